From an optimization exercise on the open Yosys and OpenROAD flow, aimed at small area and a short achievable clock period; shortcuts taken in it are not production practice. RTL that was checked went through simulation tests only; none was proved equivalent to the original. Order is by start time. A run may have started before the one above it ended, and the first run may already hold edits. Some runs may be left out. An edit can pass the tests and still lose a function that they never use. The RTL of runs 1 to 5, 12 to 17, 21 and 31 was laid out without a check of its function. Power and IR drop assume default switching activity.

<file path="flow/design.v">
package ex_pkg;
	localparam int XLEN = 32;
	typedef logic [XLEN-1:0] word_t;
	typedef logic [4:0]      reg_addr_t;
	typedef logic [11:0]     csr_addr_t;
	typedef logic [6:0]      opcode_t;
	typedef logic [2:0]      funct3_t;
	localparam opcode_t OPC_OP     = 7'b0110011;
	localparam opcode_t OPC_OP_IMM = 7'b0010011;
	localparam opcode_t OPC_LOAD   = 7'b0000011;
	localparam opcode_t OPC_STORE  = 7'b0100011;
	localparam opcode_t OPC_BRANCH = 7'b1100011;
	localparam opcode_t OPC_JAL    = 7'b1101111;
	localparam opcode_t OPC_JALR   = 7'b1100111;
	localparam opcode_t OPC_LUI    = 7'b0110111;
	localparam opcode_t OPC_AUIPC  = 7'b0010111;
	localparam opcode_t OPC_SYSTEM = 7'b1110011;
	localparam funct3_t F3_ADD  = 3'b000;
	localparam funct3_t F3_SLL  = 3'b001;
	localparam funct3_t F3_SLT  = 3'b010;
	localparam funct3_t F3_SLTU = 3'b011;
	localparam funct3_t F3_XOR  = 3'b100;
	localparam funct3_t F3_SR   = 3'b101;  
	localparam funct3_t F3_OR   = 3'b110;
	localparam funct3_t F3_AND  = 3'b111;
	localparam funct3_t F3_BEQ  = 3'b000;
	localparam funct3_t F3_BNE  = 3'b001;
	localparam funct3_t F3_BLT  = 3'b100;
	localparam funct3_t F3_BGE  = 3'b101;
	localparam funct3_t F3_BLTU = 3'b110;
	localparam funct3_t F3_BGEU = 3'b111;
	localparam funct3_t F3_LB  = 3'b000;
	localparam funct3_t F3_LH  = 3'b001;
	localparam funct3_t F3_LW  = 3'b010;
	localparam funct3_t F3_LBU = 3'b100;
	localparam funct3_t F3_LHU = 3'b101;
	localparam funct3_t F3_SB = 3'b000;
	localparam funct3_t F3_SH = 3'b001;
	localparam funct3_t F3_SW = 3'b010;
	localparam funct3_t F3_CSRRW  = 3'b001;
	localparam funct3_t F3_CSRRS  = 3'b010;
	localparam funct3_t F3_CSRRC  = 3'b011;
	localparam funct3_t F3_CSRRWI = 3'b101;
	localparam funct3_t F3_CSRRSI = 3'b110;
	localparam funct3_t F3_CSRRCI = 3'b111;
	typedef union packed {
		struct packed {
			logic [6:0] funct7;
			reg_addr_t  rs2;
			reg_addr_t  rs1;
			funct3_t    funct3;
			reg_addr_t  rd;
			opcode_t    opcode;
		} r_fmt;
		struct packed {
			logic [11:0] imm12;
			reg_addr_t   rs1;  
			funct3_t     funct3;
			reg_addr_t   rd;
			opcode_t     opcode;
		} i_fmt;
		struct packed {
			logic [6:0] imm_hi;
			reg_addr_t  rs2;
			reg_addr_t  rs1;
			funct3_t    funct3;
			logic [4:0] imm_lo;
			opcode_t    opcode;
		} s_fmt;
	} rv_inst_u;
	typedef struct packed {
		rv_inst_u  inst;
		word_t     inst_addr;
		word_t     op1;
		word_t     op2;
		word_t     op1_jump;
		word_t     op2_jump;
		word_t     reg1_data;
		word_t     reg2_data;
		logic      reg_wr_en;
		reg_addr_t reg_wr_addr;
		logic      csr_wr_en;
		csr_addr_t csr_wr_addr;
		word_t     csr_data;  
	} ex_in_t;
	typedef struct packed {
		logic  req;
		logic  wr_en;
		word_t rd_addr;
		word_t wr_addr;
		word_t wdata;
	} mem_req_t;
	typedef struct packed {
		logic      reg_wr_en;
		reg_addr_t reg_wr_addr;
		word_t     reg_data;
		logic      csr_wr_en;
		csr_addr_t csr_wr_addr;
		word_t     csr_data;
	} wb_t;
	typedef struct packed {
		logic  flag;
		word_t addr;
	} jump_t;
endpackage
module ex_stage (
	input  logic        clk,
	input  logic        arst_n_i,
	input  logic [306:0] ex_in_flat_i,  
	input  logic [31:0] mem_rdata_i,
	input  logic        irq_i,
	input  logic [31:0] irq_addr_i,
	output logic [97:0] mem_flat_o,    
	output logic [82:0] wb_flat_o,     
	output logic [32:0] jump_flat_o    
);
	logic [31:0] inst, op1, op2, opj1, opj2, rs1, rs2, csrd;
	logic        rwe, cwe;
	logic [4:0]  rwa;
	logic [11:0] cwa;
	assign inst = ex_in_flat_i[306:275];
	assign op1  = ex_in_flat_i[242:211];
	assign op2  = ex_in_flat_i[210:179];
	assign opj1 = ex_in_flat_i[178:147];
	assign opj2 = ex_in_flat_i[146:115];
	assign rs1  = ex_in_flat_i[114:83];
	assign rs2  = ex_in_flat_i[82:51];
	assign rwe  = ex_in_flat_i[50];
	assign rwa  = ex_in_flat_i[49:45];
	assign cwe  = ex_in_flat_i[44];
	assign cwa  = ex_in_flat_i[43:32];
	assign csrd = ex_in_flat_i[31:0];
	logic [6:0] opc;
	logic [2:0] f3;
	assign opc = inst[6:0];
	assign f3  = inst[14:12];
	logic is_op_any, is_link, is_lui, is_load, is_store, is_branch, is_jump, is_system;
	assign is_op_any = (opc == ex_pkg::OPC_OP) || (opc == ex_pkg::OPC_OP_IMM);
	assign is_link   = (opc == ex_pkg::OPC_JAL) || (opc == ex_pkg::OPC_JALR) || (opc == ex_pkg::OPC_AUIPC);
	assign is_lui    = opc == ex_pkg::OPC_LUI;
	assign is_load   = opc == ex_pkg::OPC_LOAD;
	assign is_store  = opc == ex_pkg::OPC_STORE;
	assign is_branch = opc == ex_pkg::OPC_BRANCH;
	assign is_jump   = (opc == ex_pkg::OPC_JAL) || (opc == ex_pkg::OPC_JALR);
	assign is_system = opc == ex_pkg::OPC_SYSTEM;
	logic ld_ok, st_ok, csr_ok;
	assign ld_ok  = !(f3 == 3'd3 || f3 == 3'd6 || f3 == 3'd7);
	assign st_ok  = !f3[2] && !(f3[1] && f3[0]);
	assign csr_ok = f3[1:0] != 2'd0;
	logic        sub;
	logic [32:0] sum33;
	logic [31:0] sum;
	logic        ltu, lt, eq;
	assign sub   = !inst[2] && (inst[6] || f3[1] || (!f3[0] && inst[5] && inst[30]));
	assign sum33 = {1'b0, op1} + {1'b0, op2 ^ {32{sub}}} + {32'd0, sub};
	assign sum   = sum33[31:0];
	assign ltu   = !sum33[32];
	assign lt    = ltu ^ op1[31] ^ op2[31];
	assign eq    = op1 == op2;
	logic [4:0]  sh;
	logic [31:0] sh_in, sh_out, sh_rev;
	logic        fill;
	assign sh   = inst[5] ? rs2[4:0] : inst[24:20];
	assign fill = inst[14] && inst[30] && rs1[31];
	always_comb begin
		for (int i = 0; i < 32; i++) sh_in[i] = inst[14] ? rs1[i] : rs1[31-i];
	end
	assign sh_out = 32'($signed({fill, sh_in}) >>> sh);
	always_comb begin
		for (int i = 0; i < 32; i++) sh_rev[i] = sh_out[31-i];
	end
	logic [31:0] alu;
	always_comb begin
		case (f3)
			3'd0:    alu = sum;
			3'd1:    alu = sh_rev;
			3'd2:    alu = {31'd0, lt};
			3'd3:    alu = {31'd0, ltu};
			3'd4:    alu = op1 ^ op2;
			3'd5:    alu = sh_out;
			3'd6:    alu = op1 | op2;
			default: alu = op1 & op2;
		endcase
	end
	logic [11:0] imm;
	logic [31:0] addr;
	assign imm  = {inst[31:25], inst[5] ? inst[11:7] : inst[24:20]};
	assign addr = rs1 + {{20{imm[11]}}, imm};
	logic [7:0]  ld_byte;
	logic [15:0] ld_half;
	logic [31:0] ld_data;
	always_comb begin
		case (addr[1:0])
			2'd0:    ld_byte = mem_rdata_i[7:0];
			2'd1:    ld_byte = mem_rdata_i[15:8];
			2'd2:    ld_byte = mem_rdata_i[23:16];
			default: ld_byte = mem_rdata_i[31:24];
		endcase
	end
	assign ld_half = addr[1] ? mem_rdata_i[31:16] : mem_rdata_i[15:0];
	always_comb begin
		case (f3)
			3'd0:    ld_data = {{24{ld_byte[7]}}, ld_byte};
			3'd1:    ld_data = {{16{ld_half[15]}}, ld_half};
			3'd2:    ld_data = mem_rdata_i;
			3'd4:    ld_data = {24'd0, ld_byte};
			3'd5:    ld_data = {16'd0, ld_half};
			default: ld_data = '0;
		endcase
	end
	logic [31:0] st_data;
	always_comb begin
		for (int k = 0; k < 4; k++) begin
			case (f3[1:0])
				2'd0:    st_data[8*k +: 8] = (addr[1:0] == 2'(k)) ? rs2[7:0] : mem_rdata_i[8*k +: 8];
				2'd1:    st_data[8*k +: 8] = (addr[1] == k[1]) ? rs2[8*(k%2) +: 8] : mem_rdata_i[8*k +: 8];
				default: st_data[8*k +: 8] = rs2[8*k +: 8];
			endcase
		end
	end
	logic [31:0] csr_src, csr_w;
	assign csr_src = f3[2] ? {27'd0, inst[19:15]} : rs1;
	always_comb begin
		case (f3[1:0])
			2'd1:    csr_w = csr_src;
			2'd2:    csr_w = csrd | csr_src;
			2'd3:    csr_w = csrd & ~csr_src;
			default: csr_w = '0;
		endcase
	end
	logic [31:0] reg_data;
	always_comb begin
		reg_data = '0;
		if (is_op_any)             reg_data = alu;
		if (is_link)               reg_data = sum;
		if (is_lui)                reg_data = op1;
		if (is_load)               reg_data = ld_data;
		if (is_system && csr_ok)   reg_data = csrd;
	end
	logic taken;
	always_comb begin
		case (f3)
			3'd0:    taken = eq;
			3'd1:    taken = !eq;
			3'd4:    taken = lt;
			3'd5:    taken = !lt;
			3'd6:    taken = ltu;
			3'd7:    taken = !ltu;
			default: taken = 1'b0;
		endcase
	end
	logic [31:0] target;
	logic        jflag;
	logic [31:0] jaddr;
	assign target = opj1 + opj2;
	assign jflag  = irq_i || is_jump || (is_branch && taken);
	assign jaddr  = irq_i ? irq_addr_i : (jflag ? target : '0);
	logic req0, wen0;
	assign req0 = (is_load && ld_ok) || (is_store && st_ok);
	assign wen0 = is_store && st_ok;
	logic        q_req, q_wen, q_wen0;
	logic [31:0] q_addr, q_wdata;
	logic        q_rwe, q_cwe;
	logic [4:0]  q_rwa;
	logic [11:0] q_cwa;
	logic [31:0] q_rdata, q_cdata;
	logic        q_jflag;
	logic [31:0] q_jaddr;
	always_ff @(posedge clk or negedge arst_n_i) begin
		if (!arst_n_i) begin
			q_req   <= 1'b0;
			q_wen   <= 1'b0;
			q_wen0  <= 1'b0;
			q_addr  <= '0;
			q_wdata <= '0;
			q_rwe   <= 1'b0;
			q_rwa   <= '0;
			q_rdata <= '0;
			q_cwe   <= 1'b0;
			q_cwa   <= '0;
			q_cdata <= '0;
			q_jflag <= 1'b0;
			q_jaddr <= '0;
		end else begin
			q_req   <= req0 && !irq_i;
			q_wen   <= wen0 && !irq_i;
			q_wen0  <= wen0;
			q_addr  <= req0 ? addr : '0;
			q_wdata <= wen0 ? st_data : '0;
			q_rwe   <= rwe && !irq_i;
			q_rwa   <= rwa;
			q_rdata <= reg_data;
			q_cwe   <= cwe && !irq_i;
			q_cwa   <= cwa;
			q_cdata <= is_system ? csr_w : '0;
			q_jflag <= jflag;
			q_jaddr <= jaddr;
		end
	end
	assign mem_flat_o  = {q_req, q_wen, q_addr, q_addr & {32{q_wen0}}, q_wdata};
	assign wb_flat_o   = {q_rwe, q_rwa, q_rdata, q_cwe, q_cwa, q_cdata};
	assign jump_flat_o = {q_jflag, q_jaddr};
endmodule
</file>
<file path="flow/run.sh">
#!/bin/bash
# synth_recipe.tcl (not shown) runs the flow's synth.tcl, then flattens the netlist and writes it again
# the make line also repeats each setting of config.mk as NAME=value (left out here)
make -C /OpenROAD-flow-scripts/flow DESIGN_CONFIG=/design/flow/config.mk WORK_HOME=/design/flow/orfs CLKGATE_MAP_FILE= SYNTH_SCRIPT=/design/flow/synth_recipe.tcl finish
</file>
<file path="flow/config.mk">
export PLATFORM = sky130hd
export DESIGN_NAME = ex_stage
export DESIGN_NICKNAME = ex_stage
export VERILOG_FILES = /design/flow/design.v
export SDC_FILE = /design/flow/constraint.sdc
export NUM_CORES = 4
export LEC_CHECK = 0
export CAP_MARGIN = 20
export CORE_MARGIN = 2
export CORE_UTILIZATION = 25
export SLEW_MARGIN = 20
</file>
<file path="flow/constraint.sdc">
create_clock -name core_clock -period 5.0 [get_ports {clk}]
set_input_delay 1.0000 -clock core_clock [delete_from_list [all_inputs] [get_ports {clk}]]
set_output_delay 1.0000 -clock core_clock [all_outputs]
set_load 0.01 [all_outputs]
</file>
==> summary.txt, run 1 <==
most crowded layer after global routing -> met2
Achievable Freq -> 212 MHz
CP max FO -> 16
post-synthesis mux area share -> 0.0996
Slew headroom -> 0.251
largest net degree at the start of global routing -> 91
final count of hold timing violations -> 0
register area share after synthesis -> 0.247
CP Class -> in -> reg
Mapped Avg Cell Area -> 8.06 sq um
row cnt -> 99
Final min period -> 4730 ps
final setup vio count -> 0
hold buffer count at cts -> 0
YS warnings -> 1
top_reg_cell synth -> dfrtp_1
post-synthesis compound-gate area fraction -> 0.269
Adder-Cell Fraction of Synth Area -> 0.109
CP max stage delay -> 510 ps
met1 Use GR -> 0.308
DRC Markers -> 0
setup ws final -> 272 ps
Die Ht -> 276 um
DR iter-0 viols -> 1787
top-count cell post-synth -> nor2_1
Setup WS pre-CTS -> -362 ps
main combinational cell family by area after synthesis -> compound AO/OA/AOI/OAI gates
Worst EP required -> 5450 ps
top cells by count, synth -> nor2_1, nand2_1, a21oi_1
Synth area leader -> dfrtp_1
H-tree depth -> 4
share of cells above drive strength 1 -> 0.112
FF+latch count, synth -> 183
vias per cell -> 5.40
CTS Buffer Depth -> 2
Starting Density -> 0.253
routing usage on met3 -> 0.0859
antenna-violating nets left -> 0
die area -> 0.0763 sq mm
Area Growth Syn to Fin -> 45.8%
Clock Sinks -> 183
first-pass GRT wire length -> 146 mm
met2 Track Usage GR -> 0.436
actual slew at the worst max-slew pin -> 1120 ps
simple-gate share of the synthesized area -> 0.173
count of pins over their slew limit -> 0
Core Box Area -> 0.0732 sq mm
DP Wirelength -> 83.2 mm
vias in the first global route -> 20800
initial antenna violation count -> 20
TritonRoute pass-1 iters -> 15
Post-Route Utilization -> 0.369
Synth cell types -> 78
gr ovfl total -> 0
CP delay by family, top -> buffers and inverters
crit path cell chain -> clkdlybuf4s50_1 -> nand3b_1 -> buf_4 -> a21oi_4 -> buf_12 -> xnor2_1 -> ha_1 -> a21oi_1 -> buf_4 -> a21oi_1 -> o311ai_0 -> buf_4 -> a41oi_1 -> buf_4 -> nor2_1 -> xnor2_1 -> buf_4 -> nand2_1 -> a31oi_1 -> buf_4
Nets -> 3478
status -> no timing/DRC/antenna violations
WL per Instance -> 25.9 um
gr usage total -> 0.260
RSZ-0062 raised after global routing -> no
I/O pin cnt -> 588
Most Frequent Cell on Critical Path -> buf_4
final cycle utilization of the critical path -> 0.946
share of the synthesized area in the top cell type -> 0.247
CTS tree -> done
top cells by area, synth -> dfrtp_1, ha_1, a21oi_1
Inserted Clock Buffers -> 17
Vias -> 21100
Peak supply drop -> 0.205 mV
Leak Pwr -> 11.6 nW
Root Buffer -> clkbuf_16
die width -> 276 um
Post-synth EDFFs -> 0
min-delay worst type -> in -> async
Post-Synthesis Cells -> 2297
CP max stage cell -> clkdlybuf4s50_1
CP Data Arrival Time -> 5170 ps
Setup crit end kind -> flip-flop
xor-xnor portion of the synthesized cell area -> 0.0482
Startpoint Class -> primary input
Async SR Flop Fraction -> 1.00
Port-buffer cells -> 555
final weighted congestion in routability-driven placement -> 0.993
Worst-path clk slew -> 90 ps
mapped cell area -> 0.0185 sq mm
drt total wl -> 102 mm
Max Cap Violations -> 0
WP buf/inv -> 8
PD cells -> 208 mW/mm^2
net count after synthesis -> 2831
[state kept, by name (all words and copies together) (netlist names)]
name / cells
q_addr: 32
q_cdata: 32
q_cwa: 12
q_cwe: 1
q_jaddr: 32
q_jflag: 1
q_rdata: 32
q_req: 1
q_rwa: 5
q_rwe: 1
q_wdata: 32
q_wen: 1
q_wen0: 1
[metrics by stage]
step	hold slack [ps]	cells	area [sq um]	power, W	setup TNS (ps)
after floorplan	704	2297	18500	0.00291	0
after global placement	1050	3884	26400	0.00418	-13590
after detailed placement	1050	3884	26400	0.00418	-13090
after CTS	476	3915	27000	0.00566	0
after global routing	511	3915	27000	0.00592	0
final	465	3918	27000	0.00563	0
[cells by family after synthesis]
group / count (synthesis)
xor+xnor: 102
buf+inv: 250
fa+ha+maj: 160
simple gates: 707
flops: 183
compound gates: 762
mux: 133
[layout by cell type (no fill, tap or decap), types with 40 or more instances in the layout]
cell,instances
a22oi_1,45
and2_1,46
nor3_1,40
clkdlybuf4s50_1,550
xnor2_1,63
nand2_1,219
mux2i_1,75
dfrtp_1,183
a21oi_1,209
o21ai_0,152
inv_1,98
ha_1,157
buf_4,218
nor2_1,248
[power by group]
group,switching (W),leakage (nW),internal [W]
Clock,0.000768,0.270,0.000665
Sequential,0.0000195,2.46,0.00153
Combinational,0.00148,8.82,0.00117
[how the worst max path moves through the flow]
stage | startpoint | endpoint | slack [ps] | depth (start not counted)
floorplan | ex_in_flat_i[287] | q_jaddr[10]$_DFF_PN0_ | 140 | 16
global placement | ex_in_flat_i[281] | q_jaddr[25]$_DFF_PN0_ | -370 | 15
detailed placement | ex_in_flat_i[281] | q_jaddr[3]$_DFF_PN0_ | -360 | 15
CTS | ex_in_flat_i[281] | q_jaddr[3]$_DFF_PN0_ | 160 | 15
global route | ex_in_flat_i[280] | q_rdata[21]$_DFF_PN0_ | 40 | 20
finish | ex_in_flat_i[280] | q_rdata[15]$_DFF_PN0_ | 270 | 20
[layer usage]
metal / vias up / routed length (um)
met1: 10100 / 39700
met4: 34 / 3780
met2: 1088 / 48000
met5: - / 225
li1: 9766 / -
met3: 182 / 9850
[timing repair]
item / 4_1_cts / 5_1_grt
setup endpoints to repair: 0 / 36
setup buffers: 0 / 0
gates resized for setup: 0 / 7
[final cells by class]
class                      instances  area, sq um
multi-input combinational       1864        13000
tap                              959         1200
clock inverter                    12          105
clock buffer                      19          443
antenna                            3         7.51
sequential                       183         4580
inverter                          99          372
fill                            7621        46200
timing repair buffer             779         7320
==> inputs of run 2 (changes only) <==
==> flow/flow/run.sh (new file) <==
#!/bin/bash
cp standard.sh standard_sh_copy.txt
export BUFFER_PORTS_ARGS="-buffer_cell sky130_fd_sc_hd__buf_1"
bash standard.sh > standard.log 2>&1
==> flow/standard.sh (new file) <==
#!/bin/bash
# synth_recipe.tcl (not shown) runs the flow's synth.tcl, then flattens the netlist and writes it again
# the make line also repeats each setting of config.mk as NAME=value (left out here)
make -C /OpenROAD-flow-scripts/flow DESIGN_CONFIG=/design/flow/config.mk WORK_HOME=/design/flow/orfs CLKGATE_MAP_FILE= SYNTH_SCRIPT=/design/flow/synth_recipe.tcl "${@:-finish}"
removed: flow/run.sh
==> run 2 against run 1 <==
Synthesized cell count unchanged; still clean; maximum frequency down 1.1%; global-route usage down 0.57 points; area after synthesis did not move; non-clock buffer count decreased by 80; setup slack worse by 52 ps; combinational power fell by 12%; sequential share of layout area is 3.0 points higher; total power down 6.7%; routed wire length shrank 1.6%; critical path depth is 3 lower; cell count down 1.9%.
==> summary.txt, run 2 <==
status -> no timing/DRC/antenna violations
CP max FO -> 33
top-count cell post-synth -> nor2_1
setup bufs post-CTS -> 0
Post-Synthesis Cells -> 2297
setup ws final -> 220 ps
vias per cell -> 5.49
Slew headroom -> 0.285
CP max stage delay -> 570 ps
largest net degree at the start of global routing -> 87
Nets -> 3398
main combinational cell family by area after synthesis -> compound AO/OA/AOI/OAI gates
TritonRoute pass-1 iters -> 9
most frequent cells in the layout -> buf_1, nor2_1, nand2_1
Synth cell types -> 78
antenna-violating nets left -> 0
PostCTS Resize Cnt -> 0
CP Class -> in -> reg
Fillers -> 7988
Vias -> 21100
CTS Buffer Depth -> 2
RSZ-0062 raised after global routing -> no
Synth area leader -> dfrtp_1
CP max stage cell -> o31ai_1
Inst Count DP -> 3804
I/O pin cnt -> 588
WL per Instance -> 26.0 um
Worst-path clk slew -> 80 ps
mapped cell area -> 0.0185 sq mm
Inserted Clock Buffers -> 17
hold buffer count at cts -> 0
Async SR Flop Fraction -> 1.00
Post-synth EDFFs -> 0
Root Buffer -> clkbuf_16
Die Ht -> 276 um
Starting Density -> 0.253
Achievable Freq -> 209 MHz
final weighted congestion in routability-driven placement -> 1.01
Mapped Avg Cell Area -> 8.06 sq um
crit path cell chain -> clkbuf_2 -> nand3b_1 -> a21oi_4 -> buf_12 -> buf_12 -> buf_4 -> xnor2_1 -> ha_1 -> nand2_1 -> o21ai_0 -> nor4_1 -> o31ai_1 -> a21oi_1 -> o311a_1 -> o32a_1 -> buf_12 -> o41ai_1
register area share after synthesis -> 0.247
CP Data Arrival Time -> 5160 ps
H-tree depth -> 4
gr ovfl total -> 0
Most Frequent Cell on Critical Path -> buf_12
xor-xnor portion of the synthesized cell area -> 0.0482
final non-filler cell total -> 3844
CTS tree -> done
gr usage total -> 0.255
top cells by area, synth -> dfrtp_1, ha_1, a21oi_1
DRC Markers -> 0
Leak Pwr -> 9.74 nW
Area Growth Syn to Fin -> 23.9%
final setup vio count -> 0
post-synthesis mux area share -> 0.0996
Setup crit end kind -> flip-flop
drt total wl -> 99.9 mm
top cells by count, synth -> nor2_1, nand2_1, a21oi_1
Setup WS pre-CTS -> -230 ps
CP delay by family, top -> compound AO/OA/AOI/OAI gates
Core Box Area -> 0.0732 sq mm
actual slew at the worst max-slew pin -> 1060 ps
Port-buffer cells -> 555
count of pins over their slew limit -> 0
YS warnings -> 1
net count after synthesis -> 2831
FF+latch count, synth -> 183
share of cells above drive strength 1 -> 0.0862
share of the synthesized area in the top cell type -> 0.247
Adder-Cell Fraction of Synth Area -> 0.109
PD cells -> 229 mW/mm^2
Final min period -> 4780 ps
top_reg_cell synth -> dfrtp_1
Startpoint Class -> primary input
simple-gate share of the synthesized area -> 0.173
row cnt -> 99
Clock Sinks -> 183
post-synthesis compound-gate area fraction -> 0.269
WP buf/inv -> 5
initial antenna violation count -> 30
Max Cap Violations -> 0
commonest non-fill, non-tap cell in the layout -> buf_1
DR iter-0 viols -> 1963
min-delay worst type -> in -> async
vias in the first global route -> 20200
Peak supply drop -> 0.174 mV
die width -> 276 um
final count of hold timing violations -> 0
die area -> 0.0763 sq mm
Worst EP required -> 5380 ps
DP Wirelength -> 81.8 mm
final cycle utilization of the critical path -> 0.956
first-pass GRT wire length -> 142 mm
run 2: cell counts after synthesis:
Identical to the previous run, type by type.
run 2: final timing paths:
kind	from	end	slack, ps	depth (start not counted)
worst max-delay path	ex_in_flat_i[287]	q_jaddr[30]$_DFF_PN0_	220	17
min in group core_clock	ex_in_flat_i[47]	q_rwa[2]$_DFF_PN0_	590	1
max in group asynchronous	arst_n_i	q_jaddr[14]$_DFF_PN0_	3470	2
worst min-delay path	arst_n_i	q_wen0$_DFF_PN0_	550	1
run 2: power by group:
group	switching, W	internal [W]
combinational	0.00146	0.000864
clock	0.000717	0.000670
sequential	0.0000194	0.00153
run 2: per-stage QoR:
step	power [W]	hold slack [ps]	setup TNS (ps)	instance area, sq um	util
after global routing	0.00554	562	0	22900	0.313
after global placement	0.00385	1090	-3580	22400	0.306
after detailed placement	0.00385	1100	-4100	22400	0.306
final	0.00525	547	0	23000	0.314
after CTS	0.00528	546	0	22900	0.313
after floorplan	0.00291	704	0	18500	-
run 2: cell type report:
type                            instances  area (sq um)  area share
Multi-Input combinational cell       1864         13000       0.565
Clock buffer                           21           460      0.0201
Sequential cell                       183          4580       0.199
Inverter                               99           372      0.0162
Antenna cell                            8          20.0    0.000872
Clock inverter                         11          87.6     0.00382
Timing Repair Buffer                  699          3270       0.142
Tap cell                              959          1200      0.0523
run 2: layer usage:
| metal | wire, um | share of wire | global-route usage |
|---|---|---|---|
| met1 | 38800 | 0.39 | 0.303 |
| met2 | 47300 | 0.47 | 0.431 |
| met3 | 9760 | 0.098 | 0.0777 |
| met4 | 3780 | 0.038 | 0.0951 |
| met5 | 279 | 0.0028 | 0 |
run 2: logic make-up (layout without fill, tap and decap cells):
logic type      Yosys count  in the layout
flops                   183            183
buf+inv                 250            830
other cells               0              8
fa+ha+maj               160            160
compound gates          762            762
simple gates            707            707
xor+xnor                102            102
mux                     133            133
==> inputs of run 3 (changes only) <==
--- a/flow/design.v
+++ b/flow/design.v
@@ -103,6 +103,84 @@
 		word_t addr;
 	} jump_t;
 endpackage
+module ex_add #(
+	parameter int ARCH = 1
+) (
+	input  logic [31:0] a_i,
+	input  logic [31:0] b_i,
+	input  logic        ci_i,
+	output logic [31:0] s_o,
+	output logic [31:0] p_o,
+	output logic        co_o
+);
+	logic [31:0] g0, p0;
+	logic [31:0] gl [0:9];
+	logic [31:0] pl [0:9];
+	logic [31:0] gc;  
+	assign p0 = a_i ^ b_i;
+	assign g0 = (a_i & b_i) | {31'd0, p0[0] & ci_i};
+	always_comb begin
+		for (int l = 0; l < 10; l++) begin
+			gl[l] = '0;
+			pl[l] = '0;
+		end
+		gl[0] = g0;
+		pl[0] = p0;
+		gc    = '0;
+		if (ARCH == 0) begin
+			for (int l = 0; l < 5; l++) begin
+				gl[l+1] = gl[l];
+				pl[l+1] = pl[l];
+				for (int i = 0; i < 32; i++) begin
+					if (i >= (1 << l)) begin
+						gl[l+1][i] = gl[l][i] | (pl[l][i] & gl[l][i-(1<<l)]);
+						pl[l+1][i] = pl[l][i] & pl[l][i-(1<<l)];
+					end
+				end
+			end
+			gc = gl[5];
+		end else if (ARCH == 1) begin
+			for (int l = 0; l < 5; l++) begin
+				gl[l+1] = gl[l];
+				pl[l+1] = pl[l];
+				for (int i = 0; i < 32; i++) begin
+					if (((i >> l) & 1) == 1) begin
+						gl[l+1][i] = gl[l][i] | (pl[l][i] & gl[l][((i >> l) << l) - 1]);
+						pl[l+1][i] = pl[l][i] & pl[l][((i >> l) << l) - 1];
+					end
+				end
+			end
+			gc = gl[5];
+		end else begin
+			for (int l = 0; l < 5; l++) begin
+				gl[l+1] = gl[l];
+				pl[l+1] = pl[l];
+				for (int i = 0; i < 32; i++) begin
+					if (((i + 1) % (2 << l)) == 0) begin
+						gl[l+1][i] = gl[l][i] | (pl[l][i] & gl[l][i-(1<<l)]);
+						pl[l+1][i] = pl[l][i] & pl[l][i-(1<<l)];
+					end
+				end
+			end
+			for (int k = 0; k < 4; k++) begin
+				int l;
+				l = 3 - k;
+				gl[k+6] = gl[k+5];
+				pl[k+6] = pl[k+5];
+				for (int i = 0; i < 32; i++) begin
+					if (i >= (2 << l) && ((i + 1) % (2 << l)) == (1 << l)) begin
+						gl[k+6][i] = gl[k+5][i] | (pl[k+5][i] & gl[k+5][i-(1<<l)]);
+						pl[k+6][i] = pl[k+5][i] & pl[k+5][i-(1<<l)];
+					end
+				end
+			end
+			gc = gl[9];
+		end
+	end
+	assign s_o  = p0 ^ {gc[30:0], ci_i};
+	assign p_o  = p0;
+	assign co_o = gc[31];
+endmodule
 module ex_stage (
 	input  logic        clk,
 	input  logic        arst_n_i,
@@ -147,16 +225,25 @@
 	assign ld_ok  = !(f3 == 3'd3 || f3 == 3'd6 || f3 == 3'd7);
 	assign st_ok  = !f3[2] && !(f3[1] && f3[0]);
 	assign csr_ok = f3[1:0] != 2'd0;
+	localparam int ARCH_ALU = 1;
+	localparam int ARCH_AT  = 1;
+	localparam bit JGATE    = 1'b0;
 	logic        sub;
-	logic [32:0] sum33;
-	logic [31:0] sum;
+	logic [31:0] sum, alu_p;
+	logic        alu_co;
 	logic        ltu, lt, eq;
-	assign sub   = !inst[2] && (inst[6] || f3[1] || (!f3[0] && inst[5] && inst[30]));
-	assign sum33 = {1'b0, op1} + {1'b0, op2 ^ {32{sub}}} + {32'd0, sub};
-	assign sum   = sum33[31:0];
-	assign ltu   = !sum33[32];
-	assign lt    = ltu ^ op1[31] ^ op2[31];
-	assign eq    = op1 == op2;
+	assign sub = !inst[2] && (inst[6] || f3[1] || (!f3[0] && inst[5] && inst[30]));
+	ex_add #(.ARCH(ARCH_ALU)) u_alu_add (
+		.a_i  (op1),
+		.b_i  (op2 ^ {32{sub}}),
+		.ci_i (sub),
+		.s_o  (sum),
+		.p_o  (alu_p),
+		.co_o (alu_co)
+	);
+	assign ltu = !alu_co;
+	assign lt  = ltu ^ op1[31] ^ op2[31];
+	assign eq  = &alu_p;  
 	logic [4:0]  sh;
 	logic [31:0] sh_in, sh_out, sh_rev;
 	logic        fill;
@@ -183,9 +270,21 @@
 		endcase
 	end
 	logic [11:0] imm;
-	logic [31:0] addr;
+	logic [31:0] at_a, at_b, at_sum, at_p, addr, target;
+	logic        at_co;
 	assign imm  = {inst[31:25], inst[5] ? inst[11:7] : inst[24:20]};
-	assign addr = rs1 + {{20{imm[11]}}, imm};
+	assign at_a = inst[6] ? opj1 : rs1;
+	assign at_b = inst[6] ? opj2 : {{20{imm[11]}}, imm};
+	ex_add #(.ARCH(ARCH_AT)) u_at_add (
+		.a_i  (at_a),
+		.b_i  (at_b),
+		.ci_i (1'b0),
+		.s_o  (at_sum),
+		.p_o  (at_p),
+		.co_o (at_co)
+	);
+	assign addr   = at_sum;
+	assign target = at_sum;
 	logic [7:0]  ld_byte;
 	logic [15:0] ld_half;
 	logic [31:0] ld_data;
@@ -249,12 +348,10 @@
 			default: taken = 1'b0;
 		endcase
 	end
-	logic [31:0] target;
 	logic        jflag;
 	logic [31:0] jaddr;
-	assign target = opj1 + opj2;
-	assign jflag  = irq_i || is_jump || (is_branch && taken);
-	assign jaddr  = irq_i ? irq_addr_i : (jflag ? target : '0);
+	assign jflag = irq_i || is_jump || (is_branch && taken);
+	assign jaddr = irq_i ? irq_addr_i : ((JGATE || jflag) ? target : '0);
 	logic req0, wen0;
 	assign req0 = (is_load && ld_ok) || (is_store && st_ok);
 	assign wen0 = is_store && st_ok;
@@ -299,5 +396,5 @@
 	end
 	assign mem_flat_o  = {q_req, q_wen, q_addr, q_addr & {32{q_wen0}}, q_wdata};
 	assign wb_flat_o   = {q_rwe, q_rwa, q_rdata, q_cwe, q_cwa, q_cdata};
-	assign jump_flat_o = {q_jflag, q_jaddr};
+	assign jump_flat_o = {q_jflag, JGATE ? (q_jaddr & {32{q_jflag}}) : q_jaddr};
 endmodule
==> flow/flow/run.sh (replaced) <==
#!/bin/bash
export BUFFER_PORTS_ARGS="-buffer_cell sky130_fd_sc_hd__buf_1"
bash standard.sh > standard.log 2>&1
--- a/flow/config.mk
+++ b/flow/config.mk
@@ -7,5 +7,6 @@
 export LEC_CHECK = 0
 export CAP_MARGIN = 20
 export CORE_MARGIN = 2
-export CORE_UTILIZATION = 25
+export CORE_UTILIZATION = 40
+export SETUP_SLACK_MARGIN = 2.0
 export SLEW_MARGIN = 20
==> run 3 against run 2 <==
Sequential share of layout area shrank 1.2 points; sequential cell count is the same; global-route usage grew 16 points; first-iteration DRC count up 32%; clock power grew 6%; still clean; sequential power about the same; combinational power grew 24%; largest cell class unchanged; routed wire length shrank 2.2%; clock-buffer cell count fell by 4; die area is 41% lower; synthesized cell count decreased by 8.8%; setup slack better by 460 ps.
==> summary.txt, run 3 <==
Area Growth Syn to Fin -> 41.5%
CTS Buffer Depth -> 2
final cycle utilization of the critical path -> 0.863
FF+latch count, synth -> 183
final count of hold timing violations -> 0
H-tree depth -> 4
Nets -> 3305
first-pass GRT wire length -> 135 mm
YS warnings -> 4
Inserted Clock Buffers -> 17
Worst Hold Margin -> 464 ps
multi-input logic area -> 0.0134 sq mm
Leak Pwr -> 10.6 nW
share of cells above drive strength 1 -> 0.237
Final min period -> 4320 ps
xor-xnor portion of the synthesized cell area -> 0.0440
Clock Sinks -> 183
PD cells -> 239 mW/mm^2
die area -> 0.0449 sq mm
routing usage on met3 -> 0.0981
largest net degree at the start of global routing -> 158
vias in the first global route -> 19500
commonest non-fill, non-tap cell in the layout -> buf_1
setup ws final -> 683 ps
Worst-path clk slew -> 100 ps
I/O pin cnt -> 588
Die Ht -> 212 um
met2 Track Usage GR -> 0.630
Post-synth EDFFs -> 0
top cells by count, synth -> nand2_1, nor2_1, dfrtp_1
top-count cell post-synth -> nand2_1
DR iter-0 viols -> 2590
CP Class -> in -> reg
hold buffer count at cts -> 0
Fillers -> 4000
Worst EP required -> 5350 ps
actual slew at the worst max-slew pin -> 1390 ps
TritonRoute pass-1 iters -> 6
Adder-Cell Fraction of Synth Area -> 0.102
status -> no timing/DRC/antenna violations
Port-buffer cells -> 555
min-delay worst type -> in -> async
Root Buffer -> clkbuf_16
gr ovfl total -> 0
count of pins over their slew limit -> 0
Async SR Flop Fraction -> 1.00
initial antenna violation count -> 9
Starting Density -> 0.403
Mapped Avg Cell Area -> 8.26 sq um
Vias -> 20700
CTS tree -> done
most crowded layer after global routing -> met2
main combinational cell family by area after synthesis -> compound AO/OA/AOI/OAI gates
die width -> 212 um
CP max FO -> 8
drt total wl -> 97.7 mm
Synth area leader -> dfrtp_1
share of the synthesized area in the top cell type -> 0.265
Startpoint Class -> primary input
mapped cell area -> 0.0173 sq mm
net count after synthesis -> 2603
DP Wirelength -> 74.0 mm
Achievable Freq -> 232 MHz
register area -> 0.00458 sq mm
post-synthesis mux area share -> 0.130
final setup vio count -> 0
gr usage total -> 0.419
total power -> 0.00586 W
vias per cell -> 6.09
antenna-violating nets left -> 0
Peak supply drop -> 0.227 mV
Max Cap Violations -> 0
Setup WS pre-CTS -> -41.7 ps
top_reg_cell synth -> dfrtp_1
top cells by area, synth -> dfrtp_1, ha_1, mux2i_1
simple-gate share of the synthesized area -> 0.146
Setup crit end kind -> flip-flop
row cnt -> 76
Post-Route Utilization -> 0.571
Synth cell types -> 77
Post-Synthesis Cells -> 2094
RSZ-0062 raised after global routing -> yes
CP Data Arrival Time -> 4670 ps
Core Box Area -> 0.0429 sq mm
Slew headroom -> 0.0668
DRC Markers -> 0
WL per Instance -> 28.7 um
final weighted congestion in routability-driven placement -> 1.04
register area share after synthesis -> 0.265
met1 Use GR -> 0.539
most frequent cells in the layout -> buf_1, nand2_1, buf_4
post-synthesis compound-gate area fraction -> 0.250
==> run 3: final timing paths <==
kind	from	slack, ps	endpoint
worst max-delay path	ex_in_flat_i[280]	680	q_jaddr[25]$_DFF_PN0_
worst min-delay path	arst_n_i	460	q_rdata[29]$_DFF_PN0_
max in group asynchronous	arst_n_i	3180	q_rdata[6]$_DFF_PN0_
min in group core_clock	ex_in_flat_i[38]	600	q_cwa[6]$_DFF_PN0_
==> run 3: area by class of cell <==
| cell class | instances | share of cell area |
|---|---|---|
| repair buffers | 831 | 0.195 |
| diodes | 6 | 0.000613 |
| multi-input cells | 1657 | 0.546 |
| flip-flops and latches | 183 | 0.187 |
| clock inverters | 15 | 0.00695 |
| clock buffers | 17 | 0.0174 |
| well taps | 585 | 0.0299 |
| inverters | 106 | 0.0168 |
==> run 3: kinds of logic after synthesis <==
logic type	count (synthesis)
buffers and inverters	260
AOI/OAI and AO/OA	657
DFF	183
and+or+nand+nor	591
adders and majority gates	135
xor gates and xnor gates	87
muxes	181
==> run 3: routing by layer <==
metal	up-vias	wire length (um)
li1	8989	-
met1	10100	38200
met2	1302	43100
met3	290	9750
met4	2	6650
met5	-	11
==> run 3: report_power, final <==
part / switching, W / total [W] / internal, W
Sequential: 0.0000106 / 0.00152 / 0.00151
Clock: 0.000791 / 0.00147 / 0.000676
Combinational: 0.00162 / 0.00287 / 0.00125
Total: 0.00242 / 0.00586 / 0.00343
==> run 3: what timing repair did <==
item / CTS / global route
setup buffers: 61 / 47
pin swaps: 103 / 111
gates resized for setup: 203 / 183
gates cloned: 5 / 7
endpoints found under the hold margin: 0 / 0
endpoints found under the setup margin: 123 / 122
==> run 3: critical path: stages <==
cell and delay, ps:
buf_8 110, a311oi_4 340, nor2_4 130, buf_6 170, xnor2_2 120, ha_1 310, a211oi_2 260, nor2_2 70
or4_4 430, a31o_1 240, a221o_1 410, xnor2_2 160, a211o_2 340, o211ai_4 210, clkbuf_16 270, o31ai_1 70
==> run 3: stage by stage <==
stage / cells / TNS [ps] / area, sq um
detailed placement: 3242 / -754 / 21000
global route: 3400 / 0 / 24500
finish: 3400 / 0 / 24500
global placement: 3242 / -14.3 / 21000
floorplan: 2094 / 0 / 17600
CTS: 3340 / 0 / 23100
==> inputs of run 4 (changes only) <==
--- a/flow/config.mk
+++ b/flow/config.mk
@@ -8,5 +8,5 @@
 export CAP_MARGIN = 20
 export CORE_MARGIN = 2
 export CORE_UTILIZATION = 40
-export SETUP_SLACK_MARGIN = 2.0
+export SETUP_SLACK_MARGIN = 1.0
 export SLEW_MARGIN = 20
==> run 4 against run 3 <==
Sequential power about the same; sequential cell count unchanged; non-clock buffer count down 87; clock-buffer cell count unchanged; critical endpoint is now q_jaddr[19]$_DFF_PN0_; highest routed layer unchanged.
==> summary.txt, run 4 <==
Async SR Flop Fraction -> 1.00
Setup crit end kind -> flip-flop
first-pass GRT wire length -> 127 mm
largest net degree at the start of global routing -> 92
PD cells -> 237 mW/mm^2
CP max stage cell -> or4_4
Nets -> 3212
Startpoint Class -> primary input
final count of hold timing violations -> 0
Final min period -> 4370 ps
register area -> 0.00458 sq mm
DRC Markers -> 0
RSZ-0062 raised after global routing -> yes
die width -> 212 um
Synth cell types -> 77
crit path cell chain -> buf_2 -> a311oi_4 -> nor2_4 -> buf_6 -> buf_12 -> buf_4 -> xnor2_1 -> ha_1 -> o21ai_2 -> nor2_2 -> or4_4 -> a31o_1 -> a221o_1 -> xnor2_1 -> a211o_2 -> o211ai_4 -> buf_6 -> clkbuf_16 -> o31ai_1
Root Buffer -> clkbuf_16
Comb pwr share -> 0.441
CP max FO -> 6
net count after synthesis -> 2603
Worst-path clk slew -> 80 ps
Slew headroom -> 0.249
Starting Density -> 0.403
setup ws final -> 627 ps
gr ovfl total -> 0
final cycle utilization of the critical path -> 0.875
actual slew at the worst max-slew pin -> 1120 ps
CP Data Arrival Time -> 4740 ps
top cells by count, synth -> nand2_1, nor2_1, dfrtp_1
Fillers -> 4141
CTS tree -> done
Post-Synthesis Cells -> 2094
most frequent cells in the layout -> buf_1, nand2_1, nor2_1
Achievable Freq -> 229 MHz
Leak Pwr -> 9.77 nW
Worst EP required -> 5370 ps
CP delay by family, top -> compound AO/OA/AOI/OAI gates
Mapped Avg Cell Area -> 8.26 sq um
top_reg_cell synth -> dfrtp_1
commonest non-fill, non-tap cell in the layout -> buf_1
share of the synthesized area in the top cell type -> 0.265
die area -> 0.0449 sq mm
hold buffer count at cts -> 0
drt total wl -> 91.1 mm
Clk pwr share -> 0.272
YS warnings -> 4
vias per cell -> 6.05
mapped cell area -> 0.0173 sq mm
Psw -> 0.00218 W
vias in the first global route -> 18800
row cnt -> 76
Vias -> 20100
min-delay worst type -> in -> async
Pint -> 0.00310 W
status -> no timing/DRC/antenna violations
Area Growth Syn to Fin -> 29.0%
gr usage total -> 0.394
Clock Sinks -> 183
count of pins over their slew limit -> 0
FF+latch count, synth -> 183
final setup vio count -> 0
TritonRoute pass-1 iters -> 8
Core Box Area -> 0.0429 sq mm
Switching Fraction -> 0.413
CP Class -> in -> reg
CTS Buffer Depth -> 2
antenna-violating nets left -> 0
Post-synth EDFFs -> 0
Port-buffer cells -> 555
Post-Route Utilization -> 0.520
Die Ht -> 212 um
multi-input logic area -> 0.0121 sq mm
sequential power share -> 0.288
DR iter-0 viols -> 2422
Synth area leader -> dfrtp_1
Max Cap Violations -> 0
top-count cell post-synth -> nand2_1
initial antenna violation count -> 13
register area share after synthesis -> 0.265
Setup WS pre-CTS -> -128 ps
WL per Instance -> 27.5 um
Inserted Clock Buffers -> 17
WP buf/inv -> 6
final weighted congestion in routability-driven placement -> 1.02
CP max stage delay -> 430 ps
share of cells above drive strength 1 -> 0.146
DP Wirelength -> 71.8 mm
top cells by area, synth -> dfrtp_1, ha_1, mux2i_1
I/O pin cnt -> 588
Peak supply drop -> 0.242 mV
H-tree depth -> 4
## run 4: cell families after synthesis
kind of cell	synth area share
buffers and inverters	0.0639
AOI/OAI and AO/OA	0.250
muxes	0.130
xor gates and xnor gates	0.0440
DFF	0.265
and+or+nand+nor	0.146
adders and majority gates	0.102
## run 4: worst paths after layout
| kind | start | endpoint | slack (ps) | depth (start not counted) |
|---|---|---|---|---|
| worst max-delay path | ex_in_flat_i[288] | q_jaddr[19]$_DFF_PN0_ | 630 | 19 |
| worst min-delay path | arst_n_i | q_cdata[27]$_DFF_PN0_ | 530 | 1 |
| max in group asynchronous | arst_n_i | q_addr[20]$_DFF_PN0_ | 3480 | 2 |
| min in group core_clock | ex_in_flat_i[37] | q_cwa[5]$_DFF_PN0_ | 570 | 1 |
## run 4: power by group through the flow
| stage | clock network (W) | registers, W | logic (W) |
|---|---|---|---|
| finish | 0.00143 | 0.00152 | 0.00233 |
| global route | 0.00152 | 0.00152 | 0.00247 |
| CTS | 0.00146 | 0.00152 | 0.00216 |
| detailed placement | 0 | 0.00155 | 0.00212 |
| global placement | 0 | 0.00155 | 0.00209 |
| floorplan | 0 | 0.00157 | 0.00125 |
## run 4: what timing repair did
| item | 4_1_cts | 5_1_grt |
|---|---|---|
| setup buffers | 7 | 19 |
| gates cloned | 1 | 4 |
| setup endpoints to repair | 70 | 72 |
| pin swaps | 11 | 35 |
| endpoints found under the hold margin | 0 | 0 |
| gates resized for setup | 25 | 82 |
## run 4: final cells by class
cell class	count	area share
Timing Repair Buffer	744	0.173
Tap cell	585	0.0328
Clock inverter	15	0.00763
Clock buffer	17	0.0191
Antenna cell	13	0.00146
Multi-Input combinational cell	1651	0.542
Inverter	106	0.0184
Sequential cell	183	0.205
## run 4: stage by stage
stage                     setup TNS (ps)  area (sq um)  power (W)  cells  hold slack (ps)
after floorplan                        0         17500    0.00282   2094              704
after global placement             -3890         20800    0.00364   3238             1070
after detailed placement           -3260         20800    0.00367   3238             1080
after CTS                              0         21700    0.00514   3278              526
after global routing                   0         22300    0.00551   3310              566
final                                  0         22300    0.00528   3314              530
## run 4: routing by layer
metal | GRT usage | vias to the layer above | part of all wire
met5 | 0 | - | 0.00092
met4 | 0.257 | 2 | 0.062
met3 | 0.0963 | 267 | 0.099
met2 | 0.600 | 1298 | 0.45
met1 | 0.497 | 9674 | 0.39
li1 | - | 8809 | -
==> inputs of run 5 (changes only) <==
--- a/flow/design.v
+++ b/flow/design.v
@@ -228,22 +228,28 @@
 	localparam int ARCH_ALU = 1;
 	localparam int ARCH_AT  = 1;
 	localparam bit JGATE    = 1'b0;
-	logic        sub;
-	logic [31:0] sum, alu_p;
-	logic        alu_co;
+	logic [31:0] sum, diff, add_p, sub_p;
+	logic        add_co, sub_co;
 	logic        ltu, lt, eq;
-	assign sub = !inst[2] && (inst[6] || f3[1] || (!f3[0] && inst[5] && inst[30]));
-	ex_add #(.ARCH(ARCH_ALU)) u_alu_add (
+	ex_add #(.ARCH(ARCH_ALU)) u_add (
 		.a_i  (op1),
-		.b_i  (op2 ^ {32{sub}}),
-		.ci_i (sub),
+		.b_i  (op2),
+		.ci_i (1'b0),
 		.s_o  (sum),
-		.p_o  (alu_p),
-		.co_o (alu_co)
+		.p_o  (add_p),
+		.co_o (add_co)
+	);
+	ex_add #(.ARCH(ARCH_ALU)) u_sub (
+		.a_i  (op1),
+		.b_i  (~op2),
+		.ci_i (1'b1),
+		.s_o  (diff),
+		.p_o  (sub_p),
+		.co_o (sub_co)
 	);
-	assign ltu = !alu_co;
+	assign ltu = !sub_co;
 	assign lt  = ltu ^ op1[31] ^ op2[31];
-	assign eq  = &alu_p;  
+	assign eq  = &sub_p;  
 	logic [4:0]  sh;
 	logic [31:0] sh_in, sh_out, sh_rev;
 	logic        fill;
@@ -259,7 +265,7 @@
 	logic [31:0] alu;
 	always_comb begin
 		case (f3)
-			3'd0:    alu = sum;
+			3'd0:    alu = (inst[5] && inst[30]) ? diff : sum;  
 			3'd1:    alu = sh_rev;
 			3'd2:    alu = {31'd0, lt};
 			3'd3:    alu = {31'd0, ltu};
@@ -285,18 +291,21 @@
 	);
 	assign addr   = at_sum;
 	assign target = at_sum;
+	logic [1:0] ld_lo, st_lo;
+	assign ld_lo = rs1[1:0] + inst[21:20];
+	assign st_lo = rs1[1:0] + inst[8:7];
 	logic [7:0]  ld_byte;
 	logic [15:0] ld_half;
 	logic [31:0] ld_data;
 	always_comb begin
-		case (addr[1:0])
+		case (ld_lo)
 			2'd0:    ld_byte = mem_rdata_i[7:0];
 			2'd1:    ld_byte = mem_rdata_i[15:8];
 			2'd2:    ld_byte = mem_rdata_i[23:16];
 			default: ld_byte = mem_rdata_i[31:24];
 		endcase
 	end
-	assign ld_half = addr[1] ? mem_rdata_i[31:16] : mem_rdata_i[15:0];
+	assign ld_half = ld_lo[1] ? mem_rdata_i[31:16] : mem_rdata_i[15:0];
 	always_comb begin
 		case (f3)
 			3'd0:    ld_data = {{24{ld_byte[7]}}, ld_byte};
@@ -311,8 +320,8 @@
 	always_comb begin
 		for (int k = 0; k < 4; k++) begin
 			case (f3[1:0])
-				2'd0:    st_data[8*k +: 8] = (addr[1:0] == 2'(k)) ? rs2[7:0] : mem_rdata_i[8*k +: 8];
-				2'd1:    st_data[8*k +: 8] = (addr[1] == k[1]) ? rs2[8*(k%2) +: 8] : mem_rdata_i[8*k +: 8];
+				2'd0:    st_data[8*k +: 8] = (st_lo == 2'(k)) ? rs2[7:0] : mem_rdata_i[8*k +: 8];
+				2'd1:    st_data[8*k +: 8] = (st_lo[1] == k[1]) ? rs2[8*(k%2) +: 8] : mem_rdata_i[8*k +: 8];
 				default: st_data[8*k +: 8] = rs2[8*k +: 8];
 			endcase
 		end
==> run 5 against run 4 <==
First-iteration DRC count up 1.9%; highest routed layer unchanged; non-clock buffer count down 63; critical path depth down 2; routed wire length up 3.1%; clock-buffer cell count unchanged; cell area up 1.4%; sequential power about the same; still clean on timing, DRC and antenna; total power down 2.0%; area after synthesis up 6.2%; clock power up 6%.
==> summary.txt, run 5 <==
most frequent cells in the layout -> buf_1, nand2_1, nor2_1
Worst Hold Margin -> 466 ps
Async SR Flop Fraction -> 1.00
TritonRoute pass-1 iters -> 10
share of cells above drive strength 1 -> 0.118
hold buffer count at cts -> 0
die width -> 218 um
Final min period -> 4010 ps
first-pass GRT wire length -> 134 mm
final count of hold timing violations -> 0
Inst Count DP -> 3383
status -> no timing/DRC/antenna violations
Leak Pwr -> 9.73 nW
share of the synthesized area in the top cell type -> 0.249
WL per Instance -> 27.4 um
Synth area leader -> dfrtp_1
vias in the first global route -> 19900
Root Buffer -> clkbuf_16
row cnt -> 78
I/O pin cnt -> 588
Startpoint Class -> primary input
CP max stage cell -> or4_1
commonest non-fill, non-tap cell in the layout -> buf_1
Peak supply drop -> 0.284 mV
Vias -> 20900
final cycle utilization of the critical path -> 0.803
Inserted Clock Buffers -> 17
largest net degree at the start of global routing -> 111
Most Frequent Cell on Critical Path -> buf_12
top-count cell post-synth -> nand2_1
PD cells -> 229 mW/mm^2
DP Wirelength -> 75.2 mm
Post-DP Area -> 0.0215 sq mm
CP max FO -> 6
Worst EP required -> 5410 ps
net count after synthesis -> 2796
DR iter-0 viols -> 2467
register area share after synthesis -> 0.249
CP max stage delay -> 490 ps
final non-filler cell total -> 3434
antenna-violating nets left -> 0
final weighted congestion in routability-driven placement -> 0.993
crit path cell chain -> buf_8 -> inv_4 -> ha_4 -> inv_2 -> fa_2 -> nor3b_4 -> o31a_1 -> o311a_1 -> a31oi_1 -> a41oi_2 -> xnor2_1 -> or4_1 -> o211ai_2 -> o2111ai_4 -> buf_12 -> buf_12 -> o31ai_2
top cells by count, synth -> nand2_1, nor2_1, a21oi_1
vias per cell -> 6.07
Nets -> 3329
DRC Markers -> 0
CP Class -> in -> reg
setup TNS -> 0 ps
setup ws final -> 986 ps
gr ovfl total -> 0
Worst-path clk slew -> 110 ps
Setup crit end kind -> flip-flop
Achievable Freq -> 249 MHz
RSZ-0062 raised after global routing -> yes
CP Data Arrival Time -> 4420 ps
top_reg_cell synth -> dfrtp_1
Die Ht -> 218 um
final setup vio count -> 0
Mapped Avg Cell Area -> 8.06 sq um
actual slew at the worst max-slew pin -> 1050 ps
FF+latch count, synth -> 183
Area Growth Syn to Fin -> 23.2%
H-tree depth -> 4
Port-buffer cells -> 555
Post-Synthesis Cells -> 2280
CTS tree -> done
CP delay by family, top -> compound AO/OA/AOI/OAI gates
Slew headroom -> 0.299
drt total wl -> 93.9 mm
Setup WS pre-CTS -> 105 ps
Clock Sinks -> 183
WP buf/inv -> 5
Fillers -> 4578
gr usage total -> 0.384
mapped cell area -> 0.0184 sq mm
min-delay worst type -> in -> async
final instance area -> 0.0226 sq mm
CTS Buffer Depth -> 2
die area -> 0.0477 sq mm
Max Cap Violations -> 0
top cells by area, synth -> dfrtp_1, ha_1, nand2_1
Core Box Area -> 0.0454 sq mm
Starting Density -> 0.405
count of pins over their slew limit -> 0
Post-synth EDFFs -> 0
Synth cell types -> 79
YS warnings -> 4
initial antenna violation count -> 10
run 5: cell count changes in the layout (fill, tap and decap cells not counted), moves of 19 or more:
cell	previous run	this run
a21oi_1	147	178
a22oi_1	43	22
buf_4	160	118
nand2_1	238	289
o31a_1	1	25
inv_1	102	131
o211ai_1	29	48
o31ai_1	42	6
run 5: area by class of cell:
| type | count | area, sq um | share of cell area |
|---|---|---|---|
| multi-input cells | 1794 | 13000 | 0.572 |
| flip-flops and latches | 183 | 4580 | 0.202 |
| repair buffers | 681 | 3170 | 0.140 |
| well taps | 600 | 751 | 0.0332 |
| inverters | 136 | 513 | 0.0227 |
| clock buffers | 17 | 425 | 0.0188 |
| clock inverters | 15 | 218 | 0.00962 |
| diodes | 8 | 20.0 | 0.000885 |
run 5: logic make-up (layout without fill, tap and decap cells):
group           Yosys count  in the layout  synth area share
compound gates          717            717             0.268
simple gates            689            689             0.164
buf+inv                 303            849            0.0661
flops                   183            183             0.249
mux                     172            172             0.115
fa+ha+maj               142            142             0.103
xor+xnor                 74             74            0.0353
other cells               0              8                 0
run 5: timing repair:
item                       in CTS  in global routing
setup endpoints to repair      44                 68
gates cloned                    1                  1
resized for setup              16                 69
setup buffers                   4                  5
pin swaps                       4                 14
run 5: layer usage:
metal  vias to the layer above  part of all wire  GRT usage  wire length (um)
li1                       9273                 -          -                 -
met1                     10100              0.39      0.474             36500
met2                      1171              0.47      0.626             44100
met3                       272             0.082     0.0759              7660
met4                         4             0.060      0.215              5610
met5                         -           0.00029          0                27
run 5: where the power goes:
part	leakage, nW	total (W)	switching (W)	internal (W)
clock network	0.309	0.00151	0.000781	0.000734
registers	2.47	0.00152	0.0000105	0.00151
logic	6.95	0.00214	0.00136	0.000775
total	9.73	0.00517	0.00215	0.00302
run 5: per-stage QoR:
step | utilization | total power (W)
after floorplan | - | 0.00279
after global placement | 0.473 | 0.00356
after detailed placement | 0.473 | 0.00357
after CTS | 0.490 | 0.00511
after global routing | 0.499 | 0.00540
final | 0.499 | 0.00517
run 5: how the worst max path moves through the flow:
| stage | startpoint | to | slack, ps | depth (start not counted) |
|---|---|---|---|---|
| after floorplan | ex_in_flat_i[280] | q_jaddr[17]$_DFF_PN0_ | 1000 | 17 |
| after global placement | ex_in_flat_i[179] | q_jaddr[2]$_DFF_PN0_ | 100 | 15 |
| after detailed placement | ex_in_flat_i[179] | q_jaddr[2]$_DFF_PN0_ | 100 | 15 |
| after CTS | ex_in_flat_i[280] | q_jaddr[19]$_DFF_PN0_ | 1000 | 15 |
| after global routing | ex_in_flat_i[211] | q_jaddr[19]$_DFF_PN0_ | 910 | 17 |
| final | ex_in_flat_i[211] | q_jaddr[22]$_DFF_PN0_ | 990 | 17 |
==> inputs of run 6 (changes only) <==
--- a/flow/design.v
+++ b/flow/design.v
@@ -227,7 +227,7 @@
 	assign csr_ok = f3[1:0] != 2'd0;
 	localparam int ARCH_ALU = 1;
 	localparam int ARCH_AT  = 1;
-	localparam bit JGATE    = 1'b0;
+	localparam bit JGATE    = 1'b1;
 	logic [31:0] sum, diff, add_p, sub_p;
 	logic        add_co, sub_co;
 	logic        ltu, lt, eq;
==> run 6 against run 5 <==
Highest routed layer unchanged; non-clock buffer count is 17 higher; sequential power is 3% higher; critical path depth is 6 lower; sequential share of layout area is 0.30 points lower.
==> summary.txt, run 6 <==
final setup vio count -> 0
Starting Density -> 0.405
DR iter-0 viols -> 3021
final cycle utilization of the critical path -> 0.794
mapped cell area -> 0.0188 sq mm
Most Frequent Cell on Critical Path -> mux2i_1
Psw -> 0.00227 W
row cnt -> 79
Inserted Clock Buffers -> 17
most frequent cells in the layout -> buf_1, nand2_1, nor2_1
total power -> 0.00532 W
Worst-path clk slew -> 90 ps
Async SR Flop Fraction -> 1.00
CP max FO -> 19
DRC Markers -> 0
antenna-violating nets left -> 0
Post-synth EDFFs -> 0
gr usage total -> 0.414
Slew headroom -> 0.309
initial antenna violation count -> 12
CP max stage delay -> 610 ps
Nets -> 3441
share of cells above drive strength 1 -> 0.111
Port-buffer cells -> 555
TritonRoute pass-1 iters -> 7
crit path cell chain -> buf_1 -> mux2_2 -> mux2i_1 -> mux2i_1 -> mux2i_1 -> a21oi_1 -> a21oi_1 -> a221oi_1 -> o211a_1 -> a211oi_1 -> buf_4
final weighted congestion in routability-driven placement -> 1.06
top cells by area, synth -> dfrtp_1, ha_1, nand2_1
CTS Buffer Depth -> 2
largest net degree at the start of global routing -> 82
die width -> 221 um
RSZ-0062 raised after global routing -> yes
hold buffer count at cts -> 0
Root Buffer -> clkbuf_16
Post-Synthesis Cells -> 2372
commonest non-fill, non-tap cell in the layout -> buf_1
CTS tree -> done
count of pins over their slew limit -> 0
Synth area leader -> dfrtp_1
CP delay by family, top -> multiplexers
gr ovfl total -> 0
vias per cell -> 6.23
Achievable Freq -> 252 MHz
final count of hold timing violations -> 0
WL per Instance -> 29.4 um
Clock Sinks -> 183
Startpoint Class -> primary input
share of the synthesized area in the top cell type -> 0.243
PD cells -> 232 mW/mm^2
first-pass GRT wire length -> 149 mm
Synth cell types -> 92
sequential power share -> 0.294
setup bufs post-CTS -> 0
Comb pwr share -> 0.418
Pint -> 0.00305 W
DP Wirelength -> 84.0 mm
I/O pin cnt -> 588
Die Ht -> 221 um
CP Class -> in -> reg
die area -> 0.0488 sq mm
Setup crit end kind -> flip-flop
Final min period -> 3970 ps
Leak Pwr -> 9.95 nW
actual slew at the worst max-slew pin -> 1040 ps
YS warnings -> 4
top cells by count, synth -> nand2_1, nor2_1, dfrtp_1
WP buf/inv -> 2
Vias -> 22200
Switching Fraction -> 0.427
CP max stage cell -> mux2_2
net count after synthesis -> 2888
vias in the first global route -> 21200
drt total wl -> 104 mm
FF+latch count, synth -> 183
Core Box Area -> 0.0466 sq mm
CP Data Arrival Time -> 4420 ps
status -> no timing/DRC/antenna violations
setup TNS -> 0 ps
register area share after synthesis -> 0.243
Peak supply drop -> 0.275 mV
Max Cap Violations -> 0
top-count cell post-synth -> nand2_1
Worst EP required -> 5450 ps
Mapped Avg Cell Area -> 7.94 sq um
Area Growth Syn to Fin -> 22.0%
top_reg_cell synth -> dfrtp_1
Clk pwr share -> 0.288
H-tree depth -> 4
min-delay worst type -> in -> async
## run 6: cell types whose count changed after synthesis, sizes merged, moves of 17 or more
cell    delta
a31oi     +33
mux2      +19
and2      +30
nor2      +17
o31a      -19
nand2     +21
o31ai     -26
o211ai    -20
## run 6: repair_timing
item	4_1_cts	5_1_grt
setup endpoints to repair	17	41
pin swaps	0	5
hold endpoints to repair	0	0
gates resized for setup	5	26
## run 6: per-layer routing
metal,track usage,share of wire,wire [um]
met1,0.539,0.40,41400
met2,0.638,0.44,46100
met4,0.235,0.063,6630
met3,0.0858,0.099,10300
met5,0,0.00012,13
## run 6: cell families (layout without fill, tap and decap cells)
family                     after synthesis  count (layout)  synth area share
AOI/OAI and AO/OA                      705             705             0.248
xor gates and xnor gates                75              75            0.0357
adders and majority gates              142             142             0.100
buffers and inverters                  285             851            0.0615
DFF                                    183             183             0.243
muxes                                  202             202             0.127
other                                    0              12                 0
and+or+nand+nor                        780             780             0.184
## run 6: metrics by stage
| step | instance area (sq um) | util | cells | setup WS [ps] | hold WS [ps] |
|---|---|---|---|---|---|
| 3_3_place_gp | 22200 | 0.476 | 3513 | 370 | 1010 |
| 6_report | 23000 | 0.494 | 3557 | 1030 | 457 |
| 4_1_cts | 22800 | 0.491 | 3545 | 1030 | 439 |
| 2_1_floorplan | 18900 | - | 2372 | 1040 | 704 |
| 5_1_grt | 23000 | 0.493 | 3555 | 967 | 474 |
| 3_5_place_dp | 22200 | 0.476 | 3513 | 349 | 1010 |
## run 6: final cells by class
class / instances / area (sq um)
multi-input combinational: 1904 / 13300
antenna: 12 / 30.0
inverter: 121 / 454
clock inverter: 15 / 225
clock buffer: 17 / 425
tap: 607 / 759
timing repair buffer: 698 / 3240
sequential: 183 / 4580
fill: 4718 / 23600
## run 6: worst paths after layout
| check | startpoint | end | slack, ps | cells past startpoint |
|---|---|---|---|---|
| min | arst_n_i | q_cwa[10]$_DFF_PN0_ | 460 | 1 |
| max in group asynchronous | arst_n_i | q_rdata[21]$_DFF_PN0_ | 3570 | 2 |
| min in group core_clock | ex_in_flat_i[33] | q_cwa[1]$_DFF_PN0_ | 580 | 1 |
| max | ex_in_flat_i[51] | q_rdata[23]$_DFF_PN0_ | 1030 | 11 |
## run 6: power groups by stage
stage                     logic (W)  registers [W]  clock network, W
after floorplan             0.00130        0.00159                 0
after global placement      0.00211        0.00159                 0
after detailed placement    0.00212        0.00159                 0
after CTS                   0.00214        0.00156           0.00156
after global routing        0.00236        0.00157           0.00161
final                       0.00223        0.00157           0.00153
==> inputs of run 7 (changes only) <==
==> flow/flow/run.sh (replaced) <==
#!/bin/bash
set -e
rm -rf scripts_mod
cp -r "$FLOW_HOME/scripts" scripts_mod
printf 'strash\ndch\nmap -a\ntopo\nstime -c\nbuffer -c\nupsize -c\ndnsize -c\n' > scripts_mod/abc_area.script
export BUFFER_PORTS_ARGS="-buffer_cell sky130_fd_sc_hd__buf_1"
bash standard.sh SCRIPTS_DIR="$PWD/scripts_mod" ABC_AREA=1 ABC_CLOCK_PERIOD_IN_PS=3000 finish > standard.log 2>&1
==> run 7 against run 6 <==
Core utilization grew 1.2 points; first-iteration DRC count decreased by 22%; via count fell by 5.3%; clock power is 5% lower; global-route usage fell by 1.2 points; sequential cell count unchanged; maximum frequency increased by 2.0%; still clean; setup slack gained 79 ps; area after synthesis down 8.6%; cell count up 3.0%; routed wire length decreased by 12%; total power fell by 6.6%.
==> summary.txt, run 7 <==
setup TNS -> 0 ps
setup ws final -> 1110 ps
Synth area leader -> dfrtp_1
YS warnings -> 4
CP Data Arrival Time -> 4260 ps
multi-input logic area -> 0.0109 sq mm
drt total wl -> 91.7 mm
vias per cell -> 5.73
DR iter-0 viols -> 2344
register area -> 0.00458 sq mm
Vias -> 21000
H-tree depth -> 4
CP Class -> in -> reg
Max Cap Violations -> 0
Achievable Freq -> 257 MHz
Synth cell types -> 58
Final min period -> 3890 ps
Root Buffer -> clkbuf_16
Core Box Area -> 0.0422 sq mm
Async SR Flop Fraction -> 1.00
WL per Instance -> 25.0 um
final weighted congestion in routability-driven placement -> 1.05
I/O pin cnt -> 588
Clock Sinks -> 183
most frequent cells in the layout -> buf_1, nand2_1, inv_1
Mapped Avg Cell Area -> 6.74 sq um
die width -> 211 um
largest net degree at the start of global routing -> 80
CP max FO -> 4
status -> no timing/DRC/antenna violations
Fillers -> 4492
Post-Synthesis Cells -> 2554
Slew headroom -> 0.297
antenna-violating nets left -> 0
final setup vio count -> 0
Setup crit end kind -> flip-flop
vias in the first global route -> 19800
initial antenna violation count -> 14
RSZ-0062 raised after global routing -> yes
top cells by count, synth -> nand2_1, inv_1, nor2_1
Port-buffer cells -> 555
PD cells -> 233 mW/mm^2
Worst EP required -> 5370 ps
top cells by area, synth -> dfrtp_1, nand2_1, ha_1
count of pins over their slew limit -> 0
Setup WS pre-CTS -> 364 ps
gr ovfl total -> 0
DRC Markers -> 0
Inserted Clock Buffers -> 17
FF+latch count, synth -> 183
crit path launch -> ex_in_flat_i[211]
commonest non-fill, non-tap cell in the layout -> buf_1
crit path to -> q_rdata[30]$_DFF_PN0_
actual slew at the worst max-slew pin -> 1050 ps
Leak Pwr -> 9.93 nW
die area -> 0.0447 sq mm
CTS Buffer Depth -> 2
DP Wirelength -> 74.7 mm
top_reg_cell synth -> dfrtp_1
final cycle utilization of the critical path -> 0.778
CTS tree -> done
gr usage total -> 0.402
share of cells above drive strength 1 -> 0.0822
Area Growth Syn to Fin -> 24.0%
net count after synthesis -> 3070
Starting Density -> 0.407
share of the synthesized area in the top cell type -> 0.266
Post-synth EDFFs -> 0
first-pass GRT wire length -> 130 mm
register area share after synthesis -> 0.266
Nets -> 3619
Peak supply drop -> 0.200 mV
Worst-path clk slew -> 90 ps
min-delay worst type -> in -> async
TritonRoute pass-1 iters -> 6
Startpoint Class -> primary input
final count of hold timing violations -> 0
top-count cell post-synth -> nand2_1
mapped cell area -> 0.0172 sq mm
row cnt -> 75
Die Ht -> 211 um
[run 7: changes by cell type after synthesis, moves of 72 or more]
cell / delta
inv_1: +239
nand2_1: +122
nor2_1: +72
mux2i_1: -102
a21oi_1: +96
o21ai_0: +102
[run 7: kinds of logic after synthesis]
group,count (synthesis),share of synthesized area
compound gates,828,0.287
xor+xnor,60,0.0305
fa+ha+maj,142,0.110
buf+inv,515,0.115
flops,183,0.266
mux,5,0.00291
simple gates,821,0.189
[run 7: layout make-up]
cell class	count	area share
antenna	10	0.00117
clock buffer	17	0.0199
clock inverter	15	0.00897
inverter	375	0.0664
multi-input combinational	1856	0.513
sequential	183	0.215
tap	539	0.0316
timing repair buffer	670	0.145
[run 7: metal layers]
layer	vias up	track usage	share of wire
met3	264	0.0807	0.089
met4	8	0.276	0.072
met1	9863	0.507	0.40
met2	1201	0.619	0.44
li1	9656	-	-
met5	-	0	0.00053
[run 7: report_power, final]
group / internal [W] / switching, W
combinational: 0.000633 / 0.00132
sequential: 0.00154 / 0.0000202
clock: 0.000683 / 0.000776
[run 7: worst min-delay path by stage]
stage	from	to	cells past startpoint
after floorplan	arst_n_i	q_addr[0]$_DFF_PN0_	0
after global routing	arst_n_i	q_rdata[26]$_DFF_PN0_	1
after detailed placement	arst_n_i	q_cdata[20]$_DFF_PN0_	1
final	arst_n_i	q_rdata[26]$_DFF_PN0_	1
after global placement	arst_n_i	q_cdata[20]$_DFF_PN0_	1
after CTS	arst_n_i	q_rdata[26]$_DFF_PN0_	1
[run 7: through the flow]
step	hold WS, ps	power, W	instances	instance area [sq um]	util
finish	526	0.00497	3665	21300	0.505
global route	569	0.00523	3663	21300	0.505
CTS	525	0.00488	3641	21000	0.496
detailed placement	1080	0.00342	3605	20300	0.481
global placement	1070	0.00340	3605	20300	0.481
floorplan	704	0.00268	2554	17300	-
[run 7: repair_timing]
item	CTS	global route
hold buffers	0	0
pin swaps	3	26
endpoints found under the setup margin	8	51
resized for setup	5	67
setup buffers	4	14
[run 7: critical path, stage by stage]
cell      delay [ps]
buf_4            140
ha_4             150
inv_2             70
fa_2             280
o21bai_4          80
a21oi_4          160
nand3b_1         180
nor2_2            70
nor2_4           160
inv_2             60
nand3_2           80
nand3_4           90
nand4_2           80
inv_2             50
nor2_4           160
inv_2             60
a221oi_2         320
xor2_1           150
o211ai_1         180
a41oi_1          120
a221oi_1         320
buf_4            200
o211ai_1          90
==> inputs of run 8 (changes only) <==
==> flow/flow/run.sh (replaced) <==
#!/bin/bash
export BUFFER_PORTS_ARGS="-buffer_cell sky130_fd_sc_hd__buf_1"
bash standard.sh > standard.log 2>&1
--- a/flow/config.mk
+++ b/flow/config.mk
@@ -8,5 +8,5 @@
 export CAP_MARGIN = 20
 export CORE_MARGIN = 2
 export CORE_UTILIZATION = 40
-export SETUP_SLACK_MARGIN = 1.0
+export SETUP_SLACK_MARGIN = 1.5
 export SLEW_MARGIN = 20
==> run 8 against run 7 <==
Clock-buffer cell count stayed put; critical endpoint is now q_jaddr[16]$_DFF_PN0_; largest cell class unchanged; critical path depth decreased by 10; first-iteration DRC count up 26%; highest routed layer unchanged; global-route usage is 0.16 points higher; die area up 9.3%; setup slack better by 230 ps; largest power group unchanged.
==> summary.txt, run 8 <==
Worst EP required -> 5390 ps
Root Buffer -> clkbuf_16
drt total wl -> 103 mm
main combinational cell family by area after synthesis -> compound AO/OA/AOI/OAI gates
final weighted congestion in routability-driven placement -> 1.06
Setup WS pre-CTS -> 378 ps
Mapped Avg Cell Area -> 7.94 sq um
count of pins over their slew limit -> 0
DR iter-0 viols -> 2959
WL per Instance -> 28.8 um
setup TNS -> 0 ps
Synth cell types -> 92
commonest non-fill, non-tap cell in the layout -> buf_1
Startpoint Class -> primary input
initial antenna violation count -> 7
die width -> 221 um
vias per cell -> 6.29
gr usage total -> 0.403
Clock Sinks -> 183
most frequent cells in the layout -> buf_1, nand2_1, nor2_1
CP Data Arrival Time -> 4050 ps
top cells by count, synth -> nand2_1, nor2_1, dfrtp_1
I/O pin cnt -> 588
CTS tree -> done
Inserted Clock Buffers -> 17
Port-buffer cells -> 555
CP max stage delay -> 450 ps
status -> no timing/DRC/antenna violations
Area Growth Syn to Fin -> 27.8%
Peak supply drop -> 0.256 mV
Post-synth EDFFs -> 0
RSZ-0062 raised after global routing -> yes
final cycle utilization of the critical path -> 0.733
post-synthesis mux area share -> 0.127
H-tree depth -> 4
CP max stage cell -> fa_2
Async SR Flop Fraction -> 1.00
Final min period -> 3670 ps
actual slew at the worst max-slew pin -> 1120 ps
simple-gate share of the synthesized area -> 0.184
mapped cell area -> 0.0188 sq mm
antenna-violating nets left -> 0
min-delay worst type -> in -> async
DRC Markers -> 0
vias in the first global route -> 21400
xor-xnor portion of the synthesized cell area -> 0.0357
row cnt -> 79
crit path cell chain -> clkbuf_16 -> mux2i_4 -> o21ai_2 -> ha_4 -> fa_2 -> a211oi_2 -> o21a_1 -> o31ai_4 -> a2111oi_4 -> inv_2 -> buf_6 -> fa_2 -> mux2_2
largest net degree at the start of global routing -> 73
setup ws final -> 1330 ps
crit path launch -> ex_in_flat_i[280]
Starting Density -> 0.405
Slew headroom -> 0.254
PD cells -> 231 mW/mm^2
Max Cap Violations -> 0
share of cells above drive strength 1 -> 0.166
top-count cell post-synth -> nand2_1
Nets -> 3464
Die Ht -> 221 um
Leak Pwr -> 10.3 nW
FF+latch count, synth -> 183
hold buffer count at cts -> 0
top_reg_cell synth -> dfrtp_1
Synth area leader -> dfrtp_1
die area -> 0.0488 sq mm
Vias -> 22400
total power -> 0.00557 W
share of the synthesized area in the top cell type -> 0.243
register area share after synthesis -> 0.243
DP Wirelength -> 81.3 mm
CP Class -> in -> reg
gr ovfl total -> 0
YS warnings -> 4
final setup vio count -> 0
top cells by area, synth -> dfrtp_1, ha_1, nand2_1
Core Box Area -> 0.0466 sq mm
net count after synthesis -> 2888
first-pass GRT wire length -> 146 mm
final count of hold timing violations -> 0
post-synthesis compound-gate area fraction -> 0.248
TritonRoute pass-1 iters -> 10
Worst-path clk slew -> 90 ps
Adder-Cell Fraction of Synth Area -> 0.100
Most Frequent Cell on Critical Path -> fa_2
Post-Synthesis Cells -> 2372
Setup crit end kind -> flip-flop
Achievable Freq -> 273 MHz
CTS Buffer Depth -> 2
CP max FO -> 5
run 8: worst max-delay path, delay by kind of cell:
family	cells	cell delay (ps)
AOI/OAI and AO/OA	5	1110
adders and majority gates	3	950
buffers and inverters	3	420
muxes	2	550
run 8: logic make-up after synthesis:
family	after synthesis
compound gates	705
mux	202
flops	183
buf+inv	285
simple gates	780
xor+xnor	75
fa+ha+maj	142
run 8: final timing paths:
path	endpoint	slack, ps
max in group asynchronous	q_cdata[18]$_DFF_PN0_	3480
setup / recovery	q_jaddr[16]$_DFF_PN0_	1330
hold / removal	q_cwa[2]$_DFF_PN0_	580
min in group core_clock	q_cwa[11]$_DFF_PN0_	590
run 8: per-layer routing:
layer  vias to the layer above  track usage  part of all wire
met1                     10900        0.515              0.39
met4                        10        0.199             0.060
li1                       9692            -                 -
met5                         -            0           0.00067
met2                      1525        0.649              0.46
met3                       328       0.0819             0.093
run 8: where the power goes:
| group | total, W | switching, W | leakage, nW | internal, W |
|---|---|---|---|---|
| clock network | 0.00155 | 0.000846 | 0.312 | 0.000706 |
| logic | 0.00245 | 0.00151 | 7.58 | 0.000938 |
| registers | 0.00156 | 0.0000212 | 2.44 | 0.00154 |
| total | 0.00557 | 0.00238 | 10.3 | 0.00319 |
run 8: cell type report:
| class | count | area [sq um] |
|---|---|---|
| clock buffers | 17 | 425 |
| clock inverters | 15 | 228 |
| multi-input cells | 1904 | 14100 |
| repair buffers | 721 | 3550 |
| well taps | 607 | 759 |
| diodes | 2 | 5.00 |
| inverters | 121 | 475 |
| flip-flops and latches | 183 | 4580 |
| fillers | 4639 | 22500 |
run 8: metrics by stage:
step | instance area [sq um] | utilization | hold WS, ps | std cells
after floorplan | 19000 | - | 704 | 2372
final | 24100 | 0.517 | 582 | 3570
after CTS | 23500 | 0.504 | 562 | 3554
after global routing | 24100 | 0.517 | 574 | 3569
after detailed placement | 22100 | 0.475 | 1100 | 3498
after global placement | 22100 | 0.475 | 1100 | 3498
run 8: repair_timing:
action                     in CTS  in global routing
gates resized for setup       108                129
setup endpoints to repair      71                 61
setup buffers                  24                 14
pin swaps                      36                 48
==> inputs of run 9 (changes only) <==
==> flow/flow/run.sh (replaced) <==
#!/bin/bash
set -e
rm -rf scripts_mod
cp -r "$FLOW_HOME/scripts" scripts_mod
printf 'strash\ndch\nmap -a\ntopo\n' > scripts_mod/abc_area.script
export BUFFER_PORTS_ARGS="-buffer_cell sky130_fd_sc_hd__buf_1"
bash standard.sh SCRIPTS_DIR="$PWD/scripts_mod" ABC_AREA=1 ABC_CLOCK_PERIOD_IN_PS=3000 finish > standard.log 2>&1
--- a/flow/config.mk
+++ b/flow/config.mk
@@ -8,5 +8,5 @@
 export CAP_MARGIN = 20
 export CORE_MARGIN = 2
 export CORE_UTILIZATION = 40
-export SETUP_SLACK_MARGIN = 1.5
+export SETUP_SLACK_MARGIN = 1.0
 export SLEW_MARGIN = 20
==> run 9 against run 8 <==
Sequential cell count is the same; cell count grew 4.0%; area after synthesis shrank 12%; non-clock buffer count grew 6; via count shrank 3.9%; synthesized cell count grew 2.0%; global-route usage grew 1.4 points; first-iteration DRC count shrank 17%; total power shrank 8.3%; combinational power shrank 14%; still clean on timing, DRC and antenna; clock power shrank 8%.
==> summary.txt, run 9 <==
CP Class -> in -> reg
Post-Synthesis Cells -> 2419
die width -> 208 um
row cnt -> 74
Root Buffer -> clkbuf_16
Clock Sinks -> 183
CTS Buffer Depth -> 2
PD cells -> 232 mW/mm^2
vias in the first global route -> 20600
actual slew at the worst max-slew pin -> 978 ps
Worst EP required -> 5360 ps
Comb pwr share -> 0.413
Fillers -> 4194
mapped cell area -> 0.0166 sq mm
setup TNS -> 0 ps
Peak supply drop -> 0.260 mV
DP Wirelength -> 75.8 mm
RSZ-0062 raised after global routing -> yes
Leak Pwr -> 9.17 nW
Psw -> 0.00213 W
Synth area leader -> dfrtp_1
crit path launch -> ex_in_flat_i[211]
Port-buffer cells -> 555
die area -> 0.0431 sq mm
Nets -> 3676
YS warnings -> 4
largest net degree at the start of global routing -> 100
Vias -> 21600
gr usage total -> 0.417
CP max FO -> 3
H-tree depth -> 4
Final min period -> 3950 ps
TritonRoute pass-1 iters -> 6
Starting Density -> 0.405
drt total wl -> 93.7 mm
total power -> 0.00510 W
WP buf/inv -> 7
most frequent cells in the layout -> buf_1, nand2_1, clkinv_1
Startpoint Class -> primary input
Post-synth EDFFs -> 0
Worst-path clk slew -> 80 ps
top_reg_cell synth -> dfrtp_1
Setup crit end kind -> flip-flop
register area -> 0.00458 sq mm
Slew headroom -> 0.345
Core Box Area -> 0.0409 sq mm
Area Growth Syn to Fin -> 32.8%
share of cells above drive strength 1 -> 0.121
net count after synthesis -> 2935
Switching Fraction -> 0.417
gr ovfl total -> 0
sequential power share -> 0.307
CP Data Arrival Time -> 4310 ps
CTS tree -> done
Mapped Avg Cell Area -> 6.86 sq um
CP delay by family, top -> compound AO/OA/AOI/OAI gates
Max Cap Violations -> 0
final count of hold timing violations -> 0
final cycle utilization of the critical path -> 0.790
top cells by count, synth -> nand2_1, clkinv_1, nor2_1
WL per Instance -> 25.2 um
CP max stage cell -> fa_2
commonest non-fill, non-tap cell in the layout -> buf_1
final setup vio count -> 0
Post-Route Utilization -> 0.538
initial antenna violation count -> 7
Inserted Clock Buffers -> 17
first-pass GRT wire length -> 133 mm
FF+latch count, synth -> 183
Inst Count DP -> 3655
I/O pin cnt -> 588
count of pins over their slew limit -> 0
min-delay worst type -> in -> async
Clk pwr share -> 0.281
final weighted congestion in routability-driven placement -> 1.03
antenna-violating nets left -> 0
final non-filler cell total -> 3712
share of the synthesized area in the top cell type -> 0.276
register area share after synthesis -> 0.276
DRC Markers -> 0
Synth cell types -> 40
Worst Hold Margin -> 549 ps
multi-input logic area -> 0.0112 sq mm
Achievable Freq -> 253 MHz
status -> no timing/DRC/antenna violations
vias per cell -> 5.81
top-count cell post-synth -> nand2_1
DR iter-0 viols -> 2461
Die Ht -> 208 um
Async SR Flop Fraction -> 1.00
CP max stage delay -> 410 ps
Pint -> 0.00298 W
top cells by area, synth -> dfrtp_1, nand2_1, ha_1
==> run 9: changes by cell type in the layout (fill, tap and decap cells not counted), sizes merged, moves of 71 or more <==
cell	previous run	this run
and2	73	2
a21oi	173	272
mux2	72	0
clkinv	7	346
nand2	310	432
nor2	244	317
inv	129	42
o21ai	165	287
mux2i	110	5
==> run 9: layer usage <==
metal,wire length (um),vias to the layer above,GRT usage
li1,-,9796,-
met1,35600,10200,0.508
met2,42700,1320,0.674
met3,9060,285,0.0955
met4,6240,2,0.253
met5,12,-,0
==> run 9: worst max-delay path by stage <==
stage                             to  slack (ps)  cells past startpoint
5_1_grt        q_rdata[25]$_DFF_PN0_         890                     25
3_5_place_dp   q_rdata[31]$_DFF_PN0_          30                     25
4_1_cts        q_rdata[31]$_DFF_PN0_         940                     25
6_report       q_rdata[25]$_DFF_PN0_        1050                     25
2_1_floorplan   q_rdata[6]$_DFF_PN0_         930                     10
3_3_place_gp   q_rdata[31]$_DFF_PN0_          70                     25
==> run 9: area by class of cell <==
class | count | area share
tap | 532 | 0.0302
multi-input combinational | 1856 | 0.507
sequential | 183 | 0.208
inverter | 375 | 0.0652
clock inverter | 14 | 0.00812
antenna | 7 | 0.000795
timing repair buffer | 727 | 0.161
clock buffer | 18 | 0.0195
==> run 9: cells by family (layout without fill, tap and decap cells) <==
logic type	after synthesis	after routing	share of synthesized area
buffers and inverters	380	1134	0.0871
AO/OA/AOI/OAI	828	828	0.295
adder cells (fa/ha/maj)	142	142	0.114
AND/OR/NAND/NOR	821	821	0.194
flip-flops	183	183	0.276
XOR/XNOR	60	60	0.0317
other	0	7	0
multiplexers	5	5	0.00302
==> run 9: metrics by stage <==
| step | area (sq um) | worst slack, ps |
|---|---|---|
| finish | 22000 | 1050 |
| global route | 22000 | 889 |
| CTS | 21500 | 942 |
| detailed placement | 20700 | 29.7 |
| global placement | 20700 | 72.4 |
| floorplan | 16700 | 931 |
==> run 9: timing repair <==
| item | 4_1_cts | 5_1_grt |
|---|---|---|
| hold buffers | 0 | 0 |
| setup endpoints to repair | 45 | 55 |
| setup buffers | 5 | 13 |
| gates resized for setup | 55 | 145 |
| pin swaps | 6 | 47 |
==> run 9: power by group through the flow <==
stage / logic [W] / clock network (W) / registers, W
after floorplan: 0.00104 / 0 / 0.00160
after global placement: 0.00189 / 0 / 0.00159
after detailed placement: 0.00190 / 0 / 0.00159
after CTS: 0.00196 / 0.00144 / 0.00156
after global routing: 0.00227 / 0.00150 / 0.00157
final: 0.00210 / 0.00143 / 0.00156
==> inputs of run 10 (changes only) <==
==> flow/flow/run.sh (replaced) <==
#!/bin/bash
set -e
rm -rf scripts_mod
cp -r "$FLOW_HOME/scripts" scripts_mod
printf 'strash\ndch\nmap -a\ntopo\nstime -c\nbuffer -c\nupsize -c\ndnsize -c\n' > scripts_mod/abc_area.script
export BUFFER_PORTS_ARGS="-buffer_cell sky130_fd_sc_hd__buf_1"
bash standard.sh SCRIPTS_DIR="$PWD/scripts_mod" ABC_AREA=1 ABC_CLOCK_PERIOD_IN_PS=3000 ADDER_MAP_FILE= finish > standard.log 2>&1
--- a/flow/config.mk
+++ b/flow/config.mk
@@ -8,5 +8,5 @@
 export CAP_MARGIN = 20
 export CORE_MARGIN = 2
 export CORE_UTILIZATION = 40
-export SETUP_SLACK_MARGIN = 1.0
+export SETUP_SLACK_MARGIN = 1.5
 export SLEW_MARGIN = 20
==> run 10 against run 9 <==
Still clean; core utilization shrank 0.36 points; setup slack gained 410 ps; cell area shrank 1.1%; sequential cell count is the same; total power shrank 0.13%; clock-buffer cell count shrank 1.
==> summary.txt, run 10 <==
DR iter-0 viols -> 2213
Clock Sinks -> 183
setup ws final -> 1470 ps
CP max stage cell -> a21oi_2
RSZ-0062 raised after global routing -> yes
net count after synthesis -> 3029
most crowded layer after global routing -> met2
commonest non-fill, non-tap cell in the layout -> buf_1
CP Data Arrival Time -> 3870 ps
Post-DP Area -> 0.0193 sq mm
WL per Instance -> 24.7 um
YS warnings -> 4
Post-Synthesis Cells -> 2655
Starting Density -> 0.404
CTS Buffer Depth -> 2
Setup WS pre-CTS -> 403 ps
Post-Route Utilization -> 0.535
actual slew at the worst max-slew pin -> 1050 ps
Final min period -> 3530 ps
Most Frequent Cell on Critical Path -> a21oi_2
final instance area -> 0.0218 sq mm
vias in the first global route -> 19900
mapped cell area -> 0.0164 sq mm
final weighted congestion in routability-driven placement -> 1.06
Achievable Freq -> 283 MHz
min-delay worst type -> in -> async
WP buf/inv -> 7
top-count cell post-synth -> nor2_1
Die Ht -> 207 um
CP max stage delay -> 190 ps
I/O pin cnt -> 588
final setup vio count -> 0
CP Class -> in -> reg
die area -> 0.0427 sq mm
Fillers -> 4269
vias per cell -> 5.80
crit path cell chain -> buf_4 -> inv_4 -> nor2_4 -> inv_2 -> a21oi_2 -> nor2_1 -> nor2_1 -> a21oi_1 -> inv_1 -> a21oi_2 -> a21oi_2 -> a21oi_2 -> inv_2 -> nand2_2 -> nand2_4 -> a31oi_4 -> buf_4 -> a21oi_2 -> xor2_1 -> inv_1 -> o211ai_1 -> o2111ai_1 -> a22oi_1 -> o2111ai_1
share of cells above drive strength 1 -> 0.144
count of pins over their slew limit -> 0
Leak Pwr -> 9.85 nW
initial antenna violation count -> 12
gr ovfl total -> 0
hold buffer count at cts -> 0
Max Cap Violations -> 0
Slew headroom -> 0.295
register area share after synthesis -> 0.279
status -> no timing/DRC/antenna violations
row cnt -> 74
Inserted Clock Buffers -> 17
Post-synth EDFFs -> 0
TritonRoute pass-1 iters -> 8
H-tree depth -> 4
gr usage total -> 0.420
Worst EP required -> 5330 ps
setup TNS -> 0 ps
top_reg_cell synth -> dfrtp_1
Nets -> 3639
top cells by area, synth -> dfrtp_1, nor2_1, inv_1
final cycle utilization of the critical path -> 0.707
final count of hold timing violations -> 0
Setup crit end kind -> flip-flop
Startpoint Class -> primary input
Root Buffer -> clkbuf_16
Port-buffer cells -> 555
share of the synthesized area in the top cell type -> 0.279
largest net degree at the start of global routing -> 106
Peak supply drop -> 0.163 mV
FF+latch count, synth -> 183
CTS tree -> done
die width -> 207 um
Async SR Flop Fraction -> 1.00
total power -> 0.00509 W
CP delay by family, top -> compound AO/OA/AOI/OAI gates
CP max FO -> 2
Mapped Avg Cell Area -> 6.19 sq um
DP Wirelength -> 74.8 mm
Synth cell types -> 56
met1 Use GR -> 0.533
first-pass GRT wire length -> 130 mm
DRC Markers -> 0
routing usage on met3 -> 0.0823
most frequent cells in the layout -> buf_1, nor2_1, nand2_1
Core Box Area -> 0.0407 sq mm
PD cells -> 234 mW/mm^2
Worst-path clk slew -> 90 ps
Synth area leader -> dfrtp_1
met2 Track Usage GR -> 0.651
Vias -> 22200
top cells by count, synth -> nor2_1, inv_1, nand2_1
Area Growth Syn to Fin -> 32.5%
drt total wl -> 94.4 mm
antenna-violating nets left -> 0
[run 10: cell types whose count changed in the layout (fill, tap and decap cells not counted), moves of 11 or more]
cell / before / now
nor2_1: 303 / 406
clkinv_1: 333 / 8
nand2_1: 422 / 386
nor2_2: 10 / 32
ha_1: 117 / 0
o21ai_0: 256 / 231
o21ai_2: 7 / 26
o21ai_1: 22 / 58
nor2_4: 4 / 24
fa_1: 11 / 0
inv_1: 0 / 382
a22oi_1: 29 / 42
a21oi_2: 12 / 37
[run 10: routing by layer]
metal  share of wire  routed length (um)
met1            0.38               36200
met2            0.44               41900
met3            0.10                9560
met4           0.071                6750
met5         0.00014                  13
[run 10: layout make-up]
type	instances	area, sq um	area share
Timing Repair Buffer	721	3580	0.164
Multi-Input combinational cell	1906	10600	0.487
Timing Repair inverter	1	6.26	0.000287
Sequential cell	183	4580	0.210
Tap cell	532	666	0.0306
Clock buffer	17	425	0.0195
Antenna cell	14	35.0	0.00161
Inverter	435	1690	0.0776
Clock inverter	15	189	0.00867
[run 10: report_power, final]
part           total [W]  internal, W  switching [W]
combinational    0.00206     0.000681        0.00138
clock            0.00147     0.000689       0.000785
sequential       0.00156      0.00154      0.0000187
total            0.00509      0.00291        0.00219
[run 10: logic make-up after synthesis]
| family | after synthesis | synth area share |
|---|---|---|
| AND/OR/NAND/NOR | 934 | 0.223 |
| AO/OA/AOI/OAI | 883 | 0.318 |
| buffers and inverters | 566 | 0.132 |
| flip-flops | 183 | 0.279 |
| XOR/XNOR | 76 | 0.0405 |
| multiplexers | 10 | 0.00609 |
| adder cells (fa/ha/maj) | 3 | 0.00198 |
[run 10: worst paths after layout]
kind	from	to	slack, ps	depth (start not counted)
max	ex_in_flat_i[196]	q_rdata[29]$_DFF_PN0_	1470	24
min	arst_n_i	q_cdata[10]$_DFF_PN0_	560	1
max in group asynchronous	arst_n_i	q_wdata[2]$_DFF_PN0_	3370	2
min in group core_clock	ex_in_flat_i[33]	q_cwa[1]$_DFF_PN0_	620	1
[run 10: per-stage QoR]
| stage | cells | hold slack, ps |
|---|---|---|
| floorplan | 2655 | 704 |
| global placement | 3689 | 1100 |
| detailed placement | 3689 | 1100 |
| CTS | 3770 | 583 |
| global route | 3819 | 610 |
| finish | 3824 | 561 |
[run 10: timing repair]
action                                  in CTS  in global routing
setup buffers                               47                 39
cloned                                       2                  1
pin swaps                                   35                 82
endpoints found under the setup margin      72                 60
resized for setup                          133                248
==> inputs of run 11 (changes only) <==
--- a/flow/config.mk
+++ b/flow/config.mk
@@ -8,5 +8,5 @@
 export CAP_MARGIN = 20
 export CORE_MARGIN = 2
 export CORE_UTILIZATION = 40
-export SETUP_SLACK_MARGIN = 1.5
+export SETUP_SLACK_MARGIN = 1.0
 export SLEW_MARGIN = 20
==> run 11 against run 10 <==
Total power decreased by 4.7%; critical path depth is 3 lower; maximum frequency down 9.5%; highest routed layer unchanged; routed wire length shrank 3.3%; combinational power decreased by about 10%; still clean; setup slack worse by 370 ps.
==> summary.txt, run 11 <==
crit path cell chain -> buf_1 -> nor2_1 -> nor2_2 -> inv_1 -> nor2_1 -> inv_1 -> o221ai_1 -> nor2_4 -> inv_2 -> nand4_1 -> nand2_4 -> inv_2 -> nor3_4 -> o21ai_2 -> nor2_2 -> a21oi_1 -> xor2_1 -> o211ai_1 -> o2111ai_1 -> a22oi_1 -> o2111ai_1
initial antenna violation count -> 6
Max Cap Violations -> 0
Worst EP required -> 5360 ps
CTS tree -> done
TritonRoute pass-1 iters -> 6
I/O pin cnt -> 588
most frequent cells in the layout -> buf_1, nor2_1, inv_1
top cells by count, synth -> nor2_1, inv_1, nand2_1
CP max FO -> 5
top-count cell post-synth -> nor2_1
CP Class -> in -> reg
most crowded layer after global routing -> met2
largest net degree at the start of global routing -> 135
Switching Fraction -> 0.425
Clk pwr share -> 0.298
final weighted congestion in routability-driven placement -> 1.07
commonest non-fill, non-tap cell in the layout -> buf_1
final setup vio count -> 0
CP max stage cell -> nor3_4
actual slew at the worst max-slew pin -> 1050 ps
final cycle utilization of the critical path -> 0.781
vias per cell -> 5.75
CP delay by family, top -> simple AND/OR/NAND/NOR gates
Synth area leader -> dfrtp_1
Pint -> 0.00279 W
Post-synth EDFFs -> 0
final instance area -> 0.0204 sq mm
Vias -> 21600
H-tree depth -> 4
Core Box Area -> 0.0407 sq mm
Inserted Clock Buffers -> 17
WL per Instance -> 24.3 um
count of pins over their slew limit -> 0
Clock Sinks -> 183
status -> no timing/DRC/antenna violations
gr ovfl total -> 0
met2 Track Usage GR -> 0.642
share of the synthesized area in the top cell type -> 0.279
Synth cell types -> 56
min-delay worst type -> in -> async
gr usage total -> 0.411
register area share after synthesis -> 0.279
DR iter-0 viols -> 2538
Final min period -> 3900 ps
mapped cell area -> 0.0164 sq mm
CTS Buffer Depth -> 2
Post-Route Utilization -> 0.502
top cells by area, synth -> dfrtp_1, nor2_1, inv_1
final count of hold timing violations -> 0
Port-buffer cells -> 555
FF+latch count, synth -> 183
Startpoint Class -> primary input
Comb pwr share -> 0.381
die area -> 0.0427 sq mm
CP Data Arrival Time -> 4260 ps
vias in the first global route -> 19500
total power -> 0.00485 W
Achievable Freq -> 256 MHz
Worst-path clk slew -> 80 ps
Nets -> 3578
DRC Markers -> 0
setup TNS -> 0 ps
drt total wl -> 91.3 mm
met1 Use GR -> 0.527
sequential power share -> 0.321
first-pass GRT wire length -> 127 mm
Psw -> 0.00206 W
share of cells above drive strength 1 -> 0.0780
Post-DP Area -> 0.0194 sq mm
antenna-violating nets left -> 0
Root Buffer -> clkbuf_16
Async SR Flop Fraction -> 1.00
Leak Pwr -> 9.27 nW
Die Ht -> 207 um
Setup crit end kind -> flip-flop
Peak supply drop -> 0.166 mV
Starting Density -> 0.404
Mapped Avg Cell Area -> 6.19 sq um
row cnt -> 74
net count after synthesis -> 3029
RSZ-0062 raised after global routing -> yes
Slew headroom -> 0.294
WP buf/inv -> 5
CP max stage delay -> 330 ps
DP Wirelength -> 74.3 mm
top_reg_cell synth -> dfrtp_1
YS warnings -> 4
Post-Synthesis Cells -> 2655
die width -> 207 um
routing usage on met3 -> 0.0735
PD cells -> 238 mW/mm^2
Area Growth Syn to Fin -> 24.3%
-- run 11: worst max-delay path by stage --
stage                            from                    end  slack [ps]  depth (start not counted)
detailed placement  ex_in_flat_i[289]  q_rdata[24]$_DFF_PN0_         180                         20
floorplan           ex_in_flat_i[181]  q_rdata[27]$_DFF_PN0_        1470                         21
global route        ex_in_flat_i[211]  q_rdata[27]$_DFF_PN0_         910                         23
global placement    ex_in_flat_i[289]  q_rdata[24]$_DFF_PN0_         160                         20
CTS                 ex_in_flat_i[179]  q_rdata[27]$_DFF_PN0_        1000                         23
finish              ex_in_flat_i[185]  q_rdata[27]$_DFF_PN0_        1100                         21
-- run 11: power by group through the flow --
stage	clock network [W]	logic (W)	registers [W]
3_5_place_dp	0	0.00173	0.00159
2_1_floorplan	0	0.00103	0.00159
5_1_grt	0.00153	0.00201	0.00156
3_3_place_gp	0	0.00172	0.00158
4_1_cts	0.00147	0.00174	0.00156
6_report	0.00145	0.00185	0.00156
-- run 11: metrics by stage --
step / instances / hold WS [ps] / setup WS, ps
floorplan: 2655 / 704 / 1470
global placement: 3698 / 1100 / 163
detailed placement: 3698 / 1100 / 183
CTS: 3731 / 570 / 1000
global route: 3752 / 577 / 908
finish: 3757 / 515 / 1100
-- run 11: cells by family (layout without fill, tap and decap cells) --
logic type	count (synthesis)	count (layout)	share of synthesized area
AND/OR/NAND/NOR	934	934	0.223
AO/OA/AOI/OAI	883	883	0.318
buffers and inverters	566	1128	0.132
flip-flops	183	183	0.279
XOR/XNOR	76	76	0.0405
multiplexers	10	10	0.00609
adder cells (fa/ha/maj)	3	3	0.00198
other	0	8	0
-- run 11: layout make-up --
class / instances / area, sq um
fill: 4371 / 20300
antenna: 8 / 20.0
multi-input combinational: 1906 / 9940
timing repair buffer: 659 / 2950
sequential: 183 / 4580
clock inverter: 15 / 191
timing repair inverter: 2 / 10.0
clock buffer: 17 / 425
inverter: 435 / 1650
tap: 532 / 666
-- run 11: metal layers --
metal	wire, um	part of all wire	vias to the layer above
met3	8590	0.094	246
met1	36000	0.39	10100
li1	-	-	9926
met4	6120	0.067	2
met5	13	0.00014	-
met2	40500	0.44	1308
-- run 11: what timing repair did --
| action | CTS | global route |
|---|---|---|
| hold buffers | 0 | 0 |
| setup buffers | 1 | 16 |
| pin swaps | 1 | 20 |
| cloned | 0 | 2 |
| endpoints found under the setup margin | 9 | 47 |
| gates resized for setup | 6 | 78 |
==> inputs of run 12 (changes only) <==
--- a/flow/design.v
+++ b/flow/design.v
@@ -262,19 +262,6 @@
 	always_comb begin
 		for (int i = 0; i < 32; i++) sh_rev[i] = sh_out[31-i];
 	end
-	logic [31:0] alu;
-	always_comb begin
-		case (f3)
-			3'd0:    alu = (inst[5] && inst[30]) ? diff : sum;  
-			3'd1:    alu = sh_rev;
-			3'd2:    alu = {31'd0, lt};
-			3'd3:    alu = {31'd0, ltu};
-			3'd4:    alu = op1 ^ op2;
-			3'd5:    alu = sh_out;
-			3'd6:    alu = op1 | op2;
-			default: alu = op1 & op2;
-		endcase
-	end
 	logic [11:0] imm;
 	logic [31:0] at_a, at_b, at_sum, at_p, addr, target;
 	logic        at_co;
@@ -336,15 +323,33 @@
 			default: csr_w = '0;
 		endcase
 	end
-	logic [31:0] reg_data;
-	always_comb begin
-		reg_data = '0;
-		if (is_op_any)             reg_data = alu;
-		if (is_link)               reg_data = sum;
-		if (is_lui)                reg_data = op1;
-		if (is_load)               reg_data = ld_data;
-		if (is_system && csr_ok)   reg_data = csrd;
-	end
+	logic        sel_add, sel_sub, sel_sll, sel_sr, sel_slt, sel_sltu;
+	logic        sel_xor, sel_or, sel_and, sel_lui, sel_load, sel_csr;
+	assign sel_add  = is_link || (is_op_any && f3 == 3'd0 && !(inst[5] && inst[30]));
+	assign sel_sub  = is_op_any && f3 == 3'd0 && inst[5] && inst[30];
+	assign sel_sll  = is_op_any && f3 == 3'd1;
+	assign sel_slt  = is_op_any && f3 == 3'd2;
+	assign sel_sltu = is_op_any && f3 == 3'd3;
+	assign sel_xor  = is_op_any && f3 == 3'd4;
+	assign sel_sr   = is_op_any && f3 == 3'd5;
+	assign sel_or   = is_op_any && f3 == 3'd6;
+	assign sel_and  = is_op_any && f3 == 3'd7;
+	assign sel_lui  = is_lui;
+	assign sel_load = is_load;
+	assign sel_csr  = is_system && csr_ok;
+	logic [31:0] reg_early, reg_data;
+	assign reg_early = ({32{sel_xor}}  & (op1 ^ op2)) |
+	                   ({32{sel_or}}   & (op1 | op2)) |
+	                   ({32{sel_and}}  & (op1 & op2)) |
+	                   ({32{sel_lui}}  & op1) |
+	                   ({32{sel_load}} & ld_data) |
+	                   ({32{sel_csr}}  & csrd);
+	assign reg_data  = reg_early |
+	                   ({32{sel_add}} & sum) |
+	                   ({32{sel_sub}} & diff) |
+	                   ({32{sel_sll}} & sh_rev) |
+	                   ({32{sel_sr}}  & sh_out) |
+	                   {31'd0, (sel_slt && lt) || (sel_sltu && ltu)};
 	logic taken;
 	always_comb begin
 		case (f3)
--- a/flow/config.mk
+++ b/flow/config.mk
@@ -8,5 +8,5 @@
 export CAP_MARGIN = 20
 export CORE_MARGIN = 2
 export CORE_UTILIZATION = 40
-export SETUP_SLACK_MARGIN = 1.0
+export SETUP_SLACK_MARGIN = 1.5
 export SLEW_MARGIN = 20
==> run 12 against run 11 <==
Clock power barely moved; worst hold slack improved by 36 ps; setup slack improved by 360 ps; combinational power fell by 3%; non-clock buffer count rose by 37; die area fell by 2.2%; cell count fell by 1.7%; routed wire length fell by 5.1%.
==> summary.txt, run 12 <==
CTS Buffer Depth -> 2
final weighted congestion in routability-driven placement -> 1.02
Peak supply drop -> 0.270 mV
share of the synthesized area in the top cell type -> 0.285
most frequent cells in the layout -> buf_1, nor2_1, nand2_1
Async SR Flop Fraction -> 1.00
xor-xnor portion of the synthesized cell area -> 0.0283
I/O pin cnt -> 588
gr ovfl total -> 0
H-tree depth -> 4
count of pins over their slew limit -> 0
largest net degree at the start of global routing -> 99
simple-gate share of the synthesized area -> 0.246
post-synthesis mux area share -> 0.0106
first-pass GRT wire length -> 122 mm
post-synthesis compound-gate area fraction -> 0.306
Clock Sinks -> 183
DRC Markers -> 0
Final min period -> 3540 ps
main combinational cell family by area after synthesis -> compound AO/OA/AOI/OAI gates
actual slew at the worst max-slew pin -> 1080 ps
Mapped Avg Cell Area -> 6.32 sq um
setup TNS -> 0 ps
top_reg_cell synth -> dfrtp_1
final instance area -> 0.0209 sq mm
RSZ-0062 raised after global routing -> yes
DR iter-0 viols -> 2287
TritonRoute pass-1 iters -> 8
DP Wirelength -> 69.8 mm
WL per Instance -> 23.5 um
Root Buffer -> clkbuf_16
CP Data Arrival Time -> 3910 ps
initial antenna violation count -> 18
Worst EP required -> 5370 ps
CP max FO -> 3
row cnt -> 73
hold buffer count at cts -> 0
top cells by area, synth -> dfrtp_1, nor2_1, nand2_1
CP Class -> in -> reg
Starting Density -> 0.404
Synth cell types -> 61
Nets -> 3515
Post-DP Area -> 0.0190 sq mm
final cycle utilization of the critical path -> 0.709
mapped cell area -> 0.0161 sq mm
Area Growth Syn to Fin -> 29.8%
Core Box Area -> 0.0397 sq mm
final setup vio count -> 0
Port-buffer cells -> 555
vias in the first global route -> 19300
status -> no timing/DRC/antenna violations
FF+latch count, synth -> 183
top cells by count, synth -> nor2_1, nand2_1, inv_1
Vias -> 21200
commonest non-fill, non-tap cell in the layout -> buf_1
gr usage total -> 0.397
total power -> 0.00481 W
Setup crit end kind -> flip-flop
Adder-Cell Fraction of Synth Area -> 0.000701
antenna-violating nets left -> 0
PD cells -> 231 mW/mm^2
Synth area leader -> dfrtp_1
Inserted Clock Buffers -> 17
Post-Synthesis Cells -> 2543
Leak Pwr -> 9.43 nW
final count of hold timing violations -> 0
Worst-path clk slew -> 100 ps
share of cells above drive strength 1 -> 0.114
min-delay worst type -> in -> async
Die Ht -> 204 um
drt total wl -> 86.7 mm
Slew headroom -> 0.277
top-count cell post-synth -> nor2_1
die width -> 204 um
Post-synth EDFFs -> 0
vias per cell -> 5.73
YS warnings -> 4
Achievable Freq -> 282 MHz
net count after synthesis -> 2917
register area share after synthesis -> 0.285
Startpoint Class -> primary input
CTS tree -> done
die area -> 0.0418 sq mm
Max Cap Violations -> 0
-- run 12: changes by cell type after synthesis, moves of 9 or more --
cell / change
a211oi_1: +16
clkbuf_1: -18
inv_2: +15
inv_1: -53
xor2_1: -15
a31oi_1: +17
a21oi_1: -63
o2111ai_1: -34
a221oi_1: +21
nor3_1: +20
o21ai_0: -86
o21ai_1: +24
a22oi_1: -13
xnor2_1: -9
-- run 12: stage by stage --
stage / util / cells / hold slack [ps] / setup WS (ps)
after floorplan: - / 2543 / 704 / 1630
after global placement: 0.478 / 3590 / 1060 / 617
after detailed placement: 0.478 / 3590 / 1070 / 494
after CTS: 0.500 / 3635 / 553 / 1500
after global routing: 0.525 / 3693 / 589 / 1230
final: 0.525 / 3695 / 551 / 1460
-- run 12: where the power goes --
group          internal, W  switching, W  total (W)
Sequential         0.00154     0.0000183    0.00156
Clock             0.000718      0.000740    0.00146
Combinational     0.000565       0.00123    0.00180
Total              0.00282       0.00199    0.00481
-- run 12: cell type report --
type	count	area, sq um
Multi-Input combinational cell	1848	10100
Timing Repair inverter	2	16.3
Antenna cell	16	40.0
Clock buffer	17	425
Clock inverter	15	175
Inverter	393	1540
Tap cell	525	657
Timing Repair Buffer	696	3360
Sequential cell	183	4580
Fill cell	4204	18900
-- run 12: cells by family (layout without fill, tap and decap cells) --
| group | Yosys count | count (layout) |
|---|---|---|
| compound gates | 800 | 800 |
| fa+ha+maj | 1 | 1 |
| flops | 183 | 183 |
| mux | 17 | 17 |
| simple gates | 978 | 978 |
| xor+xnor | 52 | 52 |
| buf+inv | 512 | 1123 |
| other cells | 0 | 16 |
-- run 12: critical path: stages --
cell	delay [ps]
buf_12	110
clkinv_8	50
nor2_4	30
nor2_4	110
inv_2	60
nor3_4	250
o21ai_2	110
nand2_2	100
nand2_2	50
inv_2	70
nor2_4	40
nor2_4	140
nor2_4	60
nor2_4	120
nor2_4	60
nor2_4	120
inv_2	60
a31oi_4	170
nand4_2	130
nand2_4	160
inv_6	50
nor2_4	110
nor2_2	50
o21ai_1	150
o2111ai_1	120
a31oi_1	170
buf_4	150
o221ai_2	80
-- run 12: metal layers --
metal | up-vias | track usage | wire length, um
met4 | 2 | 0.225 | 4980
met1 | 9984 | 0.516 | 34500
met5 | - | 0 | 10
met3 | 220 | 0.0649 | 7600
met2 | 1199 | 0.626 | 39600
li1 | 9755 | - | -
-- run 12: path summary, 6_finish.rpt --
kind                              startpoint               endpoint  slack [ps]
hold / removal                      arst_n_i  q_rdata[14]$_DFF_PN0_         550
max in group asynchronous           arst_n_i  q_wdata[16]$_DFF_PN0_        3440
setup / recovery           ex_in_flat_i[180]  q_rdata[17]$_DFF_PN0_        1460
min in group core_clock     ex_in_flat_i[47]     q_rwa[2]$_DFF_PN0_         610
-- run 12: what timing repair did --
action,CTS,global route
gates cloned,1,2
resized for setup,44,170
setup endpoints to repair,66,77
pin swaps,6,34
setup buffers,12,41
endpoints found under the hold margin,0,0
==> inputs of run 13 (changes only) <==
--- a/flow/design.v
+++ b/flow/design.v
@@ -281,37 +281,62 @@
 	logic [1:0] ld_lo, st_lo;
 	assign ld_lo = rs1[1:0] + inst[21:20];
 	assign st_lo = rs1[1:0] + inst[8:7];
-	logic [7:0]  ld_byte;
-	logic [15:0] ld_half;
+	logic [3:0]  ld_b;
+	logic        ld_byte_op, ld_half_op, ld_word_op;
+	logic [3:0]  ld_s;
+	logic        ld_t1, ld_t3, ld_bsign, ld_hsign, ld_fill8, ld_fill16;
 	logic [31:0] ld_data;
 	always_comb begin
-		case (ld_lo)
-			2'd0:    ld_byte = mem_rdata_i[7:0];
-			2'd1:    ld_byte = mem_rdata_i[15:8];
-			2'd2:    ld_byte = mem_rdata_i[23:16];
-			default: ld_byte = mem_rdata_i[31:24];
-		endcase
+		for (int k = 0; k < 4; k++) ld_b[k] = ld_lo == 2'(k);
 	end
-	assign ld_half = ld_lo[1] ? mem_rdata_i[31:16] : mem_rdata_i[15:0];
+	assign ld_byte_op = f3[1:0] == 2'b00;
+	assign ld_half_op = f3[1:0] == 2'b01;
+	assign ld_word_op = f3 == 3'b010;
+	assign ld_s[0]   = ld_word_op || (ld_byte_op && ld_b[0]) || (ld_half_op && !ld_lo[1]);
+	assign ld_s[1]   = ld_byte_op && ld_b[1];
+	assign ld_s[2]   = (ld_byte_op && ld_b[2]) || (ld_half_op && ld_lo[1]);
+	assign ld_s[3]   = ld_byte_op && ld_b[3];
+	assign ld_t1     = ld_word_op || (ld_half_op && !ld_lo[1]);
+	assign ld_t3     = ld_half_op && ld_lo[1];
+	assign ld_bsign  = (ld_b[0] && mem_rdata_i[7]) || (ld_b[1] && mem_rdata_i[15]) ||
+	                   (ld_b[2] && mem_rdata_i[23]) || (ld_b[3] && mem_rdata_i[31]);
+	assign ld_hsign  = ld_lo[1] ? mem_rdata_i[31] : mem_rdata_i[15];
+	assign ld_fill8  = !f3[2] && ld_byte_op && ld_bsign;
+	assign ld_fill16 = !f3[2] && ((ld_byte_op && ld_bsign) || (ld_half_op && ld_hsign));
+	assign ld_data[7:0]   = ({8{ld_s[0]}} & mem_rdata_i[7:0]) | ({8{ld_s[1]}} & mem_rdata_i[15:8]) |
+	                        ({8{ld_s[2]}} & mem_rdata_i[23:16]) | ({8{ld_s[3]}} & mem_rdata_i[31:24]);
+	assign ld_data[15:8]  = ({8{ld_t1}} & mem_rdata_i[15:8]) | ({8{ld_t3}} & mem_rdata_i[31:24]) |
+	                        {8{ld_fill8}};
+	assign ld_data[31:16] = ({16{ld_word_op}} & mem_rdata_i[31:16]) | {16{ld_fill16}};
+	logic       st_sb, st_sh, st_sw;
+	logic [3:0] st_b;
+	logic [3:0] st_own, st_b0, st_mem;
+	logic       st_h3;
+	logic [31:0] st_data;
 	always_comb begin
-		case (f3)
-			3'd0:    ld_data = {{24{ld_byte[7]}}, ld_byte};
-			3'd1:    ld_data = {{16{ld_half[15]}}, ld_half};
-			3'd2:    ld_data = mem_rdata_i;
-			3'd4:    ld_data = {24'd0, ld_byte};
-			3'd5:    ld_data = {16'd0, ld_half};
-			default: ld_data = '0;
-		endcase
+		for (int k = 0; k < 4; k++) st_b[k] = st_lo == 2'(k);
+	end
+	assign st_sb = is_store && f3 == 3'd0;
+	assign st_sh = is_store && f3 == 3'd1;
+	assign st_sw = is_store && f3 == 3'd2;
+	assign st_own[0] = st_sw || (st_sb && st_b[0]) || (st_sh && !st_lo[1]);
+	assign st_own[1] = st_sw || (st_sh && !st_lo[1]);
+	assign st_own[2] = st_sw;
+	assign st_own[3] = st_sw;
+	assign st_b0[0]  = 1'b0;
+	assign st_b0[1]  = st_sb && st_b[1];
+	assign st_b0[2]  = (st_sb && st_b[2]) || (st_sh && st_lo[1]);
+	assign st_b0[3]  = st_sb && st_b[3];
+	assign st_h3     = st_sh && st_lo[1];
+	always_comb begin
+		for (int k = 0; k < 4; k++) st_mem[k] = (st_sb && !st_b[k]) || (st_sh && (st_lo[1] != k[1]));
 	end
-	logic [31:0] st_data;
 	always_comb begin
 		for (int k = 0; k < 4; k++) begin
-			case (f3[1:0])
-				2'd0:    st_data[8*k +: 8] = (st_lo == 2'(k)) ? rs2[7:0] : mem_rdata_i[8*k +: 8];
-				2'd1:    st_data[8*k +: 8] = (st_lo[1] == k[1]) ? rs2[8*(k%2) +: 8] : mem_rdata_i[8*k +: 8];
-				default: st_data[8*k +: 8] = rs2[8*k +: 8];
-			endcase
+			st_data[8*k +: 8] = ({8{st_own[k]}} & rs2[8*k +: 8]) | ({8{st_b0[k]}} & rs2[7:0]) |
+			                    ({8{st_mem[k]}} & mem_rdata_i[8*k +: 8]);
 		end
+		st_data[31:24] = st_data[31:24] | ({8{st_h3}} & rs2[15:8]);
 	end
 	logic [31:0] csr_src, csr_w;
 	assign csr_src = f3[2] ? {27'd0, inst[19:15]} : rs1;
@@ -397,7 +422,7 @@
 			q_wen   <= wen0 && !irq_i;
 			q_wen0  <= wen0;
 			q_addr  <= req0 ? addr : '0;
-			q_wdata <= wen0 ? st_data : '0;
+			q_wdata <= st_data;
 			q_rwe   <= rwe && !irq_i;
 			q_rwa   <= rwa;
 			q_rdata <= reg_data;
==> run 13 against run 12 <==
Clock-buffer cell count did not move; area after synthesis is 1.8% lower; maximum frequency up 2.0%; synthesized cell count down 0.83%; via count decreased by 1.5%; core utilization is 0.58 points higher; routed wire length fell by 0.96%.
==> summary.txt, run 13 <==
CP max FO -> 4
min-delay worst type -> in -> async
share of the synthesized area in the top cell type -> 0.290
Inserted Clock Buffers -> 17
PD cells -> 227 mW/mm^2
drt total wl -> 85.8 mm
net count after synthesis -> 2896
initial antenna violation count -> 2
mapped cell area -> 0.0158 sq mm
top-count cell post-synth -> nor2_1
Slew headroom -> 0.317
Setup WS pre-CTS -> 544 ps
die area -> 0.0411 sq mm
Adder-Cell Fraction of Synth Area -> 0.00143
Leak Pwr -> 9.40 nW
final instance area -> 0.0206 sq mm
CP Data Arrival Time -> 3840 ps
Max Cap Violations -> 0
antenna-violating nets left -> 0
gr ovfl total -> 0
DRC Markers -> 0
H-tree depth -> 4
xor-xnor portion of the synthesized cell area -> 0.0261
vias in the first global route -> 19400
main combinational cell family by area after synthesis -> compound AO/OA/AOI/OAI gates
final setup vio count -> 0
CP Class -> in -> reg
count of pins over their slew limit -> 0
top_reg_cell synth -> dfrtp_1
row cnt -> 72
Synth cell types -> 64
Core Box Area -> 0.0388 sq mm
Post-synth EDFFs -> 0
vias per cell -> 5.72
Async SR Flop Fraction -> 1.00
DP Wirelength -> 68.3 mm
Vias -> 20800
Starting Density -> 0.406
top cells by area, synth -> dfrtp_1, nor2_1, nand2_1
status -> no timing/DRC/antenna violations
first-pass GRT wire length -> 121 mm
setup ws final -> 1530 ps
DR iter-0 viols -> 2048
RSZ-0062 raised after global routing -> yes
die width -> 203 um
Die Ht -> 203 um
Peak supply drop -> 0.274 mV
Post-Synthesis Cells -> 2522
Area Growth Syn to Fin -> 30.6%
WL per Instance -> 23.6 um
CTS tree -> done
share of cells above drive strength 1 -> 0.115
simple-gate share of the synthesized area -> 0.258
most frequent cells in the layout -> buf_1, nor2_1, nand2_1
Setup crit end kind -> flip-flop
post-synthesis mux area share -> 0.00951
largest net degree at the start of global routing -> 70
YS warnings -> 4
Root Buffer -> clkbuf_16
commonest non-fill, non-tap cell in the layout -> buf_1
Clock Sinks -> 183
Fillers -> 4075
Port-buffer cells -> 555
Mapped Avg Cell Area -> 6.26 sq um
Worst EP required -> 5370 ps
FF+latch count, synth -> 183
final cycle utilization of the critical path -> 0.695
register area share after synthesis -> 0.290
final weighted congestion in routability-driven placement -> 1.06
actual slew at the worst max-slew pin -> 1020 ps
CTS Buffer Depth -> 2
final count of hold timing violations -> 0
Worst-path clk slew -> 80 ps
Startpoint Class -> primary input
top cells by count, synth -> nor2_1, nand2_1, inv_1
Post-Route Utilization -> 0.531
Achievable Freq -> 288 MHz
gr usage total -> 0.401
setup TNS -> 0 ps
Final min period -> 3470 ps
Post-DP Area -> 0.0186 sq mm
post-synthesis compound-gate area fraction -> 0.287
TritonRoute pass-1 iters -> 6
I/O pin cnt -> 588
Synth area leader -> dfrtp_1
Nets -> 3483
-- run 13: cell types whose count changed after synthesis, sizes merged, moves of 17 or more --
cell | previous run | this run
a211oi | 38 | 13
a21oi | 235 | 211
a221oi | 51 | 26
a31oi | 55 | 28
inv | 387 | 406
nand2 | 399 | 425
o211ai | 24 | 42
o22ai | 19 | 36
-- run 13: final cells by class --
class                           count  area, sq um  share of cell area
Multi-Input combinational cell   1820         9940               0.482
Sequential cell                   183         4580               0.222
Timing Repair Buffer              674         3260               0.158
Inverter                          412         1590              0.0771
Tap cell                          518          648              0.0314
Clock buffer                       17          425              0.0206
Clock inverter                     15          161             0.00783
Timing Repair inverter              1         7.51            0.000364
Antenna cell                        2         5.00            0.000243
-- run 13: worst max path at each step --
| stage | depth (start not counted) | endpoint | from |
|---|---|---|---|
| floorplan | 20 | q_jaddr[26]$_DFF_PN0_ | ex_in_flat_i[280] |
| global placement | 15 | q_rdata[24]$_DFF_PN0_ | ex_in_flat_i[280] |
| detailed placement | 15 | q_rdata[24]$_DFF_PN0_ | ex_in_flat_i[280] |
| CTS | 20 | q_jaddr[21]$_DFF_PN0_ | ex_in_flat_i[280] |
| global route | 17 | q_rdata[19]$_DFF_PN0_ | ex_in_flat_i[83] |
| finish | 19 | q_rdata[15]$_DFF_PN0_ | ex_in_flat_i[180] |
-- run 13: stage by stage --
stage	hold slack (ps)	power, W	instances
2_1_floorplan	704	0.00247	2522
3_3_place_gp	1090	0.00306	3550
3_5_place_dp	1110	0.00306	3550
4_1_cts	556	0.00455	3616
5_1_grt	577	0.00489	3642
6_report	561	0.00468	3642
-- run 13: layer usage --
layer	global-route usage	vias to the layer above	share of wire
met5	0	-	0
met4	0.231	0	0.064
met3	0.0843	261	0.091
met2	0.645	1219	0.45
met1	0.498	9810	0.39
li1	-	9554	-
-- run 13: critical path, stage by stage --
cell and delay, ps:
buf_1 140, inv_2 70, buf_4 130, buf_4 120, buf_4 120, a21oi_1 150, nor2_1 70, a21oi_1 160
inv_1 110, a21oi_4 260, o21ai_4 110, a31oi_2 280, o21ai_1 130, nand2_1 90, o21ai_0 140, xor2_1 180
nor2_1 80, a2111oi_4 310, o221ai_1 180
-- run 13: where the power goes --
group | leakage [nW] | internal [W] | switching, W
Clock | 0.284 | 0.000665 | 0.000722
Sequential | 2.44 | 0.00154 | 0.0000194
Combinational | 6.67 | 0.000544 | 0.00119
Total | 9.40 | 0.00275 | 0.00193
-- run 13: cell families (layout without fill, tap and decap cells) --
| kind of cell | count (synthesis) | in the layout |
|---|---|---|
| simple gates | 1009 | 1010 |
| flops | 183 | 183 |
| xor+xnor | 47 | 47 |
| fa+ha+maj | 2 | 2 |
| mux | 15 | 15 |
| buf+inv | 520 | 1119 |
| other cells | 0 | 2 |
| compound gates | 746 | 746 |
-- run 13: what timing repair did --
item / 4_1_cts / 5_1_grt
gates cloned: 4 / 1
resized for setup: 89 / 178
setup buffers: 30 / 22
setup endpoints to repair: 52 / 94
hold buffers: 0 / 0
pin swaps: 23 / 58
==> inputs of run 14 (changes only) <==
==> flow/flow/run.sh (replaced) <==
#!/bin/bash
set -e
rm -rf scripts_mod
cp -r "$FLOW_HOME/scripts" scripts_mod
printf 'strash\ndch\nif -K 4\nstrash\nmap -a\ntopo\nstime -c\nbuffer -c\nupsize -c\ndnsize -c\n' > scripts_mod/abc_area.script
export BUFFER_PORTS_ARGS="-buffer_cell sky130_fd_sc_hd__buf_1"
bash standard.sh SCRIPTS_DIR="$PWD/scripts_mod" ABC_AREA=1 ABC_CLOCK_PERIOD_IN_PS=3000 ADDER_MAP_FILE= finish > standard.log 2>&1
==> run 14 against run 13 <==
Routed wire length increased by 4.6%; core utilization decreased by 3.5 points; still clean; sequential share of layout area increased by 0.49 points; largest power group unchanged; largest cell class unchanged; combinational power decreased by 3%; maximum frequency decreased by 4.0%.
==> summary.txt, run 14 <==
RSZ-0062 raised after global routing -> yes
main combinational cell family by area after synthesis -> compound AO/OA/AOI/OAI gates
Setup crit end kind -> flip-flop
Pint -> 0.00269 W
Die Ht -> 206 um
Clk pwr share -> 0.295
Psw -> 0.00191 W
mapped cell area -> 0.0164 sq mm
post-synthesis compound-gate area fraction -> 0.280
xor-xnor portion of the synthesized cell area -> 0.0399
CTS tree -> done
drt total wl -> 89.8 mm
Root Buffer -> clkbuf_16
vias per cell -> 5.76
share of the synthesized area in the top cell type -> 0.280
Worst-path clk slew -> 80 ps
setup ws final -> 1380 ps
Comb pwr share -> 0.365
I/O pin cnt -> 588
Async SR Flop Fraction -> 1.00
top cells by area, synth -> dfrtp_1, nor2_1, nand2_1
min-delay worst type -> in -> async
final count of hold timing violations -> 0
die width -> 206 um
Post-Synthesis Cells -> 2576
FF+latch count, synth -> 183
final setup vio count -> 0
sequential power share -> 0.340
actual slew at the worst max-slew pin -> 1030 ps
commonest non-fill, non-tap cell in the layout -> buf_1
antenna-violating nets left -> 0
post-synthesis mux area share -> 0.0125
largest net degree at the start of global routing -> 115
simple-gate share of the synthesized area -> 0.262
most frequent cells in the layout -> buf_1, nor2_1, nand2_1
CP Class -> in -> reg
Synth cell types -> 71
top-count cell post-synth -> nor2_1
register area -> 0.00458 sq mm
Achievable Freq -> 276 MHz
Vias -> 21100
Final min period -> 3620 ps
row cnt -> 74
gr ovfl total -> 0
gr usage total -> 0.410
DRC Markers -> 0
share of cells above drive strength 1 -> 0.0798
die area -> 0.0426 sq mm
Area Growth Syn to Fin -> 23.1%
DP Wirelength -> 73.0 mm
Mapped Avg Cell Area -> 6.36 sq um
first-pass GRT wire length -> 125 mm
hold buffer count at cts -> 0
PD cells -> 228 mW/mm^2
final weighted congestion in routability-driven placement -> 1.02
Clock Sinks -> 183
Setup WS pre-CTS -> 578 ps
Peak supply drop -> 0.271 mV
Slew headroom -> 0.313
top cells by count, synth -> nor2_1, nand2_1, inv_1
Switching Fraction -> 0.415
TritonRoute pass-1 iters -> 8
Max Cap Violations -> 0
WL per Instance -> 24.5 um
Post-synth EDFFs -> 0
initial antenna violation count -> 7
Port-buffer cells -> 555
Fillers -> 4428
top_reg_cell synth -> dfrtp_1
Nets -> 3482
Startpoint Class -> primary input
Leak Pwr -> 9.10 nW
register area share after synthesis -> 0.280
setup TNS -> 0 ps
final cycle utilization of the critical path -> 0.724
H-tree depth -> 4
Core Box Area -> 0.0406 sq mm
CTS Buffer Depth -> 2
Starting Density -> 0.403
net count after synthesis -> 2950
status -> no timing/DRC/antenna violations
CP max FO -> 20
YS warnings -> 4
count of pins over their slew limit -> 0
multi-input logic area -> 0.0101 sq mm
vias in the first global route -> 19600
CP Data Arrival Time -> 3980 ps
Adder-Cell Fraction of Synth Area -> 0.000687
Inserted Clock Buffers -> 17
DR iter-0 viols -> 2299
Worst EP required -> 5360 ps
Synth area leader -> dfrtp_1
==> run 14: changes by cell type in the layout (fill, tap and decap cells not counted), sizes merged, moves of 15 or more <==
cell / before / now
o21ai: 264 / 201
buf: 658 / 608
a21oi: 211 / 255
o2111ai: 12 / 34
nand3: 51 / 71
xor2: 38 / 58
o221ai: 26 / 41
==> run 14: layout make-up <==
| cell class | count | area share |
|---|---|---|
| Timing Repair Buffer | 616 | 0.132 |
| Tap cell | 532 | 0.0330 |
| Antenna cell | 5 | 0.000620 |
| Clock buffer | 18 | 0.0213 |
| Inverter | 409 | 0.0774 |
| Multi-Input combinational cell | 1881 | 0.502 |
| Clock inverter | 14 | 0.00658 |
| Sequential cell | 183 | 0.227 |
==> run 14: path summary, 6_finish.rpt <==
| check | start | to | slack [ps] |
|---|---|---|---|
| min | arst_n_i | q_addr[22]$_DFF_PN0_ | 370 |
| max | ex_in_flat_i[281] | q_rdata[24]$_DFF_PN0_ | 1380 |
| min in group core_clock | ex_in_flat_i[37] | q_cwa[5]$_DFF_PN0_ | 610 |
| max in group asynchronous | arst_n_i | q_rdata[7]$_DFF_PN0_ | 3620 |
==> run 14: through the flow <==
stage	total power [W]	area [sq um]	hold WS [ps]	utilization	std cells
3_3_place_gp	0.00315	19100	860	0.470	3611
6_report	0.00461	20200	365	0.496	3658
4_1_cts	0.00453	19800	340	0.487	3644
2_1_floorplan	0.00257	16400	704	-	2576
5_1_grt	0.00483	20200	350	0.496	3657
3_5_place_dp	0.00316	19100	862	0.471	3612
==> run 14: power by group through the flow <==
stage	combinational [W]	clock (W)	sequential, W
after detailed placement	0.00157	0	0.00159
final	0.00168	0.00136	0.00157
after floorplan	0.000975	0	0.00159
after global placement	0.00156	0	0.00159
after global routing	0.00183	0.00143	0.00157
after CTS	0.00159	0.00138	0.00156
==> run 14: cell families after synthesis <==
logic type / count (synthesis)
multiplexers: 20
AO/OA/AOI/OAI: 741
XOR/XNOR: 72
flip-flops: 183
adder cells (fa/ha/maj): 1
AND/OR/NAND/NOR: 1047
buffers and inverters: 512
==> run 14: per-layer routing <==
layer	track usage	vias up	routed length [um]
li1	-	9645	-
met1	0.494	9862	33900
met2	0.652	1280	40000
met3	0.0717	280	7780
met4	0.314	4	8050
met5	0	-	24
==> run 14: worst max-delay path, cell delays in order <==
cell	delay [ps]
clkbuf_4	210
buf_16	210
nor2_1	180
inv_2	60
nor2_2	250
inv_2	100
nor2_1	240
clkinvlp_4	610
o2111ai_1	640
a221oi_1	190
o2111ai_1	250
==> run 14: repair_timing <==
item,4_1_cts,5_1_grt
pin swaps,1,9
gates cloned,0,2
setup endpoints to repair,50,57
gates resized for setup,21,59
setup buffers,0,7
==> inputs of run 15 (changes only) <==
==> flow/flow/run.sh (replaced) <==
#!/bin/bash
set -e
rm -rf scripts_mod
cp -r "$FLOW_HOME/scripts" scripts_mod
printf 'strash\ndch\nmap -a\ntopo\nstime -c\nbuffer -c\nupsize -c\ndnsize -c\n' > scripts_mod/abc_area.script
export BUFFER_PORTS_ARGS="-buffer_cell sky130_fd_sc_hd__buf_1"
bash standard.sh SCRIPTS_DIR="$PWD/scripts_mod" ABC_AREA=1 ABC_CLOCK_PERIOD_IN_PS=3000 ADDER_MAP_FILE= finish > standard.log 2>&1
--- a/flow/config.mk
+++ b/flow/config.mk
@@ -8,5 +8,5 @@
 export CAP_MARGIN = 20
 export CORE_MARGIN = 2
 export CORE_UTILIZATION = 40
-export SETUP_SLACK_MARGIN = 1.5
+export SETUP_SLACK_MARGIN = 2.0
 export SLEW_MARGIN = 20
==> run 15 against run 14 <==
First-iteration DRC count is 1.7% lower; non-clock buffer count is 163 higher; core utilization is 9.3 points higher; clock power is 6% higher; via count is 2.9% higher; synthesized cell count is 2.1% lower; sequential share of layout area is 2.7 points lower; cell area is 14% higher; cell count is 2.5% higher; total power is 11% higher; worst hold slack better by 220 ps; global-route usage hardly changed.
==> summary.txt, run 15 <==
status -> no timing/DRC/antenna violations
Mapped Avg Cell Area -> 6.26 sq um
final instance area -> 0.0229 sq mm
CP Class -> in -> reg
I/O pin cnt -> 588
gr ovfl total -> 0
gr usage total -> 0.410
DP Wirelength -> 68.9 mm
CP max stage cell -> xor2_1
register area -> 0.00458 sq mm
drt total wl -> 89.4 mm
Post-DP Area -> 0.0189 sq mm
vias per cell -> 5.79
top-count cell post-synth -> nor2_1
Starting Density -> 0.406
CTS tree -> done
hold endpoint -> q_rwa[0]$_DFF_PN0_
multi-input logic area -> 0.0110 sq mm
largest net degree at the start of global routing -> 86
crit path cell chain -> buf_1 -> buf_6 -> nor2_4 -> nor2_4 -> inv_2 -> nor2_4 -> o21ai_4 -> a21oi_4 -> nor2_4 -> nor3_4 -> nand2_1 -> o21ai_2 -> nand3_2 -> nor3_4 -> nand2_1 -> nand2_4 -> inv_6 -> buf_12 -> nor2_4 -> inv_2 -> a21oi_2 -> xor2_1 -> nand2_1 -> o311ai_2
share of the synthesized area in the top cell type -> 0.290
Inserted Clock Buffers -> 17
share of cells above drive strength 1 -> 0.192
WL per Instance -> 23.9 um
DR iter-0 viols -> 2259
top_reg_cell synth -> dfrtp_1
Pint -> 0.00298 W
min-delay worst type -> in -> reg
CTS Buffer Depth -> 2
count of pins over their slew limit -> 0
die area -> 0.0411 sq mm
net count after synthesis -> 2896
Post-synth EDFFs -> 0
hold path startpoint -> ex_in_flat_i[45]
hold buffer count at cts -> 0
Die Ht -> 203 um
Worst EP required -> 5410 ps
final count of hold timing violations -> 0
Peak supply drop -> 0.297 mV
Comb pwr share -> 0.412
final setup vio count -> 0
main combinational cell family by area after synthesis -> compound AO/OA/AOI/OAI gates
simple-gate share of the synthesized area -> 0.258
row cnt -> 72
CP Data Arrival Time -> 3900 ps
die width -> 203 um
Clk pwr share -> 0.282
Psw -> 0.00211 W
commonest non-fill, non-tap cell in the layout -> buf_1
Adder-Cell Fraction of Synth Area -> 0.00143
RSZ-0062 raised after global routing -> yes
CP delay by family, top -> simple AND/OR/NAND/NOR gates
top cells by area, synth -> dfrtp_1, nor2_1, nand2_1
Synth area leader -> dfrtp_1
final cycle utilization of the critical path -> 0.699
PD cells -> 223 mW/mm^2
DRC Markers -> 0
Port-buffer cells -> 555
Final min period -> 3490 ps
Nets -> 3588
Synth cell types -> 64
FF+latch count, synth -> 183
Max Cap Violations -> 0
Async SR Flop Fraction -> 1.00
vias in the first global route -> 20000
post-synthesis mux area share -> 0.00951
Hold Path Depth -> 1
xor-xnor portion of the synthesized cell area -> 0.0261
most frequent cells in the layout -> buf_1, nor2_1, nand2_1
Startpoint Class -> primary input
Post-Synthesis Cells -> 2522
TritonRoute pass-1 iters -> 9
Vias -> 21700
Achievable Freq -> 286 MHz
Switching Fraction -> 0.415
CP max FO -> 6
Leak Pwr -> 10.3 nW
sequential power share -> 0.306
Root Buffer -> clkbuf_16
Most Frequent Cell on Critical Path -> nor2_4
first-pass GRT wire length -> 125 mm
Area Growth Syn to Fin -> 45.1%
post-synthesis compound-gate area fraction -> 0.287
register area share after synthesis -> 0.290
initial antenna violation count -> 3
YS warnings -> 4
actual slew at the worst max-slew pin -> 1010 ps
final weighted congestion in routability-driven placement -> 1.02
WP buf/inv -> 6
mapped cell area -> 0.0158 sq mm
top cells by count, synth -> nor2_1, nand2_1, inv_1
Setup crit end kind -> flip-flop
H-tree depth -> 4
Worst-path clk slew -> 80 ps
Fillers -> 3746
antenna-violating nets left -> 0
Clock Sinks -> 183
CP max stage delay -> 240 ps
setup TNS -> 0 ps
Core Box Area -> 0.0388 sq mm
Slew headroom -> 0.324
==> run 15: changes by cell type in the layout (fill, tap and decap cells not counted), moves of 24 or more <==
cell	before	now
buf_4	54	166
a21oi_1	239	177
nand2_1	434	387
o21ai_1	28	73
o21ai_2	5	47
nor2_1	436	401
o21ai_0	165	133
buf_6	1	32
o2111ai_1	33	9
xor2_1	52	28
==> run 15: how the worst max path moves through the flow <==
stage / start / to / slack, ps / cells past startpoint
after global placement: ex_in_flat_i[280] / q_rdata[21]$_DFF_PN0_ / 280 / 16
after floorplan: ex_in_flat_i[280] / q_jaddr[26]$_DFF_PN0_ / 1590 / 21
after global routing: ex_in_flat_i[180] / q_rdata[22]$_DFF_PN0_ / 1380 / 24
after detailed placement: ex_in_flat_i[280] / q_rdata[19]$_DFF_PN0_ / 250 / 16
after CTS: ex_in_flat_i[180] / q_rdata[15]$_DFF_PN0_ / 1450 / 22
final: ex_in_flat_i[180] / q_rdata[22]$_DFF_PN0_ / 1510 / 24
==> run 15: routing by layer <==
| metal | GRT usage | wire length, um | vias to the layer above | part of all wire |
|---|---|---|---|---|
| met3 | 0.0836 | 8170 | 311 | 0.091 |
| met1 | 0.506 | 34100 | 10300 | 0.38 |
| met4 | 0.242 | 6490 | 0 | 0.073 |
| met5 | 0 | 0 | - | 0 |
| li1 | - | - | 9795 | - |
| met2 | 0.663 | 40700 | 1325 | 0.45 |
==> run 15: stage by stage <==
stage | power [W] | hold WS, ps | setup slack, ps | cells | utilization
final | 0.00510 | 583 | 1510 | 3748 | 0.590
after global routing | 0.00532 | 565 | 1380 | 3747 | 0.590
after CTS | 0.00479 | 561 | 1450 | 3682 | 0.548
after detailed placement | 0.00310 | 1100 | 253 | 3565 | 0.487
after global placement | 0.00309 | 1110 | 284 | 3565 | 0.487
after floorplan | 0.00249 | 704 | 1590 | 2522 | -
==> run 15: timing repair <==
action,CTS,global route
gates cloned,6,6
resized for setup,249,308
setup buffers,79,57
pin swaps,72,98
setup endpoints to repair,100,103
==> run 15: layout make-up <==
| class | instances | share of cell area |
|---|---|---|
| inverters | 412 | 0.0725 |
| repair buffers | 779 | 0.192 |
| diodes | 3 | 0.000328 |
| flip-flops and latches | 183 | 0.200 |
| repair inverters | 2 | 0.000437 |
| clock buffers | 17 | 0.0186 |
| clock inverters | 15 | 0.00738 |
| multi-input cells | 1819 | 0.481 |
| well taps | 518 | 0.0283 |
==> run 15: power by group through the flow <==
stage | sequential (W) | clock [W] | combinational [W]
floorplan | 0.00159 | 0 | 0.000903
global placement | 0.00158 | 0 | 0.00150
detailed placement | 0.00159 | 0 | 0.00151
CTS | 0.00156 | 0.00145 | 0.00179
global route | 0.00156 | 0.00151 | 0.00224
finish | 0.00156 | 0.00144 | 0.00210
==> run 15: logic make-up (layout without fill, tap and decap cells) <==
family | count (synthesis) | count (layout)
xor gates and xnor gates | 47 | 47
adders and majority gates | 2 | 2
and+or+nand+nor | 1009 | 1009
DFF | 183 | 183
other | 0 | 3
buffers and inverters | 520 | 1225
AOI/OAI and AO/OA | 746 | 746
muxes | 15 | 15
==> inputs of run 16 (changes only) <==
--- a/flow/design.v
+++ b/flow/design.v
@@ -227,7 +227,6 @@
 	assign csr_ok = f3[1:0] != 2'd0;
 	localparam int ARCH_ALU = 1;
 	localparam int ARCH_AT  = 1;
-	localparam bit JGATE    = 1'b1;
 	logic [31:0] sum, diff, add_p, sub_p;
 	logic        add_co, sub_co;
 	logic        ltu, lt, eq;
@@ -390,50 +389,51 @@
 	logic        jflag;
 	logic [31:0] jaddr;
 	assign jflag = irq_i || is_jump || (is_branch && taken);
-	assign jaddr = irq_i ? irq_addr_i : ((JGATE || jflag) ? target : '0);
+	assign jaddr = irq_i ? irq_addr_i : target;  
 	logic req0, wen0;
 	assign req0 = (is_load && ld_ok) || (is_store && st_ok);
 	assign wen0 = is_store && st_ok;
-	logic        q_req, q_wen, q_wen0;
-	logic [31:0] q_addr, q_wdata;
-	logic        q_rwe, q_cwe;
+	logic        q_req, q_wen, q_rwe, q_cwe;
 	logic [4:0]  q_rwa;
 	logic [11:0] q_cwa;
-	logic [31:0] q_rdata, q_cdata;
-	logic        q_jflag;
-	logic [31:0] q_jaddr;
+	logic        qn_req0, qn_wen0, qn_sys, qn_st, qn_nst, qn_jflag;
+	logic [31:0] qn_a, qn_b, qn_j;
 	always_ff @(posedge clk or negedge arst_n_i) begin
 		if (!arst_n_i) begin
-			q_req   <= 1'b0;
-			q_wen   <= 1'b0;
-			q_wen0  <= 1'b0;
-			q_addr  <= '0;
-			q_wdata <= '0;
-			q_rwe   <= 1'b0;
-			q_rwa   <= '0;
-			q_rdata <= '0;
-			q_cwe   <= 1'b0;
-			q_cwa   <= '0;
-			q_cdata <= '0;
-			q_jflag <= 1'b0;
-			q_jaddr <= '0;
+			q_req    <= 1'b0;
+			q_wen    <= 1'b0;
+			q_rwe    <= 1'b0;
+			q_rwa    <= '0;
+			q_cwe    <= 1'b0;
+			q_cwa    <= '0;
+			qn_req0  <= 1'b1;
+			qn_wen0  <= 1'b1;
+			qn_sys   <= 1'b1;
+			qn_st    <= 1'b1;
+			qn_nst   <= 1'b1;
+			qn_jflag <= 1'b1;
+			qn_a     <= '1;
+			qn_b     <= '1;
+			qn_j     <= '1;
 		end else begin
-			q_req   <= req0 && !irq_i;
-			q_wen   <= wen0 && !irq_i;
-			q_wen0  <= wen0;
-			q_addr  <= req0 ? addr : '0;
-			q_wdata <= st_data;
-			q_rwe   <= rwe && !irq_i;
-			q_rwa   <= rwa;
-			q_rdata <= reg_data;
-			q_cwe   <= cwe && !irq_i;
-			q_cwa   <= cwa;
-			q_cdata <= is_system ? csr_w : '0;
-			q_jflag <= jflag;
-			q_jaddr <= jaddr;
+			q_req    <= req0 && !irq_i;
+			q_wen    <= wen0 && !irq_i;
+			q_rwe    <= rwe && !irq_i;
+			q_rwa    <= rwa;
+			q_cwe    <= cwe && !irq_i;
+			q_cwa    <= cwa;
+			qn_req0  <= !req0;
+			qn_wen0  <= !wen0;
+			qn_sys   <= !is_system;
+			qn_st    <= !is_store;
+			qn_nst   <= is_store;
+			qn_jflag <= !jflag;
+			qn_a     <= ~(({32{req0}} & addr) | ({32{is_system}} & csr_w));
+			qn_b     <= ~(st_data | reg_data);
+			qn_j     <= ~jaddr;
 		end
 	end
-	assign mem_flat_o  = {q_req, q_wen, q_addr, q_addr & {32{q_wen0}}, q_wdata};
-	assign wb_flat_o   = {q_rwe, q_rwa, q_rdata, q_cwe, q_cwa, q_cdata};
-	assign jump_flat_o = {q_jflag, JGATE ? (q_jaddr & {32{q_jflag}}) : q_jaddr};
+	assign mem_flat_o  = {q_req, q_wen, ~(qn_a | {32{qn_req0}}), ~(qn_a | {32{qn_wen0}}), ~(qn_b | {32{qn_st}})};
+	assign wb_flat_o   = {q_rwe, q_rwa, ~(qn_b | {32{qn_nst}}), q_cwe, q_cwa, ~(qn_a | {32{qn_sys}})};
+	assign jump_flat_o = {!qn_jflag, ~(qn_j | {32{qn_jflag}})};
 endmodule
--- a/flow/config.mk
+++ b/flow/config.mk
@@ -8,5 +8,5 @@
 export CAP_MARGIN = 20
 export CORE_MARGIN = 2
 export CORE_UTILIZATION = 40
-export SETUP_SLACK_MARGIN = 2.0
+export SETUP_SLACK_MARGIN = 1.5
 export SLEW_MARGIN = 20
==> run 16 against run 15 <==
Clock power about the same; still clean; worst hold slack better by 66 ps; critical path type unchanged; largest power group unchanged; synthesized cell count up 0.12%; cell count down 2.0%; highest routed layer is now met5.
==> summary.txt, run 16 <==
Clock Sinks -> 123
setup TNS -> 0 ps
DRC Markers -> 0
PD cells -> 215 mW/mm^2
Post-Route Utilization -> 0.564
Die Ht -> 197 um
Worst Hold Margin -> 649 ps
Setup WS pre-CTS -> 312 ps
die width -> 197 um
Core Box Area -> 0.0367 sq mm
Starting Density -> 0.407
top_reg_cell synth -> dfstp_2
Max Cap Violations -> 0
DR iter-0 viols -> 2598
vias in the first global route -> 20500
Psw -> 0.00184 W
most crowded layer after global routing -> met2
RSZ-0062 raised after global routing -> yes
DP Wirelength -> 75.7 mm
Hold Path Depth -> 1
commonest non-fill, non-tap cell in the layout -> nor2_1
count of pins over their slew limit -> 0
first-pass GRT wire length -> 132 mm
YS warnings -> 4
CTS tree -> done
setup ws final -> 1460 ps
CP Data Arrival Time -> 3920 ps
met1 Use GR -> 0.541
vias per cell -> 6.01
final setup vio count -> 0
CP Class -> in -> reg
Synth area leader -> dfstp_2
Nets -> 3556
final weighted congestion in routability-driven placement -> 1.09
share of the synthesized area in the top cell type -> 0.179
Comb pwr share -> 0.421
sequential power share -> 0.256
Worst-path clk slew -> 60 ps
mapped cell area -> 0.0149 sq mm
Mapped Avg Cell Area -> 5.91 sq um
Root Buffer -> clkbuf_16
Leak Pwr -> 8.92 nW
Post-synth EDFFs -> 0
routing usage on met3 -> 0.133
Post-Synthesis Cells -> 2525
gr ovfl total -> 0
antenna-violating nets left -> 0
CTS Buffer Depth -> 2
I/O pin cnt -> 588
met2 Track Usage GR -> 0.739
top-count cell post-synth -> nor2_1
largest net degree at the start of global routing -> 79
min-delay worst type -> in -> reg
Port-buffer cells -> 555
Area Growth Syn to Fin -> 38.7%
Vias -> 22100
Synth cell types -> 71
FF+latch count, synth -> 123
Worst EP required -> 5380 ps
Fillers -> 3711
final cycle utilization of the critical path -> 0.709
Achievable Freq -> 282 MHz
status -> no timing/DRC/antenna violations
top cells by count, synth -> nor2_1, nand2_1, inv_1
Peak supply drop -> 0.244 mV
initial antenna violation count -> 13
Clk pwr share -> 0.323
Async SR Flop Fraction -> 1.00
top cells by area, synth -> dfstp_2, nor2_1, nand2_1
die area -> 0.0389 sq mm
Startpoint Class -> primary input
TritonRoute pass-1 iters -> 7
row cnt -> 70
Inserted Clock Buffers -> 17
WL per Instance -> 25.6 um
share of cells above drive strength 1 -> 0.195
drt total wl -> 94.0 mm
Final min period -> 3540 ps
gr usage total -> 0.464
Setup crit end kind -> flip-flop
biggest regs -> qn_a x32, qn_b x32, qn_j x32
final count of hold timing violations -> 0
register area share after synthesis -> 0.215
actual slew at the worst max-slew pin -> 997 ps
net count after synthesis -> 2899
H-tree depth -> 4
Pint -> 0.00261 W
CP max FO -> 4
Switching Fraction -> 0.414
Slew headroom -> 0.334
most frequent cells in the layout -> nor2_1, buf_1, nand2_1
## run 16: cell count changes in the layout (fill, tap and decap cells not counted), moves of 30 or more
cell / previous run / this run
dfrtp_1: 183 / 21
nor2_1: 401 / 546
dfstp_2: 0 / 102
inv_1: 368 / 304
o21ai_1: 73 / 35
o21ai_0: 133 / 164
mux2i_1: 13 / 43
## run 16: final timing paths
kind	slack, ps	from	end
setup / recovery	1460	ex_in_flat_i[180]	qn_b[31]$_DFF_PN1_
hold / removal	650	ex_in_flat_i[34]	q_cwa[2]$_DFF_PN0_
max in group asynchronous	3440	arst_n_i	qn_wen0$_DFF_PN1_
min in group asynchronous	700	arst_n_i	q_cwa[0]$_DFF_PN0_
## run 16: critical path, cell delays in order
cell	delay [ps]
buf_8	90
inv_4	40
nor2_4	160
nor2_4	70
a21oi_4	140
a21oi_2	60
nor2_1	170
a21oi_2	80
a21oi_2	120
nor2_1	80
nor2_2	210
o21ai_4	130
o21ai_4	210
inv_4	80
o21ai_4	220
inv_2	100
o21ai_4	170
inv_2	70
o21ai_2	120
nor2_1	60
a211oi_2	290
a2111oi_4	50
buf_4	170
## run 16: repair_timing
action,in CTS,in global routing
gates resized for setup,151,237
gates cloned,4,3
endpoints found under the setup margin,68,64
setup buffers,23,52
hold buffers,0,0
pin swaps,37,80
## run 16: layer usage
metal | vias up | wire length, um
met1 | 10300 | 33800
met5 | - | 56
met2 | 1623 | 41300
li1 | 9766 | -
met3 | 435 | 10900
met4 | 10 | 7900
## run 16: power by group through the flow
stage | Combinational, W | Clock [W] | Sequential [W]
floorplan | 0.000902 | 0 | 0.00114
global placement | 0.00152 | 0 | 0.00115
detailed placement | 0.00153 | 0 | 0.00116
CTS | 0.00165 | 0.00144 | 0.00114
global route | 0.00199 | 0.00149 | 0.00115
finish | 0.00187 | 0.00144 | 0.00114
## run 16: stage by stage
stage          instance area (sq um)  total power, W  instances
5_1_grt                        20700         0.00463       3666
6_report                       20700         0.00446       3672
2_1_floorplan                  14900         0.00205       2525
3_3_place_gp                   18000         0.00267       3549
3_5_place_dp                   18000         0.00269       3549
4_1_cts                        19500         0.00423       3608
## run 16: cell families (layout without fill, tap and decap cells)
logic type	Yosys count	after routing	synth area share
flops	123	123	0.215
buf+inv	467	1137	0.124
simple gates	1123	1123	0.305
mux	43	43	0.0288
other cells	0	9	0
compound gates	717	717	0.295
fa+ha+maj	2	2	0.00151
xor+xnor	50	50	0.0298
## run 16: final cells by class
cell class / count / area, sq um / share of cell area
antenna: 9 / 22.5 / 0.00109
clock buffer: 19 / 433 / 0.0209
clock inverter: 13 / 214 / 0.0103
inverter: 356 / 1410 / 0.0678
multi-input combinational: 1935 / 11000 / 0.529
sequential: 123 / 3210 / 0.155
tap: 468 / 586 / 0.0283
timing repair buffer: 748 / 3870 / 0.187
timing repair inverter: 1 / 7.51 / 0.000362
==> inputs of run 17 (changes only) <==
--- a/flow/config.mk
+++ b/flow/config.mk
@@ -10,3 +10,4 @@
 export CORE_UTILIZATION = 40
 export SETUP_SLACK_MARGIN = 1.5
 export SLEW_MARGIN = 20
+export TNS_END_PERCENT = 10
==> run 17 against run 16 <==
Total power is 1.7% lower; routed wire length fell by 1.1%; sequential power about the same; cell count is 0.71% lower; combinational power fell by 4%; sequential share of layout area rose by 0.44 points; via count is 1.1% lower; critical path depth shrank 4; cell area fell by 2.8%; critical endpoint is now qn_a[30]$_DFF_PN1_; non-clock buffer count decreased by 26; clock power hardly changed; maximum frequency decreased by 2.4%.
==> summary.txt, run 17 <==
status -> no timing/DRC/antenna violations
I/O pin cnt -> 588
CP Data Arrival Time -> 3980 ps
CTS Buffer Depth -> 2
PD cells -> 217 mW/mm^2
WL per Instance -> 25.5 um
largest net degree at the start of global routing -> 79
Die Ht -> 197 um
die area -> 0.0389 sq mm
final count of hold timing violations -> 0
Clock Sinks -> 123
Port-buffer cells -> 555
FF+latch count, synth -> 123
Async SR Flop Fraction -> 1.00
Starting Density -> 0.407
DRC Markers -> 0
Peak supply drop -> 0.246 mV
mapped cell area -> 0.0149 sq mm
gr usage total -> 0.464
gr ovfl total -> 0
biggest regs -> qn_a x32, qn_b x32, qn_j x32
Mapped Avg Cell Area -> 5.91 sq um
final setup vio count -> 0
setup TNS -> 0 ps
hold endpoint -> q_cwa[2]$_DFF_PN0_
Comb pwr share -> 0.409
hold buffer count at cts -> 0
drt total wl -> 93.0 mm
row cnt -> 70
Hold Path Depth -> 1
commonest non-fill, non-tap cell in the layout -> nor2_1
share of cells above drive strength 1 -> 0.169
vias per cell -> 5.99
Worst EP required -> 5350 ps
most frequent cells in the layout -> nor2_1, buf_1, nand2_1
Pint -> 0.00257 W
sequential power share -> 0.261
Slew headroom -> 0.314
Setup crit end kind -> flip-flop
DP Wirelength -> 75.7 mm
RSZ-0062 raised after global routing -> yes
Core Box Area -> 0.0367 sq mm
Max Cap Violations -> 0
Achievable Freq -> 275 MHz
YS warnings -> 4
net count after synthesis -> 2899
Inst Count DP -> 3549
CTS tree -> done
final weighted congestion in routability-driven placement -> 1.09
Root Buffer -> clkbuf_16
initial antenna violation count -> 13
Post-Synthesis Cells -> 2525
CP max FO -> 8
share of the synthesized area in the top cell type -> 0.179
top cells by area, synth -> dfstp_2, nor2_1, nand2_1
vias in the first global route -> 20400
Nets -> 3530
top cells by count, synth -> nor2_1, nand2_1, inv_1
top-count cell post-synth -> nor2_1
Clk pwr share -> 0.330
first-pass GRT wire length -> 132 mm
final non-filler cell total -> 3646
Startpoint Class -> primary input
TritonRoute pass-1 iters -> 8
Inserted Clock Buffers -> 17
CP Class -> in -> reg
Worst-path clk slew -> 60 ps
Vias -> 21800
Leak Pwr -> 8.69 nW
register area share after synthesis -> 0.215
H-tree depth -> 4
crit path launch -> ex_in_flat_i[280]
Final min period -> 3630 ps
Area Growth Syn to Fin -> 34.8%
Psw -> 0.00180 W
die width -> 197 um
hold path startpoint -> ex_in_flat_i[34]
min-delay worst type -> in -> reg
Synth cell types -> 71
antenna-violating nets left -> 0
top_reg_cell synth -> dfstp_2
Post-synth EDFFs -> 0
Switching Fraction -> 0.412
final cycle utilization of the critical path -> 0.726
Synth area leader -> dfstp_2
count of pins over their slew limit -> 0
actual slew at the worst max-slew pin -> 1030 ps
DR iter-0 viols -> 2485
run 17: cell counts after synthesis:
No cell type changed its count.
run 17: timing repair:
action                     CTS  global route
pin swaps                   32            52
setup buffers               23            28
gates resized for setup    131           150
setup endpoints to repair   68            63
cloned                       4             1
run 17: final cells by class:
type | count | area [sq um]
Inverter | 356 | 1390
Fill cell | 3761 | 16600
Antenna cell | 9 | 22.5
Clock buffer | 19 | 433
Sequential cell | 123 | 3210
Clock inverter | 13 | 214
Timing Repair Buffer | 722 | 3620
Tap cell | 468 | 586
Timing Repair inverter | 1 | 7.51
Multi-Input combinational cell | 1935 | 10700
run 17: stage by stage:
stage               setup WS, ps  instance area, sq um  utilization  hold slack [ps]  power [W]
CTS                         1400                 19400        0.529              635    0.00423
global route                1230                 20100        0.548              640    0.00455
global placement            9.92                 18000        0.491             1100    0.00267
floorplan                   1520                 14900            -              704    0.00205
detailed placement           312                 18000        0.491             1100    0.00269
finish                      1370                 20100        0.549              647    0.00438
run 17: power by group through the flow:
stage | logic (W) | clock network, W | registers (W)
CTS | 0.00164 | 0.00144 | 0.00114
global placement | 0.00152 | 0 | 0.00115
global route | 0.00191 | 0.00149 | 0.00115
finish | 0.00179 | 0.00144 | 0.00114
floorplan | 0.000902 | 0 | 0.00114
detailed placement | 0.00153 | 0 | 0.00116
run 17: logic make-up after synthesis:
logic type,after synthesis,synth area share
simple gates,1123,0.305
buf+inv,467,0.124
fa+ha+maj,2,0.00151
flops,123,0.215
compound gates,717,0.295
xor+xnor,50,0.0298
mux,43,0.0288
run 17: how the worst max path moves through the flow:
stage	cells past startpoint	slack, ps	end
2_1_floorplan	17	1520	qn_j[31]$_DFF_PN1_
3_3_place_gp	19	10	qn_b[24]$_DFF_PN1_
3_5_place_dp	19	310	qn_b[24]$_DFF_PN1_
4_1_cts	17	1400	qn_b[28]$_DFF_PN1_
5_1_grt	24	1230	qn_a[31]$_DFF_PN1_
6_report	19	1370	qn_a[30]$_DFF_PN1_
run 17: layer usage:
metal,up-vias,GRT usage,share of wire
li1,9710,-,-
met1,10200,0.540,0.36
met2,1562,0.736,0.44
met3,402,0.135,0.12
met4,14,0.318,0.081
met5,-,0,0.00096
run 17: critical path, stage by stage:
cell and delay (ps):
buf_2 150, buf_8 160, a21oi_4 150, nand2_1 80, o21ai_2 80, inv_2 60
nor2_2 90, o21ai_2 80, maj3_2 350, maj3_2 340, nor4b_4 140, nor2_4 140
inv_2 60, nand3_2 80, nand2_4 110, buf_4 190, a311oi_1 340, xor2_1 240
a21oi_1 120
==> inputs of run 18 (changes only) <==
--- a/flow/design.v
+++ b/flow/design.v
@@ -227,6 +227,7 @@
 	assign csr_ok = f3[1:0] != 2'd0;
 	localparam int ARCH_ALU = 1;
 	localparam int ARCH_AT  = 1;
+	localparam bit JGATE    = 1'b1;
 	logic [31:0] sum, diff, add_p, sub_p;
 	logic        add_co, sub_co;
 	logic        ltu, lt, eq;
@@ -389,51 +390,53 @@
 	logic        jflag;
 	logic [31:0] jaddr;
 	assign jflag = irq_i || is_jump || (is_branch && taken);
-	assign jaddr = irq_i ? irq_addr_i : target;  
+	assign jaddr = irq_i ? irq_addr_i : ((JGATE || jflag) ? target : '0);
 	logic req0, wen0;
 	assign req0 = (is_load && ld_ok) || (is_store && st_ok);
 	assign wen0 = is_store && st_ok;
-	logic        q_req, q_wen, q_rwe, q_cwe;
+	logic        q_req, q_wen, q_req0, q_wen0, q_sys, q_st, q_nst;
+	logic [31:0] q_a, q_b;
+	logic        q_rwe, q_cwe;
 	logic [4:0]  q_rwa;
 	logic [11:0] q_cwa;
-	logic        qn_req0, qn_wen0, qn_sys, qn_st, qn_nst, qn_jflag;
-	logic [31:0] qn_a, qn_b, qn_j;
+	logic        q_jflag;
+	logic [31:0] q_jaddr;
 	always_ff @(posedge clk or negedge arst_n_i) begin
 		if (!arst_n_i) begin
-			q_req    <= 1'b0;
-			q_wen    <= 1'b0;
-			q_rwe    <= 1'b0;
-			q_rwa    <= '0;
-			q_cwe    <= 1'b0;
-			q_cwa    <= '0;
-			qn_req0  <= 1'b1;
-			qn_wen0  <= 1'b1;
-			qn_sys   <= 1'b1;
-			qn_st    <= 1'b1;
-			qn_nst   <= 1'b1;
-			qn_jflag <= 1'b1;
-			qn_a     <= '1;
-			qn_b     <= '1;
-			qn_j     <= '1;
+			q_req   <= 1'b0;
+			q_wen   <= 1'b0;
+			q_wen0  <= 1'b0;
+			q_sys   <= 1'b0;
+			q_st    <= 1'b0;
+			q_req0  <= 1'b0;
+			q_nst   <= 1'b0;
+			q_a     <= '0;
+			q_b     <= '0;
+			q_rwe   <= 1'b0;
+			q_rwa   <= '0;
+			q_cwe   <= 1'b0;
+			q_cwa   <= '0;
+			q_jflag <= 1'b0;
+			q_jaddr <= '0;
 		end else begin
-			q_req    <= req0 && !irq_i;
-			q_wen    <= wen0 && !irq_i;
-			q_rwe    <= rwe && !irq_i;
-			q_rwa    <= rwa;
-			q_cwe    <= cwe && !irq_i;
-			q_cwa    <= cwa;
-			qn_req0  <= !req0;
-			qn_wen0  <= !wen0;
-			qn_sys   <= !is_system;
-			qn_st    <= !is_store;
-			qn_nst   <= is_store;
-			qn_jflag <= !jflag;
-			qn_a     <= ~(({32{req0}} & addr) | ({32{is_system}} & csr_w));
-			qn_b     <= ~(st_data | reg_data);
-			qn_j     <= ~jaddr;
+			q_req   <= req0 && !irq_i;
+			q_wen   <= wen0 && !irq_i;
+			q_wen0  <= wen0;
+			q_sys   <= is_system;
+			q_st    <= is_store;
+			q_req0  <= req0;
+			q_nst   <= !is_store;
+			q_a     <= ({32{req0}} & addr) | ({32{is_system}} & csr_w);
+			q_b     <= st_data | reg_data;
+			q_rwe   <= rwe && !irq_i;
+			q_rwa   <= rwa;
+			q_cwe   <= cwe && !irq_i;
+			q_cwa   <= cwa;
+			q_jflag <= jflag;
+			q_jaddr <= jaddr;
 		end
 	end
-	assign mem_flat_o  = {q_req, q_wen, ~(qn_a | {32{qn_req0}}), ~(qn_a | {32{qn_wen0}}), ~(qn_b | {32{qn_st}})};
-	assign wb_flat_o   = {q_rwe, q_rwa, ~(qn_b | {32{qn_nst}}), q_cwe, q_cwa, ~(qn_a | {32{qn_sys}})};
-	assign jump_flat_o = {!qn_jflag, ~(qn_j | {32{qn_jflag}})};
+	assign mem_flat_o  = {q_req, q_wen, q_a & {32{q_req0}}, q_a & {32{q_wen0}}, q_b & {32{q_st}}};
+	assign wb_flat_o   = {q_rwe, q_rwa, q_b & {32{q_nst}}, q_cwe, q_cwa, q_a & {32{q_sys}}};
+	assign jump_flat_o = {q_jflag, JGATE ? (q_jaddr & {32{q_jflag}}) : q_jaddr};
 endmodule
--- a/flow/config.mk
+++ b/flow/config.mk
@@ -10,4 +10,3 @@
 export CORE_UTILIZATION = 40
 export SETUP_SLACK_MARGIN = 1.5
 export SLEW_MARGIN = 20
-export TNS_END_PERCENT = 10
==> run 18 against run 17 <==
Routed wire length fell by 2.3%; non-clock buffer count fell by 43; sequential cell count did not move; largest power group unchanged; still clean; critical path type unchanged; highest routed layer is now met4; critical path depth fell by 3.
==> summary.txt, run 18 <==
largest net degree at the start of global routing -> 72
Final min period -> 3510 ps
count of pins over their slew limit -> 0
Fillers -> 3944
most frequent cells in the layout -> nor2_1, buf_1, inv_1
mapped cell area -> 0.0151 sq mm
Area Growth Syn to Fin -> 30.8%
Mapped Avg Cell Area -> 5.56 sq um
final instance area -> 0.0198 sq mm
vias per cell -> 5.81
Core Box Area -> 0.0374 sq mm
final count of hold timing violations -> 0
Post-DP Area -> 0.0180 sq mm
DR iter-0 viols -> 2950
top cells by area, synth -> dfrtp_1, nor2_1, inv_1
Vias -> 22200
drt total wl -> 90.8 mm
register area share after synthesis -> 0.204
Nets -> 3674
Post-synth EDFFs -> 0
Post-Synthesis Cells -> 2717
first-pass GRT wire length -> 125 mm
YS warnings -> 4
gr usage total -> 0.438
die area -> 0.0394 sq mm
Slew headroom -> 0.279
initial antenna violation count -> 5
Worst-path clk slew -> 60 ps
Synth area leader -> dfrtp_1
total power -> 0.00408 W
FF+latch count, synth -> 123
Root Buffer -> clkbuf_16
CP Class -> in -> reg
commonest non-fill, non-tap cell in the layout -> nor2_1
biggest regs -> q_a x32, q_b x32, q_jaddr x32
status -> no timing/DRC/antenna violations
top_reg_cell synth -> dfrtp_1
Port-buffer cells -> 555
Starting Density -> 0.404
Achievable Freq -> 285 MHz
Synth cell types -> 63
Die Ht -> 198 um
H-tree depth -> 4
Leak Pwr -> 8.94 nW
vias in the first global route -> 19600
Max Used Layer -> met4
metal1 wirelength -> 36.0 mm
final weighted congestion in routability-driven placement -> 1.11
Startpoint Class -> primary input
DR WL met2 -> 38.1 mm
Clock Sinks -> 123
share of the synthesized area in the top cell type -> 0.204
CP max FO -> 5
multi-input logic area -> 0.0103 sq mm
detailed-routed wire length on met3 -> 10.4 mm
WL per Instance -> 23.7 um
net count after synthesis -> 3091
die width -> 198 um
Async SR Flop Fraction -> 1.00
hold buffer count at cts -> 0
TritonRoute pass-1 iters -> 12
gr ovfl total -> 0
Setup crit end kind -> flip-flop
final cycle utilization of the critical path -> 0.701
CP Data Arrival Time -> 3820 ps
top cells by count, synth -> nor2_1, inv_1, nand2_1
top-count cell post-synth -> nor2_1
I/O pin cnt -> 588
PD cells -> 206 mW/mm^2
Peak supply drop -> 0.265 mV
setup TNS -> 0 ps
DP Wirelength -> 73.9 mm
Worst EP required -> 5320 ps
CTS Buffer Depth -> 2
min-delay worst type -> in -> async
actual slew at the worst max-slew pin -> 1080 ps
share of cells above drive strength 1 -> 0.111
Inserted Clock Buffers -> 17
antenna-violating nets left -> 0
register area -> 0.00308 sq mm
row cnt -> 71
DRC Markers -> 0
Max Cap Violations -> 0
final setup vio count -> 0
RSZ-0062 raised after global routing -> yes
CTS tree -> done
==> run 18: cell types whose count changed after synthesis, sizes merged, moves of 8 or more <==
cell     previous run  this run
inv               348       500
dfrtp              21       123
dfstp             102         0
o21ai             227       321
nor3               44        89
a21oi             228       190
mux2i              43         6
a22oi              33        20
a21boi             10         1
o221ai             24        15
a2111oi            20        12
a31oi              25        17
and2                8         0
o311ai              1         9
==> run 18: final cells by class <==
type | count | share of cell area
clock buffer | 18 | 0.0222
timing repair buffer | 679 | 0.162
clock inverter | 14 | 0.00683
tap | 511 | 0.0323
antenna | 6 | 0.000759
multi-input combinational | 1974 | 0.522
inverter | 505 | 0.0981
sequential | 123 | 0.156
==> run 18: metrics by stage <==
stage	worst slack [ps]	util	hold WS, ps	std cells
after global routing	1350	0.529	586	3828
after CTS	1460	0.499	557	3775
after global placement	604	0.480	1040	3743
after floorplan	1740	-	704	2717
after detailed placement	526	0.480	1040	3743
final	1490	0.529	552	3830
==> run 18: timing repair <==
action                                  4_1_cts  5_1_grt
pin swaps                                     1       51
endpoints found under the setup margin       68       58
cloned                                        0        3
setup buffers                                 0       44
resized for setup                            45      189
==> run 18: worst paths after layout <==
check                             startpoint                     to  slack, ps
hold / removal                      arst_n_i  q_jaddr[16]$_DFF_PN0_        550
max in group asynchronous           arst_n_i       q_b[3]$_DFF_PN0_       3310
setup / recovery           ex_in_flat_i[228]      q_jflag$_DFF_PN0_       1490
min in group core_clock     ex_in_flat_i[47]     q_rwa[2]$_DFF_PN0_        630
==> run 18: logic make-up (layout without fill, tap and decap cells) <==
kind of cell | after synthesis | count (layout) | synth area share
adders and majority gates | 1 | 1 | 0.000745
AOI/OAI and AO/OA | 738 | 738 | 0.290
and+or+nand+nor | 1179 | 1180 | 0.315
DFF | 123 | 123 | 0.204
muxes | 6 | 6 | 0.00397
xor gates and xnor gates | 49 | 49 | 0.0284
other | 0 | 6 | 0
buffers and inverters | 621 | 1216 | 0.158
==> run 18: worst max-delay path, stage by stage <==
cell       delay, ps
clkbuf_2         110
inv_1             80
nor2_2            60
nor2_2           150
inv_2             80
a21oi_2          140
inv_2             60
a221oi_4         330
nor2_1           110
nor3_2           320
nor2_1           100
a211oi_2         330
o21ai_4          140
a221oi_2         280
o2111ai_2        150
a211o_1          380
==> run 18: metal layers <==
layer / vias to the layer above / GRT usage
li1: 10000 / -
met1: 10300 / 0.582
met2: 1588 / 0.651
met3: 325 / 0.0921
met4: 0 / 0.260
met5: - / 0
==> run 18: where the power goes <==
part           switching (W)  internal (W)  total, W  leakage (nW)
combinational        0.00119      0.000520   0.00171          7.05
sequential         0.0000192       0.00106   0.00107          1.60
clock               0.000590      0.000707   0.00130         0.282
total                0.00180       0.00228   0.00408          8.94
==> inputs of run 19 (changes only) <==
==> flow/flow/run.sh (replaced) <==
#!/bin/bash
set -e
rm -rf scripts_mod
cp -r "$FLOW_HOME/scripts" scripts_mod
printf 'strash\ndch\nmap -a\ntopo\nstime -c\nbuffer -c\nupsize -c\ndnsize -c\n' > scripts_mod/abc_area.script
export BUFFER_PORTS_ARGS="-buffer_cell sky130_fd_sc_hd__buf_1"
bash standard.sh SCRIPTS_DIR="$PWD/scripts_mod" ABC_AREA=1 ABC_CLOCK_PERIOD_IN_PS=3000 ADDER_MAP_FILE= RECOVER_POWER=100 finish > standard.log 2>&1
==> run 19 against run 18 <==
Now fails the layout checks on max-capacitance violations, max-slew violations; core utilization down 0.75 points; critical endpoint is now q_b[24]$_DFF_PN0_; largest cell class unchanged; area after synthesis unchanged; total power fell by 0.67%; sequential cell count is the same; via count hardly changed.
==> summary.txt, run 19 <==
DR iter-0 viols -> 3058
Vias -> 22200
mapped cell area -> 0.0151 sq mm
die width -> 198 um
CP delay by family, top -> compound AO/OA/AOI/OAI gates
PD cells -> 208 mW/mm^2
WL per Instance -> 23.7 um
count of pins over their slew limit -> 121
Slew headroom -> -0.429
crit path cell chain -> buf_1 -> nor3_1 -> inv_1 -> nor2_1 -> clkinv_1 -> nor2_1 -> inv_1 -> nor2_1 -> inv_1 -> nor2_1 -> inv_1 -> o21ai_0 -> a21oi_1 -> o2111ai_1 -> a211oi_1 -> buf_4 -> o311ai_0
CP Data Arrival Time -> 4380 ps
actual slew at the worst max-slew pin -> 2140 ps
Max Cap Violations -> 3
WP buf/inv -> 7
Root Buffer -> clkbuf_16
share of the synthesized area in the top cell type -> 0.204
CP max stage delay -> 660 ps
biggest regs -> q_a x32, q_b x32, q_jaddr x32
DRC Markers -> 0
top cells by area, synth -> dfrtp_1, nor2_1, inv_1
met1 Use GR -> 0.582
CP Class -> in -> reg
gr usage total -> 0.438
initial antenna violation count -> 5
gr ovfl total -> 0
Inserted Clock Buffers -> 17
Clock Sinks -> 123
final cycle utilization of the critical path -> 0.817
final weighted congestion in routability-driven placement -> 1.11
die area -> 0.0394 sq mm
Synth area leader -> dfrtp_1
Core Box Area -> 0.0374 sq mm
CP max FO -> 8
Achievable Freq -> 245 MHz
final setup vio count -> 0
first-pass GRT wire length -> 125 mm
most crowded layer after global routing -> met2
CTS Buffer Depth -> 2
Mapped Avg Cell Area -> 5.56 sq um
setup TNS -> 0 ps
CP max stage cell -> a21oi_1
Nets -> 3674
vias in the first global route -> 19600
drt total wl -> 91.0 mm
commonest non-fill, non-tap cell in the layout -> nor2_1
Post-synth EDFFs -> 0
FF+latch count, synth -> 123
TritonRoute pass-1 iters -> 6
Startpoint Class -> primary input
Synth cell types -> 63
antenna-violating nets left -> 0
status -> complete, but fails checks
most frequent cells in the layout -> nor2_1, buf_1, inv_1
Inst Count DP -> 3743
Async SR Flop Fraction -> 1.00
Area Growth Syn to Fin -> 29.0%
CTS tree -> done
share of cells above drive strength 1 -> 0.0945
Worst Hold Margin -> 631 ps
vias per cell -> 5.80
Worst-path clk slew -> 70 ps
YS warnings -> 4
Port-buffer cells -> 555
Leak Pwr -> 8.81 nW
Peak supply drop -> 0.262 mV
final count of hold timing violations -> 0
H-tree depth -> 4
layout violations -> max-capacitance violations, max-slew violations
hold buffer count at cts -> 0
routing usage on met3 -> 0.0921
Starting Density -> 0.404
top-count cell post-synth -> nor2_1
RSZ-0062 raised after global routing -> yes
net count after synthesis -> 3091
largest net degree at the start of global routing -> 72
row cnt -> 71
top_reg_cell synth -> dfrtp_1
DP Wirelength -> 73.9 mm
min-delay worst type -> in -> reg
Worst EP required -> 5300 ps
final non-filler cell total -> 3831
Die Ht -> 198 um
Setup crit end kind -> flip-flop
I/O pin cnt -> 588
top cells by count, synth -> nor2_1, inv_1, nand2_1
Post-Synthesis Cells -> 2717
met2 Track Usage GR -> 0.651
register area share after synthesis -> 0.204
Final min period -> 4090 ps
Post-Route Utilization -> 0.521
==> run 19: per-stage QoR <==
stage / total power, W / cell area (sq um) / worst slack [ps]
floorplan: 0.00199 / 15100 / 1740
global placement: 0.00256 / 18000 / 604
detailed placement: 0.00257 / 18000 / 526
CTS: 0.00388 / 18700 / 1460
global route: 0.00422 / 19500 / 725
finish: 0.00405 / 19500 / 913
==> run 19: final cells by class <==
| cell class | instances | area [sq um] |
|---|---|---|
| inverters | 505 | 1940 |
| fillers | 4007 | 17900 |
| diodes | 7 | 17.5 |
| multi-input cells | 1974 | 10100 |
| clock inverters | 14 | 135 |
| well taps | 511 | 639 |
| repair buffers | 679 | 3100 |
| clock buffers | 18 | 439 |
| flip-flops and latches | 123 | 3080 |
==> run 19: final timing paths <==
| kind | slack (ps) | cells after the start | start | end |
|---|---|---|---|---|
| max in group asynchronous | 1550 | 2 | arst_n_i | q_b[3]$_DFF_PN0_ |
| min in group asynchronous | 1160 | 1 | arst_n_i | q_jaddr[16]$_DFF_PN0_ |
| worst max-delay path | 910 | 17 | ex_in_flat_i[278] | q_b[24]$_DFF_PN0_ |
| worst min-delay path | 630 | 1 | ex_in_flat_i[47] | q_rwa[2]$_DFF_PN0_ |
==> run 19: cell families after synthesis <==
group,Yosys count,share of synthesized area
AOI/OAI and AO/OA,738,0.290
adders and majority gates,1,0.000745
DFF,123,0.204
and+or+nand+nor,1179,0.315
xor gates and xnor gates,49,0.0284
buffers and inverters,621,0.158
muxes,6,0.00397
==> run 19: where the power goes <==
part | internal [W] | switching, W | total (W)
Sequential | 0.00106 | 0.0000192 | 0.00107
Combinational | 0.000503 | 0.00117 | 0.00168
Clock | 0.000707 | 0.000593 | 0.00130
==> run 19: timing repair <==
| action | CTS | global route |
|---|---|---|
| pin swaps | 1 | 51 |
| gates cloned | 0 | 3 |
| gates resized for setup | 45 | 189 |
| setup buffers | 0 | 44 |
| endpoints found under the setup margin | 68 | 58 |
==> run 19: per-layer routing <==
metal | share of wire | routed length, um
met1 | 0.39 | 35800
met2 | 0.42 | 38400
met3 | 0.12 | 10700
met4 | 0.067 | 6100
met5 | 0 | 0
==> inputs of run 20 (changes only) <==
==> flow/flow/run.sh (replaced) <==
#!/bin/bash
set -e
rm -rf scripts_mod
cp -r "$FLOW_HOME/scripts" scripts_mod
printf 'strash\ndch\nmap -a\ntopo\nstime -c\nbuffer -c\nupsize -c\ndnsize -c\n' > scripts_mod/abc_area.script
export BUFFER_PORTS_ARGS="-buffer_cell sky130_fd_sc_hd__buf_1"
bash standard.sh SCRIPTS_DIR="$PWD/scripts_mod" ABC_AREA=1 ABC_CLOCK_PERIOD_IN_PS=3000 ADDER_MAP_FILE= finish > standard.log 2>&1
--- a/flow/config.mk
+++ b/flow/config.mk
@@ -10,3 +10,4 @@
 export CORE_UTILIZATION = 40
 export SETUP_SLACK_MARGIN = 1.5
 export SLEW_MARGIN = 20
+export TNS_END_PERCENT = 10
==> run 20 against run 19 <==
The run now finishes clean; global-route usage shrank 0.098 points; synthesized cell count is the same; critical path depth shrank 4; non-clock buffer count is the same; critical endpoint is now q_b[13]$_DFF_PN0_; highest routed layer is now met5.
==> summary.txt, run 20 <==
DR iter-0 viols -> 3171
CTS tree -> done
actual slew at the worst max-slew pin -> 1100 ps
net count after synthesis -> 3091
share of the synthesized area in the top cell type -> 0.204
final instance area -> 0.0198 sq mm
Achievable Freq -> 283 MHz
final count of hold timing violations -> 0
CP Class -> in -> reg
die area -> 0.0394 sq mm
WL per Instance -> 23.8 um
Root Buffer -> clkbuf_16
status -> no timing/DRC/antenna violations
DRC Markers -> 0
register area -> 0.00308 sq mm
final setup vio count -> 0
Nets -> 3675
hold buffer count at cts -> 0
FF+latch count, synth -> 123
Worst EP required -> 5330 ps
gr usage total -> 0.437
Core Box Area -> 0.0374 sq mm
final cycle utilization of the critical path -> 0.706
initial antenna violation count -> 5
TritonRoute pass-1 iters -> 8
I/O pin cnt -> 588
top_reg_cell synth -> dfrtp_1
Die Ht -> 198 um
drt total wl -> 91.1 mm
Post-synth EDFFs -> 0
Leak Pwr -> 8.92 nW
Port-buffer cells -> 555
final weighted congestion in routability-driven placement -> 1.11
CP max FO -> 13
Inserted Clock Buffers -> 17
mapped cell area -> 0.0151 sq mm
Synth cell types -> 63
Clock Sinks -> 123
Final min period -> 3530 ps
Fillers -> 3934
first-pass GRT wire length -> 125 mm
Synth area leader -> dfrtp_1
Post-DP Area -> 0.0180 sq mm
largest net degree at the start of global routing -> 72
row cnt -> 71
RSZ-0062 raised after global routing -> yes
most frequent cells in the layout -> nor2_1, buf_1, inv_1
YS warnings -> 4
commonest non-fill, non-tap cell in the layout -> nor2_1
Starting Density -> 0.404
Max Cap Violations -> 0
gr ovfl total -> 0
Slew headroom -> 0.264
die width -> 198 um
top cells by area, synth -> dfrtp_1, nor2_1, inv_1
DP Wirelength -> 73.9 mm
biggest regs -> q_a x32, q_b x32, q_jaddr x32
antenna-violating nets left -> 0
setup TNS -> 0 ps
CTS Buffer Depth -> 2
vias per cell -> 5.82
PD cells -> 206 mW/mm^2
vias in the first global route -> 19600
Worst-path clk slew -> 70 ps
Peak supply drop -> 0.269 mV
top cells by count, synth -> nor2_1, inv_1, nand2_1
Post-Synthesis Cells -> 2717
H-tree depth -> 4
CP Data Arrival Time -> 3860 ps
Setup crit end kind -> flip-flop
Area Growth Syn to Fin -> 30.8%
count of pins over their slew limit -> 0
share of cells above drive strength 1 -> 0.110
register area share after synthesis -> 0.204
Vias -> 22300
Startpoint Class -> primary input
top-count cell post-synth -> nor2_1
Async SR Flop Fraction -> 1.00
multi-input logic area -> 0.0103 sq mm
min-delay worst type -> in -> async
Mapped Avg Cell Area -> 5.56 sq um
==> run 20: metrics by stage <==
step	hold WS [ps]	power (W)	worst slack, ps	utilization	std cells
after floorplan	704	0.00199	1740	-	2717
after global placement	1040	0.00256	604	0.480	3743
after detailed placement	1040	0.00257	526	0.480	3743
after CTS	557	0.00388	1420	0.498	3775
after global routing	586	0.00425	1420	0.528	3828
final	548	0.00408	1470	0.529	3833
==> run 20: final cells by class <==
class | count | area share
multi-input combinational | 1974 | 0.522
inverter | 505 | 0.0978
timing repair inverter | 1 | 0.000380
tap | 511 | 0.0323
antenna | 8 | 0.00101
clock buffer | 18 | 0.0222
sequential | 123 | 0.156
clock inverter | 14 | 0.00684
timing repair buffer | 679 | 0.162
==> run 20: how the worst max path moves through the flow <==
stage / start / to / cells after the start
after CTS: ex_in_flat_i[228] / q_jflag$_DFF_PN0_ / 16
final: ex_in_flat_i[288] / q_b[13]$_DFF_PN0_ / 13
after detailed placement: ex_in_flat_i[281] / q_a[29]$_DFF_PN0_ / 19
after floorplan: ex_in_flat_i[220] / q_jflag$_DFF_PN0_ / 15
after global routing: ex_in_flat_i[296] / q_jaddr[17]$_DFF_PN0_ / 20
after global placement: ex_in_flat_i[281] / q_a[29]$_DFF_PN0_ / 19
==> run 20: where the power goes <==
part           switching [W]  internal, W  total [W]
logic                0.00119     0.000512    0.00170
registers          0.0000192      0.00106    0.00107
clock network       0.000594     0.000707    0.00130
total                0.00180      0.00227    0.00408
==> run 20: timing repair <==
action | 4_1_cts | 5_1_grt
setup endpoints to repair | 68 | 60
endpoints found under the hold margin | 0 | 0
pin swaps | 1 | 43
gates cloned | 0 | 4
setup buffers | 0 | 44
gates resized for setup | 32 | 193
==> run 20: critical path, cell delays in order <==
cell and delay, ps:
buf_1 350, nor2_4 110, inv_1 310, nor2_1 110, nand2_1 110, buf_4 300
o22ai_1 120, a221oi_1 500, buf_4 220, o221ai_1 160, nor4_1 230, buf_4 210
o311ai_1 120
==> run 20: layer usage <==
layer  vias to the layer above  routed length [um]  track usage  share of wire
li1                      10000                   -            -              -
met1                     10200               35800        0.582           0.39
met2                      1697               38400        0.651           0.42
met4                         2                5990        0.259          0.066
met3                       336               10800       0.0894           0.12
met5                         -                  11            0        0.00012
==> run 20: logic make-up (layout without fill, tap and decap cells) <==
| kind of cell | count (synthesis) | in the layout | share of synthesized area |
|---|---|---|---|
| muxes | 6 | 6 | 0.00397 |
| adders and majority gates | 1 | 1 | 0.000745 |
| and+or+nand+nor | 1179 | 1180 | 0.315 |
| xor gates and xnor gates | 49 | 49 | 0.0284 |
| AOI/OAI and AO/OA | 738 | 738 | 0.290 |
| buffers and inverters | 621 | 1217 | 0.158 |
| DFF | 123 | 123 | 0.204 |
| other | 0 | 8 | 0 |
==> inputs of run 21 (changes only) <==
--- a/flow/design.v
+++ b/flow/design.v
@@ -375,18 +375,13 @@
 	                   ({32{sel_sll}} & sh_rev) |
 	                   ({32{sel_sr}}  & sh_out) |
 	                   {31'd0, (sel_slt && lt) || (sel_sltu && ltu)};
+	logic sgn_diff, tk_lt1, tk_lt0, tk_eq;
 	logic taken;
-	always_comb begin
-		case (f3)
-			3'd0:    taken = eq;
-			3'd1:    taken = !eq;
-			3'd4:    taken = lt;
-			3'd5:    taken = !lt;
-			3'd6:    taken = ltu;
-			3'd7:    taken = !ltu;
-			default: taken = 1'b0;
-		endcase
-	end
+	assign sgn_diff = op1[31] ^ op2[31];  
+	assign tk_lt1   = (f3 == 3'd4 && !sgn_diff) || (f3 == 3'd5 && sgn_diff) || f3 == 3'd6;
+	assign tk_lt0   = (f3 == 3'd4 && sgn_diff) || (f3 == 3'd5 && !sgn_diff) || f3 == 3'd7;
+	assign tk_eq    = (f3 == 3'd0 && eq) || (f3 == 3'd1 && !eq);
+	assign taken    = tk_eq || (ltu ? tk_lt1 : tk_lt0);
 	logic        jflag;
 	logic [31:0] jaddr;
 	assign jflag = irq_i || is_jump || (is_branch && taken);
--- a/flow/config.mk
+++ b/flow/config.mk
@@ -10,4 +10,3 @@
 export CORE_UTILIZATION = 40
 export SETUP_SLACK_MARGIN = 1.5
 export SLEW_MARGIN = 20
-export TNS_END_PERCENT = 10
==> run 21 against run 20 <==
Routed wire length increased by 0.37%; worst hold slack improved by 82 ps; area after synthesis up 1.9%; sequential power barely moved; maximum frequency increased by 1.0%; die area up 1.9%; core utilization increased by 0.96 points; total power increased by 6.3%; critical path type unchanged.
==> summary.txt, run 21 <==
min-delay worst type -> in -> reg
Core Box Area -> 0.0378 sq mm
DP Wirelength -> 74.5 mm
setup TNS -> 0 ps
top cells by area, synth -> dfrtp_1, nor2_1, inv_1
crit path cell chain -> buf_1 -> nand2_1 -> nor3_4 -> inv_1 -> nor2_1 -> inv_1 -> nor2_1 -> inv_1 -> nor2_1 -> inv_1 -> buf_4 -> buf_6 -> o22ai_1 -> a2111oi_1 -> o21ai_0 -> a2111oi_2 -> o211ai_1
Vias -> 22400
first-pass GRT wire length -> 129 mm
PD cells -> 213 mW/mm^2
DR iter-0 viols -> 2576
Switching Fraction -> 0.418
Startpoint Class -> primary input
Worst Hold Margin -> 629 ps
Comb pwr share -> 0.409
CP delay by family, top -> compound AO/OA/AOI/OAI gates
Peak supply drop -> 0.227 mV
H-tree depth -> 4
vias per cell -> 5.82
WP buf/inv -> 7
mapped cell area -> 0.0154 sq mm
RSZ-0062 raised after global routing -> yes
gr ovfl total -> 0
CP Class -> in -> reg
Post-synth EDFFs -> 0
Starting Density -> 0.408
CTS tree -> done
hold buffer count at cts -> 0
net count after synthesis -> 3092
Mapped Avg Cell Area -> 5.67 sq um
Die Ht -> 200 um
Inserted Clock Buffers -> 17
vias in the first global route -> 20300
CTS Buffer Depth -> 2
Inst Count DP -> 3772
Async SR Flop Fraction -> 1.00
Root Buffer -> clkbuf_16
CP max stage cell -> a2111oi_1
Setup crit end kind -> flip-flop
die area -> 0.0401 sq mm
Port-buffer cells -> 555
initial antenna violation count -> 3
DRC Markers -> 0
final setup vio count -> 0
Achievable Freq -> 286 MHz
final count of hold timing violations -> 0
setup ws final -> 1500 ps
WL per Instance -> 23.8 um
Worst EP required -> 5340 ps
register area share after synthesis -> 0.200
Psw -> 0.00181 W
Area Growth Syn to Fin -> 31.9%
TritonRoute pass-1 iters -> 6
CP max FO -> 16
Setup WS pre-CTS -> 382 ps
drt total wl -> 91.4 mm
I/O pin cnt -> 588
antenna-violating nets left -> 0
YS warnings -> 4
largest net degree at the start of global routing -> 72
top-count cell post-synth -> nor2_1
commonest non-fill, non-tap cell in the layout -> nor2_1
share of the synthesized area in the top cell type -> 0.200
Max Cap Violations -> 0
final weighted congestion in routability-driven placement -> 1.11
actual slew at the worst max-slew pin -> 1070 ps
top_reg_cell synth -> dfrtp_1
Worst-path clk slew -> 80 ps
CP max stage delay -> 530 ps
die width -> 200 um
Clock Sinks -> 123
Synth cell types -> 65
Synth area leader -> dfrtp_1
most frequent cells in the layout -> nor2_1, buf_1, inv_1
Slew headroom -> 0.284
Pint -> 0.00252 W
count of pins over their slew limit -> 0
top cells by count, synth -> nor2_1, inv_1, nand2_1
sequential power share -> 0.248
Nets -> 3690
FF+latch count, synth -> 123
status -> no timing/DRC/antenna violations
Final min period -> 3500 ps
biggest regs -> q_a x32, q_b x32, q_jaddr x32
row cnt -> 71
gr usage total -> 0.430
Post-Synthesis Cells -> 2718
Fillers -> 3950
Most Frequent Cell on Critical Path -> inv_1
final cycle utilization of the critical path -> 0.699
Leak Pwr -> 9.24 nW
final non-filler cell total -> 3842
Post-Route Utilization -> 0.538
Clk pwr share -> 0.343
CP Data Arrival Time -> 3830 ps
share of cells above drive strength 1 -> 0.119
==> run 21: cell type report <==
type / instances / area, sq um / area share
tap: 511 / 639 / 0.0315
clock inverter: 12 / 211 / 0.0104
antenna: 2 / 5.00 / 0.000246
timing repair buffer: 692 / 3340 / 0.164
sequential: 123 / 3080 / 0.152
inverter: 503 / 1920 / 0.0944
multi-input combinational: 1979 / 10700 / 0.525
clock buffer: 20 / 457 / 0.0225
==> run 21: stage by stage <==
stage               total power, W  instance area (sq um)
floorplan                  0.00202                  15400
global placement           0.00262                  18400
detailed placement         0.00264                  18400
CTS                        0.00415                  19300
global route               0.00450                  20300
finish                     0.00433                  20300
==> run 21: power groups by stage <==
stage / combinational [W] / clock [W] / sequential (W)
after global placement: 0.00154 / 0 / 0.00109
after floorplan: 0.000935 / 0 / 0.00109
final: 0.00177 / 0.00149 / 0.00107
after CTS: 0.00158 / 0.00149 / 0.00107
after detailed placement: 0.00155 / 0 / 0.00109
after global routing: 0.00190 / 0.00152 / 0.00108
==> run 21: worst paths after layout <==
kind,from,endpoint,slack [ps],cells after the start
min in group asynchronous,arst_n_i,q_jaddr[15]$_DFF_PN0_,700,1
min,ex_in_flat_i[41],q_cwa[9]$_DFF_PN0_,630,1
max in group asynchronous,arst_n_i,q_cwa[2]$_DFF_PN0_,3360,2
max,ex_in_flat_i[275],q_b[1]$_DFF_PN0_,1500,17
==> run 21: what timing repair did <==
action	CTS	global route
setup endpoints to repair	63	70
gates cloned	0	4
pin swaps	7	45
setup buffers	3	28
gates resized for setup	48	190
==> run 21: metal layers <==
metal,share of wire,track usage,wire [um],up-vias
li1,-,-,-,10100
met1,0.40,0.570,36800,10400
met2,0.43,0.649,39000,1577
met3,0.11,0.0942,10000,287
met4,0.062,0.234,5630,0
met5,0,0,0,-
==> run 21: kinds of logic after synthesis <==
logic type,after synthesis,synth area share
buf+inv,618,0.159
simple gates,1174,0.311
flops,123,0.200
compound gates,748,0.297
xor+xnor,48,0.0288
mux,7,0.00455
==> inputs of run 22 (changes only) <==
--- a/flow/design.v
+++ b/flow/design.v
@@ -375,13 +375,18 @@
 	                   ({32{sel_sll}} & sh_rev) |
 	                   ({32{sel_sr}}  & sh_out) |
 	                   {31'd0, (sel_slt && lt) || (sel_sltu && ltu)};
-	logic sgn_diff, tk_lt1, tk_lt0, tk_eq;
 	logic taken;
-	assign sgn_diff = op1[31] ^ op2[31];  
-	assign tk_lt1   = (f3 == 3'd4 && !sgn_diff) || (f3 == 3'd5 && sgn_diff) || f3 == 3'd6;
-	assign tk_lt0   = (f3 == 3'd4 && sgn_diff) || (f3 == 3'd5 && !sgn_diff) || f3 == 3'd7;
-	assign tk_eq    = (f3 == 3'd0 && eq) || (f3 == 3'd1 && !eq);
-	assign taken    = tk_eq || (ltu ? tk_lt1 : tk_lt0);
+	always_comb begin
+		case (f3)
+			3'd0:    taken = eq;
+			3'd1:    taken = !eq;
+			3'd4:    taken = lt;
+			3'd5:    taken = !lt;
+			3'd6:    taken = ltu;
+			3'd7:    taken = !ltu;
+			default: taken = 1'b0;
+		endcase
+	end
 	logic        jflag;
 	logic [31:0] jaddr;
 	assign jflag = irq_i || is_jump || (is_branch && taken);
--- a/flow/config.mk
+++ b/flow/config.mk
@@ -8,5 +8,6 @@
 export CAP_MARGIN = 20
 export CORE_MARGIN = 2
 export CORE_UTILIZATION = 40
+export GPL_TIMING_DRIVEN = 0
 export SETUP_SLACK_MARGIN = 1.5
 export SLEW_MARGIN = 20
==> run 22 against run 21 <==
Combinational power about the same; setup slack worse by 77 ps; first-iteration DRC count up 27%.
==> summary.txt, run 22 <==
share of the synthesized area in the top cell type -> 0.204
CTS tree -> done
WP buf/inv -> 8
CP Class -> in -> reg
FF+latch count, synth -> 123
top cells by count, synth -> nor2_1, inv_1, nand2_1
WP depth -> 18
final non-filler cell total -> 3878
CP delay by family, top -> buffers and inverters
first-pass GRT wire length -> 131 mm
Synth cell types -> 63
die width -> 198 um
total power -> 0.00419 W
TritonRoute pass-1 iters -> 8
Root Buffer -> clkbuf_16
I/O pin cnt -> 588
Nets -> 3719
hold buffer count at cts -> 0
Area Growth Syn to Fin -> 34.9%
crit path cell chain -> buf_2 -> buf_8 -> buf_6 -> buf_6 -> nor2_1 -> inv_2 -> nor2_2 -> inv_2 -> nor2_1 -> inv_2 -> nor2_1 -> clkbuf_4 -> nand2_1 -> o2111ai_2 -> a221oi_2 -> o211ai_1 -> a211oi_2 -> nand3_1
Post-Synthesis Cells -> 2717
CP max stage cell -> a211oi_2
final cycle utilization of the critical path -> 0.714
Synth area leader -> dfrtp_1
Starting Density -> 0.404
Peak supply drop -> 0.185 mV
biggest regs -> q_a x32, q_b x32, q_jaddr x32
H-tree depth -> 4
CP max FO -> 10
drt total wl -> 95.8 mm
Post-synth EDFFs -> 0
Achievable Freq -> 280 MHz
most frequent cells in the layout -> nor2_1, buf_1, inv_1
Fillers -> 4010
YS warnings -> 4
Async SR Flop Fraction -> 1.00
top cells by area, synth -> dfrtp_1, nor2_1, inv_1
Inst Count DP -> 3787
RSZ-0062 raised after global routing -> yes
min-delay worst type -> in -> async
Port-buffer cells -> 553
Setup crit end kind -> flip-flop
Worst-path clk slew -> 70 ps
row cnt -> 71
gr ovfl total -> 0
Leak Pwr -> 9.09 nW
top_reg_cell synth -> dfrtp_1
Inserted Clock Buffers -> 17
Core Box Area -> 0.0374 sq mm
vias per cell -> 5.95
top-count cell post-synth -> nor2_1
Worst EP required -> 5300 ps
WL per Instance -> 24.7 um
Clock Sinks -> 123
DR iter-0 viols -> 3266
register area share after synthesis -> 0.204
gr usage total -> 0.462
CTS Buffer Depth -> 2
Die Ht -> 198 um
net count after synthesis -> 3091
count of pins over their slew limit -> 0
PD cells -> 205 mW/mm^2
final count of hold timing violations -> 0
final setup vio count -> 0
status -> no timing/DRC/antenna violations
actual slew at the worst max-slew pin -> 1060 ps
CP Data Arrival Time -> 3870 ps
share of cells above drive strength 1 -> 0.127
DP Wirelength -> 79.1 mm
CP max stage delay -> 380 ps
Mapped Avg Cell Area -> 5.56 sq um
initial antenna violation count -> 12
vias in the first global route -> 20200
Max Cap Violations -> 0
mapped cell area -> 0.0151 sq mm
Slew headroom -> 0.289
Vias -> 23100
die area -> 0.0394 sq mm
final instance area -> 0.0204 sq mm
Post-Route Utilization -> 0.545
largest net degree at the start of global routing -> 34
antenna-violating nets left -> 0
Post-DP Area -> 0.0180 sq mm
DRC Markers -> 0
Final min period -> 3570 ps
Startpoint Class -> primary input
final weighted congestion in routability-driven placement -> 1.11
==> run 22: final cells by class <==
cell class / count / area, sq um / share of cell area
sequential: 123 / 3080 / 0.151
timing repair buffer: 609 / 2580 / 0.127
tap: 511 / 639 / 0.0314
inverter: 505 / 1940 / 0.0951
antenna: 9 / 22.5 / 0.00110
multi-input combinational: 1973 / 10900 / 0.533
buffer: 116 / 676 / 0.0331
clock inverter: 13 / 141 / 0.00694
clock buffer: 19 / 453 / 0.0222
==> run 22: timing repair <==
item / 4_1_cts / 5_1_grt
endpoints found under the setup margin: 69 / 68
pin swaps: 10 / 60
resized for setup: 170 / 261
setup buffers: 6 / 44
==> run 22: worst paths after layout <==
kind / slack, ps / end / from
worst max-delay path: 1430 / q_b[30]$_DFF_PN0_ / ex_in_flat_i[281]
worst min-delay path: 500 / q_a[15]$_DFF_PN0_ / arst_n_i
max in group asynchronous: 3680 / q_cwa[3]$_DFF_PN0_ / arst_n_i
min in group core_clock: 640 / q_cwa[2]$_DFF_PN0_ / ex_in_flat_i[34]
==> run 22: routing by layer <==
| layer | GRT usage | part of all wire | vias to the layer above |
|---|---|---|---|
| met1 | 0.609 | 0.39 | 10800 |
| met4 | 0.242 | 0.058 | 6 |
| li1 | - | - | 10100 |
| met5 | 0 | 0.00045 | - |
| met2 | 0.684 | 0.42 | 1836 |
| met3 | 0.130 | 0.13 | 332 |
==> run 22: logic make-up (layout without fill, tap and decap cells) <==
kind of cell    Yosys count  after routing  synth area share
compound gates          738            738             0.290
xor+xnor                 49             49            0.0284
fa+ha+maj                 1              1          0.000745
buf+inv                 621           1262             0.158
flops                   123            123             0.204
mux                       6              6           0.00397
other cells               0              9                 0
simple gates           1179           1179             0.315
==> run 22: through the flow <==
step	TNS (ps)	worst slack, ps	hold WS [ps]
after floorplan	0	1740	704
after global placement	-352380	-2860	1100
after detailed placement	-1170	-501	985
after CTS	0	1460	497
after global routing	0	1330	525
final	0	1430	500
==> run 22: power by group <==
group / leakage [nW] / internal, W / switching (W) / total (W)
Clock: 0.297 / 0.000763 / 0.000562 / 0.00132
Combinational: 7.19 / 0.000532 / 0.00125 / 0.00179
Sequential: 1.60 / 0.00106 / 0.0000189 / 0.00107
==> inputs of run 23 (changes only) <==
--- a/flow/config.mk
+++ b/flow/config.mk
@@ -7,7 +7,6 @@
 export LEC_CHECK = 0
 export CAP_MARGIN = 20
 export CORE_MARGIN = 2
-export CORE_UTILIZATION = 40
-export GPL_TIMING_DRIVEN = 0
+export CORE_UTILIZATION = 55
 export SETUP_SLACK_MARGIN = 1.5
 export SLEW_MARGIN = 20
==> run 23 against run 22 <==
Still clean on timing, DRC and antenna; global-route usage is 8.9 points higher; sequential power about the same; worst hold slack better by 79 ps; critical path type unchanged; critical endpoint is now q_b[25]$_DFF_PN0_.
==> summary.txt, run 23 <==
Starting Density -> 0.561
Setup crit end kind -> flip-flop
final weighted congestion in routability-driven placement -> 1.21
TritonRoute pass-1 iters -> 11
drt total wl -> 84.6 mm
row cnt -> 60
WL per Instance -> 23.1 um
Max Cap Violations -> 0
register area share after synthesis -> 0.204
min-delay worst type -> in -> async
count of pins over their slew limit -> 0
RSZ-0062 raised after global routing -> yes
Startpoint Class -> primary input
Root Buffer -> clkbuf_16
DP Wirelength -> 66.4 mm
commonest non-fill, non-tap cell in the layout -> nor2_1
setup TNS -> 0 ps
YS warnings -> 4
Leak Pwr -> 8.88 nW
initial antenna violation count -> 12
Post-synth EDFFs -> 0
top_reg_cell synth -> dfrtp_1
Synth cell types -> 63
DRC Markers -> 0
Peak supply drop -> 0.187 mV
setup ws final -> 1430 ps
Setup WS pre-CTS -> 590 ps
Slew headroom -> 0.249
antenna-violating nets left -> 0
PD cells -> 210 mW/mm^2
CP Class -> in -> reg
final count of hold timing violations -> 0
CTS Buffer Depth -> 2
FF+latch count, synth -> 123
Synth area leader -> dfrtp_1
Achievable Freq -> 280 MHz
largest net degree at the start of global routing -> 45
top cells by area, synth -> dfrtp_1, nor2_1, inv_1
Async SR Flop Fraction -> 1.00
Worst-path clk slew -> 70 ps
Post-Synthesis Cells -> 2717
CP Data Arrival Time -> 3850 ps
gr usage total -> 0.551
first-pass GRT wire length -> 118 mm
Core Box Area -> 0.0270 sq mm
biggest regs -> q_a x32, q_b x32, q_jaddr x32
most frequent cells in the layout -> nor2_1, buf_1, inv_1
net count after synthesis -> 3091
gr ovfl total -> 0
Clock Sinks -> 123
actual slew at the worst max-slew pin -> 1130 ps
I/O pin cnt -> 588
top-count cell post-synth -> nor2_1
top cells by count, synth -> nor2_1, inv_1, nand2_1
vias in the first global route -> 20300
Port-buffer cells -> 555
share of cells above drive strength 1 -> 0.0959
hold buffer count at cts -> 0
die area -> 0.0288 sq mm
DR iter-0 viols -> 4375
share of the synthesized area in the top cell type -> 0.204
status -> no timing/DRC/antenna violations
Inserted Clock Buffers -> 17
Worst EP required -> 5280 ps
final setup vio count -> 0
final cycle utilization of the critical path -> 0.714
Final min period -> 3570 ps
Worst Hold Margin -> 578 ps
Vias -> 22900
CTS tree -> done
Mapped Avg Cell Area -> 5.56 sq um
Nets -> 3668
Area Growth Syn to Fin -> 27.8%
Fillers -> 2363
H-tree depth -> 4
die width -> 170 um
vias per cell -> 6.27
Die Ht -> 170 um
mapped cell area -> 0.0151 sq mm
CP max FO -> 26
## run 23: per-stage QoR
stage	total power [W]	instance area, sq um	util	instances
after floorplan	0.00199	15100	-	2717
after global placement	0.00249	17800	0.661	3580
after detailed placement	0.00251	17800	0.661	3580
after CTS	0.00384	18500	0.688	3617
after global routing	0.00419	19300	0.717	3656
final	0.00406	19300	0.717	3656
## run 23: layout make-up
cell class | count | area, sq um | area share
clock inverter | 15 | 156 | 0.00810
clock buffer | 17 | 425 | 0.0220
tap | 341 | 427 | 0.0221
inverter | 505 | 1930 | 0.100
antenna | 8 | 20.0 | 0.00104
multi-input combinational | 1973 | 10100 | 0.525
timing repair buffer | 674 | 3140 | 0.163
sequential | 123 | 3080 | 0.159
## run 23: where the power goes
group / internal (W) / total [W] / switching [W] / leakage [nW]
registers: 0.00105 / 0.00107 / 0.0000199 / 1.60
clock network: 0.000708 / 0.00134 / 0.000634 / 0.283
logic: 0.000507 / 0.00164 / 0.00114 / 6.99
## run 23: timing repair
action | in CTS | in global routing
resized for setup | 31 | 142
setup buffers | 5 | 29
cloned | 0 | 0
endpoints found under the setup margin | 66 | 63
pin swaps | 5 | 40
## run 23: worst max path at each step
stage / startpoint / to / slack [ps] / cells past startpoint
after floorplan: ex_in_flat_i[220] / q_jflag$_DFF_PN0_ / 1740 / 15
after global placement: ex_in_flat_i[281] / q_a[31]$_DFF_PN0_ / 710 / 20
after detailed placement: ex_in_flat_i[281] / q_a[31]$_DFF_PN0_ / 590 / 20
after CTS: ex_in_flat_i[212] / q_b[25]$_DFF_PN0_ / 1500 / 23
after global routing: ex_in_flat_i[280] / q_jaddr[31]$_DFF_PN0_ / 1370 / 22
final: ex_in_flat_i[280] / q_b[25]$_DFF_PN0_ / 1430 / 15
## run 23: per-layer routing
metal  share of wire  GRT usage
met3            0.18      0.252
met5          0.0012     0.0365
met4           0.096      0.414
met1            0.33      0.656
met2            0.39      0.767
## run 23: worst max-delay path, stage by stage
cell and delay (ps):
buf_12 120, buf_4 160, a21oi_4 160, buf_6 240
nor2_1 70, a21oi_1 120, inv_1 60, o21ai_0 240
nand2_1 100, o21ai_0 150, nor2_1 80, o21ai_0 240
o21ai_0 250, a221oi_2 650, o211ai_1 190
## run 23: logic make-up after synthesis
family	Yosys count	share of synthesized area
compound gates	738	0.290
xor+xnor	49	0.0284
buf+inv	621	0.158
fa+ha+maj	1	0.000745
flops	123	0.204
simple gates	1179	0.315
mux	6	0.00397
==> inputs of run 24 (changes only) <==
==> flow/flow/run.sh (replaced) <==
#!/bin/bash
set -e
rm -rf scripts_mod
cp -r "$FLOW_HOME/scripts" scripts_mod
printf 'strash\ndch\namap\ntopo\nstime -c\nbuffer -c\nupsize -c\ndnsize -c\n' > scripts_mod/abc_area.script
export BUFFER_PORTS_ARGS="-buffer_cell sky130_fd_sc_hd__buf_1"
bash standard.sh SCRIPTS_DIR="$PWD/scripts_mod" ABC_AREA=1 ABC_CLOCK_PERIOD_IN_PS=3000 ADDER_MAP_FILE= finish > standard.log 2>&1
--- a/flow/config.mk
+++ b/flow/config.mk
@@ -7,6 +7,6 @@
 export LEC_CHECK = 0
 export CAP_MARGIN = 20
 export CORE_MARGIN = 2
-export CORE_UTILIZATION = 55
+export CORE_UTILIZATION = 40
 export SETUP_SLACK_MARGIN = 1.5
 export SLEW_MARGIN = 20
==> run 24 against run 23 <==
Critical path depth is 3 higher; worst hold slack worse by 110 ps; total power is 15% higher; routed wire length is 13% higher; sequential share of layout area is 1.9 points lower; combinational power is 41% higher; maximum frequency is 11% lower; via count is 1.3% lower; clock-buffer cell count is 6 higher.
==> summary.txt, run 24 <==
PD cells -> 213 mW/mm^2
Startpoint Class -> primary input
Vias -> 22600
crit path to -> q_a[29]$_DFF_PN0_
vias in the first global route -> 20100
Final min period -> 4020 ps
Area Growth Syn to Fin -> 55.6%
biggest regs -> q_a x32, q_b x32, q_jaddr x32
most frequent cells in the layout -> buf_1, nor2_1, inv_1
Setup WS pre-CTS -> -17.8 ps
WP buf/inv -> 5
Port-buffer cells -> 555
most crowded layer after global routing -> met2
final weighted congestion in routability-driven placement -> 1.12
RSZ-0062 raised after global routing -> yes
crit path cell chain -> clkbuf_16 -> buf_12 -> a22oi_2 -> nor2_4 -> a21oi_2 -> inv_2 -> or4_4 -> or2_1 -> or3_4 -> or3_4 -> nor2_4 -> inv_4 -> o31ai_4 -> nor2_1 -> a21oi_1 -> buf_4 -> nand2_1 -> o21ai_1
Slew headroom -> 0.199
CP Data Arrival Time -> 4380 ps
Worst-path clk slew -> 80 ps
final setup vio count -> 0
final non-filler cell total -> 3548
I/O pin cnt -> 588
row cnt -> 68
CTS tree -> done
DRC Markers -> 0
Clock Sinks -> 123
Peak supply drop -> 0.226 mV
Inserted Clock Buffers -> 17
routing usage on met3 -> 0.173
top cells by area, synth -> dfrtp_1, nor2_1, inv_1
Achievable Freq -> 249 MHz
initial antenna violation count -> 8
met2 Track Usage GR -> 0.699
Async SR Flop Fraction -> 1.00
top cells by count, synth -> nor2_1, inv_1, o21ai_0
crit path launch -> ex_in_flat_i[281]
met1 Use GR -> 0.627
H-tree depth -> 4
CP Class -> in -> reg
final cycle utilization of the critical path -> 0.804
Nets -> 3445
net count after synthesis -> 2664
Synth cell types -> 66
share of the synthesized area in the top cell type -> 0.218
status -> no timing/DRC/antenna violations
YS warnings -> 4
Post-Synthesis Cells -> 2290
actual slew at the worst max-slew pin -> 1190 ps
min-delay worst type -> in -> async
count of pins over their slew limit -> 0
Mapped Avg Cell Area -> 6.16 sq um
die area -> 0.0368 sq mm
total power -> 0.00467 W
vias per cell -> 6.38
first-pass GRT wire length -> 130 mm
die width -> 192 um
mapped cell area -> 0.0141 sq mm
antenna-violating nets left -> 0
WL per Instance -> 27.0 um
CP max stage delay -> 560 ps
share of cells above drive strength 1 -> 0.240
Post-synth EDFFs -> 0
DR iter-0 viols -> 3461
Leak Pwr -> 8.94 nW
Post-Route Utilization -> 0.634
WP depth -> 18
CP delay by family, top -> simple AND/OR/NAND/NOR gates
gr ovfl total -> 0
Starting Density -> 0.407
largest net degree at the start of global routing -> 109
CTS Buffer Depth -> 2
setup ws final -> 979 ps
top_reg_cell synth -> dfrtp_1
top-count cell post-synth -> nor2_1
Root Buffer -> clkbuf_16
commonest non-fill, non-tap cell in the layout -> buf_1
drt total wl -> 95.9 mm
register area share after synthesis -> 0.218
final count of hold timing violations -> 0
CP max stage cell -> or4_4
Synth area leader -> dfrtp_1
DP Wirelength -> 72.0 mm
Setup crit end kind -> flip-flop
Worst EP required -> 5360 ps
CP max FO -> 7
setup TNS -> 0 ps
gr usage total -> 0.487
TritonRoute pass-1 iters -> 7
Max Cap Violations -> 0
FF+latch count, synth -> 123
Core Box Area -> 0.0346 sq mm
Die Ht -> 192 um
Inst Count DP -> 3294
==> run 24: power breakdown <==
group	internal (W)	switching, W	leakage [nW]	total (W)
registers	0.00105	0.0000145	1.58	0.00106
clock network	0.000774	0.000514	0.276	0.00129
logic	0.000884	0.00143	7.09	0.00232
==> run 24: logic make-up (layout without fill, tap and decap cells) <==
group	count (synthesis)	in the layout	share of synthesized area
other	0	9	0
AO/OA/AOI/OAI	842	842	0.401
AND/OR/NAND/NOR	879	879	0.259
flip-flops	123	123	0.218
buffers and inverters	446	1240	0.122
==> run 24: what timing repair did <==
item	4_1_cts	5_1_grt
endpoints found under the setup margin	83	77
cloned	6	3
resized for setup	267	295
hold buffers	0	0
pin swaps	84	98
setup buffers	145	57
==> run 24: worst min-delay path by stage <==
| stage | startpoint | to | slack, ps | cells after the start |
|---|---|---|---|---|
| floorplan | arst_n_i | q_a[0]$_DFF_PN0_ | 700 | 0 |
| detailed placement | arst_n_i | q_b[2]$_DFF_PN0_ | 950 | 1 |
| finish | arst_n_i | q_b[2]$_DFF_PN0_ | 470 | 1 |
| CTS | arst_n_i | q_b[2]$_DFF_PN0_ | 460 | 1 |
| global route | arst_n_i | q_b[2]$_DFF_PN0_ | 470 | 1 |
| global placement | arst_n_i | q_b[2]$_DFF_PN0_ | 950 | 1 |
==> run 24: stage by stage <==
step | instance area [sq um] | hold WS [ps]
2_1_floorplan | 14300 | 704
3_5_place_dp | 17400 | 950
6_report | 21900 | 467
5_1_grt | 21900 | 468
4_1_cts | 20300 | 460
3_3_place_gp | 17400 | 946
==> run 24: cell type report <==
cell class / instances / area, sq um
Tap cell: 455 / 569
Timing Repair Buffer: 890 / 5220
Antenna cell: 9 / 22.5
Timing Repair inverter: 4 / 26.3
Clock buffer: 23 / 478
Fill cell: 3182 / 12700
Clock inverter: 9 / 113
Inverter: 314 / 1240
Multi-Input combinational cell: 1721 / 11200
Sequential cell: 123 / 3080
==> run 24: layer usage <==
layer	share of wire	routed length, um
met1	0.37	35800
met2	0.41	39100
met3	0.15	14000
met4	0.073	7050
met5	0	0
==> inputs of run 25 (changes only) <==
==> flow/flow/run.sh (replaced) <==
#!/bin/bash
set -e
rm -rf scripts_mod
cp -r "$FLOW_HOME/scripts" scripts_mod
printf 'strash\ndch\nmap -a\ntopo\nstime -c\nbuffer -c\nupsize -c\ndnsize -c\n' > scripts_mod/abc_area.script
export BUFFER_PORTS_ARGS="-buffer_cell sky130_fd_sc_hd__buf_1"
bash standard.sh SCRIPTS_DIR="$PWD/scripts_mod" ABC_AREA=1 ABC_CLOCK_PERIOD_IN_PS=3000 ADDER_MAP_FILE= finish > standard.log 2>&1
--- a/flow/config.mk
+++ b/flow/config.mk
@@ -8,5 +8,5 @@
 export CAP_MARGIN = 20
 export CORE_MARGIN = 2
 export CORE_UTILIZATION = 40
-export SETUP_SLACK_MARGIN = 1.5
+export SETUP_SLACK_MARGIN = 1.7
 export SLEW_MARGIN = 20
==> run 25 against run 24 <==
Critical endpoint is now q_jaddr[29]$_DFF_PN0_; sequential cell count stayed put; cell area decreased by 4.2%; sequential power about the same; first-iteration DRC count is 10% lower; still clean on timing, DRC and antenna; die area is 7.0% higher; core utilization is 7.2 points lower; largest power group unchanged; via count up 0.26%; setup slack gained 480 ps; clock-buffer cell count is 5 lower; synthesized cell count rose by 19%; total power is 8.7% lower.
==> summary.txt, run 25 <==
row cnt -> 71
Worst-path clk slew -> 60 ps
main combinational cell family by area after synthesis -> simple AND/OR/NAND/NOR gates
final weighted congestion in routability-driven placement -> 1.11
count of pins over their slew limit -> 0
FF+latch count, synth -> 123
top-count cell post-synth -> nor2_1
Leak Pwr -> 9.39 nW
biggest regs -> q_a x32, q_b x32, q_jaddr x32
Core Box Area -> 0.0374 sq mm
largest net degree at the start of global routing -> 72
Root Buffer -> clkbuf_16
Startpoint Class -> primary input
mapped cell area -> 0.0151 sq mm
Nets -> 3729
Clk pwr share -> 0.305
xor-xnor portion of the synthesized cell area -> 0.0284
drt total wl -> 93.7 mm
most frequent cells in the layout -> buf_1, nor2_1, inv_1
Post-synth EDFFs -> 0
Port-buffer cells -> 555
Synth area leader -> dfrtp_1
share of the synthesized area in the top cell type -> 0.204
DP Wirelength -> 73.9 mm
Die Ht -> 198 um
I/O pin cnt -> 588
final count of hold timing violations -> 0
register area share after synthesis -> 0.204
Switching Fraction -> 0.444
sequential power share -> 0.252
post-synthesis compound-gate area fraction -> 0.290
setup ws final -> 1460 ps
first-pass GRT wire length -> 127 mm
initial antenna violation count -> 5
antenna-violating nets left -> 0
status -> no timing/DRC/antenna violations
gr usage total -> 0.444
hold buffer count at cts -> 0
Psw -> 0.00189 W
TritonRoute pass-1 iters -> 9
PD cells -> 203 mW/mm^2
CTS tree -> done
Max Cap Violations -> 0
Adder-Cell Fraction of Synth Area -> 0.000745
Peak supply drop -> 0.266 mV
Comb pwr share -> 0.442
Inserted Clock Buffers -> 17
Setup crit end kind -> flip-flop
top_reg_cell synth -> dfrtp_1
min-delay worst type -> in -> async
top cells by count, synth -> nor2_1, inv_1, nand2_1
Achievable Freq -> 282 MHz
Post-Synthesis Cells -> 2717
Starting Density -> 0.404
simple-gate share of the synthesized area -> 0.315
H-tree depth -> 4
CP Data Arrival Time -> 3930 ps
Setup WS pre-CTS -> 526 ps
Final min period -> 3540 ps
Vias -> 22700
YS warnings -> 4
Worst EP required -> 5380 ps
DR iter-0 viols -> 3115
top cells by area, synth -> dfrtp_1, nor2_1, inv_1
vias per cell -> 5.84
CP max FO -> 8
total power -> 0.00426 W
RSZ-0062 raised after global routing -> yes
Synth cell types -> 63
die area -> 0.0394 sq mm
CTS Buffer Depth -> 2
Async SR Flop Fraction -> 1.00
Slew headroom -> 0.253
Mapped Avg Cell Area -> 5.56 sq um
CP Class -> in -> reg
final setup vio count -> 0
Clock Sinks -> 123
Pint -> 0.00237 W
setup TNS -> 0 ps
net count after synthesis -> 3091
die width -> 198 um
post-synthesis mux area share -> 0.00397
WL per Instance -> 24.1 um
gr ovfl total -> 0
Post-Route Utilization -> 0.562
actual slew at the worst max-slew pin -> 1110 ps
share of cells above drive strength 1 -> 0.162
Area Growth Syn to Fin -> 39.0%
DRC Markers -> 0
commonest non-fill, non-tap cell in the layout -> buf_1
vias in the first global route -> 20000
final cycle utilization of the critical path -> 0.709
## run 25: changes by cell type in the layout (fill, tap and decap cells not counted), moves of 36 or more
cell,before,now
nand2_1,157,386
inv_1,276,437
buf_4,253,154
o21ai_0,117,208
o22a_1,69,0
a21oi_1,102,158
buf_6,64,13
nor3_1,31,82
o22ai_1,80,37
o21ai_1,44,85
o22ai_2,40,0
nor2b_1,38,0
xor2_1,0,36
## run 25: worst max-delay path by stage
stage,from,end,slack [ps]
after detailed placement,ex_in_flat_i[281],q_a[29]$_DFF_PN0_,530
after global placement,ex_in_flat_i[281],q_a[29]$_DFF_PN0_,600
final,ex_in_flat_i[281],q_jaddr[29]$_DFF_PN0_,1460
after floorplan,ex_in_flat_i[220],q_jflag$_DFF_PN0_,1740
after global routing,ex_in_flat_i[281],q_a[30]$_DFF_PN0_,1280
after CTS,ex_in_flat_i[228],q_jflag$_DFF_PN0_,1640
## run 25: critical path, cell delays in order
cell,delay [ps]
clkbuf_16,160
clkinv_16,70
buf_12,130
buf_12,140
buf_8,130
nand2_4,50
o21ai_2,60
inv_2,70
nand2_2,50
inv_2,70
nor2_1,50
nor2_1,190
nor2_1,90
nor2_2,190
nand2_2,110
a31oi_4,220
inv_2,70
o21ai_4,260
a21oi_4,120
a21oi_2,230
a21oi_4,50
xor2_1,140
buf_4,170
o21ai_1,110
## run 25: cell type report
cell class                 instances  area, sq um
clock buffer                      18          439
timing repair buffer             733         3760
antenna                            5         12.5
multi-input combinational       1974        11000
fill                            3758        16400
sequential                       123         3080
inverter                         505         1990
clock inverter                    14          135
tap                              511          639
timing repair inverter             1         5.00
## run 25: cell families (layout without fill, tap and decap cells)
logic type                 Yosys count  after routing
other                                0              5
muxes                                6              6
xor gates and xnor gates            49             49
adders and majority gates            1              1
DFF                                123            123
and+or+nand+nor                   1179           1180
AOI/OAI and AO/OA                  738            738
buffers and inverters              621           1271
## run 25: metal layers
metal	wire length (um)	up-vias	track usage
li1	-	10100	-
met1	36600	10500	0.581
met2	39600	1666	0.662
met3	11000	352	0.102
met4	6540	2	0.270
met5	13	-	0
## run 25: repair_timing
action,in CTS,in global routing
gates resized for setup,154,294
endpoints found under the setup margin,74,80
setup buffers,21,75
gates cloned,3,3
pin swaps,16,101
## run 25: power groups by stage
stage / logic, W / clock network [W] / registers (W)
floorplan: 0.000896 / 0 / 0.00109
finish: 0.00188 / 0.00130 / 0.00107
global placement: 0.00147 / 0 / 0.00109
global route: 0.00201 / 0.00134 / 0.00108
CTS: 0.00159 / 0.00130 / 0.00107
detailed placement: 0.00148 / 0 / 0.00109
## run 25: per-stage QoR
step	cells	instance area [sq um]	hold WS (ps)
3_5_place_dp	3743	18000	1040
4_1_cts	3799	19300	557
3_3_place_gp	3743	18000	1040
6_report	3884	21000	541
2_1_floorplan	2717	15100	704
5_1_grt	3881	21000	588
==> inputs of run 26 (changes only) <==
--- a/flow/config.mk
+++ b/flow/config.mk
@@ -8,5 +8,6 @@
 export CAP_MARGIN = 20
 export CORE_MARGIN = 2
 export CORE_UTILIZATION = 40
-export SETUP_SLACK_MARGIN = 1.7
+export CTS_CLUSTER_SIZE = 40
+export SETUP_SLACK_MARGIN = 1.5
 export SLEW_MARGIN = 20
==> run 26 against run 25 <==
Sequential power hardly changed; worst hold slack improved by 11 ps; clock-buffer cell count unchanged; still clean on timing, DRC and antenna; total power decreased by 4.3%; critical path type unchanged.
==> summary.txt, run 26 <==
register area share after synthesis -> 0.204
hold buffer count at cts -> 0
net count after synthesis -> 3091
CTS Buffer Depth -> 2
Nets -> 3674
CP max FO -> 5
first-pass GRT wire length -> 125 mm
count of pins over their slew limit -> 0
PD cells -> 206 mW/mm^2
CTS tree -> done
actual slew at the worst max-slew pin -> 1080 ps
I/O pin cnt -> 588
top cells by count, synth -> nor2_1, inv_1, nand2_1
final instance area -> 0.0198 sq mm
final cycle utilization of the critical path -> 0.701
Worst EP required -> 5320 ps
FF+latch count, synth -> 123
Post-DP Area -> 0.0180 sq mm
register area -> 0.00308 sq mm
Max Cap Violations -> 0
row cnt -> 71
Achievable Freq -> 285 MHz
Post-Route Utilization -> 0.529
Port-buffer cells -> 555
largest net degree at the start of global routing -> 72
TritonRoute pass-1 iters -> 12
Post-Synthesis Cells -> 2717
share of cells above drive strength 1 -> 0.111
CP Data Arrival Time -> 3820 ps
Setup WS pre-CTS -> 526 ps
top cells by area, synth -> dfrtp_1, nor2_1, inv_1
Slew headroom -> 0.279
Synth area leader -> dfrtp_1
mapped cell area -> 0.0151 sq mm
YS warnings -> 4
Worst-path clk slew -> 60 ps
Leak Pwr -> 8.94 nW
Vias -> 22200
initial antenna violation count -> 5
Core Box Area -> 0.0374 sq mm
vias in the first global route -> 19600
die area -> 0.0394 sq mm
Starting Density -> 0.404
vias per cell -> 5.81
Fillers -> 3944
multi-input logic area -> 0.0103 sq mm
top-count cell post-synth -> nor2_1
Area Growth Syn to Fin -> 30.8%
Final min period -> 3510 ps
Setup crit end kind -> flip-flop
share of the synthesized area in the top cell type -> 0.204
WL per Instance -> 23.7 um
setup ws final -> 1490 ps
DR iter-0 viols -> 2950
Root Buffer -> clkbuf_16
Async SR Flop Fraction -> 1.00
Peak supply drop -> 0.265 mV
Mapped Avg Cell Area -> 5.56 sq um
Synth cell types -> 63
biggest regs -> q_a x32, q_b x32, q_jaddr x32
final weighted congestion in routability-driven placement -> 1.11
final setup vio count -> 0
gr usage total -> 0.438
Clock Sinks -> 123
commonest non-fill, non-tap cell in the layout -> nor2_1
die width -> 198 um
Die Ht -> 198 um
drt total wl -> 90.8 mm
gr ovfl total -> 0
DRC Markers -> 0
Startpoint Class -> primary input
most frequent cells in the layout -> nor2_1, buf_1, inv_1
antenna-violating nets left -> 0
Post-synth EDFFs -> 0
CP Class -> in -> reg
DP Wirelength -> 73.9 mm
final count of hold timing violations -> 0
total power -> 0.00408 W
setup TNS -> 0 ps
H-tree depth -> 4
RSZ-0062 raised after global routing -> yes
top_reg_cell synth -> dfrtp_1
min-delay worst type -> in -> async
Inserted Clock Buffers -> 17
crit path launch -> ex_in_flat_i[228]
status -> no timing/DRC/antenna violations
run 26: cell counts after synthesis:
No cell type changed its count.
run 26: cells by family after synthesis:
logic type	after synthesis	share of synthesized area
multiplexers	6	0.00397
AND/OR/NAND/NOR	1179	0.315
AO/OA/AOI/OAI	738	0.290
flip-flops	123	0.204
buffers and inverters	621	0.158
adder cells (fa/ha/maj)	1	0.000745
XOR/XNOR	49	0.0284
run 26: layer usage:
metal  up-vias  track usage  wire, um
met5         -            0         0
met4         0        0.260      6270
met3       325       0.0921     10400
met1     10300        0.582     36000
li1      10000            -         -
met2      1588        0.651     38100
run 26: cell type report:
cell class / count / share of cell area
flip-flops and latches: 123 / 0.156
well taps: 511 / 0.0323
diodes: 6 / 0.000759
inverters: 505 / 0.0981
clock buffers: 18 / 0.0222
multi-input cells: 1974 / 0.522
repair buffers: 679 / 0.162
clock inverters: 14 / 0.00683
run 26: repair_timing:
action                     CTS  global route
setup endpoints to repair   68            58
setup buffers                0            44
gates resized for setup     45           189
pin swaps                    1            51
cloned                       0             3
run 26: power breakdown:
group,switching [W],internal [W]
Sequential,0.0000192,0.00106
Combinational,0.00119,0.000520
Clock,0.000590,0.000707
Total,0.00180,0.00228
run 26: path summary, 6_finish.rpt:
kind	to	slack, ps	cells past startpoint
max in group asynchronous	q_b[3]$_DFF_PN0_	3310	2
min	q_jaddr[16]$_DFF_PN0_	550	1
max	q_jflag$_DFF_PN0_	1490	16
min in group core_clock	q_rwa[2]$_DFF_PN0_	630	1
run 26: worst max-delay path, cell delays in order:
cell,delay [ps]
clkbuf_2,110
inv_1,80
nor2_2,60
nor2_2,150
inv_2,80
a21oi_2,140
inv_2,60
a221oi_4,330
nor2_1,110
nor3_2,320
nor2_1,100
a211oi_2,330
o21ai_4,140
a221oi_2,280
o2111ai_2,150
a211o_1,380
run 26: per-stage QoR:
stage	cells	hold slack [ps]
finish	3830	552
global route	3828	586
CTS	3775	557
detailed placement	3743	1040
global placement	3743	1040
floorplan	2717	704
==> inputs of run 27 (changes only) <==
==> flow/flow/run.sh (replaced) <==
#!/bin/bash
set -e
rm -rf scripts_mod
cp -r "$FLOW_HOME/scripts" scripts_mod
printf 'strash\ndch\nmap -D 1500\ntopo\nstime -c\nbuffer -c\nupsize -c\ndnsize -c\n' > scripts_mod/abc_area.script
export BUFFER_PORTS_ARGS="-buffer_cell sky130_fd_sc_hd__buf_1"
bash standard.sh SCRIPTS_DIR="$PWD/scripts_mod" ABC_AREA=1 ABC_CLOCK_PERIOD_IN_PS=1500 ADDER_MAP_FILE= finish > standard.log 2>&1
--- a/flow/config.mk
+++ b/flow/config.mk
@@ -8,6 +8,5 @@
 export CAP_MARGIN = 20
 export CORE_MARGIN = 2
 export CORE_UTILIZATION = 40
-export CTS_CLUSTER_SIZE = 40
 export SETUP_SLACK_MARGIN = 1.5
 export SLEW_MARGIN = 20
==> run 27 against run 26 <==
Sequential power hardly changed; routed wire length increased by 0.78%; setup slack got worse by 15 ps; global-route usage down 0.21 points; cell area decreased by 1.2%; sequential share of layout area up 0.20 points; die area up 3.3%; critical path depth decreased by 3; total power up 3.0%; largest cell class unchanged.
==> summary.txt, run 27 <==
status -> no timing/DRC/antenna violations
initial antenna violation count -> 1
Peak supply drop -> 0.268 mV
YS warnings -> 4
drt total wl -> 91.6 mm
TritonRoute pass-1 iters -> 8
min-delay worst type -> in -> async
setup TNS -> 0 ps
DR iter-0 viols -> 2947
top_reg_cell synth -> dfrtp_1
actual slew at the worst max-slew pin -> 1000 ps
Setup crit end kind -> flip-flop
Fillers -> 4173
Die Ht -> 202 um
final setup vio count -> 0
share of the synthesized area in the top cell type -> 0.197
DRC Markers -> 0
CP max FO -> 13
DP Wirelength -> 73.7 mm
Post-synth EDFFs -> 0
H-tree depth -> 4
CP Class -> in -> reg
Mapped Avg Cell Area -> 5.64 sq um
Leak Pwr -> 8.81 nW
Final min period -> 3520 ps
mapped cell area -> 0.0156 sq mm
WL per Instance -> 23.7 um
FF+latch count, synth -> 123
net count after synthesis -> 3142
Area Growth Syn to Fin -> 25.0%
share of cells above drive strength 1 -> 0.0756
RSZ-0062 raised after global routing -> yes
Worst-path clk slew -> 60 ps
Inserted Clock Buffers -> 17
CTS Buffer Depth -> 2
I/O pin cnt -> 588
final count of hold timing violations -> 0
register area share after synthesis -> 0.197
Vias -> 22800
top cells by count, synth -> nand2_1, nor2_1, inv_1
total power -> 0.00420 W
Startpoint Class -> primary input
Slew headroom -> 0.328
Nets -> 3696
row cnt -> 72
first-pass GRT wire length -> 132 mm
antenna-violating nets left -> 0
largest net degree at the start of global routing -> 99
PD cells -> 215 mW/mm^2
Clock Sinks -> 123
final weighted congestion in routability-driven placement -> 1.15
Achievable Freq -> 284 MHz
die width -> 202 um
Async SR Flop Fraction -> 1.00
CP Data Arrival Time -> 3850 ps
vias per cell -> 5.90
commonest non-fill, non-tap cell in the layout -> nand2_1
Port-buffer cells -> 555
Root Buffer -> clkbuf_16
top-count cell post-synth -> nand2_1
Synth area leader -> dfrtp_1
count of pins over their slew limit -> 0
Max Cap Violations -> 0
vias in the first global route -> 20800
Core Box Area -> 0.0386 sq mm
top cells by area, synth -> dfrtp_1, nand2_1, nor2_1
CTS tree -> done
biggest regs -> q_a x32, q_b x32, q_jaddr x32
hold buffer count at cts -> 0
final cycle utilization of the critical path -> 0.704
Post-Synthesis Cells -> 2768
gr ovfl total -> 0
most frequent cells in the layout -> nand2_1, buf_1, nor2_1
Synth cell types -> 72
gr usage total -> 0.436
Worst EP required -> 5320 ps
Starting Density -> 0.405
die area -> 0.0407 sq mm
## run 27: cell count changes after synthesis, sizes merged, moves of 25 or more
cell,change
nor2,-77
nand2,+206
xor2,-25
a21oi,-55
nor3,-36
inv,-125
nand3,+88
## run 27: kinds of logic (layout without fill, tap and decap cells)
| family | count (synthesis) | count (layout) | synth area share |
|---|---|---|---|
| buf+inv | 497 | 1062 | 0.128 |
| flops | 123 | 123 | 0.197 |
| mux | 10 | 10 | 0.00641 |
| compound gates | 728 | 728 | 0.290 |
| xor+xnor | 25 | 25 | 0.0145 |
| simple gates | 1385 | 1387 | 0.364 |
| other cells | 0 | 3 | 0 |
## run 27: per-layer routing
| layer | GRT usage | vias to the layer above | wire length (um) | share of wire |
|---|---|---|---|---|
| li1 | - | 10400 | - | - |
| met3 | 0.0977 | 308 | 9990 | 0.11 |
| met4 | 0.249 | 0 | 6090 | 0.066 |
| met5 | 0 | - | 0 | 0 |
| met2 | 0.674 | 1511 | 39600 | 0.43 |
| met1 | 0.559 | 10600 | 35900 | 0.39 |
## run 27: metrics by stage
step	std cells	setup WS (ps)	hold WS [ps]	instance area (sq um)	util
final	3856	1480	463	19500	0.506
after CTS	3847	1460	455	19200	0.499
after global routing	3853	1470	479	19500	0.506
after global placement	3811	633	990	18500	0.479
after floorplan	2768	2040	704	15600	-
after detailed placement	3812	623	1000	18500	0.480
## run 27: timing repair
| item | 4_1_cts | 5_1_grt |
|---|---|---|
| setup buffers | 3 | 3 |
| endpoints found under the setup margin | 45 | 64 |
| resized for setup | 21 | 63 |
| cloned | 0 | 3 |
| pin swaps | 0 | 7 |
## run 27: layout make-up
class	count	area, sq um	share of cell area
inverter	382	1450	0.0743
timing repair buffer	647	2870	0.147
antenna	3	7.51	0.000384
sequential	123	3080	0.158
timing repair inverter	1	7.51	0.000384
tap	518	648	0.0332
clock inverter	14	230	0.0118
clock buffer	18	429	0.0220
multi-input combinational	2150	10800	0.553
## run 27: path summary, 6_finish.rpt
path / from / endpoint / slack, ps / depth (start not counted)
min in group core_clock: ex_in_flat_i[46] / q_rwa[1]$_DFF_PN0_ / 580 / 1
max: ex_in_flat_i[287] / q_b[28]$_DFF_PN0_ / 1480 / 13
max in group asynchronous: arst_n_i / q_b[21]$_DFF_PN0_ / 3560 / 2
min: arst_n_i / q_a[0]$_DFF_PN0_ / 460 / 1
## run 27: where the power goes
part,total [W],switching (W),internal [W]
registers,0.00107,0.0000175,0.00105
logic,0.00163,0.00115,0.000473
clock network,0.00151,0.000611,0.000896
total,0.00420,0.00178,0.00242
## run 27: critical path, cell delays in order
cell and delay [ps]:
buf_1 200, nor2_2 380, inv_1 230, nand2_1 150, buf_4 330, o22ai_1 120
a211oi_1 420, nand3_1 130, nor2_1 110, o21ai_0 120, a221oi_1 290, buf_4 180
o211ai_1 170
==> inputs of run 28 (changes only) <==
==> flow/flow/run.sh (replaced) <==
#!/bin/bash
set -e
rm -rf scripts_mod
cp -r "$FLOW_HOME/scripts" scripts_mod
printf 'strash\ndch\nmap -a\ntopo\nstime -c\nbuffer -c\nupsize -c\ndnsize -c\n' > scripts_mod/abc_area.script
export BUFFER_PORTS_ARGS="-buffer_cell sky130_fd_sc_hd__buf_1"
# Timing-driven global placement keeps none of its trial buffering; the
# timing repair after placement adds what is needed.
export GPL_KEEP_OVERFLOW=0
bash standard.sh SCRIPTS_DIR="$PWD/scripts_mod" ABC_AREA=1 ABC_CLOCK_PERIOD_IN_PS=3000 ADDER_MAP_FILE= finish > standard.log 2>&1
==> run 28 against run 27 <==
Highest routed layer is now met5; critical endpoint is now q_b[12]$_DFF_PN0_; via count is 1.3% lower; worst hold slack improved by 8.8 ps; sequential cell count unchanged; sequential share of layout area down 0.62 points; setup slack worse by 43 ps; largest cell class unchanged; first-iteration DRC count shrank 9.1%; core utilization is 3.7 points higher; combinational power up 8%.
==> summary.txt, run 28 <==
status -> no timing/DRC/antenna violations
WP buf/inv -> 3
row cnt -> 71
antenna-violating nets left -> 0
CP delay by family, top -> compound AO/OA/AOI/OAI gates
most frequent cells in the layout -> nor2_1, buf_1, inv_1
Root Buffer -> clkbuf_16
largest net degree at the start of global routing -> 56
Core Box Area -> 0.0374 sq mm
YS warnings -> 4
setup ws final -> 1440 ps
Inserted Clock Buffers -> 17
WL per Instance -> 24.1 um
top cells by count, synth -> nor2_1, inv_1, nand2_1
final count of hold timing violations -> 0
Max Cap Violations -> 0
gr usage total -> 0.443
Worst-path clk slew -> 60 ps
die area -> 0.0394 sq mm
actual slew at the worst max-slew pin -> 1100 ps
min-delay worst type -> in -> async
Vias -> 22500
CP max stage cell -> a221oi_1
final cycle utilization of the critical path -> 0.713
CP Data Arrival Time -> 3850 ps
vias per cell -> 5.86
vias in the first global route -> 19600
Startpoint Class -> primary input
Area Growth Syn to Fin -> 34.5%
CP Class -> in -> reg
Most Frequent Cell on Critical Path -> nand2_1
share of cells above drive strength 1 -> 0.121
initial antenna violation count -> 15
final setup vio count -> 0
Port-buffer cells -> 555
Leak Pwr -> 9.06 nW
Comb pwr share -> 0.421
Pint -> 0.00235 W
Die Ht -> 198 um
Async SR Flop Fraction -> 1.00
Starting Density -> 0.404
top cells by area, synth -> dfrtp_1, nor2_1, inv_1
Final min period -> 3560 ps
Post-synth EDFFs -> 0
die width -> 198 um
Achievable Freq -> 281 MHz
Synth area leader -> dfrtp_1
top-count cell post-synth -> nor2_1
Psw -> 0.00182 W
Nets -> 3678
H-tree depth -> 4
top_reg_cell synth -> dfrtp_1
share of the synthesized area in the top cell type -> 0.204
Setup crit end kind -> flip-flop
Switching Fraction -> 0.437
Clock Sinks -> 123
Peak supply drop -> 0.240 mV
CTS Buffer Depth -> 2
FF+latch count, synth -> 123
CP max stage delay -> 500 ps
Slew headroom -> 0.262
gr ovfl total -> 0
Worst EP required -> 5290 ps
I/O pin cnt -> 588
Clk pwr share -> 0.322
crit path cell chain -> buf_2 -> xnor2_2 -> xor2_2 -> inv_2 -> nor2_1 -> nand2_1 -> o31ai_1 -> a31oi_1 -> nand2_1 -> nand2_1 -> inv_1 -> a221oi_1 -> o221ai_2 -> nor4_4 -> o211ai_1
Inst Count DP -> 3682
multi-input logic area -> 0.0106 sq mm
commonest non-fill, non-tap cell in the layout -> nor2_1
biggest regs -> q_a x32, q_b x32, q_jaddr x32
first-pass GRT wire length -> 126 mm
register area -> 0.00308 sq mm
DP Wirelength -> 71.0 mm
final weighted congestion in routability-driven placement -> 1.06
Fillers -> 3998
Mapped Avg Cell Area -> 5.56 sq um
count of pins over their slew limit -> 0
Post-Synthesis Cells -> 2717
final non-filler cell total -> 3835
CP max FO -> 8
DR iter-0 viols -> 2678
mapped cell area -> 0.0151 sq mm
CTS tree -> done
sequential power share -> 0.257
drt total wl -> 92.4 mm
register area share after synthesis -> 0.204
net count after synthesis -> 3091
DRC Markers -> 0
RSZ-0062 raised after global routing -> yes
TritonRoute pass-1 iters -> 7
hold buffer count at cts -> 0
Setup WS pre-CTS -> -1040 ps
Synth cell types -> 63
PD cells -> 205 mW/mm^2
run 28: final cells by class:
type | instances | share of cell area
multi-input combinational | 1979 | 0.523
timing repair buffer | 667 | 0.161
sequential | 123 | 0.151
inverter | 505 | 0.0981
tap | 511 | 0.0315
clock buffer | 18 | 0.0216
clock inverter | 14 | 0.00788
timing repair inverter | 11 | 0.00406
antenna | 7 | 0.000862
run 28: worst max path at each step:
stage | from | endpoint | slack [ps] | depth (start not counted)
floorplan | ex_in_flat_i[220] | q_jflag$_DFF_PN0_ | 1740 | 15
global placement | ex_in_flat_i[281] | q_b[30]$_DFF_PN0_ | -5880 | 11
detailed placement | ex_in_flat_i[280] | q_b[16]$_DFF_PN0_ | -1040 | 16
CTS | ex_in_flat_i[278] | q_b[24]$_DFF_PN0_ | 1470 | 16
global route | ex_in_flat_i[281] | q_a[31]$_DFF_PN0_ | 1340 | 21
finish | ex_in_flat_i[84] | q_b[12]$_DFF_PN0_ | 1440 | 15
run 28: metal layers:
layer,vias to the layer above,global-route usage,part of all wire
met3,331,0.112,0.13
met2,1580,0.647,0.41
met1,10500,0.583,0.39
li1,10100,-,-
met5,-,0,0.00083
met4,12,0.277,0.068
run 28: cells by family (layout without fill, tap and decap cells):
group                      after synthesis  in the layout  share of synthesized area
and+or+nand+nor                       1179           1180                      0.315
other                                    0              7                          0
DFF                                    123            123                      0.204
AOI/OAI and AO/OA                      738            743                      0.290
muxes                                    6              6                    0.00397
adders and majority gates                1              1                   0.000745
buffers and inverters                  621           1215                      0.158
xor gates and xnor gates                49             49                     0.0284
run 28: power groups by stage:
stage,clock (W),combinational [W],sequential [W]
final,0.00134,0.00176,0.00107
after global routing,0.00139,0.00188,0.00108
after CTS,0.00135,0.00155,0.00107
after detailed placement,0,0.00146,0.00109
after global placement,0,0.00143,0.00109
after floorplan,0,0.000896,0.00109
run 28: metrics by stage:
step | instance area [sq um] | hold slack [ps] | setup TNS [ps] | power (W) | util
after floorplan | 15100 | 704 | 0 | 0.00199 | -
after global placement | 17300 | 1100 | -686650 | 0.00252 | 0.464
after detailed placement | 17700 | 942 | -27420 | 0.00255 | 0.473
after CTS | 19200 | 467 | 0 | 0.00397 | 0.514
after global routing | 20300 | 487 | 0 | 0.00434 | 0.543
final | 20300 | 472 | 0 | 0.00417 | 0.543
run 28: repair_timing:
item                                    4_1_cts  5_1_grt
resized for setup                           137      149
endpoints found under the hold margin         0        0
gates cloned                                 15        5
setup buffers                                33       59
endpoints found under the setup margin       85       68
pin swaps                                     9       53
==> inputs of run 29 (changes only) <==
==> flow/flow/run.sh (replaced) <==
#!/bin/bash
set -e
rm -rf scripts_mod
cp -r "$FLOW_HOME/scripts" scripts_mod
printf 'strash\ndch\nmap -D 1800\ntopo\nstime -c\nbuffer -c\nupsize -c\ndnsize -c\n' > scripts_mod/abc_area.script
export BUFFER_PORTS_ARGS="-buffer_cell sky130_fd_sc_hd__buf_1"
bash standard.sh SCRIPTS_DIR="$PWD/scripts_mod" ABC_AREA=1 ABC_CLOCK_PERIOD_IN_PS=1800 ADDER_MAP_FILE= finish > standard.log 2>&1
==> run 29 against run 28 <==
Sequential cell count unchanged; via count down 0.99%; area after synthesis up 1.1%; first-iteration DRC count up 16%.
==> summary.txt, run 29 <==
gr usage total -> 0.443
total power -> 0.00393 W
Leak Pwr -> 8.85 nW
most frequent cells in the layout -> buf_1, nand2_1, nor2_1
biggest regs -> q_a x32, q_b x32, q_jaddr x32
CP max FO -> 9
FF+latch count, synth -> 123
Clk pwr share -> 0.310
status -> no timing/DRC/antenna violations
Post-Synthesis Cells -> 2712
Startpoint Class -> primary input
Peak supply drop -> 0.261 mV
Nets -> 3647
Comb pwr share -> 0.417
TritonRoute pass-1 iters -> 8
PD cells -> 204 mW/mm^2
row cnt -> 71
CP max stage delay -> 530 ps
sequential power share -> 0.273
share of cells above drive strength 1 -> 0.0916
Root Buffer -> clkbuf_16
setup TNS -> 0 ps
crit path cell chain -> buf_1 -> inv_1 -> o21ai_2 -> inv_1 -> o21ai_0 -> nor2_1 -> o21ai_0 -> o21ai_0 -> o21ai_0 -> nor2_1 -> nor3_1 -> buf_4 -> o211ai_1
Setup crit end kind -> flip-flop
final cycle utilization of the critical path -> 0.697
Psw -> 0.00175 W
Adder-Cell Fraction of Synth Area -> 0.00147
mapped cell area -> 0.0153 sq mm
RSZ-0062 raised after global routing -> yes
commonest non-fill, non-tap cell in the layout -> buf_1
Worst Hold Margin -> 597 ps
setup ws final -> 1510 ps
CP Class -> in -> reg
vias per cell -> 5.85
Post-synth EDFFs -> 0
antenna-violating nets left -> 0
CTS tree -> done
post-synthesis mux area share -> 0.00786
hold buffer count at cts -> 0
Die Ht -> 199 um
DR iter-0 viols -> 3107
Vias -> 22300
Final min period -> 3490 ps
Starting Density -> 0.406
Setup WS pre-CTS -> 668 ps
Synth cell types -> 67
Async SR Flop Fraction -> 1.00
drt total wl -> 91.1 mm
Switching Fraction -> 0.446
Achievable Freq -> 287 MHz
largest net degree at the start of global routing -> 85
final weighted congestion in routability-driven placement -> 1.08
Pint -> 0.00218 W
main combinational cell family by area after synthesis -> simple AND/OR/NAND/NOR gates
YS warnings -> 4
final setup vio count -> 0
top_reg_cell synth -> dfrtp_1
DRC Markers -> 0
top cells by count, synth -> nand2_1, nor2_1, inv_1
Area Growth Syn to Fin -> 26.2%
min-delay worst type -> in -> async
Inserted Clock Buffers -> 17
first-pass GRT wire length -> 127 mm
die area -> 0.0398 sq mm
post-synthesis compound-gate area fraction -> 0.297
H-tree depth -> 4
xor-xnor portion of the synthesized cell area -> 0.0177
share of the synthesized area in the top cell type -> 0.201
Most Frequent Cell on Critical Path -> o21ai_0
final instance area -> 0.0193 sq mm
CP delay by family, top -> compound AO/OA/AOI/OAI gates
CTS Buffer Depth -> 2
top cells by area, synth -> dfrtp_1, nand2_1, nor2_1
DP Wirelength -> 74.4 mm
CP Data Arrival Time -> 3870 ps
WL per Instance -> 24.0 um
Post-DP Area -> 0.0182 sq mm
Worst EP required -> 5380 ps
top-count cell post-synth -> nand2_1
actual slew at the worst max-slew pin -> 1100 ps
Max Cap Violations -> 0
CP max stage cell -> o21ai_0
die width -> 199 um
final count of hold timing violations -> 0
initial antenna violation count -> 10
vias in the first global route -> 19800
Slew headroom -> 0.265
Clock Sinks -> 123
I/O pin cnt -> 588
Core Box Area -> 0.0377 sq mm
count of pins over their slew limit -> 0
gr ovfl total -> 0
simple-gate share of the synthesized area -> 0.327
register area share after synthesis -> 0.201
net count after synthesis -> 3086
WP buf/inv -> 4
Synth area leader -> dfrtp_1
Mapped Avg Cell Area -> 5.64 sq um
Worst-path clk slew -> 70 ps
Port-buffer cells -> 555
Fillers -> 4039
run 29: changes by cell type after synthesis, moves of 15 or more:
cell | previous run | this run
nand2_1 | 408 | 531
nor2_1 | 591 | 523
inv_1 | 473 | 432
o21ai_1 | 67 | 28
a21oi_1 | 188 | 150
nor3_1 | 88 | 64
o21ai_0 | 250 | 273
xor2_1 | 41 | 18
inv_2 | 27 | 12
nand3_1 | 42 | 57
run 29: layer usage:
metal  GRT usage  vias to the layer above  share of wire
met2       0.657                     1579           0.42
met3       0.109                      313           0.12
met4       0.271                        8          0.071
li1            -                    10100              -
met5           0                        -        0.00059
met1       0.579                    10300           0.39
run 29: through the flow:
step | utilization | instances
2_1_floorplan | - | 2712
3_3_place_gp | 0.483 | 3754
3_5_place_dp | 0.483 | 3754
4_1_cts | 0.501 | 3790
5_1_grt | 0.512 | 3802
6_report | 0.512 | 3804
run 29: worst max-delay path by stage:
stage                            from  slack, ps  cells after the start                end
floorplan           ex_in_flat_i[280]       1830                     16  q_a[25]$_DFF_PN0_
detailed placement  ex_in_flat_i[281]        670                     19  q_a[30]$_DFF_PN0_
global route        ex_in_flat_i[186]       1440                     19  q_b[23]$_DFF_PN0_
CTS                 ex_in_flat_i[288]       1460                     13  q_b[24]$_DFF_PN0_
global placement     ex_in_flat_i[83]        700                     16  q_b[28]$_DFF_PN0_
finish               ex_in_flat_i[51]       1510                     13  q_b[31]$_DFF_PN0_
run 29: timing repair:
action,in CTS,in global routing
setup endpoints to repair,61,67
setup buffers,4,5
pin swaps,0,7
gates cloned,0,2
resized for setup,25,106
run 29: cell type report:
cell class | count | area, sq um | share of cell area
Antenna cell | 7 | 17.5 | 0.000908
Clock buffer | 18 | 429 | 0.0222
Multi-Input combinational cell | 2024 | 10300 | 0.534
Timing Repair Buffer | 659 | 3020 | 0.156
Clock inverter | 14 | 114 | 0.00590
Tap cell | 511 | 639 | 0.0331
Inverter | 448 | 1700 | 0.0883
Sequential cell | 123 | 3080 | 0.160
run 29: kinds of logic (layout without fill, tap and decap cells):
group | count (synthesis) | after routing
buffers and inverters | 565 | 1139
adder cells (fa/ha/maj) | 2 | 2
XOR/XNOR | 30 | 30
AND/OR/NAND/NOR | 1240 | 1240
other | 0 | 7
AO/OA/AOI/OAI | 740 | 740
flip-flops | 123 | 123
multiplexers | 12 | 12
run 29: power by group through the flow:
| stage | Combinational (W) | Clock, W | Sequential, W |
|---|---|---|---|
| after floorplan | 0.000913 | 0 | 0.00108 |
| after global placement | 0.00150 | 0 | 0.00109 |
| after detailed placement | 0.00151 | 0 | 0.00109 |
| after CTS | 0.00153 | 0.00122 | 0.00107 |
| after global routing | 0.00176 | 0.00127 | 0.00108 |
| final | 0.00164 | 0.00122 | 0.00107 |
==> inputs of run 30 (changes only) <==
==> flow/flow/run.sh (replaced) <==
#!/bin/bash
set -e
rm -rf scripts_mod
cp -r "$FLOW_HOME/scripts" scripts_mod
printf 'strash\ndch\nmap -D 2100\ntopo\nstime -c\nbuffer -c\nupsize -c\ndnsize -c\n' > scripts_mod/abc_area.script
export BUFFER_PORTS_ARGS="-buffer_cell sky130_fd_sc_hd__buf_1"
bash standard.sh SCRIPTS_DIR="$PWD/scripts_mod" ABC_AREA=1 ABC_CLOCK_PERIOD_IN_PS=2100 ADDER_MAP_FILE= finish > standard.log 2>&1
==> run 30 against run 29 <==
Worst hold slack better by 13 ps; total power up 2.4%; still clean on timing, DRC and antenna; cell count up 0.26%; non-clock buffer count up 23; cell area up 2.4%; sequential cell count unchanged; die area down 0.39%; maximum frequency down 1.7%; via count down 0.63%.
==> summary.txt, run 30 <==
DP Wirelength -> 74.0 mm
RSZ-0062 raised after global routing -> yes
top cells by count, synth -> nor2_1, inv_1, nand2_1
Switching Fraction -> 0.439
final count of hold timing violations -> 0
I/O pin cnt -> 588
actual slew at the worst max-slew pin -> 1100 ps
first-pass GRT wire length -> 127 mm
Worst-path clk slew -> 60 ps
Post-DP Area -> 0.0181 sq mm
hold buffer count at cts -> 0
WP depth -> 12
Clock Sinks -> 123
total power -> 0.00402 W
row cnt -> 71
net count after synthesis -> 3071
CP Data Arrival Time -> 3900 ps
CP max FO -> 20
final weighted congestion in routability-driven placement -> 1.11
largest net degree at the start of global routing -> 67
Port-buffer cells -> 555
hold path startpoint -> ex_in_flat_i[39]
Slew headroom -> 0.270
CTS Buffer Depth -> 2
H-tree depth -> 4
Most Frequent Cell on Critical Path -> buf_4
final instance area -> 0.0198 sq mm
Hold Path Depth -> 1
die width -> 199 um
setup TNS -> 0 ps
Die Ht -> 199 um
Nets -> 3657
Final min period -> 3550 ps
vias in the first global route -> 19800
Synth area leader -> dfrtp_1
YS warnings -> 4
WP buf/inv -> 4
Starting Density -> 0.405
gr ovfl total -> 0
antenna-violating nets left -> 0
crit path cell chain -> buf_2 -> nor2_2 -> inv_1 -> buf_4 -> nand2_1 -> buf_4 -> o22ai_1 -> a2111oi_1 -> o21ai_0 -> a211oi_1 -> o221a_2 -> nand3_1
register area share after synthesis -> 0.202
share of the synthesized area in the top cell type -> 0.202
DRC Markers -> 0
Achievable Freq -> 282 MHz
Max Cap Violations -> 0
Psw -> 0.00176 W
Worst EP required -> 5350 ps
Startpoint Class -> primary input
Peak supply drop -> 0.229 mV
FF+latch count, synth -> 123
final cycle utilization of the critical path -> 0.710
gr usage total -> 0.444
CP Class -> in -> reg
most frequent cells in the layout -> nor2_1, buf_1, inv_1
die area -> 0.0396 sq mm
Comb pwr share -> 0.422
Post-Synthesis Cells -> 2697
Pint -> 0.00226 W
Leak Pwr -> 8.94 nW
CP max stage delay -> 480 ps
TritonRoute pass-1 iters -> 6
WL per Instance -> 23.9 um
CTS tree -> done
Post-Route Utilization -> 0.526
drt total wl -> 91.3 mm
Post-synth EDFFs -> 0
commonest non-fill, non-tap cell in the layout -> nor2_1
Core Box Area -> 0.0376 sq mm
Mapped Avg Cell Area -> 5.64 sq um
min-delay worst type -> in -> reg
count of pins over their slew limit -> 0
CP max stage cell -> a2111oi_1
final setup vio count -> 0
hold endpoint -> q_cwa[7]$_DFF_PN0_
mapped cell area -> 0.0152 sq mm
DR iter-0 viols -> 2884
Root Buffer -> clkbuf_16
Area Growth Syn to Fin -> 29.7%
vias per cell -> 5.80
Vias -> 22100
Synth cell types -> 67
CP delay by family, top -> compound AO/OA/AOI/OAI gates
top cells by area, synth -> dfrtp_1, nor2_1, inv_1
Setup crit end kind -> flip-flop
top_reg_cell synth -> dfrtp_1
initial antenna violation count -> 12
biggest regs -> q_a x32, q_b x32, q_jaddr x32
top-count cell post-synth -> nor2_1
share of cells above drive strength 1 -> 0.105
Clk pwr share -> 0.311
Async SR Flop Fraction -> 1.00
Inserted Clock Buffers -> 17
sequential power share -> 0.268
status -> no timing/DRC/antenna violations
PD cells -> 203 mW/mm^2
==> run 30: power groups by stage <==
stage          Clock, W  Combinational [W]  Sequential, W
5_1_grt         0.00129            0.00183        0.00108
3_3_place_gp          0            0.00148        0.00109
6_report        0.00125            0.00170        0.00108
3_5_place_dp          0            0.00149        0.00109
2_1_floorplan         0           0.000906        0.00109
4_1_cts         0.00125            0.00153        0.00107
==> run 30: worst max-delay path by stage <==
stage | from | to | slack (ps)
3_3_place_gp | ex_in_flat_i[280] | q_b[11]$_DFF_PN0_ | 480
5_1_grt | ex_in_flat_i[281] | q_jaddr[30]$_DFF_PN0_ | 1410
2_1_floorplan | ex_in_flat_i[281] | q_a[31]$_DFF_PN0_ | 1760
6_report | ex_in_flat_i[288] | q_b[21]$_DFF_PN0_ | 1450
3_5_place_dp | ex_in_flat_i[280] | q_b[11]$_DFF_PN0_ | 470
4_1_cts | ex_in_flat_i[280] | q_b[11]$_DFF_PN0_ | 1480
==> run 30: metal layers <==
layer	vias up	part of all wire	track usage
met2	1512	0.43	0.660
met5	-	0.00055	0
li1	10000	-	-
met4	8	0.065	0.275
met1	10300	0.39	0.572
met3	320	0.11	0.116
==> run 30: cell families after synthesis <==
group | count (synthesis) | synth area share
adders and majority gates | 2 | 0.00148
and+or+nand+nor | 1163 | 0.308
xor gates and xnor gates | 52 | 0.0314
buffers and inverters | 601 | 0.156
muxes | 6 | 0.00395
AOI/OAI and AO/OA | 750 | 0.297
DFF | 123 | 0.202
==> run 30: layout make-up <==
class                      count  area, sq um
fill                        4037        17800
multi-input combinational   1973        10400
timing repair buffer         682         3240
sequential                   123         3080
inverter                     484         1850
tap                          511          639
clock buffer                  18          429
clock inverter                13          119
antenna                        8         20.0
timing repair inverter         2         13.8
==> run 30: repair_timing <==
| action | CTS | global route |
|---|---|---|
| gates resized for setup | 48 | 159 |
| pin swaps | 4 | 38 |
| setup buffers | 3 | 26 |
| endpoints found under the setup margin | 55 | 64 |
| cloned | 3 | 2 |
==> run 30: through the flow <==
step                      cells  hold slack, ps  setup WS (ps)
after floorplan            2697             704           1760
after global placement     3739            1100            476
after detailed placement   3739            1100            470
after CTS                  3776             591           1480
after global routing       3812             604           1410
final                      3814             610           1450
==> inputs of run 31 (changes only) <==
==> flow/design.v: back to that of run 16 <==
==> flow/flow/run.sh (replaced) <==
#!/bin/bash
set -e
rm -rf scripts_mod
cp -r "$FLOW_HOME/scripts" scripts_mod
printf 'strash\ndch\nmap -D 1800\ntopo\nstime -c\nbuffer -c\nupsize -c\ndnsize -c\n' > scripts_mod/abc_area.script
export BUFFER_PORTS_ARGS="-buffer_cell sky130_fd_sc_hd__buf_1"
bash standard.sh SCRIPTS_DIR="$PWD/scripts_mod" ABC_AREA=1 ABC_CLOCK_PERIOD_IN_PS=1800 ADDER_MAP_FILE= finish > standard.log 2>&1
==> run 31 against run 30 <==
Still clean on timing, DRC and antenna; total power rose by 2.8%; sequential share of layout area increased by 0.97 points; first-iteration DRC count is 16% lower; non-clock buffer count down 19; maximum frequency up 2.2%; worst hold slack improved by 35 ps; cell count fell by 4.4%; sequential cell count stayed put; setup slack better by 75 ps; synthesized cell count is 4.0% lower; area after synthesis decreased by 2.0%; critical path type unchanged; largest power group unchanged; highest routed layer unchanged.
==> summary.txt, run 31 <==
Achievable Freq -> 288 MHz
post-synthesis compound-gate area fraction -> 0.313
simple-gate share of the synthesized area -> 0.318
YS warnings -> 4
top cells by count, synth -> nor2_1, nand2_1, inv_1
CP Class -> in -> reg
Clock Sinks -> 123
vias in the first global route -> 20300
crit path launch -> ex_in_flat_i[276]
share of cells above drive strength 1 -> 0.120
share of the synthesized area in the top cell type -> 0.180
commonest non-fill, non-tap cell in the layout -> buf_1
count of pins over their slew limit -> 0
final weighted congestion in routability-driven placement -> 1.10
Die Ht -> 197 um
gr usage total -> 0.443
net count after synthesis -> 2964
met1 Use GR -> 0.554
gr ovfl total -> 0
main combinational cell family by area after synthesis -> simple AND/OR/NAND/NOR gates
hold path startpoint -> ex_in_flat_i[49]
final cycle utilization of the critical path -> 0.695
die width -> 197 um
DP Wirelength -> 71.3 mm
Synth cell types -> 59
CP Data Arrival Time -> 3860 ps
final count of hold timing violations -> 0
Async SR Flop Fraction -> 1.00
register area share after synthesis -> 0.215
Max Cap Violations -> 0
Post-Synthesis Cells -> 2590
RSZ-0062 raised after global routing -> yes
DR iter-0 viols -> 2428
setup TNS -> 0 ps
CTS tree -> done
Mapped Avg Cell Area -> 5.76 sq um
vias per cell -> 6.00
Starting Density -> 0.406
Synth area leader -> dfstp_2
TritonRoute pass-1 iters -> 6
Worst Hold Margin -> 645 ps
top cells by area, synth -> dfstp_2, nor2_1, nand2_1
Worst EP required -> 5380 ps
mapped cell area -> 0.0149 sq mm
top_reg_cell synth -> dfstp_2
Area Growth Syn to Fin -> 29.8%
Core Box Area -> 0.0367 sq mm
Startpoint Class -> primary input
CP max FO -> 16
I/O pin cnt -> 588
min-delay worst type -> in -> reg
Adder-Cell Fraction of Synth Area -> 0.00151
Post-synth EDFFs -> 0
top-count cell post-synth -> nor2_1
Root Buffer -> clkbuf_16
FF+latch count, synth -> 123
PD cells -> 213 mW/mm^2
Peak supply drop -> 0.244 mV
Hold Path Depth -> 1
Slew headroom -> 0.290
Final min period -> 3470 ps
first-pass GRT wire length -> 127 mm
antenna-violating nets left -> 0
DRC Markers -> 0
row cnt -> 70
Inserted Clock Buffers -> 17
CTS Buffer Depth -> 2
initial antenna violation count -> 13
most frequent cells in the layout -> buf_1, nor2_1, nand2_1
largest net degree at the start of global routing -> 70
Leak Pwr -> 8.31 nW
most crowded layer after global routing -> met2
Vias -> 21900
Worst-path clk slew -> 70 ps
status -> no timing/DRC/antenna violations
post-synthesis mux area share -> 0.0141
actual slew at the worst max-slew pin -> 1060 ps
WL per Instance -> 24.8 um
routing usage on met3 -> 0.114
xor-xnor portion of the synthesized cell area -> 0.0200
die area -> 0.0388 sq mm
drt total wl -> 90.3 mm
H-tree depth -> 4
Nets -> 3530
biggest regs -> qn_a x32, qn_b x32, qn_j x32
met2 Track Usage GR -> 0.681
final setup vio count -> 0
Setup crit end kind -> flip-flop
Port-buffer cells -> 555
-- run 31: changes by cell type in the layout (fill, tap and decap cells not counted), sizes merged, moves of 16 or more --
cell | before | now
nand2 | 427 | 519
a31oi | 23 | 64
nor3 | 82 | 37
dfrtp | 123 | 21
nor2 | 582 | 549
nand3 | 44 | 60
o21ai | 323 | 271
dfstp | 0 | 102
inv | 477 | 335
-- run 31: repair_timing --
item	in CTS	in global routing
setup endpoints to repair	65	72
hold buffers	0	0
setup buffers	12	23
pin swaps	5	29
gates resized for setup	54	125
cloned	2	4
-- run 31: critical path, cell delays in order --
cell and delay (ps):
buf_1 80, nand2_2 140, nor3_1 100, inv_1 80, nor2_1 50, nand2_1 200, inv_1 90, nand2_1 90
buf_4 310, nor3_1 80, a2111o_1 440, a221oi_1 360, nand3_1 160, a221oi_2 350, o221a_2 290
-- run 31: per-layer routing --
| metal | wire length (um) | up-vias |
|---|---|---|
| li1 | - | 9860 |
| met1 | 34200 | 10100 |
| met2 | 39000 | 1555 |
| met3 | 10700 | 341 |
| met4 | 6340 | 12 |
| met5 | 61 | - |
-- run 31: cells by family after synthesis --
logic type               after synthesis
AO/OA/AOI/OAI                        756
XOR/XNOR                              34
adder cells (fa/ha/maj)                2
buffers and inverters                452
flip-flops                           123
multiplexers                          21
AND/OR/NAND/NOR                     1202
-- run 31: final timing paths --
path / endpoint
min: q_rwa[4]$_DFF_PN0_
min in group asynchronous: q_req$_DFF_PN0_
max: qn_b[31]$_DFF_PN1_
max in group asynchronous: qn_b[7]$_DFF_PN1_
-- run 31: metrics by stage --
stage | utilization | setup WS (ps) | total power, W | area, sq um | std cells
after floorplan | - | 1720 | 0.00201 | 14900 | 2590
after global placement | 0.481 | 582 | 0.00256 | 17700 | 3564
after CTS | 0.508 | 1440 | 0.00397 | 18600 | 3610
final | 0.528 | 1530 | 0.00413 | 19400 | 3646
after detailed placement | 0.481 | 500 | 0.00257 | 17700 | 3564
after global routing | 0.527 | 1480 | 0.00431 | 19400 | 3645
-- run 31: report_power, final --
group | total, W | internal (W) | leakage (nW) | switching, W
sequential | 0.00112 | 0.00109 | 1.32 | 0.0000326
clock | 0.00135 | 0.000748 | 0.282 | 0.000598
combinational | 0.00166 | 0.000523 | 6.70 | 0.00114
-- run 31: area by class of cell --
class,instances,area [sq um]
Sequential cell,123,3210
Tap cell,468,586
Fill cell,3955,17300
Timing Repair Buffer,663,3150
Multi-Input combinational cell,2016,10500
Clock buffer,18,429
Antenna cell,9,22.5
Inverter,335,1270
Clock inverter,14,163
==> inputs of run 32 (changes only) <==
==> flow/design.v: back to that of run 18 <==
--- a/flow/config.mk
+++ b/flow/config.mk
@@ -8,5 +8,5 @@
 export CAP_MARGIN = 20
 export CORE_MARGIN = 2
 export CORE_UTILIZATION = 40
-export SETUP_SLACK_MARGIN = 1.5
+export SETUP_SLACK_MARGIN = 1.4
 export SLEW_MARGIN = 20
==> run 32 against run 31 <==
Still clean; combinational power barely moved; maximum frequency fell by 2.4%; worst hold slack got worse by 50 ps; routed wire length rose by 1.1%; area after synthesis rose by 2.5%; global-route usage barely moved; via count rose by 1.6%; critical endpoint is now q_jflag$_DFF_PN0_; largest power group unchanged; highest routed layer unchanged.
==> summary.txt, run 32 <==
PD cells -> 204 mW/mm^2
most crowded layer after global routing -> met2
commonest non-fill, non-tap cell in the layout -> buf_1
Nets -> 3646
gr usage total -> 0.443
I/O pin cnt -> 588
min-delay worst type -> in -> reg
Setup WS pre-CTS -> 668 ps
H-tree depth -> 4
FF+latch count, synth -> 123
die width -> 199 um
Synth cell types -> 67
Starting Density -> 0.406
YS warnings -> 4
biggest regs -> q_a x32, q_b x32, q_jaddr x32
Inserted Clock Buffers -> 17
routing usage on met3 -> 0.108
top-count cell post-synth -> nand2_1
Async SR Flop Fraction -> 1.00
Die Ht -> 199 um
top cells by area, synth -> dfrtp_1, nand2_1, nor2_1
setup TNS -> 0 ps
Slew headroom -> 0.220
antenna-violating nets left -> 0
row cnt -> 71
met2 Track Usage GR -> 0.655
TritonRoute pass-1 iters -> 7
Setup crit end kind -> flip-flop
initial antenna violation count -> 11
CP Class -> in -> reg
actual slew at the worst max-slew pin -> 1170 ps
CTS tree -> done
Post-Synthesis Cells -> 2712
Worst EP required -> 5350 ps
vias per cell -> 5.84
share of the synthesized area in the top cell type -> 0.201
first-pass GRT wire length -> 127 mm
count of pins over their slew limit -> 0
Leak Pwr -> 8.80 nW
Fillers -> 4060
Startpoint Class -> primary input
mapped cell area -> 0.0153 sq mm
Vias -> 22200
DRC Markers -> 0
DP Wirelength -> 74.4 mm
CTS Buffer Depth -> 2
RSZ-0062 raised after global routing -> yes
final weighted congestion in routability-driven placement -> 1.08
Core Box Area -> 0.0377 sq mm
gr ovfl total -> 0
top cells by count, synth -> nand2_1, nor2_1, inv_1
CP max FO -> 6
final setup vio count -> 0
setup ws final -> 1440 ps
Final min period -> 3560 ps
register area share after synthesis -> 0.201
Root Buffer -> clkbuf_16
Worst-path clk slew -> 60 ps
Synth area leader -> dfrtp_1
Post-synth EDFFs -> 0
Max Cap Violations -> 0
share of cells above drive strength 1 -> 0.0822
net count after synthesis -> 3086
Port-buffer cells -> 555
DR iter-0 viols -> 3200
Clock Sinks -> 123
WL per Instance -> 24.0 um
drt total wl -> 91.3 mm
final cycle utilization of the critical path -> 0.712
top_reg_cell synth -> dfrtp_1
die area -> 0.0398 sq mm
met1 Use GR -> 0.580
Achievable Freq -> 281 MHz
most frequent cells in the layout -> buf_1, nand2_1, nor2_1
vias in the first global route -> 19700
Mapped Avg Cell Area -> 5.64 sq um
Peak supply drop -> 0.251 mV
final count of hold timing violations -> 0
Area Growth Syn to Fin -> 25.4%
largest net degree at the start of global routing -> 85
CP Data Arrival Time -> 3900 ps
hold buffer count at cts -> 0
status -> no timing/DRC/antenna violations
==> run 32: power by group <==
part	total, W	switching, W	internal [W]
sequential	0.00107	0.0000213	0.00105
clock	0.00122	0.000581	0.000639
combinational	0.00163	0.00115	0.000480
total	0.00392	0.00175	0.00217
==> run 32: final timing paths <==
kind,startpoint,to,slack [ps],cells past startpoint
max in group asynchronous,arst_n_i,q_rwa[4]$_DFF_PN0_,3480,2
worst max-delay path,ex_in_flat_i[212],q_jflag$_DFF_PN0_,1440,18
min in group asynchronous,arst_n_i,q_jaddr[4]$_DFF_PN0_,600,1
worst min-delay path,ex_in_flat_i[39],q_cwa[7]$_DFF_PN0_,590,1
==> run 32: cells by family (layout without fill, tap and decap cells) <==
group,after synthesis,in the layout,share of synthesized area
buf+inv,565,1138,0.147
xor+xnor,30,30,0.0177
other cells,0,8,0
fa+ha+maj,2,2,0.00147
mux,12,12,0.00786
flops,123,123,0.201
simple gates,1240,1240,0.327
compound gates,740,740,0.297
==> run 32: critical path, stage by stage <==
cell and delay [ps]:
buf_1 220, nand2_1 170, inv_1 100, nor2_2 60, o21ai_1 190, nand2_1 90, o21ai_1 180, a21oi_2 170
o21a_1 250, nor2_1 130, nor2_1 60, buf_4 200, o21ai_0 440, nand2_1 180, nand3_1 140, o2111ai_1 150
nand3_1 100, nand3_1 80
==> run 32: repair_timing <==
action                     4_1_cts  5_1_grt
setup buffers                    0        8
setup endpoints to repair       39       65
hold endpoints to repair         0        0
resized for setup               13       73
pin swaps                        0        3
cloned                           0        2
==> run 32: final cells by class <==
cell class	count	area, sq um	area share
multi-input cells	2024	10200	0.532
flip-flops and latches	123	3080	0.161
repair buffers	658	2990	0.156
inverters	448	1690	0.0883
well taps	511	639	0.0334
clock buffers	18	429	0.0224
clock inverters	14	114	0.00594
diodes	8	20.0	0.00104
==> run 32: metrics by stage <==
step / utilization / cells / power, W / hold slack, ps / cell area (sq um)
2_1_floorplan: - / 2712 / 0.00200 / 704 / 15300
3_3_place_gp: 0.483 / 3754 / 0.00259 / 1100 / 18200
3_5_place_dp: 0.483 / 3754 / 0.00260 / 1100 / 18200
4_1_cts: 0.498 / 3786 / 0.00382 / 575 / 18800
5_1_grt: 0.509 / 3802 / 0.00410 / 584 / 19200
6_report: 0.509 / 3804 / 0.00392 / 595 / 19200
==> run 32: routing by layer <==
| metal | routed length (um) | part of all wire |
|---|---|---|
| met5 | 54 | 0.00059 |
| met4 | 6280 | 0.069 |
| met3 | 10300 | 0.11 |
| met2 | 38400 | 0.42 |
| met1 | 36300 | 0.40 |
==> inputs of run 33 (changes only) <==
--- a/flow/config.mk
+++ b/flow/config.mk
@@ -7,6 +7,6 @@
 export LEC_CHECK = 0
 export CAP_MARGIN = 20
 export CORE_MARGIN = 2
-export CORE_UTILIZATION = 40
-export SETUP_SLACK_MARGIN = 1.4
+export CORE_UTILIZATION = 50
+export SETUP_SLACK_MARGIN = 1.5
 export SLEW_MARGIN = 20
==> run 33 against run 32 <==
Still clean on timing, DRC and antenna; non-clock buffer count up 1; global-route usage up 6.7 points; clock-buffer cell count unchanged; maximum frequency up 2.5%; die area down 20%; cell area up 0.39%; combinational power about the same; sequential cell count unchanged; synthesized cell count unchanged; sequential power about the same; cell count down 3.0%; critical path type unchanged; critical endpoint is now q_b[27]$_DFF_PN0_; largest cell class unchanged; highest routed layer unchanged.
==> summary.txt, run 33 <==
status -> no timing/DRC/antenna violations
Synth cell types -> 67
top cells by count, synth -> nand2_1, nor2_1, inv_1
first-pass GRT wire length -> 120 mm
Startpoint Class -> primary input
biggest regs -> q_a x32, q_b x32, q_jaddr x32
DP Wirelength -> 67.4 mm
Vias -> 23000
Worst EP required -> 5310 ps
WL per Instance -> 23.4 um
Nets -> 3649
multi-input logic area -> 0.0103 sq mm
vias per cell -> 6.23
Core Box Area -> 0.0303 sq mm
TritonRoute pass-1 iters -> 10
Starting Density -> 0.504
Max Cap Violations -> 0
register area -> 0.00308 sq mm
commonest non-fill, non-tap cell in the layout -> buf_1
DR iter-0 viols -> 3771
setup TNS -> 0 ps
Clock Sinks -> 123
Fillers -> 2850
gr usage total -> 0.510
CP Class -> in -> reg
YS warnings -> 4
RSZ-0062 raised after global routing -> yes
initial antenna violation count -> 8
Synth area leader -> dfrtp_1
final weighted congestion in routability-driven placement -> 1.10
CTS tree -> done
H-tree depth -> 4
row cnt -> 64
register area share after synthesis -> 0.201
top cells by area, synth -> dfrtp_1, nand2_1, nor2_1
Mapped Avg Cell Area -> 5.64 sq um
CP max FO -> 8
count of pins over their slew limit -> 0
Worst-path clk slew -> 60 ps
Root Buffer -> clkbuf_16
CTS Buffer Depth -> 2
die area -> 0.0320 sq mm
Setup crit end kind -> flip-flop
CP Data Arrival Time -> 3780 ps
Leak Pwr -> 8.91 nW
gr ovfl total -> 0
DRC Markers -> 0
drt total wl -> 86.3 mm
Slew headroom -> 0.252
mapped cell area -> 0.0153 sq mm
largest net degree at the start of global routing -> 124
net count after synthesis -> 3086
crit path launch -> ex_in_flat_i[83]
Achievable Freq -> 288 MHz
top_reg_cell synth -> dfrtp_1
FF+latch count, synth -> 123
Async SR Flop Fraction -> 1.00
vias in the first global route -> 19900
share of the synthesized area in the top cell type -> 0.201
PD cells -> 209 mW/mm^2
Peak supply drop -> 0.237 mV
min-delay worst type -> in -> reg
Post-Synthesis Cells -> 2712
Post-synth EDFFs -> 0
Inserted Clock Buffers -> 17
Final min period -> 3470 ps
final cycle utilization of the critical path -> 0.694
Port-buffer cells -> 555
most frequent cells in the layout -> buf_1, nand2_1, nor2_1
final setup vio count -> 0
I/O pin cnt -> 588
crit path to -> q_b[27]$_DFF_PN0_
top-count cell post-synth -> nand2_1
total power -> 0.00403 W
die width -> 179 um
final count of hold timing violations -> 0
actual slew at the worst max-slew pin -> 1110 ps
Area Growth Syn to Fin -> 25.9%
antenna-violating nets left -> 0
share of cells above drive strength 1 -> 0.0934
Die Ht -> 179 um
==> run 33: worst min path at each step <==
stage | from | slack [ps] | to | cells after the start
2_1_floorplan | arst_n_i | 700 | q_a[0]$_DFF_PN0_ | 0
3_3_place_gp | ex_in_flat_i[42] | 1100 | q_cwa[10]$_DFF_PN0_ | 1
3_5_place_dp | ex_in_flat_i[39] | 1100 | q_cwa[7]$_DFF_PN0_ | 1
4_1_cts | ex_in_flat_i[35] | 650 | q_cwa[3]$_DFF_PN0_ | 1
5_1_grt | ex_in_flat_i[45] | 650 | q_rwa[0]$_DFF_PN0_ | 1
6_report | ex_in_flat_i[49] | 650 | q_rwa[4]$_DFF_PN0_ | 1
==> run 33: where the power goes <==
part | internal (W) | switching [W]
combinational | 0.000491 | 0.00116
sequential | 0.00105 | 0.0000179
clock | 0.000736 | 0.000567
total | 0.00228 | 0.00175
==> run 33: what timing repair did <==
item,4_1_cts,5_1_grt
endpoints found under the hold margin,0,0
hold buffers,0,0
pin swaps,0,9
setup buffers,0,15
resized for setup,24,121
gates cloned,0,5
setup endpoints to repair,53,72
==> run 33: layout make-up <==
type	instances	area share
Multi-Input combinational cell	2025	0.538
Sequential cell	123	0.160
Timing Repair Buffer	659	0.157
Inverter	448	0.0882
Tap cell	396	0.0258
Clock buffer	18	0.0223
Clock inverter	13	0.00748
Antenna cell	8	0.00104
Timing Repair inverter	1	0.000390
==> run 33: metrics by stage <==
step	hold WS (ps)	setup slack, ps	instances	utilization	cell area [sq um]
after floorplan	704	1830	2712	-	15300
after global placement	1100	737	3631	0.593	18000
after detailed placement	1100	690	3631	0.593	18000
after CTS	647	1500	3662	0.614	18600
after global routing	649	1440	3687	0.634	19200
final	654	1530	3691	0.634	19200
==> run 33: logic make-up (layout without fill, tap and decap cells) <==
family | Yosys count | count (layout) | synth area share
xor+xnor | 30 | 30 | 0.0177
buf+inv | 565 | 1139 | 0.147
flops | 123 | 123 | 0.201
mux | 12 | 12 | 0.00786
other cells | 0 | 8 | 0
fa+ha+maj | 2 | 2 | 0.00147
simple gates | 1240 | 1241 | 0.327
compound gates | 740 | 740 | 0.297
==> run 33: critical path: stages <==
cell and delay (ps):
buf_1 200, inv_1 190, nor2_2 210, nor2_1 80, inv_2 130, nor2_1 70, nand2_1 70, o31ai_1 80
a31oi_1 280, a21oi_4 100, inv_1 110, o21ai_1 150, nand2_2 210, inv_2 120, nor2_1 90, o21ai_0 120
a221oi_2 290, buf_4 170, o211ai_1 110
==> run 33: per-layer routing <==
metal | GRT usage | up-vias | wire length, um
met5 | 0 | - | 13
met1 | 0.645 | 10400 | 31000
met4 | 0.339 | 2 | 6760
met3 | 0.166 | 433 | 13400
met2 | 0.738 | 2106 | 35100
li1 | - | 10000 | -
==> inputs of run 34 (changes only) <==
--- a/flow/design.v
+++ b/flow/design.v
@@ -225,8 +225,8 @@
 	assign ld_ok  = !(f3 == 3'd3 || f3 == 3'd6 || f3 == 3'd7);
 	assign st_ok  = !f3[2] && !(f3[1] && f3[0]);
 	assign csr_ok = f3[1:0] != 2'd0;
-	localparam int ARCH_ALU = 1;
-	localparam int ARCH_AT  = 1;
+	localparam int ARCH_ALU = 2;
+	localparam int ARCH_AT  = 2;
 	localparam bit JGATE    = 1'b1;
 	logic [31:0] sum, diff, add_p, sub_p;
 	logic        add_co, sub_co;
--- a/flow/config.mk
+++ b/flow/config.mk
@@ -7,6 +7,6 @@
 export LEC_CHECK = 0
 export CAP_MARGIN = 20
 export CORE_MARGIN = 2
-export CORE_UTILIZATION = 50
+export CORE_UTILIZATION = 40
 export SETUP_SLACK_MARGIN = 1.5
 export SLEW_MARGIN = 20
==> run 34 against run 33 <==
Die area increased by 21%; maximum frequency decreased by 1.8%; worst hold slack got worse by 21 ps; non-clock buffer count decreased by 1; total power decreased by 0.32%; clock-buffer cell count increased by 1; critical path depth decreased by 7.
==> summary.txt, run 34 <==
largest net degree at the start of global routing -> 76
final instance area -> 0.0190 sq mm
Psw -> 0.00170 W
Post-Synthesis Cells -> 2619
xor-xnor portion of the synthesized cell area -> 0.0282
top-count cell post-synth -> nor2_1
CTS tree -> done
YS warnings -> 4
Setup crit end kind -> flip-flop
status -> no timing/DRC/antenna violations
row cnt -> 70
Switching Fraction -> 0.424
share of cells above drive strength 1 -> 0.0842
Clock Sinks -> 123
first-pass GRT wire length -> 122 mm
Core Box Area -> 0.0366 sq mm
Comb pwr share -> 0.397
sequential power share -> 0.267
Root Buffer -> clkbuf_16
Worst EP required -> 5290 ps
Fillers -> 4008
CP Class -> in -> reg
hold buffer count at cts -> 0
Peak supply drop -> 0.250 mV
Pint -> 0.00231 W
Synth cell types -> 63
Vias -> 21700
Slew headroom -> 0.263
DP Wirelength -> 71.1 mm
share of the synthesized area in the top cell type -> 0.207
mapped cell area -> 0.0148 sq mm
most frequent cells in the layout -> buf_1, nor2_1, nand2_1
drt total wl -> 87.9 mm
DRC Markers -> 0
WL per Instance -> 23.9 um
post-synthesis compound-gate area fraction -> 0.284
Port-buffer cells -> 555
register area share after synthesis -> 0.207
gr usage total -> 0.431
final count of hold timing violations -> 0
top cells by area, synth -> dfrtp_1, nor2_1, nand2_1
Post-DP Area -> 0.0177 sq mm
Inst Count DP -> 3616
min-delay worst type -> in -> reg
post-synthesis mux area share -> 0.00809
Starting Density -> 0.405
final weighted congestion in routability-driven placement -> 1.10
Max Cap Violations -> 0
Post-synth EDFFs -> 0
top cells by count, synth -> nor2_1, nand2_1, inv_1
Startpoint Class -> primary input
Post-Route Utilization -> 0.520
RSZ-0062 raised after global routing -> yes
Worst-path clk slew -> 70 ps
top_reg_cell synth -> dfrtp_1
Worst Hold Margin -> 633 ps
H-tree depth -> 4
initial antenna violation count -> 9
Clk pwr share -> 0.336
die area -> 0.0387 sq mm
Leak Pwr -> 8.49 nW
Adder-Cell Fraction of Synth Area -> 0.00135
Die Ht -> 197 um
actual slew at the worst max-slew pin -> 1100 ps
antenna-violating nets left -> 0
Inserted Clock Buffers -> 17
FF+latch count, synth -> 123
TritonRoute pass-1 iters -> 7
Nets -> 3566
biggest regs -> q_a x32, q_b x32, q_jaddr x32
CTS Buffer Depth -> 2
vias in the first global route -> 19200
simple-gate share of the synthesized area -> 0.336
final setup vio count -> 0
final cycle utilization of the critical path -> 0.707
count of pins over their slew limit -> 0
Mapped Avg Cell Area -> 5.67 sq um
DR iter-0 viols -> 2669
setup TNS -> 0 ps
Achievable Freq -> 283 MHz
Final min period -> 3530 ps
I/O pin cnt -> 588
die width -> 197 um
CP max FO -> 5
Async SR Flop Fraction -> 1.00
net count after synthesis -> 2993
gr ovfl total -> 0
vias per cell -> 5.89
Synth area leader -> dfrtp_1
CP Data Arrival Time -> 3820 ps
PD cells -> 211 mW/mm^2
final non-filler cell total -> 3683
commonest non-fill, non-tap cell in the layout -> buf_1
Area Growth Syn to Fin -> 28.3%
main combinational cell family by area after synthesis -> simple AND/OR/NAND/NOR gates
## run 34: layer usage
metal	global-route usage	wire length [um]	vias to the layer above
met4	0.220	4510	2
met5	0	13	-
met1	0.579	35000	10100
li1	-	-	9820
met2	0.639	37200	1554
met3	0.109	11200	223
## run 34: worst paths after layout
kind / cells past startpoint / slack (ps) / start / endpoint
max: 12 / 1470 / ex_in_flat_i[51] / q_b[13]$_DFF_PN0_
min: 1 / 630 / ex_in_flat_i[39] / q_cwa[7]$_DFF_PN0_
max in group asynchronous: 2 / 3430 / arst_n_i / q_b[4]$_DFF_PN0_
min in group asynchronous: 1 / 690 / arst_n_i / q_jaddr[19]$_DFF_PN0_
## run 34: layout make-up
type                            instances  area, sq um  share of cell area
Multi-Input combinational cell       1991        10200               0.533
Clock buffer                           19          433              0.0227
Timing Repair Buffer                  658         3050               0.160
Inverter                              397         1520              0.0798
Antenna cell                           10         25.0             0.00131
Tap cell                              468          586              0.0308
Timing Repair inverter                  4         31.3             0.00164
Sequential cell                       123         3080               0.162
Clock inverter                         13          165             0.00867
## run 34: power by group through the flow
stage	logic, W	registers (W)	clock network [W]
after detailed placement	0.00144	0.00109	0
after global routing	0.00172	0.00108	0.00138
after CTS	0.00146	0.00107	0.00135
after global placement	0.00142	0.00109	0
after floorplan	0.000885	0.00109	0
final	0.00159	0.00107	0.00135
## run 34: worst max-delay path: stages
cell	delay [ps]
clkbuf_4	180
inv_1	110
o21ai_4	400
clkinvlp_4	320
a21oi_2	220
nor2_1	70
a31oi_2	210
nand2_1	80
nand2_1	80
o21ai_0	100
o21ai_0	790
o2111ai_1	250
## run 34: cells by family (layout without fill, tap and decap cells)
group / count (synthesis) / count (layout)
simple gates: 1235 / 1235
flops: 123 / 123
buf+inv: 505 / 1091
other cells: 0 / 10
fa+ha+maj: 2 / 2
mux: 12 / 12
xor+xnor: 46 / 46
compound gates: 696 / 696
## run 34: metrics by stage
step,total power (W),worst slack (ps)
floorplan,0.00197,1780
global placement,0.00251,554
detailed placement,0.00253,582
CTS,0.00388,1360
global route,0.00418,1450
finish,0.00401,1470
## run 34: repair_timing
item,in CTS,in global routing
gates resized for setup,32,115
cloned,1,6
setup endpoints to repair,42,55
pin swaps,0,22
setup buffers,0,15
==> inputs of run 35 (changes only) <==
--- a/flow/design.v
+++ b/flow/design.v
@@ -227,7 +227,6 @@
 	assign csr_ok = f3[1:0] != 2'd0;
 	localparam int ARCH_ALU = 2;
 	localparam int ARCH_AT  = 2;
-	localparam bit JGATE    = 1'b1;
 	logic [31:0] sum, diff, add_p, sub_p;
 	logic        add_co, sub_co;
 	logic        ltu, lt, eq;
@@ -390,53 +389,51 @@
 	logic        jflag;
 	logic [31:0] jaddr;
 	assign jflag = irq_i || is_jump || (is_branch && taken);
-	assign jaddr = irq_i ? irq_addr_i : ((JGATE || jflag) ? target : '0);
+	assign jaddr = irq_i ? irq_addr_i : target;  
 	logic req0, wen0;
 	assign req0 = (is_load && ld_ok) || (is_store && st_ok);
 	assign wen0 = is_store && st_ok;
-	logic        q_req, q_wen, q_req0, q_wen0, q_sys, q_st, q_nst;
-	logic [31:0] q_a, q_b;
-	logic        q_rwe, q_cwe;
+	logic        q_req, q_wen, q_rwe, q_cwe;
 	logic [4:0]  q_rwa;
 	logic [11:0] q_cwa;
-	logic        q_jflag;
-	logic [31:0] q_jaddr;
+	logic        qn_req0, qn_wen0, qn_sys, qn_st, qn_nst, qn_jflag;
+	logic [31:0] qn_a, qn_b, qn_j;
 	always_ff @(posedge clk or negedge arst_n_i) begin
 		if (!arst_n_i) begin
-			q_req   <= 1'b0;
-			q_wen   <= 1'b0;
-			q_wen0  <= 1'b0;
-			q_sys   <= 1'b0;
-			q_st    <= 1'b0;
-			q_req0  <= 1'b0;
-			q_nst   <= 1'b0;
-			q_a     <= '0;
-			q_b     <= '0;
-			q_rwe   <= 1'b0;
-			q_rwa   <= '0;
-			q_cwe   <= 1'b0;
-			q_cwa   <= '0;
-			q_jflag <= 1'b0;
-			q_jaddr <= '0;
+			q_req    <= 1'b0;
+			q_wen    <= 1'b0;
+			q_rwe    <= 1'b0;
+			q_rwa    <= '0;
+			q_cwe    <= 1'b0;
+			q_cwa    <= '0;
+			qn_req0  <= 1'b1;
+			qn_wen0  <= 1'b1;
+			qn_sys   <= 1'b1;
+			qn_st    <= 1'b1;
+			qn_nst   <= 1'b1;
+			qn_jflag <= 1'b1;
+			qn_a     <= '1;
+			qn_b     <= '1;
+			qn_j     <= '1;
 		end else begin
-			q_req   <= req0 && !irq_i;
-			q_wen   <= wen0 && !irq_i;
-			q_wen0  <= wen0;
-			q_sys   <= is_system;
-			q_st    <= is_store;
-			q_req0  <= req0;
-			q_nst   <= !is_store;
-			q_a     <= ({32{req0}} & addr) | ({32{is_system}} & csr_w);
-			q_b     <= st_data | reg_data;
-			q_rwe   <= rwe && !irq_i;
-			q_rwa   <= rwa;
-			q_cwe   <= cwe && !irq_i;
-			q_cwa   <= cwa;
-			q_jflag <= jflag;
-			q_jaddr <= jaddr;
+			q_req    <= req0 && !irq_i;
+			q_wen    <= wen0 && !irq_i;
+			q_rwe    <= rwe && !irq_i;
+			q_rwa    <= rwa;
+			q_cwe    <= cwe && !irq_i;
+			q_cwa    <= cwa;
+			qn_req0  <= !req0;
+			qn_wen0  <= !wen0;
+			qn_sys   <= !is_system;
+			qn_st    <= !is_store;
+			qn_nst   <= is_store;
+			qn_jflag <= !jflag;
+			qn_a     <= ~(({32{req0}} & addr) | ({32{is_system}} & csr_w));
+			qn_b     <= ~(st_data | reg_data);
+			qn_j     <= ~jaddr;
 		end
 	end
-	assign mem_flat_o  = {q_req, q_wen, q_a & {32{q_req0}}, q_a & {32{q_wen0}}, q_b & {32{q_st}}};
-	assign wb_flat_o   = {q_rwe, q_rwa, q_b & {32{q_nst}}, q_cwe, q_cwa, q_a & {32{q_sys}}};
-	assign jump_flat_o = {q_jflag, JGATE ? (q_jaddr & {32{q_jflag}}) : q_jaddr};
+	assign mem_flat_o  = {q_req, q_wen, ~(qn_a | {32{qn_req0}}), ~(qn_a | {32{qn_wen0}}), ~(qn_b | {32{qn_st}})};
+	assign wb_flat_o   = {q_rwe, q_rwa, ~(qn_b | {32{qn_nst}}), q_cwe, q_cwa, ~(qn_a | {32{qn_sys}})};
+	assign jump_flat_o = {!qn_jflag, ~(qn_j | {32{qn_jflag}})};
 endmodule
==> run 35 against run 34 <==
Cell area fell by 1.6%; area after synthesis fell by 0.69%; sequential power rose by 7%; setup slack got worse by 5.1 ps; total power rose by 1.3%; via count fell by 2.8%; combinational power rose by 3%; still clean; critical path depth rose by 1; global-route usage rose by 1.5 points.
==> summary.txt, run 35 <==
status -> no timing/DRC/antenna violations
share of the synthesized area in the top cell type -> 0.182
FF+latch count, synth -> 123
top cells by count, synth -> nor2_1, nand2_1, inv_1
gr usage total -> 0.446
net count after synthesis -> 2849
register area share after synthesis -> 0.217
Post-synth EDFFs -> 0
Startpoint Class -> primary input
CP Data Arrival Time -> 3860 ps
CP Class -> in -> reg
CP max FO -> 19
Worst Hold Margin -> 531 ps
drt total wl -> 88.9 mm
CTS tree -> done
crit path to -> qn_b[8]$_DFF_PN1_
top cells by area, synth -> dfstp_2, nor2_1, nand2_1
Inserted Clock Buffers -> 17
Achievable Freq -> 283 MHz
top-count cell post-synth -> nor2_1
Area Growth Syn to Fin -> 27.1%
vias per cell -> 5.99
die width -> 196 um
antenna-violating nets left -> 0
Synth area leader -> dfstp_2
Worst-path clk slew -> 60 ps
gr ovfl total -> 0
final setup vio count -> 0
Worst EP required -> 5320 ps
most frequent cells in the layout -> buf_1, nand2_1, nor2_1
I/O pin cnt -> 588
Async SR Flop Fraction -> 1.00
Vias -> 21100
biggest regs -> qn_a x32, qn_b x32, qn_j x32
vias in the first global route -> 19000
largest net degree at the start of global routing -> 84
Core Box Area -> 0.0364 sq mm
count of pins over their slew limit -> 0
final weighted congestion in routability-driven placement -> 1.05
Setup crit end kind -> flip-flop
share of cells above drive strength 1 -> 0.121
final cycle utilization of the critical path -> 0.708
Max Cap Violations -> 0
DP Wirelength -> 73.3 mm
WL per Instance -> 25.2 um
Clock Sinks -> 123
initial antenna violation count -> 13
row cnt -> 70
Synth cell types -> 73
YS warnings -> 4
H-tree depth -> 4
crit path launch -> ex_in_flat_i[288]
Root Buffer -> clkbuf_16
Starting Density -> 0.405
setup TNS -> 0 ps
Die Ht -> 196 um
DRC Markers -> 0
RSZ-0062 raised after global routing -> yes
mapped cell area -> 0.0147 sq mm
Port-buffer cells -> 555
top_reg_cell synth -> dfstp_2
PD cells -> 217 mW/mm^2
Slew headroom -> 0.372
Post-Synthesis Cells -> 2475
Leak Pwr -> 7.98 nW
Peak supply drop -> 0.168 mV
min-delay worst type -> in -> async
DR iter-0 viols -> 2842
actual slew at the worst max-slew pin -> 934 ps
commonest non-fill, non-tap cell in the layout -> buf_1
Final min period -> 3540 ps
Mapped Avg Cell Area -> 5.96 sq um
die area -> 0.0384 sq mm
TritonRoute pass-1 iters -> 6
CTS Buffer Depth -> 2
final count of hold timing violations -> 0
hold buffer count at cts -> 0
Nets -> 3406
first-pass GRT wire length -> 125 mm
==> run 35: cell type report <==
cell class | count | area, sq um
timing repair buffer | 650 | 2940
clock inverter | 12 | 138
sequential | 123 | 3210
inverter | 286 | 1080
fill | 3892 | 17700
tap | 468 | 586
antenna | 12 | 30.0
timing repair inverter | 2 | 15.0
multi-input combinational | 1952 | 10300
clock buffer | 20 | 458
==> run 35: metal layers <==
| layer | part of all wire | GRT usage |
|---|---|---|
| met1 | 0.40 | 0.595 |
| met4 | 0.067 | 0.260 |
| met3 | 0.12 | 0.108 |
| met5 | 0.00055 | 0 |
| met2 | 0.41 | 0.654 |
==> run 35: timing repair <==
item / 4_1_cts / 5_1_grt
gates resized for setup: 26 / 93
gates cloned: 0 / 3
endpoints found under the setup margin: 45 / 52
pin swaps: 2 / 16
setup buffers: 0 / 9
==> run 35: stage by stage <==
stage	total power [W]	cells	utilization	worst slack [ps]	instance area, sq um
3_3_place_gp	0.00262	3469	0.482	707	17600
4_1_cts	0.00394	3501	0.500	1470	18200
2_1_floorplan	0.00203	2475	-	1860	14700
3_5_place_dp	0.00263	3469	0.482	676	17600
6_report	0.00406	3525	0.514	1460	18700
5_1_grt	0.00424	3521	0.514	1430	18700
==> run 35: worst min path at each step <==
stage	start	end	slack, ps	depth (start not counted)
after floorplan	arst_n_i	q_cwa[0]$_DFF_PN0_	700	0
after global placement	arst_n_i	q_wen$_DFF_PN0_	1010	1
after detailed placement	arst_n_i	q_wen$_DFF_PN0_	1000	1
after CTS	arst_n_i	q_wen$_DFF_PN0_	530	1
after global routing	arst_n_i	q_wen$_DFF_PN0_	550	1
final	arst_n_i	q_wen$_DFF_PN0_	530	1
==> run 35: where the power goes <==
part | internal, W | switching (W) | leakage (nW) | total (W)
sequential | 0.00111 | 0.0000329 | 1.32 | 0.00114
clock | 0.000766 | 0.000532 | 0.286 | 0.00130
combinational | 0.000488 | 0.00114 | 6.37 | 0.00163
total | 0.00236 | 0.00170 | 7.98 | 0.00406
==> run 35: kinds of logic after synthesis <==
group	synth area share
compound gates	0.309
xor+xnor	0.0285
buf+inv	0.110
simple gates	0.308
mux	0.0258
flops	0.217
==> run 35: worst max-delay path, cell delays in order <==
cell and delay, ps:
clkbuf_2 140, nor2_2 380, inv_1 130, buf_4 200
nor2_1 310, inv_1 110, nor2_1 110, inv_1 60
o21ai_1 110, buf_4 370, inv_1 260, nor3_1 460
a311oi_1 200
==> inputs of run 36 (changes only) <==
--- a/flow/config.mk
+++ b/flow/config.mk
@@ -8,5 +8,5 @@
 export CAP_MARGIN = 20
 export CORE_MARGIN = 2
 export CORE_UTILIZATION = 40
-export SETUP_SLACK_MARGIN = 1.5
+export SETUP_SLACK_MARGIN = 1.6
 export SLEW_MARGIN = 20
==> run 36 against run 35 <==
Critical path type unchanged; via count is 0.91% higher; setup slack worse by 11 ps; die area stayed put.
==> summary.txt, run 36 <==
Core Box Area -> 0.0364 sq mm
Synth cell types -> 73
Clock Sinks -> 123
CP Data Arrival Time -> 3940 ps
Post-Synthesis Cells -> 2475
Async SR Flop Fraction -> 1.00
top_reg_cell synth -> dfstp_2
largest net degree at the start of global routing -> 76
gr ovfl total -> 0
vias in the first global route -> 19000
register area share after synthesis -> 0.217
Setup crit end kind -> flip-flop
biggest regs -> qn_a x32, qn_b x32, qn_j x32
share of cells above drive strength 1 -> 0.138
Area Growth Syn to Fin -> 29.8%
drt total wl -> 89.8 mm
final setup vio count -> 0
Slew headroom -> 0.366
Peak supply drop -> 0.168 mV
initial antenna violation count -> 14
hold buffer count at cts -> 0
Die Ht -> 196 um
gr usage total -> 0.447
Starting Density -> 0.405
simple-gate share of the synthesized area -> 0.308
Synth area leader -> dfstp_2
CTS Buffer Depth -> 2
first-pass GRT wire length -> 126 mm
Final min period -> 3550 ps
Worst-path clk slew -> 70 ps
share of the synthesized area in the top cell type -> 0.182
CP Class -> in -> reg
Inserted Clock Buffers -> 17
die width -> 196 um
count of pins over their slew limit -> 0
Nets -> 3422
setup TNS -> 0 ps
top cells by count, synth -> nor2_1, nand2_1, inv_1
YS warnings -> 4
min-delay worst type -> in -> async
net count after synthesis -> 2849
row cnt -> 70
Achievable Freq -> 282 MHz
top cells by area, synth -> dfstp_2, nor2_1, nand2_1
top-count cell post-synth -> nor2_1
WL per Instance -> 25.4 um
Root Buffer -> clkbuf_16
Vias -> 21300
final cycle utilization of the critical path -> 0.710
Port-buffer cells -> 555
CTS tree -> done
post-synthesis compound-gate area fraction -> 0.309
I/O pin cnt -> 588
die area -> 0.0384 sq mm
Leak Pwr -> 8.16 nW
H-tree depth -> 4
Mapped Avg Cell Area -> 5.96 sq um
commonest non-fill, non-tap cell in the layout -> buf_1
Startpoint Class -> primary input
Worst Hold Margin -> 537 ps
status -> no timing/DRC/antenna violations
mapped cell area -> 0.0147 sq mm
CP max FO -> 17
TritonRoute pass-1 iters -> 6
most frequent cells in the layout -> buf_1, nand2_1, nor2_1
Max Cap Violations -> 0
detailed-routed wire length on met3 -> 11.0 mm
actual slew at the worst max-slew pin -> 948 ps
DP Wirelength -> 73.3 mm
RSZ-0062 raised after global routing -> yes
FF+latch count, synth -> 123
DRC Markers -> 0
final weighted congestion in routability-driven placement -> 1.05
antenna-violating nets left -> 0
Adder-Cell Fraction of Synth Area -> 0
main combinational cell family by area after synthesis -> compound AO/OA/AOI/OAI gates
Max Used Layer -> met5
final count of hold timing violations -> 0
metal1 wirelength -> 35.7 mm
Worst EP required -> 5390 ps
DR iter-0 viols -> 2900
vias per cell -> 6.02
DR WL met2 -> 37.3 mm
Post-synth EDFFs -> 0
xor-xnor portion of the synthesized cell area -> 0.0285
post-synthesis mux area share -> 0.0258
PD cells -> 215 mW/mm^2
## run 36: changes by cell type in the layout (fill, tap and decap cells not counted), sizes merged
cell | previous run | this run
buf | 644 | 656
clkbuf | 26 | 29
bufbuf | 0 | 1
diode | 12 | 10
## run 36: cell families after synthesis
family | after synthesis
muxes | 38
AOI/OAI and AO/OA | 732
xor gates and xnor gates | 48
and+or+nand+nor | 1134
DFF | 123
buffers and inverters | 400
## run 36: repair_timing
| action | CTS | global route |
|---|---|---|
| pin swaps | 4 | 31 |
| endpoints found under the setup margin | 60 | 65 |
| gates resized for setup | 46 | 134 |
| setup buffers | 1 | 22 |
| cloned | 1 | 4 |
## run 36: worst max-delay path, cell delays in order
cell and delay [ps]:
clkbuf_2 170, inv_2 150, buf_4 180, nor2_1 60, nand2_1 80, buf_4 310
o21ai_0 130, a2111oi_1 860, o2111a_1 330, o221ai_1 140, a21oi_2 260, and3_1 250
## run 36: through the flow
stage	cell area (sq um)	utilization	total power, W	cells	worst slack [ps]
after detailed placement	17600	0.482	0.00263	3469	676
after global routing	19100	0.525	0.00429	3537	1510
final	19100	0.525	0.00412	3539	1450
after CTS	18400	0.504	0.00395	3503	1480
after global placement	17600	0.482	0.00262	3469	707
after floorplan	14700	-	0.00203	2475	1860
## run 36: final cells by class
| type | instances | area, sq um |
|---|---|---|
| inverter | 286 | 1090 |
| antenna | 10 | 25.0 |
| fill | 3869 | 17300 |
| tap | 468 | 586 |
| timing repair buffer | 666 | 3120 |
| clock buffer | 20 | 458 |
| clock inverter | 12 | 138 |
| timing repair inverter | 2 | 15.0 |
| sequential | 123 | 3210 |
| multi-input combinational | 1952 | 10500 |
## run 36: per-layer routing
layer,global-route usage,up-vias
met4,0.254,8
met2,0.656,1601
met3,0.108,286
met1,0.600,9904
met5,0,-
li1,-,9500
## run 36: path summary, 6_finish.rpt
path	start	endpoint	slack, ps
max in group asynchronous	arst_n_i	q_req$_DFF_PN0_	3470
hold / removal	arst_n_i	q_wen$_DFF_PN0_	540
setup / recovery	ex_in_flat_i[289]	qn_b[25]$_DFF_PN1_	1450
min in group core_clock	ex_in_flat_i[46]	q_rwa[1]$_DFF_PN0_	650
## run 36: power by group
part,total (W),switching [W],internal [W]
Sequential,0.00114,0.0000324,0.00111
Clock,0.00130,0.000533,0.000767
Combinational,0.00168,0.00117,0.000513

port drivers added, routing unchanged:
The results above use ideal ports. As a check the final layouts listed here were re-extracted and re-timed, cells and wires unchanged. Step 1 (the two cells are an assumption about what drives the block):
set clk [get_ports {clk}]
set_driving_cell -lib_cell sky130_fd_sc_hd__clkbuf_16 $clk
set_driving_cell -lib_cell sky130_fd_sc_hd__buf_2 [delete_from_list [all_inputs] $clk]
Step 2 also shifts input and output timing later by t, the mid clock arrival at the registers, as if the neighbouring blocks saw the same clock. Slacks: ideal / step 1 / step 2; pairs: ideal / step 1.
| run | t, ns | setup slack, ns | clock arrival spread, ns | worst data-port slew with drivers (ns) |
|---|---|---|---|---|
| run 1 | 0.577 | 0.272 / 0.297 / -0.280 | 0.020 / 0.021 | 0.13 |
| run 2 | 0.558 | 0.220 / 0.263 / -0.295 | 0.023 / 0.023 | 0.13 |
| run 3 | 0.558 | 0.683 / 0.680 / 0.121 | 0.025 / 0.025 | 0.15 |
| run 4 | 0.573 | 0.627 / 0.638 / 0.065 | 0.020 / 0.020 | 0.12 |
| run 5 | 0.570 | 0.986 / 1.006 / 0.436 | 0.032 / 0.032 | 0.13 |
| run 6 | 0.567 | 1.029 / 1.057 / 0.490 | 0.022 / 0.022 | 0.15 |
| run 7 | 0.566 | 1.108 / 1.136 / 0.570 | 0.014 / 0.015 | 0.16 |
| run 8 | 0.569 | 1.335 / 1.300 / 0.731 | 0.029 / 0.029 | 0.12 |
| run 9 | 0.527 | 1.052 / 1.053 / 0.526 | 0.012 / 0.012 | 0.16 |
| run 10 | 0.530 | 1.466 / 1.430 / 0.900 | 0.018 / 0.018 | 0.16 |
| run 11 | 0.554 | 1.097 / 1.102 / 0.548 | 0.018 / 0.018 | 0.14 |
| run 12 | 0.544 | 1.455 / 1.463 / 0.919 | 0.024 / 0.024 | 0.15 |
| run 13 | 0.553 | 1.525 / 1.501 / 0.947 | 0.021 / 0.021 | 0.11 |
| run 14 | 0.539 | 1.381 / 1.418 / 0.879 | 0.022 / 0.022 | 0.12 |
| run 15 | 0.570 | 1.505 / 1.535 / 0.965 | 0.015 / 0.014 | 0.11 |
| run 16 | 0.508 | 1.455 / 1.454 / 0.945 | 0.015 / 0.015 | 0.15 |
| run 17 | 0.510 | 1.369 / 1.373 / 0.862 | 0.015 / 0.015 | 0.11 |
| run 18 | 0.516 | 1.494 / 1.494 / 0.978 | 0.022 / 0.022 | 0.14 |
| run 19 | 0.516 | 0.913 / 0.873 / 0.357 | 0.022 / 0.023 | 0.14 |
| run 20 | 0.519 | 1.468 / 1.437 / 0.918 | 0.020 / 0.020 | 0.11 |
| run 21 | 0.518 | 1.504 / 1.533 / 1.016 | 0.021 / 0.021 | 0.10 |
| run 22 | 0.514 | 1.428 / 1.433 / 0.919 | 0.021 / 0.021 | 0.11 |
| run 23 | 0.494 | 1.432 / 1.419 / 0.924 | 0.025 / 0.025 | 0.15 |
| run 24 | 0.503 | 0.979 / 0.977 / 0.474 | 0.024 / 0.024 | 0.16 |
| run 25 | 0.516 | 1.457 / 1.449 / 0.933 | 0.019 / 0.019 | 0.14 |
| run 26 | 0.516 | 1.494 / 1.494 / 0.978 | 0.022 / 0.022 | 0.14 |
| run 27 | 0.562 | 1.479 / 1.519 / 0.957 | 0.024 / 0.024 | 0.10 |
| run 28 | 0.506 | 1.435 / 1.352 / 0.846 | 0.017 / 0.017 | 0.16 |
| run 29 | 0.552 | 1.513 / 1.517 / 0.965 | 0.015 / 0.015 | 0.17 |
| run 30 | 0.540 | 1.452 / 1.480 / 0.940 | 0.020 / 0.020 | 0.14 |
| run 31 | 0.508 | 1.527 / 1.521 / 1.013 | 0.022 / 0.021 | 0.14 |
| run 32 | 0.557 | 1.441 / 1.411 / 0.903 | 0.015 / 0.015 | 0.11 |
| run 33 | 0.506 | 1.528 / 1.488 / 0.982 | 0.026 / 0.027 | 0.16 |
| run 34 | 0.516 | 1.466 / 1.488 / 0.972 | 0.015 / 0.015 | 0.12 |
| run 35 | 0.504 | 1.461 / 1.424 / 0.921 | 0.018 / 0.017 | 0.14 |
| run 36 | 0.503 | 1.450 / 1.466 / 0.963 | 0.016 / 0.016 | 0.14 |
With both steps, setup timing fails in run 1 and run 2, where it was met with ideal ports. For run 8, which loses most, drivers alone change the setup slack by -0.035 ns; drivers and shift together by -0.604 ns.
